This is an optimization exercise on Yosys and OpenROAD, whose aim is small area, a short achievable clock period and few clock cycles, not a production implementation. Only simulation tests tie the RTL to the original design; equivalence was not proved. The runs stand in the order in which they began. Some may have run side by side, so a run need not build on the results above it, and the first need not be the original design. The series may have gaps, and a smaller design here may also do less where the tests do not look. Power and IR drop assume default switching activity.

===== flow/config.mk =====
export PLATFORM = sky130hd
export DESIGN_NAME = quantoniumos_unified_core
export DESIGN_NICKNAME = quantoniumos_unified_core
export VERILOG_FILES = /design/flow/design.v
export SDC_FILE = /design/flow/constraint.sdc
export NUM_CORES = 4
export LEC_CHECK = 0
export CAP_MARGIN = 20
export CORE_MARGIN = 2
export CORE_UTILIZATION = 40
export SLEW_MARGIN = 20

===== flow/constraint.sdc =====
create_clock -name core_clock -period 11.5 [get_ports {clk}]
set_input_delay 2.3000 -clock core_clock [delete_from_list [all_inputs] [get_ports {clk}]]
set_output_delay 2.3000 -clock core_clock [all_outputs]
set_load 0.01 [all_outputs]

===== flow/run.sh =====
#!/bin/bash
# synth_recipe.tcl (not shown) runs the flow's synth.tcl, then flattens the netlist and writes it again
# the make line also repeats each setting of config.mk as NAME=value (left out here)
make -C /OpenROAD-flow-scripts/flow DESIGN_CONFIG=/design/flow/config.mk WORK_HOME=/design/flow/orfs CLKGATE_MAP_FILE= SYNTH_SCRIPT=/design/flow/synth_recipe.tcl finish

===== flow/design.v =====
module quantoniumos_unified_core #(
  parameter int unsigned RFT_SIZE       = 64,
  parameter int unsigned SIS_N          = 512,
  parameter int unsigned FEISTEL_ROUNDS = 48
) (
  input  logic         clk,
  input  logic         reset,
  input  logic         start,
  input  logic [2:0]   mode,
  input  logic [255:0] master_key,
  input  logic [127:0] data_in,
  output logic [255:0] data_out,
  output logic         done,
  output logic [31:0]  rft_energy,
  output logic [15:0]  sis_collision_resistance,
  output logic [5:0]   feistel_round_count,
  output logic [31:0]  pipeline_throughput
);
  localparam logic [8:0] LAT_RFT = 9'd18;
  localparam logic [8:0] LAT_SIS = 9'd131;
  localparam logic [8:0] LAT_FST = 9'd49;
  localparam logic [8:0] LAT_PIP = 9'd199;
  localparam logic [78:0] W_INIT = 79'h43bf1f77bb0d3b62c4e1;
  logic         busy, fin;
  logic [8:0]   n;
  logic [2:0]   r_mode;
  logic         tr_c, hash_c, ciph_c, foldld, outld, clr;
  logic [6:0]   hc;
  logic [5:0]   rc;
  logic [255:0] r_k;
  logic [127:0] r_d;
  logic [78:0]  r_w;
  logic [19:0]  r_e;
  logic [8:0]   r_pc;
  logic         pcv;
  wire accept = !busy && start;
  wire [8:0] n_inc = n + 9'd1;
  function automatic logic [8:0] lat_of(input logic [2:0] m);
    case (m)
      3'd0:    lat_of = LAT_RFT;
      3'd1:    lat_of = LAT_SIS;
      3'd2:    lat_of = LAT_FST;
      3'd3:    lat_of = LAT_PIP;
      default: lat_of = 9'd1;
    endcase
  endfunction
  assign pipeline_throughput     = {23'd0, lat_of(r_mode)};
  assign feistel_round_count     = 6'd48;
  assign rft_energy              = {8'd0, r_e, 4'd0};
  assign sis_collision_resistance = {7'd0, r_pc};
  always_ff @(posedge clk) begin
    if (reset) begin
      busy   <= 1'b0;
      done   <= 1'b0;
      fin    <= 1'b0;
      tr_c   <= 1'b0;
      hash_c <= 1'b0;
      ciph_c <= 1'b0;
      foldld <= 1'b0;
      outld  <= 1'b0;
      clr    <= 1'b0;
    end else begin
      if (accept) begin
        busy <= 1'b1;
        done <= 1'b0;
      end else if (fin) begin
        busy <= 1'b0;
        done <= 1'b1;
      end
      fin    <= accept ? mode[2] : (busy && !fin && (n_inc == lat_of(r_mode) - 9'd1));
      tr_c   <= accept ? (mode == 3'd0 || mode == 3'd3) : (tr_c && n[3:0] != 4'd15);
      ciph_c <= accept ? (mode == 3'd2) : (ciph_c ? (rc != 6'd47) : foldld);
      hash_c <= accept ? (mode == 3'd1) : (hash_c ? (hc != 7'd127) : (ciph_c && rc == 6'd47 && r_mode == 3'd3));
      foldld <= busy && r_mode == 3'd3 && n == 9'd18;
      outld  <= ciph_c && rc == 6'd47 && r_mode == 3'd2;
      clr    <= accept && mode[2];
    end
  end
  always_ff @(posedge clk) begin
    if (accept) r_mode <= mode;
    n  <= busy ? n_inc : 9'd0;
    rc <= ciph_c ? rc + 6'd1 : 6'd0;
    hc <= hash_c ? hc + 7'd1 : 7'd0;
  end
  wire [63:0] c_l  = r_d[127:64];
  wire [63:0] c_r  = r_d[63:0];
  wire [63:0] c_rk = r_k[63:0] ^ {58'd0, rc};
  wire [63:0] c_t  = c_r + c_rk;
  wire [63:0] c_f  = {c_t[50:0], c_t[63:51]} ^ c_r;
  always_ff @(posedge clk) begin
    if (!busy) r_k <= master_key;
    else       r_k <= {r_k[63:0], r_k[255:64]};
  end
  always_ff @(posedge clk) begin
    if (!busy)       r_d <= data_in;
    else if (tr_c)   r_d <= {r_d[7:0], r_d[127:8]};
    else if (foldld) r_d <= data_out[255:128];
    else             r_d <= {r_d[63:0], r_d[127:64] ^ (ciph_c ? c_f : 64'd0)};
  end
  wire [7:0]  e_x = r_d[7:0];
  wire [15:0] e_sq = e_x * e_x;
  always_ff @(posedge clk) begin
    if (tr_c) r_e <= ((n[3:0] == 4'd0) ? 20'd0 : r_e) + {4'd0, e_sq};
  end
  wire [206:0] ox;
  assign ox[78:0] = r_w;
  assign ox[79] = ox[15] ^ ox[23] ^ ox[27] ^ ox[35];
  assign ox[80] = ox[16] ^ ox[24] ^ ox[28] ^ ox[36];
  assign ox[81] = ox[17] ^ ox[25] ^ ox[29] ^ ox[37];
  assign ox[82] = ox[18] ^ ox[26] ^ ox[30] ^ ox[38];
  assign ox[83] = ox[19] ^ ox[27] ^ ox[31] ^ ox[39];
  assign ox[84] = ox[20] ^ ox[28] ^ ox[32] ^ ox[40];
  assign ox[85] = ox[21] ^ ox[29] ^ ox[33] ^ ox[41];
  assign ox[86] = ox[22] ^ ox[30] ^ ox[34] ^ ox[42];
  assign ox[87] = ox[23] ^ ox[31] ^ ox[35] ^ ox[43];
  assign ox[88] = ox[24] ^ ox[32] ^ ox[36] ^ ox[44];
  assign ox[89] = ox[25] ^ ox[33] ^ ox[37] ^ ox[45];
  assign ox[90] = ox[26] ^ ox[34] ^ ox[38] ^ ox[46];
  assign ox[91] = ox[27] ^ ox[35] ^ ox[39] ^ ox[47];
  assign ox[92] = ox[28] ^ ox[36] ^ ox[40] ^ ox[48];
  assign ox[93] = ox[29] ^ ox[37] ^ ox[41] ^ ox[49];
  assign ox[94] = ox[30] ^ ox[38] ^ ox[42] ^ ox[50];
  assign ox[95] = ox[31] ^ ox[39] ^ ox[43] ^ ox[51];
  assign ox[96] = ox[32] ^ ox[40] ^ ox[44] ^ ox[52];
  assign ox[97] = ox[33] ^ ox[41] ^ ox[45] ^ ox[53];
  assign ox[98] = ox[34] ^ ox[42] ^ ox[46] ^ ox[54];
  assign ox[99] = ox[35] ^ ox[43] ^ ox[47] ^ ox[55];
  assign ox[100] = ox[36] ^ ox[44] ^ ox[48] ^ ox[56];
  assign ox[101] = ox[37] ^ ox[45] ^ ox[49] ^ ox[57];
  assign ox[102] = ox[38] ^ ox[46] ^ ox[50] ^ ox[58];
  assign ox[103] = ox[39] ^ ox[47] ^ ox[51] ^ ox[59];
  assign ox[104] = ox[40] ^ ox[48] ^ ox[52] ^ ox[60];
  assign ox[105] = ox[41] ^ ox[49] ^ ox[53] ^ ox[61];
  assign ox[106] = ox[42] ^ ox[50] ^ ox[54] ^ ox[62];
  assign ox[107] = ox[43] ^ ox[51] ^ ox[55] ^ ox[63];
  assign ox[108] = ox[44] ^ ox[52] ^ ox[56] ^ ox[64];
  assign ox[109] = ox[45] ^ ox[53] ^ ox[57] ^ ox[65];
  assign ox[110] = ox[46] ^ ox[54] ^ ox[58] ^ ox[66];
  assign ox[111] = ox[47] ^ ox[55] ^ ox[59] ^ ox[67];
  assign ox[112] = ox[48] ^ ox[56] ^ ox[60] ^ ox[68];
  assign ox[113] = ox[49] ^ ox[57] ^ ox[61] ^ ox[69];
  assign ox[114] = ox[50] ^ ox[58] ^ ox[62] ^ ox[70];
  assign ox[115] = ox[51] ^ ox[59] ^ ox[63] ^ ox[71];
  assign ox[116] = ox[52] ^ ox[60] ^ ox[64] ^ ox[72];
  assign ox[117] = ox[53] ^ ox[61] ^ ox[65] ^ ox[73];
  assign ox[118] = ox[54] ^ ox[62] ^ ox[66] ^ ox[74];
  assign ox[119] = ox[55] ^ ox[63] ^ ox[67] ^ ox[75];
  assign ox[120] = ox[56] ^ ox[64] ^ ox[68] ^ ox[76];
  assign ox[121] = ox[57] ^ ox[65] ^ ox[69] ^ ox[77];
  assign ox[122] = ox[58] ^ ox[66] ^ ox[70] ^ ox[78];
  assign ox[123] = ox[59] ^ ox[67] ^ ox[71] ^ ox[79];
  assign ox[124] = ox[60] ^ ox[68] ^ ox[72] ^ ox[80];
  assign ox[125] = ox[61] ^ ox[69] ^ ox[73] ^ ox[81];
  assign ox[126] = ox[62] ^ ox[70] ^ ox[74] ^ ox[82];
  assign ox[127] = ox[63] ^ ox[71] ^ ox[75] ^ ox[83];
  assign ox[128] = ox[64] ^ ox[72] ^ ox[76] ^ ox[84];
  assign ox[129] = ox[65] ^ ox[73] ^ ox[77] ^ ox[85];
  assign ox[130] = ox[66] ^ ox[74] ^ ox[78] ^ ox[86];
  assign ox[131] = ox[67] ^ ox[75] ^ ox[79] ^ ox[87];
  assign ox[132] = ox[68] ^ ox[76] ^ ox[80] ^ ox[88];
  assign ox[133] = ox[69] ^ ox[77] ^ ox[81] ^ ox[89];
  assign ox[134] = ox[70] ^ ox[78] ^ ox[82] ^ ox[90];
  assign ox[135] = ox[71] ^ ox[79] ^ ox[83] ^ ox[91];
  assign ox[136] = ox[72] ^ ox[80] ^ ox[84] ^ ox[92];
  assign ox[137] = ox[73] ^ ox[81] ^ ox[85] ^ ox[93];
  assign ox[138] = ox[74] ^ ox[82] ^ ox[86] ^ ox[94];
  assign ox[139] = ox[75] ^ ox[83] ^ ox[87] ^ ox[95];
  assign ox[140] = ox[76] ^ ox[84] ^ ox[88] ^ ox[96];
  assign ox[141] = ox[77] ^ ox[85] ^ ox[89] ^ ox[97];
  assign ox[142] = ox[78] ^ ox[86] ^ ox[90] ^ ox[98];
  wire [127:0] ox_hi = ox[206:79];
  always_ff @(posedge clk) begin
    r_w <= hash_c ? ox[142:64] : W_INIT;
  end
  wire [67:0] su, sv, sw;
  assign su[0] = r_w[0] ^ r_w[11];
  assign su[1] = r_w[1] ^ r_w[12];
  assign su[2] = r_w[2] ^ r_w[13];
  assign su[3] = r_w[3] ^ r_w[14];
  assign su[4] = r_w[4] ^ r_w[15];
  assign su[5] = r_w[5] ^ r_w[16];
  assign su[6] = r_w[6] ^ r_w[17];
  assign su[7] = r_w[7] ^ r_w[18];
  assign su[8] = r_w[8] ^ r_w[19];
  assign su[9] = r_w[9] ^ r_w[20];
  assign su[10] = r_w[10] ^ r_w[21];
  assign su[11] = r_w[11] ^ r_w[22];
  assign su[12] = r_w[12] ^ r_w[23];
  assign su[13] = r_w[13] ^ r_w[24];
  assign su[14] = r_w[14] ^ r_w[25];
  assign su[15] = r_w[15] ^ r_w[26];
  assign su[16] = r_w[16] ^ r_w[27];
  assign su[17] = r_w[17] ^ r_w[28];
  assign su[18] = r_w[18] ^ r_w[29];
  assign su[19] = r_w[19] ^ r_w[30];
  assign su[20] = r_w[20] ^ r_w[31];
  assign su[21] = r_w[21] ^ r_w[32];
  assign su[22] = r_w[22] ^ r_w[33];
  assign su[23] = r_w[23] ^ r_w[34];
  assign su[24] = r_w[24] ^ r_w[35];
  assign su[25] = r_w[25] ^ r_w[36];
  assign su[26] = r_w[26] ^ r_w[37];
  assign su[27] = r_w[27] ^ r_w[38];
  assign su[28] = r_w[28] ^ r_w[39];
  assign su[29] = r_w[29] ^ r_w[40];
  assign su[30] = r_w[30] ^ r_w[41];
  assign su[31] = r_w[31] ^ r_w[42];
  assign su[32] = r_w[32] ^ r_w[43];
  assign su[33] = r_w[33] ^ r_w[44];
  assign su[34] = r_w[34] ^ r_w[45];
  assign su[35] = r_w[35] ^ r_w[46];
  assign su[36] = r_w[36] ^ r_w[47];
  assign su[37] = r_w[37] ^ r_w[48];
  assign su[38] = r_w[38] ^ r_w[49];
  assign su[39] = r_w[39] ^ r_w[50];
  assign su[40] = r_w[40] ^ r_w[51];
  assign su[41] = r_w[41] ^ r_w[52];
  assign su[42] = r_w[42] ^ r_w[53];
  assign su[43] = r_w[43] ^ r_w[54];
  assign su[44] = r_w[44] ^ r_w[55];
  assign su[45] = r_w[45] ^ r_w[56];
  assign su[46] = r_w[46] ^ r_w[57];
  assign su[47] = r_w[47] ^ r_w[58];
  assign su[48] = r_w[48] ^ r_w[59];
  assign su[49] = r_w[49] ^ r_w[60];
  assign su[50] = r_w[50] ^ r_w[61];
  assign su[51] = r_w[51] ^ r_w[62];
  assign su[52] = r_w[52] ^ r_w[63];
  assign su[53] = r_w[53] ^ r_w[64];
  assign su[54] = r_w[54] ^ r_w[65];
  assign su[55] = r_w[55] ^ r_w[66];
  assign su[56] = r_w[56] ^ r_w[67];
  assign su[57] = r_w[57] ^ r_w[68];
  assign su[58] = r_w[58] ^ r_w[69];
  assign su[59] = r_w[59] ^ r_w[70];
  assign su[60] = r_w[60] ^ r_w[71];
  assign su[61] = r_w[61] ^ r_w[72];
  assign su[62] = r_w[62] ^ r_w[73];
  assign su[63] = r_w[63] ^ r_w[74];
  assign su[64] = r_w[64] ^ r_w[75];
  assign su[65] = r_w[65] ^ r_w[76];
  assign su[66] = r_w[66] ^ r_w[77];
  assign su[67] = r_w[67] ^ r_w[78];
  assign sv[0] = su[2] ^ r_w[0];
  assign sv[1] = su[3] ^ r_w[1];
  assign sv[2] = su[4] ^ r_w[2];
  assign sv[3] = su[5] ^ r_w[3];
  assign sv[4] = su[6] ^ r_w[4];
  assign sv[5] = su[7] ^ r_w[5];
  assign sv[6] = su[8] ^ r_w[6];
  assign sv[7] = su[9] ^ r_w[7];
  assign sv[8] = su[10] ^ r_w[8];
  assign sv[9] = su[11] ^ r_w[9];
  assign sv[10] = su[12] ^ r_w[10];
  assign sv[11] = su[13] ^ r_w[11];
  assign sv[12] = su[14] ^ r_w[12];
  assign sv[13] = su[15] ^ r_w[13];
  assign sv[14] = su[16] ^ r_w[14];
  assign sv[15] = su[17] ^ r_w[15];
  assign sv[16] = su[18] ^ r_w[16];
  assign sv[17] = su[19] ^ r_w[17];
  assign sv[18] = su[20] ^ r_w[18];
  assign sv[19] = su[21] ^ r_w[19];
  assign sv[20] = su[22] ^ r_w[20];
  assign sv[21] = su[23] ^ r_w[21];
  assign sv[22] = su[24] ^ r_w[22];
  assign sv[23] = su[25] ^ r_w[23];
  assign sv[24] = su[26] ^ r_w[24];
  assign sv[25] = su[27] ^ r_w[25];
  assign sv[26] = su[28] ^ r_w[26];
  assign sv[27] = su[29] ^ r_w[27];
  assign sv[28] = su[30] ^ r_w[28];
  assign sv[29] = su[31] ^ r_w[29];
  assign sv[30] = su[32] ^ r_w[30];
  assign sv[31] = su[33] ^ r_w[31];
  assign sv[32] = su[34] ^ r_w[32];
  assign sv[33] = su[35] ^ r_w[33];
  assign sv[34] = su[36] ^ r_w[34];
  assign sv[35] = su[37] ^ r_w[35];
  assign sv[36] = su[38] ^ r_w[36];
  assign sv[37] = su[39] ^ r_w[37];
  assign sv[38] = su[40] ^ r_w[38];
  assign sv[39] = su[41] ^ r_w[39];
  assign sv[40] = su[42] ^ r_w[40];
  assign sv[41] = su[43] ^ r_w[41];
  assign sv[42] = su[44] ^ r_w[42];
  assign sv[43] = su[45] ^ r_w[43];
  assign sv[44] = su[46] ^ r_w[44];
  assign sv[45] = su[47] ^ r_w[45];
  assign sv[46] = su[48] ^ r_w[46];
  assign sv[47] = su[49] ^ r_w[47];
  assign sv[48] = su[50] ^ r_w[48];
  assign sv[49] = su[51] ^ r_w[49];
  assign sv[50] = su[52] ^ r_w[50];
  assign sv[51] = su[53] ^ r_w[51];
  assign sv[52] = su[54] ^ r_w[52];
  assign sv[53] = su[55] ^ r_w[53];
  assign sv[54] = su[56] ^ r_w[54];
  assign sv[55] = su[57] ^ r_w[55];
  assign sv[56] = su[58] ^ r_w[56];
  assign sv[57] = su[59] ^ r_w[57];
  assign sv[58] = su[60] ^ r_w[58];
  assign sv[59] = su[61] ^ r_w[59];
  assign sv[60] = su[62] ^ r_w[60];
  assign sv[61] = su[63] ^ r_w[61];
  assign sv[62] = su[64] ^ r_w[62];
  assign sv[63] = su[65] ^ r_w[63];
  assign sv[64] = su[66] ^ r_w[64];
  assign sv[65] = su[67] ^ r_w[65];
  assign sv[67:66] = 2'b0;
  assign sw[0] = sv[1] ^ r_w[0];
  assign sw[1] = sv[2] ^ r_w[1];
  assign sw[2] = sv[3] ^ r_w[2];
  assign sw[3] = sv[4] ^ r_w[3];
  assign sw[4] = sv[5] ^ r_w[4];
  assign sw[5] = sv[6] ^ r_w[5];
  assign sw[6] = sv[7] ^ r_w[6];
  assign sw[7] = sv[8] ^ r_w[7];
  assign sw[8] = sv[9] ^ r_w[8];
  assign sw[9] = sv[10] ^ r_w[9];
  assign sw[10] = sv[11] ^ r_w[10];
  assign sw[11] = sv[12] ^ r_w[11];
  assign sw[12] = sv[13] ^ r_w[12];
  assign sw[13] = sv[14] ^ r_w[13];
  assign sw[14] = sv[15] ^ r_w[14];
  assign sw[15] = sv[16] ^ r_w[15];
  assign sw[16] = sv[17] ^ r_w[16];
  assign sw[17] = sv[18] ^ r_w[17];
  assign sw[18] = sv[19] ^ r_w[18];
  assign sw[19] = sv[20] ^ r_w[19];
  assign sw[20] = sv[21] ^ r_w[20];
  assign sw[21] = sv[22] ^ r_w[21];
  assign sw[22] = sv[23] ^ r_w[22];
  assign sw[23] = sv[24] ^ r_w[23];
  assign sw[24] = sv[25] ^ r_w[24];
  assign sw[25] = sv[26] ^ r_w[25];
  assign sw[26] = sv[27] ^ r_w[26];
  assign sw[27] = sv[28] ^ r_w[27];
  assign sw[28] = sv[29] ^ r_w[28];
  assign sw[29] = sv[30] ^ r_w[29];
  assign sw[30] = sv[31] ^ r_w[30];
  assign sw[31] = sv[32] ^ r_w[31];
  assign sw[32] = sv[33] ^ r_w[32];
  assign sw[33] = sv[34] ^ r_w[33];
  assign sw[34] = sv[35] ^ r_w[34];
  assign sw[35] = sv[36] ^ r_w[35];
  assign sw[36] = sv[37] ^ r_w[36];
  assign sw[37] = sv[38] ^ r_w[37];
  assign sw[38] = sv[39] ^ r_w[38];
  assign sw[39] = sv[40] ^ r_w[39];
  assign sw[40] = sv[41] ^ r_w[40];
  assign sw[41] = sv[42] ^ r_w[41];
  assign sw[42] = sv[43] ^ r_w[42];
  assign sw[43] = sv[44] ^ r_w[43];
  assign sw[44] = sv[45] ^ r_w[44];
  assign sw[45] = sv[46] ^ r_w[45];
  assign sw[46] = sv[47] ^ r_w[46];
  assign sw[47] = sv[48] ^ r_w[47];
  assign sw[48] = sv[49] ^ r_w[48];
  assign sw[49] = sv[50] ^ r_w[49];
  assign sw[50] = sv[51] ^ r_w[50];
  assign sw[51] = sv[52] ^ r_w[51];
  assign sw[52] = sv[53] ^ r_w[52];
  assign sw[53] = sv[54] ^ r_w[53];
  assign sw[54] = sv[55] ^ r_w[54];
  assign sw[55] = sv[56] ^ r_w[55];
  assign sw[56] = sv[57] ^ r_w[56];
  assign sw[57] = sv[58] ^ r_w[57];
  assign sw[58] = sv[59] ^ r_w[58];
  assign sw[59] = sv[60] ^ r_w[59];
  assign sw[60] = sv[61] ^ r_w[60];
  assign sw[61] = sv[62] ^ r_w[61];
  assign sw[62] = sv[63] ^ r_w[62];
  assign sw[63] = sv[64] ^ r_w[63];
  assign sw[64] = sv[65] ^ r_w[64];
  assign sw[67:65] = 3'b0;
  wire [63:0] s_bits = (r_k[63:0] ^ r_d[63:0]) & {64{hash_c}};
  wire [3:0]  tk = n[3:0];
  wire [15:0] wd0 = {sw[1], sw[0], sv[0], su[1], su[0], r_w[10], r_w[9], r_w[8], r_w[7], r_w[6], r_w[5], r_w[4], r_w[3], r_w[2], r_w[1], r_w[0]};
  wire [3:0] tn0 = 4'd0 + tk;
  wire tg0 = ^(tn0 & tk);
  wire [7:0] tb0 = r_d[7:0] ^ {8{tg0}};
  wire [15:0] row0 = (wd0 & {16{s_bits[0]}}) | ({{8{tg0}}, tb0} & {16{tr_c}});
  wire [15:0] wd1 = {sw[2], sw[1], sv[1], su[2], su[1], r_w[11], r_w[10], r_w[9], r_w[8], r_w[7], r_w[6], r_w[5], r_w[4], r_w[3], r_w[2], r_w[1]};
  wire [3:0] tn1 = 4'd1 + tk;
  wire tg1 = ^(tn1 & tk);
  wire [7:0] tb1 = r_d[15:8] ^ {8{tg1}};
  wire [15:0] row1 = (wd1 & {16{s_bits[1]}}) | ({{8{tg1}}, tb1} & {16{tr_c}});
  wire [15:0] wd2 = {sw[3], sw[2], sv[2], su[3], su[2], r_w[12], r_w[11], r_w[10], r_w[9], r_w[8], r_w[7], r_w[6], r_w[5], r_w[4], r_w[3], r_w[2]};
  wire [3:0] tn2 = 4'd2 + tk;
  wire tg2 = ^(tn2 & tk);
  wire [7:0] tb2 = r_d[23:16] ^ {8{tg2}};
  wire [15:0] row2 = (wd2 & {16{s_bits[2]}}) | ({{8{tg2}}, tb2} & {16{tr_c}});
  wire [15:0] wd3 = {sw[4], sw[3], sv[3], su[4], su[3], r_w[13], r_w[12], r_w[11], r_w[10], r_w[9], r_w[8], r_w[7], r_w[6], r_w[5], r_w[4], r_w[3]};
  wire [3:0] tn3 = 4'd3 + tk;
  wire tg3 = ^(tn3 & tk);
  wire [7:0] tb3 = r_d[31:24] ^ {8{tg3}};
  wire [15:0] row3 = (wd3 & {16{s_bits[3]}}) | ({{8{tg3}}, tb3} & {16{tr_c}});
  wire [15:0] wd4 = {sw[5], sw[4], sv[4], su[5], su[4], r_w[14], r_w[13], r_w[12], r_w[11], r_w[10], r_w[9], r_w[8], r_w[7], r_w[6], r_w[5], r_w[4]};
  wire [3:0] tn4 = 4'd4 + tk;
  wire tg4 = ^(tn4 & tk);
  wire [7:0] tb4 = r_d[39:32] ^ {8{tg4}};
  wire [15:0] row4 = (wd4 & {16{s_bits[4]}}) | ({{8{tg4}}, tb4} & {16{tr_c}});
  wire [15:0] wd5 = {sw[6], sw[5], sv[5], su[6], su[5], r_w[15], r_w[14], r_w[13], r_w[12], r_w[11], r_w[10], r_w[9], r_w[8], r_w[7], r_w[6], r_w[5]};
  wire [3:0] tn5 = 4'd5 + tk;
  wire tg5 = ^(tn5 & tk);
  wire [7:0] tb5 = r_d[47:40] ^ {8{tg5}};
  wire [15:0] row5 = (wd5 & {16{s_bits[5]}}) | ({{8{tg5}}, tb5} & {16{tr_c}});
  wire [15:0] wd6 = {sw[7], sw[6], sv[6], su[7], su[6], r_w[16], r_w[15], r_w[14], r_w[13], r_w[12], r_w[11], r_w[10], r_w[9], r_w[8], r_w[7], r_w[6]};
  wire [3:0] tn6 = 4'd6 + tk;
  wire tg6 = ^(tn6 & tk);
  wire [7:0] tb6 = r_d[55:48] ^ {8{tg6}};
  wire [15:0] row6 = (wd6 & {16{s_bits[6]}}) | ({{8{tg6}}, tb6} & {16{tr_c}});
  wire [15:0] wd7 = {sw[8], sw[7], sv[7], su[8], su[7], r_w[17], r_w[16], r_w[15], r_w[14], r_w[13], r_w[12], r_w[11], r_w[10], r_w[9], r_w[8], r_w[7]};
  wire [3:0] tn7 = 4'd7 + tk;
  wire tg7 = ^(tn7 & tk);
  wire [7:0] tb7 = r_d[63:56] ^ {8{tg7}};
  wire [15:0] row7 = (wd7 & {16{s_bits[7]}}) | ({{8{tg7}}, tb7} & {16{tr_c}});
  wire [15:0] wd8 = {sw[9], sw[8], sv[8], su[9], su[8], r_w[18], r_w[17], r_w[16], r_w[15], r_w[14], r_w[13], r_w[12], r_w[11], r_w[10], r_w[9], r_w[8]};
  wire [3:0] tn8 = 4'd8 + tk;
  wire tg8 = ^(tn8 & tk);
  wire [7:0] tb8 = r_d[71:64] ^ {8{tg8}};
  wire [15:0] row8 = (wd8 & {16{s_bits[8]}}) | ({{8{tg8}}, tb8} & {16{tr_c}});
  wire [15:0] wd9 = {sw[10], sw[9], sv[9], su[10], su[9], r_w[19], r_w[18], r_w[17], r_w[16], r_w[15], r_w[14], r_w[13], r_w[12], r_w[11], r_w[10], r_w[9]};
  wire [3:0] tn9 = 4'd9 + tk;
  wire tg9 = ^(tn9 & tk);
  wire [7:0] tb9 = r_d[79:72] ^ {8{tg9}};
  wire [15:0] row9 = (wd9 & {16{s_bits[9]}}) | ({{8{tg9}}, tb9} & {16{tr_c}});
  wire [15:0] wd10 = {sw[11], sw[10], sv[10], su[11], su[10], r_w[20], r_w[19], r_w[18], r_w[17], r_w[16], r_w[15], r_w[14], r_w[13], r_w[12], r_w[11], r_w[10]};
  wire [3:0] tn10 = 4'd10 + tk;
  wire tg10 = ^(tn10 & tk);
  wire [7:0] tb10 = r_d[87:80] ^ {8{tg10}};
  wire [15:0] row10 = (wd10 & {16{s_bits[10]}}) | ({{8{tg10}}, tb10} & {16{tr_c}});
  wire [15:0] wd11 = {sw[12], sw[11], sv[11], su[12], su[11], r_w[21], r_w[20], r_w[19], r_w[18], r_w[17], r_w[16], r_w[15], r_w[14], r_w[13], r_w[12], r_w[11]};
  wire [3:0] tn11 = 4'd11 + tk;
  wire tg11 = ^(tn11 & tk);
  wire [7:0] tb11 = r_d[95:88] ^ {8{tg11}};
  wire [15:0] row11 = (wd11 & {16{s_bits[11]}}) | ({{8{tg11}}, tb11} & {16{tr_c}});
  wire [15:0] wd12 = {sw[13], sw[12], sv[12], su[13], su[12], r_w[22], r_w[21], r_w[20], r_w[19], r_w[18], r_w[17], r_w[16], r_w[15], r_w[14], r_w[13], r_w[12]};
  wire [3:0] tn12 = 4'd12 + tk;
  wire tg12 = ^(tn12 & tk);
  wire [7:0] tb12 = r_d[103:96] ^ {8{tg12}};
  wire [15:0] row12 = (wd12 & {16{s_bits[12]}}) | ({{8{tg12}}, tb12} & {16{tr_c}});
  wire [15:0] wd13 = {sw[14], sw[13], sv[13], su[14], su[13], r_w[23], r_w[22], r_w[21], r_w[20], r_w[19], r_w[18], r_w[17], r_w[16], r_w[15], r_w[14], r_w[13]};
  wire [3:0] tn13 = 4'd13 + tk;
  wire tg13 = ^(tn13 & tk);
  wire [7:0] tb13 = r_d[111:104] ^ {8{tg13}};
  wire [15:0] row13 = (wd13 & {16{s_bits[13]}}) | ({{8{tg13}}, tb13} & {16{tr_c}});
  wire [15:0] wd14 = {sw[15], sw[14], sv[14], su[15], su[14], r_w[24], r_w[23], r_w[22], r_w[21], r_w[20], r_w[19], r_w[18], r_w[17], r_w[16], r_w[15], r_w[14]};
  wire [3:0] tn14 = 4'd14 + tk;
  wire tg14 = ^(tn14 & tk);
  wire [7:0] tb14 = r_d[119:112] ^ {8{tg14}};
  wire [15:0] row14 = (wd14 & {16{s_bits[14]}}) | ({{8{tg14}}, tb14} & {16{tr_c}});
  wire [15:0] wd15 = {sw[16], sw[15], sv[15], su[16], su[15], r_w[25], r_w[24], r_w[23], r_w[22], r_w[21], r_w[20], r_w[19], r_w[18], r_w[17], r_w[16], r_w[15]};
  wire [3:0] tn15 = 4'd15 + tk;
  wire tg15 = ^(tn15 & tk);
  wire [7:0] tb15 = r_d[127:120] ^ {8{tg15}};
  wire [15:0] row15 = (wd15 & {16{s_bits[15]}}) | ({{8{tg15}}, tb15} & {16{tr_c}});
  wire [15:0] wd16 = {sw[17], sw[16], sv[16], su[17], su[16], r_w[26], r_w[25], r_w[24], r_w[23], r_w[22], r_w[21], r_w[20], r_w[19], r_w[18], r_w[17], r_w[16]};
  wire [15:0] row16 = wd16 & {16{s_bits[16]}};
  wire [15:0] wd17 = {sw[18], sw[17], sv[17], su[18], su[17], r_w[27], r_w[26], r_w[25], r_w[24], r_w[23], r_w[22], r_w[21], r_w[20], r_w[19], r_w[18], r_w[17]};
  wire [15:0] row17 = wd17 & {16{s_bits[17]}};
  wire [15:0] wd18 = {sw[19], sw[18], sv[18], su[19], su[18], r_w[28], r_w[27], r_w[26], r_w[25], r_w[24], r_w[23], r_w[22], r_w[21], r_w[20], r_w[19], r_w[18]};
  wire [15:0] row18 = wd18 & {16{s_bits[18]}};
  wire [15:0] wd19 = {sw[20], sw[19], sv[19], su[20], su[19], r_w[29], r_w[28], r_w[27], r_w[26], r_w[25], r_w[24], r_w[23], r_w[22], r_w[21], r_w[20], r_w[19]};
  wire [15:0] row19 = wd19 & {16{s_bits[19]}};
  wire [15:0] wd20 = {sw[21], sw[20], sv[20], su[21], su[20], r_w[30], r_w[29], r_w[28], r_w[27], r_w[26], r_w[25], r_w[24], r_w[23], r_w[22], r_w[21], r_w[20]};
  wire [15:0] row20 = wd20 & {16{s_bits[20]}};
  wire [15:0] wd21 = {sw[22], sw[21], sv[21], su[22], su[21], r_w[31], r_w[30], r_w[29], r_w[28], r_w[27], r_w[26], r_w[25], r_w[24], r_w[23], r_w[22], r_w[21]};
  wire [15:0] row21 = wd21 & {16{s_bits[21]}};
  wire [15:0] wd22 = {sw[23], sw[22], sv[22], su[23], su[22], r_w[32], r_w[31], r_w[30], r_w[29], r_w[28], r_w[27], r_w[26], r_w[25], r_w[24], r_w[23], r_w[22]};
  wire [15:0] row22 = wd22 & {16{s_bits[22]}};
  wire [15:0] wd23 = {sw[24], sw[23], sv[23], su[24], su[23], r_w[33], r_w[32], r_w[31], r_w[30], r_w[29], r_w[28], r_w[27], r_w[26], r_w[25], r_w[24], r_w[23]};
  wire [15:0] row23 = wd23 & {16{s_bits[23]}};
  wire [15:0] wd24 = {sw[25], sw[24], sv[24], su[25], su[24], r_w[34], r_w[33], r_w[32], r_w[31], r_w[30], r_w[29], r_w[28], r_w[27], r_w[26], r_w[25], r_w[24]};
  wire [15:0] row24 = wd24 & {16{s_bits[24]}};
  wire [15:0] wd25 = {sw[26], sw[25], sv[25], su[26], su[25], r_w[35], r_w[34], r_w[33], r_w[32], r_w[31], r_w[30], r_w[29], r_w[28], r_w[27], r_w[26], r_w[25]};
  wire [15:0] row25 = wd25 & {16{s_bits[25]}};
  wire [15:0] wd26 = {sw[27], sw[26], sv[26], su[27], su[26], r_w[36], r_w[35], r_w[34], r_w[33], r_w[32], r_w[31], r_w[30], r_w[29], r_w[28], r_w[27], r_w[26]};
  wire [15:0] row26 = wd26 & {16{s_bits[26]}};
  wire [15:0] wd27 = {sw[28], sw[27], sv[27], su[28], su[27], r_w[37], r_w[36], r_w[35], r_w[34], r_w[33], r_w[32], r_w[31], r_w[30], r_w[29], r_w[28], r_w[27]};
  wire [15:0] row27 = wd27 & {16{s_bits[27]}};
  wire [15:0] wd28 = {sw[29], sw[28], sv[28], su[29], su[28], r_w[38], r_w[37], r_w[36], r_w[35], r_w[34], r_w[33], r_w[32], r_w[31], r_w[30], r_w[29], r_w[28]};
  wire [15:0] row28 = wd28 & {16{s_bits[28]}};
  wire [15:0] wd29 = {sw[30], sw[29], sv[29], su[30], su[29], r_w[39], r_w[38], r_w[37], r_w[36], r_w[35], r_w[34], r_w[33], r_w[32], r_w[31], r_w[30], r_w[29]};
  wire [15:0] row29 = wd29 & {16{s_bits[29]}};
  wire [15:0] wd30 = {sw[31], sw[30], sv[30], su[31], su[30], r_w[40], r_w[39], r_w[38], r_w[37], r_w[36], r_w[35], r_w[34], r_w[33], r_w[32], r_w[31], r_w[30]};
  wire [15:0] row30 = wd30 & {16{s_bits[30]}};
  wire [15:0] wd31 = {sw[32], sw[31], sv[31], su[32], su[31], r_w[41], r_w[40], r_w[39], r_w[38], r_w[37], r_w[36], r_w[35], r_w[34], r_w[33], r_w[32], r_w[31]};
  wire [15:0] row31 = wd31 & {16{s_bits[31]}};
  wire [15:0] wd32 = {sw[33], sw[32], sv[32], su[33], su[32], r_w[42], r_w[41], r_w[40], r_w[39], r_w[38], r_w[37], r_w[36], r_w[35], r_w[34], r_w[33], r_w[32]};
  wire [15:0] row32 = wd32 & {16{s_bits[32]}};
  wire [15:0] wd33 = {sw[34], sw[33], sv[33], su[34], su[33], r_w[43], r_w[42], r_w[41], r_w[40], r_w[39], r_w[38], r_w[37], r_w[36], r_w[35], r_w[34], r_w[33]};
  wire [15:0] row33 = wd33 & {16{s_bits[33]}};
  wire [15:0] wd34 = {sw[35], sw[34], sv[34], su[35], su[34], r_w[44], r_w[43], r_w[42], r_w[41], r_w[40], r_w[39], r_w[38], r_w[37], r_w[36], r_w[35], r_w[34]};
  wire [15:0] row34 = wd34 & {16{s_bits[34]}};
  wire [15:0] wd35 = {sw[36], sw[35], sv[35], su[36], su[35], r_w[45], r_w[44], r_w[43], r_w[42], r_w[41], r_w[40], r_w[39], r_w[38], r_w[37], r_w[36], r_w[35]};
  wire [15:0] row35 = wd35 & {16{s_bits[35]}};
  wire [15:0] wd36 = {sw[37], sw[36], sv[36], su[37], su[36], r_w[46], r_w[45], r_w[44], r_w[43], r_w[42], r_w[41], r_w[40], r_w[39], r_w[38], r_w[37], r_w[36]};
  wire [15:0] row36 = wd36 & {16{s_bits[36]}};
  wire [15:0] wd37 = {sw[38], sw[37], sv[37], su[38], su[37], r_w[47], r_w[46], r_w[45], r_w[44], r_w[43], r_w[42], r_w[41], r_w[40], r_w[39], r_w[38], r_w[37]};
  wire [15:0] row37 = wd37 & {16{s_bits[37]}};
  wire [15:0] wd38 = {sw[39], sw[38], sv[38], su[39], su[38], r_w[48], r_w[47], r_w[46], r_w[45], r_w[44], r_w[43], r_w[42], r_w[41], r_w[40], r_w[39], r_w[38]};
  wire [15:0] row38 = wd38 & {16{s_bits[38]}};
  wire [15:0] wd39 = {sw[40], sw[39], sv[39], su[40], su[39], r_w[49], r_w[48], r_w[47], r_w[46], r_w[45], r_w[44], r_w[43], r_w[42], r_w[41], r_w[40], r_w[39]};
  wire [15:0] row39 = wd39 & {16{s_bits[39]}};
  wire [15:0] wd40 = {sw[41], sw[40], sv[40], su[41], su[40], r_w[50], r_w[49], r_w[48], r_w[47], r_w[46], r_w[45], r_w[44], r_w[43], r_w[42], r_w[41], r_w[40]};
  wire [15:0] row40 = wd40 & {16{s_bits[40]}};
  wire [15:0] wd41 = {sw[42], sw[41], sv[41], su[42], su[41], r_w[51], r_w[50], r_w[49], r_w[48], r_w[47], r_w[46], r_w[45], r_w[44], r_w[43], r_w[42], r_w[41]};
  wire [15:0] row41 = wd41 & {16{s_bits[41]}};
  wire [15:0] wd42 = {sw[43], sw[42], sv[42], su[43], su[42], r_w[52], r_w[51], r_w[50], r_w[49], r_w[48], r_w[47], r_w[46], r_w[45], r_w[44], r_w[43], r_w[42]};
  wire [15:0] row42 = wd42 & {16{s_bits[42]}};
  wire [15:0] wd43 = {sw[44], sw[43], sv[43], su[44], su[43], r_w[53], r_w[52], r_w[51], r_w[50], r_w[49], r_w[48], r_w[47], r_w[46], r_w[45], r_w[44], r_w[43]};
  wire [15:0] row43 = wd43 & {16{s_bits[43]}};
  wire [15:0] wd44 = {sw[45], sw[44], sv[44], su[45], su[44], r_w[54], r_w[53], r_w[52], r_w[51], r_w[50], r_w[49], r_w[48], r_w[47], r_w[46], r_w[45], r_w[44]};
  wire [15:0] row44 = wd44 & {16{s_bits[44]}};
  wire [15:0] wd45 = {sw[46], sw[45], sv[45], su[46], su[45], r_w[55], r_w[54], r_w[53], r_w[52], r_w[51], r_w[50], r_w[49], r_w[48], r_w[47], r_w[46], r_w[45]};
  wire [15:0] row45 = wd45 & {16{s_bits[45]}};
  wire [15:0] wd46 = {sw[47], sw[46], sv[46], su[47], su[46], r_w[56], r_w[55], r_w[54], r_w[53], r_w[52], r_w[51], r_w[50], r_w[49], r_w[48], r_w[47], r_w[46]};
  wire [15:0] row46 = wd46 & {16{s_bits[46]}};
  wire [15:0] wd47 = {sw[48], sw[47], sv[47], su[48], su[47], r_w[57], r_w[56], r_w[55], r_w[54], r_w[53], r_w[52], r_w[51], r_w[50], r_w[49], r_w[48], r_w[47]};
  wire [15:0] row47 = wd47 & {16{s_bits[47]}};
  wire [15:0] wd48 = {sw[49], sw[48], sv[48], su[49], su[48], r_w[58], r_w[57], r_w[56], r_w[55], r_w[54], r_w[53], r_w[52], r_w[51], r_w[50], r_w[49], r_w[48]};
  wire [15:0] row48 = wd48 & {16{s_bits[48]}};
  wire [15:0] wd49 = {sw[50], sw[49], sv[49], su[50], su[49], r_w[59], r_w[58], r_w[57], r_w[56], r_w[55], r_w[54], r_w[53], r_w[52], r_w[51], r_w[50], r_w[49]};
  wire [15:0] row49 = wd49 & {16{s_bits[49]}};
  wire [15:0] wd50 = {sw[51], sw[50], sv[50], su[51], su[50], r_w[60], r_w[59], r_w[58], r_w[57], r_w[56], r_w[55], r_w[54], r_w[53], r_w[52], r_w[51], r_w[50]};
  wire [15:0] row50 = wd50 & {16{s_bits[50]}};
  wire [15:0] wd51 = {sw[52], sw[51], sv[51], su[52], su[51], r_w[61], r_w[60], r_w[59], r_w[58], r_w[57], r_w[56], r_w[55], r_w[54], r_w[53], r_w[52], r_w[51]};
  wire [15:0] row51 = wd51 & {16{s_bits[51]}};
  wire [15:0] wd52 = {sw[53], sw[52], sv[52], su[53], su[52], r_w[62], r_w[61], r_w[60], r_w[59], r_w[58], r_w[57], r_w[56], r_w[55], r_w[54], r_w[53], r_w[52]};
  wire [15:0] row52 = wd52 & {16{s_bits[52]}};
  wire [15:0] wd53 = {sw[54], sw[53], sv[53], su[54], su[53], r_w[63], r_w[62], r_w[61], r_w[60], r_w[59], r_w[58], r_w[57], r_w[56], r_w[55], r_w[54], r_w[53]};
  wire [15:0] row53 = wd53 & {16{s_bits[53]}};
  wire [15:0] wd54 = {sw[55], sw[54], sv[54], su[55], su[54], r_w[64], r_w[63], r_w[62], r_w[61], r_w[60], r_w[59], r_w[58], r_w[57], r_w[56], r_w[55], r_w[54]};
  wire [15:0] row54 = wd54 & {16{s_bits[54]}};
  wire [15:0] wd55 = {sw[56], sw[55], sv[55], su[56], su[55], r_w[65], r_w[64], r_w[63], r_w[62], r_w[61], r_w[60], r_w[59], r_w[58], r_w[57], r_w[56], r_w[55]};
  wire [15:0] row55 = wd55 & {16{s_bits[55]}};
  wire [15:0] wd56 = {sw[57], sw[56], sv[56], su[57], su[56], r_w[66], r_w[65], r_w[64], r_w[63], r_w[62], r_w[61], r_w[60], r_w[59], r_w[58], r_w[57], r_w[56]};
  wire [15:0] row56 = wd56 & {16{s_bits[56]}};
  wire [15:0] wd57 = {sw[58], sw[57], sv[57], su[58], su[57], r_w[67], r_w[66], r_w[65], r_w[64], r_w[63], r_w[62], r_w[61], r_w[60], r_w[59], r_w[58], r_w[57]};
  wire [15:0] row57 = wd57 & {16{s_bits[57]}};
  wire [15:0] wd58 = {sw[59], sw[58], sv[58], su[59], su[58], r_w[68], r_w[67], r_w[66], r_w[65], r_w[64], r_w[63], r_w[62], r_w[61], r_w[60], r_w[59], r_w[58]};
  wire [15:0] row58 = wd58 & {16{s_bits[58]}};
  wire [15:0] wd59 = {sw[60], sw[59], sv[59], su[60], su[59], r_w[69], r_w[68], r_w[67], r_w[66], r_w[65], r_w[64], r_w[63], r_w[62], r_w[61], r_w[60], r_w[59]};
  wire [15:0] row59 = wd59 & {16{s_bits[59]}};
  wire [15:0] wd60 = {sw[61], sw[60], sv[60], su[61], su[60], r_w[70], r_w[69], r_w[68], r_w[67], r_w[66], r_w[65], r_w[64], r_w[63], r_w[62], r_w[61], r_w[60]};
  wire [15:0] row60 = wd60 & {16{s_bits[60]}};
  wire [15:0] wd61 = {sw[62], sw[61], sv[61], su[62], su[61], r_w[71], r_w[70], r_w[69], r_w[68], r_w[67], r_w[66], r_w[65], r_w[64], r_w[63], r_w[62], r_w[61]};
  wire [15:0] row61 = wd61 & {16{s_bits[61]}};
  wire [15:0] wd62 = {sw[63], sw[62], sv[62], su[63], su[62], r_w[72], r_w[71], r_w[70], r_w[69], r_w[68], r_w[67], r_w[66], r_w[65], r_w[64], r_w[63], r_w[62]};
  wire [15:0] row62 = wd62 & {16{s_bits[62]}};
  wire [15:0] wd63 = {sw[64], sw[63], sv[63], su[64], su[63], r_w[73], r_w[72], r_w[71], r_w[70], r_w[69], r_w[68], r_w[67], r_w[66], r_w[65], r_w[64], r_w[63]};
  wire [15:0] row63 = wd63 & {16{s_bits[63]}};
  wire [15:0] ta0_s0 = row0 ^ row1 ^ row2;
  wire [15:0] ta0_c0_m = (row0 & row1) | (row0 & row2) | (row1 & row2);
  wire [15:0] ta0_c0 = {ta0_c0_m[14:0], 1'b0};
  wire [15:0] ta0_s1 = row3 ^ row4 ^ row5;
  wire [15:0] ta0_c1_m = (row3 & row4) | (row3 & row5) | (row4 & row5);
  wire [15:0] ta0_c1 = {ta0_c1_m[14:0], 1'b0};
  wire [15:0] ta0_s2 = row6 ^ row7 ^ row8;
  wire [15:0] ta0_c2_m = (row6 & row7) | (row6 & row8) | (row7 & row8);
  wire [15:0] ta0_c2 = {ta0_c2_m[14:0], 1'b0};
  wire [15:0] ta0_s3 = row9 ^ row10 ^ row11;
  wire [15:0] ta0_c3_m = (row9 & row10) | (row9 & row11) | (row10 & row11);
  wire [15:0] ta0_c3 = {ta0_c3_m[14:0], 1'b0};
  wire [15:0] ta0_s4 = row12 ^ row13 ^ row14;
  wire [15:0] ta0_c4_m = (row12 & row13) | (row12 & row14) | (row13 & row14);
  wire [15:0] ta0_c4 = {ta0_c4_m[14:0], 1'b0};
  wire [15:0] ta0_s5 = row15 ^ row16 ^ row17;
  wire [15:0] ta0_c5_m = (row15 & row16) | (row15 & row17) | (row16 & row17);
  wire [15:0] ta0_c5 = {ta0_c5_m[14:0], 1'b0};
  wire [15:0] ta0_s6 = row18 ^ row19 ^ row20;
  wire [15:0] ta0_c6_m = (row18 & row19) | (row18 & row20) | (row19 & row20);
  wire [15:0] ta0_c6 = {ta0_c6_m[14:0], 1'b0};
  wire [15:0] ta0_s7 = row21 ^ row22 ^ row23;
  wire [15:0] ta0_c7_m = (row21 & row22) | (row21 & row23) | (row22 & row23);
  wire [15:0] ta0_c7 = {ta0_c7_m[14:0], 1'b0};
  wire [15:0] ta0_s8 = row24 ^ row25 ^ row26;
  wire [15:0] ta0_c8_m = (row24 & row25) | (row24 & row26) | (row25 & row26);
  wire [15:0] ta0_c8 = {ta0_c8_m[14:0], 1'b0};
  wire [15:0] ta0_s9 = row27 ^ row28 ^ row29;
  wire [15:0] ta0_c9_m = (row27 & row28) | (row27 & row29) | (row28 & row29);
  wire [15:0] ta0_c9 = {ta0_c9_m[14:0], 1'b0};
  wire [15:0] ta0_s10 = row30 ^ row31 ^ row32;
  wire [15:0] ta0_c10_m = (row30 & row31) | (row30 & row32) | (row31 & row32);
  wire [15:0] ta0_c10 = {ta0_c10_m[14:0], 1'b0};
  wire [15:0] ta0_s11 = row33 ^ row34 ^ row35;
  wire [15:0] ta0_c11_m = (row33 & row34) | (row33 & row35) | (row34 & row35);
  wire [15:0] ta0_c11 = {ta0_c11_m[14:0], 1'b0};
  wire [15:0] ta0_s12 = row36 ^ row37 ^ row38;
  wire [15:0] ta0_c12_m = (row36 & row37) | (row36 & row38) | (row37 & row38);
  wire [15:0] ta0_c12 = {ta0_c12_m[14:0], 1'b0};
  wire [15:0] ta0_s13 = row39 ^ row40 ^ row41;
  wire [15:0] ta0_c13_m = (row39 & row40) | (row39 & row41) | (row40 & row41);
  wire [15:0] ta0_c13 = {ta0_c13_m[14:0], 1'b0};
  wire [15:0] ta0_s14 = row42 ^ row43 ^ row44;
  wire [15:0] ta0_c14_m = (row42 & row43) | (row42 & row44) | (row43 & row44);
  wire [15:0] ta0_c14 = {ta0_c14_m[14:0], 1'b0};
  wire [15:0] ta0_s15 = row45 ^ row46 ^ row47;
  wire [15:0] ta0_c15_m = (row45 & row46) | (row45 & row47) | (row46 & row47);
  wire [15:0] ta0_c15 = {ta0_c15_m[14:0], 1'b0};
  wire [15:0] ta0_s16 = row48 ^ row49 ^ row50;
  wire [15:0] ta0_c16_m = (row48 & row49) | (row48 & row50) | (row49 & row50);
  wire [15:0] ta0_c16 = {ta0_c16_m[14:0], 1'b0};
  wire [15:0] ta0_s17 = row51 ^ row52 ^ row53;
  wire [15:0] ta0_c17_m = (row51 & row52) | (row51 & row53) | (row52 & row53);
  wire [15:0] ta0_c17 = {ta0_c17_m[14:0], 1'b0};
  wire [15:0] ta0_s18 = row54 ^ row55 ^ row56;
  wire [15:0] ta0_c18_m = (row54 & row55) | (row54 & row56) | (row55 & row56);
  wire [15:0] ta0_c18 = {ta0_c18_m[14:0], 1'b0};
  wire [15:0] ta0_s19 = row57 ^ row58 ^ row59;
  wire [15:0] ta0_c19_m = (row57 & row58) | (row57 & row59) | (row58 & row59);
  wire [15:0] ta0_c19 = {ta0_c19_m[14:0], 1'b0};
  wire [15:0] ta0_s20 = row60 ^ row61 ^ row62;
  wire [15:0] ta0_c20_m = (row60 & row61) | (row60 & row62) | (row61 & row62);
  wire [15:0] ta0_c20 = {ta0_c20_m[14:0], 1'b0};
  wire [15:0] ta1_s0 = ta0_s0 ^ ta0_c0 ^ ta0_s1;
  wire [15:0] ta1_c0_m = (ta0_s0 & ta0_c0) | (ta0_s0 & ta0_s1) | (ta0_c0 & ta0_s1);
  wire [15:0] ta1_c0 = {ta1_c0_m[14:0], 1'b0};
  wire [15:0] ta1_s1 = ta0_c1 ^ ta0_s2 ^ ta0_c2;
  wire [15:0] ta1_c1_m = (ta0_c1 & ta0_s2) | (ta0_c1 & ta0_c2) | (ta0_s2 & ta0_c2);
  wire [15:0] ta1_c1 = {ta1_c1_m[14:0], 1'b0};
  wire [15:0] ta1_s2 = ta0_s3 ^ ta0_c3 ^ ta0_s4;
  wire [15:0] ta1_c2_m = (ta0_s3 & ta0_c3) | (ta0_s3 & ta0_s4) | (ta0_c3 & ta0_s4);
  wire [15:0] ta1_c2 = {ta1_c2_m[14:0], 1'b0};
  wire [15:0] ta1_s3 = ta0_c4 ^ ta0_s5 ^ ta0_c5;
  wire [15:0] ta1_c3_m = (ta0_c4 & ta0_s5) | (ta0_c4 & ta0_c5) | (ta0_s5 & ta0_c5);
  wire [15:0] ta1_c3 = {ta1_c3_m[14:0], 1'b0};
  wire [15:0] ta1_s4 = ta0_s6 ^ ta0_c6 ^ ta0_s7;
  wire [15:0] ta1_c4_m = (ta0_s6 & ta0_c6) | (ta0_s6 & ta0_s7) | (ta0_c6 & ta0_s7);
  wire [15:0] ta1_c4 = {ta1_c4_m[14:0], 1'b0};
  wire [15:0] ta1_s5 = ta0_c7 ^ ta0_s8 ^ ta0_c8;
  wire [15:0] ta1_c5_m = (ta0_c7 & ta0_s8) | (ta0_c7 & ta0_c8) | (ta0_s8 & ta0_c8);
  wire [15:0] ta1_c5 = {ta1_c5_m[14:0], 1'b0};
  wire [15:0] ta1_s6 = ta0_s9 ^ ta0_c9 ^ ta0_s10;
  wire [15:0] ta1_c6_m = (ta0_s9 & ta0_c9) | (ta0_s9 & ta0_s10) | (ta0_c9 & ta0_s10);
  wire [15:0] ta1_c6 = {ta1_c6_m[14:0], 1'b0};
  wire [15:0] ta1_s7 = ta0_c10 ^ ta0_s11 ^ ta0_c11;
  wire [15:0] ta1_c7_m = (ta0_c10 & ta0_s11) | (ta0_c10 & ta0_c11) | (ta0_s11 & ta0_c11);
  wire [15:0] ta1_c7 = {ta1_c7_m[14:0], 1'b0};
  wire [15:0] ta1_s8 = ta0_s12 ^ ta0_c12 ^ ta0_s13;
  wire [15:0] ta1_c8_m = (ta0_s12 & ta0_c12) | (ta0_s12 & ta0_s13) | (ta0_c12 & ta0_s13);
  wire [15:0] ta1_c8 = {ta1_c8_m[14:0], 1'b0};
  wire [15:0] ta1_s9 = ta0_c13 ^ ta0_s14 ^ ta0_c14;
  wire [15:0] ta1_c9_m = (ta0_c13 & ta0_s14) | (ta0_c13 & ta0_c14) | (ta0_s14 & ta0_c14);
  wire [15:0] ta1_c9 = {ta1_c9_m[14:0], 1'b0};
  wire [15:0] ta1_s10 = ta0_s15 ^ ta0_c15 ^ ta0_s16;
  wire [15:0] ta1_c10_m = (ta0_s15 & ta0_c15) | (ta0_s15 & ta0_s16) | (ta0_c15 & ta0_s16);
  wire [15:0] ta1_c10 = {ta1_c10_m[14:0], 1'b0};
  wire [15:0] ta1_s11 = ta0_c16 ^ ta0_s17 ^ ta0_c17;
  wire [15:0] ta1_c11_m = (ta0_c16 & ta0_s17) | (ta0_c16 & ta0_c17) | (ta0_s17 & ta0_c17);
  wire [15:0] ta1_c11 = {ta1_c11_m[14:0], 1'b0};
  wire [15:0] ta1_s12 = ta0_s18 ^ ta0_c18 ^ ta0_s19;
  wire [15:0] ta1_c12_m = (ta0_s18 & ta0_c18) | (ta0_s18 & ta0_s19) | (ta0_c18 & ta0_s19);
  wire [15:0] ta1_c12 = {ta1_c12_m[14:0], 1'b0};
  wire [15:0] ta1_s13 = ta0_c19 ^ ta0_s20 ^ ta0_c20;
  wire [15:0] ta1_c13_m = (ta0_c19 & ta0_s20) | (ta0_c19 & ta0_c20) | (ta0_s20 & ta0_c20);
  wire [15:0] ta1_c13 = {ta1_c13_m[14:0], 1'b0};
  wire [15:0] ta2_s0 = ta1_s0 ^ ta1_c0 ^ ta1_s1;
  wire [15:0] ta2_c0_m = (ta1_s0 & ta1_c0) | (ta1_s0 & ta1_s1) | (ta1_c0 & ta1_s1);
  wire [15:0] ta2_c0 = {ta2_c0_m[14:0], 1'b0};
  wire [15:0] ta2_s1 = ta1_c1 ^ ta1_s2 ^ ta1_c2;
  wire [15:0] ta2_c1_m = (ta1_c1 & ta1_s2) | (ta1_c1 & ta1_c2) | (ta1_s2 & ta1_c2);
  wire [15:0] ta2_c1 = {ta2_c1_m[14:0], 1'b0};
  wire [15:0] ta2_s2 = ta1_s3 ^ ta1_c3 ^ ta1_s4;
  wire [15:0] ta2_c2_m = (ta1_s3 & ta1_c3) | (ta1_s3 & ta1_s4) | (ta1_c3 & ta1_s4);
  wire [15:0] ta2_c2 = {ta2_c2_m[14:0], 1'b0};
  wire [15:0] ta2_s3 = ta1_c4 ^ ta1_s5 ^ ta1_c5;
  wire [15:0] ta2_c3_m = (ta1_c4 & ta1_s5) | (ta1_c4 & ta1_c5) | (ta1_s5 & ta1_c5);
  wire [15:0] ta2_c3 = {ta2_c3_m[14:0], 1'b0};
  wire [15:0] ta2_s4 = ta1_s6 ^ ta1_c6 ^ ta1_s7;
  wire [15:0] ta2_c4_m = (ta1_s6 & ta1_c6) | (ta1_s6 & ta1_s7) | (ta1_c6 & ta1_s7);
  wire [15:0] ta2_c4 = {ta2_c4_m[14:0], 1'b0};
  wire [15:0] ta2_s5 = ta1_c7 ^ ta1_s8 ^ ta1_c8;
  wire [15:0] ta2_c5_m = (ta1_c7 & ta1_s8) | (ta1_c7 & ta1_c8) | (ta1_s8 & ta1_c8);
  wire [15:0] ta2_c5 = {ta2_c5_m[14:0], 1'b0};
  wire [15:0] ta2_s6 = ta1_s9 ^ ta1_c9 ^ ta1_s10;
  wire [15:0] ta2_c6_m = (ta1_s9 & ta1_c9) | (ta1_s9 & ta1_s10) | (ta1_c9 & ta1_s10);
  wire [15:0] ta2_c6 = {ta2_c6_m[14:0], 1'b0};
  wire [15:0] ta2_s7 = ta1_c10 ^ ta1_s11 ^ ta1_c11;
  wire [15:0] ta2_c7_m = (ta1_c10 & ta1_s11) | (ta1_c10 & ta1_c11) | (ta1_s11 & ta1_c11);
  wire [15:0] ta2_c7 = {ta2_c7_m[14:0], 1'b0};
  wire [15:0] ta2_s8 = ta1_s12 ^ ta1_c12 ^ ta1_s13;
  wire [15:0] ta2_c8_m = (ta1_s12 & ta1_c12) | (ta1_s12 & ta1_s13) | (ta1_c12 & ta1_s13);
  wire [15:0] ta2_c8 = {ta2_c8_m[14:0], 1'b0};
  wire [15:0] ta3_s0 = ta2_s0 ^ ta2_c0 ^ ta2_s1;
  wire [15:0] ta3_c0_m = (ta2_s0 & ta2_c0) | (ta2_s0 & ta2_s1) | (ta2_c0 & ta2_s1);
  wire [15:0] ta3_c0 = {ta3_c0_m[14:0], 1'b0};
  wire [15:0] ta3_s1 = ta2_c1 ^ ta2_s2 ^ ta2_c2;
  wire [15:0] ta3_c1_m = (ta2_c1 & ta2_s2) | (ta2_c1 & ta2_c2) | (ta2_s2 & ta2_c2);
  wire [15:0] ta3_c1 = {ta3_c1_m[14:0], 1'b0};
  wire [15:0] ta3_s2 = ta2_s3 ^ ta2_c3 ^ ta2_s4;
  wire [15:0] ta3_c2_m = (ta2_s3 & ta2_c3) | (ta2_s3 & ta2_s4) | (ta2_c3 & ta2_s4);
  wire [15:0] ta3_c2 = {ta3_c2_m[14:0], 1'b0};
  wire [15:0] ta3_s3 = ta2_c4 ^ ta2_s5 ^ ta2_c5;
  wire [15:0] ta3_c3_m = (ta2_c4 & ta2_s5) | (ta2_c4 & ta2_c5) | (ta2_s5 & ta2_c5);
  wire [15:0] ta3_c3 = {ta3_c3_m[14:0], 1'b0};
  wire [15:0] ta3_s4 = ta2_s6 ^ ta2_c6 ^ ta2_s7;
  wire [15:0] ta3_c4_m = (ta2_s6 & ta2_c6) | (ta2_s6 & ta2_s7) | (ta2_c6 & ta2_s7);
  wire [15:0] ta3_c4 = {ta3_c4_m[14:0], 1'b0};
  wire [15:0] ta3_s5 = ta2_c7 ^ ta2_s8 ^ ta2_c8;
  wire [15:0] ta3_c5_m = (ta2_c7 & ta2_s8) | (ta2_c7 & ta2_c8) | (ta2_s8 & ta2_c8);
  wire [15:0] ta3_c5 = {ta3_c5_m[14:0], 1'b0};
  wire [15:0] ta4_s0 = ta3_s0 ^ ta3_c0 ^ ta3_s1;
  wire [15:0] ta4_c0_m = (ta3_s0 & ta3_c0) | (ta3_s0 & ta3_s1) | (ta3_c0 & ta3_s1);
  wire [15:0] ta4_c0 = {ta4_c0_m[14:0], 1'b0};
  wire [15:0] ta4_s1 = ta3_c1 ^ ta3_s2 ^ ta3_c2;
  wire [15:0] ta4_c1_m = (ta3_c1 & ta3_s2) | (ta3_c1 & ta3_c2) | (ta3_s2 & ta3_c2);
  wire [15:0] ta4_c1 = {ta4_c1_m[14:0], 1'b0};
  wire [15:0] ta4_s2 = ta3_s3 ^ ta3_c3 ^ ta3_s4;
  wire [15:0] ta4_c2_m = (ta3_s3 & ta3_c3) | (ta3_s3 & ta3_s4) | (ta3_c3 & ta3_s4);
  wire [15:0] ta4_c2 = {ta4_c2_m[14:0], 1'b0};
  wire [15:0] ta4_s3 = ta3_c4 ^ ta3_s5 ^ ta3_c5;
  wire [15:0] ta4_c3_m = (ta3_c4 & ta3_s5) | (ta3_c4 & ta3_c5) | (ta3_s5 & ta3_c5);
  wire [15:0] ta4_c3 = {ta4_c3_m[14:0], 1'b0};
  logic [15:0] mid [10];
  logic m_first, m_last, m_corr, m_fold, m_hash;
  always_ff @(posedge clk) begin
    mid[0] <= ta4_s0;
    mid[1] <= ta4_c0;
    mid[2] <= ta4_s1;
    mid[3] <= ta4_c1;
    mid[4] <= ta4_s2;
    mid[5] <= ta4_c2;
    mid[6] <= ta4_s3;
    mid[7] <= ta4_c3;
    mid[8] <= ta1_c13;
    mid[9] <= row63;
  end
  always_ff @(posedge clk) begin
    if (reset) begin
      m_last <= 1'b0;
    end else begin
      m_last <= tr_c || (hash_c && hc[2:0] == 3'd7);
    end
    m_first <= tr_c || (hash_c && hc[2:0] == 3'd0);
    m_corr  <= tr_c && (tk != 4'd0);
    m_fold  <= tr_c && (r_mode == 3'd3) && tk[3];
    m_hash  <= hash_c;
  end
  logic [15:0] acc_s, acc_c;
  logic a_last, a_fold, a_hash;
  wire [15:0] fb_s = m_first ? (m_corr ? 16'd8 : 16'd0) : acc_s;
  wire [15:0] fb_c = m_first ? 16'd0 : acc_c;
  wire [15:0] mr0 = mid[0];
  wire [15:0] mr1 = mid[1];
  wire [15:0] mr2 = mid[2];
  wire [15:0] mr3 = mid[3];
  wire [15:0] mr4 = mid[4];
  wire [15:0] mr5 = mid[5];
  wire [15:0] mr6 = mid[6];
  wire [15:0] mr7 = mid[7];
  wire [15:0] mr8 = mid[8];
  wire [15:0] mr9 = mid[9];
  wire [15:0] tb0_s0 = mr0 ^ mr1 ^ mr2;
  wire [15:0] tb0_c0_m = (mr0 & mr1) | (mr0 & mr2) | (mr1 & mr2);
  wire [15:0] tb0_c0 = {tb0_c0_m[14:0], 1'b0};
  wire [15:0] tb0_s1 = mr3 ^ mr4 ^ mr5;
  wire [15:0] tb0_c1_m = (mr3 & mr4) | (mr3 & mr5) | (mr4 & mr5);
  wire [15:0] tb0_c1 = {tb0_c1_m[14:0], 1'b0};
  wire [15:0] tb0_s2 = mr6 ^ mr7 ^ mr8;
  wire [15:0] tb0_c2_m = (mr6 & mr7) | (mr6 & mr8) | (mr7 & mr8);
  wire [15:0] tb0_c2 = {tb0_c2_m[14:0], 1'b0};
  wire [15:0] tb0_s3 = mr9 ^ fb_s ^ fb_c;
  wire [15:0] tb0_c3_m = (mr9 & fb_s) | (mr9 & fb_c) | (fb_s & fb_c);
  wire [15:0] tb0_c3 = {tb0_c3_m[14:0], 1'b0};
  wire [15:0] tb1_s0 = tb0_s0 ^ tb0_c0 ^ tb0_s1;
  wire [15:0] tb1_c0_m = (tb0_s0 & tb0_c0) | (tb0_s0 & tb0_s1) | (tb0_c0 & tb0_s1);
  wire [15:0] tb1_c0 = {tb1_c0_m[14:0], 1'b0};
  wire [15:0] tb1_s1 = tb0_c1 ^ tb0_s2 ^ tb0_c2;
  wire [15:0] tb1_c1_m = (tb0_c1 & tb0_s2) | (tb0_c1 & tb0_c2) | (tb0_s2 & tb0_c2);
  wire [15:0] tb1_c1 = {tb1_c1_m[14:0], 1'b0};
  wire [15:0] tb2_s0 = tb1_s0 ^ tb1_c0 ^ tb1_s1;
  wire [15:0] tb2_c0_m = (tb1_s0 & tb1_c0) | (tb1_s0 & tb1_s1) | (tb1_c0 & tb1_s1);
  wire [15:0] tb2_c0 = {tb2_c0_m[14:0], 1'b0};
  wire [15:0] tb2_s1 = tb1_c1 ^ tb0_s3 ^ tb0_c3;
  wire [15:0] tb2_c1_m = (tb1_c1 & tb0_s3) | (tb1_c1 & tb0_c3) | (tb0_s3 & tb0_c3);
  wire [15:0] tb2_c1 = {tb2_c1_m[14:0], 1'b0};
  wire [15:0] tb3_s0 = tb2_s0 ^ tb2_c0 ^ tb2_s1;
  wire [15:0] tb3_c0_m = (tb2_s0 & tb2_c0) | (tb2_s0 & tb2_s1) | (tb2_c0 & tb2_s1);
  wire [15:0] tb3_c0 = {tb3_c0_m[14:0], 1'b0};
  wire [15:0] tb4_s0 = tb3_s0 ^ tb3_c0 ^ tb2_c1;
  wire [15:0] tb4_c0_m = (tb3_s0 & tb3_c0) | (tb3_s0 & tb2_c1) | (tb3_c0 & tb2_c1);
  wire [15:0] tb4_c0 = {tb4_c0_m[14:0], 1'b0};
  always_ff @(posedge clk) begin
    acc_s <= tb4_s0;
    acc_c <= tb4_c0;
    a_fold <= m_fold;
    a_hash <= m_hash;
  end
  always_ff @(posedge clk) begin
    if (reset) a_last <= 1'b0;
    else       a_last <= m_last;
  end
  wire [15:0] res = (acc_s + acc_c) ^ (a_fold ? data_out[143:128] : 16'd0);
  always_ff @(posedge clk) begin
    if (clr)         data_out <= '0;
    else if (outld)  data_out <= {128'd0, r_d};
    else if (a_last) data_out <= {res, data_out[255:16]};
  end
  wire [15:0] pw = data_out[255:240];
  always_ff @(posedge clk) begin
    if (reset) pcv <= 1'b0;
    else       pcv <= a_last && a_hash;
  end
  always_ff @(posedge clk) begin
    if (accept)   r_pc <= 9'd0;
    else if (pcv) r_pc <= r_pc + 9'(pw[0]) + 9'(pw[1]) + 9'(pw[2]) + 9'(pw[3]) + 9'(pw[4]) + 9'(pw[5])
                              + 9'(pw[6]) + 9'(pw[7]) + 9'(pw[8]) + 9'(pw[9]) + 9'(pw[10]) + 9'(pw[11])
                              + 9'(pw[12]) + 9'(pw[13]) + 9'(pw[14]) + 9'(pw[15]);
  end
endmodule

==> key figures, run 1 <==
Outcome
  – Status: finished clean

Cells and area
  – Most common cell after layout, fill and taps aside: inv_1
  – Final nets: 10.4k
  – Combined area of the multi-input logic cells: 0.0520 sq mm
  – Share of cells above drive strength 1: 9.11%
  – FF+latch area: 0.0197 sq mm
  – Fillers: 18.4k
  – Area grow syn2layout: 17.3%
  – Most frequent cells in the layout: inv_1, fa_1, dfxtp_1

Power
  – Sw power: 5.20 mW
  – Lkg Pwr: 39.0 nW
  – Switching Share: 39.3%
  – Power per cell area: 145 mW/mm^2
  – Combinational share of power: 38.4%
  – Sequential share of power: 32.1%
  – Clock share of power: 29.5%
  – Maximum vdd drop: 190 uV
  – Int Power: 8.05 mW

Place
  – # port buffers: 682
  – DP HPWL: 271000 um
  – RePlAce Congestion: 1.03
  – Dpl ws: 4.73 ns

Floorplan
  – Die Y: 445 um
  – Io pins: 733
  – Core Rows: 161
  – Die Area: 0.198 sq mm
  – Starting density of the core: 40.3%
  – Die Span X: 445 um
  – Placeable Area: 0.193 sq mm

Synth
  – Mean Syn Cell Area: 9.29 sq um
  – Synth top area share: 24.4%
  – Synthesized instance count: 8374
  – Area leader, netlist: dfxtp_1
  – FFs w/ async S/R, synth: 0%
  – Area contributors post-synth: dfxtp_1, fa_1, xnor2_1, inv_1, mux2_2
  – Syn Std Cell Area: 0.0778 sq mm
  – Synth Flop Type: dfxtp_1
  – Synth Register Bits: 973
  – Post-synth cell types: 89
  – Number of enable flip-flop cells after synthesis: 23
  – Warnings, synthesis: 2
  – Register area share after synthesis: 25.3%

Timing
  – Worst setup margin: 4.62 ns
  – Final hold vios: 0
  – Final Slew Violations: 0
  – Clock Skews: 0.130 ns
  – Setup_tns: 0 ns
  – Setup violators final: 0
  – RSZ-0062 raised after global routing: no
  – Fmax: 145 MHz
  – Worst slew margin: 18.9%
  – Minimum clock period: 6.88 ns
  – Tcrit/Tclk final: 59.8%
  – Worst-margin pin slew: 1.22 ns

Critical path
  – Critical path class: flip-flop to flip-flop
  – CP dominant cell by count: o21ai_0
  – CP arrival: 7.50 ns
  – CP Capture Type: flip-flop
  – Worst r2r path cells: 22
  – WP depth: 22
  – Delay-heaviest family, CP: adder cells
  – Crit path max fanout: 21
  – CP required: 12.12 ns
  – CP max stage delay: 0.56 ns
  – Worst path bufs/invs: 3
  – Type of origin of the critical path: flip-flop
  – Critical path cell sequence: inv_2 -> ha_1 -> nand2_1 -> and2_1 -> fa_1 -> fa_1 -> ha_1 -> inv_1 -> fa_1 -> inv_1 -> ha_1 -> a21o_1 -> a21oi_1 -> o21ai_0 -> a21o_1 -> a21oi_1 -> o21ai_0 -> o41ai_1 -> o21ai_0 -> o21ai_0 -> a21oi_1 -> a31oi_1
  – Slowest CP cell: fa_1

Routing
  – Vias per cell: 5.58
  – DRT Wirelength: 347000 um
  – Residual DRC: 0
  – DRT Pass-1 Iters: 9
  – WL/cell: 30.2 um
  – Vias: 64.1k
  – Post-route ant nets: 0
  – DRT iter0 DRCs: 7749

Min path
  – Hold Path Depth: 0
  – Hold Path Class: flip-flop to flip-flop

Clocking
  – Root buffer cell: clkbuf_16
  – CTS tree: built
  – # Post-CTS Setup Buffers: 0
  – CTS sink count: 973
  – Clock Latency Late Sink: 0.86 ns
  – H-tree depth: 3
  – Gates resized, CTS repair: 0
  – Hold_buf cts: 0
  – Worst-path clk slew: 0.07 ns
  – CTS Buffer Depth: 3
  – Num CTS Buffers: 114

GRT
  – First-pass GRT wire length: 479000 um
  – Overflow after GRT: 0
  – Largest net degree at the start of global routing: 175
  – Vias in the first global route: 62.6k
  – Antenna violations before repair: 19
  – Tot GR Track Use: 34.2%

Run
  – Maxcap violations: 0
## layer usage
layer,GRT usage [%],wire length (um),up-vias
li1,-,-,27300
met1,44.3,136000,32000
met2,50.6,147000,3867
met3,10.5,39600,831
met4,19.5,24000,6
met5,0,46,-
## final timing paths
path,start,end,slack (ns)
max,n[0],r_e[18],4.62
min,m_fold,a_fold,0.33
max reg2reg,n[0],r_e[18],4.62
min reg2reg,m_fold,a_fold,0.33
## sequential cells by signal, indices dropped and copies added (netlist names), 3 cells and up
name and count:
r_mode 3, r_w 79, n 9, rc 6
r_e 20, mid 152, r_d 128, acc_c 14
hc 7, acc_s 16, r_pc 9, r_k 256
data_out 256
## layout make-up
cell class                 instances  area share [%]
antenna                           16          0.0439
clock buffer                     160            3.62
clock inverter                    57           0.789
inverter                        1010            4.15
multi-input combinational       5830            56.9
sequential                       973            21.6
tap                             2526            3.46
timing repair buffer             910            9.38
## synth_stat cells (all sizes together) (45+ instances only)
cell type,n
o21ai,253
a211oi,46
buf,143
nor2,774
a21o,52
dfxtp,950
ha,183
nor2b,60
xnor2,594
mux2i,325
inv,1009
and3,391
a21oi,397
a22oi,79
clkbuf,467
and2,100
fa,949
nand2,637
mux2,322
nand3,45
xor2,308
## through the flow
step	power (mW)	utilization, %	instance area [sq um]	hold WS [ns]	cells
2_1_floorplan	7.27	-	78000	0.310	8423
3_3_place_gp	9.18	45.2	87200	0.320	11200
3_5_place_dp	9.26	45.2	87200	0.320	11200
4_1_cts	13.2	47.3	91200	0.340	11500
5_1_grt	13.9	47.3	91300	0.345	11500
6_report	13.2	47.3	91300	0.334	11500
## kinds of logic after synthesis
kind of cell               Yosys count  synth area share [%]
AOI/OAI and AO/OA                  964                  7.36
muxes                              647                  8.84
other                                2               0.00965
xor gates and xnor gates           902                  10.3
DFF                                973                  25.3
and+or+nand+nor                   2134                  12.6
buffers and inverters             1620                  8.15
adders and majority gates         1132                  27.4
## power groups by stage
| stage | Sequential, mW | Combinational, mW | Clock [mW] |
|---|---|---|---|
| after global routing | 4.25 | 5.56 | 4.06 |
| after detailed placement | 4.30 | 4.96 | 0 |
| after global placement | 4.30 | 4.88 | 0 |
| after CTS | 4.23 | 4.99 | 3.93 |
| final | 4.25 | 5.09 | 3.91 |
| after floorplan | 4.04 | 3.22 | 0 |
Testbench counts, summed over its fixed seeds: cycles 9,632.
--- run 2: outline of the changes from run 1 ---
flow/design.v: 813 -> 1409 lines; modules unchanged: 0
  csa16: new, 12 lines
  quantoniumos_unified_core: edited, 813 -> 1397 lines, shown in part
==> module csa16 as of run 2 <==
module csa16 (
  input  logic [15:0] a,
  input  logic [15:0] b,
  input  logic [15:0] c,
  output logic [15:0] s,
  output logic [14:0] y
);
  logic [15:0] m;
  assign s = a ^ b ^ c;
  assign m = (a & b) | (a & c) | (b & c);
  assign y = m[14:0];
endmodule
==> module quantoniumos_unified_core, changes in run 2, first 44 of 1528 lines <==
@@ -17,24 +17,27 @@
   output logic [31:0]  pipeline_throughput
 );
   localparam logic [8:0] LAT_RFT = 9'd18;
-  localparam logic [8:0] LAT_SIS = 9'd131;
-  localparam logic [8:0] LAT_FST = 9'd49;
-  localparam logic [8:0] LAT_PIP = 9'd199;
-  localparam logic [78:0] W_INIT = 79'h43bf1f77bb0d3b62c4e1;
+  localparam logic [8:0] LAT_SIS = 9'd67;
+  localparam logic [8:0] LAT_FST = 9'd25;
+  localparam logic [8:0] LAT_PIP = 9'd111;
+  localparam logic [142:0] W_INIT = 143'h50337a2ca3afd3ac3bf1f77bb0d3b62c4e1;
   logic         busy, fin;
   logic [8:0]   n;
   logic [2:0]   r_mode;
   logic         tr_c, hash_c, ciph_c, foldld, outld, clr;
-  logic [6:0]   hc;
-  logic [5:0]   rc;
+  logic [5:0]   hc;
+  logic [4:0]   rc;
+  logic         e_first, e_v;
+  logic [15:0]  e_sq;
   logic [255:0] r_k;
   logic [127:0] r_d;
-  logic [78:0]  r_w;
+  logic [142:0]  r_w;
   logic [19:0]  r_e;
   logic [8:0]   r_pc;
   logic         pcv;
   wire accept = !busy && start;
   wire [8:0] n_inc = n + 9'd1;
+  wire hash_nx = !reset && (accept ? (mode == 3'd1) : (hash_c ? (hc != 6'd63) : (ciph_c && rc == 5'd23 && r_mode == 3'd3)));
   function automatic logic [8:0] lat_of(input logic [2:0] m);
     case (m)
       3'd0:    lat_of = LAT_RFT;
@@ -69,110 +72,175 @@
       end
       fin    <= accept ? mode[2] : (busy && !fin && (n_inc == lat_of(r_mode) - 9'd1));
       tr_c   <= accept ? (mode == 3'd0 || mode == 3'd3) : (tr_c && n[3:0] != 4'd15);
-      ciph_c <= accept ? (mode == 3'd2) : (ciph_c ? (rc != 6'd47) : foldld);
-      hash_c <= accept ? (mode == 3'd1) : (hash_c ? (hc != 7'd127) : (ciph_c && rc == 6'd47 && r_mode == 3'd3));
+      ciph_c <= accept ? (mode == 3'd2) : (ciph_c ? (rc != 5'd23) : foldld);
+      hash_c <= hash_nx;
       foldld <= busy && r_mode == 3'd3 && n == 9'd18;
--- a/flow/config.mk
+++ b/flow/config.mk
@@ -5,7 +5,10 @@
 export SDC_FILE = /design/flow/constraint.sdc
 export NUM_CORES = 4
 export LEC_CHECK = 0
+export ABC_CLOCK_PERIOD_IN_PS = 4000
 export CAP_MARGIN = 20
 export CORE_MARGIN = 2
-export CORE_UTILIZATION = 40
+export CORE_UTILIZATION = 45
+export SETUP_SLACK_MARGIN = 5
 export SLEW_MARGIN = 20
+export SYNTH_HIERARCHICAL = 1
==> key figures, run 2 <==
Outcome
  – Status: finished clean

Synth
  – Warnings, synthesis: 8 (+6)
  – Synth top area share: 35.4% (+11 points)
  – Register area share after synthesis: 21.0% (-4.3 points)
  – Synth Register Bits: 1087 (+12%)
  – FFs w/ async S/R, synth: 0% (unchanged)
  – Syn Std Cell Area: 0.111 sq mm (+42%)
  – Area contributors post-synth: fa_1, dfxtp_1, nand2_1, xor2_1, xnor2_1
  – Number of enable flip-flop cells after synthesis: 151 (+560%)
  – Post-synth cell types: 90 (+1.1%)
  – Leading cell types by count after synthesis: nand2_1, fa_1, dfxtp_1
  – Synthesized instance count: 10.7k (+28%)
  – Mean Syn Cell Area: 10.3 sq um (+11%)
  – Most frequent cell after synthesis: nand2_1
  – Synth Flop Type: dfxtp_1
  – Area leader, netlist: fa_1

Place
  – Cells after DPL: 14.3k (+27%)
  – # port buffers: 682 (unchanged)
  – DP HPWL: 456000 um (+68%)
  – RePlAce Congestion: 1.06 (+2.5%)

Critical path
  – Crit path max fanout: 4 (-81%)
  – CP required: 12.05 ns (-0.07 ns)
  – Worst path bufs/invs: 6 (+3)
  – CP arrival: 7.44 ns (-0.06 ns)
  – Slowest CP cell: o41ai_4
  – CP max stage delay: 0.43 ns (-0.13 ns)
  – Delay-heaviest family, CP: compound AO/OA/AOI/OAI gates
  – Flop2flop setup slack: 4.61 ns (-0.02 ns)
  – Type of origin of the critical path: flip-flop
  – CP Capture Type: flip-flop
  – Critical path class: flip-flop to flip-flop
  – CP dominant cell by count: buf_4

Cells and area
  – Most frequent cells in the layout: nand2_1, fa_1, dfxtp_1
  – Most common cell after layout, fill and taps aside: nand2_1
  – Final cell count without fillers: 14.8k (+29%)
  – Area grow syn2layout: 18.7%
  – Share of cells above drive strength 1: 13.2% (+4.1 points)
  – Fin util: 53.6% (+6.3 points)
  – Final nets: 14.0k (+36%)
  – Fillers: 21.4k (+16%)
  – Biggest regs: data_out (256), r_k (256), mid (186)

Clocking
  – CTS sink count: 1087 (+12%)
  – Root buffer cell: clkbuf_16
  – Worst-path clk slew: 0.07 ns (about the same)
  – CTS Buffer Depth: 3 (unchanged)
  – CTS tree: built
  – H-tree depth: 4 (+1)
  – Num CTS Buffers: 135 (+18%)
  – Clock Latency Late Sink: 0.87 ns (about the same)

Floorplan
  – Die Span X: 500 um (+12%)
  – Core Rows: 182 (+13%)
  – Die Y: 500 um (+12%)
  – Io pins: 733 (unchanged)
  – Starting density of the core: 45.1% (+4.8 points)
  – Placeable Area: 0.245 sq mm (+27%)
  – Die Area: 0.250 sq mm (+26%)

GRT
  – Met1 GRT Util: 57.3% (+13 points)
  – Tot GR Track Use: 45.0% (+11 points)
  – Grt met2 use: 66.8% (+16 points)
  – Vias in the first global route: 89.6k (+43%)
  – Met3 GRT Util: 10.7% (+0.20 points)
  – Gr busiest metal: met2
  – Antenna violations before repair: 59 (+40)
  – Overflow after GRT: 0 (unchanged)
  – Largest net degree at the start of global routing: 152 (-13%)
  – First-pass GRT wire length: 761000 um (+59%)

Routing
  – Post-route ant nets: 0 (unchanged)
  – DRT Pass-1 Iters: 6 (-3)
  – WL/cell: 38.3 um (+27%)
  – DRT Wirelength: 568000 um (+64%)
  – Vias per cell: 6.02 (+7.9%)
  – DRT iter0 DRCs: 12.0k (+55%)
  – Residual DRC: 0 (unchanged)
  – Vias: 89.4k (+39%)

Timing
  – Hold WS: 0.340 ns (+0.00563 ns)
  – Setup violators final: 0 (unchanged)
  – RSZ-0062 raised after global routing: yes
  – Worst-margin pin slew: 1.38 ns (+0.164 ns)
  – Setup_tns: 0 ns (unchanged)
  – Tcrit/Tclk final: 59.9% (+0.13 points)
  – Fmax: 145 MHz (-0.22%)
  – Minimum clock period: 6.89 ns (+0.0151 ns)
  – Clock Skews: 0.0761 ns (-0.0541 ns)
  – Final Slew Violations: 0 (unchanged)
  – Final hold vios: 0 (unchanged)
  – Worst slew margin: 7.41% (-11 points)

Run
  – Maxcap violations: 0 (unchanged)

Min path
  – Hold Path Class: flip-flop to flip-flop
## run 2: changes by cell type after synthesis, sizes merged, moves of 55 or more
cell,change
xor3,+129
inv,-840
nand2,+1416
mux2i,-57
fa,+1010
clkbuf,+247
xor2,+385
xnor2,+55
and3,-368
a21oi,+140
nor2,-131
a21o,+58
edfxtp,+128
## run 2: worst paths after layout
kind | startpoint | end | cells after the start
worst max-delay path | r_d[11] | r_d[63] | 31
worst min-delay path | m_hash | a_hash | 0
worst max register to register | r_d[11] | r_d[63] | 31
worst min register to register | m_hash | a_hash | 0
## run 2: per-layer routing
| metal | part of all wire, % | wire (um) | vias up |
|---|---|---|---|
| met5 | 0.032 | 179 | - |
| met4 | 9.4 | 53400 | 24 |
| met2 | 43 | 244000 | 5884 |
| li1 | - | - | 35800 |
| met1 | 38 | 214000 | 46400 |
| met3 | 10 | 56600 | 1263 |
## run 2: Yosys stat by module (local to each module, per instance)
module | flops+latches | cell area, sq um | times used | cells
csa16 | 0 | 324 | 128 | 16
quantoniumos_unified_core | 1087 | 69200 | 1 | 8647
## run 2: timing repair
item                       4_1_cts  5_1_grt
gates resized for setup        325      100
setup buffers                  177       50
gates cloned                     1        2
hold buffers                     0        0
pin swaps                      122      111
setup endpoints to repair       99       70
## run 2: cell families (layout without fill, tap and decap cells)
family / count (synthesis) / in the layout / synth area share (%)
flip-flops: 1087 / 1087 / 21.0
AND/OR/NAND/NOR: 3081 / 3081 / 11.3
adder cells (fa/ha/maj): 2169 / 2169 / 37.8
AO/OA/AOI/OAI: 1257 / 1257 / 6.96
XOR/XNOR: 1473 / 1473 / 13.4
multiplexers: 591 / 591 / 5.71
other: 2 / 207 / 0.00679
buffers and inverters: 1035 / 1756 / 3.69
## run 2: stage by stage
step	instance area, sq um	setup slack, ns
final	131000	4.61
after global routing	131000	4.53
after CTS	130000	4.75
after detailed placement	122000	2.06
after global placement	122000	1.97
after floorplan	111000	5.34
## run 2: area by class of cell
cell class | instances | area [sq um] | area share, %
repair buffers | 1341 | 12300 | 9.38
flip-flops and latches | 1087 | 23300 | 17.7
multi-input cells | 8749 | 86200 | 65.7
clock inverters | 58 | 856 | 0.652
inverters | 171 | 647 | 0.492
well taps | 3220 | 4030 | 3.07
diodes | 29 | 72.6 | 0.0552
clock buffers | 186 | 3900 | 2.97
Testbench counts for the RTL of run 2, summed over its fixed seeds: cycles 5,408.
Power of run 2 is not shown: the default activity estimate is doubtful for this run.
==> inputs of run 3 (changes only) <==
--- a/flow/design.v
+++ b/flow/design.v
@@ -28,10 +28,10 @@
   output logic [5:0]   feistel_round_count,
   output logic [31:0]  pipeline_throughput
 );
-  localparam logic [8:0] LAT_RFT = 9'd18;
-  localparam logic [8:0] LAT_SIS = 9'd67;
-  localparam logic [8:0] LAT_FST = 9'd25;
-  localparam logic [8:0] LAT_PIP = 9'd111;
+  localparam logic [8:0] LAT_RFT = 9'd9;
+  localparam logic [8:0] LAT_SIS = 9'd66;
+  localparam logic [8:0] LAT_FST = 9'd24;
+  localparam logic [8:0] LAT_PIP = 9'd100;
   localparam logic [142:0] W_INIT = 143'h50337a2ca3afd3ac3bf1f77bb0d3b62c4e1;
   logic         busy, fin;
   logic [8:0]   n;
@@ -40,7 +40,7 @@
   logic [5:0]   hc;
   logic [4:0]   rc;
   logic         e_first, e_v;
-  logic [15:0]  e_sq;
+  logic [15:0]  e_sq, e_sq2;
   logic [255:0] r_k;
   logic [127:0] r_d;
   logic [142:0]  r_w;
@@ -83,11 +83,11 @@
         done <= 1'b1;
       end
       fin    <= accept ? mode[2] : (busy && !fin && (n_inc == lat_of(r_mode) - 9'd1));
-      tr_c   <= accept ? (mode == 3'd0 || mode == 3'd3) : (tr_c && n[3:0] != 4'd15);
+      tr_c   <= accept ? (mode == 3'd0 || mode == 3'd3) : (tr_c && n[2:0] != 3'd7);
       ciph_c <= accept ? (mode == 3'd2) : (ciph_c ? (rc != 5'd23) : foldld);
       hash_c <= hash_nx;
-      foldld <= busy && r_mode == 3'd3 && n == 9'd18;
-      outld  <= ciph_c && rc == 5'd23 && r_mode == 3'd2;
+      foldld <= busy && r_mode == 3'd3 && n == 9'd8;
+      outld  <= ciph_c && rc == 5'd22 && r_mode == 3'd2;
       clr    <= accept && mode[2];
     end
   end
@@ -115,9 +115,10 @@
   end
   always_ff @(posedge clk) begin
     e_sq    <= r_d[7:0] * r_d[7:0];
-    e_first <= tr_c && (n[3:0] == 4'd0);
+    e_sq2   <= r_d[71:64] * r_d[71:64];
+    e_first <= tr_c && (n[2:0] == 3'd0);
     e_v     <= tr_c;
-    if (e_v) r_e <= (e_first ? 20'd0 : r_e) + {4'd0, e_sq};
+    if (e_v) r_e <= (e_first ? 20'd0 : r_e) + {4'd0, e_sq} + {4'd0, e_sq2};
   end
   wire [270:0] ox;
   assign ox[142:0] = r_w;
@@ -647,85 +648,85 @@
   assign sw[128] = sv[129] ^ r_w[128];
   assign sw[131:129] = 3'b0;
   wire [127:0] s_bits = r_k[127:0] ^ r_d;
-  wire [3:0]  tk = n[3:0];
+  wire [2:0]  tk = n[2:0];
   wire [15:0] wd0 = {sw[1], sw[0], sv[0], su[1], su[0], r_w[10], r_w[9], r_w[8], r_w[7], r_w[6], r_w[5], r_w[4], r_w[3], r_w[2], r_w[1], r_w[0]};
-  wire [3:0] tn0 = 4'd0 + tk;
-  wire tg0 = ^(tn0 & tk);
+  wire [3:0] tn0 = 4'd0 + {1'b0, tk};
+  wire tg0 = ^(tn0 & {1'b0, tk});
   wire [7:0] tb0 = r_d[7:0] ^ {8{tg0}};
   wire [15:0] row0 = ~((wd0 & {16{s_bits[0]}}) | ({{8{tg0}}, tb0} & {16{tr_c}}));
   wire [15:0] wd1 = {sw[2], sw[1], sv[1], su[2], su[1], r_w[11], r_w[10], r_w[9], r_w[8], r_w[7], r_w[6], r_w[5], r_w[4], r_w[3], r_w[2], r_w[1]};
-  wire [3:0] tn1 = 4'd1 + tk;
-  wire tg1 = ^(tn1 & tk);
+  wire [3:0] tn1 = 4'd1 + {1'b0, tk};
+  wire tg1 = ^(tn1 & {1'b0, tk});
   wire [7:0] tb1 = r_d[15:8] ^ {8{tg1}};
   wire [15:0] row1 = ~((wd1 & {16{s_bits[1]}}) | ({{8{tg1}}, tb1} & {16{tr_c}}));
   wire [15:0] wd2 = {sw[3], sw[2], sv[2], su[3], su[2], r_w[12], r_w[11], r_w[10], r_w[9], r_w[8], r_w[7], r_w[6], r_w[5], r_w[4], r_w[3], r_w[2]};
-  wire [3:0] tn2 = 4'd2 + tk;
-  wire tg2 = ^(tn2 & tk);
+  wire [3:0] tn2 = 4'd2 + {1'b0, tk};
+  wire tg2 = ^(tn2 & {1'b0, tk});
   wire [7:0] tb2 = r_d[23:16] ^ {8{tg2}};
   wire [15:0] row2 = ~((wd2 & {16{s_bits[2]}}) | ({{8{tg2}}, tb2} & {16{tr_c}}));
   wire [15:0] wd3 = {sw[4], sw[3], sv[3], su[4], su[3], r_w[13], r_w[12], r_w[11], r_w[10], r_w[9], r_w[8], r_w[7], r_w[6], r_w[5], r_w[4], r_w[3]};
-  wire [3:0] tn3 = 4'd3 + tk;
-  wire tg3 = ^(tn3 & tk);
+  wire [3:0] tn3 = 4'd3 + {1'b0, tk};
+  wire tg3 = ^(tn3 & {1'b0, tk});
   wire [7:0] tb3 = r_d[31:24] ^ {8{tg3}};
   wire [15:0] row3 = ~((wd3 & {16{s_bits[3]}}) | ({{8{tg3}}, tb3} & {16{tr_c}}));
   wire [15:0] wd4 = {sw[5], sw[4], sv[4], su[5], su[4], r_w[14], r_w[13], r_w[12], r_w[11], r_w[10], r_w[9], r_w[8], r_w[7], r_w[6], r_w[5], r_w[4]};
-  wire [3:0] tn4 = 4'd4 + tk;
-  wire tg4 = ^(tn4 & tk);
+  wire [3:0] tn4 = 4'd4 + {1'b0, tk};
+  wire tg4 = ^(tn4 & {1'b0, tk});
   wire [7:0] tb4 = r_d[39:32] ^ {8{tg4}};
   wire [15:0] row4 = ~((wd4 & {16{s_bits[4]}}) | ({{8{tg4}}, tb4} & {16{tr_c}}));
   wire [15:0] wd5 = {sw[6], sw[5], sv[5], su[6], su[5], r_w[15], r_w[14], r_w[13], r_w[12], r_w[11], r_w[10], r_w[9], r_w[8], r_w[7], r_w[6], r_w[5]};
-  wire [3:0] tn5 = 4'd5 + tk;
-  wire tg5 = ^(tn5 & tk);
+  wire [3:0] tn5 = 4'd5 + {1'b0, tk};
+  wire tg5 = ^(tn5 & {1'b0, tk});
   wire [7:0] tb5 = r_d[47:40] ^ {8{tg5}};
   wire [15:0] row5 = ~((wd5 & {16{s_bits[5]}}) | ({{8{tg5}}, tb5} & {16{tr_c}}));
   wire [15:0] wd6 = {sw[7], sw[6], sv[6], su[7], su[6], r_w[16], r_w[15], r_w[14], r_w[13], r_w[12], r_w[11], r_w[10], r_w[9], r_w[8], r_w[7], r_w[6]};
-  wire [3:0] tn6 = 4'd6 + tk;
-  wire tg6 = ^(tn6 & tk);
+  wire [3:0] tn6 = 4'd6 + {1'b0, tk};
+  wire tg6 = ^(tn6 & {1'b0, tk});
   wire [7:0] tb6 = r_d[55:48] ^ {8{tg6}};
   wire [15:0] row6 = ~((wd6 & {16{s_bits[6]}}) | ({{8{tg6}}, tb6} & {16{tr_c}}));
   wire [15:0] wd7 = {sw[8], sw[7], sv[7], su[8], su[7], r_w[17], r_w[16], r_w[15], r_w[14], r_w[13], r_w[12], r_w[11], r_w[10], r_w[9], r_w[8], r_w[7]};
-  wire [3:0] tn7 = 4'd7 + tk;
-  wire tg7 = ^(tn7 & tk);
+  wire [3:0] tn7 = 4'd7 + {1'b0, tk};
+  wire tg7 = ^(tn7 & {1'b0, tk});
   wire [7:0] tb7 = r_d[63:56] ^ {8{tg7}};
   wire [15:0] row7 = ~((wd7 & {16{s_bits[7]}}) | ({{8{tg7}}, tb7} & {16{tr_c}}));
   wire [15:0] wd8 = {sw[9], sw[8], sv[8], su[9], su[8], r_w[18], r_w[17], r_w[16], r_w[15], r_w[14], r_w[13], r_w[12], r_w[11], r_w[10], r_w[9], r_w[8]};
-  wire [3:0] tn8 = 4'd8 + tk;
-  wire tg8 = ^(tn8 & tk);
+  wire [3:0] tn8 = 4'd8 + {1'b0, tk};
+  wire tg8 = ^(tn8 & {1'b0, tk});
   wire [7:0] tb8 = r_d[71:64] ^ {8{tg8}};
   wire [15:0] row8 = ~((wd8 & {16{s_bits[8]}}) | ({{8{tg8}}, tb8} & {16{tr_c}}));
   wire [15:0] wd9 = {sw[10], sw[9], sv[9], su[10], su[9], r_w[19], r_w[18], r_w[17], r_w[16], r_w[15], r_w[14], r_w[13], r_w[12], r_w[11], r_w[10], r_w[9]};
-  wire [3:0] tn9 = 4'd9 + tk;
-  wire tg9 = ^(tn9 & tk);
+  wire [3:0] tn9 = 4'd9 + {1'b0, tk};
+  wire tg9 = ^(tn9 & {1'b0, tk});
   wire [7:0] tb9 = r_d[79:72] ^ {8{tg9}};
   wire [15:0] row9 = ~((wd9 & {16{s_bits[9]}}) | ({{8{tg9}}, tb9} & {16{tr_c}}));
   wire [15:0] wd10 = {sw[11], sw[10], sv[10], su[11], su[10], r_w[20], r_w[19], r_w[18], r_w[17], r_w[16], r_w[15], r_w[14], r_w[13], r_w[12], r_w[11], r_w[10]};
-  wire [3:0] tn10 = 4'd10 + tk;
-  wire tg10 = ^(tn10 & tk);
+  wire [3:0] tn10 = 4'd10 + {1'b0, tk};
+  wire tg10 = ^(tn10 & {1'b0, tk});
   wire [7:0] tb10 = r_d[87:80] ^ {8{tg10}};
   wire [15:0] row10 = ~((wd10 & {16{s_bits[10]}}) | ({{8{tg10}}, tb10} & {16{tr_c}}));
   wire [15:0] wd11 = {sw[12], sw[11], sv[11], su[12], su[11], r_w[21], r_w[20], r_w[19], r_w[18], r_w[17], r_w[16], r_w[15], r_w[14], r_w[13], r_w[12], r_w[11]};
-  wire [3:0] tn11 = 4'd11 + tk;
-  wire tg11 = ^(tn11 & tk);
+  wire [3:0] tn11 = 4'd11 + {1'b0, tk};
+  wire tg11 = ^(tn11 & {1'b0, tk});
   wire [7:0] tb11 = r_d[95:88] ^ {8{tg11}};
   wire [15:0] row11 = ~((wd11 & {16{s_bits[11]}}) | ({{8{tg11}}, tb11} & {16{tr_c}}));
   wire [15:0] wd12 = {sw[13], sw[12], sv[12], su[13], su[12], r_w[22], r_w[21], r_w[20], r_w[19], r_w[18], r_w[17], r_w[16], r_w[15], r_w[14], r_w[13], r_w[12]};
-  wire [3:0] tn12 = 4'd12 + tk;
-  wire tg12 = ^(tn12 & tk);
+  wire [3:0] tn12 = 4'd12 + {1'b0, tk};
+  wire tg12 = ^(tn12 & {1'b0, tk});
   wire [7:0] tb12 = r_d[103:96] ^ {8{tg12}};
   wire [15:0] row12 = ~((wd12 & {16{s_bits[12]}}) | ({{8{tg12}}, tb12} & {16{tr_c}}));
   wire [15:0] wd13 = {sw[14], sw[13], sv[13], su[14], su[13], r_w[23], r_w[22], r_w[21], r_w[20], r_w[19], r_w[18], r_w[17], r_w[16], r_w[15], r_w[14], r_w[13]};
-  wire [3:0] tn13 = 4'd13 + tk;
-  wire tg13 = ^(tn13 & tk);
+  wire [3:0] tn13 = 4'd13 + {1'b0, tk};
+  wire tg13 = ^(tn13 & {1'b0, tk});
   wire [7:0] tb13 = r_d[111:104] ^ {8{tg13}};
   wire [15:0] row13 = ~((wd13 & {16{s_bits[13]}}) | ({{8{tg13}}, tb13} & {16{tr_c}}));
   wire [15:0] wd14 = {sw[15], sw[14], sv[14], su[15], su[14], r_w[24], r_w[23], r_w[22], r_w[21], r_w[20], r_w[19], r_w[18], r_w[17], r_w[16], r_w[15], r_w[14]};
-  wire [3:0] tn14 = 4'd14 + tk;
-  wire tg14 = ^(tn14 & tk);
+  wire [3:0] tn14 = 4'd14 + {1'b0, tk};
+  wire tg14 = ^(tn14 & {1'b0, tk});
   wire [7:0] tb14 = r_d[119:112] ^ {8{tg14}};
   wire [15:0] row14 = ~((wd14 & {16{s_bits[14]}}) | ({{8{tg14}}, tb14} & {16{tr_c}}));
   wire [15:0] wd15 = {sw[16], sw[15], sv[15], su[16], su[15], r_w[25], r_w[24], r_w[23], r_w[22], r_w[21], r_w[20], r_w[19], r_w[18], r_w[17], r_w[16], r_w[15]};
-  wire [3:0] tn15 = 4'd15 + tk;
-  wire tg15 = ^(tn15 & tk);
+  wire [3:0] tn15 = 4'd15 + {1'b0, tk};
+  wire tg15 = ^(tn15 & {1'b0, tk});
   wire [7:0] tb15 = r_d[127:120] ^ {8{tg15}};
   wire [15:0] row15 = ~((wd15 & {16{s_bits[15]}}) | ({{8{tg15}}, tb15} & {16{tr_c}}));
   wire [15:0] wd16 = {sw[17], sw[16], sv[16], su[17], su[16], r_w[26], r_w[25], r_w[24], r_w[23], r_w[22], r_w[21], r_w[20], r_w[19], r_w[18], r_w[17], r_w[16]};
@@ -825,37 +826,85 @@
   wire [15:0] wd63 = {sw[64], sw[63], sv[63], su[64], su[63], r_w[73], r_w[72], r_w[71], r_w[70], r_w[69], r_w[68], r_w[67], r_w[66], r_w[65], r_w[64], r_w[63]};
   wire [15:0] row63 = ~(wd63 & {16{s_bits[63]}});
   wire [15:0] wd64 = {sw[65], sw[64], sv[64], su[65], su[64], r_w[74], r_w[73], r_w[72], r_w[71], r_w[70], r_w[69], r_w[68], r_w[67], r_w[66], r_w[65], r_w[64]};
-  wire [15:0] row64 = ~(wd64 & {16{s_bits[64]}});
+  wire [3:0] tn64 = 4'd0 + {1'b0, tk};
+  wire tg64 = ^(tn64 & {1'b1, tk});
+  wire [7:0] tb64 = r_d[7:0] ^ {8{tg64}};
+  wire [15:0] row64 = ~((wd64 & {16{s_bits[64]}}) | ({{8{tg64}}, tb64} & {16{tr_c}}));
   wire [15:0] wd65 = {sw[66], sw[65], sv[65], su[66], su[65], r_w[75], r_w[74], r_w[73], r_w[72], r_w[71], r_w[70], r_w[69], r_w[68], r_w[67], r_w[66], r_w[65]};
-  wire [15:0] row65 = ~(wd65 & {16{s_bits[65]}});
+  wire [3:0] tn65 = 4'd1 + {1'b0, tk};
+  wire tg65 = ^(tn65 & {1'b1, tk});
+  wire [7:0] tb65 = r_d[15:8] ^ {8{tg65}};
+  wire [15:0] row65 = ~((wd65 & {16{s_bits[65]}}) | ({{8{tg65}}, tb65} & {16{tr_c}}));
   wire [15:0] wd66 = {sw[67], sw[66], sv[66], su[67], su[66], r_w[76], r_w[75], r_w[74], r_w[73], r_w[72], r_w[71], r_w[70], r_w[69], r_w[68], r_w[67], r_w[66]};
-  wire [15:0] row66 = ~(wd66 & {16{s_bits[66]}});
+  wire [3:0] tn66 = 4'd2 + {1'b0, tk};
+  wire tg66 = ^(tn66 & {1'b1, tk});
+  wire [7:0] tb66 = r_d[23:16] ^ {8{tg66}};
+  wire [15:0] row66 = ~((wd66 & {16{s_bits[66]}}) | ({{8{tg66}}, tb66} & {16{tr_c}}));
   wire [15:0] wd67 = {sw[68], sw[67], sv[67], su[68], su[67], r_w[77], r_w[76], r_w[75], r_w[74], r_w[73], r_w[72], r_w[71], r_w[70], r_w[69], r_w[68], r_w[67]};
-  wire [15:0] row67 = ~(wd67 & {16{s_bits[67]}});
+  wire [3:0] tn67 = 4'd3 + {1'b0, tk};
+  wire tg67 = ^(tn67 & {1'b1, tk});
+  wire [7:0] tb67 = r_d[31:24] ^ {8{tg67}};
+  wire [15:0] row67 = ~((wd67 & {16{s_bits[67]}}) | ({{8{tg67}}, tb67} & {16{tr_c}}));
   wire [15:0] wd68 = {sw[69], sw[68], sv[68], su[69], su[68], r_w[78], r_w[77], r_w[76], r_w[75], r_w[74], r_w[73], r_w[72], r_w[71], r_w[70], r_w[69], r_w[68]};
-  wire [15:0] row68 = ~(wd68 & {16{s_bits[68]}});
+  wire [3:0] tn68 = 4'd4 + {1'b0, tk};
+  wire tg68 = ^(tn68 & {1'b1, tk});
+  wire [7:0] tb68 = r_d[39:32] ^ {8{tg68}};
+  wire [15:0] row68 = ~((wd68 & {16{s_bits[68]}}) | ({{8{tg68}}, tb68} & {16{tr_c}}));
   wire [15:0] wd69 = {sw[70], sw[69], sv[69], su[70], su[69], r_w[79], r_w[78], r_w[77], r_w[76], r_w[75], r_w[74], r_w[73], r_w[72], r_w[71], r_w[70], r_w[69]};
-  wire [15:0] row69 = ~(wd69 & {16{s_bits[69]}});
+  wire [3:0] tn69 = 4'd5 + {1'b0, tk};
+  wire tg69 = ^(tn69 & {1'b1, tk});
+  wire [7:0] tb69 = r_d[47:40] ^ {8{tg69}};
+  wire [15:0] row69 = ~((wd69 & {16{s_bits[69]}}) | ({{8{tg69}}, tb69} & {16{tr_c}}));
   wire [15:0] wd70 = {sw[71], sw[70], sv[70], su[71], su[70], r_w[80], r_w[79], r_w[78], r_w[77], r_w[76], r_w[75], r_w[74], r_w[73], r_w[72], r_w[71], r_w[70]};
-  wire [15:0] row70 = ~(wd70 & {16{s_bits[70]}});
+  wire [3:0] tn70 = 4'd6 + {1'b0, tk};
+  wire tg70 = ^(tn70 & {1'b1, tk});
+  wire [7:0] tb70 = r_d[55:48] ^ {8{tg70}};
+  wire [15:0] row70 = ~((wd70 & {16{s_bits[70]}}) | ({{8{tg70}}, tb70} & {16{tr_c}}));
   wire [15:0] wd71 = {sw[72], sw[71], sv[71], su[72], su[71], r_w[81], r_w[80], r_w[79], r_w[78], r_w[77], r_w[76], r_w[75], r_w[74], r_w[73], r_w[72], r_w[71]};
-  wire [15:0] row71 = ~(wd71 & {16{s_bits[71]}});
+  wire [3:0] tn71 = 4'd7 + {1'b0, tk};
+  wire tg71 = ^(tn71 & {1'b1, tk});
+  wire [7:0] tb71 = r_d[63:56] ^ {8{tg71}};
+  wire [15:0] row71 = ~((wd71 & {16{s_bits[71]}}) | ({{8{tg71}}, tb71} & {16{tr_c}}));
   wire [15:0] wd72 = {sw[73], sw[72], sv[72], su[73], su[72], r_w[82], r_w[81], r_w[80], r_w[79], r_w[78], r_w[77], r_w[76], r_w[75], r_w[74], r_w[73], r_w[72]};
-  wire [15:0] row72 = ~(wd72 & {16{s_bits[72]}});
+  wire [3:0] tn72 = 4'd8 + {1'b0, tk};
+  wire tg72 = ^(tn72 & {1'b1, tk});
+  wire [7:0] tb72 = r_d[71:64] ^ {8{tg72}};
+  wire [15:0] row72 = ~((wd72 & {16{s_bits[72]}}) | ({{8{tg72}}, tb72} & {16{tr_c}}));
   wire [15:0] wd73 = {sw[74], sw[73], sv[73], su[74], su[73], r_w[83], r_w[82], r_w[81], r_w[80], r_w[79], r_w[78], r_w[77], r_w[76], r_w[75], r_w[74], r_w[73]};
-  wire [15:0] row73 = ~(wd73 & {16{s_bits[73]}});
+  wire [3:0] tn73 = 4'd9 + {1'b0, tk};
+  wire tg73 = ^(tn73 & {1'b1, tk});
+  wire [7:0] tb73 = r_d[79:72] ^ {8{tg73}};
+  wire [15:0] row73 = ~((wd73 & {16{s_bits[73]}}) | ({{8{tg73}}, tb73} & {16{tr_c}}));
   wire [15:0] wd74 = {sw[75], sw[74], sv[74], su[75], su[74], r_w[84], r_w[83], r_w[82], r_w[81], r_w[80], r_w[79], r_w[78], r_w[77], r_w[76], r_w[75], r_w[74]};
-  wire [15:0] row74 = ~(wd74 & {16{s_bits[74]}});
+  wire [3:0] tn74 = 4'd10 + {1'b0, tk};
+  wire tg74 = ^(tn74 & {1'b1, tk});
+  wire [7:0] tb74 = r_d[87:80] ^ {8{tg74}};
+  wire [15:0] row74 = ~((wd74 & {16{s_bits[74]}}) | ({{8{tg74}}, tb74} & {16{tr_c}}));
   wire [15:0] wd75 = {sw[76], sw[75], sv[75], su[76], su[75], r_w[85], r_w[84], r_w[83], r_w[82], r_w[81], r_w[80], r_w[79], r_w[78], r_w[77], r_w[76], r_w[75]};
-  wire [15:0] row75 = ~(wd75 & {16{s_bits[75]}});
+  wire [3:0] tn75 = 4'd11 + {1'b0, tk};
+  wire tg75 = ^(tn75 & {1'b1, tk});
+  wire [7:0] tb75 = r_d[95:88] ^ {8{tg75}};
+  wire [15:0] row75 = ~((wd75 & {16{s_bits[75]}}) | ({{8{tg75}}, tb75} & {16{tr_c}}));
   wire [15:0] wd76 = {sw[77], sw[76], sv[76], su[77], su[76], r_w[86], r_w[85], r_w[84], r_w[83], r_w[82], r_w[81], r_w[80], r_w[79], r_w[78], r_w[77], r_w[76]};
-  wire [15:0] row76 = ~(wd76 & {16{s_bits[76]}});
+  wire [3:0] tn76 = 4'd12 + {1'b0, tk};
+  wire tg76 = ^(tn76 & {1'b1, tk});
+  wire [7:0] tb76 = r_d[103:96] ^ {8{tg76}};
+  wire [15:0] row76 = ~((wd76 & {16{s_bits[76]}}) | ({{8{tg76}}, tb76} & {16{tr_c}}));
   wire [15:0] wd77 = {sw[78], sw[77], sv[77], su[78], su[77], r_w[87], r_w[86], r_w[85], r_w[84], r_w[83], r_w[82], r_w[81], r_w[80], r_w[79], r_w[78], r_w[77]};
-  wire [15:0] row77 = ~(wd77 & {16{s_bits[77]}});
+  wire [3:0] tn77 = 4'd13 + {1'b0, tk};
+  wire tg77 = ^(tn77 & {1'b1, tk});
+  wire [7:0] tb77 = r_d[111:104] ^ {8{tg77}};
+  wire [15:0] row77 = ~((wd77 & {16{s_bits[77]}}) | ({{8{tg77}}, tb77} & {16{tr_c}}));
   wire [15:0] wd78 = {sw[79], sw[78], sv[78], su[79], su[78], r_w[88], r_w[87], r_w[86], r_w[85], r_w[84], r_w[83], r_w[82], r_w[81], r_w[80], r_w[79], r_w[78]};
-  wire [15:0] row78 = ~(wd78 & {16{s_bits[78]}});
+  wire [3:0] tn78 = 4'd14 + {1'b0, tk};
+  wire tg78 = ^(tn78 & {1'b1, tk});
+  wire [7:0] tb78 = r_d[119:112] ^ {8{tg78}};
+  wire [15:0] row78 = ~((wd78 & {16{s_bits[78]}}) | ({{8{tg78}}, tb78} & {16{tr_c}}));
   wire [15:0] wd79 = {sw[80], sw[79], sv[79], su[80], su[79], r_w[89], r_w[88], r_w[87], r_w[86], r_w[85], r_w[84], r_w[83], r_w[82], r_w[81], r_w[80], r_w[79]};
-  wire [15:0] row79 = ~(wd79 & {16{s_bits[79]}});
+  wire [3:0] tn79 = 4'd15 + {1'b0, tk};
+  wire tg79 = ^(tn79 & {1'b1, tk});
+  wire [7:0] tb79 = r_d[127:120] ^ {8{tg79}};
+  wire [15:0] row79 = ~((wd79 & {16{s_bits[79]}}) | ({{8{tg79}}, tb79} & {16{tr_c}}));
   wire [15:0] wd80 = {sw[81], sw[80], sv[80], su[81], su[80], r_w[90], r_w[89], r_w[88], r_w[87], r_w[86], r_w[85], r_w[84], r_w[83], r_w[82], r_w[81], r_w[80]};
   wire [15:0] row80 = ~(wd80 & {16{s_bits[80]}});
   wire [15:0] wd81 = {sw[82], sw[81], sv[81], su[82], su[81], r_w[91], r_w[90], r_w[89], r_w[88], r_w[87], r_w[86], r_w[85], r_w[84], r_w[83], r_w[82], r_w[81]};
@@ -952,369 +1001,365 @@
   wire [15:0] row126 = ~(wd126 & {16{s_bits[126]}});
   wire [15:0] wd127 = {sw[128], sw[127], sv[127], su[128], su[127], r_w[137], r_w[136], r_w[135], r_w[134], r_w[133], r_w[132], r_w[131], r_w[130], r_w[129], r_w[128], r_w[127]};
   wire [15:0] row127 = ~(wd127 & {16{s_bits[127]}});
-  wire [15:0] ta0_s0; wire [14:0] ta0_c0_m;
-  csa16 u_ta0_s0 (.a(row0), .b(row1), .c(row2), .s(ta0_s0), .y(ta0_c0_m));
-  wire [15:0] ta0_c0 = {ta0_c0_m, 1'b1};
-  wire [15:0] ta0_s1; wire [14:0] ta0_c1_m;
-  csa16 u_ta0_s1 (.a(row3), .b(row4), .c(row5), .s(ta0_s1), .y(ta0_c1_m));
-  wire [15:0] ta0_c1 = {ta0_c1_m, 1'b1};
-  wire [15:0] ta0_s2; wire [14:0] ta0_c2_m;
-  csa16 u_ta0_s2 (.a(row6), .b(row7), .c(row8), .s(ta0_s2), .y(ta0_c2_m));
-  wire [15:0] ta0_c2 = {ta0_c2_m, 1'b1};
-  wire [15:0] ta0_s3; wire [14:0] ta0_c3_m;
-  csa16 u_ta0_s3 (.a(row9), .b(row10), .c(row11), .s(ta0_s3), .y(ta0_c3_m));
-  wire [15:0] ta0_c3 = {ta0_c3_m, 1'b1};
-  wire [15:0] ta0_s4; wire [14:0] ta0_c4_m;
-  csa16 u_ta0_s4 (.a(row12), .b(row13), .c(row14), .s(ta0_s4), .y(ta0_c4_m));
-  wire [15:0] ta0_c4 = {ta0_c4_m, 1'b1};
-  wire [15:0] ta0_s5; wire [14:0] ta0_c5_m;
-  csa16 u_ta0_s5 (.a(row15), .b(row16), .c(row17), .s(ta0_s5), .y(ta0_c5_m));
-  wire [15:0] ta0_c5 = {ta0_c5_m, 1'b1};
-  wire [15:0] ta0_s6; wire [14:0] ta0_c6_m;
-  csa16 u_ta0_s6 (.a(row18), .b(row19), .c(row20), .s(ta0_s6), .y(ta0_c6_m));
-  wire [15:0] ta0_c6 = {ta0_c6_m, 1'b1};
-  wire [15:0] ta0_s7; wire [14:0] ta0_c7_m;
-  csa16 u_ta0_s7 (.a(row21), .b(row22), .c(row23), .s(ta0_s7), .y(ta0_c7_m));
-  wire [15:0] ta0_c7 = {ta0_c7_m, 1'b1};
-  wire [15:0] ta0_s8; wire [14:0] ta0_c8_m;
-  csa16 u_ta0_s8 (.a(row24), .b(row25), .c(row26), .s(ta0_s8), .y(ta0_c8_m));
-  wire [15:0] ta0_c8 = {ta0_c8_m, 1'b1};
-  wire [15:0] ta0_s9; wire [14:0] ta0_c9_m;
-  csa16 u_ta0_s9 (.a(row27), .b(row28), .c(row29), .s(ta0_s9), .y(ta0_c9_m));
-  wire [15:0] ta0_c9 = {ta0_c9_m, 1'b1};
-  wire [15:0] ta0_s10; wire [14:0] ta0_c10_m;
-  csa16 u_ta0_s10 (.a(row30), .b(row31), .c(row32), .s(ta0_s10), .y(ta0_c10_m));
-  wire [15:0] ta0_c10 = {ta0_c10_m, 1'b1};
-  wire [15:0] ta0_s11; wire [14:0] ta0_c11_m;
-  csa16 u_ta0_s11 (.a(row33), .b(row34), .c(row35), .s(ta0_s11), .y(ta0_c11_m));
-  wire [15:0] ta0_c11 = {ta0_c11_m, 1'b1};
-  wire [15:0] ta0_s12; wire [14:0] ta0_c12_m;
-  csa16 u_ta0_s12 (.a(row36), .b(row37), .c(row38), .s(ta0_s12), .y(ta0_c12_m));
-  wire [15:0] ta0_c12 = {ta0_c12_m, 1'b1};
-  wire [15:0] ta0_s13; wire [14:0] ta0_c13_m;
-  csa16 u_ta0_s13 (.a(row39), .b(row40), .c(row41), .s(ta0_s13), .y(ta0_c13_m));
-  wire [15:0] ta0_c13 = {ta0_c13_m, 1'b1};
-  wire [15:0] ta0_s14; wire [14:0] ta0_c14_m;
-  csa16 u_ta0_s14 (.a(row42), .b(row43), .c(row44), .s(ta0_s14), .y(ta0_c14_m));
-  wire [15:0] ta0_c14 = {ta0_c14_m, 1'b1};
-  wire [15:0] ta0_s15; wire [14:0] ta0_c15_m;
-  csa16 u_ta0_s15 (.a(row45), .b(row46), .c(row47), .s(ta0_s15), .y(ta0_c15_m));
-  wire [15:0] ta0_c15 = {ta0_c15_m, 1'b1};
-  wire [15:0] ta0_s16; wire [14:0] ta0_c16_m;
-  csa16 u_ta0_s16 (.a(row48), .b(row49), .c(row50), .s(ta0_s16), .y(ta0_c16_m));
-  wire [15:0] ta0_c16 = {ta0_c16_m, 1'b1};
-  wire [15:0] ta0_s17; wire [14:0] ta0_c17_m;
-  csa16 u_ta0_s17 (.a(row51), .b(row52), .c(row53), .s(ta0_s17), .y(ta0_c17_m));
-  wire [15:0] ta0_c17 = {ta0_c17_m, 1'b1};
-  wire [15:0] ta0_s18; wire [14:0] ta0_c18_m;
-  csa16 u_ta0_s18 (.a(row54), .b(row55), .c(row56), .s(ta0_s18), .y(ta0_c18_m));
-  wire [15:0] ta0_c18 = {ta0_c18_m, 1'b1};
-  wire [15:0] ta0_s19; wire [14:0] ta0_c19_m;
-  csa16 u_ta0_s19 (.a(row57), .b(row58), .c(row59), .s(ta0_s19), .y(ta0_c19_m));
-  wire [15:0] ta0_c19 = {ta0_c19_m, 1'b1};
-  wire [15:0] ta0_s20; wire [14:0] ta0_c20_m;
-  csa16 u_ta0_s20 (.a(row60), .b(row61), .c(row62), .s(ta0_s20), .y(ta0_c20_m));
-  wire [15:0] ta0_c20 = {ta0_c20_m, 1'b1};
-  wire [15:0] ta0_s21; wire [14:0] ta0_c21_m;
-  csa16 u_ta0_s21 (.a(row63), .b(row64), .c(row65), .s(ta0_s21), .y(ta0_c21_m));
-  wire [15:0] ta0_c21 = {ta0_c21_m, 1'b1};
-  wire [15:0] ta0_s22; wire [14:0] ta0_c22_m;
-  csa16 u_ta0_s22 (.a(row66), .b(row67), .c(row68), .s(ta0_s22), .y(ta0_c22_m));
-  wire [15:0] ta0_c22 = {ta0_c22_m, 1'b1};
-  wire [15:0] ta0_s23; wire [14:0] ta0_c23_m;
-  csa16 u_ta0_s23 (.a(row69), .b(row70), .c(row71), .s(ta0_s23), .y(ta0_c23_m));
-  wire [15:0] ta0_c23 = {ta0_c23_m, 1'b1};
-  wire [15:0] ta0_s24; wire [14:0] ta0_c24_m;
-  csa16 u_ta0_s24 (.a(row72), .b(row73), .c(row74), .s(ta0_s24), .y(ta0_c24_m));
-  wire [15:0] ta0_c24 = {ta0_c24_m, 1'b1};
-  wire [15:0] ta0_s25; wire [14:0] ta0_c25_m;
-  csa16 u_ta0_s25 (.a(row75), .b(row76), .c(row77), .s(ta0_s25), .y(ta0_c25_m));
-  wire [15:0] ta0_c25 = {ta0_c25_m, 1'b1};
-  wire [15:0] ta0_s26; wire [14:0] ta0_c26_m;
-  csa16 u_ta0_s26 (.a(row78), .b(row79), .c(row80), .s(ta0_s26), .y(ta0_c26_m));
-  wire [15:0] ta0_c26 = {ta0_c26_m, 1'b1};
-  wire [15:0] ta0_s27; wire [14:0] ta0_c27_m;
-  csa16 u_ta0_s27 (.a(row81), .b(row82), .c(row83), .s(ta0_s27), .y(ta0_c27_m));
-  wire [15:0] ta0_c27 = {ta0_c27_m, 1'b1};
-  wire [15:0] ta0_s28; wire [14:0] ta0_c28_m;
-  csa16 u_ta0_s28 (.a(row84), .b(row85), .c(row86), .s(ta0_s28), .y(ta0_c28_m));
-  wire [15:0] ta0_c28 = {ta0_c28_m, 1'b1};
-  wire [15:0] ta0_s29; wire [14:0] ta0_c29_m;
-  csa16 u_ta0_s29 (.a(row87), .b(row88), .c(row89), .s(ta0_s29), .y(ta0_c29_m));
-  wire [15:0] ta0_c29 = {ta0_c29_m, 1'b1};
-  wire [15:0] ta0_s30; wire [14:0] ta0_c30_m;
-  csa16 u_ta0_s30 (.a(row90), .b(row91), .c(row92), .s(ta0_s30), .y(ta0_c30_m));
-  wire [15:0] ta0_c30 = {ta0_c30_m, 1'b1};
-  wire [15:0] ta0_s31; wire [14:0] ta0_c31_m;
-  csa16 u_ta0_s31 (.a(row93), .b(row94), .c(row95), .s(ta0_s31), .y(ta0_c31_m));
-  wire [15:0] ta0_c31 = {ta0_c31_m, 1'b1};
-  wire [15:0] ta0_s32; wire [14:0] ta0_c32_m;
-  csa16 u_ta0_s32 (.a(row96), .b(row97), .c(row98), .s(ta0_s32), .y(ta0_c32_m));
-  wire [15:0] ta0_c32 = {ta0_c32_m, 1'b1};
-  wire [15:0] ta0_s33; wire [14:0] ta0_c33_m;
-  csa16 u_ta0_s33 (.a(row99), .b(row100), .c(row101), .s(ta0_s33), .y(ta0_c33_m));
-  wire [15:0] ta0_c33 = {ta0_c33_m, 1'b1};
-  wire [15:0] ta0_s34; wire [14:0] ta0_c34_m;
-  csa16 u_ta0_s34 (.a(row102), .b(row103), .c(row104), .s(ta0_s34), .y(ta0_c34_m));
-  wire [15:0] ta0_c34 = {ta0_c34_m, 1'b1};
-  wire [15:0] ta0_s35; wire [14:0] ta0_c35_m;
-  csa16 u_ta0_s35 (.a(row105), .b(row106), .c(row107), .s(ta0_s35), .y(ta0_c35_m));
-  wire [15:0] ta0_c35 = {ta0_c35_m, 1'b1};
-  wire [15:0] ta0_s36; wire [14:0] ta0_c36_m;
-  csa16 u_ta0_s36 (.a(row108), .b(row109), .c(row110), .s(ta0_s36), .y(ta0_c36_m));
-  wire [15:0] ta0_c36 = {ta0_c36_m, 1'b1};
-  wire [15:0] ta0_s37; wire [14:0] ta0_c37_m;
-  csa16 u_ta0_s37 (.a(row111), .b(row112), .c(row113), .s(ta0_s37), .y(ta0_c37_m));
-  wire [15:0] ta0_c37 = {ta0_c37_m, 1'b1};
-  wire [15:0] ta0_s38; wire [14:0] ta0_c38_m;
-  csa16 u_ta0_s38 (.a(row114), .b(row115), .c(row116), .s(ta0_s38), .y(ta0_c38_m));
-  wire [15:0] ta0_c38 = {ta0_c38_m, 1'b1};
-  wire [15:0] ta0_s39; wire [14:0] ta0_c39_m;
-  csa16 u_ta0_s39 (.a(row117), .b(row118), .c(row119), .s(ta0_s39), .y(ta0_c39_m));
-  wire [15:0] ta0_c39 = {ta0_c39_m, 1'b1};
-  wire [15:0] ta0_s40; wire [14:0] ta0_c40_m;
-  csa16 u_ta0_s40 (.a(row120), .b(row121), .c(row122), .s(ta0_s40), .y(ta0_c40_m));
-  wire [15:0] ta0_c40 = {ta0_c40_m, 1'b1};
-  wire [15:0] ta0_s41; wire [14:0] ta0_c41_m;
-  csa16 u_ta0_s41 (.a(row123), .b(row124), .c(row125), .s(ta0_s41), .y(ta0_c41_m));
-  wire [15:0] ta0_c41 = {ta0_c41_m, 1'b1};
-  wire [15:0] ta1_s0; wire [14:0] ta1_c0_m;
-  csa16 u_ta1_s0 (.a(ta0_s0), .b(ta0_c0), .c(ta0_s1), .s(ta1_s0), .y(ta1_c0_m));
-  wire [15:0] ta1_c0 = {ta1_c0_m, 1'b1};
-  wire [15:0] ta1_s1; wire [14:0] ta1_c1_m;
-  csa16 u_ta1_s1 (.a(ta0_c1), .b(ta0_s2), .c(ta0_c2), .s(ta1_s1), .y(ta1_c1_m));
-  wire [15:0] ta1_c1 = {ta1_c1_m, 1'b1};
-  wire [15:0] ta1_s2; wire [14:0] ta1_c2_m;
-  csa16 u_ta1_s2 (.a(ta0_s3), .b(ta0_c3), .c(ta0_s4), .s(ta1_s2), .y(ta1_c2_m));
-  wire [15:0] ta1_c2 = {ta1_c2_m, 1'b1};
-  wire [15:0] ta1_s3; wire [14:0] ta1_c3_m;
-  csa16 u_ta1_s3 (.a(ta0_c4), .b(ta0_s5), .c(ta0_c5), .s(ta1_s3), .y(ta1_c3_m));
-  wire [15:0] ta1_c3 = {ta1_c3_m, 1'b1};
-  wire [15:0] ta1_s4; wire [14:0] ta1_c4_m;
-  csa16 u_ta1_s4 (.a(ta0_s6), .b(ta0_c6), .c(ta0_s7), .s(ta1_s4), .y(ta1_c4_m));
-  wire [15:0] ta1_c4 = {ta1_c4_m, 1'b1};
-  wire [15:0] ta1_s5; wire [14:0] ta1_c5_m;
-  csa16 u_ta1_s5 (.a(ta0_c7), .b(ta0_s8), .c(ta0_c8), .s(ta1_s5), .y(ta1_c5_m));
-  wire [15:0] ta1_c5 = {ta1_c5_m, 1'b1};
-  wire [15:0] ta1_s6; wire [14:0] ta1_c6_m;
-  csa16 u_ta1_s6 (.a(ta0_s9), .b(ta0_c9), .c(ta0_s10), .s(ta1_s6), .y(ta1_c6_m));
-  wire [15:0] ta1_c6 = {ta1_c6_m, 1'b1};
-  wire [15:0] ta1_s7; wire [14:0] ta1_c7_m;
-  csa16 u_ta1_s7 (.a(ta0_c10), .b(ta0_s11), .c(ta0_c11), .s(ta1_s7), .y(ta1_c7_m));
-  wire [15:0] ta1_c7 = {ta1_c7_m, 1'b1};
-  wire [15:0] ta1_s8; wire [14:0] ta1_c8_m;
-  csa16 u_ta1_s8 (.a(ta0_s12), .b(ta0_c12), .c(ta0_s13), .s(ta1_s8), .y(ta1_c8_m));
-  wire [15:0] ta1_c8 = {ta1_c8_m, 1'b1};
-  wire [15:0] ta1_s9; wire [14:0] ta1_c9_m;
-  csa16 u_ta1_s9 (.a(ta0_c13), .b(ta0_s14), .c(ta0_c14), .s(ta1_s9), .y(ta1_c9_m));
-  wire [15:0] ta1_c9 = {ta1_c9_m, 1'b1};
-  wire [15:0] ta1_s10; wire [14:0] ta1_c10_m;
-  csa16 u_ta1_s10 (.a(ta0_s15), .b(ta0_c15), .c(ta0_s16), .s(ta1_s10), .y(ta1_c10_m));
-  wire [15:0] ta1_c10 = {ta1_c10_m, 1'b1};
-  wire [15:0] ta1_s11; wire [14:0] ta1_c11_m;
-  csa16 u_ta1_s11 (.a(ta0_c16), .b(ta0_s17), .c(ta0_c17), .s(ta1_s11), .y(ta1_c11_m));
-  wire [15:0] ta1_c11 = {ta1_c11_m, 1'b1};
-  wire [15:0] ta1_s12; wire [14:0] ta1_c12_m;
-  csa16 u_ta1_s12 (.a(ta0_s18), .b(ta0_c18), .c(ta0_s19), .s(ta1_s12), .y(ta1_c12_m));
-  wire [15:0] ta1_c12 = {ta1_c12_m, 1'b1};
-  wire [15:0] ta1_s13; wire [14:0] ta1_c13_m;
-  csa16 u_ta1_s13 (.a(ta0_c19), .b(ta0_s20), .c(ta0_c20), .s(ta1_s13), .y(ta1_c13_m));
-  wire [15:0] ta1_c13 = {ta1_c13_m, 1'b1};
-  wire [15:0] ta1_s14; wire [14:0] ta1_c14_m;
-  csa16 u_ta1_s14 (.a(ta0_s21), .b(ta0_c21), .c(ta0_s22), .s(ta1_s14), .y(ta1_c14_m));
-  wire [15:0] ta1_c14 = {ta1_c14_m, 1'b1};
-  wire [15:0] ta1_s15; wire [14:0] ta1_c15_m;
-  csa16 u_ta1_s15 (.a(ta0_c22), .b(ta0_s23), .c(ta0_c23), .s(ta1_s15), .y(ta1_c15_m));
-  wire [15:0] ta1_c15 = {ta1_c15_m, 1'b1};
-  wire [15:0] ta1_s16; wire [14:0] ta1_c16_m;
-  csa16 u_ta1_s16 (.a(ta0_s24), .b(ta0_c24), .c(ta0_s25), .s(ta1_s16), .y(ta1_c16_m));
-  wire [15:0] ta1_c16 = {ta1_c16_m, 1'b1};
-  wire [15:0] ta1_s17; wire [14:0] ta1_c17_m;
-  csa16 u_ta1_s17 (.a(ta0_c25), .b(ta0_s26), .c(ta0_c26), .s(ta1_s17), .y(ta1_c17_m));
-  wire [15:0] ta1_c17 = {ta1_c17_m, 1'b1};
-  wire [15:0] ta1_s18; wire [14:0] ta1_c18_m;
-  csa16 u_ta1_s18 (.a(ta0_s27), .b(ta0_c27), .c(ta0_s28), .s(ta1_s18), .y(ta1_c18_m));
-  wire [15:0] ta1_c18 = {ta1_c18_m, 1'b1};
-  wire [15:0] ta1_s19; wire [14:0] ta1_c19_m;
-  csa16 u_ta1_s19 (.a(ta0_c28), .b(ta0_s29), .c(ta0_c29), .s(ta1_s19), .y(ta1_c19_m));
-  wire [15:0] ta1_c19 = {ta1_c19_m, 1'b1};
-  wire [15:0] ta1_s20; wire [14:0] ta1_c20_m;
-  csa16 u_ta1_s20 (.a(ta0_s30), .b(ta0_c30), .c(ta0_s31), .s(ta1_s20), .y(ta1_c20_m));
-  wire [15:0] ta1_c20 = {ta1_c20_m, 1'b1};
-  wire [15:0] ta1_s21; wire [14:0] ta1_c21_m;
-  csa16 u_ta1_s21 (.a(ta0_c31), .b(ta0_s32), .c(ta0_c32), .s(ta1_s21), .y(ta1_c21_m));
-  wire [15:0] ta1_c21 = {ta1_c21_m, 1'b1};
-  wire [15:0] ta1_s22; wire [14:0] ta1_c22_m;
-  csa16 u_ta1_s22 (.a(ta0_s33), .b(ta0_c33), .c(ta0_s34), .s(ta1_s22), .y(ta1_c22_m));
-  wire [15:0] ta1_c22 = {ta1_c22_m, 1'b1};
-  wire [15:0] ta1_s23; wire [14:0] ta1_c23_m;
-  csa16 u_ta1_s23 (.a(ta0_c34), .b(ta0_s35), .c(ta0_c35), .s(ta1_s23), .y(ta1_c23_m));
-  wire [15:0] ta1_c23 = {ta1_c23_m, 1'b1};
-  wire [15:0] ta1_s24; wire [14:0] ta1_c24_m;
-  csa16 u_ta1_s24 (.a(ta0_s36), .b(ta0_c36), .c(ta0_s37), .s(ta1_s24), .y(ta1_c24_m));
-  wire [15:0] ta1_c24 = {ta1_c24_m, 1'b1};
-  wire [15:0] ta1_s25; wire [14:0] ta1_c25_m;
-  csa16 u_ta1_s25 (.a(ta0_c37), .b(ta0_s38), .c(ta0_c38), .s(ta1_s25), .y(ta1_c25_m));
-  wire [15:0] ta1_c25 = {ta1_c25_m, 1'b1};
-  wire [15:0] ta1_s26; wire [14:0] ta1_c26_m;
-  csa16 u_ta1_s26 (.a(ta0_s39), .b(ta0_c39), .c(ta0_s40), .s(ta1_s26), .y(ta1_c26_m));
-  wire [15:0] ta1_c26 = {ta1_c26_m, 1'b1};
-  wire [15:0] ta1_s27; wire [14:0] ta1_c27_m;
-  csa16 u_ta1_s27 (.a(ta0_c40), .b(ta0_s41), .c(ta0_c41), .s(ta1_s27), .y(ta1_c27_m));
-  wire [15:0] ta1_c27 = {ta1_c27_m, 1'b1};
-  wire [15:0] ta2_s0; wire [14:0] ta2_c0_m;
-  csa16 u_ta2_s0 (.a(ta1_s0), .b(ta1_c0), .c(ta1_s1), .s(ta2_s0), .y(ta2_c0_m));
-  wire [15:0] ta2_c0 = {ta2_c0_m, 1'b1};
-  wire [15:0] ta2_s1; wire [14:0] ta2_c1_m;
-  csa16 u_ta2_s1 (.a(ta1_c1), .b(ta1_s2), .c(ta1_c2), .s(ta2_s1), .y(ta2_c1_m));
-  wire [15:0] ta2_c1 = {ta2_c1_m, 1'b1};
-  wire [15:0] ta2_s2; wire [14:0] ta2_c2_m;
-  csa16 u_ta2_s2 (.a(ta1_s3), .b(ta1_c3), .c(ta1_s4), .s(ta2_s2), .y(ta2_c2_m));
-  wire [15:0] ta2_c2 = {ta2_c2_m, 1'b1};
-  wire [15:0] ta2_s3; wire [14:0] ta2_c3_m;
-  csa16 u_ta2_s3 (.a(ta1_c4), .b(ta1_s5), .c(ta1_c5), .s(ta2_s3), .y(ta2_c3_m));
-  wire [15:0] ta2_c3 = {ta2_c3_m, 1'b1};
-  wire [15:0] ta2_s4; wire [14:0] ta2_c4_m;
-  csa16 u_ta2_s4 (.a(ta1_s6), .b(ta1_c6), .c(ta1_s7), .s(ta2_s4), .y(ta2_c4_m));
-  wire [15:0] ta2_c4 = {ta2_c4_m, 1'b1};
-  wire [15:0] ta2_s5; wire [14:0] ta2_c5_m;
-  csa16 u_ta2_s5 (.a(ta1_c7), .b(ta1_s8), .c(ta1_c8), .s(ta2_s5), .y(ta2_c5_m));
-  wire [15:0] ta2_c5 = {ta2_c5_m, 1'b1};
-  wire [15:0] ta2_s6; wire [14:0] ta2_c6_m;
-  csa16 u_ta2_s6 (.a(ta1_s9), .b(ta1_c9), .c(ta1_s10), .s(ta2_s6), .y(ta2_c6_m));
-  wire [15:0] ta2_c6 = {ta2_c6_m, 1'b1};
-  wire [15:0] ta2_s7; wire [14:0] ta2_c7_m;
-  csa16 u_ta2_s7 (.a(ta1_c10), .b(ta1_s11), .c(ta1_c11), .s(ta2_s7), .y(ta2_c7_m));
-  wire [15:0] ta2_c7 = {ta2_c7_m, 1'b1};
-  wire [15:0] ta2_s8; wire [14:0] ta2_c8_m;
-  csa16 u_ta2_s8 (.a(ta1_s12), .b(ta1_c12), .c(ta1_s13), .s(ta2_s8), .y(ta2_c8_m));
-  wire [15:0] ta2_c8 = {ta2_c8_m, 1'b1};
-  wire [15:0] ta2_s9; wire [14:0] ta2_c9_m;
-  csa16 u_ta2_s9 (.a(ta1_c13), .b(ta1_s14), .c(ta1_c14), .s(ta2_s9), .y(ta2_c9_m));
-  wire [15:0] ta2_c9 = {ta2_c9_m, 1'b1};
-  wire [15:0] ta2_s10; wire [14:0] ta2_c10_m;
-  csa16 u_ta2_s10 (.a(ta1_s15), .b(ta1_c15), .c(ta1_s16), .s(ta2_s10), .y(ta2_c10_m));
-  wire [15:0] ta2_c10 = {ta2_c10_m, 1'b1};
-  wire [15:0] ta2_s11; wire [14:0] ta2_c11_m;
-  csa16 u_ta2_s11 (.a(ta1_c16), .b(ta1_s17), .c(ta1_c17), .s(ta2_s11), .y(ta2_c11_m));
-  wire [15:0] ta2_c11 = {ta2_c11_m, 1'b1};
-  wire [15:0] ta2_s12; wire [14:0] ta2_c12_m;
-  csa16 u_ta2_s12 (.a(ta1_s18), .b(ta1_c18), .c(ta1_s19), .s(ta2_s12), .y(ta2_c12_m));
-  wire [15:0] ta2_c12 = {ta2_c12_m, 1'b1};
-  wire [15:0] ta2_s13; wire [14:0] ta2_c13_m;
-  csa16 u_ta2_s13 (.a(ta1_c19), .b(ta1_s20), .c(ta1_c20), .s(ta2_s13), .y(ta2_c13_m));
-  wire [15:0] ta2_c13 = {ta2_c13_m, 1'b1};
-  wire [15:0] ta2_s14; wire [14:0] ta2_c14_m;
-  csa16 u_ta2_s14 (.a(ta1_s21), .b(ta1_c21), .c(ta1_s22), .s(ta2_s14), .y(ta2_c14_m));
-  wire [15:0] ta2_c14 = {ta2_c14_m, 1'b1};
-  wire [15:0] ta2_s15; wire [14:0] ta2_c15_m;
-  csa16 u_ta2_s15 (.a(ta1_c22), .b(ta1_s23), .c(ta1_c23), .s(ta2_s15), .y(ta2_c15_m));
-  wire [15:0] ta2_c15 = {ta2_c15_m, 1'b1};
-  wire [15:0] ta2_s16; wire [14:0] ta2_c16_m;
-  csa16 u_ta2_s16 (.a(ta1_s24), .b(ta1_c24), .c(ta1_s25), .s(ta2_s16), .y(ta2_c16_m));
-  wire [15:0] ta2_c16 = {ta2_c16_m, 1'b1};
-  wire [15:0] ta2_s17; wire [14:0] ta2_c17_m;
-  csa16 u_ta2_s17 (.a(ta1_c25), .b(ta1_s26), .c(ta1_c26), .s(ta2_s17), .y(ta2_c17_m));
-  wire [15:0] ta2_c17 = {ta2_c17_m, 1'b1};
-  wire [15:0] ta2_s18; wire [14:0] ta2_c18_m;
-  csa16 u_ta2_s18 (.a(ta1_s27), .b(ta1_c27), .c(row126), .s(ta2_s18), .y(ta2_c18_m));
-  wire [15:0] ta2_c18 = {ta2_c18_m, 1'b1};
-  wire [15:0] ta3_s0; wire [14:0] ta3_c0_m;
-  csa16 u_ta3_s0 (.a(ta2_s0), .b(ta2_c0), .c(ta2_s1), .s(ta3_s0), .y(ta3_c0_m));
-  wire [15:0] ta3_c0 = {ta3_c0_m, 1'b1};
-  wire [15:0] ta3_s1; wire [14:0] ta3_c1_m;
-  csa16 u_ta3_s1 (.a(ta2_c1), .b(ta2_s2), .c(ta2_c2), .s(ta3_s1), .y(ta3_c1_m));
-  wire [15:0] ta3_c1 = {ta3_c1_m, 1'b1};
-  wire [15:0] ta3_s2; wire [14:0] ta3_c2_m;
-  csa16 u_ta3_s2 (.a(ta2_s3), .b(ta2_c3), .c(ta2_s4), .s(ta3_s2), .y(ta3_c2_m));
-  wire [15:0] ta3_c2 = {ta3_c2_m, 1'b1};
-  wire [15:0] ta3_s3; wire [14:0] ta3_c3_m;
-  csa16 u_ta3_s3 (.a(ta2_c4), .b(ta2_s5), .c(ta2_c5), .s(ta3_s3), .y(ta3_c3_m));
-  wire [15:0] ta3_c3 = {ta3_c3_m, 1'b1};
-  wire [15:0] ta3_s4; wire [14:0] ta3_c4_m;
-  csa16 u_ta3_s4 (.a(ta2_s6), .b(ta2_c6), .c(ta2_s7), .s(ta3_s4), .y(ta3_c4_m));
-  wire [15:0] ta3_c4 = {ta3_c4_m, 1'b1};
-  wire [15:0] ta3_s5; wire [14:0] ta3_c5_m;
-  csa16 u_ta3_s5 (.a(ta2_c7), .b(ta2_s8), .c(ta2_c8), .s(ta3_s5), .y(ta3_c5_m));
-  wire [15:0] ta3_c5 = {ta3_c5_m, 1'b1};
-  wire [15:0] ta3_s6; wire [14:0] ta3_c6_m;
-  csa16 u_ta3_s6 (.a(ta2_s9), .b(ta2_c9), .c(ta2_s10), .s(ta3_s6), .y(ta3_c6_m));
-  wire [15:0] ta3_c6 = {ta3_c6_m, 1'b1};
-  wire [15:0] ta3_s7; wire [14:0] ta3_c7_m;
-  csa16 u_ta3_s7 (.a(ta2_c10), .b(ta2_s11), .c(ta2_c11), .s(ta3_s7), .y(ta3_c7_m));
-  wire [15:0] ta3_c7 = {ta3_c7_m, 1'b1};
-  wire [15:0] ta3_s8; wire [14:0] ta3_c8_m;
-  csa16 u_ta3_s8 (.a(ta2_s12), .b(ta2_c12), .c(ta2_s13), .s(ta3_s8), .y(ta3_c8_m));
-  wire [15:0] ta3_c8 = {ta3_c8_m, 1'b1};
-  wire [15:0] ta3_s9; wire [14:0] ta3_c9_m;
-  csa16 u_ta3_s9 (.a(ta2_c13), .b(ta2_s14), .c(ta2_c14), .s(ta3_s9), .y(ta3_c9_m));
-  wire [15:0] ta3_c9 = {ta3_c9_m, 1'b1};
-  wire [15:0] ta3_s10; wire [14:0] ta3_c10_m;
-  csa16 u_ta3_s10 (.a(ta2_s15), .b(ta2_c15), .c(ta2_s16), .s(ta3_s10), .y(ta3_c10_m));
-  wire [15:0] ta3_c10 = {ta3_c10_m, 1'b1};
-  wire [15:0] ta3_s11; wire [14:0] ta3_c11_m;
-  csa16 u_ta3_s11 (.a(ta2_c16), .b(ta2_s17), .c(ta2_c17), .s(ta3_s11), .y(ta3_c11_m));
-  wire [15:0] ta3_c11 = {ta3_c11_m, 1'b1};
-  wire [15:0] ta3_s12; wire [14:0] ta3_c12_m;
-  csa16 u_ta3_s12 (.a(ta2_s18), .b(ta2_c18), .c(row127), .s(ta3_s12), .y(ta3_c12_m));
-  wire [15:0] ta3_c12 = {ta3_c12_m, 1'b1};
-  wire [15:0] ta4_s0; wire [14:0] ta4_c0_m;
-  csa16 u_ta4_s0 (.a(ta3_s0), .b(ta3_c0), .c(ta3_s1), .s(ta4_s0), .y(ta4_c0_m));
-  wire [15:0] ta4_c0 = {ta4_c0_m, 1'b1};
-  wire [15:0] ta4_s1; wire [14:0] ta4_c1_m;
-  csa16 u_ta4_s1 (.a(ta3_c1), .b(ta3_s2), .c(ta3_c2), .s(ta4_s1), .y(ta4_c1_m));
-  wire [15:0] ta4_c1 = {ta4_c1_m, 1'b1};
-  wire [15:0] ta4_s2; wire [14:0] ta4_c2_m;
-  csa16 u_ta4_s2 (.a(ta3_s3), .b(ta3_c3), .c(ta3_s4), .s(ta4_s2), .y(ta4_c2_m));
-  wire [15:0] ta4_c2 = {ta4_c2_m, 1'b1};
-  wire [15:0] ta4_s3; wire [14:0] ta4_c3_m;
-  csa16 u_ta4_s3 (.a(ta3_c4), .b(ta3_s5), .c(ta3_c5), .s(ta4_s3), .y(ta4_c3_m));
-  wire [15:0] ta4_c3 = {ta4_c3_m, 1'b1};
-  wire [15:0] ta4_s4; wire [14:0] ta4_c4_m;
-  csa16 u_ta4_s4 (.a(ta3_s6), .b(ta3_c6), .c(ta3_s7), .s(ta4_s4), .y(ta4_c4_m));
-  wire [15:0] ta4_c4 = {ta4_c4_m, 1'b1};
-  wire [15:0] ta4_s5; wire [14:0] ta4_c5_m;
-  csa16 u_ta4_s5 (.a(ta3_c7), .b(ta3_s8), .c(ta3_c8), .s(ta4_s5), .y(ta4_c5_m));
-  wire [15:0] ta4_c5 = {ta4_c5_m, 1'b1};
-  wire [15:0] ta4_s6; wire [14:0] ta4_c6_m;
-  csa16 u_ta4_s6 (.a(ta3_s9), .b(ta3_c9), .c(ta3_s10), .s(ta4_s6), .y(ta4_c6_m));
-  wire [15:0] ta4_c6 = {ta4_c6_m, 1'b1};
-  wire [15:0] ta4_s7; wire [14:0] ta4_c7_m;
-  csa16 u_ta4_s7 (.a(ta3_c10), .b(ta3_s11), .c(ta3_c11), .s(ta4_s7), .y(ta4_c7_m));
-  wire [15:0] ta4_c7 = {ta4_c7_m, 1'b1};
-  wire [15:0] ta5_s0; wire [14:0] ta5_c0_m;
-  csa16 u_ta5_s0 (.a(ta4_s0), .b(ta4_c0), .c(ta4_s1), .s(ta5_s0), .y(ta5_c0_m));
-  wire [15:0] ta5_c0 = {ta5_c0_m, 1'b1};
-  wire [15:0] ta5_s1; wire [14:0] ta5_c1_m;
-  csa16 u_ta5_s1 (.a(ta4_c1), .b(ta4_s2), .c(ta4_c2), .s(ta5_s1), .y(ta5_c1_m));
-  wire [15:0] ta5_c1 = {ta5_c1_m, 1'b1};
-  wire [15:0] ta5_s2; wire [14:0] ta5_c2_m;
-  csa16 u_ta5_s2 (.a(ta4_s3), .b(ta4_c3), .c(ta4_s4), .s(ta5_s2), .y(ta5_c2_m));
-  wire [15:0] ta5_c2 = {ta5_c2_m, 1'b1};
-  wire [15:0] ta5_s3; wire [14:0] ta5_c3_m;
-  csa16 u_ta5_s3 (.a(ta4_c4), .b(ta4_s5), .c(ta4_c5), .s(ta5_s3), .y(ta5_c3_m));
-  wire [15:0] ta5_c3 = {ta5_c3_m, 1'b1};
-  wire [15:0] ta5_s4; wire [14:0] ta5_c4_m;
-  csa16 u_ta5_s4 (.a(ta4_s6), .b(ta4_c6), .c(ta4_s7), .s(ta5_s4), .y(ta5_c4_m));
-  wire [15:0] ta5_c4 = {ta5_c4_m, 1'b1};
-  wire [15:0] ta5_s5; wire [14:0] ta5_c5_m;
-  csa16 u_ta5_s5 (.a(ta4_c7), .b(ta3_s12), .c(ta3_c12), .s(ta5_s5), .y(ta5_c5_m));
-  wire [15:0] ta5_c5 = {ta5_c5_m, 1'b1};
-  logic [15:0] mid [12];
-  logic m_first, m_last, m_corr, m_fold, m_hash;
+  wire [15:0] taa0_s0; wire [14:0] taa0_c0_m;
+  csa16 u_taa0_s0 (.a(row0), .b(row1), .c(row2), .s(taa0_s0), .y(taa0_c0_m));
+  wire [15:0] taa0_c0 = {taa0_c0_m, 1'b1};
+  wire [15:0] taa0_s1; wire [14:0] taa0_c1_m;
+  csa16 u_taa0_s1 (.a(row3), .b(row4), .c(row5), .s(taa0_s1), .y(taa0_c1_m));
+  wire [15:0] taa0_c1 = {taa0_c1_m, 1'b1};
+  wire [15:0] taa0_s2; wire [14:0] taa0_c2_m;
+  csa16 u_taa0_s2 (.a(row6), .b(row7), .c(row8), .s(taa0_s2), .y(taa0_c2_m));
+  wire [15:0] taa0_c2 = {taa0_c2_m, 1'b1};
+  wire [15:0] taa0_s3; wire [14:0] taa0_c3_m;
+  csa16 u_taa0_s3 (.a(row9), .b(row10), .c(row11), .s(taa0_s3), .y(taa0_c3_m));
+  wire [15:0] taa0_c3 = {taa0_c3_m, 1'b1};
+  wire [15:0] taa0_s4; wire [14:0] taa0_c4_m;
+  csa16 u_taa0_s4 (.a(row12), .b(row13), .c(row14), .s(taa0_s4), .y(taa0_c4_m));
+  wire [15:0] taa0_c4 = {taa0_c4_m, 1'b1};
+  wire [15:0] taa0_s5; wire [14:0] taa0_c5_m;
+  csa16 u_taa0_s5 (.a(row15), .b(row16), .c(row17), .s(taa0_s5), .y(taa0_c5_m));
+  wire [15:0] taa0_c5 = {taa0_c5_m, 1'b1};
+  wire [15:0] taa0_s6; wire [14:0] taa0_c6_m;
+  csa16 u_taa0_s6 (.a(row18), .b(row19), .c(row20), .s(taa0_s6), .y(taa0_c6_m));
+  wire [15:0] taa0_c6 = {taa0_c6_m, 1'b1};
+  wire [15:0] taa0_s7; wire [14:0] taa0_c7_m;
+  csa16 u_taa0_s7 (.a(row21), .b(row22), .c(row23), .s(taa0_s7), .y(taa0_c7_m));
+  wire [15:0] taa0_c7 = {taa0_c7_m, 1'b1};
+  wire [15:0] taa0_s8; wire [14:0] taa0_c8_m;
+  csa16 u_taa0_s8 (.a(row24), .b(row25), .c(row26), .s(taa0_s8), .y(taa0_c8_m));
+  wire [15:0] taa0_c8 = {taa0_c8_m, 1'b1};
+  wire [15:0] taa0_s9; wire [14:0] taa0_c9_m;
+  csa16 u_taa0_s9 (.a(row27), .b(row28), .c(row29), .s(taa0_s9), .y(taa0_c9_m));
+  wire [15:0] taa0_c9 = {taa0_c9_m, 1'b1};
+  wire [15:0] taa0_s10; wire [14:0] taa0_c10_m;
+  csa16 u_taa0_s10 (.a(row30), .b(row31), .c(row32), .s(taa0_s10), .y(taa0_c10_m));
+  wire [15:0] taa0_c10 = {taa0_c10_m, 1'b1};
+  wire [15:0] taa0_s11; wire [14:0] taa0_c11_m;
+  csa16 u_taa0_s11 (.a(row33), .b(row34), .c(row35), .s(taa0_s11), .y(taa0_c11_m));
+  wire [15:0] taa0_c11 = {taa0_c11_m, 1'b1};
+  wire [15:0] taa0_s12; wire [14:0] taa0_c12_m;
+  csa16 u_taa0_s12 (.a(row36), .b(row37), .c(row38), .s(taa0_s12), .y(taa0_c12_m));
+  wire [15:0] taa0_c12 = {taa0_c12_m, 1'b1};
+  wire [15:0] taa0_s13; wire [14:0] taa0_c13_m;
+  csa16 u_taa0_s13 (.a(row39), .b(row40), .c(row41), .s(taa0_s13), .y(taa0_c13_m));
+  wire [15:0] taa0_c13 = {taa0_c13_m, 1'b1};
+  wire [15:0] taa0_s14; wire [14:0] taa0_c14_m;
+  csa16 u_taa0_s14 (.a(row42), .b(row43), .c(row44), .s(taa0_s14), .y(taa0_c14_m));
+  wire [15:0] taa0_c14 = {taa0_c14_m, 1'b1};
+  wire [15:0] taa0_s15; wire [14:0] taa0_c15_m;
+  csa16 u_taa0_s15 (.a(row45), .b(row46), .c(row47), .s(taa0_s15), .y(taa0_c15_m));
+  wire [15:0] taa0_c15 = {taa0_c15_m, 1'b1};
+  wire [15:0] taa0_s16; wire [14:0] taa0_c16_m;
+  csa16 u_taa0_s16 (.a(row48), .b(row49), .c(row50), .s(taa0_s16), .y(taa0_c16_m));
+  wire [15:0] taa0_c16 = {taa0_c16_m, 1'b1};
+  wire [15:0] taa0_s17; wire [14:0] taa0_c17_m;
+  csa16 u_taa0_s17 (.a(row51), .b(row52), .c(row53), .s(taa0_s17), .y(taa0_c17_m));
+  wire [15:0] taa0_c17 = {taa0_c17_m, 1'b1};
+  wire [15:0] taa0_s18; wire [14:0] taa0_c18_m;
+  csa16 u_taa0_s18 (.a(row54), .b(row55), .c(row56), .s(taa0_s18), .y(taa0_c18_m));
+  wire [15:0] taa0_c18 = {taa0_c18_m, 1'b1};
+  wire [15:0] taa0_s19; wire [14:0] taa0_c19_m;
+  csa16 u_taa0_s19 (.a(row57), .b(row58), .c(row59), .s(taa0_s19), .y(taa0_c19_m));
+  wire [15:0] taa0_c19 = {taa0_c19_m, 1'b1};
+  wire [15:0] taa0_s20; wire [14:0] taa0_c20_m;
+  csa16 u_taa0_s20 (.a(row60), .b(row61), .c(row62), .s(taa0_s20), .y(taa0_c20_m));
+  wire [15:0] taa0_c20 = {taa0_c20_m, 1'b1};
+  wire [15:0] taa1_s0; wire [14:0] taa1_c0_m;
+  csa16 u_taa1_s0 (.a(taa0_s0), .b(taa0_c0), .c(taa0_s1), .s(taa1_s0), .y(taa1_c0_m));
+  wire [15:0] taa1_c0 = {taa1_c0_m, 1'b1};
+  wire [15:0] taa1_s1; wire [14:0] taa1_c1_m;
+  csa16 u_taa1_s1 (.a(taa0_c1), .b(taa0_s2), .c(taa0_c2), .s(taa1_s1), .y(taa1_c1_m));
+  wire [15:0] taa1_c1 = {taa1_c1_m, 1'b1};
+  wire [15:0] taa1_s2; wire [14:0] taa1_c2_m;
+  csa16 u_taa1_s2 (.a(taa0_s3), .b(taa0_c3), .c(taa0_s4), .s(taa1_s2), .y(taa1_c2_m));
+  wire [15:0] taa1_c2 = {taa1_c2_m, 1'b1};
+  wire [15:0] taa1_s3; wire [14:0] taa1_c3_m;
+  csa16 u_taa1_s3 (.a(taa0_c4), .b(taa0_s5), .c(taa0_c5), .s(taa1_s3), .y(taa1_c3_m));
+  wire [15:0] taa1_c3 = {taa1_c3_m, 1'b1};
+  wire [15:0] taa1_s4; wire [14:0] taa1_c4_m;
+  csa16 u_taa1_s4 (.a(taa0_s6), .b(taa0_c6), .c(taa0_s7), .s(taa1_s4), .y(taa1_c4_m));
+  wire [15:0] taa1_c4 = {taa1_c4_m, 1'b1};
+  wire [15:0] taa1_s5; wire [14:0] taa1_c5_m;
+  csa16 u_taa1_s5 (.a(taa0_c7), .b(taa0_s8), .c(taa0_c8), .s(taa1_s5), .y(taa1_c5_m));
+  wire [15:0] taa1_c5 = {taa1_c5_m, 1'b1};
+  wire [15:0] taa1_s6; wire [14:0] taa1_c6_m;
+  csa16 u_taa1_s6 (.a(taa0_s9), .b(taa0_c9), .c(taa0_s10), .s(taa1_s6), .y(taa1_c6_m));
+  wire [15:0] taa1_c6 = {taa1_c6_m, 1'b1};
+  wire [15:0] taa1_s7; wire [14:0] taa1_c7_m;
+  csa16 u_taa1_s7 (.a(taa0_c10), .b(taa0_s11), .c(taa0_c11), .s(taa1_s7), .y(taa1_c7_m));
+  wire [15:0] taa1_c7 = {taa1_c7_m, 1'b1};
+  wire [15:0] taa1_s8; wire [14:0] taa1_c8_m;
+  csa16 u_taa1_s8 (.a(taa0_s12), .b(taa0_c12), .c(taa0_s13), .s(taa1_s8), .y(taa1_c8_m));
+  wire [15:0] taa1_c8 = {taa1_c8_m, 1'b1};
+  wire [15:0] taa1_s9; wire [14:0] taa1_c9_m;
+  csa16 u_taa1_s9 (.a(taa0_c13), .b(taa0_s14), .c(taa0_c14), .s(taa1_s9), .y(taa1_c9_m));
+  wire [15:0] taa1_c9 = {taa1_c9_m, 1'b1};
+  wire [15:0] taa1_s10; wire [14:0] taa1_c10_m;
+  csa16 u_taa1_s10 (.a(taa0_s15), .b(taa0_c15), .c(taa0_s16), .s(taa1_s10), .y(taa1_c10_m));
+  wire [15:0] taa1_c10 = {taa1_c10_m, 1'b1};
+  wire [15:0] taa1_s11; wire [14:0] taa1_c11_m;
+  csa16 u_taa1_s11 (.a(taa0_c16), .b(taa0_s17), .c(taa0_c17), .s(taa1_s11), .y(taa1_c11_m));
+  wire [15:0] taa1_c11 = {taa1_c11_m, 1'b1};
+  wire [15:0] taa1_s12; wire [14:0] taa1_c12_m;
+  csa16 u_taa1_s12 (.a(taa0_s18), .b(taa0_c18), .c(taa0_s19), .s(taa1_s12), .y(taa1_c12_m));
+  wire [15:0] taa1_c12 = {taa1_c12_m, 1'b1};
+  wire [15:0] taa1_s13; wire [14:0] taa1_c13_m;
+  csa16 u_taa1_s13 (.a(taa0_c19), .b(taa0_s20), .c(taa0_c20), .s(taa1_s13), .y(taa1_c13_m));
+  wire [15:0] taa1_c13 = {taa1_c13_m, 1'b1};
+  wire [15:0] taa2_s0; wire [14:0] taa2_c0_m;
+  csa16 u_taa2_s0 (.a(taa1_s0), .b(taa1_c0), .c(taa1_s1), .s(taa2_s0), .y(taa2_c0_m));
+  wire [15:0] taa2_c0 = {taa2_c0_m, 1'b1};
+  wire [15:0] taa2_s1; wire [14:0] taa2_c1_m;
+  csa16 u_taa2_s1 (.a(taa1_c1), .b(taa1_s2), .c(taa1_c2), .s(taa2_s1), .y(taa2_c1_m));
+  wire [15:0] taa2_c1 = {taa2_c1_m, 1'b1};
+  wire [15:0] taa2_s2; wire [14:0] taa2_c2_m;
+  csa16 u_taa2_s2 (.a(taa1_s3), .b(taa1_c3), .c(taa1_s4), .s(taa2_s2), .y(taa2_c2_m));
+  wire [15:0] taa2_c2 = {taa2_c2_m, 1'b1};
+  wire [15:0] taa2_s3; wire [14:0] taa2_c3_m;
+  csa16 u_taa2_s3 (.a(taa1_c4), .b(taa1_s5), .c(taa1_c5), .s(taa2_s3), .y(taa2_c3_m));
+  wire [15:0] taa2_c3 = {taa2_c3_m, 1'b1};
+  wire [15:0] taa2_s4; wire [14:0] taa2_c4_m;
+  csa16 u_taa2_s4 (.a(taa1_s6), .b(taa1_c6), .c(taa1_s7), .s(taa2_s4), .y(taa2_c4_m));
+  wire [15:0] taa2_c4 = {taa2_c4_m, 1'b1};
+  wire [15:0] taa2_s5; wire [14:0] taa2_c5_m;
+  csa16 u_taa2_s5 (.a(taa1_c7), .b(taa1_s8), .c(taa1_c8), .s(taa2_s5), .y(taa2_c5_m));
+  wire [15:0] taa2_c5 = {taa2_c5_m, 1'b1};
+  wire [15:0] taa2_s6; wire [14:0] taa2_c6_m;
+  csa16 u_taa2_s6 (.a(taa1_s9), .b(taa1_c9), .c(taa1_s10), .s(taa2_s6), .y(taa2_c6_m));
+  wire [15:0] taa2_c6 = {taa2_c6_m, 1'b1};
+  wire [15:0] taa2_s7; wire [14:0] taa2_c7_m;
+  csa16 u_taa2_s7 (.a(taa1_c10), .b(taa1_s11), .c(taa1_c11), .s(taa2_s7), .y(taa2_c7_m));
+  wire [15:0] taa2_c7 = {taa2_c7_m, 1'b1};
+  wire [15:0] taa2_s8; wire [14:0] taa2_c8_m;
+  csa16 u_taa2_s8 (.a(taa1_s12), .b(taa1_c12), .c(taa1_s13), .s(taa2_s8), .y(taa2_c8_m));
+  wire [15:0] taa2_c8 = {taa2_c8_m, 1'b1};
+  wire [15:0] taa3_s0; wire [14:0] taa3_c0_m;
+  csa16 u_taa3_s0 (.a(taa2_s0), .b(taa2_c0), .c(taa2_s1), .s(taa3_s0), .y(taa3_c0_m));
+  wire [15:0] taa3_c0 = {taa3_c0_m, 1'b1};
+  wire [15:0] taa3_s1; wire [14:0] taa3_c1_m;
+  csa16 u_taa3_s1 (.a(taa2_c1), .b(taa2_s2), .c(taa2_c2), .s(taa3_s1), .y(taa3_c1_m));
+  wire [15:0] taa3_c1 = {taa3_c1_m, 1'b1};
+  wire [15:0] taa3_s2; wire [14:0] taa3_c2_m;
+  csa16 u_taa3_s2 (.a(taa2_s3), .b(taa2_c3), .c(taa2_s4), .s(taa3_s2), .y(taa3_c2_m));
+  wire [15:0] taa3_c2 = {taa3_c2_m, 1'b1};
+  wire [15:0] taa3_s3; wire [14:0] taa3_c3_m;
+  csa16 u_taa3_s3 (.a(taa2_c4), .b(taa2_s5), .c(taa2_c5), .s(taa3_s3), .y(taa3_c3_m));
+  wire [15:0] taa3_c3 = {taa3_c3_m, 1'b1};
+  wire [15:0] taa3_s4; wire [14:0] taa3_c4_m;
+  csa16 u_taa3_s4 (.a(taa2_s6), .b(taa2_c6), .c(taa2_s7), .s(taa3_s4), .y(taa3_c4_m));
+  wire [15:0] taa3_c4 = {taa3_c4_m, 1'b1};
+  wire [15:0] taa3_s5; wire [14:0] taa3_c5_m;
+  csa16 u_taa3_s5 (.a(taa2_c7), .b(taa2_s8), .c(taa2_c8), .s(taa3_s5), .y(taa3_c5_m));
+  wire [15:0] taa3_c5 = {taa3_c5_m, 1'b1};
+  wire [15:0] taa4_s0; wire [14:0] taa4_c0_m;
+  csa16 u_taa4_s0 (.a(taa3_s0), .b(taa3_c0), .c(taa3_s1), .s(taa4_s0), .y(taa4_c0_m));
+  wire [15:0] taa4_c0 = {taa4_c0_m, 1'b1};
+  wire [15:0] taa4_s1; wire [14:0] taa4_c1_m;
+  csa16 u_taa4_s1 (.a(taa3_c1), .b(taa3_s2), .c(taa3_c2), .s(taa4_s1), .y(taa4_c1_m));
+  wire [15:0] taa4_c1 = {taa4_c1_m, 1'b1};
+  wire [15:0] taa4_s2; wire [14:0] taa4_c2_m;
+  csa16 u_taa4_s2 (.a(taa3_s3), .b(taa3_c3), .c(taa3_s4), .s(taa4_s2), .y(taa4_c2_m));
+  wire [15:0] taa4_c2 = {taa4_c2_m, 1'b1};
+  wire [15:0] taa4_s3; wire [14:0] taa4_c3_m;
+  csa16 u_taa4_s3 (.a(taa3_c4), .b(taa3_s5), .c(taa3_c5), .s(taa4_s3), .y(taa4_c3_m));
+  wire [15:0] taa4_c3 = {taa4_c3_m, 1'b1};
+  wire [15:0] taa5_s0; wire [14:0] taa5_c0_m;
+  csa16 u_taa5_s0 (.a(taa4_s0), .b(taa4_c0), .c(taa4_s1), .s(taa5_s0), .y(taa5_c0_m));
+  wire [15:0] taa5_c0 = {taa5_c0_m, 1'b1};
+  wire [15:0] taa5_s1; wire [14:0] taa5_c1_m;
+  csa16 u_taa5_s1 (.a(taa4_c1), .b(taa4_s2), .c(taa4_c2), .s(taa5_s1), .y(taa5_c1_m));
+  wire [15:0] taa5_c1 = {taa5_c1_m, 1'b1};
+  wire [15:0] taa5_s2; wire [14:0] taa5_c2_m;
+  csa16 u_taa5_s2 (.a(taa4_s3), .b(taa4_c3), .c(taa1_c13), .s(taa5_s2), .y(taa5_c2_m));
+  wire [15:0] taa5_c2 = {taa5_c2_m, 1'b1};
+  wire [15:0] tab0_s0; wire [14:0] tab0_c0_m;
+  csa16 u_tab0_s0 (.a(row64), .b(row65), .c(row66), .s(tab0_s0), .y(tab0_c0_m));
+  wire [15:0] tab0_c0 = {tab0_c0_m, 1'b1};
+  wire [15:0] tab0_s1; wire [14:0] tab0_c1_m;
+  csa16 u_tab0_s1 (.a(row67), .b(row68), .c(row69), .s(tab0_s1), .y(tab0_c1_m));
+  wire [15:0] tab0_c1 = {tab0_c1_m, 1'b1};
+  wire [15:0] tab0_s2; wire [14:0] tab0_c2_m;
+  csa16 u_tab0_s2 (.a(row70), .b(row71), .c(row72), .s(tab0_s2), .y(tab0_c2_m));
+  wire [15:0] tab0_c2 = {tab0_c2_m, 1'b1};
+  wire [15:0] tab0_s3; wire [14:0] tab0_c3_m;
+  csa16 u_tab0_s3 (.a(row73), .b(row74), .c(row75), .s(tab0_s3), .y(tab0_c3_m));
+  wire [15:0] tab0_c3 = {tab0_c3_m, 1'b1};
+  wire [15:0] tab0_s4; wire [14:0] tab0_c4_m;
+  csa16 u_tab0_s4 (.a(row76), .b(row77), .c(row78), .s(tab0_s4), .y(tab0_c4_m));
+  wire [15:0] tab0_c4 = {tab0_c4_m, 1'b1};
+  wire [15:0] tab0_s5; wire [14:0] tab0_c5_m;
+  csa16 u_tab0_s5 (.a(row79), .b(row80), .c(row81), .s(tab0_s5), .y(tab0_c5_m));
+  wire [15:0] tab0_c5 = {tab0_c5_m, 1'b1};
+  wire [15:0] tab0_s6; wire [14:0] tab0_c6_m;
+  csa16 u_tab0_s6 (.a(row82), .b(row83), .c(row84), .s(tab0_s6), .y(tab0_c6_m));
+  wire [15:0] tab0_c6 = {tab0_c6_m, 1'b1};
+  wire [15:0] tab0_s7; wire [14:0] tab0_c7_m;
+  csa16 u_tab0_s7 (.a(row85), .b(row86), .c(row87), .s(tab0_s7), .y(tab0_c7_m));
+  wire [15:0] tab0_c7 = {tab0_c7_m, 1'b1};
+  wire [15:0] tab0_s8; wire [14:0] tab0_c8_m;
+  csa16 u_tab0_s8 (.a(row88), .b(row89), .c(row90), .s(tab0_s8), .y(tab0_c8_m));
+  wire [15:0] tab0_c8 = {tab0_c8_m, 1'b1};
+  wire [15:0] tab0_s9; wire [14:0] tab0_c9_m;
+  csa16 u_tab0_s9 (.a(row91), .b(row92), .c(row93), .s(tab0_s9), .y(tab0_c9_m));
+  wire [15:0] tab0_c9 = {tab0_c9_m, 1'b1};
+  wire [15:0] tab0_s10; wire [14:0] tab0_c10_m;
+  csa16 u_tab0_s10 (.a(row94), .b(row95), .c(row96), .s(tab0_s10), .y(tab0_c10_m));
+  wire [15:0] tab0_c10 = {tab0_c10_m, 1'b1};
+  wire [15:0] tab0_s11; wire [14:0] tab0_c11_m;
+  csa16 u_tab0_s11 (.a(row97), .b(row98), .c(row99), .s(tab0_s11), .y(tab0_c11_m));
+  wire [15:0] tab0_c11 = {tab0_c11_m, 1'b1};
+  wire [15:0] tab0_s12; wire [14:0] tab0_c12_m;
+  csa16 u_tab0_s12 (.a(row100), .b(row101), .c(row102), .s(tab0_s12), .y(tab0_c12_m));
+  wire [15:0] tab0_c12 = {tab0_c12_m, 1'b1};
+  wire [15:0] tab0_s13; wire [14:0] tab0_c13_m;
+  csa16 u_tab0_s13 (.a(row103), .b(row104), .c(row105), .s(tab0_s13), .y(tab0_c13_m));
+  wire [15:0] tab0_c13 = {tab0_c13_m, 1'b1};
+  wire [15:0] tab0_s14; wire [14:0] tab0_c14_m;
+  csa16 u_tab0_s14 (.a(row106), .b(row107), .c(row108), .s(tab0_s14), .y(tab0_c14_m));
+  wire [15:0] tab0_c14 = {tab0_c14_m, 1'b1};
+  wire [15:0] tab0_s15; wire [14:0] tab0_c15_m;
+  csa16 u_tab0_s15 (.a(row109), .b(row110), .c(row111), .s(tab0_s15), .y(tab0_c15_m));
+  wire [15:0] tab0_c15 = {tab0_c15_m, 1'b1};
+  wire [15:0] tab0_s16; wire [14:0] tab0_c16_m;
+  csa16 u_tab0_s16 (.a(row112), .b(row113), .c(row114), .s(tab0_s16), .y(tab0_c16_m));
+  wire [15:0] tab0_c16 = {tab0_c16_m, 1'b1};
+  wire [15:0] tab0_s17; wire [14:0] tab0_c17_m;
+  csa16 u_tab0_s17 (.a(row115), .b(row116), .c(row117), .s(tab0_s17), .y(tab0_c17_m));
+  wire [15:0] tab0_c17 = {tab0_c17_m, 1'b1};
+  wire [15:0] tab0_s18; wire [14:0] tab0_c18_m;
+  csa16 u_tab0_s18 (.a(row118), .b(row119), .c(row120), .s(tab0_s18), .y(tab0_c18_m));
+  wire [15:0] tab0_c18 = {tab0_c18_m, 1'b1};
+  wire [15:0] tab0_s19; wire [14:0] tab0_c19_m;
+  csa16 u_tab0_s19 (.a(row121), .b(row122), .c(row123), .s(tab0_s19), .y(tab0_c19_m));
+  wire [15:0] tab0_c19 = {tab0_c19_m, 1'b1};
+  wire [15:0] tab0_s20; wire [14:0] tab0_c20_m;
+  csa16 u_tab0_s20 (.a(row124), .b(row125), .c(row126), .s(tab0_s20), .y(tab0_c20_m));
+  wire [15:0] tab0_c20 = {tab0_c20_m, 1'b1};
+  wire [15:0] tab1_s0; wire [14:0] tab1_c0_m;
+  csa16 u_tab1_s0 (.a(tab0_s0), .b(tab0_c0), .c(tab0_s1), .s(tab1_s0), .y(tab1_c0_m));
+  wire [15:0] tab1_c0 = {tab1_c0_m, 1'b1};
+  wire [15:0] tab1_s1; wire [14:0] tab1_c1_m;
+  csa16 u_tab1_s1 (.a(tab0_c1), .b(tab0_s2), .c(tab0_c2), .s(tab1_s1), .y(tab1_c1_m));
+  wire [15:0] tab1_c1 = {tab1_c1_m, 1'b1};
+  wire [15:0] tab1_s2; wire [14:0] tab1_c2_m;
+  csa16 u_tab1_s2 (.a(tab0_s3), .b(tab0_c3), .c(tab0_s4), .s(tab1_s2), .y(tab1_c2_m));
+  wire [15:0] tab1_c2 = {tab1_c2_m, 1'b1};
+  wire [15:0] tab1_s3; wire [14:0] tab1_c3_m;
+  csa16 u_tab1_s3 (.a(tab0_c4), .b(tab0_s5), .c(tab0_c5), .s(tab1_s3), .y(tab1_c3_m));
+  wire [15:0] tab1_c3 = {tab1_c3_m, 1'b1};
+  wire [15:0] tab1_s4; wire [14:0] tab1_c4_m;
+  csa16 u_tab1_s4 (.a(tab0_s6), .b(tab0_c6), .c(tab0_s7), .s(tab1_s4), .y(tab1_c4_m));
+  wire [15:0] tab1_c4 = {tab1_c4_m, 1'b1};
+  wire [15:0] tab1_s5; wire [14:0] tab1_c5_m;
+  csa16 u_tab1_s5 (.a(tab0_c7), .b(tab0_s8), .c(tab0_c8), .s(tab1_s5), .y(tab1_c5_m));
+  wire [15:0] tab1_c5 = {tab1_c5_m, 1'b1};
+  wire [15:0] tab1_s6; wire [14:0] tab1_c6_m;
+  csa16 u_tab1_s6 (.a(tab0_s9), .b(tab0_c9), .c(tab0_s10), .s(tab1_s6), .y(tab1_c6_m));
+  wire [15:0] tab1_c6 = {tab1_c6_m, 1'b1};
+  wire [15:0] tab1_s7; wire [14:0] tab1_c7_m;
+  csa16 u_tab1_s7 (.a(tab0_c10), .b(tab0_s11), .c(tab0_c11), .s(tab1_s7), .y(tab1_c7_m));
+  wire [15:0] tab1_c7 = {tab1_c7_m, 1'b1};
+  wire [15:0] tab1_s8; wire [14:0] tab1_c8_m;
+  csa16 u_tab1_s8 (.a(tab0_s12), .b(tab0_c12), .c(tab0_s13), .s(tab1_s8), .y(tab1_c8_m));
+  wire [15:0] tab1_c8 = {tab1_c8_m, 1'b1};
+  wire [15:0] tab1_s9; wire [14:0] tab1_c9_m;
+  csa16 u_tab1_s9 (.a(tab0_c13), .b(tab0_s14), .c(tab0_c14), .s(tab1_s9), .y(tab1_c9_m));
+  wire [15:0] tab1_c9 = {tab1_c9_m, 1'b1};
+  wire [15:0] tab1_s10; wire [14:0] tab1_c10_m;
+  csa16 u_tab1_s10 (.a(tab0_s15), .b(tab0_c15), .c(tab0_s16), .s(tab1_s10), .y(tab1_c10_m));
+  wire [15:0] tab1_c10 = {tab1_c10_m, 1'b1};
+  wire [15:0] tab1_s11; wire [14:0] tab1_c11_m;
+  csa16 u_tab1_s11 (.a(tab0_c16), .b(tab0_s17), .c(tab0_c17), .s(tab1_s11), .y(tab1_c11_m));
+  wire [15:0] tab1_c11 = {tab1_c11_m, 1'b1};
+  wire [15:0] tab1_s12; wire [14:0] tab1_c12_m;
+  csa16 u_tab1_s12 (.a(tab0_s18), .b(tab0_c18), .c(tab0_s19), .s(tab1_s12), .y(tab1_c12_m));
+  wire [15:0] tab1_c12 = {tab1_c12_m, 1'b1};
+  wire [15:0] tab1_s13; wire [14:0] tab1_c13_m;
+  csa16 u_tab1_s13 (.a(tab0_c19), .b(tab0_s20), .c(tab0_c20), .s(tab1_s13), .y(tab1_c13_m));
+  wire [15:0] tab1_c13 = {tab1_c13_m, 1'b1};
+  wire [15:0] tab2_s0; wire [14:0] tab2_c0_m;
+  csa16 u_tab2_s0 (.a(tab1_s0), .b(tab1_c0), .c(tab1_s1), .s(tab2_s0), .y(tab2_c0_m));
+  wire [15:0] tab2_c0 = {tab2_c0_m, 1'b1};
+  wire [15:0] tab2_s1; wire [14:0] tab2_c1_m;
+  csa16 u_tab2_s1 (.a(tab1_c1), .b(tab1_s2), .c(tab1_c2), .s(tab2_s1), .y(tab2_c1_m));
+  wire [15:0] tab2_c1 = {tab2_c1_m, 1'b1};
+  wire [15:0] tab2_s2; wire [14:0] tab2_c2_m;
+  csa16 u_tab2_s2 (.a(tab1_s3), .b(tab1_c3), .c(tab1_s4), .s(tab2_s2), .y(tab2_c2_m));
+  wire [15:0] tab2_c2 = {tab2_c2_m, 1'b1};
+  wire [15:0] tab2_s3; wire [14:0] tab2_c3_m;
+  csa16 u_tab2_s3 (.a(tab1_c4), .b(tab1_s5), .c(tab1_c5), .s(tab2_s3), .y(tab2_c3_m));
+  wire [15:0] tab2_c3 = {tab2_c3_m, 1'b1};
+  wire [15:0] tab2_s4; wire [14:0] tab2_c4_m;
+  csa16 u_tab2_s4 (.a(tab1_s6), .b(tab1_c6), .c(tab1_s7), .s(tab2_s4), .y(tab2_c4_m));
+  wire [15:0] tab2_c4 = {tab2_c4_m, 1'b1};
+  wire [15:0] tab2_s5; wire [14:0] tab2_c5_m;
+  csa16 u_tab2_s5 (.a(tab1_c7), .b(tab1_s8), .c(tab1_c8), .s(tab2_s5), .y(tab2_c5_m));
+  wire [15:0] tab2_c5 = {tab2_c5_m, 1'b1};
+  wire [15:0] tab2_s6; wire [14:0] tab2_c6_m;
+  csa16 u_tab2_s6 (.a(tab1_s9), .b(tab1_c9), .c(tab1_s10), .s(tab2_s6), .y(tab2_c6_m));
+  wire [15:0] tab2_c6 = {tab2_c6_m, 1'b1};
+  wire [15:0] tab2_s7; wire [14:0] tab2_c7_m;
+  csa16 u_tab2_s7 (.a(tab1_c10), .b(tab1_s11), .c(tab1_c11), .s(tab2_s7), .y(tab2_c7_m));
+  wire [15:0] tab2_c7 = {tab2_c7_m, 1'b1};
+  wire [15:0] tab2_s8; wire [14:0] tab2_c8_m;
+  csa16 u_tab2_s8 (.a(tab1_s12), .b(tab1_c12), .c(tab1_s13), .s(tab2_s8), .y(tab2_c8_m));
+  wire [15:0] tab2_c8 = {tab2_c8_m, 1'b1};
+  wire [15:0] tab3_s0; wire [14:0] tab3_c0_m;
+  csa16 u_tab3_s0 (.a(tab2_s0), .b(tab2_c0), .c(tab2_s1), .s(tab3_s0), .y(tab3_c0_m));
+  wire [15:0] tab3_c0 = {tab3_c0_m, 1'b1};
+  wire [15:0] tab3_s1; wire [14:0] tab3_c1_m;
+  csa16 u_tab3_s1 (.a(tab2_c1), .b(tab2_s2), .c(tab2_c2), .s(tab3_s1), .y(tab3_c1_m));
+  wire [15:0] tab3_c1 = {tab3_c1_m, 1'b1};
+  wire [15:0] tab3_s2; wire [14:0] tab3_c2_m;
+  csa16 u_tab3_s2 (.a(tab2_s3), .b(tab2_c3), .c(tab2_s4), .s(tab3_s2), .y(tab3_c2_m));
+  wire [15:0] tab3_c2 = {tab3_c2_m, 1'b1};
+  wire [15:0] tab3_s3; wire [14:0] tab3_c3_m;
+  csa16 u_tab3_s3 (.a(tab2_c4), .b(tab2_s5), .c(tab2_c5), .s(tab3_s3), .y(tab3_c3_m));
+  wire [15:0] tab3_c3 = {tab3_c3_m, 1'b1};
+  wire [15:0] tab3_s4; wire [14:0] tab3_c4_m;
+  csa16 u_tab3_s4 (.a(tab2_s6), .b(tab2_c6), .c(tab2_s7), .s(tab3_s4), .y(tab3_c4_m));
+  wire [15:0] tab3_c4 = {tab3_c4_m, 1'b1};
+  wire [15:0] tab3_s5; wire [14:0] tab3_c5_m;
+  csa16 u_tab3_s5 (.a(tab2_c7), .b(tab2_s8), .c(tab2_c8), .s(tab3_s5), .y(tab3_c5_m));
+  wire [15:0] tab3_c5 = {tab3_c5_m, 1'b1};
+  wire [15:0] tab4_s0; wire [14:0] tab4_c0_m;
+  csa16 u_tab4_s0 (.a(tab3_s0), .b(tab3_c0), .c(tab3_s1), .s(tab4_s0), .y(tab4_c0_m));
+  wire [15:0] tab4_c0 = {tab4_c0_m, 1'b1};
+  wire [15:0] tab4_s1; wire [14:0] tab4_c1_m;
+  csa16 u_tab4_s1 (.a(tab3_c1), .b(tab3_s2), .c(tab3_c2), .s(tab4_s1), .y(tab4_c1_m));
+  wire [15:0] tab4_c1 = {tab4_c1_m, 1'b1};
+  wire [15:0] tab4_s2; wire [14:0] tab4_c2_m;
+  csa16 u_tab4_s2 (.a(tab3_s3), .b(tab3_c3), .c(tab3_s4), .s(tab4_s2), .y(tab4_c2_m));
+  wire [15:0] tab4_c2 = {tab4_c2_m, 1'b1};
+  wire [15:0] tab4_s3; wire [14:0] tab4_c3_m;
+  csa16 u_tab4_s3 (.a(tab3_c4), .b(tab3_s5), .c(tab3_c5), .s(tab4_s3), .y(tab4_c3_m));
+  wire [15:0] tab4_c3 = {tab4_c3_m, 1'b1};
+  wire [15:0] tab5_s0; wire [14:0] tab5_c0_m;
+  csa16 u_tab5_s0 (.a(tab4_s0), .b(tab4_c0), .c(tab4_s1), .s(tab5_s0), .y(tab5_c0_m));
+  wire [15:0] tab5_c0 = {tab5_c0_m, 1'b1};
+  wire [15:0] tab5_s1; wire [14:0] tab5_c1_m;
+  csa16 u_tab5_s1 (.a(tab4_c1), .b(tab4_s2), .c(tab4_c2), .s(tab5_s1), .y(tab5_c1_m));
+  wire [15:0] tab5_c1 = {tab5_c1_m, 1'b1};
+  wire [15:0] tab5_s2; wire [14:0] tab5_c2_m;
+  csa16 u_tab5_s2 (.a(tab4_s3), .b(tab4_c3), .c(tab1_c13), .s(tab5_s2), .y(tab5_c2_m));
+  wire [15:0] tab5_c2 = {tab5_c2_m, 1'b1};
+  logic [15:0] mid [14];
+  logic m_first, m_last, m_corr, m_fold, m_hash, m_tr;
   always_ff @(posedge clk) begin
-    mid[0] <= ta5_s0;
-    mid[1] <= ta5_c0;
-    mid[2] <= ta5_s1;
-    mid[3] <= ta5_c1;
-    mid[4] <= ta5_s2;
-    mid[5] <= ta5_c2;
-    mid[6] <= ta5_s3;
-    mid[7] <= ta5_c3;
-    mid[8] <= ta5_s4;
-    mid[9] <= ta5_c4;
-    mid[10] <= ta5_s5;
-    mid[11] <= ta5_c5;
+    mid[0] <= taa5_s0;
+    mid[1] <= taa5_c0;
+    mid[2] <= taa5_s1;
+    mid[3] <= taa5_c1;
+    mid[4] <= taa5_s2;
+    mid[5] <= taa5_c2;
+    mid[6] <= row63;
+    mid[7] <= tab5_s0;
+    mid[8] <= tab5_c0;
+    mid[9] <= tab5_s1;
+    mid[10] <= tab5_c1;
+    mid[11] <= tab5_s2;
+    mid[12] <= tab5_c2;
+    mid[13] <= row127;
   end
   always_ff @(posedge clk) begin
     if (reset) begin
@@ -1323,82 +1368,99 @@
       m_last <= tr_c || (hash_c && hc[1:0] == 2'd3);
     end
     m_first <= tr_c || (hash_c && hc[1:0] == 2'd0);
-    m_corr  <= tr_c && (tk != 4'd0);
-    m_fold  <= tr_c && (r_mode == 3'd3) && tk[3];
+    m_corr  <= tr_c && (tk != 3'd0);
+    m_fold  <= tr_c && (r_mode == 3'd3);
     m_hash  <= hash_c;
+    m_tr    <= tr_c;
   end
   logic [15:0] acc_s, acc_c;
-  logic a_last, a_fold, a_hash;
-  wire [15:0] fb_s = m_first ? (m_corr ? ~16'd8 : 16'hffff) : acc_s;
-  wire [15:0] fb_c = acc_c | {16{m_first}};
-  wire [15:0] mr0 = mid[0];
-  wire [15:0] mr1 = mid[1];
-  wire [15:0] mr2 = mid[2];
-  wire [15:0] mr3 = mid[3];
-  wire [15:0] mr4 = mid[4];
-  wire [15:0] mr5 = mid[5];
-  wire [15:0] mr6 = mid[6];
-  wire [15:0] mr7 = mid[7];
-  wire [15:0] mr8 = mid[8];
-  wire [15:0] mr9 = mid[9];
-  wire [15:0] mr10 = mid[10];
-  wire [15:0] mr11 = mid[11];
-  wire [15:0] tb0_s0; wire [14:0] tb0_c0_m;
-  csa16 u_tb0_s0 (.a(mr0), .b(mr1), .c(mr2), .s(tb0_s0), .y(tb0_c0_m));
-  wire [15:0] tb0_c0 = {tb0_c0_m, 1'b1};
-  wire [15:0] tb0_s1; wire [14:0] tb0_c1_m;
-  csa16 u_tb0_s1 (.a(mr3), .b(mr4), .c(mr5), .s(tb0_s1), .y(tb0_c1_m));
-  wire [15:0] tb0_c1 = {tb0_c1_m, 1'b1};
-  wire [15:0] tb0_s2; wire [14:0] tb0_c2_m;
-  csa16 u_tb0_s2 (.a(mr6), .b(mr7), .c(mr8), .s(tb0_s2), .y(tb0_c2_m));
-  wire [15:0] tb0_c2 = {tb0_c2_m, 1'b1};
-  wire [15:0] tb0_s3; wire [14:0] tb0_c3_m;
-  csa16 u_tb0_s3 (.a(mr9), .b(mr10), .c(mr11), .s(tb0_s3), .y(tb0_c3_m));
-  wire [15:0] tb0_c3 = {tb0_c3_m, 1'b1};
-  wire [15:0] tb1_s0; wire [14:0] tb1_c0_m;
-  csa16 u_tb1_s0 (.a(tb0_s0), .b(tb0_c0), .c(tb0_s1), .s(tb1_s0), .y(tb1_c0_m));
-  wire [15:0] tb1_c0 = {tb1_c0_m, 1'b1};
-  wire [15:0] tb1_s1; wire [14:0] tb1_c1_m;
-  csa16 u_tb1_s1 (.a(tb0_c1), .b(tb0_s2), .c(tb0_c2), .s(tb1_s1), .y(tb1_c1_m));
-  wire [15:0] tb1_c1 = {tb1_c1_m, 1'b1};
-  wire [15:0] tb1_s2; wire [14:0] tb1_c2_m;
-  csa16 u_tb1_s2 (.a(tb0_s3), .b(tb0_c3), .c(fb_s), .s(tb1_s2), .y(tb1_c2_m));
-  wire [15:0] tb1_c2 = {tb1_c2_m, 1'b1};
-  wire [15:0] tb2_s0; wire [14:0] tb2_c0_m;
-  csa16 u_tb2_s0 (.a(tb1_s0), .b(tb1_c0), .c(tb1_s1), .s(tb2_s0), .y(tb2_c0_m));
-  wire [15:0] tb2_c0 = {tb2_c0_m, 1'b1};
-  wire [15:0] tb2_s1; wire [14:0] tb2_c1_m;
-  csa16 u_tb2_s1 (.a(tb1_c1), .b(tb1_s2), .c(tb1_c2), .s(tb2_s1), .y(tb2_c1_m));
-  wire [15:0] tb2_c1 = {tb2_c1_m, 1'b1};
-  wire [15:0] tb3_s0; wire [14:0] tb3_c0_m;
-  csa16 u_tb3_s0 (.a(tb2_s0), .b(tb2_c0), .c(tb2_s1), .s(tb3_s0), .y(tb3_c0_m));
-  wire [15:0] tb3_c0 = {tb3_c0_m, 1'b1};
-  wire [15:0] tb4_s0; wire [14:0] tb4_c0_m;
-  csa16 u_tb4_s0 (.a(tb3_s0), .b(tb3_c0), .c(tb2_c1), .s(tb4_s0), .y(tb4_c0_m));
-  wire [15:0] tb4_c0 = {tb4_c0_m, 1'b1};
-  wire [15:0] tb5_s0; wire [14:0] tb5_c0_m;
-  csa16 u_tb5_s0 (.a(tb4_s0), .b(tb4_c0), .c(fb_c), .s(tb5_s0), .y(tb5_c0_m));
-  wire [15:0] tb5_c0 = {tb5_c0_m, 1'b1};
+  wire [15:0] fa_s = m_first ? (m_corr ? ~16'd8 : 16'hffff) : acc_s;
+  wire [15:0] fa_c = acc_c | {16{m_first}};
+  wire [15:0] fbb_s = m_tr ? ~16'd8 : 16'hffff;
+  wire [15:0] fbb_c = 16'hffff;
+  wire [15:0] mra0 = mid[0];
+  wire [15:0] mra1 = mid[1];
+  wire [15:0] mra2 = mid[2];
+  wire [15:0] mra3 = mid[3];
+  wire [15:0] mra4 = mid[4];
+  wire [15:0] mra5 = mid[5];
+  wire [15:0] mra6 = mid[6];
+  wire [15:0] mrb0 = mid[7];
+  wire [15:0] mrb1 = mid[8];
+  wire [15:0] mrb2 = mid[9];
+  wire [15:0] mrb3 = mid[10];
+  wire [15:0] mrb4 = mid[11];
+  wire [15:0] mrb5 = mid[12];
+  wire [15:0] mrb6 = mid[13];
+  wire [15:0] tba0_s0; wire [14:0] tba0_c0_m;
+  csa16 u_tba0_s0 (.a(mra0), .b(mra1), .c(mra2), .s(tba0_s0), .y(tba0_c0_m));
+  wire [15:0] tba0_c0 = {tba0_c0_m, 1'b1};
+  wire [15:0] tba0_s1; wire [14:0] tba0_c1_m;
+  csa16 u_tba0_s1 (.a(mra3), .b(mra4), .c(mra5), .s(tba0_s1), .y(tba0_c1_m));
+  wire [15:0] tba0_c1 = {tba0_c1_m, 1'b1};
+  wire [15:0] tba0_s2; wire [14:0] tba0_c2_m;
+  csa16 u_tba0_s2 (.a(mra6), .b(fa_s), .c(fa_c), .s(tba0_s2), .y(tba0_c2_m));
+  wire [15:0] tba0_c2 = {tba0_c2_m, 1'b1};
+  wire [15:0] tba1_s0; wire [14:0] tba1_c0_m;
+  csa16 u_tba1_s0 (.a(tba0_s0), .b(tba0_c0), .c(tba0_s1), .s(tba1_s0), .y(tba1_c0_m));
+  wire [15:0] tba1_c0 = {tba1_c0_m, 1'b1};
+  wire [15:0] tba1_s1; wire [14:0] tba1_c1_m;
+  csa16 u_tba1_s1 (.a(tba0_c1), .b(tba0_s2), .c(tba0_c2), .s(tba1_s1), .y(tba1_c1_m));
+  wire [15:0] tba1_c1 = {tba1_c1_m, 1'b1};
+  wire [15:0] tba2_s0; wire [14:0] tba2_c0_m;
+  csa16 u_tba2_s0 (.a(tba1_s0), .b(tba1_c0), .c(tba1_s1), .s(tba2_s0), .y(tba2_c0_m));
+  wire [15:0] tba2_c0 = {tba2_c0_m, 1'b1};
+  wire [15:0] tba3_s0; wire [14:0] tba3_c0_m;
+  csa16 u_tba3_s0 (.a(tba2_s0), .b(tba2_c0), .c(tba1_c1), .s(tba3_s0), .y(tba3_c0_m));
+  wire [15:0] tba3_c0 = {tba3_c0_m, 1'b1};
+  wire [15:0] tbb0_s0; wire [14:0] tbb0_c0_m;
+  csa16 u_tbb0_s0 (.a(mrb0), .b(mrb1), .c(mrb2), .s(tbb0_s0), .y(tbb0_c0_m));
+  wire [15:0] tbb0_c0 = {tbb0_c0_m, 1'b1};
+  wire [15:0] tbb0_s1; wire [14:0] tbb0_c1_m;
+  csa16 u_tbb0_s1 (.a(mrb3), .b(mrb4), .c(mrb5), .s(tbb0_s1), .y(tbb0_c1_m));
+  wire [15:0] tbb0_c1 = {tbb0_c1_m, 1'b1};
+  wire [15:0] tbb0_s2; wire [14:0] tbb0_c2_m;
+  csa16 u_tbb0_s2 (.a(mrb6), .b(fbb_s), .c(fbb_c), .s(tbb0_s2), .y(tbb0_c2_m));
+  wire [15:0] tbb0_c2 = {tbb0_c2_m, 1'b1};
+  wire [15:0] tbb1_s0; wire [14:0] tbb1_c0_m;
+  csa16 u_tbb1_s0 (.a(tbb0_s0), .b(tbb0_c0), .c(tbb0_s1), .s(tbb1_s0), .y(tbb1_c0_m));
+  wire [15:0] tbb1_c0 = {tbb1_c0_m, 1'b1};
+  wire [15:0] tbb1_s1; wire [14:0] tbb1_c1_m;
+  csa16 u_tbb1_s1 (.a(tbb0_c1), .b(tbb0_s2), .c(tbb0_c2), .s(tbb1_s1), .y(tbb1_c1_m));
+  wire [15:0] tbb1_c1 = {tbb1_c1_m, 1'b1};
+  wire [15:0] tbb2_s0; wire [14:0] tbb2_c0_m;
+  csa16 u_tbb2_s0 (.a(tbb1_s0), .b(tbb1_c0), .c(tbb1_s1), .s(tbb2_s0), .y(tbb2_c0_m));
+  wire [15:0] tbb2_c0 = {tbb2_c0_m, 1'b1};
+  wire [15:0] tbb3_s0; wire [14:0] tbb3_c0_m;
+  csa16 u_tbb3_s0 (.a(tbb2_s0), .b(tbb2_c0), .c(tbb1_c1), .s(tbb3_s0), .y(tbb3_c0_m));
+  wire [15:0] tbb3_c0 = {tbb3_c0_m, 1'b1};
+  wire [15:0] tbc0_s0; wire [14:0] tbc0_c0_m;
+  csa16 u_tbc0_s0 (.a(tba3_s0), .b(tba3_c0), .c(tbb3_s0), .s(tbc0_s0), .y(tbc0_c0_m));
+  wire [15:0] tbc0_c0 = {tbc0_c0_m, 1'b1};
+  wire [15:0] tbc1_s0; wire [14:0] tbc1_c0_m;
+  csa16 u_tbc1_s0 (.a(tbc0_s0), .b(tbc0_c0), .c(tbb3_c0), .s(tbc1_s0), .y(tbc1_c0_m));
+  wire [15:0] tbc1_c0 = {tbc1_c0_m, 1'b1};
+  wire [15:0] acc_s_nx = tbc1_s0;
+  wire [15:0] acc_c_nx = tbc1_c0;
   always_ff @(posedge clk) begin
-    acc_s <= tb5_s0;
-    acc_c <= tb5_c0;
-    a_fold <= m_fold;
-    a_hash <= m_hash;
+    acc_s <= acc_s_nx;
+    acc_c <= acc_c_nx;
   end
-  always_ff @(posedge clk) begin
-    if (reset) a_last <= 1'b0;
-    else       a_last <= m_last;
-  end
-  wire [15:0] res = (~acc_s + ~acc_c) ^ (a_fold ? data_out[143:128] : 16'd0);
+  wire [15:0] ra_s = m_tr ? tba3_s0 : acc_s_nx;
+  wire [15:0] ra_c = m_tr ? tba3_c0 : acc_c_nx;
+  wire [15:0] res_a = ~ra_s + ~ra_c;
+  wire [15:0] res_b = ~tbb3_s0 + ~tbb3_c0;
+  wire [15:0] in_hi = m_tr ? (res_b ^ (m_fold ? res_a : 16'd0)) : res_a;
+  wire [15:0] in_lo = m_tr ? res_a : data_out[143:128];
   always_ff @(posedge clk) begin
     if (clr)         data_out <= '0;
-    else if (outld)  data_out <= {128'd0, r_d};
-    else if (a_last) data_out <= {res, data_out[255:16]};
+    else if (outld)  data_out <= {128'd0, c_r1, c_r2};
+    else if (m_last) data_out <= {in_hi, data_out[255:144], in_lo, data_out[127:16]};
   end
   wire [15:0] pw = data_out[255:240];
   always_ff @(posedge clk) begin
     if (reset) pcv <= 1'b0;
-    else       pcv <= a_last && a_hash;
+    else       pcv <= m_last && m_hash;
   end
   always_ff @(posedge clk) begin
     if (accept)   r_pc <= 9'd0;
==> key figures, run 3 <==
Place
  – RePlAce Congestion: 1.09 (+3.0%)
  – DP HPWL: 505000 um (+11%)
  – Cells after DPL: 15.1k (+5.1%)
  – # port buffers: 682 (unchanged)

Floorplan
  – Starting density of the core: 45.2% (+0.054 points)
  – Core Rows: 187 (+2.7%)
  – Placeable Area: 0.259 sq mm (+5.7%)
  – Die Area: 0.264 sq mm (+5.8%)
  – Die Y: 514 um (+2.9%)
  – Die Span X: 514 um (+2.9%)
  – Io pins: 733 (unchanged)

Clocking
  – H-tree depth: 4 (unchanged)
  – CTS tree: built
  – CTS Buffer Depth: 4 (+1)
  – Clock Latency Late Sink: 0.92 ns (+0.05 ns)
  – Num CTS Buffers: 148 (+9.6%)
  – Worst-path clk slew: 0.07 ns (about the same)
  – Root buffer cell: clkbuf_16
  – CTS sink count: 1131 (+4.0%)

Timing
  – Final hold vios: 0 (unchanged)
  – Worst-margin pin slew: 1.38 ns (+0.000695 ns)
  – Final Slew Violations: 0 (unchanged)
  – Setup violators final: 0 (unchanged)
  – Fmax: 144 MHz (-0.56%)
  – Tcrit/Tclk final: 60.3% (+0.34 points)
  – Minimum clock period: 6.93 ns (+0.0389 ns)
  – Setup_tns: 0 ns (unchanged)
  – Worst slew margin: 7.37% (-0.047 points)
  – RSZ-0062 raised after global routing: yes
  – Clock Skews: 0.106 ns (+0.0297 ns)

Critical path
  – CP Capture Type: flip-flop
  – Worst r2r path cells: 24 (-23%)
  – CP required: 12.26 ns (+0.21 ns)
  – CP arrival: 7.69 ns (+0.25 ns)
  – Crit path max fanout: 7 (+3)
  – Type of origin of the critical path: flip-flop
  – Flop2flop setup slack: 4.57 ns (-0.04 ns)
  – Critical path class: flip-flop to flip-flop
  – Reg2reg start: m_first
  – Worst reg2reg path endpoint: data_out[254]

Cells and area
  – Area grow syn2layout: 17.9%
  – Most frequent cells in the layout: fa_1, nand2_1, dfxtp_1
  – Fillers: 22.8k (+6.4%)
  – Final cell count without fillers: 15.5k (+4.7%)
  – Combined area of the multi-input logic cells: 0.0916 sq mm (+6.3%)
  – Share of cells above drive strength 1: 13.1% (-0.092 points)
  – Most common cell after layout, fill and taps aside: fa_1
  – Final nets: 14.7k (+4.5%)
  – FF+latch area: 0.0242 sq mm (+3.9%)
  – Biggest regs: data_out (256), r_k (256), mid (218)

Synth
  – Register area share after synthesis: 20.6% (-0.41 points)
  – Area leader, netlist: fa_1
  – Area contributors post-synth: fa_1, dfxtp_1, nand2_1, xor2_1, xnor2_1
  – Synth Flop Type: dfxtp_1
  – Synth top area share: 34.7% (-0.72 points)
  – Synthesized instance count: 11.3k (+5.5%)
  – Synth Register Bits: 1131 (+4.0%)
  – Leading cell types by count after synthesis: fa_1, nand2_1, dfxtp_1
  – Mean Syn Cell Area: 10.4 sq um (+0.34%)
  – Post-synth cell types: 94 (+4.4%)
  – Most frequent cell after synthesis: fa_1
  – FFs w/ async S/R, synth: 0% (unchanged)
  – Warnings, synthesis: 8 (unchanged)
  – Number of enable flip-flop cells after synthesis: 151 (unchanged)
  – Syn Std Cell Area: 0.117 sq mm (+5.8%)

GRT
  – Met1 GRT Util: 57.9% (+0.61 points)
  – First-pass GRT wire length: 840000 um (+10%)
  – Vias in the first global route: 96.8k (+8.0%)
  – Overflow after GRT: 0 (unchanged)
  – Met3 GRT Util: 14.3% (+3.6 points)
  – Largest net degree at the start of global routing: 172 (+13%)
  – Grt met2 use: 69.2% (+2.4 points)
  – Gr busiest metal: met2
  – Antenna violations before repair: 62 (+5.1%)
  – Tot GR Track Use: 47.0% (+2.0 points)

Routing
  – Vias: 97.0k (+8.6%)
  – Residual DRC: 0 (unchanged)
  – Post-route ant nets: 0 (unchanged)
  – DRT Pass-1 Iters: 6 (unchanged)
  – Vias per cell: 6.25 (+3.7%)
  – DRT iter0 DRCs: 13.0k (+7.5%)
  – WL/cell: 40.7 um (+6.2%)
  – DRT Wirelength: 632000 um (+11%)

Outcome
  – Status: finished clean

Min path
  – Hold Path Depth: 1 (+1)
  – Hold Crit Endpoint: r_k[99]
  – Hold_sp: r_k[227]
  – Hold Path Class: flip-flop to flip-flop

Run
  – Maxcap violations: 0 (unchanged)
run 3: cell types whose count changed after synthesis, sizes merged, moves of 46 or more:
| cell | previous run | this run |
|---|---|---|
| a211oi | 36 | 256 |
| a21oi | 537 | 646 |
| a22oi | 130 | 234 |
| clkbuf | 714 | 809 |
| fa | 1959 | 2031 |
| ha | 210 | 256 |
| inv | 169 | 276 |
| mux2i | 268 | 190 |
| nand2 | 2053 | 1814 |
| nor2 | 643 | 483 |
| nor2b | 63 | 143 |
| xnor2 | 649 | 739 |
| xor2 | 693 | 750 |
run 3: worst max path at each step:
stage	from	to	slack, ns	cells past startpoint
global placement	r_d[0]	r_d[9]	2.48	28
CTS	m_first	data_out[255]	4.63	24
finish	m_first	data_out[254]	4.57	24
global route	m_first	data_out[255]	4.34	24
floorplan	m_first	data_out[255]	5.00	24
detailed placement	r_d[0]	r_d[9]	2.31	28
run 3: final cells by class:
class / instances / share of cell area, %
multi-input cells: 9141 / 66.4
flip-flops and latches: 1131 / 17.5
repair buffers: 1302 / 8.70
clock buffers: 200 / 3.09
well taps: 3402 / 3.08
inverters: 277 / 0.756
clock inverters: 57 / 0.411
diodes: 27 / 0.0489
run 3: logic make-up (layout without fill, tap and decap cells):
family	count (synthesis)	after routing	share of synthesized area, %
xor gates and xnor gates	1620	1620	13.8
and+or+nand+nor	2756	2756	9.78
AOI/OAI and AO/OA	1763	1763	9.61
adders and majority gates	2287	2287	37.5
muxes	500	500	4.61
DFF	1131	1131	20.6
other	2	242	0.00641
buffers and inverters	1221	1836	4.11
run 3: worst max-delay path, cell delays in order, from the launching register on:
cell	delay [ns]
dfxtp_4	0.40
buf_8	0.16
or2_2	0.33
fa_1	0.47
fa_1	0.53
fa_1	0.47
fa_1	0.61
fa_1	0.46
fa_1	0.59
mux2i_1	0.09
ha_1	0.32
buf_4	0.15
inv_1	0.06
o21bai_2	0.08
a21oi_2	0.19
o21bai_1	0.13
a21oi_2	0.22
o21bai_2	0.12
a2111o_1	0.43
a211o_1	0.32
nand3_4	0.14
nand2_1	0.07
mux2i_1	0.17
a211o_1	0.20
a21oi_2	0.07
run 3: through the flow:
| stage | hold WS, ns | worst slack (ns) | util [%] | instance area, sq um |
|---|---|---|---|---|
| 2_1_floorplan | 0.349 | 5.00 | - | 118000 |
| 3_3_place_gp | 0.427 | 2.48 | 49.7 | 129000 |
| 3_5_place_dp | 0.424 | 2.31 | 49.8 | 129000 |
| 4_1_cts | 0.410 | 4.63 | 52.6 | 136000 |
| 5_1_grt | 0.430 | 4.34 | 53.2 | 138000 |
| 6_report | 0.401 | 4.57 | 53.3 | 138000 |
run 3: repair_timing:
item / CTS / global route
pin swaps: 82 / 95
setup buffers: 133 / 54
hold buffers: 0 / 0
endpoints found under the setup margin: 198 / 125
resized for setup: 288 / 175
run 3: routing by layer:
metal	vias up	share of wire [%]
met5	-	0.027
met3	1703	11
met1	50500	37
li1	38000	-
met2	6745	42
met4	24	9.7
run 3: modules after synthesis (local to each module, per instance):
module / area [sq um] / cells inside / copies in the design
quantoniumos_unified_core: 75000 / 9200 / 1
csa16: 324 / 16 / 130
Testbench counts for the RTL of run 3, summed over its fixed seeds: cycles 4,880.
Power of run 3 is left out: the tool's default activity adds up to more than one toggle a clock period on the data nets, which glitch-free logic cannot reach.
==> inputs of run 4 (changes only) <==
--- a/flow/design.v
+++ b/flow/design.v
@@ -108,10 +108,10 @@
     else       r_k <= {r_k[127:0], r_k[255:128]};
   end
   always_ff @(posedge clk) begin
-    if (!busy)       r_d <= data_in;
+    if (ciph_c)      r_d <= {c_r1, c_r2};    
+    else if (!busy)  r_d <= data_in;
     else if (tr_c)   r_d <= {r_d[7:0], r_d[127:8]};
     else if (foldld) r_d <= data_out[255:128];
-    else if (ciph_c) r_d <= {c_r1, c_r2};
   end
   always_ff @(posedge clk) begin
     e_sq    <= r_d[7:0] * r_d[7:0];
@@ -649,84 +649,104 @@
   assign sw[131:129] = 3'b0;
   wire [127:0] s_bits = r_k[127:0] ^ r_d;
   wire [2:0]  tk = n[2:0];
+  wire [2:0]  tk_nx = busy ? n_inc[2:0] : 3'd0;
+  logic [31:0] tgr;
+  always_ff @(posedge clk) begin
+    tgr[0] <= ^((4'd0 + {1'b0, tk_nx}) & {1'b0, tk_nx});
+    tgr[1] <= ^((4'd1 + {1'b0, tk_nx}) & {1'b0, tk_nx});
+    tgr[2] <= ^((4'd2 + {1'b0, tk_nx}) & {1'b0, tk_nx});
+    tgr[3] <= ^((4'd3 + {1'b0, tk_nx}) & {1'b0, tk_nx});
+    tgr[4] <= ^((4'd4 + {1'b0, tk_nx}) & {1'b0, tk_nx});
+    tgr[5] <= ^((4'd5 + {1'b0, tk_nx}) & {1'b0, tk_nx});
+    tgr[6] <= ^((4'd6 + {1'b0, tk_nx}) & {1'b0, tk_nx});
+    tgr[7] <= ^((4'd7 + {1'b0, tk_nx}) & {1'b0, tk_nx});
+    tgr[8] <= ^((4'd8 + {1'b0, tk_nx}) & {1'b0, tk_nx});
+    tgr[9] <= ^((4'd9 + {1'b0, tk_nx}) & {1'b0, tk_nx});
+    tgr[10] <= ^((4'd10 + {1'b0, tk_nx}) & {1'b0, tk_nx});
+    tgr[11] <= ^((4'd11 + {1'b0, tk_nx}) & {1'b0, tk_nx});
+    tgr[12] <= ^((4'd12 + {1'b0, tk_nx}) & {1'b0, tk_nx});
+    tgr[13] <= ^((4'd13 + {1'b0, tk_nx}) & {1'b0, tk_nx});
+    tgr[14] <= ^((4'd14 + {1'b0, tk_nx}) & {1'b0, tk_nx});
+    tgr[15] <= ^((4'd15 + {1'b0, tk_nx}) & {1'b0, tk_nx});
+    tgr[16] <= ^((4'd0 + {1'b0, tk_nx}) & {1'b1, tk_nx});
+    tgr[17] <= ^((4'd1 + {1'b0, tk_nx}) & {1'b1, tk_nx});
+    tgr[18] <= ^((4'd2 + {1'b0, tk_nx}) & {1'b1, tk_nx});
+    tgr[19] <= ^((4'd3 + {1'b0, tk_nx}) & {1'b1, tk_nx});
+    tgr[20] <= ^((4'd4 + {1'b0, tk_nx}) & {1'b1, tk_nx});
+    tgr[21] <= ^((4'd5 + {1'b0, tk_nx}) & {1'b1, tk_nx});
+    tgr[22] <= ^((4'd6 + {1'b0, tk_nx}) & {1'b1, tk_nx});
+    tgr[23] <= ^((4'd7 + {1'b0, tk_nx}) & {1'b1, tk_nx});
+    tgr[24] <= ^((4'd8 + {1'b0, tk_nx}) & {1'b1, tk_nx});
+    tgr[25] <= ^((4'd9 + {1'b0, tk_nx}) & {1'b1, tk_nx});
+    tgr[26] <= ^((4'd10 + {1'b0, tk_nx}) & {1'b1, tk_nx});
+    tgr[27] <= ^((4'd11 + {1'b0, tk_nx}) & {1'b1, tk_nx});
+    tgr[28] <= ^((4'd12 + {1'b0, tk_nx}) & {1'b1, tk_nx});
+    tgr[29] <= ^((4'd13 + {1'b0, tk_nx}) & {1'b1, tk_nx});
+    tgr[30] <= ^((4'd14 + {1'b0, tk_nx}) & {1'b1, tk_nx});
+    tgr[31] <= ^((4'd15 + {1'b0, tk_nx}) & {1'b1, tk_nx});
+  end
   wire [15:0] wd0 = {sw[1], sw[0], sv[0], su[1], su[0], r_w[10], r_w[9], r_w[8], r_w[7], r_w[6], r_w[5], r_w[4], r_w[3], r_w[2], r_w[1], r_w[0]};
-  wire [3:0] tn0 = 4'd0 + {1'b0, tk};
-  wire tg0 = ^(tn0 & {1'b0, tk});
+  wire tg0 = tgr[0];
   wire [7:0] tb0 = r_d[7:0] ^ {8{tg0}};
   wire [15:0] row0 = ~((wd0 & {16{s_bits[0]}}) | ({{8{tg0}}, tb0} & {16{tr_c}}));
   wire [15:0] wd1 = {sw[2], sw[1], sv[1], su[2], su[1], r_w[11], r_w[10], r_w[9], r_w[8], r_w[7], r_w[6], r_w[5], r_w[4], r_w[3], r_w[2], r_w[1]};
-  wire [3:0] tn1 = 4'd1 + {1'b0, tk};
-  wire tg1 = ^(tn1 & {1'b0, tk});
+  wire tg1 = tgr[1];
   wire [7:0] tb1 = r_d[15:8] ^ {8{tg1}};
   wire [15:0] row1 = ~((wd1 & {16{s_bits[1]}}) | ({{8{tg1}}, tb1} & {16{tr_c}}));
   wire [15:0] wd2 = {sw[3], sw[2], sv[2], su[3], su[2], r_w[12], r_w[11], r_w[10], r_w[9], r_w[8], r_w[7], r_w[6], r_w[5], r_w[4], r_w[3], r_w[2]};
-  wire [3:0] tn2 = 4'd2 + {1'b0, tk};
-  wire tg2 = ^(tn2 & {1'b0, tk});
+  wire tg2 = tgr[2];
   wire [7:0] tb2 = r_d[23:16] ^ {8{tg2}};
   wire [15:0] row2 = ~((wd2 & {16{s_bits[2]}}) | ({{8{tg2}}, tb2} & {16{tr_c}}));
   wire [15:0] wd3 = {sw[4], sw[3], sv[3], su[4], su[3], r_w[13], r_w[12], r_w[11], r_w[10], r_w[9], r_w[8], r_w[7], r_w[6], r_w[5], r_w[4], r_w[3]};
-  wire [3:0] tn3 = 4'd3 + {1'b0, tk};
-  wire tg3 = ^(tn3 & {1'b0, tk});
+  wire tg3 = tgr[3];
   wire [7:0] tb3 = r_d[31:24] ^ {8{tg3}};
   wire [15:0] row3 = ~((wd3 & {16{s_bits[3]}}) | ({{8{tg3}}, tb3} & {16{tr_c}}));
   wire [15:0] wd4 = {sw[5], sw[4], sv[4], su[5], su[4], r_w[14], r_w[13], r_w[12], r_w[11], r_w[10], r_w[9], r_w[8], r_w[7], r_w[6], r_w[5], r_w[4]};
-  wire [3:0] tn4 = 4'd4 + {1'b0, tk};
-  wire tg4 = ^(tn4 & {1'b0, tk});
+  wire tg4 = tgr[4];
   wire [7:0] tb4 = r_d[39:32] ^ {8{tg4}};
   wire [15:0] row4 = ~((wd4 & {16{s_bits[4]}}) | ({{8{tg4}}, tb4} & {16{tr_c}}));
   wire [15:0] wd5 = {sw[6], sw[5], sv[5], su[6], su[5], r_w[15], r_w[14], r_w[13], r_w[12], r_w[11], r_w[10], r_w[9], r_w[8], r_w[7], r_w[6], r_w[5]};
-  wire [3:0] tn5 = 4'd5 + {1'b0, tk};
-  wire tg5 = ^(tn5 & {1'b0, tk});
+  wire tg5 = tgr[5];
   wire [7:0] tb5 = r_d[47:40] ^ {8{tg5}};
   wire [15:0] row5 = ~((wd5 & {16{s_bits[5]}}) | ({{8{tg5}}, tb5} & {16{tr_c}}));
   wire [15:0] wd6 = {sw[7], sw[6], sv[6], su[7], su[6], r_w[16], r_w[15], r_w[14], r_w[13], r_w[12], r_w[11], r_w[10], r_w[9], r_w[8], r_w[7], r_w[6]};
-  wire [3:0] tn6 = 4'd6 + {1'b0, tk};
-  wire tg6 = ^(tn6 & {1'b0, tk});
+  wire tg6 = tgr[6];
   wire [7:0] tb6 = r_d[55:48] ^ {8{tg6}};
   wire [15:0] row6 = ~((wd6 & {16{s_bits[6]}}) | ({{8{tg6}}, tb6} & {16{tr_c}}));
   wire [15:0] wd7 = {sw[8], sw[7], sv[7], su[8], su[7], r_w[17], r_w[16], r_w[15], r_w[14], r_w[13], r_w[12], r_w[11], r_w[10], r_w[9], r_w[8], r_w[7]};
-  wire [3:0] tn7 = 4'd7 + {1'b0, tk};
-  wire tg7 = ^(tn7 & {1'b0, tk});
+  wire tg7 = tgr[7];
   wire [7:0] tb7 = r_d[63:56] ^ {8{tg7}};
   wire [15:0] row7 = ~((wd7 & {16{s_bits[7]}}) | ({{8{tg7}}, tb7} & {16{tr_c}}));
   wire [15:0] wd8 = {sw[9], sw[8], sv[8], su[9], su[8], r_w[18], r_w[17], r_w[16], r_w[15], r_w[14], r_w[13], r_w[12], r_w[11], r_w[10], r_w[9], r_w[8]};
-  wire [3:0] tn8 = 4'd8 + {1'b0, tk};
-  wire tg8 = ^(tn8 & {1'b0, tk});
+  wire tg8 = tgr[8];
   wire [7:0] tb8 = r_d[71:64] ^ {8{tg8}};
   wire [15:0] row8 = ~((wd8 & {16{s_bits[8]}}) | ({{8{tg8}}, tb8} & {16{tr_c}}));
   wire [15:0] wd9 = {sw[10], sw[9], sv[9], su[10], su[9], r_w[19], r_w[18], r_w[17], r_w[16], r_w[15], r_w[14], r_w[13], r_w[12], r_w[11], r_w[10], r_w[9]};
-  wire [3:0] tn9 = 4'd9 + {1'b0, tk};
-  wire tg9 = ^(tn9 & {1'b0, tk});
+  wire tg9 = tgr[9];
   wire [7:0] tb9 = r_d[79:72] ^ {8{tg9}};
   wire [15:0] row9 = ~((wd9 & {16{s_bits[9]}}) | ({{8{tg9}}, tb9} & {16{tr_c}}));
   wire [15:0] wd10 = {sw[11], sw[10], sv[10], su[11], su[10], r_w[20], r_w[19], r_w[18], r_w[17], r_w[16], r_w[15], r_w[14], r_w[13], r_w[12], r_w[11], r_w[10]};
-  wire [3:0] tn10 = 4'd10 + {1'b0, tk};
-  wire tg10 = ^(tn10 & {1'b0, tk});
+  wire tg10 = tgr[10];
   wire [7:0] tb10 = r_d[87:80] ^ {8{tg10}};
   wire [15:0] row10 = ~((wd10 & {16{s_bits[10]}}) | ({{8{tg10}}, tb10} & {16{tr_c}}));
   wire [15:0] wd11 = {sw[12], sw[11], sv[11], su[12], su[11], r_w[21], r_w[20], r_w[19], r_w[18], r_w[17], r_w[16], r_w[15], r_w[14], r_w[13], r_w[12], r_w[11]};
-  wire [3:0] tn11 = 4'd11 + {1'b0, tk};
-  wire tg11 = ^(tn11 & {1'b0, tk});
+  wire tg11 = tgr[11];
   wire [7:0] tb11 = r_d[95:88] ^ {8{tg11}};
   wire [15:0] row11 = ~((wd11 & {16{s_bits[11]}}) | ({{8{tg11}}, tb11} & {16{tr_c}}));
   wire [15:0] wd12 = {sw[13], sw[12], sv[12], su[13], su[12], r_w[22], r_w[21], r_w[20], r_w[19], r_w[18], r_w[17], r_w[16], r_w[15], r_w[14], r_w[13], r_w[12]};
-  wire [3:0] tn12 = 4'd12 + {1'b0, tk};
-  wire tg12 = ^(tn12 & {1'b0, tk});
+  wire tg12 = tgr[12];
   wire [7:0] tb12 = r_d[103:96] ^ {8{tg12}};
   wire [15:0] row12 = ~((wd12 & {16{s_bits[12]}}) | ({{8{tg12}}, tb12} & {16{tr_c}}));
   wire [15:0] wd13 = {sw[14], sw[13], sv[13], su[14], su[13], r_w[23], r_w[22], r_w[21], r_w[20], r_w[19], r_w[18], r_w[17], r_w[16], r_w[15], r_w[14], r_w[13]};
-  wire [3:0] tn13 = 4'd13 + {1'b0, tk};
-  wire tg13 = ^(tn13 & {1'b0, tk});
+  wire tg13 = tgr[13];
   wire [7:0] tb13 = r_d[111:104] ^ {8{tg13}};
   wire [15:0] row13 = ~((wd13 & {16{s_bits[13]}}) | ({{8{tg13}}, tb13} & {16{tr_c}}));
   wire [15:0] wd14 = {sw[15], sw[14], sv[14], su[15], su[14], r_w[24], r_w[23], r_w[22], r_w[21], r_w[20], r_w[19], r_w[18], r_w[17], r_w[16], r_w[15], r_w[14]};
-  wire [3:0] tn14 = 4'd14 + {1'b0, tk};
-  wire tg14 = ^(tn14 & {1'b0, tk});
+  wire tg14 = tgr[14];
   wire [7:0] tb14 = r_d[119:112] ^ {8{tg14}};
   wire [15:0] row14 = ~((wd14 & {16{s_bits[14]}}) | ({{8{tg14}}, tb14} & {16{tr_c}}));
   wire [15:0] wd15 = {sw[16], sw[15], sv[15], su[16], su[15], r_w[25], r_w[24], r_w[23], r_w[22], r_w[21], r_w[20], r_w[19], r_w[18], r_w[17], r_w[16], r_w[15]};
-  wire [3:0] tn15 = 4'd15 + {1'b0, tk};
-  wire tg15 = ^(tn15 & {1'b0, tk});
+  wire tg15 = tgr[15];
   wire [7:0] tb15 = r_d[127:120] ^ {8{tg15}};
   wire [15:0] row15 = ~((wd15 & {16{s_bits[15]}}) | ({{8{tg15}}, tb15} & {16{tr_c}}));
   wire [15:0] wd16 = {sw[17], sw[16], sv[16], su[17], su[16], r_w[26], r_w[25], r_w[24], r_w[23], r_w[22], r_w[21], r_w[20], r_w[19], r_w[18], r_w[17], r_w[16]};
@@ -826,83 +846,67 @@
   wire [15:0] wd63 = {sw[64], sw[63], sv[63], su[64], su[63], r_w[73], r_w[72], r_w[71], r_w[70], r_w[69], r_w[68], r_w[67], r_w[66], r_w[65], r_w[64], r_w[63]};
   wire [15:0] row63 = ~(wd63 & {16{s_bits[63]}});
   wire [15:0] wd64 = {sw[65], sw[64], sv[64], su[65], su[64], r_w[74], r_w[73], r_w[72], r_w[71], r_w[70], r_w[69], r_w[68], r_w[67], r_w[66], r_w[65], r_w[64]};
-  wire [3:0] tn64 = 4'd0 + {1'b0, tk};
-  wire tg64 = ^(tn64 & {1'b1, tk});
+  wire tg64 = tgr[16];
   wire [7:0] tb64 = r_d[7:0] ^ {8{tg64}};
   wire [15:0] row64 = ~((wd64 & {16{s_bits[64]}}) | ({{8{tg64}}, tb64} & {16{tr_c}}));
   wire [15:0] wd65 = {sw[66], sw[65], sv[65], su[66], su[65], r_w[75], r_w[74], r_w[73], r_w[72], r_w[71], r_w[70], r_w[69], r_w[68], r_w[67], r_w[66], r_w[65]};
-  wire [3:0] tn65 = 4'd1 + {1'b0, tk};
-  wire tg65 = ^(tn65 & {1'b1, tk});
+  wire tg65 = tgr[17];
   wire [7:0] tb65 = r_d[15:8] ^ {8{tg65}};
   wire [15:0] row65 = ~((wd65 & {16{s_bits[65]}}) | ({{8{tg65}}, tb65} & {16{tr_c}}));
   wire [15:0] wd66 = {sw[67], sw[66], sv[66], su[67], su[66], r_w[76], r_w[75], r_w[74], r_w[73], r_w[72], r_w[71], r_w[70], r_w[69], r_w[68], r_w[67], r_w[66]};
-  wire [3:0] tn66 = 4'd2 + {1'b0, tk};
-  wire tg66 = ^(tn66 & {1'b1, tk});
+  wire tg66 = tgr[18];
   wire [7:0] tb66 = r_d[23:16] ^ {8{tg66}};
   wire [15:0] row66 = ~((wd66 & {16{s_bits[66]}}) | ({{8{tg66}}, tb66} & {16{tr_c}}));
   wire [15:0] wd67 = {sw[68], sw[67], sv[67], su[68], su[67], r_w[77], r_w[76], r_w[75], r_w[74], r_w[73], r_w[72], r_w[71], r_w[70], r_w[69], r_w[68], r_w[67]};
-  wire [3:0] tn67 = 4'd3 + {1'b0, tk};
-  wire tg67 = ^(tn67 & {1'b1, tk});
+  wire tg67 = tgr[19];
   wire [7:0] tb67 = r_d[31:24] ^ {8{tg67}};
   wire [15:0] row67 = ~((wd67 & {16{s_bits[67]}}) | ({{8{tg67}}, tb67} & {16{tr_c}}));
   wire [15:0] wd68 = {sw[69], sw[68], sv[68], su[69], su[68], r_w[78], r_w[77], r_w[76], r_w[75], r_w[74], r_w[73], r_w[72], r_w[71], r_w[70], r_w[69], r_w[68]};
-  wire [3:0] tn68 = 4'd4 + {1'b0, tk};
-  wire tg68 = ^(tn68 & {1'b1, tk});
+  wire tg68 = tgr[20];
   wire [7:0] tb68 = r_d[39:32] ^ {8{tg68}};
   wire [15:0] row68 = ~((wd68 & {16{s_bits[68]}}) | ({{8{tg68}}, tb68} & {16{tr_c}}));
   wire [15:0] wd69 = {sw[70], sw[69], sv[69], su[70], su[69], r_w[79], r_w[78], r_w[77], r_w[76], r_w[75], r_w[74], r_w[73], r_w[72], r_w[71], r_w[70], r_w[69]};
-  wire [3:0] tn69 = 4'd5 + {1'b0, tk};
-  wire tg69 = ^(tn69 & {1'b1, tk});
+  wire tg69 = tgr[21];
   wire [7:0] tb69 = r_d[47:40] ^ {8{tg69}};
   wire [15:0] row69 = ~((wd69 & {16{s_bits[69]}}) | ({{8{tg69}}, tb69} & {16{tr_c}}));
   wire [15:0] wd70 = {sw[71], sw[70], sv[70], su[71], su[70], r_w[80], r_w[79], r_w[78], r_w[77], r_w[76], r_w[75], r_w[74], r_w[73], r_w[72], r_w[71], r_w[70]};
-  wire [3:0] tn70 = 4'd6 + {1'b0, tk};
-  wire tg70 = ^(tn70 & {1'b1, tk});
+  wire tg70 = tgr[22];
   wire [7:0] tb70 = r_d[55:48] ^ {8{tg70}};
   wire [15:0] row70 = ~((wd70 & {16{s_bits[70]}}) | ({{8{tg70}}, tb70} & {16{tr_c}}));
   wire [15:0] wd71 = {sw[72], sw[71], sv[71], su[72], su[71], r_w[81], r_w[80], r_w[79], r_w[78], r_w[77], r_w[76], r_w[75], r_w[74], r_w[73], r_w[72], r_w[71]};
-  wire [3:0] tn71 = 4'd7 + {1'b0, tk};
-  wire tg71 = ^(tn71 & {1'b1, tk});
+  wire tg71 = tgr[23];
   wire [7:0] tb71 = r_d[63:56] ^ {8{tg71}};
   wire [15:0] row71 = ~((wd71 & {16{s_bits[71]}}) | ({{8{tg71}}, tb71} & {16{tr_c}}));
   wire [15:0] wd72 = {sw[73], sw[72], sv[72], su[73], su[72], r_w[82], r_w[81], r_w[80], r_w[79], r_w[78], r_w[77], r_w[76], r_w[75], r_w[74], r_w[73], r_w[72]};
-  wire [3:0] tn72 = 4'd8 + {1'b0, tk};
-  wire tg72 = ^(tn72 & {1'b1, tk});
+  wire tg72 = tgr[24];
   wire [7:0] tb72 = r_d[71:64] ^ {8{tg72}};
   wire [15:0] row72 = ~((wd72 & {16{s_bits[72]}}) | ({{8{tg72}}, tb72} & {16{tr_c}}));
   wire [15:0] wd73 = {sw[74], sw[73], sv[73], su[74], su[73], r_w[83], r_w[82], r_w[81], r_w[80], r_w[79], r_w[78], r_w[77], r_w[76], r_w[75], r_w[74], r_w[73]};
-  wire [3:0] tn73 = 4'd9 + {1'b0, tk};
-  wire tg73 = ^(tn73 & {1'b1, tk});
+  wire tg73 = tgr[25];
   wire [7:0] tb73 = r_d[79:72] ^ {8{tg73}};
   wire [15:0] row73 = ~((wd73 & {16{s_bits[73]}}) | ({{8{tg73}}, tb73} & {16{tr_c}}));
   wire [15:0] wd74 = {sw[75], sw[74], sv[74], su[75], su[74], r_w[84], r_w[83], r_w[82], r_w[81], r_w[80], r_w[79], r_w[78], r_w[77], r_w[76], r_w[75], r_w[74]};
-  wire [3:0] tn74 = 4'd10 + {1'b0, tk};
-  wire tg74 = ^(tn74 & {1'b1, tk});
+  wire tg74 = tgr[26];
   wire [7:0] tb74 = r_d[87:80] ^ {8{tg74}};
   wire [15:0] row74 = ~((wd74 & {16{s_bits[74]}}) | ({{8{tg74}}, tb74} & {16{tr_c}}));
   wire [15:0] wd75 = {sw[76], sw[75], sv[75], su[76], su[75], r_w[85], r_w[84], r_w[83], r_w[82], r_w[81], r_w[80], r_w[79], r_w[78], r_w[77], r_w[76], r_w[75]};
-  wire [3:0] tn75 = 4'd11 + {1'b0, tk};
-  wire tg75 = ^(tn75 & {1'b1, tk});
+  wire tg75 = tgr[27];
   wire [7:0] tb75 = r_d[95:88] ^ {8{tg75}};
   wire [15:0] row75 = ~((wd75 & {16{s_bits[75]}}) | ({{8{tg75}}, tb75} & {16{tr_c}}));
   wire [15:0] wd76 = {sw[77], sw[76], sv[76], su[77], su[76], r_w[86], r_w[85], r_w[84], r_w[83], r_w[82], r_w[81], r_w[80], r_w[79], r_w[78], r_w[77], r_w[76]};
-  wire [3:0] tn76 = 4'd12 + {1'b0, tk};
-  wire tg76 = ^(tn76 & {1'b1, tk});
+  wire tg76 = tgr[28];
   wire [7:0] tb76 = r_d[103:96] ^ {8{tg76}};
   wire [15:0] row76 = ~((wd76 & {16{s_bits[76]}}) | ({{8{tg76}}, tb76} & {16{tr_c}}));
   wire [15:0] wd77 = {sw[78], sw[77], sv[77], su[78], su[77], r_w[87], r_w[86], r_w[85], r_w[84], r_w[83], r_w[82], r_w[81], r_w[80], r_w[79], r_w[78], r_w[77]};
-  wire [3:0] tn77 = 4'd13 + {1'b0, tk};
-  wire tg77 = ^(tn77 & {1'b1, tk});
+  wire tg77 = tgr[29];
   wire [7:0] tb77 = r_d[111:104] ^ {8{tg77}};
   wire [15:0] row77 = ~((wd77 & {16{s_bits[77]}}) | ({{8{tg77}}, tb77} & {16{tr_c}}));
   wire [15:0] wd78 = {sw[79], sw[78], sv[78], su[79], su[78], r_w[88], r_w[87], r_w[86], r_w[85], r_w[84], r_w[83], r_w[82], r_w[81], r_w[80], r_w[79], r_w[78]};
-  wire [3:0] tn78 = 4'd14 + {1'b0, tk};
-  wire tg78 = ^(tn78 & {1'b1, tk});
+  wire tg78 = tgr[30];
   wire [7:0] tb78 = r_d[119:112] ^ {8{tg78}};
   wire [15:0] row78 = ~((wd78 & {16{s_bits[78]}}) | ({{8{tg78}}, tb78} & {16{tr_c}}));
   wire [15:0] wd79 = {sw[80], sw[79], sv[79], su[80], su[79], r_w[89], r_w[88], r_w[87], r_w[86], r_w[85], r_w[84], r_w[83], r_w[82], r_w[81], r_w[80], r_w[79]};
-  wire [3:0] tn79 = 4'd15 + {1'b0, tk};
-  wire tg79 = ^(tn79 & {1'b1, tk});
+  wire tg79 = tgr[31];
   wire [7:0] tb79 = r_d[127:120] ^ {8{tg79}};
   wire [15:0] row79 = ~((wd79 & {16{s_bits[79]}}) | ({{8{tg79}}, tb79} & {16{tr_c}}));
   wire [15:0] wd80 = {sw[81], sw[80], sv[80], su[81], su[80], r_w[90], r_w[89], r_w[88], r_w[87], r_w[86], r_w[85], r_w[84], r_w[83], r_w[82], r_w[81], r_w[80]};
==> key figures, run 4 <==
Routing
  – WL/cell: 40.1 um (-1.3%)
  – DRT Wirelength: 632000 um (about the same)
  – DRT iter0 DRCs: 12.5k (-3.6%)
  – Post-route ant nets: 0 (unchanged)
  – Vias per cell: 6.22 (-0.43%)
  – DRT Pass-1 Iters: 9 (+3)
  – Vias: 98.0k (+0.97%)
  – Residual DRC: 0 (unchanged)

Floorplan
  – Die Y: 516 um (+0.31%)
  – Die Area: 0.266 sq mm (+0.63%)
  – Core Rows: 187 (unchanged)
  – Starting density of the core: 45.3% (+0.16 points)
  – Placeable Area: 0.260 sq mm (+0.27%)
  – Die Span X: 516 um (+0.31%)
  – Io pins: 733 (unchanged)

GRT
  – Vias in the first global route: 98.1k (+1.4%)
  – Tot GR Track Use: 47.1% (about the same)
  – Antenna violations before repair: 67 (+8.1%)
  – Largest net degree at the start of global routing: 157 (-8.7%)
  – First-pass GRT wire length: 843000 um (+0.41%)
  – Overflow after GRT: 0 (unchanged)

Place
  – Cells after DPL: 15.2k (+0.88%)
  – Placed cell area: 0.130 sq mm (+0.45%)
  – # port buffers: 682 (unchanged)
  – RePlAce Congestion: 1.15 (+5.5%)
  – DP HPWL: 507000 um (+0.42%)

Cells and area
  – Final nets: 14.8k (+0.69%)
  – Most frequent cells in the layout: fa_1, nand2_1, dfxtp_1
  – Most common cell after layout, fill and taps aside: fa_1
  – Final instance area: 0.140 sq mm (+1.3%)
  – Share of cells above drive strength 1: 13.0% (-0.086 points)
  – Final cell count without fillers: 15.8k (+1.4%)
  – Area grow syn2layout: 18.7%
  – Fillers: 22.7k (-0.16%)
  – Biggest regs: data_out (256), r_k (256), mid (218)

Synth
  – Area leader, netlist: fa_1
  – Synth Flop Type: dfxtp_1
  – Post-synth cell types: 91 (-3.2%)
  – Synth Register Bits: 1152 (+1.9%)
  – Most frequent cell after synthesis: fa_1
  – Leading cell types by count after synthesis: fa_1, nand2_1, dfxtp_1
  – Syn Std Cell Area: 0.118 sq mm (+0.63%)
  – Area contributors post-synth: fa_1, dfxtp_1, xor2_1, nand2_1, xnor2_1
  – FFs w/ async S/R, synth: 0% (unchanged)
  – Synth top area share: 34.5% (-0.22 points)
  – Warnings, synthesis: 8 (unchanged)
  – Mean Syn Cell Area: 10.4 sq um (about the same)
  – Synthesized instance count: 11.3k (+0.59%)
  – Number of enable flip-flop cells after synthesis: 151 (unchanged)
  – Register area share after synthesis: 20.9% (+0.23 points)

Timing
  – Worst-margin pin slew: 1.36 ns (-0.0219 ns)
  – Setup_tns: 0 ns (unchanged)
  – Worst slew margin: 8.53% (+1.2 points)
  – Tcrit/Tclk final: 62.3% (+2.0 points)
  – Minimum clock period: 7.16 ns (+0.229 ns)
  – Clock Skews: 0.101 ns (-0.00455 ns)
  – RSZ-0062 raised after global routing: yes
  – Setup violators final: 0 (unchanged)
  – Final hold vios: 0 (unchanged)
  – Fmax: 140 MHz (-3.2%)
  – Final Slew Violations: 0 (unchanged)

Clocking
  – H-tree depth: 4 (unchanged)
  – Num CTS Buffers: 151 (+2.0%)
  – CTS tree: built
  – CTS Buffer Depth: 4 (unchanged)
  – Root buffer cell: clkbuf_16
  – Hold_buf cts: 0 (unchanged)
  – Clock Latency Late Sink: 0.87 ns (-0.05 ns)
  – CTS sink count: 1152 (+1.9%)
  – Worst-path clk slew: 0.06 ns (about the same)

Critical path
  – Delay-heaviest family, CP: compound AO/OA/AOI/OAI gates
  – CP required: 12.06 ns (-0.20 ns)
  – Worst setup path end: r_d[7]
  – CP arrival: 7.72 ns (+0.03 ns)
  – Worst path bufs/invs: 3 (unchanged)
  – CP max stage delay: 0.43 ns (-0.18 ns)
  – Flop2flop setup slack: 4.34 ns (-0.23 ns)
  – CP Capture Type: flip-flop
  – WP depth: 26 (+8.3%)
  – Worst reg2reg path endpoint: r_d[7]
  – CP Launch Point: r_d[2]
  – Reg2reg start: r_d[2]
  – Critical path class: flip-flop to flip-flop
  – Crit path max fanout: 8 (+1)
  – Type of origin of the critical path: flip-flop
  – Worst r2r path cells: 26 (+8.3%)
  – Slowest CP cell: edfxtp_1

Run
  – Maxcap violations: 0 (unchanged)

Min path
  – Hold Path Class: flip-flop to flip-flop

Outcome
  – Status: finished clean
-- run 4: cell types whose count changed in the layout (fill, tap and decap cells not counted), moves of 63 or more --
cell / before / now
xor2_1: 731 / 847
o21ai_0: 189 / 260
mux2i_1: 184 / 338
a211oi_1: 235 / 158
nand2_1: 1807 / 1921
xnor2_1: 657 / 542
a21oi_1: 597 / 534
-- run 4: final cells by class --
cell class	count	area, sq um	area share (%)
Tap cell	3496	4370	3.13
Antenna cell	48	120	0.0859
Inverter	245	925	0.661
Multi-Input combinational cell	9193	92300	65.9
Sequential cell	1152	24600	17.6
Clock buffer	211	4490	3.21
Timing Repair Buffer	1357	12600	9.00
Clock inverter	53	524	0.375
-- run 4: metrics by stage --
step | setup slack (ns) | hold slack (ns) | util, %
after CTS | 4.53 | 0.428 | 53.3
after floorplan | 5.03 | 0.329 | -
after global routing | 4.33 | 0.434 | 53.8
final | 4.34 | 0.440 | 53.8
after global placement | 1.37 | 0.407 | 49.8
after detailed placement | 1.21 | 0.404 | 49.8
-- run 4: modules after synthesis, one instance, submodules excluded --
module                     cell area [sq um]  flops+latches  copies in the design
quantoniumos_unified_core              75700           1152                     1
csa16                                    324              0                   130
-- run 4: how the worst min path moves through the flow --
stage / from / to / slack (ns) / cells past startpoint
after global placement: r_w[130] / mid[13][3] / 0.41 / 1
after floorplan: hash_c / m_hash / 0.33 / 0
final: r_k[190] / r_k[62] / 0.44 / 1
after detailed placement: r_w[130] / mid[13][3] / 0.40 / 1
after CTS: r_k[190] / r_k[62] / 0.43 / 1
after global routing: r_k[190] / r_k[62] / 0.43 / 1
-- run 4: kinds of logic (layout without fill, tap and decap cells) --
family / after synthesis / after routing / synth area share [%]
flip-flops: 1152 / 1152 / 20.9
XOR/XNOR: 1615 / 1615 / 13.7
multiplexers: 606 / 606 / 5.42
buffers and inverters: 1215 / 1866 / 4.04
AND/OR/NAND/NOR: 2773 / 2773 / 9.69
other: 2 / 263 / 0.00637
adder cells (fa/ha/maj): 2289 / 2289 / 37.2
AO/OA/AOI/OAI: 1695 / 1695 / 9.05
-- run 4: what timing repair did --
item | in CTS | in global routing
resized for setup | 403 | 152
endpoints found under the setup margin | 145 | 120
cloned | 5 | 0
pin swaps | 165 | 141
setup buffers | 177 | 61
-- run 4: metal layers --
| layer | GRT usage (%) | wire length, um | vias to the layer above |
|---|---|---|---|
| met1 | 59.4 | 237000 | 51000 |
| met5 | 1.24 | 764 | - |
| met4 | 31.3 | 53400 | 44 |
| met3 | 16.1 | 75900 | 1665 |
| li1 | - | - | 38300 |
| met2 | 68.0 | 265000 | 6992 |
Testbench counts for the RTL of run 4, summed over its fixed seeds: cycles 4,880.
Power of run 4 is left out for the same reason.
==> inputs of run 5 (changes only) <==
==> flow/flow/run.sh (new file) <==
#!/bin/bash
set -uo pipefail
export BUFFER_PORTS_ARGS="-buffer_cell sky130_fd_sc_hd__buf_1"
bash standard.sh > flow_make.log 2>&1
==> flow/standard.sh (new file) <==
#!/bin/bash
# synth_recipe.tcl (not shown) runs the flow's synth.tcl, then flattens the netlist and writes it again
# the make line also repeats each setting of config.mk as NAME=value (left out here)
make -C /OpenROAD-flow-scripts/flow DESIGN_CONFIG=/design/flow/config.mk WORK_HOME=/design/flow/orfs CLKGATE_MAP_FILE= SYNTH_SCRIPT=/design/flow/synth_recipe.tcl "${@:-finish}"
removed: flow/run.sh
==> key figures, run 5 <==
Critical path
  – Type of origin of the critical path: flip-flop
  – Worst path bufs/invs: 5 (+2)
  – CP arrival: 7.88 ns (+0.16 ns)
  – Flop2flop setup slack: 4.30 ns (-0.04 ns)
  – CP max stage delay: 0.76 ns (+0.33 ns)
  – Critical path class: flip-flop to flip-flop
  – Delay-heaviest family, CP: compound AO/OA/AOI/OAI gates
  – Crit path max fanout: 9 (+1)
  – CP Capture Type: flip-flop
  – CP required: 12.18 ns (+0.12 ns)
  – Slowest CP cell: xnor2_1

Floorplan
  – Starting density of the core: 45.3% (unchanged)
  – Die Area: 0.266 sq mm (unchanged)
  – Io pins: 733 (unchanged)
  – Core Rows: 187 (unchanged)
  – Die Y: 516 um (unchanged)
  – Die Span X: 516 um (unchanged)
  – Placeable Area: 0.260 sq mm (unchanged)

Timing
  – Worst-margin pin slew: 1.29 ns (-0.0647 ns)
  – RSZ-0062 raised after global routing: yes
  – Final Slew Violations: 0 (unchanged)
  – Clock Skews: 0.0901 ns (-0.0111 ns)
  – Setup_tns: 0 ns (unchanged)
  – Worst slew margin: 13.4% (+4.9 points)
  – Fmax: 139 MHz (-0.50%)
  – Final hold vios: 0 (unchanged)
  – Tcrit/Tclk final: 62.6% (+0.31 points)
  – Setup violators final: 0 (unchanged)
  – Minimum clock period: 7.20 ns (+0.0359 ns)

Routing
  – DRT Pass-1 Iters: 9 (unchanged)
  – Vias per cell: 6.27 (+0.90%)
  – DRT iter0 DRCs: 12.8k (+2.3%)
  – Vias: 99.0k (+1.0%)
  – Residual DRC: 0 (unchanged)
  – DRT Wirelength: 644000 um (+1.8%)
  – WL/cell: 40.8 um (+1.7%)
  – Post-route ant nets: 0 (unchanged)

Synth
  – Leading cell types by count after synthesis: fa_1, nand2_1, dfxtp_1
  – FFs w/ async S/R, synth: 0% (unchanged)
  – Post-synth cell types: 91 (unchanged)
  – Mean Syn Cell Area: 10.4 sq um (unchanged)
  – Area contributors post-synth: fa_1, dfxtp_1, xor2_1, nand2_1, xnor2_1
  – Number of enable flip-flop cells after synthesis: 151 (unchanged)
  – Synthesized instance count: 11.3k (unchanged)
  – Warnings, synthesis: 8 (unchanged)
  – Synth Flop Type: dfxtp_1
  – Synth top area share: 34.5% (unchanged)
  – Syn Std Cell Area: 0.118 sq mm (unchanged)
  – Area leader, netlist: fa_1
  – Register area share after synthesis: 20.9% (unchanged)
  – Most frequent cell after synthesis: fa_1
  – Synth Register Bits: 1152 (unchanged)

GRT
  – Overflow after GRT: 0 (unchanged)
  – Tot GR Track Use: 47.9% (+0.89 points)
  – First-pass GRT wire length: 855000 um (+1.4%)
  – Vias in the first global route: 98.3k (+0.19%)
  – Largest net degree at the start of global routing: 123 (-22%)
  – Antenna violations before repair: 77 (+15%)

Run
  – Maxcap violations: 0 (unchanged)

Clocking
  – Clock Latency Late Sink: 0.91 ns (+0.04 ns)
  – H-tree depth: 4 (unchanged)
  – Hold_buf cts: 0 (unchanged)
  – CTS sink count: 1152 (unchanged)
  – CTS Buffer Depth: 4 (unchanged)
  – Root buffer cell: clkbuf_16
  – Num CTS Buffers: 145 (-4.0%)
  – CTS tree: built
  – Worst-path clk slew: 0.07 ns (about the same)

Place
  – # port buffers: 682 (unchanged)
  – RePlAce Congestion: 1.12 (-2.4%)
  – DP HPWL: 520000 um (+2.5%)

Cells and area
  – Most frequent cells in the layout: fa_1, nand2_1, dfxtp_1
  – Share of cells above drive strength 1: 13.1% (+0.039 points)
  – Biggest regs: data_out (256), r_k (256), mid (218)
  – Fin util: 52.1% (-1.7 points)
  – Most common cell after layout, fill and taps aside: fa_1
  – Final nets: 14.8k (+0.020%)
  – Area grow syn2layout: 15.0%

Min path
  – Hold Path Class: flip-flop to flip-flop

Outcome
  – Status: finished clean
## run 5: cell types whose count changed in the layout (fill, tap and decap cells not counted), moves of 15 or more
cell,delta
buf_1,+682
buf_4,+29
buf_6,-15
clkdlybuf4s50_1,-682
diode_2,+22
## run 5: path summary, 6_finish.rpt
path	endpoint	start	depth (start not counted)
worst max-delay path	data_out[3]	r_d[1]	25
worst min-delay path	r_k[106]	r_k[234]	1
worst max register to register	data_out[3]	r_d[1]	25
worst min register to register	r_k[106]	r_k[234]	1
## run 5: modules after synthesis, one instance, submodules excluded
module,cell area (sq um),cells inside,flip-flops and latches,times used
quantoniumos_unified_core,75700,9267,1152,1
csa16,324,16,0,130
## run 5: cell families after synthesis
group,count (synthesis),synth area share [%]
buffers and inverters,1215,4.04
adders and majority gates,2289,37.2
AOI/OAI and AO/OA,1695,9.05
muxes,606,5.42
other,2,0.00637
DFF,1152,20.9
xor gates and xnor gates,1615,13.7
and+or+nand+nor,2773,9.69
## run 5: layout make-up
type	count	area (sq um)
Fill cell	23300	124000
Multi-Input combinational cell	9193	92100
Sequential cell	1152	24600
Timing Repair Buffer	1366	8270
Tap cell	3496	4370
Clock buffer	192	4220
Inverter	245	926
Clock inverter	65	833
Antenna cell	70	175
## run 5: what timing repair did
action | CTS | global route
setup endpoints to repair | 147 | 105
setup buffers | 160 | 60
cloned | 2 | 0
resized for setup | 359 | 163
hold endpoints to repair | 0 | 0
pin swaps | 177 | 125
## run 5: layer usage
layer  share of wire, %  vias up  track usage [%]
met5              0.092        -             1.28
met2                 42     7325             69.2
met1                 38    51700             60.9
met4                7.5       42             29.4
met3                 13     1616             17.5
li1                   -    38400                -
## run 5: through the flow
stage	worst slack (ns)	cells	cell area, sq um	hold WS, ns
6_report	4.30	15800	136000	0.452
5_1_grt	4.38	15700	135000	0.463
4_1_cts	4.50	15600	134000	0.451
3_5_place_dp	1.11	15200	126000	0.440
3_3_place_gp	1.17	15200	126000	0.434
2_1_floorplan	5.03	11600	119000	0.329
Power of run 5 is left out for the same reason.
==> inputs of run 6 (changes only) <==
--- a/flow/design.v
+++ b/flow/design.v
@@ -39,8 +39,6 @@
   logic         tr_c, hash_c, ciph_c, foldld, outld, clr;
   logic [5:0]   hc;
   logic [4:0]   rc;
-  logic         e_first, e_v;
-  logic [15:0]  e_sq, e_sq2;
   logic [255:0] r_k;
   logic [127:0] r_d;
   logic [142:0]  r_w;
@@ -113,12 +111,10 @@
     else if (tr_c)   r_d <= {r_d[7:0], r_d[127:8]};
     else if (foldld) r_d <= data_out[255:128];
   end
+  wire [15:0] e_sq  = r_d[7:0] * r_d[7:0];
+  wire [15:0] e_sq2 = r_d[71:64] * r_d[71:64];
   always_ff @(posedge clk) begin
-    e_sq    <= r_d[7:0] * r_d[7:0];
-    e_sq2   <= r_d[71:64] * r_d[71:64];
-    e_first <= tr_c && (n[2:0] == 3'd0);
-    e_v     <= tr_c;
-    if (e_v) r_e <= (e_first ? 20'd0 : r_e) + {4'd0, e_sq} + {4'd0, e_sq2};
+    if (tr_c) r_e <= ((n[2:0] == 3'd0) ? 20'd0 : r_e) + {4'd0, e_sq} + {4'd0, e_sq2};
   end
   wire [270:0] ox;
   assign ox[142:0] = r_w;
@@ -1457,8 +1453,8 @@
   wire [15:0] in_hi = m_tr ? (res_b ^ (m_fold ? res_a : 16'd0)) : res_a;
   wire [15:0] in_lo = m_tr ? res_a : data_out[143:128];
   always_ff @(posedge clk) begin
-    if (clr)         data_out <= '0;
-    else if (outld)  data_out <= {128'd0, c_r1, c_r2};
+    if (outld)       data_out <= {128'd0, c_r1, c_r2};    
+    else if (clr)    data_out <= '0;
     else if (m_last) data_out <= {in_hi, data_out[255:144], in_lo, data_out[127:16]};
   end
   wire [15:0] pw = data_out[255:240];
==> key figures, run 6 <==
Critical path
  – CP max stage delay: 0.53 ns (-0.23 ns)
  – Slowest CP cell: edfxtp_1
  – Worst r2r path cells: 28 (+12%)
  – CP arrival: 7.58 ns (-0.30 ns)
  – CP required: 12.14 ns (-0.04 ns)
  – Critical path class: flip-flop to flip-flop
  – Type of origin of the critical path: flip-flop
  – CP Capture Type: flip-flop
  – Crit path max fanout: 21 (+12)
  – CP dominant cell by count: a21oi_4

Clocking
  – H-tree depth: 4 (unchanged)
  – CTS Buffer Depth: 4 (unchanged)
  – Worst-path clk slew: 0.06 ns (about the same)
  – Clock Latency Late Sink: 0.94 ns (+0.03 ns)
  – CTS tree: built
  – Root buffer cell: clkbuf_16
  – Num CTS Buffers: 153 (+5.5%)
  – Hold_buf cts: 0 (unchanged)
  – CTS sink count: 1121 (-2.7%)

Floorplan
  – Die Y: 515 um (-0.23%)
  – Die Area: 0.265 sq mm (-0.46%)
  – Core Rows: 187 (unchanged)
  – Die Span X: 515 um (-0.23%)
  – Io pins: 733 (unchanged)
  – Placeable Area: 0.259 sq mm (-0.18%)
  – Starting density of the core: 45.2% (-0.13 points)

Min path
  – Hold Path Class: flip-flop to flip-flop
  – Hold Path Depth: 1 (unchanged)

Timing
  – Worst slew margin: 7.19% (-6.2 points)
  – Tcrit/Tclk final: 60.3% (-2.3 points)
  – Fmax: 144 MHz (+3.7%)
  – Final hold vios: 0 (unchanged)
  – RSZ-0062 raised after global routing: yes
  – Final Slew Violations: 0 (unchanged)
  – Setup violators final: 0 (unchanged)
  – Worst-margin pin slew: 1.38 ns (+0.0893 ns)
  – Clock Skews: 0.135 ns (+0.0450 ns)
  – Minimum clock period: 6.94 ns (-0.260 ns)
  – Setup_tns: 0 ns (unchanged)

Cells and area
  – Area grow syn2layout: 14.6%
  – Share of cells above drive strength 1: 13.0% (-0.094 points)
  – Fillers: 23.2k (-0.57%)
  – Most frequent cells in the layout: fa_1, nand2_1, xor2_1
  – Most common cell after layout, fill and taps aside: fa_1
  – FF+latch area: 0.0253 sq mm (+2.7%)
  – Biggest regs: data_out (256), r_k (256), mid (218)
  – Combined area of the multi-input logic cells: 0.0903 sq mm (-2.0%)
  – Final nets: 14.5k (-2.0%)

Synth
  – Synthesized instance count: 11.0k (-2.9%)
  – Synth Flop Type: dfxtp_1
  – Area contributors post-synth: fa_1, dfxtp_1, edfxtp_1, xor2_1, nand2_1
  – Post-synth cell types: 102 (+12%)
  – Mean Syn Cell Area: 10.6 sq um (+2.5%)
  – FFs w/ async S/R, synth: 0% (unchanged)
  – Area leader, netlist: fa_1
  – Warnings, synthesis: 8 (unchanged)
  – Synth top area share: 35.1% (+0.59 points)
  – Number of enable flip-flop cells after synthesis: 279 (+85%)
  – Register area share after synthesis: 21.5% (+0.66 points)
  – Leading cell types by count after synthesis: fa_1, nand2_1, xor2_1
  – Most frequent cell after synthesis: fa_1
  – Syn Std Cell Area: 0.117 sq mm (-0.47%)
  – Synth Register Bits: 1121 (-2.7%)

Routing
  – Vias per cell: 6.20 (-1.2%)
  – Post-route ant nets: 0 (unchanged)
  – DRT iter0 DRCs: 12.0k (-5.8%)
  – Residual DRC: 0 (unchanged)
  – WL/cell: 40.5 um (-0.80%)
  – Vias: 95.2k (-3.9%)
  – DRT Pass-1 Iters: 7 (-2)
  – DRT Wirelength: 621000 um (-3.5%)

GRT
  – Overflow after GRT: 0 (unchanged)
  – Antenna violations before repair: 67 (-13%)
  – Tot GR Track Use: 46.5% (-1.4 points)
  – Vias in the first global route: 95.2k (-3.1%)
  – First-pass GRT wire length: 828000 um (-3.1%)
  – Largest net degree at the start of global routing: 109 (-11%)

Run
  – Maxcap violations: 0 (unchanged)

Place
  – DP HPWL: 499000 um (-4.1%)
  – # port buffers: 682 (unchanged)
  – RePlAce Congestion: 1.10 (-2.1%)

Outcome
  – Status: finished clean
run 6: changes by cell type after synthesis, moves of 34 or more:
cell	delta
a211oi_1	-141
mux2i_1	-58
dfxtp_1	-159
a22o_1	+107
o211ai_1	-43
buf_1	-34
nor2b_1	-45
a21oi_1	-44
inv_1	+42
nor2_1	-164
and2_1	+72
edfxtp_1	+128
run 6: area by class of cell:
class,instances,share of cell area (%)
multi-input cells,8884,67.2
flip-flops and latches,1121,18.8
repair buffers,1344,6.25
clock buffers,202,3.28
well taps,3402,3.17
inverters,286,0.805
clock inverters,56,0.405
diodes,54,0.101
run 6: through the flow:
stage | utilization (%) | hold WS (ns) | cells | setup WS [ns] | instance area [sq um]
finish | 51.8 | 0.441 | 15300 | 4.56 | 134000
global route | 51.7 | 0.448 | 15300 | 4.46 | 134000
CTS | 51.3 | 0.437 | 15200 | 4.67 | 133000
detailed placement | 48.1 | 0.439 | 14800 | 2.04 | 125000
global placement | 48.1 | 0.434 | 14800 | 2.11 | 125000
floorplan | - | 0.349 | 11200 | 5.04 | 118000
run 6: cell families (layout without fill, tap and decap cells):
logic type               count (synthesis)  after routing  share of synthesized area [%]
other                                    2            265                        0.00640
adder cells (fa/ha/maj)               2304           2304                           37.7
XOR/XNOR                              1596           1596                           13.6
flip-flops                            1121           1121                           21.5
AO/OA/AOI/OAI                         1576           1576                           8.53
buffers and inverters                 1227           1888                           4.16
multiplexers                           544            544                           4.92
AND/OR/NAND/NOR                       2653           2653                           9.49
run 6: critical path: cells and delay by family, from the launching register on:
family,cells,cell delay [ns]
flip-flops,1,0.53
XOR/XNOR,3,0.51
buffers and inverters,3,0.46
AO/OA/AOI/OAI,14,3.33
adder cells (fa/ha/maj),2,0.59
AND/OR/NAND/NOR,6,1.22
run 6: Yosys stat by module (local to each module, per instance):
module                     area [sq um]  flip-flops and latches
csa16                               324                       0
quantoniumos_unified_core         75200                    1121
run 6: path summary, 6_finish.rpt:
check / start / endpoint / slack (ns)
max: r_d[9] / data_out[2] / 4.56
min: r_k[162] / r_k[34] / 0.44
max reg2reg: r_d[9] / data_out[2] / 4.56
min reg2reg: r_k[162] / r_k[34] / 0.44
run 6: timing repair:
action	in CTS	in global routing
cloned	8	0
pin swaps	136	119
setup buffers	149	44
resized for setup	353	148
setup endpoints to repair	149	102
run 6: metal layers:
layer / global-route usage, % / vias to the layer above / wire length [um]
met4: 29.0 / 60 / 47900
met5: 0 / - / 744
met3: 17.0 / 1585 / 74200
met2: 66.8 / 6469 / 260000
li1: - / 37200 / -
met1: 59.4 / 49900 / 238000
Testbench counts for the RTL of run 6, summed over its fixed seeds: cycles 4,880.
Power of run 6 is left out for the same reason.
==> inputs of run 7 (changes only) <==
--- a/flow/config.mk
+++ b/flow/config.mk
@@ -8,7 +8,8 @@
 export ABC_CLOCK_PERIOD_IN_PS = 4000
 export CAP_MARGIN = 20
 export CORE_MARGIN = 2
-export CORE_UTILIZATION = 45
+export CORE_UTILIZATION = 55
+export CTS_BUF_LIST = sky130_fd_sc_hd__clkbuf_8
 export SETUP_SLACK_MARGIN = 5
 export SLEW_MARGIN = 20
 export SYNTH_HIERARCHICAL = 1
==> key figures, run 7 <==
Outcome
  – Status: finished clean

GRT
  – Largest net degree at the start of global routing: 200 (+83%)
  – Vias in the first global route: 99.5k (+4.5%)
  – Tot GR Track Use: 54.0% (+7.4 points)
  – First-pass GRT wire length: 797000 um (-3.8%)
  – Overflow after GRT: 0 (unchanged)
  – Antenna violations before repair: 55 (-18%)

Cells and area
  – Final nets: 14.5k (+0.097%)
  – Most common cell after layout, fill and taps aside: fa_1
  – Share of cells above drive strength 1: 13.5% (+0.54 points)
  – Area grow syn2layout: 13.5%
  – FF+latch area: 0.0253 sq mm (about the same)
  – Combined area of the multi-input logic cells: 0.0906 sq mm (+0.38%)
  – Fillers: 16.5k (-29%)
  – Most frequent cells in the layout: fa_1, nand2_1, xor2_1
  – Biggest regs: data_out (256), r_k (256), mid (218)

Timing
  – Worst slew margin: 6.16% (-1.0 points)
  – Fmax: 143 MHz (-0.94%)
  – Minimum clock period: 7.00 ns (+0.0661 ns)
  – Final Slew Violations: 0 (unchanged)
  – Final hold vios: 0 (unchanged)
  – Clock Skews: 0.139 ns (+0.00383 ns)
  – Setup_tns: 0 ns (unchanged)
  – Worst-margin pin slew: 1.39 ns (+0.00705 ns)
  – Worst setup margin: 4.50 ns (-0.0661 ns)
  – Setup violators final: 0 (unchanged)
  – Tcrit/Tclk final: 60.9% (+0.58 points)
  – RSZ-0062 raised after global routing: yes

Place
  – DP HPWL: 465000 um (-6.8%)
  – Dpl ws: 2.32 ns (+0.284 ns)
  – # port buffers: 682 (unchanged)
  – RePlAce Congestion: 1.16 (+5.6%)

Synth
  – Synth Flop Type: dfxtp_1
  – Post-synth cell types: 102 (unchanged)
  – Synthesized instance count: 11.0k (unchanged)
  – Synth Register Bits: 1121 (unchanged)
  – Syn Std Cell Area: 0.117 sq mm (unchanged)
  – FFs w/ async S/R, synth: 0% (unchanged)
  – Mean Syn Cell Area: 10.6 sq um (unchanged)
  – Register area share after synthesis: 21.5% (unchanged)
  – Warnings, synthesis: 8 (unchanged)
  – Area leader, netlist: fa_1
  – Synth top area share: 35.1% (unchanged)
  – Area contributors post-synth: fa_1, dfxtp_1, edfxtp_1, xor2_1, nand2_1
  – Leading cell types by count after synthesis: fa_1, nand2_1, xor2_1
  – Number of enable flip-flop cells after synthesis: 279 (unchanged)
  – Most frequent cell after synthesis: fa_1

Clocking
  – Num CTS Buffers: 200 (+31%)
  – Hold_buf cts: 0 (unchanged)
  – Clock Latency Late Sink: 1.09 ns (+0.15 ns)
  – H-tree depth: 4 (unchanged)
  – CTS tree: built
  – CTS sink count: 1121 (unchanged)
  – Root buffer cell: clkbuf_8
  – Worst-path clk slew: 0.09 ns (+0.03 ns)
  – CTS Buffer Depth: 3 (-1)

Critical path
  – CP required: 12.36 ns (+0.22 ns)
  – CP dominant cell by count: fa_1
  – Worst path bufs/invs: 3 (unchanged)
  – CP Capture Type: flip-flop
  – Crit path max fanout: 8 (-62%)
  – Critical path class: flip-flop to flip-flop
  – Type of origin of the critical path: flip-flop
  – Slowest CP cell: fa_1
  – CP arrival: 7.86 ns (+0.28 ns)
  – Critical path cell sequence: buf_8 -> buf_6 -> or2_2 -> fa_1 -> fa_1 -> fa_1 -> fa_1 -> fa_1 -> fa_1 -> mux2i_1 -> ha_1 -> inv_2 -> o21bai_1 -> a21oi_2 -> o21bai_2 -> a21oi_4 -> o21bai_4 -> a2111o_1 -> a31o_2 -> a21oi_2 -> xnor2_2 -> nand2_1 -> a31oi_1 -> a21oi_1
  – CP max stage delay: 0.59 ns (+0.06 ns)
  – Delay-heaviest family, CP: adder cells

Min path
  – Hold Path Class: flip-flop to flip-flop

Routing
  – Residual DRC: 0 (unchanged)
  – Vias per cell: 6.65 (+7.2%)
  – WL/cell: 39.7 um (-1.9%)
  – DRT Wirelength: 590000 um (-5.1%)
  – Post-route ant nets: 0 (unchanged)
  – Vias: 98.8k (+3.8%)
  – DRT iter0 DRCs: 14.2k (+18%)
  – DRT Pass-1 Iters: 28 (+21)

Floorplan
  – Die Y: 466 um (-9.5%)
  – Placeable Area: 0.212 sq mm (-18%)
  – Die Span X: 466 um (-9.5%)
  – Core Rows: 169 (-9.6%)
  – Die Area: 0.217 sq mm (-18%)
  – Io pins: 733 (unchanged)
  – Starting density of the core: 55.3% (+10 points)

Run
  – Maxcap violations: 0 (unchanged)
-- run 7: stage by stage --
stage               instances  cell area (sq um)  utilization, %  hold slack (ns)
CTS                     14700             131000            61.9            0.451
floorplan               11200             118000               -            0.349
global placement        14200             124000            58.3            0.435
global route            14800             133000            62.7            0.464
finish                  14900             133000            62.8            0.418
detailed placement      14200             124000            58.3            0.439
-- run 7: final timing paths --
path	slack, ns	cells past startpoint	from	end
min	0.42	1	r_k[157]	r_k[29]
min reg2reg	0.42	1	r_k[157]	r_k[29]
max reg2reg	4.50	24	m_first	data_out[255]
max	4.50	24	m_first	data_out[255]
-- run 7: routing by layer --
metal	wire, um	vias to the layer above	part of all wire (%)	GRT usage [%]
li1	-	37300	-	-
met1	201000	50100	34	65.4
met2	237000	8977	40	74.4
met3	89900	2417	15	24.3
met4	60000	36	10	42.0
met5	1050	-	0.18	1.58
-- run 7: kinds of logic after synthesis --
kind of cell	share of synthesized area (%)
adder cells (fa/ha/maj)	37.7
AO/OA/AOI/OAI	8.53
buffers and inverters	4.16
XOR/XNOR	13.6
other	0.00640
multiplexers	4.92
flip-flops	21.5
AND/OR/NAND/NOR	9.49
-- run 7: final cells by class --
| class | count | area share (%) |
|---|---|---|
| Timing Repair Buffer | 1311 | 5.93 |
| Tap cell | 2821 | 2.65 |
| Multi-Input combinational cell | 8884 | 68.1 |
| Sequential cell | 1121 | 19.0 |
| Inverter | 286 | 0.808 |
| Clock buffer | 243 | 2.51 |
| Clock inverter | 128 | 0.915 |
| Antenna cell | 56 | 0.105 |
-- run 7: worst reg2reg max path: cells and delay by family, from the launching register on --
family          cells  cell delay (ns)
fa+ha+maj           7             3.47
flops               1             0.39
compound gates     10             1.88
buf+inv             3             0.40
mux                 1             0.08
xor+xnor            1             0.21
simple gates        2             0.42
-- run 7: per-module statistics from Yosys (local to each module, per instance) --
module / copies in the design / cells
csa16: 130 / 16
quantoniumos_unified_core: 1 / 8943
-- run 7: timing repair --
item                       4_1_cts  5_1_grt
gates cloned                     1        1
pin swaps                      132      152
setup endpoints to repair      150      111
resized for setup              321      201
setup buffers                  165       72
Power of run 7 is left out for the same reason.
==> inputs of run 8 (changes only) <==
--- a/flow/design.v
+++ b/flow/design.v
@@ -47,6 +47,7 @@
   logic         pcv;
   wire accept = !busy && start;
   wire [8:0] n_inc = n + 9'd1;
+  wire tr_nx = !reset && (accept ? (mode == 3'd0 || mode == 3'd3) : (tr_c && n[2:0] != 3'd7));
   wire hash_nx = !reset && (accept ? (mode == 3'd1) : (hash_c ? (hc != 6'd63) : (ciph_c && rc == 5'd23 && r_mode == 3'd3)));
   function automatic logic [8:0] lat_of(input logic [2:0] m);
     case (m)
@@ -81,7 +82,7 @@
         done <= 1'b1;
       end
       fin    <= accept ? mode[2] : (busy && !fin && (n_inc == lat_of(r_mode) - 9'd1));
-      tr_c   <= accept ? (mode == 3'd0 || mode == 3'd3) : (tr_c && n[2:0] != 3'd7);
+      tr_c   <= tr_nx;
       ciph_c <= accept ? (mode == 3'd2) : (ciph_c ? (rc != 5'd23) : foldld);
       hash_c <= hash_nx;
       foldld <= busy && r_mode == 3'd3 && n == 9'd8;
@@ -646,105 +647,121 @@
   wire [127:0] s_bits = r_k[127:0] ^ r_d;
   wire [2:0]  tk = n[2:0];
   wire [2:0]  tk_nx = busy ? n_inc[2:0] : 3'd0;
-  logic [31:0] tgr;
+  logic [31:0] tneg, tpos;
   always_ff @(posedge clk) begin
-    tgr[0] <= ^((4'd0 + {1'b0, tk_nx}) & {1'b0, tk_nx});
-    tgr[1] <= ^((4'd1 + {1'b0, tk_nx}) & {1'b0, tk_nx});
-    tgr[2] <= ^((4'd2 + {1'b0, tk_nx}) & {1'b0, tk_nx});
-    tgr[3] <= ^((4'd3 + {1'b0, tk_nx}) & {1'b0, tk_nx});
-    tgr[4] <= ^((4'd4 + {1'b0, tk_nx}) & {1'b0, tk_nx});
-    tgr[5] <= ^((4'd5 + {1'b0, tk_nx}) & {1'b0, tk_nx});
-    tgr[6] <= ^((4'd6 + {1'b0, tk_nx}) & {1'b0, tk_nx});
-    tgr[7] <= ^((4'd7 + {1'b0, tk_nx}) & {1'b0, tk_nx});
-    tgr[8] <= ^((4'd8 + {1'b0, tk_nx}) & {1'b0, tk_nx});
-    tgr[9] <= ^((4'd9 + {1'b0, tk_nx}) & {1'b0, tk_nx});
-    tgr[10] <= ^((4'd10 + {1'b0, tk_nx}) & {1'b0, tk_nx});
-    tgr[11] <= ^((4'd11 + {1'b0, tk_nx}) & {1'b0, tk_nx});
-    tgr[12] <= ^((4'd12 + {1'b0, tk_nx}) & {1'b0, tk_nx});
-    tgr[13] <= ^((4'd13 + {1'b0, tk_nx}) & {1'b0, tk_nx});
-    tgr[14] <= ^((4'd14 + {1'b0, tk_nx}) & {1'b0, tk_nx});
-    tgr[15] <= ^((4'd15 + {1'b0, tk_nx}) & {1'b0, tk_nx});
-    tgr[16] <= ^((4'd0 + {1'b0, tk_nx}) & {1'b1, tk_nx});
-    tgr[17] <= ^((4'd1 + {1'b0, tk_nx}) & {1'b1, tk_nx});
-    tgr[18] <= ^((4'd2 + {1'b0, tk_nx}) & {1'b1, tk_nx});
-    tgr[19] <= ^((4'd3 + {1'b0, tk_nx}) & {1'b1, tk_nx});
-    tgr[20] <= ^((4'd4 + {1'b0, tk_nx}) & {1'b1, tk_nx});
-    tgr[21] <= ^((4'd5 + {1'b0, tk_nx}) & {1'b1, tk_nx});
-    tgr[22] <= ^((4'd6 + {1'b0, tk_nx}) & {1'b1, tk_nx});
-    tgr[23] <= ^((4'd7 + {1'b0, tk_nx}) & {1'b1, tk_nx});
-    tgr[24] <= ^((4'd8 + {1'b0, tk_nx}) & {1'b1, tk_nx});
-    tgr[25] <= ^((4'd9 + {1'b0, tk_nx}) & {1'b1, tk_nx});
-    tgr[26] <= ^((4'd10 + {1'b0, tk_nx}) & {1'b1, tk_nx});
-    tgr[27] <= ^((4'd11 + {1'b0, tk_nx}) & {1'b1, tk_nx});
-    tgr[28] <= ^((4'd12 + {1'b0, tk_nx}) & {1'b1, tk_nx});
-    tgr[29] <= ^((4'd13 + {1'b0, tk_nx}) & {1'b1, tk_nx});
-    tgr[30] <= ^((4'd14 + {1'b0, tk_nx}) & {1'b1, tk_nx});
-    tgr[31] <= ^((4'd15 + {1'b0, tk_nx}) & {1'b1, tk_nx});
+    tneg[0] <= tr_nx &  (^((4'd0 + {1'b0, tk_nx}) & {1'b0, tk_nx}));
+    tpos[0] <= tr_nx & ~(^((4'd0 + {1'b0, tk_nx}) & {1'b0, tk_nx}));
+    tneg[1] <= tr_nx &  (^((4'd1 + {1'b0, tk_nx}) & {1'b0, tk_nx}));
+    tpos[1] <= tr_nx & ~(^((4'd1 + {1'b0, tk_nx}) & {1'b0, tk_nx}));
+    tneg[2] <= tr_nx &  (^((4'd2 + {1'b0, tk_nx}) & {1'b0, tk_nx}));
+    tpos[2] <= tr_nx & ~(^((4'd2 + {1'b0, tk_nx}) & {1'b0, tk_nx}));
+    tneg[3] <= tr_nx &  (^((4'd3 + {1'b0, tk_nx}) & {1'b0, tk_nx}));
+    tpos[3] <= tr_nx & ~(^((4'd3 + {1'b0, tk_nx}) & {1'b0, tk_nx}));
+    tneg[4] <= tr_nx &  (^((4'd4 + {1'b0, tk_nx}) & {1'b0, tk_nx}));
+    tpos[4] <= tr_nx & ~(^((4'd4 + {1'b0, tk_nx}) & {1'b0, tk_nx}));
+    tneg[5] <= tr_nx &  (^((4'd5 + {1'b0, tk_nx}) & {1'b0, tk_nx}));
+    tpos[5] <= tr_nx & ~(^((4'd5 + {1'b0, tk_nx}) & {1'b0, tk_nx}));
+    tneg[6] <= tr_nx &  (^((4'd6 + {1'b0, tk_nx}) & {1'b0, tk_nx}));
+    tpos[6] <= tr_nx & ~(^((4'd6 + {1'b0, tk_nx}) & {1'b0, tk_nx}));
+    tneg[7] <= tr_nx &  (^((4'd7 + {1'b0, tk_nx}) & {1'b0, tk_nx}));
+    tpos[7] <= tr_nx & ~(^((4'd7 + {1'b0, tk_nx}) & {1'b0, tk_nx}));
+    tneg[8] <= tr_nx &  (^((4'd8 + {1'b0, tk_nx}) & {1'b0, tk_nx}));
+    tpos[8] <= tr_nx & ~(^((4'd8 + {1'b0, tk_nx}) & {1'b0, tk_nx}));
+    tneg[9] <= tr_nx &  (^((4'd9 + {1'b0, tk_nx}) & {1'b0, tk_nx}));
+    tpos[9] <= tr_nx & ~(^((4'd9 + {1'b0, tk_nx}) & {1'b0, tk_nx}));
+    tneg[10] <= tr_nx &  (^((4'd10 + {1'b0, tk_nx}) & {1'b0, tk_nx}));
+    tpos[10] <= tr_nx & ~(^((4'd10 + {1'b0, tk_nx}) & {1'b0, tk_nx}));
+    tneg[11] <= tr_nx &  (^((4'd11 + {1'b0, tk_nx}) & {1'b0, tk_nx}));
+    tpos[11] <= tr_nx & ~(^((4'd11 + {1'b0, tk_nx}) & {1'b0, tk_nx}));
+    tneg[12] <= tr_nx &  (^((4'd12 + {1'b0, tk_nx}) & {1'b0, tk_nx}));
+    tpos[12] <= tr_nx & ~(^((4'd12 + {1'b0, tk_nx}) & {1'b0, tk_nx}));
+    tneg[13] <= tr_nx &  (^((4'd13 + {1'b0, tk_nx}) & {1'b0, tk_nx}));
+    tpos[13] <= tr_nx & ~(^((4'd13 + {1'b0, tk_nx}) & {1'b0, tk_nx}));
+    tneg[14] <= tr_nx &  (^((4'd14 + {1'b0, tk_nx}) & {1'b0, tk_nx}));
+    tpos[14] <= tr_nx & ~(^((4'd14 + {1'b0, tk_nx}) & {1'b0, tk_nx}));
+    tneg[15] <= tr_nx &  (^((4'd15 + {1'b0, tk_nx}) & {1'b0, tk_nx}));
+    tpos[15] <= tr_nx & ~(^((4'd15 + {1'b0, tk_nx}) & {1'b0, tk_nx}));
+    tneg[16] <= tr_nx &  (^((4'd0 + {1'b0, tk_nx}) & {1'b1, tk_nx}));
+    tpos[16] <= tr_nx & ~(^((4'd0 + {1'b0, tk_nx}) & {1'b1, tk_nx}));
+    tneg[17] <= tr_nx &  (^((4'd1 + {1'b0, tk_nx}) & {1'b1, tk_nx}));
+    tpos[17] <= tr_nx & ~(^((4'd1 + {1'b0, tk_nx}) & {1'b1, tk_nx}));
+    tneg[18] <= tr_nx &  (^((4'd2 + {1'b0, tk_nx}) & {1'b1, tk_nx}));
+    tpos[18] <= tr_nx & ~(^((4'd2 + {1'b0, tk_nx}) & {1'b1, tk_nx}));
+    tneg[19] <= tr_nx &  (^((4'd3 + {1'b0, tk_nx}) & {1'b1, tk_nx}));
+    tpos[19] <= tr_nx & ~(^((4'd3 + {1'b0, tk_nx}) & {1'b1, tk_nx}));
+    tneg[20] <= tr_nx &  (^((4'd4 + {1'b0, tk_nx}) & {1'b1, tk_nx}));
+    tpos[20] <= tr_nx & ~(^((4'd4 + {1'b0, tk_nx}) & {1'b1, tk_nx}));
+    tneg[21] <= tr_nx &  (^((4'd5 + {1'b0, tk_nx}) & {1'b1, tk_nx}));
+    tpos[21] <= tr_nx & ~(^((4'd5 + {1'b0, tk_nx}) & {1'b1, tk_nx}));
+    tneg[22] <= tr_nx &  (^((4'd6 + {1'b0, tk_nx}) & {1'b1, tk_nx}));
+    tpos[22] <= tr_nx & ~(^((4'd6 + {1'b0, tk_nx}) & {1'b1, tk_nx}));
+    tneg[23] <= tr_nx &  (^((4'd7 + {1'b0, tk_nx}) & {1'b1, tk_nx}));
+    tpos[23] <= tr_nx & ~(^((4'd7 + {1'b0, tk_nx}) & {1'b1, tk_nx}));
+    tneg[24] <= tr_nx &  (^((4'd8 + {1'b0, tk_nx}) & {1'b1, tk_nx}));
+    tpos[24] <= tr_nx & ~(^((4'd8 + {1'b0, tk_nx}) & {1'b1, tk_nx}));
+    tneg[25] <= tr_nx &  (^((4'd9 + {1'b0, tk_nx}) & {1'b1, tk_nx}));
+    tpos[25] <= tr_nx & ~(^((4'd9 + {1'b0, tk_nx}) & {1'b1, tk_nx}));
+    tneg[26] <= tr_nx &  (^((4'd10 + {1'b0, tk_nx}) & {1'b1, tk_nx}));
+    tpos[26] <= tr_nx & ~(^((4'd10 + {1'b0, tk_nx}) & {1'b1, tk_nx}));
+    tneg[27] <= tr_nx &  (^((4'd11 + {1'b0, tk_nx}) & {1'b1, tk_nx}));
+    tpos[27] <= tr_nx & ~(^((4'd11 + {1'b0, tk_nx}) & {1'b1, tk_nx}));
+    tneg[28] <= tr_nx &  (^((4'd12 + {1'b0, tk_nx}) & {1'b1, tk_nx}));
+    tpos[28] <= tr_nx & ~(^((4'd12 + {1'b0, tk_nx}) & {1'b1, tk_nx}));
+    tneg[29] <= tr_nx &  (^((4'd13 + {1'b0, tk_nx}) & {1'b1, tk_nx}));
+    tpos[29] <= tr_nx & ~(^((4'd13 + {1'b0, tk_nx}) & {1'b1, tk_nx}));
+    tneg[30] <= tr_nx &  (^((4'd14 + {1'b0, tk_nx}) & {1'b1, tk_nx}));
+    tpos[30] <= tr_nx & ~(^((4'd14 + {1'b0, tk_nx}) & {1'b1, tk_nx}));
+    tneg[31] <= tr_nx &  (^((4'd15 + {1'b0, tk_nx}) & {1'b1, tk_nx}));
+    tpos[31] <= tr_nx & ~(^((4'd15 + {1'b0, tk_nx}) & {1'b1, tk_nx}));
   end
   wire [15:0] wd0 = {sw[1], sw[0], sv[0], su[1], su[0], r_w[10], r_w[9], r_w[8], r_w[7], r_w[6], r_w[5], r_w[4], r_w[3], r_w[2], r_w[1], r_w[0]};
-  wire tg0 = tgr[0];
-  wire [7:0] tb0 = r_d[7:0] ^ {8{tg0}};
-  wire [15:0] row0 = ~((wd0 & {16{s_bits[0]}}) | ({{8{tg0}}, tb0} & {16{tr_c}}));
+  wire [7:0] tb0 = (r_d[7:0] & {8{tpos[0]}}) | (~r_d[7:0] & {8{tneg[0]}});
+  wire [15:0] row0 = ~((wd0 & {16{s_bits[0]}}) | {{8{tneg[0]}}, tb0});
   wire [15:0] wd1 = {sw[2], sw[1], sv[1], su[2], su[1], r_w[11], r_w[10], r_w[9], r_w[8], r_w[7], r_w[6], r_w[5], r_w[4], r_w[3], r_w[2], r_w[1]};
-  wire tg1 = tgr[1];
-  wire [7:0] tb1 = r_d[15:8] ^ {8{tg1}};
-  wire [15:0] row1 = ~((wd1 & {16{s_bits[1]}}) | ({{8{tg1}}, tb1} & {16{tr_c}}));
+  wire [7:0] tb1 = (r_d[15:8] & {8{tpos[1]}}) | (~r_d[15:8] & {8{tneg[1]}});
+  wire [15:0] row1 = ~((wd1 & {16{s_bits[1]}}) | {{8{tneg[1]}}, tb1});
   wire [15:0] wd2 = {sw[3], sw[2], sv[2], su[3], su[2], r_w[12], r_w[11], r_w[10], r_w[9], r_w[8], r_w[7], r_w[6], r_w[5], r_w[4], r_w[3], r_w[2]};
-  wire tg2 = tgr[2];
-  wire [7:0] tb2 = r_d[23:16] ^ {8{tg2}};
-  wire [15:0] row2 = ~((wd2 & {16{s_bits[2]}}) | ({{8{tg2}}, tb2} & {16{tr_c}}));
+  wire [7:0] tb2 = (r_d[23:16] & {8{tpos[2]}}) | (~r_d[23:16] & {8{tneg[2]}});
+  wire [15:0] row2 = ~((wd2 & {16{s_bits[2]}}) | {{8{tneg[2]}}, tb2});
   wire [15:0] wd3 = {sw[4], sw[3], sv[3], su[4], su[3], r_w[13], r_w[12], r_w[11], r_w[10], r_w[9], r_w[8], r_w[7], r_w[6], r_w[5], r_w[4], r_w[3]};
-  wire tg3 = tgr[3];
-  wire [7:0] tb3 = r_d[31:24] ^ {8{tg3}};
-  wire [15:0] row3 = ~((wd3 & {16{s_bits[3]}}) | ({{8{tg3}}, tb3} & {16{tr_c}}));
+  wire [7:0] tb3 = (r_d[31:24] & {8{tpos[3]}}) | (~r_d[31:24] & {8{tneg[3]}});
+  wire [15:0] row3 = ~((wd3 & {16{s_bits[3]}}) | {{8{tneg[3]}}, tb3});
   wire [15:0] wd4 = {sw[5], sw[4], sv[4], su[5], su[4], r_w[14], r_w[13], r_w[12], r_w[11], r_w[10], r_w[9], r_w[8], r_w[7], r_w[6], r_w[5], r_w[4]};
-  wire tg4 = tgr[4];
-  wire [7:0] tb4 = r_d[39:32] ^ {8{tg4}};
-  wire [15:0] row4 = ~((wd4 & {16{s_bits[4]}}) | ({{8{tg4}}, tb4} & {16{tr_c}}));
+  wire [7:0] tb4 = (r_d[39:32] & {8{tpos[4]}}) | (~r_d[39:32] & {8{tneg[4]}});
+  wire [15:0] row4 = ~((wd4 & {16{s_bits[4]}}) | {{8{tneg[4]}}, tb4});
   wire [15:0] wd5 = {sw[6], sw[5], sv[5], su[6], su[5], r_w[15], r_w[14], r_w[13], r_w[12], r_w[11], r_w[10], r_w[9], r_w[8], r_w[7], r_w[6], r_w[5]};
-  wire tg5 = tgr[5];
-  wire [7:0] tb5 = r_d[47:40] ^ {8{tg5}};
-  wire [15:0] row5 = ~((wd5 & {16{s_bits[5]}}) | ({{8{tg5}}, tb5} & {16{tr_c}}));
+  wire [7:0] tb5 = (r_d[47:40] & {8{tpos[5]}}) | (~r_d[47:40] & {8{tneg[5]}});
+  wire [15:0] row5 = ~((wd5 & {16{s_bits[5]}}) | {{8{tneg[5]}}, tb5});
   wire [15:0] wd6 = {sw[7], sw[6], sv[6], su[7], su[6], r_w[16], r_w[15], r_w[14], r_w[13], r_w[12], r_w[11], r_w[10], r_w[9], r_w[8], r_w[7], r_w[6]};
-  wire tg6 = tgr[6];
-  wire [7:0] tb6 = r_d[55:48] ^ {8{tg6}};
-  wire [15:0] row6 = ~((wd6 & {16{s_bits[6]}}) | ({{8{tg6}}, tb6} & {16{tr_c}}));
+  wire [7:0] tb6 = (r_d[55:48] & {8{tpos[6]}}) | (~r_d[55:48] & {8{tneg[6]}});
+  wire [15:0] row6 = ~((wd6 & {16{s_bits[6]}}) | {{8{tneg[6]}}, tb6});
   wire [15:0] wd7 = {sw[8], sw[7], sv[7], su[8], su[7], r_w[17], r_w[16], r_w[15], r_w[14], r_w[13], r_w[12], r_w[11], r_w[10], r_w[9], r_w[8], r_w[7]};
-  wire tg7 = tgr[7];
-  wire [7:0] tb7 = r_d[63:56] ^ {8{tg7}};
-  wire [15:0] row7 = ~((wd7 & {16{s_bits[7]}}) | ({{8{tg7}}, tb7} & {16{tr_c}}));
+  wire [7:0] tb7 = (r_d[63:56] & {8{tpos[7]}}) | (~r_d[63:56] & {8{tneg[7]}});
+  wire [15:0] row7 = ~((wd7 & {16{s_bits[7]}}) | {{8{tneg[7]}}, tb7});
   wire [15:0] wd8 = {sw[9], sw[8], sv[8], su[9], su[8], r_w[18], r_w[17], r_w[16], r_w[15], r_w[14], r_w[13], r_w[12], r_w[11], r_w[10], r_w[9], r_w[8]};
-  wire tg8 = tgr[8];
-  wire [7:0] tb8 = r_d[71:64] ^ {8{tg8}};
-  wire [15:0] row8 = ~((wd8 & {16{s_bits[8]}}) | ({{8{tg8}}, tb8} & {16{tr_c}}));
+  wire [7:0] tb8 = (r_d[71:64] & {8{tpos[8]}}) | (~r_d[71:64] & {8{tneg[8]}});
+  wire [15:0] row8 = ~((wd8 & {16{s_bits[8]}}) | {{8{tneg[8]}}, tb8});
   wire [15:0] wd9 = {sw[10], sw[9], sv[9], su[10], su[9], r_w[19], r_w[18], r_w[17], r_w[16], r_w[15], r_w[14], r_w[13], r_w[12], r_w[11], r_w[10], r_w[9]};
-  wire tg9 = tgr[9];
-  wire [7:0] tb9 = r_d[79:72] ^ {8{tg9}};
-  wire [15:0] row9 = ~((wd9 & {16{s_bits[9]}}) | ({{8{tg9}}, tb9} & {16{tr_c}}));
+  wire [7:0] tb9 = (r_d[79:72] & {8{tpos[9]}}) | (~r_d[79:72] & {8{tneg[9]}});
+  wire [15:0] row9 = ~((wd9 & {16{s_bits[9]}}) | {{8{tneg[9]}}, tb9});
   wire [15:0] wd10 = {sw[11], sw[10], sv[10], su[11], su[10], r_w[20], r_w[19], r_w[18], r_w[17], r_w[16], r_w[15], r_w[14], r_w[13], r_w[12], r_w[11], r_w[10]};
-  wire tg10 = tgr[10];
-  wire [7:0] tb10 = r_d[87:80] ^ {8{tg10}};
-  wire [15:0] row10 = ~((wd10 & {16{s_bits[10]}}) | ({{8{tg10}}, tb10} & {16{tr_c}}));
+  wire [7:0] tb10 = (r_d[87:80] & {8{tpos[10]}}) | (~r_d[87:80] & {8{tneg[10]}});
+  wire [15:0] row10 = ~((wd10 & {16{s_bits[10]}}) | {{8{tneg[10]}}, tb10});
   wire [15:0] wd11 = {sw[12], sw[11], sv[11], su[12], su[11], r_w[21], r_w[20], r_w[19], r_w[18], r_w[17], r_w[16], r_w[15], r_w[14], r_w[13], r_w[12], r_w[11]};
-  wire tg11 = tgr[11];
-  wire [7:0] tb11 = r_d[95:88] ^ {8{tg11}};
-  wire [15:0] row11 = ~((wd11 & {16{s_bits[11]}}) | ({{8{tg11}}, tb11} & {16{tr_c}}));
+  wire [7:0] tb11 = (r_d[95:88] & {8{tpos[11]}}) | (~r_d[95:88] & {8{tneg[11]}});
+  wire [15:0] row11 = ~((wd11 & {16{s_bits[11]}}) | {{8{tneg[11]}}, tb11});
   wire [15:0] wd12 = {sw[13], sw[12], sv[12], su[13], su[12], r_w[22], r_w[21], r_w[20], r_w[19], r_w[18], r_w[17], r_w[16], r_w[15], r_w[14], r_w[13], r_w[12]};
-  wire tg12 = tgr[12];
-  wire [7:0] tb12 = r_d[103:96] ^ {8{tg12}};
-  wire [15:0] row12 = ~((wd12 & {16{s_bits[12]}}) | ({{8{tg12}}, tb12} & {16{tr_c}}));
+  wire [7:0] tb12 = (r_d[103:96] & {8{tpos[12]}}) | (~r_d[103:96] & {8{tneg[12]}});
+  wire [15:0] row12 = ~((wd12 & {16{s_bits[12]}}) | {{8{tneg[12]}}, tb12});
   wire [15:0] wd13 = {sw[14], sw[13], sv[13], su[14], su[13], r_w[23], r_w[22], r_w[21], r_w[20], r_w[19], r_w[18], r_w[17], r_w[16], r_w[15], r_w[14], r_w[13]};
-  wire tg13 = tgr[13];
-  wire [7:0] tb13 = r_d[111:104] ^ {8{tg13}};
-  wire [15:0] row13 = ~((wd13 & {16{s_bits[13]}}) | ({{8{tg13}}, tb13} & {16{tr_c}}));
+  wire [7:0] tb13 = (r_d[111:104] & {8{tpos[13]}}) | (~r_d[111:104] & {8{tneg[13]}});
+  wire [15:0] row13 = ~((wd13 & {16{s_bits[13]}}) | {{8{tneg[13]}}, tb13});
   wire [15:0] wd14 = {sw[15], sw[14], sv[14], su[15], su[14], r_w[24], r_w[23], r_w[22], r_w[21], r_w[20], r_w[19], r_w[18], r_w[17], r_w[16], r_w[15], r_w[14]};
-  wire tg14 = tgr[14];
-  wire [7:0] tb14 = r_d[119:112] ^ {8{tg14}};
-  wire [15:0] row14 = ~((wd14 & {16{s_bits[14]}}) | ({{8{tg14}}, tb14} & {16{tr_c}}));
+  wire [7:0] tb14 = (r_d[119:112] & {8{tpos[14]}}) | (~r_d[119:112] & {8{tneg[14]}});
+  wire [15:0] row14 = ~((wd14 & {16{s_bits[14]}}) | {{8{tneg[14]}}, tb14});
   wire [15:0] wd15 = {sw[16], sw[15], sv[15], su[16], su[15], r_w[25], r_w[24], r_w[23], r_w[22], r_w[21], r_w[20], r_w[19], r_w[18], r_w[17], r_w[16], r_w[15]};
-  wire tg15 = tgr[15];
-  wire [7:0] tb15 = r_d[127:120] ^ {8{tg15}};
-  wire [15:0] row15 = ~((wd15 & {16{s_bits[15]}}) | ({{8{tg15}}, tb15} & {16{tr_c}}));
+  wire [7:0] tb15 = (r_d[127:120] & {8{tpos[15]}}) | (~r_d[127:120] & {8{tneg[15]}});
+  wire [15:0] row15 = ~((wd15 & {16{s_bits[15]}}) | {{8{tneg[15]}}, tb15});
   wire [15:0] wd16 = {sw[17], sw[16], sv[16], su[17], su[16], r_w[26], r_w[25], r_w[24], r_w[23], r_w[22], r_w[21], r_w[20], r_w[19], r_w[18], r_w[17], r_w[16]};
   wire [15:0] row16 = ~(wd16 & {16{s_bits[16]}});
   wire [15:0] wd17 = {sw[18], sw[17], sv[17], su[18], su[17], r_w[27], r_w[26], r_w[25], r_w[24], r_w[23], r_w[22], r_w[21], r_w[20], r_w[19], r_w[18], r_w[17]};
@@ -842,69 +859,53 @@
   wire [15:0] wd63 = {sw[64], sw[63], sv[63], su[64], su[63], r_w[73], r_w[72], r_w[71], r_w[70], r_w[69], r_w[68], r_w[67], r_w[66], r_w[65], r_w[64], r_w[63]};
   wire [15:0] row63 = ~(wd63 & {16{s_bits[63]}});
   wire [15:0] wd64 = {sw[65], sw[64], sv[64], su[65], su[64], r_w[74], r_w[73], r_w[72], r_w[71], r_w[70], r_w[69], r_w[68], r_w[67], r_w[66], r_w[65], r_w[64]};
-  wire tg64 = tgr[16];
-  wire [7:0] tb64 = r_d[7:0] ^ {8{tg64}};
-  wire [15:0] row64 = ~((wd64 & {16{s_bits[64]}}) | ({{8{tg64}}, tb64} & {16{tr_c}}));
+  wire [7:0] tb64 = (r_d[7:0] & {8{tpos[16]}}) | (~r_d[7:0] & {8{tneg[16]}});
+  wire [15:0] row64 = ~((wd64 & {16{s_bits[64]}}) | {{8{tneg[16]}}, tb64});
   wire [15:0] wd65 = {sw[66], sw[65], sv[65], su[66], su[65], r_w[75], r_w[74], r_w[73], r_w[72], r_w[71], r_w[70], r_w[69], r_w[68], r_w[67], r_w[66], r_w[65]};
-  wire tg65 = tgr[17];
-  wire [7:0] tb65 = r_d[15:8] ^ {8{tg65}};
-  wire [15:0] row65 = ~((wd65 & {16{s_bits[65]}}) | ({{8{tg65}}, tb65} & {16{tr_c}}));
+  wire [7:0] tb65 = (r_d[15:8] & {8{tpos[17]}}) | (~r_d[15:8] & {8{tneg[17]}});
+  wire [15:0] row65 = ~((wd65 & {16{s_bits[65]}}) | {{8{tneg[17]}}, tb65});
   wire [15:0] wd66 = {sw[67], sw[66], sv[66], su[67], su[66], r_w[76], r_w[75], r_w[74], r_w[73], r_w[72], r_w[71], r_w[70], r_w[69], r_w[68], r_w[67], r_w[66]};
-  wire tg66 = tgr[18];
-  wire [7:0] tb66 = r_d[23:16] ^ {8{tg66}};
-  wire [15:0] row66 = ~((wd66 & {16{s_bits[66]}}) | ({{8{tg66}}, tb66} & {16{tr_c}}));
+  wire [7:0] tb66 = (r_d[23:16] & {8{tpos[18]}}) | (~r_d[23:16] & {8{tneg[18]}});
+  wire [15:0] row66 = ~((wd66 & {16{s_bits[66]}}) | {{8{tneg[18]}}, tb66});
   wire [15:0] wd67 = {sw[68], sw[67], sv[67], su[68], su[67], r_w[77], r_w[76], r_w[75], r_w[74], r_w[73], r_w[72], r_w[71], r_w[70], r_w[69], r_w[68], r_w[67]};
-  wire tg67 = tgr[19];
-  wire [7:0] tb67 = r_d[31:24] ^ {8{tg67}};
-  wire [15:0] row67 = ~((wd67 & {16{s_bits[67]}}) | ({{8{tg67}}, tb67} & {16{tr_c}}));
+  wire [7:0] tb67 = (r_d[31:24] & {8{tpos[19]}}) | (~r_d[31:24] & {8{tneg[19]}});
+  wire [15:0] row67 = ~((wd67 & {16{s_bits[67]}}) | {{8{tneg[19]}}, tb67});
   wire [15:0] wd68 = {sw[69], sw[68], sv[68], su[69], su[68], r_w[78], r_w[77], r_w[76], r_w[75], r_w[74], r_w[73], r_w[72], r_w[71], r_w[70], r_w[69], r_w[68]};
-  wire tg68 = tgr[20];
-  wire [7:0] tb68 = r_d[39:32] ^ {8{tg68}};
-  wire [15:0] row68 = ~((wd68 & {16{s_bits[68]}}) | ({{8{tg68}}, tb68} & {16{tr_c}}));
+  wire [7:0] tb68 = (r_d[39:32] & {8{tpos[20]}}) | (~r_d[39:32] & {8{tneg[20]}});
+  wire [15:0] row68 = ~((wd68 & {16{s_bits[68]}}) | {{8{tneg[20]}}, tb68});
   wire [15:0] wd69 = {sw[70], sw[69], sv[69], su[70], su[69], r_w[79], r_w[78], r_w[77], r_w[76], r_w[75], r_w[74], r_w[73], r_w[72], r_w[71], r_w[70], r_w[69]};
-  wire tg69 = tgr[21];
-  wire [7:0] tb69 = r_d[47:40] ^ {8{tg69}};
-  wire [15:0] row69 = ~((wd69 & {16{s_bits[69]}}) | ({{8{tg69}}, tb69} & {16{tr_c}}));
+  wire [7:0] tb69 = (r_d[47:40] & {8{tpos[21]}}) | (~r_d[47:40] & {8{tneg[21]}});
+  wire [15:0] row69 = ~((wd69 & {16{s_bits[69]}}) | {{8{tneg[21]}}, tb69});
   wire [15:0] wd70 = {sw[71], sw[70], sv[70], su[71], su[70], r_w[80], r_w[79], r_w[78], r_w[77], r_w[76], r_w[75], r_w[74], r_w[73], r_w[72], r_w[71], r_w[70]};
-  wire tg70 = tgr[22];
-  wire [7:0] tb70 = r_d[55:48] ^ {8{tg70}};
-  wire [15:0] row70 = ~((wd70 & {16{s_bits[70]}}) | ({{8{tg70}}, tb70} & {16{tr_c}}));
+  wire [7:0] tb70 = (r_d[55:48] & {8{tpos[22]}}) | (~r_d[55:48] & {8{tneg[22]}});
+  wire [15:0] row70 = ~((wd70 & {16{s_bits[70]}}) | {{8{tneg[22]}}, tb70});
   wire [15:0] wd71 = {sw[72], sw[71], sv[71], su[72], su[71], r_w[81], r_w[80], r_w[79], r_w[78], r_w[77], r_w[76], r_w[75], r_w[74], r_w[73], r_w[72], r_w[71]};
-  wire tg71 = tgr[23];
-  wire [7:0] tb71 = r_d[63:56] ^ {8{tg71}};
-  wire [15:0] row71 = ~((wd71 & {16{s_bits[71]}}) | ({{8{tg71}}, tb71} & {16{tr_c}}));
+  wire [7:0] tb71 = (r_d[63:56] & {8{tpos[23]}}) | (~r_d[63:56] & {8{tneg[23]}});
+  wire [15:0] row71 = ~((wd71 & {16{s_bits[71]}}) | {{8{tneg[23]}}, tb71});
   wire [15:0] wd72 = {sw[73], sw[72], sv[72], su[73], su[72], r_w[82], r_w[81], r_w[80], r_w[79], r_w[78], r_w[77], r_w[76], r_w[75], r_w[74], r_w[73], r_w[72]};
-  wire tg72 = tgr[24];
-  wire [7:0] tb72 = r_d[71:64] ^ {8{tg72}};
-  wire [15:0] row72 = ~((wd72 & {16{s_bits[72]}}) | ({{8{tg72}}, tb72} & {16{tr_c}}));
+  wire [7:0] tb72 = (r_d[71:64] & {8{tpos[24]}}) | (~r_d[71:64] & {8{tneg[24]}});
+  wire [15:0] row72 = ~((wd72 & {16{s_bits[72]}}) | {{8{tneg[24]}}, tb72});
   wire [15:0] wd73 = {sw[74], sw[73], sv[73], su[74], su[73], r_w[83], r_w[82], r_w[81], r_w[80], r_w[79], r_w[78], r_w[77], r_w[76], r_w[75], r_w[74], r_w[73]};
-  wire tg73 = tgr[25];
-  wire [7:0] tb73 = r_d[79:72] ^ {8{tg73}};
-  wire [15:0] row73 = ~((wd73 & {16{s_bits[73]}}) | ({{8{tg73}}, tb73} & {16{tr_c}}));
+  wire [7:0] tb73 = (r_d[79:72] & {8{tpos[25]}}) | (~r_d[79:72] & {8{tneg[25]}});
+  wire [15:0] row73 = ~((wd73 & {16{s_bits[73]}}) | {{8{tneg[25]}}, tb73});
   wire [15:0] wd74 = {sw[75], sw[74], sv[74], su[75], su[74], r_w[84], r_w[83], r_w[82], r_w[81], r_w[80], r_w[79], r_w[78], r_w[77], r_w[76], r_w[75], r_w[74]};
-  wire tg74 = tgr[26];
-  wire [7:0] tb74 = r_d[87:80] ^ {8{tg74}};
-  wire [15:0] row74 = ~((wd74 & {16{s_bits[74]}}) | ({{8{tg74}}, tb74} & {16{tr_c}}));
+  wire [7:0] tb74 = (r_d[87:80] & {8{tpos[26]}}) | (~r_d[87:80] & {8{tneg[26]}});
+  wire [15:0] row74 = ~((wd74 & {16{s_bits[74]}}) | {{8{tneg[26]}}, tb74});
   wire [15:0] wd75 = {sw[76], sw[75], sv[75], su[76], su[75], r_w[85], r_w[84], r_w[83], r_w[82], r_w[81], r_w[80], r_w[79], r_w[78], r_w[77], r_w[76], r_w[75]};
-  wire tg75 = tgr[27];
-  wire [7:0] tb75 = r_d[95:88] ^ {8{tg75}};
-  wire [15:0] row75 = ~((wd75 & {16{s_bits[75]}}) | ({{8{tg75}}, tb75} & {16{tr_c}}));
+  wire [7:0] tb75 = (r_d[95:88] & {8{tpos[27]}}) | (~r_d[95:88] & {8{tneg[27]}});
+  wire [15:0] row75 = ~((wd75 & {16{s_bits[75]}}) | {{8{tneg[27]}}, tb75});
   wire [15:0] wd76 = {sw[77], sw[76], sv[76], su[77], su[76], r_w[86], r_w[85], r_w[84], r_w[83], r_w[82], r_w[81], r_w[80], r_w[79], r_w[78], r_w[77], r_w[76]};
-  wire tg76 = tgr[28];
-  wire [7:0] tb76 = r_d[103:96] ^ {8{tg76}};
-  wire [15:0] row76 = ~((wd76 & {16{s_bits[76]}}) | ({{8{tg76}}, tb76} & {16{tr_c}}));
+  wire [7:0] tb76 = (r_d[103:96] & {8{tpos[28]}}) | (~r_d[103:96] & {8{tneg[28]}});
+  wire [15:0] row76 = ~((wd76 & {16{s_bits[76]}}) | {{8{tneg[28]}}, tb76});
   wire [15:0] wd77 = {sw[78], sw[77], sv[77], su[78], su[77], r_w[87], r_w[86], r_w[85], r_w[84], r_w[83], r_w[82], r_w[81], r_w[80], r_w[79], r_w[78], r_w[77]};
-  wire tg77 = tgr[29];
-  wire [7:0] tb77 = r_d[111:104] ^ {8{tg77}};
-  wire [15:0] row77 = ~((wd77 & {16{s_bits[77]}}) | ({{8{tg77}}, tb77} & {16{tr_c}}));
+  wire [7:0] tb77 = (r_d[111:104] & {8{tpos[29]}}) | (~r_d[111:104] & {8{tneg[29]}});
+  wire [15:0] row77 = ~((wd77 & {16{s_bits[77]}}) | {{8{tneg[29]}}, tb77});
   wire [15:0] wd78 = {sw[79], sw[78], sv[78], su[79], su[78], r_w[88], r_w[87], r_w[86], r_w[85], r_w[84], r_w[83], r_w[82], r_w[81], r_w[80], r_w[79], r_w[78]};
-  wire tg78 = tgr[30];
-  wire [7:0] tb78 = r_d[119:112] ^ {8{tg78}};
-  wire [15:0] row78 = ~((wd78 & {16{s_bits[78]}}) | ({{8{tg78}}, tb78} & {16{tr_c}}));
+  wire [7:0] tb78 = (r_d[119:112] & {8{tpos[30]}}) | (~r_d[119:112] & {8{tneg[30]}});
+  wire [15:0] row78 = ~((wd78 & {16{s_bits[78]}}) | {{8{tneg[30]}}, tb78});
   wire [15:0] wd79 = {sw[80], sw[79], sv[79], su[80], su[79], r_w[89], r_w[88], r_w[87], r_w[86], r_w[85], r_w[84], r_w[83], r_w[82], r_w[81], r_w[80], r_w[79]};
-  wire tg79 = tgr[31];
-  wire [7:0] tb79 = r_d[127:120] ^ {8{tg79}};
-  wire [15:0] row79 = ~((wd79 & {16{s_bits[79]}}) | ({{8{tg79}}, tb79} & {16{tr_c}}));
+  wire [7:0] tb79 = (r_d[127:120] & {8{tpos[31]}}) | (~r_d[127:120] & {8{tneg[31]}});
+  wire [15:0] row79 = ~((wd79 & {16{s_bits[79]}}) | {{8{tneg[31]}}, tb79});
   wire [15:0] wd80 = {sw[81], sw[80], sv[80], su[81], su[80], r_w[90], r_w[89], r_w[88], r_w[87], r_w[86], r_w[85], r_w[84], r_w[83], r_w[82], r_w[81], r_w[80]};
   wire [15:0] row80 = ~(wd80 & {16{s_bits[80]}});
   wire [15:0] wd81 = {sw[82], sw[81], sv[81], su[82], su[81], r_w[91], r_w[90], r_w[89], r_w[88], r_w[87], r_w[86], r_w[85], r_w[84], r_w[83], r_w[82], r_w[81]};
@@ -1172,6 +1173,12 @@
   wire [15:0] taa5_s2; wire [14:0] taa5_c2_m;
   csa16 u_taa5_s2 (.a(taa4_s3), .b(taa4_c3), .c(taa1_c13), .s(taa5_s2), .y(taa5_c2_m));
   wire [15:0] taa5_c2 = {taa5_c2_m, 1'b1};
+  wire [15:0] taa6_s0; wire [14:0] taa6_c0_m;
+  csa16 u_taa6_s0 (.a(taa5_s0), .b(taa5_c0), .c(taa5_s1), .s(taa6_s0), .y(taa6_c0_m));
+  wire [15:0] taa6_c0 = {taa6_c0_m, 1'b1};
+  wire [15:0] taa6_s1; wire [14:0] taa6_c1_m;
+  csa16 u_taa6_s1 (.a(taa5_c1), .b(taa5_s2), .c(taa5_c2), .s(taa6_s1), .y(taa6_c1_m));
+  wire [15:0] taa6_c1 = {taa6_c1_m, 1'b1};
   wire [15:0] tab0_s0; wire [14:0] tab0_c0_m;
   csa16 u_tab0_s0 (.a(row64), .b(row65), .c(row66), .s(tab0_s0), .y(tab0_c0_m));
   wire [15:0] tab0_c0 = {tab0_c0_m, 1'b1};
@@ -1343,23 +1350,25 @@
   wire [15:0] tab5_s2; wire [14:0] tab5_c2_m;
   csa16 u_tab5_s2 (.a(tab4_s3), .b(tab4_c3), .c(tab1_c13), .s(tab5_s2), .y(tab5_c2_m));
   wire [15:0] tab5_c2 = {tab5_c2_m, 1'b1};
-  logic [15:0] mid [14];
+  wire [15:0] tab6_s0; wire [14:0] tab6_c0_m;
+  csa16 u_tab6_s0 (.a(tab5_s0), .b(tab5_c0), .c(tab5_s1), .s(tab6_s0), .y(tab6_c0_m));
+  wire [15:0] tab6_c0 = {tab6_c0_m, 1'b1};
+  wire [15:0] tab6_s1; wire [14:0] tab6_c1_m;
+  csa16 u_tab6_s1 (.a(tab5_c1), .b(tab5_s2), .c(tab5_c2), .s(tab6_s1), .y(tab6_c1_m));
+  wire [15:0] tab6_c1 = {tab6_c1_m, 1'b1};
+  logic [15:0] mid [10];
   logic m_first, m_last, m_corr, m_fold, m_hash, m_tr;
   always_ff @(posedge clk) begin
-    mid[0] <= taa5_s0;
-    mid[1] <= taa5_c0;
-    mid[2] <= taa5_s1;
-    mid[3] <= taa5_c1;
-    mid[4] <= taa5_s2;
-    mid[5] <= taa5_c2;
-    mid[6] <= row63;
-    mid[7] <= tab5_s0;
-    mid[8] <= tab5_c0;
-    mid[9] <= tab5_s1;
-    mid[10] <= tab5_c1;
-    mid[11] <= tab5_s2;
-    mid[12] <= tab5_c2;
-    mid[13] <= row127;
+    mid[0] <= taa6_s0;
+    mid[1] <= taa6_c0;
+    mid[2] <= taa6_s1;
+    mid[3] <= taa6_c1;
+    mid[4] <= row63;
+    mid[5] <= tab6_s0;
+    mid[6] <= tab6_c0;
+    mid[7] <= tab6_s1;
+    mid[8] <= tab6_c1;
+    mid[9] <= row127;
   end
   always_ff @(posedge clk) begin
     if (reset) begin
@@ -1383,56 +1392,40 @@
   wire [15:0] mra2 = mid[2];
   wire [15:0] mra3 = mid[3];
   wire [15:0] mra4 = mid[4];
-  wire [15:0] mra5 = mid[5];
-  wire [15:0] mra6 = mid[6];
-  wire [15:0] mrb0 = mid[7];
-  wire [15:0] mrb1 = mid[8];
-  wire [15:0] mrb2 = mid[9];
-  wire [15:0] mrb3 = mid[10];
-  wire [15:0] mrb4 = mid[11];
-  wire [15:0] mrb5 = mid[12];
-  wire [15:0] mrb6 = mid[13];
+  wire [15:0] mrb0 = mid[5];
+  wire [15:0] mrb1 = mid[6];
+  wire [15:0] mrb2 = mid[7];
+  wire [15:0] mrb3 = mid[8];
+  wire [15:0] mrb4 = mid[9];
   wire [15:0] tba0_s0; wire [14:0] tba0_c0_m;
   csa16 u_tba0_s0 (.a(mra0), .b(mra1), .c(mra2), .s(tba0_s0), .y(tba0_c0_m));
   wire [15:0] tba0_c0 = {tba0_c0_m, 1'b1};
   wire [15:0] tba0_s1; wire [14:0] tba0_c1_m;
-  csa16 u_tba0_s1 (.a(mra3), .b(mra4), .c(mra5), .s(tba0_s1), .y(tba0_c1_m));
+  csa16 u_tba0_s1 (.a(mra3), .b(mra4), .c(fa_s), .s(tba0_s1), .y(tba0_c1_m));
   wire [15:0] tba0_c1 = {tba0_c1_m, 1'b1};
-  wire [15:0] tba0_s2; wire [14:0] tba0_c2_m;
-  csa16 u_tba0_s2 (.a(mra6), .b(fa_s), .c(fa_c), .s(tba0_s2), .y(tba0_c2_m));
-  wire [15:0] tba0_c2 = {tba0_c2_m, 1'b1};
   wire [15:0] tba1_s0; wire [14:0] tba1_c0_m;
   csa16 u_tba1_s0 (.a(tba0_s0), .b(tba0_c0), .c(tba0_s1), .s(tba1_s0), .y(tba1_c0_m));
   wire [15:0] tba1_c0 = {tba1_c0_m, 1'b1};
-  wire [15:0] tba1_s1; wire [14:0] tba1_c1_m;
-  csa16 u_tba1_s1 (.a(tba0_c1), .b(tba0_s2), .c(tba0_c2), .s(tba1_s1), .y(tba1_c1_m));
-  wire [15:0] tba1_c1 = {tba1_c1_m, 1'b1};
   wire [15:0] tba2_s0; wire [14:0] tba2_c0_m;
-  csa16 u_tba2_s0 (.a(tba1_s0), .b(tba1_c0), .c(tba1_s1), .s(tba2_s0), .y(tba2_c0_m));
+  csa16 u_tba2_s0 (.a(tba1_s0), .b(tba1_c0), .c(tba0_c1), .s(tba2_s0), .y(tba2_c0_m));
   wire [15:0] tba2_c0 = {tba2_c0_m, 1'b1};
   wire [15:0] tba3_s0; wire [14:0] tba3_c0_m;
-  csa16 u_tba3_s0 (.a(tba2_s0), .b(tba2_c0), .c(tba1_c1), .s(tba3_s0), .y(tba3_c0_m));
+  csa16 u_tba3_s0 (.a(tba2_s0), .b(tba2_c0), .c(fa_c), .s(tba3_s0), .y(tba3_c0_m));
   wire [15:0] tba3_c0 = {tba3_c0_m, 1'b1};
   wire [15:0] tbb0_s0; wire [14:0] tbb0_c0_m;
   csa16 u_tbb0_s0 (.a(mrb0), .b(mrb1), .c(mrb2), .s(tbb0_s0), .y(tbb0_c0_m));
   wire [15:0] tbb0_c0 = {tbb0_c0_m, 1'b1};
   wire [15:0] tbb0_s1; wire [14:0] tbb0_c1_m;
-  csa16 u_tbb0_s1 (.a(mrb3), .b(mrb4), .c(mrb5), .s(tbb0_s1), .y(tbb0_c1_m));
+  csa16 u_tbb0_s1 (.a(mrb3), .b(mrb4), .c(fbb_s), .s(tbb0_s1), .y(tbb0_c1_m));
   wire [15:0] tbb0_c1 = {tbb0_c1_m, 1'b1};
-  wire [15:0] tbb0_s2; wire [14:0] tbb0_c2_m;
-  csa16 u_tbb0_s2 (.a(mrb6), .b(fbb_s), .c(fbb_c), .s(tbb0_s2), .y(tbb0_c2_m));
-  wire [15:0] tbb0_c2 = {tbb0_c2_m, 1'b1};
   wire [15:0] tbb1_s0; wire [14:0] tbb1_c0_m;
   csa16 u_tbb1_s0 (.a(tbb0_s0), .b(tbb0_c0), .c(tbb0_s1), .s(tbb1_s0), .y(tbb1_c0_m));
   wire [15:0] tbb1_c0 = {tbb1_c0_m, 1'b1};
-  wire [15:0] tbb1_s1; wire [14:0] tbb1_c1_m;
-  csa16 u_tbb1_s1 (.a(tbb0_c1), .b(tbb0_s2), .c(tbb0_c2), .s(tbb1_s1), .y(tbb1_c1_m));
-  wire [15:0] tbb1_c1 = {tbb1_c1_m, 1'b1};
   wire [15:0] tbb2_s0; wire [14:0] tbb2_c0_m;
-  csa16 u_tbb2_s0 (.a(tbb1_s0), .b(tbb1_c0), .c(tbb1_s1), .s(tbb2_s0), .y(tbb2_c0_m));
+  csa16 u_tbb2_s0 (.a(tbb1_s0), .b(tbb1_c0), .c(tbb0_c1), .s(tbb2_s0), .y(tbb2_c0_m));
   wire [15:0] tbb2_c0 = {tbb2_c0_m, 1'b1};
   wire [15:0] tbb3_s0; wire [14:0] tbb3_c0_m;
-  csa16 u_tbb3_s0 (.a(tbb2_s0), .b(tbb2_c0), .c(tbb1_c1), .s(tbb3_s0), .y(tbb3_c0_m));
+  csa16 u_tbb3_s0 (.a(tbb2_s0), .b(tbb2_c0), .c(fbb_c), .s(tbb3_s0), .y(tbb3_c0_m));
   wire [15:0] tbb3_c0 = {tbb3_c0_m, 1'b1};
   wire [15:0] tbc0_s0; wire [14:0] tbc0_c0_m;
   csa16 u_tbc0_s0 (.a(tba3_s0), .b(tba3_c0), .c(tbb3_s0), .s(tbc0_s0), .y(tbc0_c0_m));
--- a/flow/config.mk
+++ b/flow/config.mk
@@ -8,8 +8,7 @@
 export ABC_CLOCK_PERIOD_IN_PS = 4000
 export CAP_MARGIN = 20
 export CORE_MARGIN = 2
-export CORE_UTILIZATION = 55
-export CTS_BUF_LIST = sky130_fd_sc_hd__clkbuf_8
+export CORE_UTILIZATION = 45
 export SETUP_SLACK_MARGIN = 5
 export SLEW_MARGIN = 20
 export SYNTH_HIERARCHICAL = 1
==> key figures, run 8 <==
Routing
  – Vias: 96.9k (-1.9%)
  – WL/cell: 42.4 um (+6.8%)
  – DRT Wirelength: 646000 um (+9.6%)
  – Post-route ant nets: 0 (unchanged)
  – Residual DRC: 0 (unchanged)
  – DRT Pass-1 Iters: 8 (-71%)
  – DRT iter0 DRCs: 13.5k (-4.8%)
  – Vias per cell: 6.36 (-4.4%)

Critical path
  – Crit path max fanout: 4 (-4)
  – Critical path class: flip-flop to flip-flop
  – CP dominant cell by count: fa_1
  – Worst r2r path cells: 28 (+17%)
  – CP max stage delay: 0.56 ns (-0.03 ns)
  – Reg2reg start: r_d[0]
  – CP Capture Type: flip-flop
  – Worst reg2reg path endpoint: r_e[19]
  – Flop2flop setup slack: 4.71 ns (+0.21 ns)
  – Type of origin of the critical path: flip-flop
  – Slowest CP cell: fa_1
  – CP arrival: 7.36 ns (-0.50 ns)
  – CP required: 12.07 ns (-0.29 ns)

Timing
  – Tcrit/Tclk final: 59.1% (-1.8 points)
  – Fmax: 147 MHz (+3.1%)
  – Worst-margin pin slew: 1.50 ns (+0.111 ns)
  – Setup violators final: 0 (unchanged)
  – Clock Skews: 0.0809 ns (-0.0580 ns)
  – Setup_tns: 0 ns (unchanged)
  – Minimum clock period: 6.79 ns (-0.211 ns)
  – Final Slew Violations: 2 (+2)
  – Final hold vios: 0 (unchanged)
  – Worst slew margin: -0.626% (-6.8 points)
  – RSZ-0062 raised after global routing: yes

Place
  – # port buffers: 682 (unchanged)
  – DP HPWL: 519000 um (+12%)
  – RePlAce Congestion: 1.13 (-3.1%)

Clocking
  – Clock Latency Late Sink: 0.88 ns (-0.21 ns)
  – CTS sink count: 1080 (-3.7%)
  – CTS Buffer Depth: 3 (unchanged)
  – Root buffer cell: clkbuf_16
  – Num CTS Buffers: 137 (-32%)
  – CTS tree: built
  – Worst-path clk slew: 0.06 ns (-0.03 ns)
  – H-tree depth: 4 (unchanged)

Synth
  – Synth Flop Type: dfxtp_1
  – Area contributors post-synth: fa_1, dfxtp_1, edfxtp_1, nand2_1, xnor2_1
  – Synth top area share: 35.6% (+0.55 points)
  – Mean Syn Cell Area: 10.6 sq um (-0.61%)
  – Area leader, netlist: fa_1
  – FFs w/ async S/R, synth: 0% (unchanged)
  – Synth Register Bits: 1080 (-3.7%)
  – Syn Std Cell Area: 0.116 sq mm (-1.5%)
  – Most frequent cell after synthesis: fa_1
  – Post-synth cell types: 92 (-9.8%)
  – Warnings, synthesis: 8 (unchanged)
  – Leading cell types by count after synthesis: fa_1, nand2_1, dfxtp_1
  – Register area share after synthesis: 21.1% (-0.38 points)
  – Synthesized instance count: 10.9k (-0.89%)
  – Number of enable flip-flop cells after synthesis: 279 (unchanged)

GRT
  – First-pass GRT wire length: 855000 um (+7.3%)
  – Overflow after GRT: 0 (unchanged)
  – Vias in the first global route: 96.3k (-3.3%)
  – Antenna violations before repair: 120 (+120%)
  – Largest net degree at the start of global routing: 151 (-25%)
  – Tot GR Track Use: 48.9% (-5.1 points)

Min path
  – Hold Path Depth: 1 (unchanged)
  – Hold Path Class: flip-flop to flip-flop
  – Hold_sp: r_k[236]
  – Hold Crit Endpoint: r_k[108]

Floorplan
  – Io pins: 733 (unchanged)
  – Starting density of the core: 45.1% (-10 points)
  – Core Rows: 186 (+10%)
  – Die Span X: 511 um (+9.6%)
  – Placeable Area: 0.256 sq mm (+21%)
  – Die Area: 0.261 sq mm (+20%)
  – Die Y: 511 um (+9.6%)

Outcome
  – Status: failed layout checks
  – Failed Checks: capacitance limit, slew limit

Cells and area
  – Area grow syn2layout: 14.6%
  – Most frequent cells in the layout: fa_1, nand2_1, dfxtp_1
  – Fin util: 51.7% (-11 points)
  – Final nets: 14.4k (-0.81%)
  – Biggest regs: data_out (256), r_k (256), mid (156)
  – Most common cell after layout, fill and taps aside: fa_1
  – Fillers: 23.2k (+40%)
  – Combined area of the multi-input logic cells: 0.0898 sq mm (-0.95%)
  – FF+latch area: 0.0245 sq mm (-3.2%)
  – Share of cells above drive strength 1: 12.9% (-0.57 points)

Run
  – Maxcap violations: 1 (+1)
## run 8: cell types whose count changed after synthesis, sizes merged, moves of 18 or more
cell	change
a22oi	-240
a21o	+24
xor2	-266
dfxtp	-41
xnor2	+18
a221oi	+236
nor2b	+236
clkbuf	-50
nor2	+70
and2	-63
buf	+18
## run 8: worst max path at each step
stage / from / endpoint / slack [ns]
2_1_floorplan: m_first / data_out[255] / 5.01
3_3_place_gp: r_d[11] / data_out[5] / 2.83
3_5_place_dp: r_d[11] / data_out[5] / 2.86
4_1_cts: m_first / data_out[127] / 4.74
5_1_grt: r_d[0] / r_e[19] / 4.51
6_report: r_d[0] / r_e[19] / 4.71
## run 8: layer usage
layer	track usage (%)	routed length (um)
met1	61.4	239000
met2	66.5	258000
met3	21.5	90400
met4	35.4	58600
met5	0.822	788
## run 8: stage by stage
step	instance area (sq um)	worst slack [ns]	hold WS [ns]	std cells
2_1_floorplan	116000	5.01	0.359	11100
3_3_place_gp	123000	2.83	0.436	14700
3_5_place_dp	123000	2.86	0.439	14700
4_1_cts	131000	4.74	0.423	15100
5_1_grt	132000	4.51	0.457	15200
6_report	132000	4.71	0.433	15200
## run 8: critical path: cells and delay by family, from the launching register on
kind	cells	cell delay (ns)
xor gates and xnor gates	1	0.11
and+or+nand+nor	2	0.28
adders and majority gates	7	3.04
AOI/OAI and AO/OA	10	1.84
DFF	1	0.41
buffers and inverters	8	0.78
## run 8: cell families after synthesis
| kind of cell | count (synthesis) | synth area share [%] |
|---|---|---|
| XOR/XNOR | 1347 | 11.9 |
| other | 2 | 0.00650 |
| adder cells (fa/ha/maj) | 2306 | 38.3 |
| AO/OA/AOI/OAI | 1584 | 8.90 |
| flip-flops | 1080 | 21.1 |
| buffers and inverters | 1184 | 4.03 |
| multiplexers | 549 | 5.04 |
| AND/OR/NAND/NOR | 2873 | 10.6 |
## run 8: what timing repair did
action	in CTS	in global routing
resized for setup	333	162
endpoints found under the setup margin	159	113
hold buffers	0	0
endpoints found under the hold margin	0	0
gates cloned	1	1
setup buffers	148	67
pin swaps	127	140
## run 8: layout make-up
class / count / area share [%]
multi-input combinational: 8870 / 67.8
sequential: 1080 / 18.5
antenna: 68 / 0.129
timing repair buffer: 1321 / 6.00
clock inverter: 62 / 0.696
clock buffer: 185 / 2.92
tap: 3384 / 3.20
inverter: 275 / 0.786
## run 8: per-module statistics from Yosys, one instance, submodules excluded
module,flops+latches,times used
csa16,0,130
quantoniumos_unified_core,1080,1
Testbench counts for the RTL of run 8, summed over its fixed seeds: cycles 4,880.
Power of run 8 is left out for the same reason.
==> inputs of run 9 (changes only) <==
--- a/flow/config.mk
+++ b/flow/config.mk
@@ -9,6 +9,7 @@
 export CAP_MARGIN = 20
 export CORE_MARGIN = 2
 export CORE_UTILIZATION = 45
+export CTS_BUF_LIST = sky130_fd_sc_hd__clkbuf_8
 export SETUP_SLACK_MARGIN = 5
 export SLEW_MARGIN = 20
 export SYNTH_HIERARCHICAL = 1
==> key figures, run 9 <==
Floorplan
  – Die Y: 511 um (unchanged)
  – Starting density of the core: 45.1% (unchanged)
  – Die Area: 0.261 sq mm (unchanged)
  – Placeable Area: 0.256 sq mm (unchanged)
  – Io pins: 733 (unchanged)
  – Core Rows: 186 (unchanged)
  – Die Span X: 511 um (unchanged)

Run
  – Maxcap violations: 0 (-1)

Routing
  – DRT Wirelength: 648000 um (+0.24%)
  – DRT iter0 DRCs: 13.4k (-0.50%)
  – Post-route ant nets: 0 (unchanged)
  – Residual DRC: 0 (unchanged)
  – Vias per cell: 6.34 (-0.28%)
  – Vias: 97.6k (+0.74%)
  – WL/cell: 42.1 um (-0.78%)
  – DRT Pass-1 Iters: 8 (unchanged)

Outcome
  – Status: finished clean

Synth
  – Area leader, netlist: fa_1
  – Area contributors post-synth: fa_1, dfxtp_1, edfxtp_1, nand2_1, xnor2_1
  – Synth Register Bits: 1080 (unchanged)
  – Number of enable flip-flop cells after synthesis: 279 (unchanged)
  – FFs w/ async S/R, synth: 0% (unchanged)
  – Leading cell types by count after synthesis: fa_1, nand2_1, dfxtp_1
  – Synthesized instance count: 10.9k (unchanged)
  – Post-synth cell types: 92 (unchanged)
  – Syn Std Cell Area: 0.116 sq mm (unchanged)
  – Warnings, synthesis: 8 (unchanged)
  – Mean Syn Cell Area: 10.6 sq um (unchanged)
  – Most frequent cell after synthesis: fa_1
  – Register area share after synthesis: 21.1% (unchanged)
  – Synth Flop Type: dfxtp_1
  – Synth top area share: 35.6% (unchanged)

Critical path
  – CP Capture Type: flip-flop
  – Slowest CP cell: edfxtp_1
  – Worst setup path end: data_out[7]
  – Crit path max fanout: 7 (+3)
  – CP required: 12.35 ns (+0.28 ns)
  – Type of origin of the critical path: flip-flop
  – WP depth: 32 (+14%)
  – CP Launch Point: r_d[0]
  – Worst r2r path cells: 32 (+14%)
  – Delay-heaviest family, CP: compound AO/OA/AOI/OAI gates
  – Worst reg2reg path endpoint: data_out[7]
  – Worst path bufs/invs: 5 (-3)
  – CP arrival: 7.67 ns (+0.31 ns)
  – CP max stage delay: 0.41 ns (-0.15 ns)
  – Critical path class: flip-flop to flip-flop
  – Flop2flop setup slack: 4.68 ns (-0.03 ns)
  – CP dominant cell by count: a21o_1
  – Reg2reg start: r_d[0]

Timing
  – Clock Skews: 0.131 ns (+0.0500 ns)
  – Fmax: 147 MHz (-0.43%)
  – Final hold vios: 0 (unchanged)
  – Setup_tns: 0 ns (unchanged)
  – Tcrit/Tclk final: 59.3% (+0.25 points)
  – Worst slew margin: 9.10% (+9.7 points)
  – Setup violators final: 0 (unchanged)
  – Final Slew Violations: 0 (-2)
  – Worst-margin pin slew: 1.36 ns (-0.137 ns)
  – Minimum clock period: 6.82 ns (+0.0291 ns)
  – RSZ-0062 raised after global routing: yes

GRT
  – Tot GR Track Use: 48.9% (about the same)
  – Overflow after GRT: 0 (unchanged)
  – First-pass GRT wire length: 856000 um (+0.10%)
  – Vias in the first global route: 96.8k (+0.54%)
  – Antenna violations before repair: 108 (-10%)
  – Largest net degree at the start of global routing: 151 (unchanged)

Clocking
  – Hold_buf cts: 0 (unchanged)
  – CTS tree: built
  – CTS Buffer Depth: 4 (+1)
  – Num CTS Buffers: 209 (+53%)
  – Clock Latency Late Sink: 1.12 ns (+0.24 ns)
  – Worst-path clk slew: 0.07 ns (about the same)
  – CTS sink count: 1080 (unchanged)
  – H-tree depth: 4 (unchanged)
  – Root buffer cell: clkbuf_8

Place
  – # port buffers: 682 (unchanged)
  – RePlAce Congestion: 1.13 (unchanged)
  – DP HPWL: 519000 um (unchanged)

Cells and area
  – Share of cells above drive strength 1: 14.0% (+1.0 points)
  – Final nets: 14.5k (+0.64%)
  – Fillers: 23.2k (+0.18%)
  – Area grow syn2layout: 14.8%
  – Most common cell after layout, fill and taps aside: fa_1
  – Most frequent cells in the layout: fa_1, nand2_1, dfxtp_1
  – Biggest regs: data_out (256), r_k (256), mid (156)

Min path
  – Hold Path Class: flip-flop to flip-flop
## run 9: cell counts after synthesis
No cell type changed its count.
## run 9: area by class of cell
cell class | count | area (sq um) | area share, %
Clock buffer | 260 | 3580 | 2.70
Clock inverter | 122 | 971 | 0.732
Sequential cell | 1080 | 24500 | 18.4
Antenna cell | 69 | 173 | 0.130
Timing Repair Buffer | 1341 | 8200 | 6.18
Multi-Input combinational cell | 8870 | 90000 | 67.8
Tap cell | 3384 | 4230 | 3.19
Inverter | 275 | 1040 | 0.782
## run 9: metrics by stage
stage	std cells	instance area, sq um	worst slack, ns	hold slack, ns	util, %
3_5_place_dp	14700	123000	2.86	0.439	48.1
5_1_grt	15300	132000	4.54	0.417	51.7
2_1_floorplan	11100	116000	5.01	0.359	-
6_report	15400	133000	4.68	0.406	51.8
4_1_cts	15200	131000	4.78	0.403	51.0
3_3_place_gp	14700	123000	2.83	0.436	48.0
## run 9: logic make-up after synthesis
group | after synthesis | synth area share, %
buffers and inverters | 1184 | 4.03
multiplexers | 549 | 5.04
flip-flops | 1080 | 21.1
adder cells (fa/ha/maj) | 2306 | 38.3
XOR/XNOR | 1347 | 11.9
other | 2 | 0.00650
AO/OA/AOI/OAI | 1584 | 8.90
AND/OR/NAND/NOR | 2873 | 10.6
## run 9: modules after synthesis (local to each module, per instance)
module	cells	cell area, sq um
csa16	16	324
quantoniumos_unified_core	8845	73400
## run 9: per-layer routing
metal | track usage [%] | vias to the layer above | wire length [um]
met5 | 0.420 | - | 631
met4 | 35.1 | 56 | 58400
met3 | 21.0 | 1908 | 91100
met2 | 66.8 | 7694 | 258000
met1 | 61.5 | 50700 | 239000
li1 | - | 37300 | -
## run 9: what timing repair did
item	4_1_cts	5_1_grt
pin swaps	133	167
gates resized for setup	351	206
setup buffers	146	89
gates cloned	1	0
endpoints found under the setup margin	161	115
## run 9: worst min path at each step
stage	startpoint	to	slack, ns	cells past startpoint
after global routing	r_k[176]	r_k[48]	0.42	1
after detailed placement	r_k[202]	r_k[74]	0.44	1
after CTS	r_k[176]	r_k[48]	0.40	1
after global placement	r_k[213]	r_k[85]	0.44	1
final	r_k[176]	r_k[48]	0.41	1
after floorplan	hash_c	m_hash	0.36	0
## run 9: worst register-to-register path: cells and delay by family (launching register included)
kind / cells / cell delay [ns]
simple gates: 6 / 0.63
buf+inv: 5 / 0.81
compound gates: 16 / 3.38
fa+ha+maj: 3 / 0.95
xor+xnor: 2 / 0.41
flops: 1 / 0.41
Power of run 9 is left out for the same reason.
==> inputs of run 10 (changes only) <==
--- a/flow/config.mk
+++ b/flow/config.mk
@@ -6,10 +6,10 @@
 export NUM_CORES = 4
 export LEC_CHECK = 0
 export ABC_CLOCK_PERIOD_IN_PS = 4000
-export CAP_MARGIN = 20
+export CAP_MARGIN = 30
 export CORE_MARGIN = 2
 export CORE_UTILIZATION = 45
 export CTS_BUF_LIST = sky130_fd_sc_hd__clkbuf_8
 export SETUP_SLACK_MARGIN = 5
-export SLEW_MARGIN = 20
+export SLEW_MARGIN = 30
 export SYNTH_HIERARCHICAL = 1
==> key figures, run 10 <==
Outcome
  – Status: finished clean

Synth
  – Synthesized instance count: 10.9k (unchanged)
  – Adder-Cell Fraction of Synth Area: 38.3% (unchanged)
  – Compound-Gate Fraction of Synth Area: 8.90% (unchanged)
  – Warnings, synthesis: 8 (unchanged)
  – Most frequent cell after synthesis: fa_1
  – Area contributors post-synth: fa_1, dfxtp_1, edfxtp_1, nand2_1, xnor2_1
  – Synth Flop Type: dfxtp_1
  – Synth Register Bits: 1080 (unchanged)
  – Leading cell types by count after synthesis: fa_1, nand2_1, dfxtp_1
  – FFs w/ async S/R, synth: 0% (unchanged)
  – Mux contribution to synthesized area: 5.04% (unchanged)
  – Number of enable flip-flop cells after synthesis: 279 (unchanged)
  – Syn Std Cell Area: 0.116 sq mm (unchanged)
  – Mean Syn Cell Area: 10.6 sq um (unchanged)
  – Register area share after synthesis: 21.1% (unchanged)
  – Post-synthesis simple-gate area fraction: 10.6% (unchanged)
  – Largest family of logic cells by synthesized area: adder cells
  – Area leader, netlist: fa_1
  – Post-synth cell types: 92 (unchanged)
  – Xor/xnor cell area share of the yosys netlist: 11.9% (unchanged)
  – Synth top area share: 35.6% (unchanged)

Critical path
  – Type of origin of the critical path: flip-flop
  – Critical path class: flip-flop to flip-flop
  – CP required: 12.34 ns (about the same)
  – CP dominant cell by count: a21oi_2
  – CP Capture Type: flip-flop
  – Crit path max fanout: 24 (+17)
  – CP arrival: 7.75 ns (+0.08 ns)
  – CP max stage delay: 0.74 ns (+0.33 ns)
  – Slowest CP cell: edfxtp_1

Timing
  – Minimum clock period: 6.91 ns (+0.0878 ns)
  – RSZ-0062 raised after global routing: yes
  – Setup violators final: 0 (unchanged)
  – Final Slew Violations: 0 (unchanged)
  – Setup_tns: 0 ns (unchanged)
  – Fmax: 145 MHz (-1.3%)
  – Worst setup margin: 4.59 ns (-0.0878 ns)
  – Worst-margin pin slew: 1.28 ns (-0.0842 ns)
  – Worst slew margin: 14.2% (+5.1 points)
  – Final hold vios: 0 (unchanged)
  – Tcrit/Tclk final: 60.1% (+0.76 points)
  – Hold WS: 0.367 ns (-0.0397 ns)
  – Clock Skews: 0.135 ns (+0.00366 ns)

Floorplan
  – Die Span X: 511 um (unchanged)
  – Die Area: 0.261 sq mm (unchanged)
  – Core Rows: 186 (unchanged)
  – Starting density of the core: 45.1% (unchanged)
  – Die Y: 511 um (unchanged)
  – Io pins: 733 (unchanged)
  – Placeable Area: 0.256 sq mm (unchanged)

Routing
  – DRT Pass-1 Iters: 9 (+1)
  – Vias: 97.3k (-0.40%)
  – Residual DRC: 0 (unchanged)
  – Vias per cell: 6.33 (-0.24%)
  – Post-route ant nets: 0 (unchanged)
  – DRT Wirelength: 647000 um (-0.19%)
  – DRT iter0 DRCs: 13.5k (+0.54%)
  – WL/cell: 42.0 um (about the same)

GRT
  – First-pass GRT wire length: 858000 um (+0.20%)
  – Antenna violations before repair: 112 (+3.7%)
  – Tot GR Track Use: 49.0% (+0.10 points)
  – Overflow after GRT: 0 (unchanged)
  – Vias in the first global route: 97.2k (+0.35%)
  – Largest net degree at the start of global routing: 151 (unchanged)

Clocking
  – H-tree depth: 4 (unchanged)
  – Root buffer cell: clkbuf_8
  – Clock Latency Late Sink: 1.11 ns (about the same)
  – Num CTS Buffers: 210 (+0.48%)
  – Hold_buf cts: 0 (unchanged)
  – CTS sink count: 1080 (unchanged)
  – Worst-path clk slew: 0.07 ns (about the same)
  – CTS tree: built
  – CTS Buffer Depth: 4 (unchanged)

Cells and area
  – Biggest regs: data_out (256), r_k (256), mid (156)
  – Fin util: 51.6% (-0.16 points)
  – Most common cell after layout, fill and taps aside: fa_1
  – Area grow syn2layout: 14.4%
  – Final nets: 14.4k (-0.19%)
  – Most frequent cells in the layout: fa_1, nand2_1, dfxtp_1
  – Share of cells above drive strength 1: 13.6% (-0.34 points)

Place
  – RePlAce Congestion: 1.13 (unchanged)
  – DP HPWL: 520000 um (+0.12%)
  – # port buffers: 682 (unchanged)
  – Dpl ws: 2.97 ns (+0.108 ns)

Run
  – Maxcap violations: 0 (unchanged)

Min path
  – Hold Path Class: flip-flop to flip-flop
[run 10: cell count changes in the layout (fill, tap and decap cells not counted), sizes merged, moves of 3 or more]
cell,previous run,this run
clkinv,48,56
buf,1339,1309
clkbuf,261,254
bufinv,13,8
inv,332,337
clkinvlp,4,7
[run 10: per-module statistics from Yosys, one instance, submodules excluded]
module                     flops+latches  area, sq um  cells inside
quantoniumos_unified_core           1080        73400          8845
csa16                                  0          324            16
[run 10: cell type report]
cell class	instances	area, sq um
multi-input combinational	8870	89900
fill	23200	124000
sequential	1080	24500
tap	3384	4230
clock buffer	254	3500
clock inverter	133	887
inverter	275	1040
antenna	68	170
timing repair buffer	1312	8040
[run 10: cell families after synthesis]
kind of cell | after synthesis
AOI/OAI and AO/OA | 1584
xor gates and xnor gates | 1347
adders and majority gates | 2306
buffers and inverters | 1184
DFF | 1080
muxes | 549
other | 2
and+or+nand+nor | 2873
[run 10: critical path, delay by kind of cell, from the launching register on]
kind | cells | cell delay [ns]
compound gates | 17 | 3.16
flops | 1 | 0.74
buf+inv | 5 | 0.69
fa+ha+maj | 2 | 0.91
simple gates | 5 | 0.72
xor+xnor | 2 | 0.42
[run 10: what timing repair did]
action,in CTS,in global routing
cloned,3,0
setup buffers,137,57
pin swaps,137,80
endpoints found under the hold margin,0,0
setup endpoints to repair,152,125
gates resized for setup,316,163
[run 10: worst paths after layout]
check	startpoint	endpoint	slack, ns	cells past startpoint
max	r_d[37]	data_out[7]	4.59	31
min	r_k[128]	r_k[0]	0.37	1
max reg2reg	r_d[37]	data_out[7]	4.59	31
min reg2reg	r_k[128]	r_k[0]	0.37	1
[run 10: routing by layer]
layer | up-vias | share of wire (%) | track usage [%]
met3 | 1935 | 14 | 21.8
met1 | 50400 | 37 | 61.3
li1 | 37300 | - | -
met2 | 7605 | 40 | 67.0
met5 | - | 0.087 | 0.584
met4 | 62 | 8.9 | 34.4
[run 10: per-stage QoR]
stage | std cells | instance area (sq um)
final | 15400 | 132000
after global routing | 15300 | 132000
after global placement | 14700 | 123000
after detailed placement | 14700 | 123000
after floorplan | 11100 | 116000
after CTS | 15200 | 131000
Power of run 10 is left out for the same reason.
==> inputs of run 11 (changes only) <==
--- a/flow/design.v
+++ b/flow/design.v
@@ -29,9 +29,9 @@
   output logic [31:0]  pipeline_throughput
 );
   localparam logic [8:0] LAT_RFT = 9'd9;
-  localparam logic [8:0] LAT_SIS = 9'd66;
+  localparam logic [8:0] LAT_SIS = 9'd65;
   localparam logic [8:0] LAT_FST = 9'd24;
-  localparam logic [8:0] LAT_PIP = 9'd100;
+  localparam logic [8:0] LAT_PIP = 9'd99;
   localparam logic [142:0] W_INIT = 143'h50337a2ca3afd3ac3bf1f77bb0d3b62c4e1;
   logic         busy, fin;
   logic [8:0]   n;
@@ -44,7 +44,8 @@
   logic [142:0]  r_w;
   logic [19:0]  r_e;
   logic [8:0]   r_pc;
-  logic         pcv;
+  logic         hs;
+  logic [8:0]   pc_sum;
   wire accept = !busy && start;
   wire [8:0] n_inc = n + 9'd1;
   wire tr_nx = !reset && (accept ? (mode == 3'd0 || mode == 3'd3) : (tr_c && n[2:0] != 3'd7));
@@ -61,7 +62,7 @@
   assign pipeline_throughput     = {23'd0, lat_of(r_mode)};
   assign feistel_round_count     = 6'd48;
   assign rft_energy              = {8'd0, r_e, 4'd0};
-  assign sis_collision_resistance = {7'd0, r_pc};
+  assign sis_collision_resistance = {7'd0, pc_sum};
   always_ff @(posedge clk) begin
     if (reset) begin
       busy   <= 1'b0;
@@ -1451,14 +1452,16 @@
     else if (m_last) data_out <= {in_hi, data_out[255:144], in_lo, data_out[127:16]};
   end
   wire [15:0] pw = data_out[255:240];
+  assign pc_sum = r_pc + 9'(pw[0]) + 9'(pw[1]) + 9'(pw[2]) + 9'(pw[3]) + 9'(pw[4]) + 9'(pw[5])
+                       + 9'(pw[6]) + 9'(pw[7]) + 9'(pw[8]) + 9'(pw[9]) + 9'(pw[10]) + 9'(pw[11])
+                       + 9'(pw[12]) + 9'(pw[13]) + 9'(pw[14]) + 9'(pw[15]);
   always_ff @(posedge clk) begin
-    if (reset) pcv <= 1'b0;
-    else       pcv <= m_last && m_hash;
-  end
-  always_ff @(posedge clk) begin
-    if (accept)   r_pc <= 9'd0;
-    else if (pcv) r_pc <= r_pc + 9'(pw[0]) + 9'(pw[1]) + 9'(pw[2]) + 9'(pw[3]) + 9'(pw[4]) + 9'(pw[5])
-                              + 9'(pw[6]) + 9'(pw[7]) + 9'(pw[8]) + 9'(pw[9]) + 9'(pw[10]) + 9'(pw[11])
-                              + 9'(pw[12]) + 9'(pw[13]) + 9'(pw[14]) + 9'(pw[15]);
+    if (accept) begin
+      r_pc <= 9'd0;
+      hs   <= 1'b0;
+    end else if (m_last && m_hash) begin
+      if (hs) r_pc <= pc_sum;
+      hs <= 1'b1;
+    end
   end
 endmodule
==> key figures, run 11 <==
Outcome
  – Status: finished clean

Critical path
  – Crit path max fanout: 3 (-88%)
  – Reg2reg start: r_d[1]
  – Type of origin of the critical path: flip-flop
  – Worst reg2reg path endpoint: r_d[9]
  – Flop2flop setup slack: 3.66 ns (-0.93 ns)
  – CP arrival: 8.67 ns (+0.92 ns)
  – CP Launch Point: r_d[1]
  – Critical path class: flip-flop to flip-flop
  – CP max stage delay: 0.57 ns (-0.17 ns)
  – Slowest CP cell: a2111o_1
  – Worst setup path end: r_d[9]
  – CP required: 12.33 ns (about the same)
  – CP Capture Type: flip-flop
  – Worst r2r path cells: 28 (-9.7%)

GRT
  – Vias in the first global route: 96.3k (-0.91%)
  – Largest net degree at the start of global routing: 140 (-7.3%)
  – Tot GR Track Use: 47.7% (-1.3 points)
  – First-pass GRT wire length: 841000 um (-1.9%)
  – Overflow after GRT: 0 (unchanged)
  – Antenna violations before repair: 93 (-17%)

Timing
  – Worst-margin pin slew: 1.17 ns (-0.109 ns)
  – Setup violators final: 0 (unchanged)
  – Fmax: 128 MHz (-12%)
  – Minimum clock period: 7.84 ns (+0.933 ns)
  – Final Slew Violations: 0 (unchanged)
  – RSZ-0062 raised after global routing: yes
  – Tcrit/Tclk final: 68.2% (+8.1 points)
  – Setup_tns: 0 ns (unchanged)
  – Final hold vios: 0 (unchanged)
  – Hold WS: 0.402 ns (+0.0348 ns)
  – Worst slew margin: 21.2% (+7.0 points)
  – Clock Skews: 0.0992 ns (-0.0354 ns)

Clocking
  – Hold_buf cts: 0 (unchanged)
  – Worst-path clk slew: 0.07 ns (about the same)
  – Clock Latency Late Sink: 1.11 ns (about the same)
  – CTS Buffer Depth: 4 (unchanged)
  – CTS tree: built
  – CTS sink count: 1080 (unchanged)
  – Root buffer cell: clkbuf_8
  – Num CTS Buffers: 208 (-0.95%)
  – H-tree depth: 4 (unchanged)

Run
  – Maxcap violations: 0 (unchanged)

Synth
  – Mean Syn Cell Area: 10.5 sq um (-0.36%)
  – Synth Register Bits: 1080 (unchanged)
  – Area contributors post-synth: fa_1, dfxtp_1, edfxtp_1, nand2_1, xnor2_1
  – Syn Std Cell Area: 0.116 sq mm (+0.20%)
  – Post-synth cell types: 95 (+3.3%)
  – Synth top area share: 35.6% (-0.089 points)
  – Number of enable flip-flop cells after synthesis: 279 (unchanged)
  – Warnings, synthesis: 8 (unchanged)
  – Most frequent cell after synthesis: fa_1
  – Register area share after synthesis: 21.1% (-0.042 points)
  – FFs w/ async S/R, synth: 0% (unchanged)
  – Synth Flop Type: dfxtp_1
  – Area leader, netlist: fa_1
  – Synthesized instance count: 11.0k (+0.56%)
  – Leading cell types by count after synthesis: fa_1, nand2_1, dfxtp_1

Floorplan
  – Starting density of the core: 45.2% (+0.049 points)
  – Die Y: 511 um (about the same)
  – Io pins: 733 (unchanged)
  – Die Area: 0.261 sq mm (+0.20%)
  – Die Span X: 511 um (about the same)
  – Placeable Area: 0.256 sq mm (about the same)
  – Core Rows: 186 (unchanged)

Routing
  – Vias: 96.6k (-0.67%)
  – Vias per cell: 6.26 (-0.95%)
  – DRT Wirelength: 633000 um (-2.1%)
  – DRT iter0 DRCs: 13.2k (-2.5%)
  – Post-route ant nets: 0 (unchanged)
  – DRT Pass-1 Iters: 6 (-3)
  – Residual DRC: 0 (unchanged)
  – WL/cell: 41.0 um (-2.4%)

Min path
  – Hold Path Depth: 1 (unchanged)
  – Hold Path Class: flip-flop to flip-flop

Cells and area
  – Fillers: 23.2k (+0.24%)
  – Share of cells above drive strength 1: 13.9% (+0.33 points)
  – Biggest regs: data_out (256), r_k (256), mid (156)
  – Area grow syn2layout: 14.4% (about the same)
  – Most common cell after layout, fill and taps aside: fa_1
  – Most frequent cells in the layout: fa_1, nand2_1, dfxtp_1
  – Final nets: 14.5k (+0.34%)

Place
  – RePlAce Congestion: 1.14 (+1.4%)
  – # port buffers: 681 (-0.15%)
  – DP HPWL: 512000 um (-1.5%)
-- run 11: per-module statistics from Yosys, one instance, submodules excluded --
| module | cells | flip-flops and latches | area (sq um) |
|---|---|---|---|
| csa16 | 16 | 0 | 324 |
| quantoniumos_unified_core | 8906 | 1080 | 73600 |
-- run 11: layout make-up --
cell class	count	area, sq um	share of cell area, %
Inverter	272	1040	0.786
Multi-Input combinational cell	8918	90100	68.0
Clock buffer	263	3620	2.73
Antenna cell	63	158	0.119
Tap cell	3384	4230	3.20
Sequential cell	1080	24500	18.5
Timing Repair Buffer	1315	7900	5.96
Clock inverter	125	976	0.737
-- run 11: worst min-delay path by stage --
stage	endpoint	slack, ns	start
floorplan	m_hash	0.39	hash_c
global placement	m_hash	0.43	hash_c
detailed placement	m_hash	0.42	hash_c
CTS	r_k[33]	0.43	r_k[161]
global route	m_hash	0.44	hash_c
finish	r_k[33]	0.40	r_k[161]
-- run 11: through the flow --
stage | instances | setup slack, ns | utilization (%) | instance area (sq um)
2_1_floorplan | 11200 | 4.77 | - | 117000
3_3_place_gp | 14800 | 2.14 | 48.1 | 123000
3_5_place_dp | 14800 | 2.19 | 48.2 | 124000
4_1_cts | 15300 | 3.62 | 51.0 | 131000
5_1_grt | 15400 | 3.56 | 51.6 | 132000
6_report | 15400 | 3.66 | 51.7 | 132000
-- run 11: per-layer routing --
metal / vias up / wire, um / part of all wire, % / track usage, %
met2: 7256 / 257000 / 41 / 66.2
met5: - / 617 / 0.098 / 1.02
met4: 44 / 51300 / 8.1 / 31.3
met3: 1636 / 86300 / 14 / 19.3
met1: 50200 / 238000 / 38 / 61.1
li1: 37400 / - / - / -
-- run 11: repair_timing --
item | CTS | global route
pin swaps | 161 | 172
resized for setup | 352 | 206
setup buffers | 108 | 62
endpoints found under the setup margin | 162 | 138
endpoints found under the hold margin | 0 | 0
cloned | 1 | 0
-- run 11: cells by family (layout without fill, tap and decap cells) --
group	count (synthesis)	count (layout)	synth area share, %
and+or+nand+nor	2918	2918	10.8
other	2	275	0.00649
adders and majority gates	2309	2309	38.3
muxes	545	545	5.00
xor gates and xnor gates	1351	1351	11.9
buffers and inverters	1198	1975	4.07
AOI/OAI and AO/OA	1583	1583	8.83
DFF	1080	1080	21.1
-- run 11: worst max-delay path: cells and delay by family, from the launching register on --
| kind | cells | cell delay [ns] |
|---|---|---|
| XOR/XNOR | 2 | 0.26 |
| buffers and inverters | 2 | 0.35 |
| adder cells (fa/ha/maj) | 2 | 0.74 |
| AO/OA/AOI/OAI | 15 | 3.63 |
| flip-flops | 1 | 0.56 |
| AND/OR/NAND/NOR | 6 | 1.78 |
| multiplexers | 1 | 0.28 |
Testbench counts for the RTL of run 11, summed over its fixed seeds: cycles 4,832.
Power of run 11 is left out for the same reason.

-- what the ideal ports hide --
Ports are ideal in the flow. The routed layouts listed here were re-timed in OpenROAD.
Step 1 assumes that a clkbuf_16 drives the clock port and a buf_2 every other input.
Step 2, shift: input delay + t, output delay - t, t = (earliest + latest rising clock arrival at the registers) / 2. This alone moves slack from input paths to output paths.
Slacks: ideal ports / drivers / drivers and shift; pairs: ideal ports / drivers.
| run | shift t [ns] | setup slack, ns | hold WS [ns] | slew at the worst register clock pin (ns) | cell pins on the clock port's net |
|---|---|---|---|---|---|
| run 1 | 0.896 | 4.624 / 4.624 / 4.624 | 0.334 / 0.334 / 0.334 | 0.07 / 0.07 | 1 |
| run 2 | 0.950 | 4.609 / 4.609 / 4.609 | 0.340 / 0.340 / 0.340 | 0.08 / 0.08 | 1 |
| run 3 | 0.966 | 4.570 / 4.570 / 4.570 | 0.401 / 0.401 / 0.401 | 0.08 / 0.08 | 1 |
| run 4 | 0.913 | 4.340 / 4.340 / 4.340 | 0.440 / 0.440 / 0.440 | 0.07 / 0.07 | 1 |
| run 5 | 0.958 | 4.304 / 4.304 / 4.304 | 0.452 / 0.452 / 0.452 | 0.07 / 0.07 | 1 |
| run 6 | 0.970 | 4.564 / 4.564 / 4.564 | 0.441 / 0.441 / 0.441 | 0.07 / 0.07 | 1 |
| run 7 | 1.128 | 4.498 / 4.498 / 4.498 | 0.418 / 0.418 / 0.418 | 0.09 / 0.09 | 1 |
| run 8 | 0.957 | 4.709 / 4.709 / 4.709 | 0.433 / 0.433 / 0.433 | 0.08 / 0.08 | 1 |
| run 9 | 1.151 | 4.679 / 4.679 / 4.679 | 0.406 / 0.406 / 0.406 | 0.08 / 0.08 | 1 |
| run 10 | 1.145 | 4.592 / 4.592 / 4.592 | 0.367 / 0.367 / 0.367 | 0.08 / 0.08 | 1 |
| run 11 | 1.167 | 3.659 / 3.648 / 3.659 | 0.402 / 0.402 / 0.402 | 0.09 / 0.09 | 1 |
